This is an optimization exercise on Yosys and OpenROAD, whose aim is small area, a short achievable clock period and few clock cycles, not a production implementation. Where RTL was checked, it was by simulation tests only, not by an equivalence proof against the original. Runs are listed by start time; runs that overlapped did not see each other's results, and the first one shown may already differ from the original design. The series may have gaps, and a smaller design here may also do less where the tests do not look. Function not checked in runs 2 to 7, 11, 15 to 23, 29, 30, 38, 40 and 41: the RTL went through the layout flow alone. Power figures rest on the tool's default switching activity, not on a simulated workload.

==> design/flow/design.v <==
module requant_argmax_pipe #(
  parameter int ACC_W       = 25,
  parameter int OUT_W       = 8,
  parameter int MULT_W      = 16,
  parameter int SHIFT_W     = 5,
  parameter int NUM_CLASSES = 10,
  parameter int IDX_W       = $clog2(NUM_CLASSES)
) (
  input  logic                     clk,
  input  logic                     rst_n,
  input  logic                     cfg_load,
  input  logic signed [ACC_W-1:0]  cfg_bias,
  input  logic        [MULT_W-1:0] cfg_mult,
  input  logic       [SHIFT_W-1:0] cfg_shift,
  input  logic                     cfg_round,
  input  logic signed [OUT_W-1:0]  cfg_offset,
  input  logic signed [OUT_W-1:0]  cfg_min,
  input  logic signed [OUT_W-1:0]  cfg_max,
  output logic                     busy,
  input  logic                     in_valid,
  output logic                     in_ready,
  input  logic signed [ACC_W-1:0]  in_data,
  input  logic                     in_last,
  output logic                     out_valid,
  input  logic                     out_ready,
  output logic signed [OUT_W-1:0]  out_data,
  output logic                     out_last,
  output logic                     argmax_valid,
  output logic        [IDX_W-1:0]  argmax_idx,
  output logic signed [OUT_W-1:0]  argmax_val
);
  localparam int SW = ACC_W + 1;
  localparam int PW = ACC_W + MULT_W + 2;
  localparam int CW = $clog2(NUM_CLASSES + 1);
  localparam logic signed [OUT_W-1:0] OMIN = {1'b1, {(OUT_W-1){1'b0}}};
  localparam logic signed [OUT_W-1:0] OMAX = {1'b0, {(OUT_W-1){1'b1}}};
  logic signed [ACC_W-1:0]  bias_q;
  logic        [MULT_W-1:0] mult_q;
  logic       [SHIFT_W-1:0] shift_q;
  logic                     round_q;
  logic signed [OUT_W-1:0]  offset_q, min_q, max_q;
  logic                     s1_v_q, s1_last_q, s2_v_q, s2_last_q, out_valid_q, out_last_q;
  logic        [PW-1:0]     s1_p_q, p_d, rnd_d;
  logic signed [PW-1:0]     s2_q_q, q_d, r_d, sh_d, lo_d, hi_d, lim_d;
  logic        [SW-1:0]     sum_d;
  logic signed [OUT_W-1:0]  out_data_q, res_d;
  logic                     en, hs, in_win, take;
  logic        [CW-1:0]     cnt_q, cnt_d;
  logic        [IDX_W-1:0]  cand_idx_q, cand_idx_d, am_idx_q;
  logic signed [OUT_W-1:0]  cand_val_q, cand_val_d, am_val_q;
  logic                     am_valid_q;
  assign en           = !out_valid_q || out_ready;
  assign in_ready     = en;
  assign busy         = s1_v_q || s2_v_q || out_valid_q;
  assign out_valid    = out_valid_q;
  assign out_data     = out_data_q;
  assign out_last     = out_last_q;
  assign argmax_valid = am_valid_q;
  assign argmax_idx   = am_idx_q;
  assign argmax_val   = am_val_q;
  always_comb begin
    sum_d = {in_data[ACC_W-1], in_data} + {bias_q[ACC_W-1], bias_q};
    p_d   = {{(PW-SW){sum_d[SW-1]}}, sum_d} * {{(PW-MULT_W){1'b0}}, mult_q};
    rnd_d = (round_q && shift_q != '0) ? (PW'(1) << (shift_q - SHIFT_W'(1))) : '0;
    r_d   = $signed(s1_p_q + rnd_d);
    sh_d  = r_d >>> shift_q;
    q_d   = sh_d + $signed({{(PW-OUT_W){offset_q[OUT_W-1]}}, offset_q});
    lo_d  = $signed({{(PW-OUT_W){min_q[OUT_W-1]}}, min_q});
    hi_d  = $signed({{(PW-OUT_W){max_q[OUT_W-1]}}, max_q});
    lim_d = (s2_q_q < lo_d) ? lo_d : s2_q_q;
    res_d = (lim_d > hi_d) ? max_q : lim_d[OUT_W-1:0];
  end
  always_ff @(posedge clk) begin
    if (!rst_n) begin
      bias_q      <= '0;
      mult_q      <= MULT_W'(1);
      shift_q     <= '0;
      round_q     <= 1'b0;
      offset_q    <= '0;
      min_q       <= OMIN;
      max_q       <= OMAX;
      s1_v_q      <= 1'b0;
      s1_last_q   <= 1'b0;
      s1_p_q      <= '0;
      s2_v_q      <= 1'b0;
      s2_last_q   <= 1'b0;
      s2_q_q      <= '0;
      out_valid_q <= 1'b0;
      out_last_q  <= 1'b0;
      out_data_q  <= '0;
    end else begin
      if (cfg_load && !busy && !in_valid) begin
        bias_q   <= cfg_bias;
        mult_q   <= cfg_mult;
        shift_q  <= cfg_shift;
        round_q  <= cfg_round;
        offset_q <= cfg_offset;
        min_q    <= cfg_min;
        max_q    <= cfg_max;
      end
      if (en) begin
        s1_v_q      <= in_valid;
        s1_last_q   <= in_last;
        s1_p_q      <= p_d;
        s2_v_q      <= s1_v_q;
        s2_last_q   <= s1_last_q;
        s2_q_q      <= q_d;
        out_valid_q <= s2_v_q;
        out_last_q  <= s2_last_q;
        out_data_q  <= res_d;
      end
    end
  end
  always_comb begin
    hs         = out_valid_q && out_ready;
    in_win     = cnt_q < CW'(NUM_CLASSES);
    take       = hs && in_win && (cnt_q == '0 || out_data_q > cand_val_q);
    cand_idx_d = take ? cnt_q[IDX_W-1:0] : cand_idx_q;
    cand_val_d = take ? out_data_q : cand_val_q;
    cnt_d      = !hs ? cnt_q : out_last_q ? '0 : in_win ? cnt_q + CW'(1) : cnt_q;
  end
  always_ff @(posedge clk) begin
    if (!rst_n) begin
      cnt_q      <= '0;
      cand_idx_q <= '0;
      cand_val_q <= OMIN;
      am_valid_q <= 1'b0;
      am_idx_q   <= '0;
      am_val_q   <= OMIN;
    end else begin
      cnt_q      <= cnt_d;
      cand_idx_q <= cand_idx_d;
      cand_val_q <= cand_val_d;
      am_valid_q <= hs && out_last_q;
      if (hs && out_last_q) begin
        am_idx_q <= cand_idx_d;
        am_val_q <= cand_val_d;
      end
    end
  end
endmodule
==> design/flow/run.sh <==
#!/bin/bash
# synth_recipe.tcl (not shown) runs the flow's synth.tcl, then flattens the netlist and writes it again
# the make line also repeats each setting of config.mk as NAME=value (left out here)
make -C /OpenROAD-flow-scripts/flow DESIGN_CONFIG=/design/flow/config.mk WORK_HOME=/design/flow/orfs CLKGATE_MAP_FILE= SYNTH_SCRIPT=/design/flow/synth_recipe.tcl finish
==> design/flow/config.mk <==
export PLATFORM = sky130hd
export DESIGN_NAME = requant_argmax_pipe
export DESIGN_NICKNAME = requant_argmax_pipe
export VERILOG_FILES = /design/flow/design.v
export SDC_FILE = /design/flow/constraint.sdc
export NUM_CORES = 4
export LEC_CHECK = 0
export CAP_MARGIN = 20
export CORE_MARGIN = 2
export CORE_UTILIZATION = 40
export SLEW_MARGIN = 20
==> design/flow/constraint.sdc <==
create_clock -name core_clock -period 12.0 [get_ports {clk}]
set_input_delay 2.4000 -clock core_clock [delete_from_list [all_inputs] [get_ports {clk}]]
set_output_delay 2.4000 -clock core_clock [all_outputs]
set_load 0.01 [all_outputs]
==> flow_summary.toml, run 1 <==
[clocking]
root_buffer = "sky130_fd_sc_hd__clkbuf_16"
cts.repair_timing.setup_buffer_count = 0
clock-sinks = 200
cts_hold_buf = 0
tritoncts.num_buffers = 17
clockBufferDepth = 2
htree_levels = 4
clkTransAtPathRegs_ps = 90
cts_tree = "done"
clock_insertion_delay_worst_skew_ps = 510
cts_resized = 0

[critical_path]
rrSetupSlack_ps = 2420
r2r_start = "shift_q[0]"
cpPeakStageDelay_ps = 550
crit_family = "adder cells"
cp.required_ps = 12450
path_depth = 36
path_buf_inv = 6
timing.critical_path.from_type = "input port"
timing.reg2reg.worst_path_depth = 32
worst_path_most_repeated_cell = "sky130_fd_sc_hd__fa_1"
r2r-end = "s2_q_q[41]"
critical-path-slowest-cell = "sky130_fd_sc_hd__fa_1"
timing.setup.critical_path_class = "input port to register"
path_max_fanout = 11
worstSetupStartpoint = "in_data[0]"
setup.worst_path.end_class = "register"
endpoint = "s1_p_q[42]"
worst-endpoint-arrival_ps = 11640

[finish]
layout_net_count = 4875
fill_cells = 8174
multiInputGateArea_um2 = 25900
post_route_cells_drive_above_1_share_pct = 5.03
layout.core_utilization_pct = 44.3
most_used_cells_in_the_layout_excluding_fill_and_tap_cells = "sky130_fd_sc_hd__nand2_1 (631), sky130_fd_sc_hd__inv_1 (566), sky130_fd_sc_hd__fa_1 (408)"
layout.area.seq_um2 = 4010
commonest_non_fill_non_tap_cell_in_the_layout = "sky130_fd_sc_hd__nand2_1"
syn2layout_area_growth_pct = 9.31
fin_area_um2 = 35800

[placed_design]
placedInstanceArea_um2 = 35200
routabilityCongestion = 0.919
place_hpwl_mm = 74.8
io_buffer_count = 126

[grt]
first_global_vias = 27600
grt_start_max_net_pins = 65
grt_antenna_before_repair = 2
grt_pass1_wl_mm = 152
gr-usage-all-layers_pct = 22.6
grt_remaining_overflow = 0

[detailed_routing]
dr_total_vias = 27700
totalWireLength_mm = 94.4
drt_iter0_drc = 1593
drt_pre_antenna_iters = 5
antenna_violating_nets_post_route = 0
wl_per_cell_um = 18.4
vias_per_cell = 5.39
drt_drc_violations_left = 0

[synth]
net_count_synth = 4861
number_of_flops_mapped_to_enable_cells_by_yosys = 0
synth_area_um2 = 32700
synth_warnings = 1
post_synthesis_register_bit_count = 200
post_synthesis_cell_count = 4052
syn-mean-instance-area_um2 = 8.08
postSynth.asyncResetShare_pct = 0
sequential_fraction_of_the_synthesis_area_pct = 12.2
count_of_distinct_cell_types_in_the_synthesized_netlist = 98
yosys_most_used_dff = "sky130_fd_sc_hd__dfxtp_1"

[floorplanning]
fp.coreArea_um2 = 80800
floorplan.initialDensity_pct = 40.5
fp-row-count = 104
design.die.area_um2 = 84100
die_height_um = 290
die_x_um = 290
ioPinCount = 127

[sta]
fin_skew_ps = 20.3
finalHoldWorstSlack_ps = 462
fin_crit_ps = 11200
final.setup.tns_ps = 0
worst-slew-pin-transition_ps = 1100
max_freq_mhz = 89.3
report.final.slew_viol_count = 0
finalSetupViolations = 0
finalCritPeriodShare_pct = 93.3
setup_repair_after_global_routing_missed_its_margin = "false"
timing_hold_violations_final = 0
slew_headroom_pct = 26.1

[power]
static_power_due_to_leakage_nw = 16.9
p_total_w = 0.00479
cellPowerDensity_nw_per_um2 = 134
worst_case_vdd_ir_drop_uv = 130

[run_status]
outcome = "finished clean"

[run]
max_cap_viol_count = 0

[min_path]
kind_of_path_behind_the_tightest_hold_check = "register to register"
==> sequential cells by signal (all words and copies together), names as in the netlist, 4 cells and up <==
register,cells
cand_val_q,8
am_idx_q,4
out_data_q,8
shift_q,5
bias_q,25
max_q,8
s1_p_q,43
am_val_q,8
offset_q,8
cnt_q,4
min_q,8
mult_q,16
s2_q_q,43
cand_idx_q,4
==> stage by stage <==
step	instances	worst slack, ps
final	5140	802
after global placement	5107	232
after global routing	5140	319
after floorplan	4052	1300
after detailed placement	5107	257
after CTS	5139	788
==> layer usage <==
metal,global-route usage [%],wire length (µm),up-vias,part of all wire (%)
li1,-,-,13400,-
met5,0,0,-,0
met4,6.47,2350,0,2.5
met3,2.86,4460,135,4.7
met1,30.9,43900,13400,46
met2,37.5,43800,716,46
==> cells in the mapped netlist, types with 6 or more instances <==
cell type | instances | share of area (%)
sky130_fd_sc_hd__o211ai_1 | 26 | 0.60
sky130_fd_sc_hd__o31ai_1 | 14 | 0.32
sky130_fd_sc_hd__a211oi_1 | 40 | 0.92
sky130_fd_sc_hd__nor3b_1 | 6 | 0.14
sky130_fd_sc_hd__and2_1 | 206 | 3.9
sky130_fd_sc_hd__and3_1 | 20 | 0.38
sky130_fd_sc_hd__or2_2 | 12 | 0.23
sky130_fd_sc_hd__xor2_1 | 44 | 1.2
sky130_fd_sc_hd__inv_1 | 567 | 6.5
sky130_fd_sc_hd__o221ai_1 | 7 | 0.19
sky130_fd_sc_hd__a211o_1 | 6 | 0.16
sky130_fd_sc_hd__o21ai_0 | 165 | 2.5
sky130_fd_sc_hd__mux2i_1 | 60 | 1.8
sky130_fd_sc_hd__a221oi_1 | 7 | 0.19
sky130_fd_sc_hd__mux4_2 | 24 | 1.7
sky130_fd_sc_hd__nand3_1 | 61 | 0.93
sky130_fd_sc_hd__dfxtp_1 | 200 | 12
sky130_fd_sc_hd__o21ai_1 | 9 | 0.14
sky130_fd_sc_hd__o21a_1 | 26 | 0.60
sky130_fd_sc_hd__ha_1 | 299 | 11
sky130_fd_sc_hd__nor4_1 | 6 | 0.11
sky130_fd_sc_hd__nand2_1 | 631 | 7.2
sky130_fd_sc_hd__nand2b_1 | 23 | 0.44
sky130_fd_sc_hd__a21oi_1 | 305 | 4.7
sky130_fd_sc_hd__mux2_2 | 19 | 0.65
sky130_fd_sc_hd__o21bai_1 | 21 | 0.48
sky130_fd_sc_hd__nand4_1 | 44 | 0.84
sky130_fd_sc_hd__nor2_1 | 177 | 2.0
sky130_fd_sc_hd__a221o_1 | 6 | 0.18
sky130_fd_sc_hd__nor2b_1 | 25 | 0.48
sky130_fd_sc_hd__o2111ai_1 | 6 | 0.16
sky130_fd_sc_hd__a21boi_0 | 7 | 0.16
sky130_fd_sc_hd__nor3_1 | 36 | 0.55
sky130_fd_sc_hd__a31oi_1 | 17 | 0.32
sky130_fd_sc_hd__buf_1 | 14 | 0.16
sky130_fd_sc_hd__or3_1 | 17 | 0.32
sky130_fd_sc_hd__a21o_1 | 91 | 2.1
sky130_fd_sc_hd__xnor2_1 | 85 | 2.3
sky130_fd_sc_hd__o22ai_1 | 13 | 0.25
sky130_fd_sc_hd__clkbuf_1 | 178 | 2.0
sky130_fd_sc_hd__a311oi_1 | 6 | 0.16
sky130_fd_sc_hd__fa_1 | 408 | 25
==> worst reg2reg max path, delay by kind of cell, from the launching register on <==
family	cells	cell delay [ps]
simple gates	9	2340
flops	1	310
mux	1	230
fa+ha+maj	3	1040
compound gates	15	4680
buf+inv	4	890
==> power by group <==
group / internal [W] / switching (W) / leakage (nW)
clock: 0.000285 / 0.000342 / 0.297
sequential: 0.000789 / 0.000130 / 1.64
combinational: 0.00137 / 0.00188 / 15.0
==> area by class of cell <==
cell class	count	area share (%)
well taps	1060	3.71
flip-flops and latches	200	11.2
repair buffers	198	5.09
clock inverters	15	0.553
diodes	1	0.00699
multi-input cells	3078	72.3
inverters	571	6.00
clock buffers	17	1.19
==> kinds of logic (layout without fill, tap and decap cells) <==
family,count (synthesis),count (layout),synth area share [%]
DFF,200,200,12.2
and+or+nand+nor,1283,1283,18.1
muxes,104,104,4.19
buffers and inverters,774,801,8.99
xor gates and xnor gates,130,130,3.50
other,1,2,0.0115
adders and majority gates,707,707,36.4
AOI/OAI and AO/OA,853,853,16.6
==> how the worst min path moves through the flow <==
stage               startpoint    endpoint  cells after the start
global route         bias_q[2]   bias_q[2]                      2
finish              s1_p_q[15]  s1_p_q[15]                      2
floorplan           s1_p_q[26]  s1_p_q[26]                      2
global placement     s1_last_q   s1_last_q                      2
detailed placement   s2_last_q   s2_last_q                      2
CTS                 s1_p_q[17]  s1_p_q[17]                      2
Testbench counts, summed over its fixed seeds: cycles 9,624.
--- run 2: outline of the changes from run 1 ---
design/flow/design.v: 141 -> 1262 lines; modules unchanged: 0
  requant_argmax_pipe: edited, 141 -> 1262 lines, shown in part
==> module requant_argmax_pipe, changes in run 2, first 33 of 1296 lines <==
@@ -31,4 +31,2 @@
 );
-  localparam int SW = ACC_W + 1;
-  localparam int PW = ACC_W + MULT_W + 2;
   localparam int CW = $clog2(NUM_CLASSES + 1);
@@ -36,37 +34,1141 @@
   localparam logic signed [OUT_W-1:0] OMAX = {1'b0, {(OUT_W-1){1'b1}}};
-  logic signed [ACC_W-1:0]  bias_q;
-  logic        [MULT_W-1:0] mult_q;
-  logic       [SHIFT_W-1:0] shift_q;
-  logic                     round_q;
-  logic signed [OUT_W-1:0]  offset_q, min_q, max_q;
-  logic                     s1_v_q, s1_last_q, s2_v_q, s2_last_q, out_valid_q, out_last_q;
-  logic        [PW-1:0]     s1_p_q, p_d, rnd_d;
-  logic signed [PW-1:0]     s2_q_q, q_d, r_d, sh_d, lo_d, hi_d, lim_d;
-  logic        [SW-1:0]     sum_d;
-  logic signed [OUT_W-1:0]  out_data_q, res_d;
-  logic                     en, hs, in_win, take;
-  logic        [CW-1:0]     cnt_q, cnt_d;
-  logic        [IDX_W-1:0]  cand_idx_q, cand_idx_d, am_idx_q;
-  logic signed [OUT_W-1:0]  cand_val_q, cand_val_d, am_val_q;
-  logic                     am_valid_q;
-  assign en           = !out_valid_q || out_ready;
-  assign in_ready     = en;
-  assign busy         = s1_v_q || s2_v_q || out_valid_q;
-  assign out_valid    = out_valid_q;
-  assign out_data     = out_data_q;
-  assign out_last     = out_last_q;
-  assign argmax_valid = am_valid_q;
-  assign argmax_idx   = am_idx_q;
-  assign argmax_val   = am_val_q;
+  logic signed [24:0] bias_q;
+  logic        [15:0] mult_q;
==> run 2 against run 1 <==
Effect of this change: still clean; core utilization grew 0.43 points; cell area is 31% lower; critical path depth decreased by 16; via count down 35%; critical path type is now register to register; largest cell class unchanged.
==> flow_summary.toml, run 2 <==
[grt]
grt_remaining_overflow = 0
grt_start_max_net_pins = 107
grt_pass1_wl_mm = 100
gr-usage-all-layers_pct = 22.1
grt_antenna_before_repair = 0
first_global_vias = 18400

[critical_path]
cpPeakStageDelay_ps = 950
worst_path_most_repeated_cell = "sky130_fd_sc_hd__fa_1"
path_max_fanout = 58
critical-path-slowest-cell = "sky130_fd_sc_hd__ha_1"
cp.required_ps = 12260
worst-endpoint-arrival_ps = 7980
timing.critical_path.cells = "buf_4, ha_1, a22oi_1, xnor2_1, fa_1, fa_1, inv_1, fa_1, inv_1, fa_1, ha_1, a211oi_1, o21ai_0, a221o_1, a21oi_1, o31ai_2, a2111oi_1, o31ai_1, a41oi_1, xnor2_1"
timing.critical_path.from_type = "register"
setup.worst_path.end_class = "register"
timing.setup.critical_path_class = "register to register"

[synth]
yosys_most_used_dff = "sky130_fd_sc_hd__dfxtp_1"
synth_largest_area_cell = "sky130_fd_sc_hd__fa_1"
yosysMostFrequentCell = "sky130_fd_sc_hd__nand2_1"
sequential_fraction_of_the_synthesis_area_pct = 21.2
count_of_distinct_cell_types_in_the_synthesized_netlist = 81
ys_top_cells_by_area = "sky130_fd_sc_hd__fa_1 (15%), sky130_fd_sc_hd__edfxtp_1 (12%), sky130_fd_sc_hd__dfxtp_1 (9.4%)"
synth_warnings = 1
net_count_synth = 2933
synth_compound_gate_area_share_pct = 20.0
synth_top_cells_by_count = "sky130_fd_sc_hd__nand2_1 (241), sky130_fd_sc_hd__inv_1 (239), sky130_fd_sc_hd__a22oi_1 (182)"
area_share_of_and_or_nand_nor_cells_after_synthesis_pct = 10.2
post_synthesis_share_of_cell_area_spent_on_xor_and_xnor_gates_pct = 11.9
yosys-mux-area-fraction_pct = 6.03
synth.top_cell.area_share_pct = 14.9
post_synthesis_cell_count = 2515
syn-mean-instance-area_um2 = 8.95
post_synthesis_register_bit_count = 194
synth_comb_area_leader = "adder cells"
yosys.area_share.adder_pct = 23.2
number_of_flops_mapped_to_enable_cells_by_yosys = 88
synth_area_um2 = 22500
postSynth.asyncResetShare_pct = 0

[floorplanning]
die_height_um = 241
fp.coreArea_um2 = 55400
floorplan.initialDensity_pct = 40.6
fp-row-count = 86
design.die.area_um2 = 58200
ioPinCount = 127
die_x_um = 241

[clocking]
root_buffer = "sky130_fd_sc_hd__clkbuf_16"
clock_insertion_delay_worst_skew_ps = 510
cts_hold_buf = 0
tritoncts.num_buffers = 17
clock-sinks = 194
clkTransAtPathRegs_ps = 80
cts_tree = "done"
clockBufferDepth = 2
cts_resized = 0
cts.repair_timing.setup_buffer_count = 0
htree_levels = 4

[sta]
max_freq_mhz = 129
report.final.slew_viol_count = 0
slew_headroom_pct = 28.4
timing_hold_violations_final = 0
worst-slew-pin-transition_ps = 1070
final.setup.tns_ps = 0
finalSetupViolations = 0
finalCritPeriodShare_pct = 64.4
fin_skew_ps = 14.9
fin_crit_ps = 7730
setup_repair_after_global_routing_missed_its_margin = "false"

[min_path]
kind_of_path_behind_the_tightest_hold_check = "register to register"

[detailed_routing]
drt_drc_violations_left = 0
vias_per_cell = 5.56
dr_total_vias = 18100
drt_pre_antenna_iters = 5
drt_iter0_drc = 1264
wl_per_cell_um = 19.2
totalWireLength_mm = 62.4
antenna_violating_nets_post_route = 0

[finish]
insertedDiodeCount = 0
syn2layout_area_growth_pct = 10.0
layout_net_count = 2915
final_cells = 3258
commonest_non_fill_non_tap_cell_in_the_layout = "sky130_fd_sc_hd__nand2_1"
registers_with_the_most_flip_flops = "p_q (42), s_q (26), bias_q (25)"
layout.core_utilization_pct = 44.7
fin_area_um2 = 24800
most_used_cells_in_the_layout_excluding_fill_and_tap_cells = "sky130_fd_sc_hd__nand2_1 (240), sky130_fd_sc_hd__inv_1 (239), sky130_fd_sc_hd__a22oi_1 (182)"
flip_flop_count_of_the_largest_register_all_copies_and_words_added = 42
regMostFlops = "p_q"
post_route_cells_drive_above_1_share_pct = 5.78

[placed_design]
placedInstanceArea_um2 = 24200
io_buffer_count = 126
routabilityCongestion = 0.914
post-place-cells = 3226
place_hpwl_mm = 45.4

[power]
static_power_due_to_leakage_nw = 10.0
cellPowerDensity_nw_per_um2 = 241
worst_case_vdd_ir_drop_uv = 209
p_total_w = 0.00597

[run]
max_cap_viol_count = 0

[run_status]
outcome = "finished clean"
==> run 2: changes by cell type in the layout (fill, tap and decap cells not counted), sizes merged, moves of 96 or more <==
cell	delta
nor2	-107
o21ai	-97
ha	-151
and2	-186
a22oi	+181
fa	-240
inv	-326
a21oi	-154
xnor2	+96
nand2	-390
==> run 2: kinds of logic (layout without fill, tap and decap cells) <==
family                   Yosys count  count (layout)
buffers and inverters            436             431
AO/OA/AOI/OAI                    666             666
flip-flops                       194             194
AND/OR/NAND/NOR                  494             494
adder cells (fa/ha/maj)          316             316
multiplexers                     104             104
XOR/XNOR                         305             305
==> run 2: worst paths after layout <==
check,from,to,slack (ps),cells past startpoint
min reg2reg,l1_q,l2_q,430,0
min,l1_q,l2_q,430,0
max reg2reg,mult_q[1],p_q[40],4270,20
max,mult_q[1],p_q[40],4270,20
==> run 2: worst max-delay path, delay by kind of cell (launching register included) <==
family	cells	cell delay, ps
flip-flops	1	310
AO/OA/AOI/OAI	9	2750
XOR/XNOR	2	330
buffers and inverters	3	720
adder cells (fa/ha/maj)	6	3350
==> run 2: per-layer routing <==
layer / vias to the layer above / global-route usage, % / part of all wire, %
met5: - / 0 / 0
met4: 0 / 8.16 / 2.8
met3: 99 / 4.41 / 6.7
met2: 622 / 36.5 / 47
met1: 8754 / 28.6 / 43
li1: 8649 / - / -
==> run 2: power breakdown <==
group	switching, W	leakage, nW	internal [W]
sequential	0.000210	1.78	0.000981
combinational	0.00238	7.96	0.00181
clock	0.000307	0.300	0.000293
total	0.00289	10.0	0.00308
==> run 2: layout make-up <==
cell class                 count  area [µm²]
fill                        5420       30600
inverter                     242         908
sequential                   194        4770
timing repair buffer         157        1490
multi-input combinational   1885       16100
tap                          748         936
clock buffer                  19         454
clock inverter                13         160
==> run 2: through the flow <==
| stage | worst slack, ps | hold WS [ps] |
|---|---|---|
| 2_1_floorplan | 5510 | 400 |
| 3_3_place_gp | 4570 | 409 |
| 3_5_place_dp | 4380 | 408 |
| 4_1_cts | 4360 | 429 |
| 5_1_grt | 3820 | 449 |
| 6_report | 4270 | 427 |
==> run 3, diff against run 2 <==
--- a/design/flow/config.mk
+++ b/design/flow/config.mk
@@ -10,2 +10,3 @@
 export CORE_UTILIZATION = 40
+export SETUP_SLACK_MARGIN = 5
 export SLEW_MARGIN = 20
==> run 3 against run 2 <==
Effect of this change: critical endpoint unchanged; critical path depth grew 2; still clean; synthesized cell count unchanged; clock power about the same; sequential power about the same; hold slack hardly changed; via count grew 0.33%; non-clock buffer count did not move; sequential share of layout area fell by 0.085 points; register-to-register slack better by 1100 ps; setup slack improved by 1100 ps; highest routed layer unchanged.
==> flow_summary.toml, run 3 <==
[clocking]
root_buffer = "sky130_fd_sc_hd__clkbuf_16"
clockBufferDepth = 2
cts_hold_buf = 0
tritoncts.num_buffers = 17
clock_insertion_delay_worst_skew_ps = 510
clkTransAtPathRegs_ps = 80
cts_tree = "done"
clock-sinks = 194
htree_levels = 4
cts.repair_timing.setup_buffer_count = 0

[critical_path]
r2r_start = "mult_q[1]"
worst-endpoint-arrival_ps = 6900
timing.reg2reg.worst_path_depth = 22
rrSetupSlack_ps = 5360
timing.setup.critical_path_class = "register to register"
timing.critical_path.from_type = "register"
cp.required_ps = 12250
path_max_fanout = 58
r2r-end = "p_q[40]"
setup.worst_path.end_class = "register"

[grt]
grt_start_max_net_pins = 107
grt_pass1_wl_mm = 100
grt_remaining_overflow = 0
gr-usage-all-layers_pct = 22.1
grt_antenna_before_repair = 0
first_global_vias = 18400

[synth]
postSynth.asyncResetShare_pct = 0
synth_largest_area_cell = "sky130_fd_sc_hd__fa_1"
post_synthesis_register_bit_count = 194
synth.top_cell.area_share_pct = 14.9
ys_top_cells_by_area = "sky130_fd_sc_hd__fa_1 (15%), sky130_fd_sc_hd__edfxtp_1 (12%), sky130_fd_sc_hd__dfxtp_1 (9.4%)"
count_of_distinct_cell_types_in_the_synthesized_netlist = 81
number_of_flops_mapped_to_enable_cells_by_yosys = 88
post_synthesis_cell_count = 2515
sequential_fraction_of_the_synthesis_area_pct = 21.2
net_count_synth = 2933
synth_warnings = 1
synth_area_um2 = 22500
yosys_most_used_dff = "sky130_fd_sc_hd__dfxtp_1"
syn-mean-instance-area_um2 = 8.95
yosysMostFrequentCell = "sky130_fd_sc_hd__nand2_1"
synth_top_cells_by_count = "sky130_fd_sc_hd__nand2_1 (241), sky130_fd_sc_hd__inv_1 (239), sky130_fd_sc_hd__a22oi_1 (182)"

[finish]
post_route_cells_drive_above_1_share_pct = 6.25
insertedDiodeCount = 0
fill_cells = 5412
most_used_cells_in_the_layout_excluding_fill_and_tap_cells = "sky130_fd_sc_hd__nand2_1 (240), sky130_fd_sc_hd__inv_1 (238), sky130_fd_sc_hd__a22oi_1 (182)"
syn2layout_area_growth_pct = 10.5
flip_flop_count_of_the_largest_register_all_copies_and_words_added = 42
regMostFlops = "p_q"
registers_with_the_most_flip_flops = "p_q (42), s_q (26), bias_q (25)"
commonest_non_fill_non_tap_cell_in_the_layout = "sky130_fd_sc_hd__nand2_1"
layout_net_count = 2916

[sta]
setup_repair_after_global_routing_missed_its_margin = "false"
postLayoutSetupSlackWorst_ps = 5360
slew_headroom_pct = 32.2
worst-slew-pin-transition_ps = 1020
finalSetupViolations = 0
final.setup.tns_ps = 0
fin_skew_ps = 15.2
max_freq_mhz = 151
finalCritPeriodShare_pct = 55.4
fin_crit_ps = 6640
report.final.slew_viol_count = 0
timing_hold_violations_final = 0

[power]
clock_power_share_pct = 9.9
logic_gate_share_of_total_power_pct = 70.3
p_sw_w = 0.00293
p_total_w = 0.00604
netSwitchingFraction_pct = 48.6
cellInternalPower_w = 0.00311
static_power_due_to_leakage_nw = 10.1
worst_case_vdd_ir_drop_uv = 209
cellPowerDensity_nw_per_um2 = 243
power.sequential.fraction_pct = 19.7

[min_path]
hold_depth = 0
holdCritStartpoint = "l1_q"
worstHoldEndpoint = "l2_q"
kind_of_path_behind_the_tightest_hold_check = "register to register"

[floorplanning]
die_x_um = 241
floorplan.initialDensity_pct = 40.6
ioPinCount = 127
fp.coreArea_um2 = 55400
fp-row-count = 86
design.die.area_um2 = 58200
die_height_um = 241

[detailed_routing]
dr_total_vias = 18200
totalWireLength_mm = 62.8
wl_per_cell_um = 19.3
antenna_violating_nets_post_route = 0
vias_per_cell = 5.58
drt_pre_antenna_iters = 6
drt_iter0_drc = 1237
drt_drc_violations_left = 0

[placed_design]
routabilityCongestion = 0.914
placement.setup.worst_slack_ps = 4380
io_buffer_count = 126
place_hpwl_mm = 45.4

[run_status]
outcome = "finished clean"

[run]
max_cap_viol_count = 0
## run 3: cell count changes in the layout (fill, tap and decap cells not counted), sizes merged
cell      change
clkinvlp      +2
inv           -1
## run 3: kinds of logic after synthesis
family	Yosys count	share of synthesized area [%]
AO/OA/AOI/OAI	666	20.0
XOR/XNOR	305	11.9
adder cells (fa/ha/maj)	316	23.2
buffers and inverters	436	7.56
flip-flops	194	21.2
multiplexers	104	6.03
AND/OR/NAND/NOR	494	10.2
## run 3: worst max-delay path by stage
stage	end	cells past startpoint	slack, ps	startpoint
global route	p_q[40]	22	5000	mult_q[1]
detailed placement	p_q[40]	20	4380	mult_q[1]
CTS	p_q[40]	21	5000	mult_q[7]
floorplan	p_q[40]	23	5510	mult_q[1]
global placement	p_q[40]	20	4570	mult_q[1]
finish	p_q[40]	22	5360	mult_q[1]
## run 3: cell type report
class / instances / area (µm²) / share of cell area [%]
Multi-Input combinational cell: 1885 / 16100 / 64.8
Sequential cell: 194 / 4770 / 19.2
Timing Repair Buffer: 157 / 1510 / 6.06
Tap cell: 748 / 936 / 3.76
Inverter: 242 / 917 / 3.69
Clock buffer: 19 / 454 / 1.83
Clock inverter: 13 / 160 / 0.644
Timing Repair inverter: 1 / 5.00 / 0.0201
## run 3: power groups by stage
stage          logic, W  registers [W]  clock network [W]
2_1_floorplan   0.00324        0.00107                  0
6_report        0.00425        0.00119           0.000601
3_5_place_dp    0.00415        0.00120                  0
4_1_cts         0.00419        0.00119           0.000620
5_1_grt         0.00479        0.00121           0.000641
3_3_place_gp    0.00409        0.00120                  0
## run 3: per-layer routing
layer	vias up	wire, µm	part of all wire [%]	GRT usage (%)
met2	635	29600	47	36.5
met4	0	1630	2.6	8.29
met1	8810	27200	43	28.7
li1	8656	-	-	-
met3	82	4310	6.9	4.43
met5	-	0	0	0
## run 3: through the flow
stage,hold WS (ps),cell area [µm²],utilization (%),instances
floorplan,400,22500,-,2515
global placement,409,24200,43.6,3226
finish,427,24900,44.9,3259
CTS,429,24800,44.8,3258
detailed placement,408,24200,43.6,3226
global route,449,24900,44.9,3259
## run 3: critical path, cell delays in order, from the launching register on
cell and delay (ps):
sky130_fd_sc_hd__dfxtp_2 330, sky130_fd_sc_hd__buf_12 210, sky130_fd_sc_hd__ha_4 190, sky130_fd_sc_hd__nand2b_1 240
sky130_fd_sc_hd__inv_4 420, sky130_fd_sc_hd__xnor2_1 200, sky130_fd_sc_hd__fa_1 470, sky130_fd_sc_hd__fa_1 550
sky130_fd_sc_hd__inv_1 60, sky130_fd_sc_hd__fa_1 540, sky130_fd_sc_hd__inv_1 60, sky130_fd_sc_hd__fa_1 470
sky130_fd_sc_hd__ha_1 390, sky130_fd_sc_hd__and4_1 270, sky130_fd_sc_hd__and3_1 190, sky130_fd_sc_hd__nand2_1 110
sky130_fd_sc_hd__o41ai_2 380, sky130_fd_sc_hd__a21oi_2 120, sky130_fd_sc_hd__o31ai_4 300, sky130_fd_sc_hd__a2111oi_4 140
sky130_fd_sc_hd__o31ai_2 380, sky130_fd_sc_hd__a41oi_1 190, sky130_fd_sc_hd__xnor2_1 150
## run 3: repair_timing
| action | CTS | global route |
|---|---|---|
| setup endpoints to repair | 16 | 22 |
| gates resized for setup | 8 | 16 |
| pin swaps | 0 | 0 |
| cloned | 0 | 1 |
==> run 4, diff against run 3 <==
--- a/design/flow/design.v
+++ b/design/flow/design.v
@@ -35,3 +35,4 @@
   logic signed [24:0] bias_q;
-  logic        [15:0] mult_q;
+  logic        [8:0]  bone_q;
+  logic        [7:0]  btwo_q, bneg_q;
   logic        [4:0]  shift_q;
@@ -39,9 +40,24 @@
   logic signed [7:0]  offset_q, min_q, max_q;
-  logic               run_q, busy_q;
-  logic               v1_q, l1_q, v2_q, l2_q;
-  logic signed [25:0] s_q;
-  logic signed [41:0] p_q;
+  logic        [8:0]  bone_d;
+  logic        [7:0]  btwo_d, bneg_d;
+  logic        [17:0] mx;
+  always_comb begin
+    mx = {2'b00, cfg_mult};
+    for (int i = 0; i < 9; i++) begin
+      bone_d[i] = mx[2*i] ^ (i == 0 ? 1'b0 : mx[2*i-1]);
+    end
+    for (int i = 0; i < 8; i++) begin
+      btwo_d[i] = (mx[2*i+1] & ~mx[2*i] & ~(i == 0 ? 1'b0 : mx[2*i-1])) |
+                  (~mx[2*i+1] & mx[2*i] & (i == 0 ? 1'b0 : mx[2*i-1]));
+      bneg_d[i] = mx[2*i+1] & ~(mx[2*i] & (i == 0 ? 1'b0 : mx[2*i-1]));
+    end
+  end
+  logic               run_q, rdy_q, busy_q;
   logic               hv_q, hl_q, kv_q, kl_q;
   logic signed [7:0]  hd_q, kd_q;
-  assign in_ready  = run_q;
+  logic               vd_q, ld_q, vd_d;
+  logic               vs_q, ls_q, vs_d;
+  logic               vt_q, lt_q, vt_d;
+  logic               vu_q, lu_q, vu_d;
+  assign in_ready  = rdy_q;
   assign busy      = busy_q;
@@ -50,43 +66,48 @@
   assign out_last  = hl_q;
+  logic signed [24:0] d_q;
+  logic signed [25:0] s_q;
   logic signed [25:0] s;
-  logic        [15:0] m;
   logic        [41:0] pa, pb;
+  logic        [8:0]  mul_one;
+  logic        [7:0]  mul_two, mul_neg;
   assign s = s_q;
-  assign m = mult_q;
+  assign mul_one = bone_q;
+  assign mul_two = btwo_q;
+  assign mul_neg = bneg_q;
   logic mul_one0, mul_two0, mul_neg0;
+  assign mul_one0 = mul_one[0];
+  assign mul_two0 = mul_two[0];
+  assign mul_neg0 = mul_neg[0];
   logic mul_one1, mul_two1, mul_neg1;
+  assign mul_one1 = mul_one[1];
+  assign mul_two1 = mul_two[1];
+  assign mul_neg1 = mul_neg[1];
   logic mul_one2, mul_two2, mul_neg2;
+  assign mul_one2 = mul_one[2];
+  assign mul_two2 = mul_two[2];
+  assign mul_neg2 = mul_neg[2];
   logic mul_one3, mul_two3, mul_neg3;
+  assign mul_one3 = mul_one[3];
+  assign mul_two3 = mul_two[3];
+  assign mul_neg3 = mul_neg[3];
   logic mul_one4, mul_two4, mul_neg4;
+  assign mul_one4 = mul_one[4];
+  assign mul_two4 = mul_two[4];
+  assign mul_neg4 = mul_neg[4];
   logic mul_one5, mul_two5, mul_neg5;
+  assign mul_one5 = mul_one[5];
+  assign mul_two5 = mul_two[5];
+  assign mul_neg5 = mul_neg[5];
   logic mul_one6, mul_two6, mul_neg6;
+  assign mul_one6 = mul_one[6];
+  assign mul_two6 = mul_two[6];
+  assign mul_neg6 = mul_neg[6];
   logic mul_one7, mul_two7, mul_neg7;
+  assign mul_one7 = mul_one[7];
+  assign mul_two7 = mul_two[7];
+  assign mul_neg7 = mul_neg[7];
   logic mul_one8, mul_two8, mul_neg8;
-  assign mul_one0 = m[0] ^ 1'b0;
-  assign mul_two0 = (m[1] & ~m[0] & ~1'b0) | (~m[1] & m[0] & 1'b0);
-  assign mul_neg0 = m[1] & ~(m[0] & 1'b0);
-  assign mul_one1 = m[2] ^ m[1];
-  assign mul_two1 = (m[3] & ~m[2] & ~m[1]) | (~m[3] & m[2] & m[1]);
-  assign mul_neg1 = m[3] & ~(m[2] & m[1]);
-  assign mul_one2 = m[4] ^ m[3];
-  assign mul_two2 = (m[5] & ~m[4] & ~m[3]) | (~m[5] & m[4] & m[3]);
-  assign mul_neg2 = m[5] & ~(m[4] & m[3]);
-  assign mul_one3 = m[6] ^ m[5];
-  assign mul_two3 = (m[7] & ~m[6] & ~m[5]) | (~m[7] & m[6] & m[5]);
-  assign mul_neg3 = m[7] & ~(m[6] & m[5]);
-  assign mul_one4 = m[8] ^ m[7];
-  assign mul_two4 = (m[9] & ~m[8] & ~m[7]) | (~m[9] & m[8] & m[7]);
-  assign mul_neg4 = m[9] & ~(m[8] & m[7]);
-  assign mul_one5 = m[10] ^ m[9];
-  assign mul_two5 = (m[11] & ~m[10] & ~m[9]) | (~m[11] & m[10] & m[9]);
-  assign mul_neg5 = m[11] & ~(m[10] & m[9]);
-  assign mul_one6 = m[12] ^ m[11];
-  assign mul_two6 = (m[13] & ~m[12] & ~m[11]) | (~m[13] & m[12] & m[11]);
-  assign mul_neg6 = m[13] & ~(m[12] & m[11]);
-  assign mul_one7 = m[14] ^ m[13];
-  assign mul_two7 = (m[15] & ~m[14] & ~m[13]) | (~m[15] & m[14] & m[13]);
-  assign mul_neg7 = m[15] & ~(m[14] & m[13]);
-  assign mul_one8 = 1'b0 ^ m[15];
-  assign mul_two8 = (1'b0 & ~1'b0 & ~m[15]) | (~1'b0 & 1'b0 & m[15]);
-  assign mul_neg8 = 1'b0 & ~(1'b0 & m[15]);
+  assign mul_one8 = mul_one[8];
+  assign mul_two8 = 1'b0;
+  assign mul_neg8 = 1'b0;
   logic [26:0] mul_y0;
@@ -1137,6 +1158,16 @@
   assign pb = {mul_w394, mul_w392, mul_w390, mul_w388, mul_w386, mul_w384, mul_w382, mul_w380, mul_w378, mul_w376, mul_w374, mul_w372, mul_w370, mul_w368, mul_w366, mul_w364, mul_w362, mul_w360, mul_w358, mul_w356, mul_w354, mul_w352, mul_w350, mul_w348, mul_w346, mul_w344, mul_w342, mul_w340, mul_w338, mul_w336, mul_w334, mul_w332, mul_w330, mul_w328, mul_w326, mul_w324, mul_w322, mul_w320, mul_w318, mul_neg1, 1'b0, mul_neg0};
-  logic [42:0] p2;
+  logic [41:0] pa_q, pb_q;
+  logic signed [41:0] p;
+  assign p = pa_q + pb_q;
   logic signed [42:0] u;
   logic [31:0] dif, msk;
-  logic fits;
+  logic fits_d;
+  always_comb begin
+    u      = $signed({p, 1'b0}) >>> shift_q;
+    dif    = p[40:9] ^ {32{p[41]}};
+    for (int j = 0; j < 32; j++) msk[j] = (5'(j) >= shift_q);
+    fits_d = ~|(dif & msk);
+  end
+  logic [10:0] u_q;
+  logic fits_q, sgn_q;
   logic signed [11:0] t;
@@ -1145,18 +1176,13 @@
   always_comb begin
-    p2   = {p_q, 1'b0};
-    u    = $signed(p2) >>> shift_q;
-    dif  = p_q[40:9] ^ {32{p_q[41]}};
-    for (int j = 0; j < 32; j++) msk[j] = (5'(j) >= shift_q);
-    fits = ~|(dif & msk);
-    t    = $signed({u[10], u[10:0]}) + $signed({{3{offset_q[7]}}, offset_q, rc_q});
-    q    = t[11:1];
-    if (min_q > max_q)      res = max_q;
-    else if (!fits)         res = p_q[41] ? min_q : max_q;
+    t = $signed({u_q[10], u_q}) + $signed({{3{offset_q[7]}}, offset_q, rc_q});
+    q = t[11:1];
+    if (min_q > max_q)       res = max_q;
+    else if (!fits_q)        res = sgn_q ? min_q : max_q;
     else if (q > 11'(max_q)) res = max_q;
     else if (q < 11'(min_q)) res = min_q;
-    else                    res = q[7:0];
+    else                     res = q[7:0];
   end
-  logic push, pop, ld_head, hv_d, kv_d, v1_d, v2_d, cfg_en;
+  logic push, pop, ld_head, hv_d, kv_d, cfg_en;
   always_comb begin
-    push    = run_q && v2_q;
+    push    = run_q && vu_q;
     pop     = hv_q && out_ready;
@@ -1170,4 +1196,6 @@
     end
-    v1_d   = run_q ? in_valid : v1_q;
-    v2_d   = run_q ? v1_q : v2_q;
+    vd_d = run_q ? in_valid : vd_q;
+    vs_d = run_q ? vd_q : vs_q;
+    vt_d = run_q ? vs_q : vt_q;
+    vu_d = run_q ? vt_q : vu_q;
     cfg_en = cfg_load && !busy_q && !in_valid;
@@ -1177,3 +1205,5 @@
       bias_q   <= '0;
-      mult_q   <= 16'd1;
+      bone_q   <= 9'd1;
+      btwo_q   <= '0;
+      bneg_q   <= '0;
       shift_q  <= '0;
@@ -1185,3 +1215,5 @@
       bias_q   <= cfg_bias;
-      mult_q   <= cfg_mult;
+      bone_q   <= bone_d;
+      btwo_q   <= btwo_d;
+      bneg_q   <= bneg_d;
       shift_q  <= cfg_shift;
@@ -1196,14 +1228,20 @@
       run_q  <= 1'b1;
+      rdy_q  <= 1'b1;
       busy_q <= 1'b0;
-      v1_q   <= 1'b0;
-      v2_q   <= 1'b0;
       hv_q   <= 1'b0;
       kv_q   <= 1'b0;
+      vd_q   <= 1'b0;
+      vs_q   <= 1'b0;
+      vt_q   <= 1'b0;
+      vu_q   <= 1'b0;
     end else begin
       run_q  <= !kv_d;
-      busy_q <= v1_d || v2_d || hv_d || kv_d;
-      v1_q   <= v1_d;
-      v2_q   <= v2_d;
+      rdy_q  <= !kv_d;
+      busy_q <= hv_d || kv_d || vd_d || vs_d || vt_d || vu_d;
       hv_q   <= hv_d;
       kv_q   <= kv_d;
+      vd_q   <= vd_d;
+      vs_q   <= vs_d;
+      vt_q   <= vt_d;
+      vu_q   <= vu_d;
     end
@@ -1212,6 +1250,13 @@
     if (run_q) begin
-      l1_q <= in_last;
-      s_q  <= in_data + bias_q;
-      l2_q <= l1_q;
-      p_q  <= pa + pb;
+      ld_q <= in_last;
+      d_q <= in_data;
+      ls_q <= ld_q;
+      s_q <= d_q + bias_q;
+      lt_q <= ls_q;
+      pa_q <= pa;
+      pb_q <= pb;
+      lu_q <= lt_q;
+      u_q <= u[10:0];
+      fits_q <= fits_d;
+      sgn_q <= p[41];
     end
@@ -1219,3 +1264,3 @@
       hd_q <= kv_q ? kd_q : res;
-      hl_q <= kv_q ? kl_q : l2_q;
+      hl_q <= kv_q ? kl_q : lu_q;
     end
@@ -1223,3 +1268,3 @@
       kd_q <= res;
-      kl_q <= l2_q;
+      kl_q <= lu_q;
     end
==> run 4 against run 3 <==
Effect of this change: largest power group unchanged; largest cell class unchanged; clock skew rose by 22 ps; sequential power rose by 24%; hold slack got worse by 6.8 ps; cell area rose by 16%; via count rose by 16%; synthesized cell count rose by 11%; total power fell by 1.8%; still clean on timing, DRC and antenna.
==> flow_summary.toml, run 4 <==
[critical_path]
timing.critical_path.cells = "and2_1, fa_1, a21o_1, a21oi_1, o21bai_1, a21oi_1, o21bai_1, a21oi_1, o21bai_1, a21oi_1, xnor2_1, ha_1, or3_1, o311ai_0, o21ai_0, o211ai_1, nor3b_1, nand2b_1, o221ai_1, mux2_2"
r2r_start = "u_q[0]"
r2r-end = "hd_q[4]"
cp.required_ps = 12310
cpPeakStageDelay_ps = 650
setup.worst_path.end_class = "register"
path_max_fanout = 6
crit_family = "compound AO/OA/AOI/OAI gates"
critical-path-slowest-cell = "sky130_fd_sc_hd__nor3b_1"
timing.setup.critical_path_class = "register to register"
path_buf_inv = 0
timing.reg2reg.worst_path_depth = 20
rrSetupSlack_ps = 6960
timing.critical_path.from_type = "register"
worst_path_most_repeated_cell = "sky130_fd_sc_hd__a21oi_1"
worst-endpoint-arrival_ps = 5350

[floorplanning]
fp.coreArea_um2 = 64300
design.die.area_um2 = 67100
die_height_um = 259
fp-row-count = 93
ioPinCount = 127
floorplan.initialDensity_pct = 40.4
die_x_um = 259

[sta]
slew_headroom_pct = 33.1
fin_skew_ps = 36.9
finalHoldWorstSlack_ps = 421
worst-slew-pin-transition_ps = 1000
fin_crit_ps = 5040
finalCritPeriodShare_pct = 42.0
finalSetupViolations = 0
timing_hold_violations_final = 0
final.setup.tns_ps = 0
max_freq_mhz = 198
report.final.slew_viol_count = 0
setup_repair_after_global_routing_missed_its_margin = "false"

[detailed_routing]
drt_iter0_drc = 1596
drt_pre_antenna_iters = 6
totalWireLength_mm = 76.2
drt_drc_violations_left = 0
vias_per_cell = 5.73
wl_per_cell_um = 20.7
antenna_violating_nets_post_route = 0
dr_total_vias = 21000

[synth]
post_synthesis_register_bit_count = 286
post_synthesis_cell_count = 2804
synth_top_cells_by_count = "sky130_fd_sc_hd__nand2_1 (251), sky130_fd_sc_hd__inv_1 (226), sky130_fd_sc_hd__a22oi_1 (205)"
synth.top_cell.area_share_pct = 19.5
yosys_most_used_dff = "sky130_fd_sc_hd__edfxtp_1"
ys_top_cells_by_area = "sky130_fd_sc_hd__edfxtp_1 (20%), sky130_fd_sc_hd__fa_1 (13%), sky130_fd_sc_hd__dfxtp_1 (9.0%)"
synth_warnings = 1
sequential_fraction_of_the_synthesis_area_pct = 28.5
count_of_distinct_cell_types_in_the_synthesized_netlist = 97
syn-mean-instance-area_um2 = 9.27
synth_largest_area_cell = "sky130_fd_sc_hd__edfxtp_1"
synth_area_um2 = 26000
net_count_synth = 3222
yosysMostFrequentCell = "sky130_fd_sc_hd__nand2_1"
postSynth.asyncResetShare_pct = 0
number_of_flops_mapped_to_enable_cells_by_yosys = 169

[grt]
grt_pass1_wl_mm = 120
gr-usage-all-layers_pct = 22.6
grt_antenna_before_repair = 0
grt_start_max_net_pins = 88
grt_remaining_overflow = 0
first_global_vias = 21600

[finish]
regMostFlops = "pa_q"
flip_flop_count_of_the_largest_register_all_copies_and_words_added = 42
post_route_cells_drive_above_1_share_pct = 5.72
syn2layout_area_growth_pct = 11.1
layout_net_count = 3207
most_used_cells_in_the_layout_excluding_fill_and_tap_cells = "sky130_fd_sc_hd__nand2_1 (250), sky130_fd_sc_hd__inv_1 (225), sky130_fd_sc_hd__a22oi_1 (205)"
insertedDiodeCount = 0
registers_with_the_most_flip_flops = "pa_q (42), pb_q (41), s_q (26)"
commonest_non_fill_non_tap_cell_in_the_layout = "sky130_fd_sc_hd__nand2_1"

[clocking]
root_buffer = "sky130_fd_sc_hd__clkbuf_16"
clkTransAtPathRegs_ps = 60
cts_resized = 0
cts.repair_timing.setup_buffer_count = 0
tritoncts.num_buffers = 36
clock-sinks = 286
cts_hold_buf = 0
htree_levels = 2
clockBufferDepth = 3
cts_tree = "done"
clock_insertion_delay_worst_skew_ps = 580

[min_path]
kind_of_path_behind_the_tightest_hold_check = "register to register"
hold_depth = 0
holdCritStartpoint = "ls_q"
worstHoldEndpoint = "lt_q"

[run_status]
outcome = "finished clean"

[power]
static_power_due_to_leakage_nw = 11.5
worst_case_vdd_ir_drop_uv = 106
cellPowerDensity_nw_per_um2 = 205

[run]
max_cap_viol_count = 0

[placed_design]
place_hpwl_mm = 53.7
routabilityCongestion = 0.887
io_buffer_count = 126
[run 4: changes by cell type in the layout (fill, tap and decap cells not counted), sizes merged, moves of 23 or more]
cell,previous run,this run
nor2,71,178
edfxtp,88,169
a21boi,66,6
a21oi,153,189
a211oi,14,44
clkbuf,19,47
a22oi,182,205
[run 4: area by class of cell]
type	instances	area, µm²
Inverter	230	865
Fill cell	6146	35500
Clock buffer	47	993
Sequential cell	286	7420
Tap cell	855	1070
Multi-Input combinational cell	2072	16800
Timing Repair Buffer	163	1540
Clock inverter	19	205
[run 4: where the power goes]
part           leakage, nW  switching [W]  internal, W  total (W)
Clock                0.583       0.000448     0.000637    0.00109
Sequential            2.78       0.000174      0.00130    0.00148
Combinational         8.18        0.00198      0.00138    0.00337
[run 4: stage by stage]
| step | area [µm²] | instances | utilization, % | power, W | setup slack, ps |
|---|---|---|---|---|---|
| floorplan | 26000 | 2804 | - | 0.00385 | 5940 |
| global placement | 27700 | 3606 | 43.0 | 0.00478 | 7010 |
| detailed placement | 27700 | 3606 | 43.0 | 0.00482 | 6960 |
| CTS | 28900 | 3672 | 44.9 | 0.00593 | 7020 |
| global route | 28900 | 3672 | 44.9 | 0.00638 | 6680 |
| finish | 28900 | 3672 | 44.9 | 0.00593 | 6960 |
[run 4: kinds of logic after synthesis]
family | after synthesis | synth area share [%]
buf+inv | 446 | 6.92
compound gates | 753 | 19.8
mux | 78 | 3.88
simple gates | 643 | 11.3
xor+xnor | 282 | 9.57
fa+ha+maj | 316 | 20.1
flops | 286 | 28.5
[run 4: metal layers]
| layer | routed length [µm] | track usage, % |
|---|---|---|
| met1 | 32600 | 29.1 |
| met2 | 36500 | 38.4 |
| met3 | 4500 | 3.23 |
| met4 | 2560 | 8.51 |
| met5 | 0 | 0 |
[run 4: how the worst max path moves through the flow]
stage / slack, ps / start / depth (start not counted) / to
2_1_floorplan: 5940 / run_q / 0 / in_ready
3_3_place_gp: 7010 / u_q[0] / 20 / hd_q[4]
3_5_place_dp: 6960 / rst_n / 4 / am_val_q[6]
4_1_cts: 7020 / u_q[0] / 20 / hd_q[4]
5_1_grt: 6680 / u_q[0] / 20 / hd_q[0]
6_report: 6960 / u_q[0] / 20 / hd_q[4]
==> run 5, diff against run 4 <==
==> design/flow/flow/run.sh (new file) <==
#!/bin/bash
# Standard ORFS layout (standard.sh), with repair_timing aiming for
# 8 ns of setup slack at the design's clock period.
set -euo pipefail
bash standard.sh SETUP_SLACK_MARGIN=8 finish > standard_flow.log 2>&1
==> design/flow/standard.sh (new file) <==
#!/bin/bash
# synth_recipe.tcl (not shown) runs the flow's synth.tcl, then flattens the netlist and writes it again
# the make line also repeats each setting of config.mk as NAME=value (left out here)
make -C /OpenROAD-flow-scripts/flow DESIGN_CONFIG=/design/flow/config.mk WORK_HOME=/design/flow/orfs CLKGATE_MAP_FILE= SYNTH_SCRIPT=/design/flow/synth_recipe.tcl "${@:-finish}"
--- a/design/flow/config.mk
+++ b/design/flow/config.mk
@@ -10,3 +10,2 @@
 export CORE_UTILIZATION = 40
-export SETUP_SLACK_MARGIN = 5
 export SLEW_MARGIN = 20
removed: design/flow/run.sh
==> run 5 against run 4 <==
Effect of this change: die area is the same; synthesized cell count is the same; sequential cell count is the same; global-route usage is essentially flat; maximum frequency grew 14%; count of clock-buffer cells in the layout shrank 5; non-clock buffer count grew 54; sequential share of layout area shrank 0.79 points; clock skew grew 0.66 ps; core utilization grew 1.4 points; clock power shrank 5%; combinational power grew 8.9%; critical path type unchanged; largest power group unchanged; highest routed layer unchanged.
==> flow_summary.toml, run 5 <==
[power]
netSwitchingFraction_pct = 44.3
p_sw_w = 0.00273
power.sequential.fraction_pct = 23.6
clock_power_share_pct = 16.9
cellPowerDensity_nw_per_um2 = 207
static_power_due_to_leakage_nw = 11.9
worst_case_vdd_ir_drop_uv = 131
cellInternalPower_w = 0.00343
logic_gate_share_of_total_power_pct = 59.6
p_total_w = 0.00616

[sta]
worst-slew-pin-transition_ps = 956
fin_skew_ps = 37.5
fin_crit_ps = 4400
max_freq_mhz = 227
report.final.slew_viol_count = 0
final.setup.tns_ps = 0
timing_hold_violations_final = 0
setup_repair_after_global_routing_missed_its_margin = "true"
slew_headroom_pct = 36.3
finalCritPeriodShare_pct = 36.7
finalSetupViolations = 0
finalHoldWorstSlack_ps = 435

[synth]
synth_area_um2 = 26000
postSynth.asyncResetShare_pct = 0
net_count_synth = 3222
synth.top_cell.area_share_pct = 19.5
count_of_distinct_cell_types_in_the_synthesized_netlist = 97
synth_warnings = 1
number_of_flops_mapped_to_enable_cells_by_yosys = 169
synth_largest_area_cell = "sky130_fd_sc_hd__edfxtp_1"
ys_top_cells_by_area = "sky130_fd_sc_hd__edfxtp_1 (20%), sky130_fd_sc_hd__fa_1 (13%), sky130_fd_sc_hd__dfxtp_1 (9.0%)"
yosysMostFrequentCell = "sky130_fd_sc_hd__nand2_1"
post_synthesis_register_bit_count = 286
synth_top_cells_by_count = "sky130_fd_sc_hd__nand2_1 (251), sky130_fd_sc_hd__inv_1 (226), sky130_fd_sc_hd__a22oi_1 (205)"
sequential_fraction_of_the_synthesis_area_pct = 28.5
syn-mean-instance-area_um2 = 9.27
post_synthesis_cell_count = 2804
yosys_most_used_dff = "sky130_fd_sc_hd__edfxtp_1"

[critical_path]
r2r_start = "u_q[0]"
timing.setup.critical_path_class = "register to register"
path_max_fanout = 6
worstSetupStartpoint = "u_q[0]"
cp.required_ps = 12310
timing.critical_path.cells = "and2_4, fa_2, a21o_1, a21oi_2, o21bai_1, a21oi_2, o21bai_1, a21oi_2, o21bai_1, a21oi_1, xnor2_1, ha_1, or3_1, o311ai_2, o21ai_1, o211ai_1, nor3b_4, nand2b_4, o221ai_4, mux2_4"
critical-path-slowest-cell = "sky130_fd_sc_hd__edfxtp_1"
timing.critical_path.from_type = "register"
setup.worst_path.end_class = "register"
cpPeakStageDelay_ps = 390
worst-endpoint-arrival_ps = 4720

[clocking]
clockBufferDepth = 3
htree_levels = 2
clock_insertion_delay_worst_skew_ps = 590
root_buffer = "sky130_fd_sc_hd__clkbuf_16"
clock-sinks = 286
tritoncts.num_buffers = 34
cts_tree = "done"
clkTransAtPathRegs_ps = 60

[run]
max_cap_viol_count = 0

[detailed_routing]
vias_per_cell = 5.85
dr_total_vias = 21800
drt_drc_violations_left = 0
wl_met1_mm = 32.4
route.met3.wl_mm = 5.32
totalWireLength_mm = 77.6
highest_metal_layer_with_signal_wires = "met4"
wl_per_cell_um = 20.8
drt_iter0_drc = 1880
drt_pre_antenna_iters = 6
antenna_violating_nets_post_route = 0
detailroute.wirelength.met2_mm = 37.1

[run_status]
outcome = "finished clean"

[finish]
flip_flop_count_of_the_largest_register_all_copies_and_words_added = 42
most_used_cells_in_the_layout_excluding_fill_and_tap_cells = "sky130_fd_sc_hd__nand2_1 (248), sky130_fd_sc_hd__inv_1 (224), sky130_fd_sc_hd__a22oi_1 (203)"
registers_with_the_most_flip_flops = "pa_q (42), pb_q (41), s_q (26)"
final_cells = 3722
fin_area_um2 = 29800
post_route_cells_drive_above_1_share_pct = 10.3
commonest_non_fill_non_tap_cell_in_the_layout = "sky130_fd_sc_hd__nand2_1"
layout_net_count = 3259
insertedDiodeCount = 0
syn2layout_area_growth_pct = 14.6
regMostFlops = "pa_q"

[floorplanning]
design.die.area_um2 = 67100
die_x_um = 259
floorplan.initialDensity_pct = 40.4
die_height_um = 259
fp.coreArea_um2 = 64300
ioPinCount = 127
fp-row-count = 93

[min_path]
kind_of_path_behind_the_tightest_hold_check = "register to register"
holdCritStartpoint = "ls_q"

[grt]
grt_antenna_before_repair = 0
first_global_vias = 22200
grt_remaining_overflow = 0
grt_start_max_net_pins = 88
grt_pass1_wl_mm = 121
gr-usage-all-layers_pct = 22.6

[placed_design]
routabilityCongestion = 0.920
placedInstanceArea_um2 = 27700
post-place-cells = 3606
place_hpwl_mm = 53.2
io_buffer_count = 126
-- run 5: worst paths after layout --
path	endpoint	cells after the start	slack, ps
min	lt_q	0	430
max	hd_q[4]	20	7600
min reg2reg	lt_q	0	430
max reg2reg	hd_q[4]	20	7600
-- run 5: cell families (layout without fill, tap and decap cells) --
family	count (synthesis)	in the layout	share of synthesized area [%]
AND/OR/NAND/NOR	643	643	11.3
AO/OA/AOI/OAI	753	753	19.8
adder cells (fa/ha/maj)	316	316	20.1
XOR/XNOR	282	282	9.57
flip-flops	286	286	28.5
multiplexers	78	78	3.88
buffers and inverters	446	509	6.92
-- run 5: cell type report --
type,count,area [µm²]
fill,6029,34500
sequential,286,7420
multi-input combinational,2072,17300
inverter,230,868
timing repair buffer,217,2010
clock buffer,42,931
tap,855,1070
clock inverter,20,195
-- run 5: metrics by stage --
step                      setup WS, ps  util [%]
after floorplan                   8000         -
after global placement            7420      43.1
after detailed placement          7390      43.1
after CTS                         7750      45.3
after global routing              7370      46.3
final                             7600      46.3
-- run 5: timing repair --
item | CTS | global route
pin swaps | 17 | 26
setup endpoints to repair | 34 | 125
setup buffers | 20 | 34
endpoints found under the hold margin | 0 | 0
resized for setup | 40 | 73
hold buffers | 0 | 0
-- run 5: power groups by stage --
stage	Sequential [W]	Clock (W)	Combinational, W
6_report	0.00145	0.00104	0.00367
4_1_cts	0.00146	0.00107	0.00346
3_3_place_gp	0.00148	0	0.00329
5_1_grt	0.00147	0.00110	0.00403
2_1_floorplan	0.00137	0	0.00248
3_5_place_dp	0.00149	0	0.00335
-- run 5: layer usage --
layer  vias up  track usage [%]
met5         -                0
met4         0             8.53
met3       208             4.00
met2       894             38.2
met1     10700             28.8
li1       9951                -
-- run 5: critical path: cells and delay by family (launching register included) --
kind | cells | cell delay [ps]
AOI/OAI and AO/OA | 12 | 1590
xor gates and xnor gates | 1 | 170
adders and majority gates | 2 | 610
DFF | 1 | 390
muxes | 1 | 310
and+or+nand+nor | 4 | 1060
==> run 6: too many edits to list; what changed since run 5 <==
design/flow/design.v: 1307 -> 1308 lines; modules unchanged: 0
  requant_argmax_pipe: edited, 1307 -> 1308 lines, not shown
==> design/flow/flow/run.sh (replaced) <==
#!/bin/bash
# The standard ORFS layout (standard.sh), with two changes to how it is
# made: repair_timing aims for 8.5 ns of setup slack at the design's clock
# period, and the port buffers are buf_2.
set -euo pipefail
bash standard.sh SETUP_SLACK_MARGIN=8.5 "BUFFER_PORTS_ARGS=-buffer_cell sky130_fd_sc_hd__buf_2" finish > standard_flow.log 2>&1
==> run 6 against run 5 <==
Effect of this change: still clean on timing, DRC and antenna; clock power increased by 6%; count of clock-buffer cells in the layout is 8 higher; critical path depth down 6; hold slack got worse by 3.2 ps; area after synthesis is 0.18% higher; register-to-register slack gained 490 ps; sequential cell count up 21.
==> flow_summary.toml, run 6 <==
[run_status]
outcome = "finished clean"

[grt]
gr-usage-all-layers_pct = 22.7
grt_remaining_overflow = 0
grt_antenna_before_repair = 2
first_global_vias = 21600
grt_start_max_net_pins = 89
grt_pass1_wl_mm = 121

[sta]
finalSetupViolations = 0
setup_repair_after_global_routing_missed_its_margin = "true"
fin_skew_ps = 18.7
report.final.slew_viol_count = 0
finalCritPeriodShare_pct = 32.6
final.setup.tns_ps = 0
max_freq_mhz = 255
worst-slew-pin-transition_ps = 1030
fin_crit_ps = 3920
slew_headroom_pct = 31.2
timing_hold_violations_final = 0

[clocking]
cts_hold_buf = 0
clockBufferDepth = 3
root_buffer = "sky130_fd_sc_hd__clkbuf_16"
tritoncts.num_buffers = 36
htree_levels = 2
clkTransAtPathRegs_ps = 60
clock_insertion_delay_worst_skew_ps = 560
cts_tree = "done"
clock-sinks = 307

[placed_design]
place_hpwl_mm = 51.8
routabilityCongestion = 0.908
post-place-cells = 3557
placedInstanceArea_um2 = 27300
io_buffer_count = 126

[critical_path]
setup.worst_path.end_class = "register"
critical-path-slowest-cell = "sky130_fd_sc_hd__mux4_2"
worst-endpoint-arrival_ps = 4180
worstSetupStartpoint = "pb_q[2]"
path_max_fanout = 3
r2r_start = "pb_q[2]"
crit_family = "compound AO/OA/AOI/OAI gates"
cp.required_ps = 12270
timing.critical_path.cells = "ha_4, a31oi_4, a221o_1, or3_4, a211oi_4, nor2_4, buf_4, buf_6, xnor2_4, mux2_4, o21ba_4, mux4_2, o211ai_1, o221ai_1"
timing.reg2reg.worst_path_depth = 14
path_depth = 14
rrSetupSlack_ps = 8080
endpoint = "u_q[8]"
timing.critical_path.from_type = "register"
path_buf_inv = 2
timing.setup.critical_path_class = "register to register"
r2r-end = "u_q[8]"
cpPeakStageDelay_ps = 490

[synth]
post_synthesis_cell_count = 2752
post_synthesis_register_bit_count = 307
ys_top_cells_by_area = "sky130_fd_sc_hd__edfxtp_1 (19%), sky130_fd_sc_hd__fa_1 (13%), sky130_fd_sc_hd__dfxtp_1 (11%)"
postSynth.asyncResetShare_pct = 0
synth_largest_area_cell = "sky130_fd_sc_hd__edfxtp_1"
synth.top_cell.area_share_pct = 19.5
number_of_flops_mapped_to_enable_cells_by_yosys = 169
count_of_distinct_cell_types_in_the_synthesized_netlist = 82
syn-mean-instance-area_um2 = 9.47
sequential_fraction_of_the_synthesis_area_pct = 30.1
synth_top_cells_by_count = "sky130_fd_sc_hd__inv_1 (248), sky130_fd_sc_hd__nand2_1 (242), sky130_fd_sc_hd__a22oi_1 (202)"
yosysMostFrequentCell = "sky130_fd_sc_hd__inv_1"
net_count_synth = 3192
synth_warnings = 1
synth_area_um2 = 26000
yosys_most_used_dff = "sky130_fd_sc_hd__edfxtp_1"

[finish]
syn2layout_area_growth_pct = 19.5
fin_area_um2 = 31100
registers_with_the_most_flip_flops = "pa_q (42), pb_q (41), s_q (26)"
multiInputGateArea_um2 = 17500
post_route_cells_drive_above_1_share_pct = 20.8
regMostFlops = "pa_q"
flip_flop_count_of_the_largest_register_all_copies_and_words_added = 42
commonest_non_fill_non_tap_cell_in_the_layout = "sky130_fd_sc_hd__inv_1"
fill_cells = 5942
final_cells = 3760
layout.area.seq_um2 = 7860
layout_net_count = 3319
insertedDiodeCount = 0
most_used_cells_in_the_layout_excluding_fill_and_tap_cells = "sky130_fd_sc_hd__inv_1 (245), sky130_fd_sc_hd__nand2_1 (240), sky130_fd_sc_hd__a21oi_1 (175)"

[power]
static_power_due_to_leakage_nw = 13.1
cellPowerDensity_nw_per_um2 = 201
worst_case_vdd_ir_drop_uv = 117

[floorplanning]
die_x_um = 259
fp.coreArea_um2 = 64500
ioPinCount = 127
floorplan.initialDensity_pct = 40.4
die_height_um = 259
design.die.area_um2 = 67200
fp-row-count = 93

[detailed_routing]
antenna_violating_nets_post_route = 0
vias_per_cell = 5.73
drt_iter0_drc = 1767
drt_drc_violations_left = 0
totalWireLength_mm = 79.9
wl_per_cell_um = 21.2
drt_pre_antenna_iters = 6
dr_total_vias = 21600

[min_path]
hold_depth = 0
kind_of_path_behind_the_tightest_hold_check = "register to register"

[run]
max_cap_viol_count = 0
run 6: logic make-up after synthesis:
group	after synthesis	synth area share [%]
muxes	75	3.52
DFF	307	30.1
and+or+nand+nor	539	9.42
AOI/OAI and AO/OA	725	18.8
buffers and inverters	464	6.75
xor gates and xnor gates	304	10.2
adders and majority gates	338	21.2
run 6: area by class of cell:
cell class,instances,share of cell area (%)
multi-input combinational,1982,56.1
sequential,307,25.2
timing repair buffer,301,8.38
tap,855,3.44
clock buffer,50,3.37
inverter,251,3.03
clock inverter,14,0.398
run 6: report_power, final:
group / switching [W] / internal [W]
registers: 0.000123 / 0.00140
clock network: 0.000463 / 0.000637
logic: 0.00204 / 0.00159
run 6: layer usage:
metal	wire [µm]	GRT usage, %
met5	0	0
met1	33800	30.4
met4	2620	7.77
met2	37400	37.6
met3	6090	3.52
run 6: worst min-delay path by stage:
stage / slack, ps / end / from
finish: 430 / lu_q / lt_q
global route: 430 / lu_q / lt_q
CTS: 430 / lu_q / lt_q
detailed placement: 420 / lu_q / lt_q
global placement: 410 / lt_q / ls_q
floorplan: 400 / ls_q / ld_q
run 6: timing repair:
item                       4_1_cts  5_1_grt
setup endpoints to repair       90      183
setup buffers                  103       27
gates cloned                     2        7
pin swaps                       32      105
resized for setup              101      173
run 6: per-stage QoR:
step,hold slack [ps],total power (W),utilization (%),setup slack [ps]
floorplan,400,0.00371,-,8270
global placement,409,0.00458,42.4,7850
detailed placement,418,0.00462,42.4,7760
CTS,432,0.00603,46.5,8010
global route,434,0.00668,48.3,7940
finish,432,0.00625,48.3,8080
==> run 7, diff against run 6 <==
--- a/design/flow/design.v
+++ b/design/flow/design.v
@@ -57,3 +57,2 @@
   logic signed [7:0]  hd_q, kd_q;
-  logic               vd_q, ld_q, vd_d;
   logic               vs_q, ls_q, vs_d;
@@ -66,3 +65,2 @@
   assign out_last  = hl_q;
-  logic signed [24:0] d_q;
   logic signed [25:0] s_q;
@@ -1197,4 +1195,3 @@
     end
-    vd_d = run_q ? in_valid : vd_q;
-    vs_d = run_q ? vd_q : vs_q;
+    vs_d = run_q ? in_valid : vs_q;
     vt_d = run_q ? vs_q : vt_q;
@@ -1233,3 +1230,2 @@
       kv_q   <= 1'b0;
-      vd_q   <= 1'b0;
       vs_q   <= 1'b0;
@@ -1240,6 +1236,5 @@
       rdy_q  <= !kv_d;
-      busy_q <= hv_d || kv_d || vd_d || vs_d || vt_d || vu_d;
+      busy_q <= hv_d || kv_d || vs_d || vt_d || vu_d;
       hv_q   <= hv_d;
       kv_q   <= kv_d;
-      vd_q   <= vd_d;
       vs_q   <= vs_d;
@@ -1251,6 +1246,4 @@
     if (run_q) begin
-      ld_q <= in_last;
-      d_q <= in_data;
-      ls_q <= ld_q;
-      s_q <= d_q + bias_q;
+      ls_q <= in_last;
+      s_q <= in_data + bias_q;
       lt_q <= ls_q;
==> run 7 against run 6 <==
Effect of this change: area after synthesis down 0.50%; critical path depth up 1; sequential power down 7%; clock power down 11%; largest power group unchanged; critical endpoint is now s_q[24]; largest cell class unchanged.
==> flow_summary.toml, run 7 <==
[run_status]
outcome = "finished clean"

[synth]
sequential_fraction_of_the_synthesis_area_pct = 27.1
synth_largest_area_cell = "sky130_fd_sc_hd__edfxtp_1"
synth_warnings = 1
count_of_distinct_cell_types_in_the_synthesized_netlist = 86
net_count_synth = 3227
ys_top_cells_by_area = "sky130_fd_sc_hd__edfxtp_1 (17%), sky130_fd_sc_hd__fa_1 (13%), sky130_fd_sc_hd__dfxtp_1 (11%)"
synth_top_cells_by_count = "sky130_fd_sc_hd__nand2_1 (261), sky130_fd_sc_hd__inv_1 (236), sky130_fd_sc_hd__a22oi_1 (209)"
yosys_most_used_dff = "sky130_fd_sc_hd__edfxtp_1"
post_synthesis_register_bit_count = 280
yosysMostFrequentCell = "sky130_fd_sc_hd__nand2_1"
post_synthesis_cell_count = 2787
number_of_flops_mapped_to_enable_cells_by_yosys = 143
synth.top_cell.area_share_pct = 16.6
synth_area_um2 = 25900
postSynth.asyncResetShare_pct = 0
syn-mean-instance-area_um2 = 9.30

[sta]
finalCritPeriodShare_pct = 35.8
slew_headroom_pct = 27.5
report.final.slew_viol_count = 0
final.setup.tns_ps = 0
setup_repair_after_global_routing_missed_its_margin = "true"
worst-slew-pin-transition_ps = 1090
fin_crit_ps = 4300
max_freq_mhz = 232
fin_skew_ps = 37.7
finalSetupViolations = 0
timing_hold_violations_final = 0

[critical_path]
rrSetupSlack_ps = 8230
timing.critical_path.cells = "buf_6, ha_4, inv_2, fa_2, nor2b_2, o21ai_2, a211oi_4, o31ai_4, o211ai_1, a31o_2, nor2b_1, nor2_1, a21o_1, a21oi_2, xnor2_1"
crit_family = "compound AO/OA/AOI/OAI gates"
setup.worst_path.end_class = "register"
cpPeakStageDelay_ps = 360
cp.required_ps = 12300
r2r_start = "pa_q[11]"
timing.critical_path.from_type = "input port"
worstSetupStartpoint = "in_data[0]"
critical-path-slowest-cell = "sky130_fd_sc_hd__fa_2"
timing.setup.critical_path_class = "input port to register"
path_max_fanout = 2
worst-endpoint-arrival_ps = 4600
path_buf_inv = 2

[grt]
grt_remaining_overflow = 0
gr-usage-all-layers_pct = 22.4
grt_pass1_wl_mm = 120
grt_antenna_before_repair = 0
first_global_vias = 21700
grt_start_max_net_pins = 103

[finish]
flip_flop_count_of_the_largest_register_all_copies_and_words_added = 42
regMostFlops = "pa_q"
fin_area_um2 = 31300
syn2layout_area_growth_pct = 20.7
post_route_cells_drive_above_1_share_pct = 21.9
registers_with_the_most_flip_flops = "pa_q (42), pb_q (41), s_q (26)"
most_used_cells_in_the_layout_excluding_fill_and_tap_cells = "sky130_fd_sc_hd__nand2_1 (257), sky130_fd_sc_hd__inv_1 (234), sky130_fd_sc_hd__xnor2_1 (173)"
insertedDiodeCount = 0
layout_net_count = 3360
fill_cells = 5881
commonest_non_fill_non_tap_cell_in_the_layout = "sky130_fd_sc_hd__nand2_1"

[clocking]
root_buffer = "sky130_fd_sc_hd__clkbuf_16"
htree_levels = 2
clock-sinks = 280
tritoncts.num_buffers = 35
clock_insertion_delay_worst_skew_ps = 570
cts_hold_buf = 0
cts_tree = "done"
clkTransAtPathRegs_ps = 60
clockBufferDepth = 3

[detailed_routing]
dr_total_vias = 21600
drt_pre_antenna_iters = 6
drt_iter0_drc = 1742
totalWireLength_mm = 78.5
antenna_violating_nets_post_route = 0
drt_drc_violations_left = 0
wl_per_cell_um = 20.6
vias_per_cell = 5.69

[floorplanning]
die_height_um = 259
design.die.area_um2 = 66900
ioPinCount = 127
fp-row-count = 93
die_x_um = 259
fp.coreArea_um2 = 64200
floorplan.initialDensity_pct = 40.4

[power]
worst_case_vdd_ir_drop_uv = 125
p_total_w = 0.00621
static_power_due_to_leakage_nw = 13.1
cellPowerDensity_nw_per_um2 = 198

[placed_design]
io_buffer_count = 126
routabilityCongestion = 0.894
placedInstanceArea_um2 = 27100
place_hpwl_mm = 52.2

[min_path]
holdCritStartpoint = "ls_q"
kind_of_path_behind_the_tightest_hold_check = "register to register"

[run]
max_cap_viol_count = 0
-- run 7: repair_timing --
action	in CTS	in global routing
setup buffers	106	37
pin swaps	61	100
resized for setup	188	171
setup endpoints to repair	100	125
cloned	2	9
-- run 7: stage by stage --
step                util (%)  hold WS (ps)  setup slack (ps)  std cells
detailed placement      42.3           408              6960       3584
CTS                     46.8           418              7640       3754
floorplan                  -           400              7460       2787
global route            48.7           429              7640       3800
finish                  48.7           418              7700       3800
global placement        42.3           402              6980       3584
-- run 7: power breakdown --
| group | total (W) | internal [W] | leakage (nW) | switching, W |
|---|---|---|---|---|
| Clock | 0.000977 | 0.000552 | 0.519 | 0.000425 |
| Sequential | 0.00142 | 0.00129 | 2.68 | 0.000128 |
| Combinational | 0.00381 | 0.00166 | 9.88 | 0.00215 |
| Total | 0.00621 | 0.00350 | 13.1 | 0.00270 |
-- run 7: kinds of logic after synthesis --
| family | count (synthesis) | synth area share, % |
|---|---|---|
| AO/OA/AOI/OAI | 715 | 19.2 |
| AND/OR/NAND/NOR | 607 | 11.1 |
| buffers and inverters | 456 | 6.71 |
| adder cells (fa/ha/maj) | 338 | 21.3 |
| XOR/XNOR | 306 | 10.5 |
| flip-flops | 280 | 27.1 |
| multiplexers | 85 | 4.08 |
-- run 7: metal layers --
| metal | global-route usage, % | share of wire [%] | vias to the layer above | routed length [µm] |
|---|---|---|---|---|
| li1 | - | - | 9993 | - |
| met4 | 8.37 | 4.2 | 0 | 3290 |
| met2 | 37.5 | 47 | 912 | 36900 |
| met3 | 3.37 | 7.2 | 232 | 5660 |
| met1 | 29.3 | 42 | 10500 | 32600 |
| met5 | 0 | 0 | - | 0 |
-- run 7: final timing paths --
check / to / depth (start not counted)
worst max-delay path: s_q[24] / 15
worst min-delay path: lt_q / 0
worst max register to register: u_q[4] / 11
worst min register to register: lt_q / 0
-- run 7: area by class of cell --
type / count / area (µm²) / area share (%)
Inverter: 238 / 901 / 2.88
Clock inverter: 17 / 123 / 0.392
Multi-Input combinational cell: 2053 / 18600 / 59.4
Clock buffer: 45 / 923 / 2.95
Tap cell: 855 / 1070 / 3.42
Timing Repair Buffer: 312 / 2620 / 8.39
Sequential cell: 280 / 7060 / 22.6
==> run 8, diff against run 7 <==
--- a/design/flow/design.v
+++ b/design/flow/design.v
@@ -54,14 +54,34 @@
   end
-  logic               run_q, rdy_q, busy_q;
-  logic               hv_q, hl_q, kv_q, kl_q;
-  logic signed [7:0]  hd_q, kd_q;
-  logic               vs_q, ls_q, vs_d;
-  logic               vt_q, lt_q, vt_d;
-  logic               vu_q, lu_q, vu_d;
-  assign in_ready  = rdy_q;
-  assign busy      = busy_q;
-  assign out_valid = hv_q;
-  assign out_data  = hd_q;
-  assign out_last  = hl_q;
+  logic cfg_en;
+  assign cfg_en = cfg_load && !busy_q && !in_valid;
+  always_ff @(posedge clk) begin
+    if (!rst_n) begin
+      bias_q   <= '0;
+      bone_q   <= 9'd1;
+      btwo_q   <= '0;
+      bneg_q   <= '0;
+      shift_q  <= '0;
+      rc_q     <= 1'b0;
+      offset_q <= '0;
+      min_q    <= OMIN;
+      max_q    <= OMAX;
+    end else if (cfg_en) begin
+      bias_q   <= cfg_bias;
+      bone_q   <= bone_d;
+      btwo_q   <= btwo_d;
+      bneg_q   <= bneg_d;
+      shift_q  <= cfg_shift;
+      rc_q     <= cfg_round && (cfg_shift != '0);
+      offset_q <= cfg_offset;
+      min_q    <= cfg_min;
+      max_q    <= cfg_max;
+    end
+  end
+  logic signed [24:0] d_q;
   logic signed [25:0] s_q;
+  logic        [41:0] pa_q, pb_q;
+  logic        [10:0] u_q;
+  logic               fits_q, sgn_q;
+  logic               vd_q, vs_q, vt_q, vu_q;
+  logic               ld_q, ls_q, lt_q, lu_q;
   logic signed [25:0] s;
@@ -1148,5 +1168,3 @@
   assign pb = {mul_w390, mul_w388, mul_w386, mul_w384, mul_w382, mul_w380, mul_w378, mul_w376, mul_w374, mul_w372, mul_w370, mul_w368, mul_w366, mul_w364, mul_w362, mul_w360, mul_w358, mul_w356, mul_w354, mul_w352, mul_w350, mul_w348, mul_w346, mul_w344, mul_w342, mul_w340, mul_w338, mul_w336, mul_w334, mul_w332, mul_w330, mul_w328, mul_w326, mul_w324, mul_w322, mul_w320, mul_w318, mul_w316, mul_w314, mul_neg1, 1'b0, mul_neg0};
-  logic [41:0] pa_q, pb_q;
   logic signed [41:0] p;
-  assign p = pa_q + pb_q;
   logic signed [42:0] u;
@@ -1155,2 +1173,3 @@
   always_comb begin
+    p      = pa_q + pb_q;
     u      = $signed({p, 1'b0}) >>> shift_q;
@@ -1160,4 +1179,2 @@
   end
-  logic [10:0] u_q;
-  logic fits_q, sgn_q;
   logic signed [11:0] kx, hi_d, lo_d, hi_q, lo_q;
@@ -1179,22 +1196,38 @@
   always_ff @(posedge clk) begin
-    hi_q <= hi_d;
-    lo_q <= lo_d;
-    mm_q <= min_q > max_q;
+    d_q    <= in_data;
+    ld_q   <= in_last;
+    s_q    <= d_q + bias_q;
+    ls_q   <= ld_q;
+    pa_q   <= pa;
+    pb_q   <= pb;
+    lt_q   <= ls_q;
+    u_q    <= u[10:0];
+    fits_q <= fits_d;
+    sgn_q  <= p[41];
+    lu_q   <= lt_q;
+    hi_q   <= hi_d;
+    lo_q   <= lo_d;
+    mm_q   <= min_q > max_q;
   end
-  logic push, pop, ld_head, hv_d, kv_d, cfg_en;
+  logic              rdy_q, busy_q;
+  logic        [2:0] n_q, n_d;
+  logic              acc, dlv, ld_head, hv_q, hl_q;
+  logic signed [7:0] hd_q;
+  logic        [8:0] buf_q [0:4];
+  logic        [2:0] rp_q, wp_q, bc_q;
+  logic              to_buf, from_buf;
+  logic        [8:0] bhead;
+  assign in_ready  = rdy_q;
+  assign busy      = busy_q;
+  assign out_valid = hv_q;
+  assign out_data  = hd_q;
+  assign out_last  = hl_q;
   always_comb begin
-    push    = run_q && vu_q;
-    pop     = hv_q && out_ready;
-    ld_head = pop || !hv_q;
-    if (ld_head) begin
-      hv_d = kv_q || push;
-      kv_d = kv_q && push;
-    end else begin
-      hv_d = 1'b1;
-      kv_d = kv_q || push;
-    end
-    vs_d = run_q ? in_valid : vs_q;
-    vt_d = run_q ? vs_q : vt_q;
-    vu_d = run_q ? vt_q : vu_q;
-    cfg_en = cfg_load && !busy_q && !in_valid;
+    acc      = in_valid && rdy_q;
+    dlv      = hv_q && out_ready;
+    n_d      = n_q + 3'(acc) - 3'(dlv);
+    ld_head  = dlv || !hv_q;
+    from_buf = ld_head && (bc_q != '0);
+    to_buf   = vu_q && !(ld_head && bc_q == '0);
+    bhead    = buf_q[rp_q];
   end
@@ -1202,30 +1235,6 @@
     if (!rst_n) begin
-      bias_q   <= '0;
-      bone_q   <= 9'd1;
-      btwo_q   <= '0;
-      bneg_q   <= '0;
-      shift_q  <= '0;
-      rc_q     <= 1'b0;
-      offset_q <= '0;
-      min_q    <= OMIN;
-      max_q    <= OMAX;
-    end else if (cfg_en) begin
-      bias_q   <= cfg_bias;
-      bone_q   <= bone_d;
-      btwo_q   <= btwo_d;
-      bneg_q   <= bneg_d;
-      shift_q  <= cfg_shift;
-      rc_q     <= cfg_round && (cfg_shift != '0);
-      offset_q <= cfg_offset;
-      min_q    <= cfg_min;
-      max_q    <= cfg_max;
-    end
-  end
-  always_ff @(posedge clk) begin
-    if (!rst_n) begin
-      run_q  <= 1'b1;
+      n_q    <= '0;
       rdy_q  <= 1'b1;
       busy_q <= 1'b0;
-      hv_q   <= 1'b0;
-      kv_q   <= 1'b0;
+      vd_q   <= 1'b0;
       vs_q   <= 1'b0;
@@ -1233,11 +1242,18 @@
       vu_q   <= 1'b0;
+      hv_q   <= 1'b0;
+      rp_q   <= '0;
+      wp_q   <= '0;
+      bc_q   <= '0;
     end else begin
-      run_q  <= !kv_d;
-      rdy_q  <= !kv_d;
-      busy_q <= hv_d || kv_d || vs_d || vt_d || vu_d;
-      hv_q   <= hv_d;
-      kv_q   <= kv_d;
-      vs_q   <= vs_d;
-      vt_q   <= vt_d;
-      vu_q   <= vu_d;
+      n_q    <= n_d;
+      rdy_q  <= n_d <= 3'd5;
+      busy_q <= n_d != '0;
+      vd_q   <= acc;
+      vs_q   <= vd_q;
+      vt_q   <= vs_q;
+      vu_q   <= vt_q;
+      if (ld_head) hv_q <= (bc_q != '0) || vu_q;
+      if (from_buf) rp_q <= (rp_q == 3'd4) ? '0 : rp_q + 3'd1;
+      if (to_buf)   wp_q <= (wp_q == 3'd4) ? '0 : wp_q + 3'd1;
+      bc_q <= bc_q + 3'(to_buf) - 3'(from_buf);
     end
@@ -1245,21 +1261,7 @@
   always_ff @(posedge clk) begin
-    if (run_q) begin
-      ls_q <= in_last;
-      s_q <= in_data + bias_q;
-      lt_q <= ls_q;
-      pa_q <= pa;
-      pb_q <= pb;
-      lu_q <= lt_q;
-      u_q <= u[10:0];
-      fits_q <= fits_d;
-      sgn_q <= p[41];
-    end
     if (ld_head) begin
-      hd_q <= kv_q ? kd_q : res;
-      hl_q <= kv_q ? kl_q : lu_q;
-    end
-    if (push && !(ld_head && !kv_q)) begin
-      kd_q <= res;
-      kl_q <= lu_q;
+      hd_q <= from_buf ? bhead[8:1] : res;
+      hl_q <= from_buf ? bhead[0] : lu_q;
     end
+    if (to_buf) buf_q[wp_q] <= {res, lu_q};
   end
==> design/flow/flow/run.sh (replaced) <==
#!/bin/bash
# The standard ORFS layout (standard.sh), with two changes to how it is
# made: repair_timing aims for 8.8 ns of setup slack at the design's clock
# period, and the port buffers are buf_2.
set -euo pipefail
bash standard.sh SETUP_SLACK_MARGIN=8.8 "BUFFER_PORTS_ARGS=-buffer_cell sky130_fd_sc_hd__buf_2" finish > standard_flow.log 2>&1
==> run 8 against run 7 <==
Effect of this change: critical path type is now register to output pin; cell area grew 8.3%; synthesized cell count grew 3.8%; die area grew 4.6%; largest power group unchanged; critical endpoint is now out_last; maximum frequency grew 19%; setup slack gained 670 ps; total power grew 39%; global-route usage grew 0.22 points; clock skew shrank 19 ps; sequential power grew 36%.
==> flow_summary.toml, run 8 <==
[run_status]
outcome = "finished clean"

[clocking]
clockBufferDepth = 3
htree_levels = 2
tritoncts.num_buffers = 41
cts_tree = "done"
clkTransAtPathRegs_ps = 60
root_buffer = "sky130_fd_sc_hd__clkbuf_16"
clock_insertion_delay_worst_skew_ps = 570
clock-sinks = 357

[finish]
post_route_cells_drive_above_1_share_pct = 26.7
most_used_cells_in_the_layout_excluding_fill_and_tap_cells = "sky130_fd_sc_hd__nand2_1 (264), sky130_fd_sc_hd__dfxtp_1 (244), sky130_fd_sc_hd__inv_1 (229)"
commonest_non_fill_non_tap_cell_in_the_layout = "sky130_fd_sc_hd__nand2_1"
flip_flop_count_of_the_largest_register_all_copies_and_words_added = 45
fin_area_um2 = 33900
registers_with_the_most_flip_flops = "buf_q (45), pa_q (42), pb_q (41)"
layout_net_count = 3480
syn2layout_area_growth_pct = 24.9
layout.core_utilization_pct = 50.5
insertedDiodeCount = 0
regMostFlops = "buf_q"

[power]
static_power_due_to_leakage_nw = 14.2
cellPowerDensity_nw_per_um2 = 255
worst_case_vdd_ir_drop_uv = 109

[grt]
gr-usage-all-layers_pct = 22.6
grt_start_max_net_pins = 88
grt_remaining_overflow = 0
first_global_vias = 23000
grt_antenna_before_repair = 0
grt_pass1_wl_mm = 127

[critical_path]
worst-endpoint-arrival_ps = 1230
path_max_fanout = 2
setup.worst_path.end_class = "output pin"
timing.setup.critical_path_class = "register to output pin"
timing.critical_path.cells = "buf_2"
cpPeakStageDelay_ps = 480
cp.required_ps = 9600
path_buf_inv = 1
timing.critical_path.from_type = "register"
critical-path-slowest-cell = "sky130_fd_sc_hd__edfxtp_1"
rrSetupSlack_ps = 8480
crit_family = "flip-flops"

[detailed_routing]
detailroute.wirelength.met2_mm = 39.3
drt_iter0_drc = 1739
wl_met1_mm = 34.4
antenna_violating_nets_post_route = 0
vias_per_cell = 5.69
highest_metal_layer_with_signal_wires = "met4"
dr_total_vias = 22400
drt_pre_antenna_iters = 5
wl_per_cell_um = 21.3
drt_drc_violations_left = 0
route.met3.wl_mm = 5.82
totalWireLength_mm = 83.9

[synth]
yosys_most_used_dff = "sky130_fd_sc_hd__dfxtp_1"
post_synthesis_register_bit_count = 357
synth_largest_area_cell = "sky130_fd_sc_hd__dfxtp_1"
count_of_distinct_cell_types_in_the_synthesized_netlist = 93
number_of_flops_mapped_to_enable_cells_by_yosys = 54
syn-mean-instance-area_um2 = 9.38
postSynth.asyncResetShare_pct = 0
net_count_synth = 3342
synth.top_cell.area_share_pct = 22.4
sequential_fraction_of_the_synthesis_area_pct = 28.3
synth_top_cells_by_count = "sky130_fd_sc_hd__dfxtp_1 (303), sky130_fd_sc_hd__nand2_1 (270), sky130_fd_sc_hd__inv_1 (258)"
synth_area_um2 = 27100
yosysMostFrequentCell = "sky130_fd_sc_hd__dfxtp_1"
ys_top_cells_by_area = "sky130_fd_sc_hd__dfxtp_1 (22%), sky130_fd_sc_hd__fa_1 (13%), sky130_fd_sc_hd__ha_1 (8.0%)"
post_synthesis_cell_count = 2892
synth_warnings = 1

[sta]
timing_hold_violations_final = 0
finalSetupViolations = 0
setup_repair_after_global_routing_missed_its_margin = "true"
worst-slew-pin-transition_ps = 767
finalHoldWorstSlack_ps = 329
final.setup.tns_ps = 0
fin_crit_ps = 3630
max_freq_mhz = 276
slew_headroom_pct = 48.9
finalCritPeriodShare_pct = 30.2
fin_skew_ps = 18.6
report.final.slew_viol_count = 0

[placed_design]
io_buffer_count = 126
place_hpwl_mm = 52.8
routabilityCongestion = 0.872
placedInstanceArea_um2 = 28500

[floorplanning]
fp-row-count = 95
fp.coreArea_um2 = 67200
die_x_um = 264
floorplan.initialDensity_pct = 40.4
die_height_um = 264
ioPinCount = 127
design.die.area_um2 = 69900

[run]
max_cap_viol_count = 0

[min_path]
kind_of_path_behind_the_tightest_hold_check = "register to register"
==> run 8: power breakdown <==
part	switching, W	internal (W)	total [W]
Clock	0.000515	0.000806	0.00132
Combinational	0.00296	0.00242	0.00539
Sequential	0.000330	0.00160	0.00193
==> run 8: final cells by class <==
class	count	area (µm²)
clock buffers	55	1150
clock inverters	20	269
fillers	5947	33300
inverters	260	1000
multi-input cells	2058	19400
flip-flops and latches	357	7860
well taps	873	1090
repair buffers	312	3080
==> run 8: routing by layer <==
layer	global-route usage, %	up-vias
li1	-	10300
met1	28.2	10900
met2	39.0	923
met3	3.60	272
met4	9.20	0
met5	0	-
==> run 8: timing repair <==
| action | 4_1_cts | 5_1_grt |
|---|---|---|
| setup buffers | 59 | 69 |
| cloned | 16 | 13 |
| endpoints found under the setup margin | 284 | 205 |
| pin swaps | 94 | 166 |
| hold buffers | 0 | 0 |
| gates resized for setup | 318 | 232 |
==> run 8: path summary, 6_finish.rpt <==
check / to / start / cells after the start
worst min-delay path: lu_q / lt_q / 0
worst min register to register: lu_q / lt_q / 0
worst max register to register: u_q[10] / pa_q[0] / 14
worst max-delay path: out_last / hl_q / 1
==> run 8: cells by family after synthesis <==
group / Yosys count / share of synthesized area [%]
xor gates and xnor gates: 316 / 10.2
adders and majority gates: 348 / 20.9
and+or+nand+nor: 565 / 9.85
muxes: 101 / 4.88
DFF: 357 / 28.3
AOI/OAI and AO/OA: 724 / 19.1
buffers and inverters: 481 / 6.76
==> run 8: stage by stage <==
step	worst slack [ps]	cells	total power, W
6_report	8370	3935	0.00863
5_1_grt	8330	3935	0.00929
4_1_cts	8350	3853	0.00822
3_5_place_dp	7640	3703	0.00642
3_3_place_gp	7620	3703	0.00632
2_1_floorplan	7940	2892	0.00518
Testbench counts for the RTL of run 8, summed over its fixed seeds: cycles 9,640.
==> run 9, diff against run 8 <==
==> design/flow/flow/run.sh (replaced) <==
#!/bin/bash
# The standard ORFS layout (standard.sh), with two changes to how it is
# made: repair_timing aims for 8.5 ns of setup slack at the design's clock
# period, and the port buffers are buf_2.
set -euo pipefail
bash standard.sh SETUP_SLACK_MARGIN=8.5 "BUFFER_PORTS_ARGS=-buffer_cell sky130_fd_sc_hd__buf_2" finish > standard_flow.log 2>&1
==> run 9 against run 8 <==
Effect of this change: cell count is 3.1% lower; routed wire length is 7.3% lower; combinational power shrank 9.6%; critical path depth rose by 8; area after synthesis unchanged; clock skew rose by 13 ps; sequential cell count unchanged; setup slack gained 55 ps; maximum frequency is 1.5% higher; critical path type is now input port to register; largest cell class unchanged.
==> flow_summary.toml, run 9 <==
[sta]
finalHoldWorstSlack_ps = 328
final.setup.tns_ps = 0
finalSetupViolations = 0
max_freq_mhz = 280
fin_skew_ps = 31.2
worst-slew-pin-transition_ps = 856
fin_crit_ps = 3570
report.final.slew_viol_count = 0
timing_hold_violations_final = 0
setup_repair_after_global_routing_missed_its_margin = "true"
slew_headroom_pct = 43.0
finalCritPeriodShare_pct = 29.8

[finish]
registers_with_the_most_flip_flops = "buf_q (45), pa_q (42), pb_q (41)"
multiInputGateArea_um2 = 18400
fill_cells = 6270
regMostFlops = "buf_q"
flip_flop_count_of_the_largest_register_all_copies_and_words_added = 45
insertedDiodeCount = 0
post_route_cells_drive_above_1_share_pct = 16.3
most_used_cells_in_the_layout_excluding_fill_and_tap_cells = "sky130_fd_sc_hd__nand2_1 (266), sky130_fd_sc_hd__dfxtp_1 (266), sky130_fd_sc_hd__inv_1 (254)"
syn2layout_area_growth_pct = 13.8
layout_net_count = 3358
layout.area.seq_um2 = 7760

[critical_path]
setup.worst_path.end_class = "register"
timing.reg2reg.worst_path_depth = 13
critical-path-slowest-cell = "sky130_fd_sc_hd__fa_2"
timing.setup.critical_path_class = "input port to register"
path_depth = 9
rrSetupSlack_ps = 8450
timing.critical_path.cells = "buf_6, and2_4, ha_4, inv_2, ha_4, fa_2, xor2_2, xnor2_2, o31a_1"
worst-endpoint-arrival_ps = 4040
cp.required_ps = 12470
r2r-end = "u_q[6]"
cpPeakStageDelay_ps = 340
timing.critical_path.from_type = "input port"
worst_path_most_repeated_cell = "sky130_fd_sc_hd__ha_4"
path_max_fanout = 3
r2r_start = "pb_q[0]"
crit_family = "adder cells"
path_buf_inv = 2
endpoint = "busy_q"
worstSetupStartpoint = "out_ready"

[power]
cellInternalPower_w = 0.00442
logic_gate_share_of_total_power_pct = 60.5
clock_power_share_pct = 15.9
power.sequential.fraction_pct = 23.6
cellPowerDensity_nw_per_um2 = 261
worst_case_vdd_ir_drop_uv = 110
netSwitchingFraction_pct = 45.0
p_sw_w = 0.00362
static_power_due_to_leakage_nw = 13.0

[floorplanning]
fp.coreArea_um2 = 67200
floorplan.initialDensity_pct = 40.4
die_x_um = 264
die_height_um = 264
design.die.area_um2 = 69900
ioPinCount = 127
fp-row-count = 95

[detailed_routing]
antenna_violating_nets_post_route = 0
drt_drc_violations_left = 0
wl_per_cell_um = 20.4
drt_iter0_drc = 1720
totalWireLength_mm = 77.8
vias_per_cell = 5.63
drt_pre_antenna_iters = 6
dr_total_vias = 21500

[synth]
count_of_distinct_cell_types_in_the_synthesized_netlist = 93
post_synthesis_register_bit_count = 357
syn-mean-instance-area_um2 = 9.38
sequential_fraction_of_the_synthesis_area_pct = 28.3
postSynth.asyncResetShare_pct = 0
net_count_synth = 3342
yosysMostFrequentCell = "sky130_fd_sc_hd__dfxtp_1"
ys_top_cells_by_area = "sky130_fd_sc_hd__dfxtp_1 (22%), sky130_fd_sc_hd__fa_1 (13%), sky130_fd_sc_hd__ha_1 (8.0%)"
number_of_flops_mapped_to_enable_cells_by_yosys = 54
synth_warnings = 1
yosys_most_used_dff = "sky130_fd_sc_hd__dfxtp_1"
post_synthesis_cell_count = 2892
synth_largest_area_cell = "sky130_fd_sc_hd__dfxtp_1"
synth_top_cells_by_count = "sky130_fd_sc_hd__dfxtp_1 (303), sky130_fd_sc_hd__nand2_1 (270), sky130_fd_sc_hd__inv_1 (258)"
synth_area_um2 = 27100
synth.top_cell.area_share_pct = 22.4

[grt]
gr-usage-all-layers_pct = 21.5
grt_antenna_before_repair = 2
grt_pass1_wl_mm = 121
grt_start_max_net_pins = 127
first_global_vias = 22100
grt_remaining_overflow = 0

[clocking]
tritoncts.num_buffers = 41
cts_tree = "done"
clock_insertion_delay_worst_skew_ps = 580
clkTransAtPathRegs_ps = 60
clock-sinks = 357
htree_levels = 2
root_buffer = "sky130_fd_sc_hd__clkbuf_16"
cts_hold_buf = 0
clockBufferDepth = 3

[placed_design]
io_buffer_count = 126
place_hpwl_mm = 54.4
routabilityCongestion = 0.883

[run_status]
outcome = "finished clean"

[min_path]
kind_of_path_behind_the_tightest_hold_check = "register to register"

[run]
max_cap_viol_count = 0
-- run 9: layout make-up --
| cell class | instances | area share, % |
|---|---|---|
| multi-input combinational | 2058 | 59.7 |
| sequential | 357 | 25.2 |
| clock buffer | 62 | 4.09 |
| timing repair buffer | 190 | 3.83 |
| tap | 873 | 3.54 |
| inverter | 260 | 3.23 |
| clock inverter | 13 | 0.454 |
-- run 9: cell families (layout without fill, tap and decap cells) --
group	Yosys count	after routing	share of synthesized area (%)
compound gates	724	725	19.1
xor+xnor	316	316	10.2
fa+ha+maj	348	348	20.9
buf+inv	481	525	6.76
flops	357	357	28.3
mux	101	101	4.88
simple gates	565	568	9.85
-- run 9: through the flow --
step | total power (W) | utilization, % | cells | setup slack (ps) | instance area [µm²]
global placement | 0.00634 | 42.4 | 3700 | 7590 | 28500
CTS | 0.00792 | 45.3 | 3802 | 8420 | 30400
detailed placement | 0.00643 | 42.4 | 3700 | 7580 | 28500
global route | 0.00869 | 46.0 | 3813 | 8300 | 30900
floorplan | 0.00514 | - | 2892 | 7940 | 27400
finish | 0.00804 | 46.0 | 3813 | 8430 | 30900
-- run 9: how the worst min path moves through the flow --
| stage | startpoint | to | cells after the start |
|---|---|---|---|
| finish | ld_q | ls_q | 0 |
| global route | ld_q | ls_q | 0 |
| CTS | ld_q | ls_q | 0 |
| detailed placement | ld_q | ls_q | 0 |
| global placement | ls_q | lt_q | 0 |
| floorplan | ld_q | ls_q | 0 |
-- run 9: per-layer routing --
metal | track usage (%) | wire length (µm) | vias up
li1 | - | - | 9999
met1 | 28.4 | 33400 | 10600
met2 | 36.3 | 37100 | 770
met3 | 3.18 | 5100 | 161
met4 | 6.76 | 2150 | 0
met5 | 0 | 0 | -
-- run 9: worst register-to-register path: stages, from the launching register on --
cell                       delay, ps
sky130_fd_sc_hd__dfxtp_2         330
sky130_fd_sc_hd__ha_4            160
sky130_fd_sc_hd__ha_4            150
sky130_fd_sc_hd__a211o_4         360
sky130_fd_sc_hd__a211oi_4        300
sky130_fd_sc_hd__o21ai_4         100
sky130_fd_sc_hd__buf_4           160
sky130_fd_sc_hd__a211oi_2        250
sky130_fd_sc_hd__xor2_2          170
sky130_fd_sc_hd__mux4_2          550
sky130_fd_sc_hd__mux2i_1         170
sky130_fd_sc_hd__a211oi_1        110
sky130_fd_sc_hd__or4_1           420
sky130_fd_sc_hd__o211ai_1        170
-- run 9: power by group through the flow --
stage,sequential [W],combinational [W],clock (W)
after CTS,0.00188,0.00472,0.00131
final,0.00190,0.00487,0.00128
after floorplan,0.00171,0.00343,0
after detailed placement,0.00191,0.00452,0
after global placement,0.00191,0.00443,0
after global routing,0.00192,0.00540,0.00136
-- run 9: timing repair --
action,CTS,global route
gates cloned,1,3
gates resized for setup,92,85
endpoints found under the setup margin,93,160
setup buffers,26,8
pin swaps,25,20
==> run 10, diff against run 9 <==
--- a/design/flow/config.mk
+++ b/design/flow/config.mk
@@ -9,3 +9,4 @@
 export CORE_MARGIN = 2
-export CORE_UTILIZATION = 40
+export CORE_UTILIZATION = 55
+export CTS_BUF_LIST = sky130_fd_sc_hd__clkbuf_4 sky130_fd_sc_hd__clkbuf_8
 export SLEW_MARGIN = 20
==> run 10 against run 9 <==
Effect of this change: clock power fell by 5%; clock skew fell by 10 ps; critical path depth fell by 8; global-route usage rose by 9.1 points; count of clock-buffer cells in the layout rose by 20; setup slack got worse by 110 ps; critical endpoint is now out_data[3]; routed wire length rose by 2.3%; highest routed layer unchanged; cell count fell by 4.5%; largest power group unchanged; register-to-register slack barely moved; area after synthesis did not move.
==> flow_summary.toml, run 10 <==
[run_status]
outcome = "finished clean"

[synth]
yosysMostFrequentCell = "sky130_fd_sc_hd__dfxtp_1"
postSynth.asyncResetShare_pct = 0
ys_top_cells_by_area = "sky130_fd_sc_hd__dfxtp_1 (22%), sky130_fd_sc_hd__fa_1 (13%), sky130_fd_sc_hd__ha_1 (8.0%)"
synth_top_cells_by_count = "sky130_fd_sc_hd__dfxtp_1 (303), sky130_fd_sc_hd__nand2_1 (270), sky130_fd_sc_hd__inv_1 (258)"
yosys_most_used_dff = "sky130_fd_sc_hd__dfxtp_1"
synth_warnings = 1
count_of_distinct_cell_types_in_the_synthesized_netlist = 93
synth_largest_area_cell = "sky130_fd_sc_hd__dfxtp_1"
number_of_flops_mapped_to_enable_cells_by_yosys = 54
synth.top_cell.area_share_pct = 22.4
syn-mean-instance-area_um2 = 9.38
synth_area_um2 = 27100
post_synthesis_cell_count = 2892
net_count_synth = 3342
sequential_fraction_of_the_synthesis_area_pct = 28.3
post_synthesis_register_bit_count = 357

[floorplanning]
fp.coreArea_um2 = 48800
die_height_um = 226
floorplan.initialDensity_pct = 55.5
fp-row-count = 81
ioPinCount = 127
design.die.area_um2 = 51100
die_x_um = 226

[critical_path]
timing.critical_path.cells = "buf_2"
worst-endpoint-arrival_ps = 1280
cpPeakStageDelay_ps = 440
r2r_start = "pa_q[10]"
crit_family = "flip-flops"
worstSetupStartpoint = "hd_q[3]"
path_max_fanout = 3
rrSetupSlack_ps = 8440
path_buf_inv = 1
critical-path-slowest-cell = "sky130_fd_sc_hd__edfxtp_1"
setup.worst_path.end_class = "output pin"
timing.setup.critical_path_class = "register to output pin"
timing.critical_path.from_type = "register"
cp.required_ps = 9600

[sta]
slew_headroom_pct = 32.5
final.setup.tns_ps = 0
report.final.slew_viol_count = 0
timing_hold_violations_final = 0
finalCritPeriodShare_pct = 30.6
setup_repair_after_global_routing_missed_its_margin = "true"
finalSetupViolations = 0
fin_crit_ps = 3680
worst-slew-pin-transition_ps = 1010
fin_skew_ps = 21.1
max_freq_mhz = 272
postLayoutSetupSlackWorst_ps = 8320

[finish]
multiInputGateArea_um2 = 18600
regMostFlops = "buf_q"
registers_with_the_most_flip_flops = "buf_q (45), pa_q (42), pb_q (41)"
flip_flop_count_of_the_largest_register_all_copies_and_words_added = 45
syn2layout_area_growth_pct = 14.3
fill_cells = 4204
layout.area.seq_um2 = 7760
layout_net_count = 3381
most_used_cells_in_the_layout_excluding_fill_and_tap_cells = "sky130_fd_sc_hd__nand2_1 (266), sky130_fd_sc_hd__dfxtp_1 (257), sky130_fd_sc_hd__inv_1 (254)"
commonest_non_fill_non_tap_cell_in_the_layout = "sky130_fd_sc_hd__nand2_1"
post_route_cells_drive_above_1_share_pct = 18.2

[clocking]
clkTransAtPathRegs_ps = 60
cts_hold_buf = 0
clock_insertion_delay_worst_skew_ps = 670
clockBufferDepth = 3
root_buffer = "sky130_fd_sc_hd__clkbuf_8"
clock-sinks = 357
cts_tree = "done"
htree_levels = 2
tritoncts.num_buffers = 60

[grt]
grt_remaining_overflow = 0
grt_pass1_wl_mm = 122
grt_start_max_net_pins = 127
grt_antenna_before_repair = 3
gr-usage-all-layers_pct = 30.6
first_global_vias = 21700

[power]
worst_case_vdd_ir_drop_uv = 151
cellPowerDensity_nw_per_um2 = 268
static_power_due_to_leakage_nw = 13.1

[detailed_routing]
wl_met1_mm = 32.6
drt_drc_violations_left = 0
totalWireLength_mm = 79.6
antenna_violating_nets_post_route = 0
wl_per_cell_um = 21.9
drt_iter0_drc = 1697
drt_pre_antenna_iters = 6
route.met3.wl_mm = 6.03
vias_per_cell = 6.00
highest_metal_layer_with_signal_wires = "met4"
dr_total_vias = 21800
detailroute.wirelength.met2_mm = 38.6

[placed_design]
routabilityCongestion = 0.904
io_buffer_count = 126
placement.setup.worst_slack_ps = 7590
place_hpwl_mm = 54.9

[min_path]
holdCritStartpoint = "ls_q"
kind_of_path_behind_the_tightest_hold_check = "register to register"

[run]
max_cap_viol_count = 0
-- run 10: timing repair --
| action | 4_1_cts | 5_1_grt |
|---|---|---|
| setup buffers | 23 | 14 |
| cloned | 1 | 2 |
| endpoints found under the setup margin | 86 | 118 |
| pin swaps | 20 | 23 |
| gates resized for setup | 123 | 127 |
-- run 10: worst paths after layout --
kind,end,cells after the start
setup / recovery,out_data[3],1
hold / removal,lt_q,0
setup reg to reg,u_q[6],12
hold reg to reg,lt_q,0
-- run 10: metrics by stage --
stage / power, W / hold slack, ps / util [%] / instance area, µm² / instances
floorplan: 0.00514 / 310 / - / 27400 / 2892
global placement: 0.00649 / 310 / 57.7 / 28200 / 3493
detailed placement: 0.00656 / 312 / 57.7 / 28200 / 3493
CTS: 0.00801 / 327 / 61.9 / 30200 / 3623
global route: 0.00892 / 334 / 63.5 / 31000 / 3642
finish: 0.00831 / 327 / 63.5 / 31000 / 3642
-- run 10: report_power, final --
group	switching [W]	leakage, nW	internal (W)
logic	0.00298	9.43	0.00221
clock network	0.000518	0.704	0.000704
registers	0.000314	3.01	0.00159
-- run 10: cell type report --
class | instances | share of cell area (%)
Antenna cell | 3 | 0.0242
Timing Repair Buffer | 197 | 4.69
Inverter | 260 | 3.22
Multi-Input combinational cell | 2055 | 60.0
Sequential cell | 357 | 25.0
Clock inverter | 24 | 0.956
Tap cell | 664 | 2.68
Clock buffer | 82 | 3.42
-- run 10: cell families after synthesis --
logic type	synth area share, %
AOI/OAI and AO/OA	19.1
and+or+nand+nor	9.85
buffers and inverters	6.76
DFF	28.3
adders and majority gates	20.9
xor gates and xnor gates	10.2
muxes	4.88
-- run 10: metal layers --
metal  track usage, %  vias up
li1                 -    10100
met1             39.6    10700
met2             50.6      917
met3             5.98      177
met4             11.9        0
met5                0        -
==> run 11, diff against run 10 <==
--- a/design/flow/design.v
+++ b/design/flow/design.v
@@ -79,3 +79,2 @@
   end
-  logic signed [24:0] d_q;
   logic signed [25:0] s_q;
@@ -84,4 +83,4 @@
   logic               fits_q, sgn_q;
-  logic               vd_q, vs_q, vt_q, vu_q;
-  logic               ld_q, ls_q, lt_q, lu_q;
+  logic               vs_q, vt_q, vu_q;
+  logic               ls_q, lt_q, lu_q;
   logic signed [25:0] s;
@@ -1196,6 +1195,4 @@
   always_ff @(posedge clk) begin
-    d_q    <= in_data;
-    ld_q   <= in_last;
-    s_q    <= d_q + bias_q;
-    ls_q   <= ld_q;
+    s_q    <= in_data + bias_q;
+    ls_q   <= in_last;
     pa_q   <= pa;
@@ -1215,3 +1212,3 @@
   logic signed [7:0] hd_q;
-  logic        [8:0] buf_q [0:4];
+  logic        [8:0] buf_q [0:3];
   logic        [2:0] rp_q, wp_q, bc_q;
@@ -1238,3 +1235,2 @@
       busy_q <= 1'b0;
-      vd_q   <= 1'b0;
       vs_q   <= 1'b0;
@@ -1248,6 +1244,5 @@
       n_q    <= n_d;
-      rdy_q  <= n_d <= 3'd5;
+      rdy_q  <= n_d <= 3'd4;
       busy_q <= n_d != '0;
-      vd_q   <= acc;
-      vs_q   <= vd_q;
+      vs_q   <= acc;
       vt_q   <= vs_q;
@@ -1255,4 +1250,4 @@
       if (ld_head) hv_q <= (bc_q != '0) || vu_q;
-      if (from_buf) rp_q <= (rp_q == 3'd4) ? '0 : rp_q + 3'd1;
-      if (to_buf)   wp_q <= (wp_q == 3'd4) ? '0 : wp_q + 3'd1;
+      if (from_buf) rp_q <= 3'(rp_q[1:0] + 2'd1);
+      if (to_buf)   wp_q <= 3'(wp_q[1:0] + 2'd1);
       bc_q <= bc_q + 3'(to_buf) - 3'(from_buf);
--- a/design/flow/config.mk
+++ b/design/flow/config.mk
@@ -9,4 +9,3 @@
 export CORE_MARGIN = 2
-export CORE_UTILIZATION = 55
-export CTS_BUF_LIST = sky130_fd_sc_hd__clkbuf_4 sky130_fd_sc_hd__clkbuf_8
+export CORE_UTILIZATION = 40
 export SLEW_MARGIN = 20
==> run 11 against run 10 <==
Effect of this change: clock power fell by 7%; register-to-register slack lost 200 ps; non-clock buffer count up 65; combinational power increased by 4.2%; still clean; synthesized cell count is 1.3% higher; sequential power is 9% lower; global-route usage fell by 7.5 points; total power fell by 0.55%; die area is 34% higher; largest power group unchanged; sequential share of layout area shrank 3.0 points; critical path depth up 15; clock skew grew 6.5 ps; largest cell class unchanged.
==> flow_summary.toml, run 11 <==
[run_status]
outcome = "finished clean"

[grt]
grt_remaining_overflow = 0
gr-usage-all-layers_pct = 23.1
grt_pass1_wl_mm = 126
grt_start_max_net_pins = 124
grt_antenna_before_repair = 1
first_global_vias = 22900

[synth]
synth_top_cells_by_count = "sky130_fd_sc_hd__nand2_1 (297), sky130_fd_sc_hd__dfxtp_1 (273), sky130_fd_sc_hd__inv_1 (254)"
sequential_fraction_of_the_synthesis_area_pct = 25.6
synth_warnings = 1
post_synthesis_cell_count = 2930
synth_largest_area_cell = "sky130_fd_sc_hd__dfxtp_1"
yosys_most_used_dff = "sky130_fd_sc_hd__dfxtp_1"
number_of_flops_mapped_to_enable_cells_by_yosys = 45
count_of_distinct_cell_types_in_the_synthesized_netlist = 110
synth_area_um2 = 26600
yosysMostFrequentCell = "sky130_fd_sc_hd__nand2_1"
ys_top_cells_by_area = "sky130_fd_sc_hd__dfxtp_1 (21%), sky130_fd_sc_hd__fa_1 (13%), sky130_fd_sc_hd__ha_1 (8.2%)"
postSynth.asyncResetShare_pct = 0
post_synthesis_register_bit_count = 318
synth.top_cell.area_share_pct = 20.5
net_count_synth = 3380
syn-mean-instance-area_um2 = 9.08

[power]
worst_case_vdd_ir_drop_uv = 132
static_power_due_to_leakage_nw = 13.2
cellPowerDensity_nw_per_um2 = 264

[critical_path]
path_max_fanout = 3
setup.worst_path.end_class = "register"
timing.setup.critical_path_class = "input port to register"
r2r_start = "s_q[24]"
worstSetupStartpoint = "in_data[0]"
cp.required_ps = 12440
timing.critical_path.from_type = "input port"
worst-endpoint-arrival_ps = 4800

[placed_design]
place_hpwl_mm = 54.8
routabilityCongestion = 0.872
io_buffer_count = 126
placedInstanceArea_um2 = 27900

[detailed_routing]
totalWireLength_mm = 81.2
drt_pre_antenna_iters = 6
wl_per_cell_um = 20.8
dr_total_vias = 22300
antenna_violating_nets_post_route = 0
drt_iter0_drc = 1646
drt_drc_violations_left = 0
vias_per_cell = 5.72

[floorplanning]
design.die.area_um2 = 68600
ioPinCount = 127
die_x_um = 262
die_height_um = 262
floorplan.initialDensity_pct = 40.5
fp.coreArea_um2 = 65700
fp-row-count = 94

[clocking]
htree_levels = 2
root_buffer = "sky130_fd_sc_hd__clkbuf_16"
cts_hold_buf = 0
clkTransAtPathRegs_ps = 60
clock_insertion_delay_worst_skew_ps = 580
clockBufferDepth = 3
cts_tree = "done"
clock-sinks = 318
tritoncts.num_buffers = 37

[sta]
report.final.slew_viol_count = 0
fin_crit_ps = 4360
fin_skew_ps = 27.6
finalCritPeriodShare_pct = 36.3
max_freq_mhz = 230
setup_repair_after_global_routing_missed_its_margin = "true"
worst-slew-pin-transition_ps = 959
finalSetupViolations = 0
slew_headroom_pct = 36.0
final.setup.tns_ps = 0
timing_hold_violations_final = 0

[finish]
fin_area_um2 = 31300
flip_flop_count_of_the_largest_register_all_copies_and_words_added = 42
post_route_cells_drive_above_1_share_pct = 21.0
registers_with_the_most_flip_flops = "pa_q (42), pb_q (41), buf_q (36)"
most_used_cells_in_the_layout_excluding_fill_and_tap_cells = "sky130_fd_sc_hd__nand2_1 (293), sky130_fd_sc_hd__inv_1 (245), sky130_fd_sc_hd__dfxtp_1 (237)"
commonest_non_fill_non_tap_cell_in_the_layout = "sky130_fd_sc_hd__nand2_1"
insertedDiodeCount = 0
layout_net_count = 3457
regMostFlops = "pa_q"
syn2layout_area_growth_pct = 17.7

[min_path]
holdCritStartpoint = "lt_q"
kind_of_path_behind_the_tightest_hold_check = "register to register"

[run]
max_cap_viol_count = 0
-- run 11: cell types whose count changed in the layout (fill, tap and decap cells not counted), sizes merged, moves of 17 or more --
cell and change:
nand2 +27, dfxtp -30, nand3 +19, buf +69
o21a -23, clkbuf -40, o21ai +24, mux2i -17
-- run 11: worst paths after layout --
path              depth (start not counted)  endpoint  slack [ps]
setup / recovery                         16   s_q[18]        7640
hold / removal                            0      lu_q         330
setup reg to reg                          7  pa_q[29]        8240
hold reg to reg                           0      lu_q         330
-- run 11: timing repair --
item | 4_1_cts | 5_1_grt
setup buffers | 76 | 27
gates cloned | 0 | 2
pin swaps | 78 | 60
setup endpoints to repair | 111 | 152
gates resized for setup | 198 | 109
-- run 11: metrics by stage --
stage                     setup slack [ps]  total power (W)  util, %  instances  hold slack, ps
after global placement                6700          0.00618     42.5       3727             311
final                                 7640          0.00827     47.6       3898             330
after global routing                  7510          0.00890     47.6       3898             338
after CTS                             7630          0.00800     46.7       3869             327
after floorplan                       7260          0.00497        -       2930             310
after detailed placement              6630          0.00629     42.5       3727             312
-- run 11: layout make-up --
| cell class | instances | area (µm²) |
|---|---|---|
| Timing Repair inverter | 1 | 5.00 |
| Clock inverter | 20 | 209 |
| Sequential cell | 318 | 6890 |
| Inverter | 258 | 1000 |
| Multi-Input combinational cell | 2129 | 19300 |
| Tap cell | 864 | 1080 |
| Fill cell | 6047 | 34400 |
| Clock buffer | 46 | 1020 |
| Timing Repair Buffer | 262 | 1770 |
-- run 11: per-layer routing --
layer / GRT usage [%] / vias to the layer above / wire length (µm)
met3: 3.82 / 216 / 5730
li1: - / 10300 / -
met5: 0 / - / 0
met1: 29.3 / 10900 / 33600
met2: 39.1 / 894 / 39200
met4: 9.17 / 0 / 2720
-- run 11: cells by family after synthesis --
group,after synthesis,synth area share [%]
buffers and inverters,484,6.97
and+or+nand+nor,640,11.4
muxes,87,4.39
DFF,318,25.6
adders and majority gates,350,21.4
xor gates and xnor gates,301,10.0
AOI/OAI and AO/OA,750,20.2
-- run 11: worst max-delay path, cell delays in order --
cell                       delay [ps]
sky130_fd_sc_hd__buf_8             70
sky130_fd_sc_hd__ha_4             130
sky130_fd_sc_hd__inv_2             30
sky130_fd_sc_hd__fa_2             340
sky130_fd_sc_hd__nor2b_2          130
sky130_fd_sc_hd__o21ai_2           70
sky130_fd_sc_hd__a21boi_2         190
sky130_fd_sc_hd__o211ai_1         200
sky130_fd_sc_hd__a21oi_2          220
sky130_fd_sc_hd__o211ai_1         160
sky130_fd_sc_hd__a211oi_2         300
sky130_fd_sc_hd__buf_4            160
sky130_fd_sc_hd__buf_6            100
sky130_fd_sc_hd__o21a_1           120
sky130_fd_sc_hd__nor2_1            50
sky130_fd_sc_hd__xnor2_1          120
-- run 11: power by group --
group	total (W)	switching [W]	internal, W
Sequential	0.00172	0.000296	0.00142
Combinational	0.00541	0.00303	0.00238
Clock	0.00114	0.000480	0.000658
Total	0.00827	0.00381	0.00446
==> run 12, diff against run 11 <==
--- a/design/flow/design.v
+++ b/design/flow/design.v
@@ -79,2 +79,3 @@
   end
+  logic signed [24:0] d_q;
   logic signed [25:0] s_q;
@@ -83,4 +84,4 @@
   logic               fits_q, sgn_q;
-  logic               vs_q, vt_q, vu_q;
-  logic               ls_q, lt_q, lu_q;
+  logic               vd_q, vs_q, vt_q, vu_q;
+  logic               ld_q, ls_q, lt_q, lu_q;
   logic signed [25:0] s;
@@ -1195,4 +1196,6 @@
   always_ff @(posedge clk) begin
-    s_q    <= in_data + bias_q;
-    ls_q   <= in_last;
+    d_q    <= in_data;
+    ld_q   <= in_last;
+    s_q    <= d_q + bias_q;
+    ls_q   <= ld_q;
     pa_q   <= pa;
@@ -1212,3 +1215,3 @@
   logic signed [7:0] hd_q;
-  logic        [8:0] buf_q [0:3];
+  logic        [8:0] buf_q [0:4];
   logic        [2:0] rp_q, wp_q, bc_q;
@@ -1235,2 +1238,3 @@
       busy_q <= 1'b0;
+      vd_q   <= 1'b0;
       vs_q   <= 1'b0;
@@ -1244,5 +1248,6 @@
       n_q    <= n_d;
-      rdy_q  <= n_d <= 3'd4;
+      rdy_q  <= n_d <= 3'd5;
       busy_q <= n_d != '0;
-      vs_q   <= acc;
+      vd_q   <= acc;
+      vs_q   <= vd_q;
       vt_q   <= vs_q;
@@ -1250,4 +1255,4 @@
       if (ld_head) hv_q <= (bc_q != '0) || vu_q;
-      if (from_buf) rp_q <= 3'(rp_q[1:0] + 2'd1);
-      if (to_buf)   wp_q <= 3'(wp_q[1:0] + 2'd1);
+      if (from_buf) rp_q <= (rp_q == 3'd4) ? '0 : rp_q + 3'd1;
+      if (to_buf)   wp_q <= (wp_q == 3'd4) ? '0 : wp_q + 3'd1;
       bc_q <= bc_q + 3'(to_buf) - 3'(from_buf);
--- a/design/flow/config.mk
+++ b/design/flow/config.mk
@@ -10,2 +10,4 @@
 export CORE_UTILIZATION = 40
+export CTS_CLUSTER_DIAMETER = 100
+export CTS_CLUSTER_SIZE = 30
 export SLEW_MARGIN = 20
==> run 12 against run 11 <==
Effect of this change: via count is 4.0% lower; area after synthesis is 2.0% higher; core utilization is 2.3 points lower; clock power is 22% lower; combinational power is 8.9% lower; setup slack better by 760 ps; highest routed layer unchanged; critical path depth is 15 lower; critical endpoint is now out_data[0].
==> flow_summary.toml, run 12 <==
[run_status]
outcome = "finished clean"

[run]
max_cap_viol_count = 0

[critical_path]
setup.worst_path.end_class = "output pin"
r2r-end = "u_q[2]"
timing.setup.critical_path_class = "register to output pin"
cp.required_ps = 9600
timing.critical_path.from_type = "register"
critical-path-slowest-cell = "sky130_fd_sc_hd__edfxtp_1"
crit_family = "flip-flops"
rrSetupSlack_ps = 8420
timing.critical_path.cells = "buf_2"
cpPeakStageDelay_ps = 450
r2r_start = "pa_q[0]"
path_max_fanout = 2
timing.reg2reg.worst_path_depth = 13
worst-endpoint-arrival_ps = 1190
path_buf_inv = 1

[synth]
area_share_of_and_or_nand_nor_cells_after_synthesis_pct = 9.85
yosys.area_share.adder_pct = 20.9
post_synthesis_register_bit_count = 357
ys_top_cells_by_area = "sky130_fd_sc_hd__dfxtp_1 (22%), sky130_fd_sc_hd__fa_1 (13%), sky130_fd_sc_hd__ha_1 (8.0%)"
post_synthesis_share_of_cell_area_spent_on_xor_and_xnor_gates_pct = 10.2
syn-mean-instance-area_um2 = 9.38
yosys_most_used_dff = "sky130_fd_sc_hd__dfxtp_1"
yosysMostFrequentCell = "sky130_fd_sc_hd__dfxtp_1"
synth_top_cells_by_count = "sky130_fd_sc_hd__dfxtp_1 (303), sky130_fd_sc_hd__nand2_1 (270), sky130_fd_sc_hd__inv_1 (258)"
number_of_flops_mapped_to_enable_cells_by_yosys = 54
postSynth.asyncResetShare_pct = 0
synth_compound_gate_area_share_pct = 19.1
synth_largest_area_cell = "sky130_fd_sc_hd__dfxtp_1"
net_count_synth = 3342
sequential_fraction_of_the_synthesis_area_pct = 28.3
synth.top_cell.area_share_pct = 22.4
post_synthesis_cell_count = 2892
synth_comb_area_leader = "adder cells"
yosys-mux-area-fraction_pct = 4.88
count_of_distinct_cell_types_in_the_synthesized_netlist = 93
synth_area_um2 = 27100
synth_warnings = 1

[finish]
commonest_non_fill_non_tap_cell_in_the_layout = "sky130_fd_sc_hd__nand2_1"
syn2layout_area_growth_pct = 12.1
flip_flop_count_of_the_largest_register_all_copies_and_words_added = 45
registers_with_the_most_flip_flops = "buf_q (45), pa_q (42), pb_q (41)"
most_used_cells_in_the_layout_excluding_fill_and_tap_cells = "sky130_fd_sc_hd__nand2_1 (266), sky130_fd_sc_hd__dfxtp_1 (260), sky130_fd_sc_hd__inv_1 (254)"
post_route_cells_drive_above_1_share_pct = 15.7
layout_net_count = 3344
regMostFlops = "buf_q"
fill_cells = 6327

[floorplanning]
die_x_um = 264
fp-row-count = 95
fp.coreArea_um2 = 67200
design.die.area_um2 = 69900
die_height_um = 264
floorplan.initialDensity_pct = 40.4
ioPinCount = 127

[clocking]
htree_levels = 1
tritoncts.num_buffers = 21
root_buffer = "sky130_fd_sc_hd__clkbuf_16"
cts_tree = "done"
clock-sinks = 357
clockBufferDepth = 3
clkTransAtPathRegs_ps = 110
clock_insertion_delay_worst_skew_ps = 580

[detailed_routing]
totalWireLength_mm = 77.4
drt_iter0_drc = 1758
wl_per_cell_um = 20.5
dr_total_vias = 21400
antenna_violating_nets_post_route = 0
vias_per_cell = 5.66
drt_pre_antenna_iters = 6
drt_drc_violations_left = 0

[sta]
fin_skew_ps = 37.1
slew_headroom_pct = 42.4
timing_hold_violations_final = 0
setup_repair_after_global_routing_missed_its_margin = "true"
finalSetupViolations = 0
fin_crit_ps = 3590
finalCritPeriodShare_pct = 29.9
report.final.slew_viol_count = 0
final.setup.tns_ps = 0
max_freq_mhz = 278
finalHoldWorstSlack_ps = 342
worst-slew-pin-transition_ps = 864

[min_path]
worstHoldEndpoint = "ls_q"
kind_of_path_behind_the_tightest_hold_check = "register to register"
holdCritStartpoint = "ld_q"
hold_depth = 0

[placed_design]
routabilityCongestion = 0.883
io_buffer_count = 126
place_hpwl_mm = 54.4

[power]
netSwitchingFraction_pct = 46.6
worst_case_vdd_ir_drop_uv = 147
logic_gate_share_of_total_power_pct = 64.0
cellPowerDensity_nw_per_um2 = 254
static_power_due_to_leakage_nw = 12.8
p_sw_w = 0.00360
clock_power_share_pct = 11.5
power.sequential.fraction_pct = 24.6
cellInternalPower_w = 0.00412

[grt]
first_global_vias = 21800
grt_antenna_before_repair = 4
gr-usage-all-layers_pct = 21.2
grt_pass1_wl_mm = 121
grt_remaining_overflow = 0
grt_start_max_net_pins = 127
## run 12: per-layer routing
layer | up-vias | share of wire (%) | GRT usage, %
li1 | 9951 | - | -
met1 | 10500 | 43 | 28.3
met2 | 774 | 48 | 36.1
met3 | 138 | 6.2 | 2.73
met4 | 0 | 2.5 | 6.04
met5 | - | 0 | 0
## run 12: what timing repair did
| item | 4_1_cts | 5_1_grt |
|---|---|---|
| setup buffers | 23 | 16 |
| gates cloned | 1 | 4 |
| hold buffers | 0 | 0 |
| resized for setup | 91 | 100 |
| pin swaps | 22 | 20 |
| setup endpoints to repair | 88 | 167 |
| endpoints found under the hold margin | 0 | 0 |
## run 12: per-stage QoR
| step | util [%] | area (µm²) | setup WS (ps) | std cells | total power, W |
|---|---|---|---|---|---|
| finish | 45.3 | 30400 | 8410 | 3782 | 0.00771 |
| global route | 45.3 | 30400 | 8320 | 3782 | 0.00835 |
| CTS | 44.3 | 29800 | 8390 | 3760 | 0.00749 |
| detailed placement | 42.4 | 28500 | 7580 | 3700 | 0.00643 |
| global placement | 42.4 | 28500 | 7590 | 3700 | 0.00634 |
| floorplan | - | 27400 | 7940 | 2892 | 0.00514 |
## run 12: cells by family after synthesis
logic type,after synthesis
AOI/OAI and AO/OA,724
xor gates and xnor gates,316
adders and majority gates,348
buffers and inverters,481
DFF,357
muxes,101
and+or+nand+nor,565
## run 12: how the worst max path moves through the flow
stage / start / end / slack, ps / cells past startpoint
finish: hd_q[0] / out_data[0] / 8410 / 1
global route: pa_q[0] / u_q[6] / 8320 / 13
CTS: hd_q[6] / out_data[6] / 8390 / 1
detailed placement: out_ready / bc_q[2] / 7580 / 10
global placement: out_ready / bc_q[2] / 7590 / 10
floorplan: out_ready / busy_q / 7940 / 9
## run 12: power by group through the flow
stage / Combinational [W] / Sequential [W] / Clock [W]
2_1_floorplan: 0.00343 / 0.00171 / 0
3_3_place_gp: 0.00443 / 0.00191 / 0
3_5_place_dp: 0.00452 / 0.00191 / 0
4_1_cts: 0.00469 / 0.00188 / 0.000913
5_1_grt: 0.00548 / 0.00192 / 0.000953
6_report: 0.00493 / 0.00189 / 0.000885
## run 12: final cells by class
class	instances	area, µm²	share of cell area, %
Tap cell	873	1090	3.59
Multi-Input combinational cell	2058	18500	60.7
Sequential cell	357	7770	25.6
Timing Repair Buffer	196	1260	4.15
Clock inverter	13	239	0.786
Antenna cell	2	5.00	0.0165
Inverter	260	997	3.28
Clock buffer	23	576	1.89
Testbench counts for the RTL of run 12, summed over its fixed seeds: cycles 9,640.
==> run 13, diff against run 12 <==
--- a/design/flow/config.mk
+++ b/design/flow/config.mk
@@ -9,5 +9,6 @@
 export CORE_MARGIN = 2
-export CORE_UTILIZATION = 40
-export CTS_CLUSTER_DIAMETER = 100
-export CTS_CLUSTER_SIZE = 30
+export CORE_UTILIZATION = 60
+export CTS_CLUSTER_DIAMETER = 80
+export CTS_CLUSTER_SIZE = 25
+export PLACE_DENSITY = 0.7
 export SLEW_MARGIN = 20
==> run 13 against run 12 <==
Effect of this change: clock power rose by about 10%; non-clock buffer count fell by 2; core utilization rose by 23 points; setup slack lost 10 ps; critical endpoint is now out_data[5]; cell count decreased by 7.2%; global-route usage is 10 points higher; register-to-register slack is essentially flat; still clean on timing, DRC and antenna; sequential cell count unchanged; synthesized cell count unchanged; largest cell class unchanged; die area decreased by 33%; combinational power up 0.8%.
==> flow_summary.toml, run 13 <==
[detailed_routing]
detailroute.wirelength.met2_mm = 35.6
drt_drc_violations_left = 0
totalWireLength_mm = 74.7
vias_per_cell = 6.19
wl_per_cell_um = 21.3
route.met3.wl_mm = 6.10
antenna_violating_nets_post_route = 0
highest_metal_layer_with_signal_wires = "met4"
dr_total_vias = 21700
drt_iter0_drc = 1967
drt_pre_antenna_iters = 6
wl_met1_mm = 30.7

[synth]
yosysMostFrequentCell = "sky130_fd_sc_hd__dfxtp_1"
synth_largest_area_cell = "sky130_fd_sc_hd__dfxtp_1"
synth_top_cells_by_count = "sky130_fd_sc_hd__dfxtp_1 (303), sky130_fd_sc_hd__nand2_1 (270), sky130_fd_sc_hd__inv_1 (258)"
number_of_flops_mapped_to_enable_cells_by_yosys = 54
post_synthesis_register_bit_count = 357
sequential_fraction_of_the_synthesis_area_pct = 28.3
post_synthesis_cell_count = 2892
synth.top_cell.area_share_pct = 22.4
yosys_most_used_dff = "sky130_fd_sc_hd__dfxtp_1"
net_count_synth = 3342
synth_warnings = 1
postSynth.asyncResetShare_pct = 0
count_of_distinct_cell_types_in_the_synthesized_netlist = 93
synth_area_um2 = 27100
syn-mean-instance-area_um2 = 9.38
ys_top_cells_by_area = "sky130_fd_sc_hd__dfxtp_1 (22%), sky130_fd_sc_hd__fa_1 (13%), sky130_fd_sc_hd__ha_1 (8.0%)"

[finish]
layout.area.seq_um2 = 7740
layout_net_count = 3344
most_used_cells_in_the_layout_excluding_fill_and_tap_cells = "sky130_fd_sc_hd__nand2_1 (266), sky130_fd_sc_hd__dfxtp_1 (263), sky130_fd_sc_hd__inv_1 (254)"
commonest_non_fill_non_tap_cell_in_the_layout = "sky130_fd_sc_hd__nand2_1"
fin_area_um2 = 30100
syn2layout_area_growth_pct = 11.1
multiInputGateArea_um2 = 18400
registers_with_the_most_flip_flops = "buf_q (45), pa_q (42), pb_q (41)"
fill_cells = 3537
flip_flop_count_of_the_largest_register_all_copies_and_words_added = 45
final_cells = 3508
post_route_cells_drive_above_1_share_pct = 15.6
regMostFlops = "buf_q"

[sta]
finalCritPeriodShare_pct = 30.0
fin_skew_ps = 22.3
final.setup.tns_ps = 0
max_freq_mhz = 278
setup_repair_after_global_routing_missed_its_margin = "true"
fin_crit_ps = 3600
finalSetupViolations = 0
timing_hold_violations_final = 0
slew_headroom_pct = 23.6
worst-slew-pin-transition_ps = 1150
report.final.slew_viol_count = 0

[placed_design]
post-place-cells = 3422
place_hpwl_mm = 53.2
io_buffer_count = 126
routabilityCongestion = 0.927
placedInstanceArea_um2 = 28100

[critical_path]
r2r_start = "pa_q[0]"
critical-path-slowest-cell = "sky130_fd_sc_hd__edfxtp_1"
timing.setup.critical_path_class = "register to output pin"
path_max_fanout = 2
endpoint = "out_data[5]"
timing.critical_path.cells = "buf_2"
setup.worst_path.end_class = "output pin"
cp.required_ps = 9600
path_depth = 1
crit_family = "flip-flops"
worst-endpoint-arrival_ps = 1200
path_buf_inv = 1
timing.critical_path.from_type = "register"
r2r-end = "u_q[6]"
cpPeakStageDelay_ps = 440
timing.reg2reg.worst_path_depth = 13
worstSetupStartpoint = "hd_q[5]"
rrSetupSlack_ps = 8410

[clocking]
root_buffer = "sky130_fd_sc_hd__clkbuf_16"
clock-sinks = 357
tritoncts.num_buffers = 26
clock_insertion_delay_worst_skew_ps = 590
clkTransAtPathRegs_ps = 100
cts_tree = "done"
clockBufferDepth = 3
htree_levels = 1
cts_hold_buf = 0

[grt]
grt_antenna_before_repair = 2
first_global_vias = 21400
grt_remaining_overflow = 0
gr-usage-all-layers_pct = 31.3
grt_start_max_net_pins = 127
grt_pass1_wl_mm = 118

[power]
worst_case_vdd_ir_drop_uv = 166
cellPowerDensity_nw_per_um2 = 260
static_power_due_to_leakage_nw = 12.8

[run_status]
outcome = "finished clean"

[min_path]
kind_of_path_behind_the_tightest_hold_check = "register to register"

[floorplanning]
die_height_um = 217
fp-row-count = 77
die_x_um = 217
ioPinCount = 127
floorplan.initialDensity_pct = 61.1
fp.coreArea_um2 = 44400
design.die.area_um2 = 46900

[run]
max_cap_viol_count = 0
## run 13: cell counts after synthesis
Identical to the previous run, type by type.
## run 13: worst register-to-register path, stage by stage, from the launching register on
cell and delay (ps):
sky130_fd_sc_hd__dfxtp_2 340, sky130_fd_sc_hd__ha_4 160, sky130_fd_sc_hd__ha_4 160, sky130_fd_sc_hd__a211o_4 360, sky130_fd_sc_hd__a2111oi_4 350, sky130_fd_sc_hd__nor3_2 120, sky130_fd_sc_hd__or2_4 270, sky130_fd_sc_hd__a21oi_4 190
sky130_fd_sc_hd__xor2_2 110, sky130_fd_sc_hd__mux4_2 520, sky130_fd_sc_hd__mux2i_1 200, sky130_fd_sc_hd__a211oi_2 110, sky130_fd_sc_hd__or4_1 420, sky130_fd_sc_hd__o211ai_1 170
## run 13: worst min-delay path by stage
stage	start	to	slack, ps	depth (start not counted)
after floorplan	ld_q	ls_q	310	0
after global placement	lt_q	lu_q	310	0
after detailed placement	ls_q	lt_q	320	0
after CTS	ld_q	ls_q	340	0
after global routing	ls_q	lt_q	340	0
final	ls_q	lt_q	340	0
## run 13: final cells by class
cell class,instances,share of cell area (%)
diodes,2,0.0166
clock buffers,28,2.18
clock inverters,20,1.00
inverters,260,3.31
multi-input cells,2055,61.1
flip-flops and latches,357,25.7
well taps,592,2.46
repair buffers,194,4.26
## run 13: cells by family after synthesis
logic type	count (synthesis)	share of synthesized area (%)
AND/OR/NAND/NOR	565	9.85
buffers and inverters	481	6.76
multiplexers	101	4.88
flip-flops	357	28.3
AO/OA/AOI/OAI	724	19.1
XOR/XNOR	316	10.2
adder cells (fa/ha/maj)	348	20.9
## run 13: repair_timing
| action | in CTS | in global routing |
|---|---|---|
| gates resized for setup | 89 | 94 |
| endpoints found under the setup margin | 80 | 55 |
| pin swaps | 20 | 14 |
| setup buffers | 22 | 12 |
| endpoints found under the hold margin | 0 | 0 |
| gates cloned | 1 | 1 |
## run 13: stage by stage
stage / setup WS (ps) / power, W / hold slack (ps) / utilization (%)
CTS: 8380 / 0.00760 / 344 / 66.6
global route: 8320 / 0.00842 / 345 / 67.9
finish: 8400 / 0.00784 / 341 / 67.9
global placement: 7620 / 0.00634 / 310 / 63.3
detailed placement: 7620 / 0.00645 / 322 / 63.3
floorplan: 7940 / 0.00514 / 310 / -
## run 13: power by group
group / internal, W / total (W) / switching [W]
logic: 0.00212 / 0.00497 / 0.00285
registers: 0.00159 / 0.00189 / 0.000301
clock network: 0.000461 / 0.000976 / 0.000515
## run 13: per-layer routing
| metal | vias up | track usage (%) |
|---|---|---|
| met5 | - | 0 |
| met4 | 0 | 11.1 |
| met3 | 165 | 4.49 |
| met2 | 969 | 51.7 |
| met1 | 10600 | 42.0 |
| li1 | 9958 | - |
==> run 14, diff against run 13 <==
--- a/design/flow/config.mk
+++ b/design/flow/config.mk
@@ -9,6 +9,5 @@
 export CORE_MARGIN = 2
-export CORE_UTILIZATION = 60
+export CORE_UTILIZATION = 40
 export CTS_CLUSTER_DIAMETER = 80
 export CTS_CLUSTER_SIZE = 25
-export PLACE_DENSITY = 0.7
 export SLEW_MARGIN = 20
==> run 14 against run 13 <==
Effect of this change: core utilization shrank 23 points; synthesized cell count stayed put; first-iteration DRC count fell by 6.5%; sequential cell count stayed put; maximum frequency fell by 0.23%; clock power grew 2%; hold slack gained 0.55 ps; area after synthesis stayed put.
==> flow_summary.toml, run 14 <==
[sta]
finalCritPeriodShare_pct = 30.1
report.final.slew_viol_count = 0
finalSetupViolations = 0
slew_headroom_pct = 42.1
worst-slew-pin-transition_ps = 868
timing_hold_violations_final = 0
final.setup.tns_ps = 0
fin_crit_ps = 3610
max_freq_mhz = 277
fin_skew_ps = 26.1
setup_repair_after_global_routing_missed_its_margin = "true"

[floorplanning]
design.die.area_um2 = 69900
die_x_um = 264
floorplan.initialDensity_pct = 40.4
die_height_um = 264
fp-row-count = 95
fp.coreArea_um2 = 67200
ioPinCount = 127

[power]
logic_gate_share_of_total_power_pct = 62.7
p_sw_w = 0.00358
power.sequential.fraction_pct = 24.4
worst_case_vdd_ir_drop_uv = 138
cellInternalPower_w = 0.00417
netSwitchingFraction_pct = 46.2
static_power_due_to_leakage_nw = 12.8
cellPowerDensity_nw_per_um2 = 255
clock_power_share_pct = 12.8

[grt]
first_global_vias = 21900
grt_start_max_net_pins = 127
grt_remaining_overflow = 0
grt_antenna_before_repair = 3
gr-usage-all-layers_pct = 21.2
grt_pass1_wl_mm = 121

[run_status]
outcome = "finished clean"

[finish]
multiInputGateArea_um2 = 18400
fill_cells = 6322
commonest_non_fill_non_tap_cell_in_the_layout = "sky130_fd_sc_hd__nand2_1"
final_cells = 3784
syn2layout_area_growth_pct = 12.2
layout_net_count = 3343
layout.area.seq_um2 = 7770
post_route_cells_drive_above_1_share_pct = 15.4
flip_flop_count_of_the_largest_register_all_copies_and_words_added = 45
regMostFlops = "buf_q"
registers_with_the_most_flip_flops = "buf_q (45), pa_q (42), pb_q (41)"
most_used_cells_in_the_layout_excluding_fill_and_tap_cells = "sky130_fd_sc_hd__nand2_1 (266), sky130_fd_sc_hd__dfxtp_1 (259), sky130_fd_sc_hd__inv_1 (254)"

[critical_path]
timing.critical_path.cells = "buf_2"
worstSetupStartpoint = "hd_q[7]"
r2r_start = "pa_q[0]"
path_buf_inv = 1
path_max_fanout = 2
crit_family = "flip-flops"
worst-endpoint-arrival_ps = 1210
cp.required_ps = 9600
critical-path-slowest-cell = "sky130_fd_sc_hd__edfxtp_1"
timing.critical_path.from_type = "register"
cpPeakStageDelay_ps = 450
setup.worst_path.end_class = "output pin"
timing.setup.critical_path_class = "register to output pin"

[synth]
post_synthesis_cell_count = 2892
synth_top_cells_by_count = "sky130_fd_sc_hd__dfxtp_1 (303), sky130_fd_sc_hd__nand2_1 (270), sky130_fd_sc_hd__inv_1 (258)"
postSynth.asyncResetShare_pct = 0
ys_top_cells_by_area = "sky130_fd_sc_hd__dfxtp_1 (22%), sky130_fd_sc_hd__fa_1 (13%), sky130_fd_sc_hd__ha_1 (8.0%)"
syn-mean-instance-area_um2 = 9.38
yosys_most_used_dff = "sky130_fd_sc_hd__dfxtp_1"
number_of_flops_mapped_to_enable_cells_by_yosys = 54
net_count_synth = 3342
synth.top_cell.area_share_pct = 22.4
yosysMostFrequentCell = "sky130_fd_sc_hd__dfxtp_1"
post_synthesis_register_bit_count = 357
synth_warnings = 1
sequential_fraction_of_the_synthesis_area_pct = 28.3
synth_largest_area_cell = "sky130_fd_sc_hd__dfxtp_1"
synth_area_um2 = 27100
count_of_distinct_cell_types_in_the_synthesized_netlist = 93

[detailed_routing]
drt_drc_violations_left = 0
vias_per_cell = 5.68
antenna_violating_nets_post_route = 0
drt_iter0_drc = 1839
totalWireLength_mm = 77.4
drt_pre_antenna_iters = 6
wl_per_cell_um = 20.5
dr_total_vias = 21500

[clocking]
root_buffer = "sky130_fd_sc_hd__clkbuf_16"
htree_levels = 1
clock-sinks = 357
clkTransAtPathRegs_ps = 100
clockBufferDepth = 3
tritoncts.num_buffers = 24
cts_hold_buf = 0
clock_insertion_delay_worst_skew_ps = 580
cts_tree = "done"

[min_path]
holdCritStartpoint = "ld_q"
kind_of_path_behind_the_tightest_hold_check = "register to register"

[placed_design]
post-place-cells = 3700
place_hpwl_mm = 54.4
io_buffer_count = 126
routabilityCongestion = 0.883

[run]
max_cap_viol_count = 0
[run 14: cell counts after synthesis]
Identical to the previous run, type by type.
[run 14: power groups by stage]
stage / Clock (W) / Sequential [W] / Combinational [W]
floorplan: 0 / 0.00171 / 0.00343
global placement: 0 / 0.00191 / 0.00443
detailed placement: 0 / 0.00191 / 0.00452
CTS: 0.00102 / 0.00188 / 0.00469
global route: 0.00106 / 0.00192 / 0.00540
finish: 0.000993 / 0.00189 / 0.00486
[run 14: cells by family after synthesis]
kind of cell | share of synthesized area, %
multiplexers | 4.88
AND/OR/NAND/NOR | 9.85
buffers and inverters | 6.76
flip-flops | 28.3
AO/OA/AOI/OAI | 19.1
adder cells (fa/ha/maj) | 20.9
XOR/XNOR | 10.2
[run 14: metal layers]
layer | part of all wire (%) | wire, µm | track usage (%) | up-vias
li1 | - | - | - | 9947
met1 | 43 | 33500 | 28.3 | 10600
met2 | 48 | 36900 | 35.9 | 764
met3 | 6.1 | 4750 | 2.70 | 150
met4 | 2.9 | 2210 | 6.37 | 0
met5 | 0 | 0 | 0 | -
[run 14: layout make-up]
cell class                      instances  area share, %
Antenna cell                            1        0.00822
Clock buffer                           29           2.24
Clock inverter                         14          0.921
Inverter                              260           3.28
Multi-Input combinational cell       2058           60.3
Sequential cell                       357           25.5
Tap cell                              873           3.59
Timing Repair Buffer                  192           4.10
[run 14: repair_timing]
action | in CTS | in global routing
endpoints found under the setup margin | 90 | 163
gates resized for setup | 90 | 83
setup buffers | 24 | 10
cloned | 1 | 5
pin swaps | 22 | 13
[run 14: path summary, 6_finish.rpt]
kind	endpoint	slack [ps]	cells after the start
max	out_data[7]	8390	1
min	ls_q	340	0
max reg2reg	u_q[6]	8430	13
min reg2reg	ls_q	340	0
[run 14: per-stage QoR]
step | hold WS [ps] | util, % | total power (W) | area [µm²] | setup WS, ps
after floorplan | 310 | - | 0.00514 | 27400 | 7940
after global placement | 312 | 42.4 | 0.00634 | 28500 | 7590
after detailed placement | 316 | 42.4 | 0.00643 | 28500 | 7580
after CTS | 339 | 44.5 | 0.00759 | 29900 | 8380
after global routing | 342 | 45.3 | 0.00838 | 30400 | 8350
final | 342 | 45.3 | 0.00775 | 30400 | 8390
==> run 15, diff against run 14 <==
--- a/design/flow/design.v
+++ b/design/flow/design.v
@@ -86,2 +86,7 @@
   logic               ld_q, ls_q, lt_q, lu_q;
+  logic signed [25:0] s_sum;
+  logic        [25:0] sadd_a, sadd_b;
+  assign sadd_a = {d_q[24], d_q};
+  assign sadd_b = {bias_q[24], bias_q};
+  assign s_sum = sadd_a + sadd_b;
   logic signed [25:0] s;
@@ -1169,11 +1174,135 @@
   logic signed [41:0] p;
-  logic signed [42:0] u;
-  logic [31:0] dif, msk;
-  logic fits_d;
+  logic        [41:0] x0;
+  logic        [25:0] x1;
+  logic        [17:0] x2;
+  logic        [13:0] x3;
+  logic        [11:0] x4;
+  logic        [10:0] x5;
+  logic               sg, o1, o2, o3, o4, fits_d;
+  logic [41:0] cpa_g0, cpa_p0;
+  assign cpa_g0 = pa_q & pb_q;
+  assign cpa_p0 = pa_q ^ pb_q;
+  logic cpa_G1; assign cpa_G1 = cpa_g0[1] | (cpa_p0[1] & cpa_g0[0]);
+  logic cpa_G2; assign cpa_G2 = cpa_g0[3] | (cpa_p0[3] & cpa_g0[2]);
+  logic cpa_P2; assign cpa_P2 = cpa_p0[3] & cpa_p0[2];
+  logic cpa_G3; assign cpa_G3 = cpa_g0[5] | (cpa_p0[5] & cpa_g0[4]);
+  logic cpa_P3; assign cpa_P3 = cpa_p0[5] & cpa_p0[4];
+  logic cpa_G4; assign cpa_G4 = cpa_g0[7] | (cpa_p0[7] & cpa_g0[6]);
+  logic cpa_P4; assign cpa_P4 = cpa_p0[7] & cpa_p0[6];
+  logic cpa_G5; assign cpa_G5 = cpa_g0[9] | (cpa_p0[9] & cpa_g0[8]);
+  logic cpa_P5; assign cpa_P5 = cpa_p0[9] & cpa_p0[8];
+  logic cpa_G6; assign cpa_G6 = cpa_g0[11] | (cpa_p0[11] & cpa_g0[10]);
+  logic cpa_P6; assign cpa_P6 = cpa_p0[11] & cpa_p0[10];
+  logic cpa_G7; assign cpa_G7 = cpa_g0[13] | (cpa_p0[13] & cpa_g0[12]);
+  logic cpa_P7; assign cpa_P7 = cpa_p0[13] & cpa_p0[12];
+  logic cpa_G8; assign cpa_G8 = cpa_g0[15] | (cpa_p0[15] & cpa_g0[14]);
+  logic cpa_P8; assign cpa_P8 = cpa_p0[15] & cpa_p0[14];
+  logic cpa_G9; assign cpa_G9 = cpa_g0[17] | (cpa_p0[17] & cpa_g0[16]);
+  logic cpa_P9; assign cpa_P9 = cpa_p0[17] & cpa_p0[16];
+  logic cpa_G10; assign cpa_G10 = cpa_g0[19] | (cpa_p0[19] & cpa_g0[18]);
+  logic cpa_P10; assign cpa_P10 = cpa_p0[19] & cpa_p0[18];
+  logic cpa_G11; assign cpa_G11 = cpa_g0[21] | (cpa_p0[21] & cpa_g0[20]);
+  logic cpa_P11; assign cpa_P11 = cpa_p0[21] & cpa_p0[20];
+  logic cpa_G12; assign cpa_G12 = cpa_g0[23] | (cpa_p0[23] & cpa_g0[22]);
+  logic cpa_P12; assign cpa_P12 = cpa_p0[23] & cpa_p0[22];
+  logic cpa_G13; assign cpa_G13 = cpa_g0[25] | (cpa_p0[25] & cpa_g0[24]);
+  logic cpa_P13; assign cpa_P13 = cpa_p0[25] & cpa_p0[24];
+  logic cpa_G14; assign cpa_G14 = cpa_g0[27] | (cpa_p0[27] & cpa_g0[26]);
+  logic cpa_P14; assign cpa_P14 = cpa_p0[27] & cpa_p0[26];
+  logic cpa_G15; assign cpa_G15 = cpa_g0[29] | (cpa_p0[29] & cpa_g0[28]);
+  logic cpa_P15; assign cpa_P15 = cpa_p0[29] & cpa_p0[28];
+  logic cpa_G16; assign cpa_G16 = cpa_g0[31] | (cpa_p0[31] & cpa_g0[30]);
+  logic cpa_P16; assign cpa_P16 = cpa_p0[31] & cpa_p0[30];
+  logic cpa_G17; assign cpa_G17 = cpa_g0[33] | (cpa_p0[33] & cpa_g0[32]);
+  logic cpa_P17; assign cpa_P17 = cpa_p0[33] & cpa_p0[32];
+  logic cpa_G18; assign cpa_G18 = cpa_g0[35] | (cpa_p0[35] & cpa_g0[34]);
+  logic cpa_P18; assign cpa_P18 = cpa_p0[35] & cpa_p0[34];
+  logic cpa_G19; assign cpa_G19 = cpa_g0[37] | (cpa_p0[37] & cpa_g0[36]);
+  logic cpa_P19; assign cpa_P19 = cpa_p0[37] & cpa_p0[36];
+  logic cpa_G20; assign cpa_G20 = cpa_g0[39] | (cpa_p0[39] & cpa_g0[38]);
+  logic cpa_P20; assign cpa_P20 = cpa_p0[39] & cpa_p0[38];
+  logic cpa_G21; assign cpa_G21 = cpa_g0[41] | (cpa_p0[41] & cpa_g0[40]);
+  logic cpa_P21; assign cpa_P21 = cpa_p0[41] & cpa_p0[40];
+  logic cpa_G22; assign cpa_G22 = cpa_G2 | (cpa_P2 & cpa_G1);
+  logic cpa_G23; assign cpa_G23 = cpa_G4 | (cpa_P4 & cpa_G3);
+  logic cpa_P23; assign cpa_P23 = cpa_P4 & cpa_P3;
+  logic cpa_G24; assign cpa_G24 = cpa_G6 | (cpa_P6 & cpa_G5);
+  logic cpa_P24; assign cpa_P24 = cpa_P6 & cpa_P5;
+  logic cpa_G25; assign cpa_G25 = cpa_G8 | (cpa_P8 & cpa_G7);
+  logic cpa_P25; assign cpa_P25 = cpa_P8 & cpa_P7;
+  logic cpa_G26; assign cpa_G26 = cpa_G10 | (cpa_P10 & cpa_G9);
+  logic cpa_P26; assign cpa_P26 = cpa_P10 & cpa_P9;
+  logic cpa_G27; assign cpa_G27 = cpa_G12 | (cpa_P12 & cpa_G11);
+  logic cpa_P27; assign cpa_P27 = cpa_P12 & cpa_P11;
+  logic cpa_G28; assign cpa_G28 = cpa_G14 | (cpa_P14 & cpa_G13);
+  logic cpa_P28; assign cpa_P28 = cpa_P14 & cpa_P13;
+  logic cpa_G29; assign cpa_G29 = cpa_G16 | (cpa_P16 & cpa_G15);
+  logic cpa_P29; assign cpa_P29 = cpa_P16 & cpa_P15;
+  logic cpa_G30; assign cpa_G30 = cpa_G18 | (cpa_P18 & cpa_G17);
+  logic cpa_P30; assign cpa_P30 = cpa_P18 & cpa_P17;
+  logic cpa_G31; assign cpa_G31 = cpa_G20 | (cpa_P20 & cpa_G19);
+  logic cpa_P31; assign cpa_P31 = cpa_P20 & cpa_P19;
+  logic cpa_G32; assign cpa_G32 = cpa_G23 | (cpa_P23 & cpa_G22);
+  logic cpa_G33; assign cpa_G33 = cpa_G25 | (cpa_P25 & cpa_G24);
+  logic cpa_P33; assign cpa_P33 = cpa_P25 & cpa_P24;
+  logic cpa_G34; assign cpa_G34 = cpa_G27 | (cpa_P27 & cpa_G26);
+  logic cpa_P34; assign cpa_P34 = cpa_P27 & cpa_P26;
+  logic cpa_G35; assign cpa_G35 = cpa_G29 | (cpa_P29 & cpa_G28);
+  logic cpa_P35; assign cpa_P35 = cpa_P29 & cpa_P28;
+  logic cpa_G36; assign cpa_G36 = cpa_G31 | (cpa_P31 & cpa_G30);
+  logic cpa_P36; assign cpa_P36 = cpa_P31 & cpa_P30;
+  logic cpa_G37; assign cpa_G37 = cpa_G33 | (cpa_P33 & cpa_G32);
+  logic cpa_G38; assign cpa_G38 = cpa_G35 | (cpa_P35 & cpa_G34);
+  logic cpa_P38; assign cpa_P38 = cpa_P35 & cpa_P34;
+  logic cpa_G39; assign cpa_G39 = cpa_G38 | (cpa_P38 & cpa_G37);
+  logic cpa_G40; assign cpa_G40 = cpa_G34 | (cpa_P34 & cpa_G37);
+  logic cpa_G41; assign cpa_G41 = cpa_G36 | (cpa_P36 & cpa_G39);
+  logic cpa_G42; assign cpa_G42 = cpa_G24 | (cpa_P24 & cpa_G32);
+  logic cpa_G43; assign cpa_G43 = cpa_G26 | (cpa_P26 & cpa_G37);
+  logic cpa_G44; assign cpa_G44 = cpa_G28 | (cpa_P28 & cpa_G40);
+  logic cpa_G45; assign cpa_G45 = cpa_G30 | (cpa_P30 & cpa_G39);
+  logic cpa_G46; assign cpa_G46 = cpa_G3 | (cpa_P3 & cpa_G22);
+  logic cpa_G47; assign cpa_G47 = cpa_G5 | (cpa_P5 & cpa_G32);
+  logic cpa_G48; assign cpa_G48 = cpa_G7 | (cpa_P7 & cpa_G42);
+  logic cpa_G49; assign cpa_G49 = cpa_G9 | (cpa_P9 & cpa_G37);
+  logic cpa_G50; assign cpa_G50 = cpa_G11 | (cpa_P11 & cpa_G43);
+  logic cpa_G51; assign cpa_G51 = cpa_G13 | (cpa_P13 & cpa_G40);
+  logic cpa_G52; assign cpa_G52 = cpa_G15 | (cpa_P15 & cpa_G44);
+  logic cpa_G53; assign cpa_G53 = cpa_G17 | (cpa_P17 & cpa_G39);
+  logic cpa_G54; assign cpa_G54 = cpa_G19 | (cpa_P19 & cpa_G45);
+  logic cpa_G55; assign cpa_G55 = cpa_G21 | (cpa_P21 & cpa_G41);
+  logic cpa_G56; assign cpa_G56 = cpa_g0[2] | (cpa_p0[2] & cpa_G1);
+  logic cpa_G57; assign cpa_G57 = cpa_g0[4] | (cpa_p0[4] & cpa_G22);
+  logic cpa_G58; assign cpa_G58 = cpa_g0[6] | (cpa_p0[6] & cpa_G46);
+  logic cpa_G59; assign cpa_G59 = cpa_g0[8] | (cpa_p0[8] & cpa_G32);
+  logic cpa_G60; assign cpa_G60 = cpa_g0[10] | (cpa_p0[10] & cpa_G47);
+  logic cpa_G61; assign cpa_G61 = cpa_g0[12] | (cpa_p0[12] & cpa_G42);
+  logic cpa_G62; assign cpa_G62 = cpa_g0[14] | (cpa_p0[14] & cpa_G48);
+  logic cpa_G63; assign cpa_G63 = cpa_g0[16] | (cpa_p0[16] & cpa_G37);
+  logic cpa_G64; assign cpa_G64 = cpa_g0[18] | (cpa_p0[18] & cpa_G49);
+  logic cpa_G65; assign cpa_G65 = cpa_g0[20] | (cpa_p0[20] & cpa_G43);
+  logic cpa_G66; assign cpa_G66 = cpa_g0[22] | (cpa_p0[22] & cpa_G50);
+  logic cpa_G67; assign cpa_G67 = cpa_g0[24] | (cpa_p0[24] & cpa_G40);
+  logic cpa_G68; assign cpa_G68 = cpa_g0[26] | (cpa_p0[26] & cpa_G51);
+  logic cpa_G69; assign cpa_G69 = cpa_g0[28] | (cpa_p0[28] & cpa_G44);
+  logic cpa_G70; assign cpa_G70 = cpa_g0[30] | (cpa_p0[30] & cpa_G52);
+  logic cpa_G71; assign cpa_G71 = cpa_g0[32] | (cpa_p0[32] & cpa_G39);
+  logic cpa_G72; assign cpa_G72 = cpa_g0[34] | (cpa_p0[34] & cpa_G53);
+  logic cpa_G73; assign cpa_G73 = cpa_g0[36] | (cpa_p0[36] & cpa_G45);
+  logic cpa_G74; assign cpa_G74 = cpa_g0[38] | (cpa_p0[38] & cpa_G54);
+  logic cpa_G75; assign cpa_G75 = cpa_g0[40] | (cpa_p0[40] & cpa_G41);
+  assign p = {(cpa_p0[41] ^ cpa_G75), (cpa_p0[40] ^ cpa_G41), (cpa_p0[39] ^ cpa_G74), (cpa_p0[38] ^ cpa_G54), (cpa_p0[37] ^ cpa_G73), (cpa_p0[36] ^ cpa_G45), (cpa_p0[35] ^ cpa_G72), (cpa_p0[34] ^ cpa_G53), (cpa_p0[33] ^ cpa_G71), (cpa_p0[32] ^ cpa_G39), (cpa_p0[31] ^ cpa_G70), (cpa_p0[30] ^ cpa_G52), (cpa_p0[29] ^ cpa_G69), (cpa_p0[28] ^ cpa_G44), (cpa_p0[27] ^ cpa_G68), (cpa_p0[26] ^ cpa_G51), (cpa_p0[25] ^ cpa_G67), (cpa_p0[24] ^ cpa_G40), (cpa_p0[23] ^ cpa_G66), (cpa_p0[22] ^ cpa_G50), (cpa_p0[21] ^ cpa_G65), (cpa_p0[20] ^ cpa_G43), (cpa_p0[19] ^ cpa_G64), (cpa_p0[18] ^ cpa_G49), (cpa_p0[17] ^ cpa_G63), (cpa_p0[16] ^ cpa_G37), (cpa_p0[15] ^ cpa_G62), (cpa_p0[14] ^ cpa_G48), (cpa_p0[13] ^ cpa_G61), (cpa_p0[12] ^ cpa_G42), (cpa_p0[11] ^ cpa_G60), (cpa_p0[10] ^ cpa_G47), (cpa_p0[9] ^ cpa_G59), (cpa_p0[8] ^ cpa_G32), (cpa_p0[7] ^ cpa_G58), (cpa_p0[6] ^ cpa_G46), (cpa_p0[5] ^ cpa_G57), (cpa_p0[4] ^ cpa_G22), (cpa_p0[3] ^ cpa_G56), (cpa_p0[2] ^ cpa_G1), (cpa_p0[1] ^ cpa_g0[0]), (cpa_p0[0])};
   always_comb begin
-    p      = pa_q + pb_q;
-    u      = $signed({p, 1'b0}) >>> shift_q;
-    dif    = p[40:9] ^ {32{p[41]}};
-    for (int j = 0; j < 32; j++) msk[j] = (5'(j) >= shift_q);
-    fits_d = ~|(dif & msk);
+    sg     = p[41];
+    x0     = {p[40:0], 1'b0};
+    x1     = shift_q[4] ? x0[41:16] : x0[25:0];
+    o1     = !shift_q[4] && (|(x0[41:26] ^ {16{sg}}));
+    x2     = shift_q[3] ? x1[25:8] : x1[17:0];
+    o2     = o1 || (!shift_q[3] && (|(x1[25:18] ^ {8{sg}})));
+    x3     = shift_q[2] ? x2[17:4] : x2[13:0];
+    o3     = o2 || (!shift_q[2] && (|(x2[17:14] ^ {4{sg}})));
+    x4     = shift_q[1] ? x3[13:2] : x3[11:0];
+    o4     = o3 || (!shift_q[1] && (|(x3[13:12] ^ {2{sg}})));
+    x5     = shift_q[0] ? x4[11:1] : x4[10:0];
+    fits_d = !(o4 || (!shift_q[0] && (x4[11] ^ sg)) || (x5[10] ^ sg));
   end
@@ -1198,3 +1327,3 @@
     ld_q   <= in_last;
-    s_q    <= d_q + bias_q;
+    s_q    <= s_sum;
     ls_q   <= ld_q;
@@ -1203,5 +1332,5 @@
     lt_q   <= ls_q;
-    u_q    <= u[10:0];
+    u_q    <= x5;
     fits_q <= fits_d;
-    sgn_q  <= p[41];
+    sgn_q  <= sg;
     lu_q   <= lt_q;
@@ -1213,3 +1342,3 @@
   logic        [2:0] n_q, n_d;
-  logic              acc, dlv, ld_head, hv_q, hl_q;
+  logic              acc, dlv, ld_head, hv_q, hl_q, busy_d, rdy_d;
   logic signed [7:0] hd_q;
@@ -1228,2 +1357,4 @@
     n_d      = n_q + 3'(acc) - 3'(dlv);
+    busy_d   = acc || (n_q > 3'd1) || ((n_q == 3'd1) && !dlv);
+    rdy_d    = (n_q < 3'd5) || ((n_q == 3'd5) && (dlv || !acc)) || ((n_q == 3'd6) && dlv && !acc);
     ld_head  = dlv || !hv_q;
@@ -1248,4 +1379,4 @@
       n_q    <= n_d;
-      rdy_q  <= n_d <= 3'd5;
-      busy_q <= n_d != '0;
+      rdy_q  <= rdy_d;
+      busy_q <= busy_d;
       vd_q   <= acc;
==> run 15 against run 14 <==
Effect of this change: sequential share of layout area up 2.2 points; count of clock-buffer cells in the layout down 2; non-clock buffer count up 2; still clean on timing, DRC and antenna; first-iteration DRC count down 20%; die area down 8.2%; setup slack worse by 680 ps; critical endpoint is now fits_q; highest routed layer unchanged; largest power group unchanged; total power down 24%; sequential cell count unchanged.
==> flow_summary.toml, run 15 <==
[critical_path]
timing.critical_path.from_type = "register"
cpPeakStageDelay_ps = 480
cp.required_ps = 12450
timing.critical_path.cells = "ha_4, ha_4, a211oi_4, o21ai_1, nor3b_4, a21o_1, a21oi_4, o21ai_4, o41ai_4, o21ai_2, a31oi_1, fa_2, or4_4, nand4b_1, o31ai_2, o22ai_1, a2111oi_2"
critical-path-slowest-cell = "sky130_fd_sc_hd__fa_2"
timing.reg2reg.worst_path_depth = 17
setup.worst_path.end_class = "register"
worst_path_most_repeated_cell = "sky130_fd_sc_hd__ha_4"
worst-endpoint-arrival_ps = 4740
path_max_fanout = 3
path_buf_inv = 0
path_depth = 17
timing.setup.critical_path_class = "register to register"
crit_family = "compound AO/OA/AOI/OAI gates"

[floorplanning]
fp.coreArea_um2 = 61600
design.die.area_um2 = 64200
ioPinCount = 127
floorplan.initialDensity_pct = 40.4
fp-row-count = 91
die_height_um = 253
die_x_um = 253

[sta]
timing_hold_violations_final = 0
finalCritPeriodShare_pct = 35.7
worst-slew-pin-transition_ps = 1170
report.final.slew_viol_count = 0
setup_repair_after_global_routing_missed_its_margin = "true"
max_freq_mhz = 233
finalSetupViolations = 0
finalHoldWorstSlack_ps = 334
fin_crit_ps = 4290
final.setup.tns_ps = 0
slew_headroom_pct = 22.0
fin_skew_ps = 27.0

[grt]
first_global_vias = 19700
grt_antenna_before_repair = 0
grt_remaining_overflow = 0
gr-usage-all-layers_pct = 19.9
grt_pass1_wl_mm = 103
grt_start_max_net_pins = 74

[synth]
sequential_fraction_of_the_synthesis_area_pct = 30.9
count_of_distinct_cell_types_in_the_synthesized_netlist = 68
post_synthesis_share_of_cell_area_spent_on_xor_and_xnor_gates_pct = 10.0
yosys-mux-area-fraction_pct = 4.50
synth_area_um2 = 24900
synth.top_cell.area_share_pct = 24.4
synth_warnings = 1
yosys_most_used_dff = "sky130_fd_sc_hd__dfxtp_1"
synth_top_cells_by_count = "sky130_fd_sc_hd__dfxtp_1 (303), sky130_fd_sc_hd__inv_1 (290), sky130_fd_sc_hd__nand2_1 (208)"
postSynth.asyncResetShare_pct = 0
number_of_flops_mapped_to_enable_cells_by_yosys = 54
yosysMostFrequentCell = "sky130_fd_sc_hd__dfxtp_1"
post_synthesis_register_bit_count = 357
synth_compound_gate_area_share_pct = 14.7
syn-mean-instance-area_um2 = 9.66
post_synthesis_cell_count = 2574
area_share_of_and_or_nand_nor_cells_after_synthesis_pct = 8.17
synth_comb_area_leader = "adder cells"
synth_largest_area_cell = "sky130_fd_sc_hd__dfxtp_1"
net_count_synth = 3047
yosys.area_share.adder_pct = 24.5
ys_top_cells_by_area = "sky130_fd_sc_hd__dfxtp_1 (24%), sky130_fd_sc_hd__fa_1 (16%), sky130_fd_sc_hd__ha_1 (8.9%)"

[detailed_routing]
drt_iter0_drc = 1471
drt_pre_antenna_iters = 5
dr_total_vias = 18500
vias_per_cell = 5.35
drt_drc_violations_left = 0
antenna_violating_nets_post_route = 0
wl_per_cell_um = 18.5
totalWireLength_mm = 64.2

[clocking]
clock-sinks = 357
clkTransAtPathRegs_ps = 100
htree_levels = 1
cts_tree = "done"
clock_insertion_delay_worst_skew_ps = 570
tritoncts.num_buffers = 23
cts_hold_buf = 0
root_buffer = "sky130_fd_sc_hd__clkbuf_16"
clockBufferDepth = 3

[finish]
post_route_cells_drive_above_1_share_pct = 14.6
flip_flop_count_of_the_largest_register_all_copies_and_words_added = 45
syn2layout_area_growth_pct = 12.4
commonest_non_fill_non_tap_cell_in_the_layout = "sky130_fd_sc_hd__inv_1"
regMostFlops = "buf_q"
registers_with_the_most_flip_flops = "buf_q (45), pa_q (42), pb_q (41)"
layout_net_count = 3091
insertedDiodeCount = 0
most_used_cells_in_the_layout_excluding_fill_and_tap_cells = "sky130_fd_sc_hd__inv_1 (285), sky130_fd_sc_hd__dfxtp_1 (266), sky130_fd_sc_hd__nand2_1 (204)"

[power]
static_power_due_to_leakage_nw = 11.7
cellPowerDensity_nw_per_um2 = 211
worst_case_vdd_ir_drop_uv = 111

[run_status]
outcome = "finished clean"

[run]
max_cap_viol_count = 0

[placed_design]
routabilityCongestion = 0.862
place_hpwl_mm = 45.7
io_buffer_count = 126

[min_path]
hold_depth = 0
kind_of_path_behind_the_tightest_hold_check = "register to register"
==> run 15: cell count changes after synthesis, moves of 15 or more <==
cell | before | now
sky130_fd_sc_hd__fa_1 | 174 | 194
sky130_fd_sc_hd__nand2_1 | 270 | 208
sky130_fd_sc_hd__o21ai_0 | 81 | 58
sky130_fd_sc_hd__and2_1 | 40 | 25
sky130_fd_sc_hd__o211a_1 | 19 | 0
sky130_fd_sc_hd__a21boi_0 | 70 | 3
sky130_fd_sc_hd__xor2_1 | 123 | 107
sky130_fd_sc_hd__nor2_1 | 86 | 116
sky130_fd_sc_hd__a21oi_1 | 97 | 139
sky130_fd_sc_hd__nor2b_1 | 29 | 12
sky130_fd_sc_hd__clkbuf_1 | 167 | 139
sky130_fd_sc_hd__inv_1 | 258 | 290
sky130_fd_sc_hd__o211ai_1 | 29 | 14
==> run 15: worst register-to-register path: stages (launching register included) <==
cell and delay (ps):
sky130_fd_sc_hd__dfxtp_2 340, sky130_fd_sc_hd__ha_4 160, sky130_fd_sc_hd__ha_4 160, sky130_fd_sc_hd__a211oi_4 250
sky130_fd_sc_hd__o21ai_1 100, sky130_fd_sc_hd__nor3b_4 180, sky130_fd_sc_hd__a21o_1 220, sky130_fd_sc_hd__a21oi_4 190
sky130_fd_sc_hd__o21ai_4 110, sky130_fd_sc_hd__o41ai_4 290, sky130_fd_sc_hd__o21ai_2 110, sky130_fd_sc_hd__a31oi_1 220
sky130_fd_sc_hd__fa_2 480, sky130_fd_sc_hd__or4_4 440, sky130_fd_sc_hd__nand4b_1 200, sky130_fd_sc_hd__o31ai_2 230
sky130_fd_sc_hd__o22ai_1 130, sky130_fd_sc_hd__a2111oi_2 370
==> run 15: timing repair <==
action	4_1_cts	5_1_grt
pin swaps	15	12
hold endpoints to repair	0	0
setup endpoints to repair	143	66
setup buffers	26	13
gates resized for setup	65	74
gates cloned	1	1
==> run 15: kinds of logic (layout without fill, tap and decap cells) <==
kind of cell	count (synthesis)	count (layout)
and+or+nand+nor	455	455
xor gates and xnor gates	285	285
muxes	91	91
AOI/OAI and AO/OA	544	545
buffers and inverters	471	529
DFF	357	357
adders and majority gates	371	371
==> run 15: path summary, 6_finish.rpt <==
path	startpoint	end	slack, ps
worst max-delay path	pa_q[0]	fits_q	7710
worst min-delay path	lt_q	lu_q	330
worst max register to register	pa_q[0]	fits_q	7710
worst min register to register	lt_q	lu_q	330
==> run 15: per-stage QoR <==
stage               power, W  worst slack [ps]  area [µm²]  utilization (%)  instances
floorplan            0.00389              7960       25100                -       2574
global placement     0.00469              7470       26300             42.7       3389
detailed placement   0.00476              7420       26300             42.7       3389
CTS                  0.00576              7660       27500             44.7       3456
global route         0.00639              7510       28000             45.4       3470
finish               0.00588              7710       28000             45.4       3470
==> run 15: layout make-up <==
type                    instances  area, µm²
multi-input cells            1747      15900
well taps                     837       1050
fillers                      5820      33600
clock inverters                13        190
clock buffers                  27        611
inverters                     295       1120
repair buffers                194       1300
flip-flops and latches        357       7750
==> run 15: layer usage <==
layer,global-route usage [%],share of wire (%)
met2,35.0,49
met5,0,0
met4,5.66,2.3
met3,2.73,6.1
met1,25.3,43
==> run 15: where the power goes <==
part | total, W | switching [W] | internal (W)
clock | 0.000871 | 0.000465 | 0.000406
sequential | 0.00180 | 0.000273 | 0.00153
combinational | 0.00321 | 0.00177 | 0.00144
total | 0.00588 | 0.00251 | 0.00338
==> run 16, diff against run 15 <==
--- a/design/flow/design.v
+++ b/design/flow/design.v
@@ -1181,115 +1181,3 @@
   logic               sg, o1, o2, o3, o4, fits_d;
-  logic [41:0] cpa_g0, cpa_p0;
-  assign cpa_g0 = pa_q & pb_q;
-  assign cpa_p0 = pa_q ^ pb_q;
-  logic cpa_G1; assign cpa_G1 = cpa_g0[1] | (cpa_p0[1] & cpa_g0[0]);
-  logic cpa_G2; assign cpa_G2 = cpa_g0[3] | (cpa_p0[3] & cpa_g0[2]);
-  logic cpa_P2; assign cpa_P2 = cpa_p0[3] & cpa_p0[2];
-  logic cpa_G3; assign cpa_G3 = cpa_g0[5] | (cpa_p0[5] & cpa_g0[4]);
-  logic cpa_P3; assign cpa_P3 = cpa_p0[5] & cpa_p0[4];
-  logic cpa_G4; assign cpa_G4 = cpa_g0[7] | (cpa_p0[7] & cpa_g0[6]);
-  logic cpa_P4; assign cpa_P4 = cpa_p0[7] & cpa_p0[6];
-  logic cpa_G5; assign cpa_G5 = cpa_g0[9] | (cpa_p0[9] & cpa_g0[8]);
-  logic cpa_P5; assign cpa_P5 = cpa_p0[9] & cpa_p0[8];
-  logic cpa_G6; assign cpa_G6 = cpa_g0[11] | (cpa_p0[11] & cpa_g0[10]);
-  logic cpa_P6; assign cpa_P6 = cpa_p0[11] & cpa_p0[10];
-  logic cpa_G7; assign cpa_G7 = cpa_g0[13] | (cpa_p0[13] & cpa_g0[12]);
-  logic cpa_P7; assign cpa_P7 = cpa_p0[13] & cpa_p0[12];
-  logic cpa_G8; assign cpa_G8 = cpa_g0[15] | (cpa_p0[15] & cpa_g0[14]);
-  logic cpa_P8; assign cpa_P8 = cpa_p0[15] & cpa_p0[14];
-  logic cpa_G9; assign cpa_G9 = cpa_g0[17] | (cpa_p0[17] & cpa_g0[16]);
-  logic cpa_P9; assign cpa_P9 = cpa_p0[17] & cpa_p0[16];
-  logic cpa_G10; assign cpa_G10 = cpa_g0[19] | (cpa_p0[19] & cpa_g0[18]);
-  logic cpa_P10; assign cpa_P10 = cpa_p0[19] & cpa_p0[18];
-  logic cpa_G11; assign cpa_G11 = cpa_g0[21] | (cpa_p0[21] & cpa_g0[20]);
-  logic cpa_P11; assign cpa_P11 = cpa_p0[21] & cpa_p0[20];
-  logic cpa_G12; assign cpa_G12 = cpa_g0[23] | (cpa_p0[23] & cpa_g0[22]);
-  logic cpa_P12; assign cpa_P12 = cpa_p0[23] & cpa_p0[22];
-  logic cpa_G13; assign cpa_G13 = cpa_g0[25] | (cpa_p0[25] & cpa_g0[24]);
-  logic cpa_P13; assign cpa_P13 = cpa_p0[25] & cpa_p0[24];
-  logic cpa_G14; assign cpa_G14 = cpa_g0[27] | (cpa_p0[27] & cpa_g0[26]);
-  logic cpa_P14; assign cpa_P14 = cpa_p0[27] & cpa_p0[26];
-  logic cpa_G15; assign cpa_G15 = cpa_g0[29] | (cpa_p0[29] & cpa_g0[28]);
-  logic cpa_P15; assign cpa_P15 = cpa_p0[29] & cpa_p0[28];
-  logic cpa_G16; assign cpa_G16 = cpa_g0[31] | (cpa_p0[31] & cpa_g0[30]);
-  logic cpa_P16; assign cpa_P16 = cpa_p0[31] & cpa_p0[30];
-  logic cpa_G17; assign cpa_G17 = cpa_g0[33] | (cpa_p0[33] & cpa_g0[32]);
-  logic cpa_P17; assign cpa_P17 = cpa_p0[33] & cpa_p0[32];
-  logic cpa_G18; assign cpa_G18 = cpa_g0[35] | (cpa_p0[35] & cpa_g0[34]);
-  logic cpa_P18; assign cpa_P18 = cpa_p0[35] & cpa_p0[34];
-  logic cpa_G19; assign cpa_G19 = cpa_g0[37] | (cpa_p0[37] & cpa_g0[36]);
-  logic cpa_P19; assign cpa_P19 = cpa_p0[37] & cpa_p0[36];
-  logic cpa_G20; assign cpa_G20 = cpa_g0[39] | (cpa_p0[39] & cpa_g0[38]);
-  logic cpa_P20; assign cpa_P20 = cpa_p0[39] & cpa_p0[38];
-  logic cpa_G21; assign cpa_G21 = cpa_g0[41] | (cpa_p0[41] & cpa_g0[40]);
-  logic cpa_P21; assign cpa_P21 = cpa_p0[41] & cpa_p0[40];
-  logic cpa_G22; assign cpa_G22 = cpa_G2 | (cpa_P2 & cpa_G1);
-  logic cpa_G23; assign cpa_G23 = cpa_G4 | (cpa_P4 & cpa_G3);
-  logic cpa_P23; assign cpa_P23 = cpa_P4 & cpa_P3;
-  logic cpa_G24; assign cpa_G24 = cpa_G6 | (cpa_P6 & cpa_G5);
-  logic cpa_P24; assign cpa_P24 = cpa_P6 & cpa_P5;
-  logic cpa_G25; assign cpa_G25 = cpa_G8 | (cpa_P8 & cpa_G7);
-  logic cpa_P25; assign cpa_P25 = cpa_P8 & cpa_P7;
-  logic cpa_G26; assign cpa_G26 = cpa_G10 | (cpa_P10 & cpa_G9);
-  logic cpa_P26; assign cpa_P26 = cpa_P10 & cpa_P9;
-  logic cpa_G27; assign cpa_G27 = cpa_G12 | (cpa_P12 & cpa_G11);
-  logic cpa_P27; assign cpa_P27 = cpa_P12 & cpa_P11;
-  logic cpa_G28; assign cpa_G28 = cpa_G14 | (cpa_P14 & cpa_G13);
-  logic cpa_P28; assign cpa_P28 = cpa_P14 & cpa_P13;
-  logic cpa_G29; assign cpa_G29 = cpa_G16 | (cpa_P16 & cpa_G15);
-  logic cpa_P29; assign cpa_P29 = cpa_P16 & cpa_P15;
-  logic cpa_G30; assign cpa_G30 = cpa_G18 | (cpa_P18 & cpa_G17);
-  logic cpa_P30; assign cpa_P30 = cpa_P18 & cpa_P17;
-  logic cpa_G31; assign cpa_G31 = cpa_G20 | (cpa_P20 & cpa_G19);
-  logic cpa_P31; assign cpa_P31 = cpa_P20 & cpa_P19;
-  logic cpa_G32; assign cpa_G32 = cpa_G23 | (cpa_P23 & cpa_G22);
-  logic cpa_G33; assign cpa_G33 = cpa_G25 | (cpa_P25 & cpa_G24);
-  logic cpa_P33; assign cpa_P33 = cpa_P25 & cpa_P24;
-  logic cpa_G34; assign cpa_G34 = cpa_G27 | (cpa_P27 & cpa_G26);
-  logic cpa_P34; assign cpa_P34 = cpa_P27 & cpa_P26;
-  logic cpa_G35; assign cpa_G35 = cpa_G29 | (cpa_P29 & cpa_G28);
-  logic cpa_P35; assign cpa_P35 = cpa_P29 & cpa_P28;
-  logic cpa_G36; assign cpa_G36 = cpa_G31 | (cpa_P31 & cpa_G30);
-  logic cpa_P36; assign cpa_P36 = cpa_P31 & cpa_P30;
-  logic cpa_G37; assign cpa_G37 = cpa_G33 | (cpa_P33 & cpa_G32);
-  logic cpa_G38; assign cpa_G38 = cpa_G35 | (cpa_P35 & cpa_G34);
-  logic cpa_P38; assign cpa_P38 = cpa_P35 & cpa_P34;
-  logic cpa_G39; assign cpa_G39 = cpa_G38 | (cpa_P38 & cpa_G37);
-  logic cpa_G40; assign cpa_G40 = cpa_G34 | (cpa_P34 & cpa_G37);
-  logic cpa_G41; assign cpa_G41 = cpa_G36 | (cpa_P36 & cpa_G39);
-  logic cpa_G42; assign cpa_G42 = cpa_G24 | (cpa_P24 & cpa_G32);
-  logic cpa_G43; assign cpa_G43 = cpa_G26 | (cpa_P26 & cpa_G37);
-  logic cpa_G44; assign cpa_G44 = cpa_G28 | (cpa_P28 & cpa_G40);
-  logic cpa_G45; assign cpa_G45 = cpa_G30 | (cpa_P30 & cpa_G39);
-  logic cpa_G46; assign cpa_G46 = cpa_G3 | (cpa_P3 & cpa_G22);
-  logic cpa_G47; assign cpa_G47 = cpa_G5 | (cpa_P5 & cpa_G32);
-  logic cpa_G48; assign cpa_G48 = cpa_G7 | (cpa_P7 & cpa_G42);
-  logic cpa_G49; assign cpa_G49 = cpa_G9 | (cpa_P9 & cpa_G37);
-  logic cpa_G50; assign cpa_G50 = cpa_G11 | (cpa_P11 & cpa_G43);
-  logic cpa_G51; assign cpa_G51 = cpa_G13 | (cpa_P13 & cpa_G40);
-  logic cpa_G52; assign cpa_G52 = cpa_G15 | (cpa_P15 & cpa_G44);
-  logic cpa_G53; assign cpa_G53 = cpa_G17 | (cpa_P17 & cpa_G39);
-  logic cpa_G54; assign cpa_G54 = cpa_G19 | (cpa_P19 & cpa_G45);
-  logic cpa_G55; assign cpa_G55 = cpa_G21 | (cpa_P21 & cpa_G41);
-  logic cpa_G56; assign cpa_G56 = cpa_g0[2] | (cpa_p0[2] & cpa_G1);
-  logic cpa_G57; assign cpa_G57 = cpa_g0[4] | (cpa_p0[4] & cpa_G22);
-  logic cpa_G58; assign cpa_G58 = cpa_g0[6] | (cpa_p0[6] & cpa_G46);
-  logic cpa_G59; assign cpa_G59 = cpa_g0[8] | (cpa_p0[8] & cpa_G32);
-  logic cpa_G60; assign cpa_G60 = cpa_g0[10] | (cpa_p0[10] & cpa_G47);
-  logic cpa_G61; assign cpa_G61 = cpa_g0[12] | (cpa_p0[12] & cpa_G42);
-  logic cpa_G62; assign cpa_G62 = cpa_g0[14] | (cpa_p0[14] & cpa_G48);
-  logic cpa_G63; assign cpa_G63 = cpa_g0[16] | (cpa_p0[16] & cpa_G37);
-  logic cpa_G64; assign cpa_G64 = cpa_g0[18] | (cpa_p0[18] & cpa_G49);
-  logic cpa_G65; assign cpa_G65 = cpa_g0[20] | (cpa_p0[20] & cpa_G43);
-  logic cpa_G66; assign cpa_G66 = cpa_g0[22] | (cpa_p0[22] & cpa_G50);
-  logic cpa_G67; assign cpa_G67 = cpa_g0[24] | (cpa_p0[24] & cpa_G40);
-  logic cpa_G68; assign cpa_G68 = cpa_g0[26] | (cpa_p0[26] & cpa_G51);
-  logic cpa_G69; assign cpa_G69 = cpa_g0[28] | (cpa_p0[28] & cpa_G44);
-  logic cpa_G70; assign cpa_G70 = cpa_g0[30] | (cpa_p0[30] & cpa_G52);
-  logic cpa_G71; assign cpa_G71 = cpa_g0[32] | (cpa_p0[32] & cpa_G39);
-  logic cpa_G72; assign cpa_G72 = cpa_g0[34] | (cpa_p0[34] & cpa_G53);
-  logic cpa_G73; assign cpa_G73 = cpa_g0[36] | (cpa_p0[36] & cpa_G45);
-  logic cpa_G74; assign cpa_G74 = cpa_g0[38] | (cpa_p0[38] & cpa_G54);
-  logic cpa_G75; assign cpa_G75 = cpa_g0[40] | (cpa_p0[40] & cpa_G41);
-  assign p = {(cpa_p0[41] ^ cpa_G75), (cpa_p0[40] ^ cpa_G41), (cpa_p0[39] ^ cpa_G74), (cpa_p0[38] ^ cpa_G54), (cpa_p0[37] ^ cpa_G73), (cpa_p0[36] ^ cpa_G45), (cpa_p0[35] ^ cpa_G72), (cpa_p0[34] ^ cpa_G53), (cpa_p0[33] ^ cpa_G71), (cpa_p0[32] ^ cpa_G39), (cpa_p0[31] ^ cpa_G70), (cpa_p0[30] ^ cpa_G52), (cpa_p0[29] ^ cpa_G69), (cpa_p0[28] ^ cpa_G44), (cpa_p0[27] ^ cpa_G68), (cpa_p0[26] ^ cpa_G51), (cpa_p0[25] ^ cpa_G67), (cpa_p0[24] ^ cpa_G40), (cpa_p0[23] ^ cpa_G66), (cpa_p0[22] ^ cpa_G50), (cpa_p0[21] ^ cpa_G65), (cpa_p0[20] ^ cpa_G43), (cpa_p0[19] ^ cpa_G64), (cpa_p0[18] ^ cpa_G49), (cpa_p0[17] ^ cpa_G63), (cpa_p0[16] ^ cpa_G37), (cpa_p0[15] ^ cpa_G62), (cpa_p0[14] ^ cpa_G48), (cpa_p0[13] ^ cpa_G61), (cpa_p0[12] ^ cpa_G42), (cpa_p0[11] ^ cpa_G60), (cpa_p0[10] ^ cpa_G47), (cpa_p0[9] ^ cpa_G59), (cpa_p0[8] ^ cpa_G32), (cpa_p0[7] ^ cpa_G58), (cpa_p0[6] ^ cpa_G46), (cpa_p0[5] ^ cpa_G57), (cpa_p0[4] ^ cpa_G22), (cpa_p0[3] ^ cpa_G56), (cpa_p0[2] ^ cpa_G1), (cpa_p0[1] ^ cpa_g0[0]), (cpa_p0[0])};
+  assign p = pa_q + pb_q;
   always_comb begin
==> run 16 against run 15 <==
Effect of this change: still clean on timing, DRC and antenna; routed wire length up 12%; setup slack improved by 260 ps; sequential cell count unchanged; non-clock buffer count grew 17; synthesized cell count increased by 7.3%; first-iteration DRC count down 8.7%; count of clock-buffer cells in the layout is the same; total power increased by 10%; cell count increased by 6.1%; hold slack improved by 5.6 ps; register-to-register slack better by 260 ps; cell area rose by 5.9%; largest cell class unchanged; largest power group unchanged; highest routed layer unchanged.
==> flow_summary.toml, run 16 <==
[sta]
fin_skew_ps = 23.9
setup_repair_after_global_routing_missed_its_margin = "true"
slew_headroom_pct = 36.6
report.final.slew_viol_count = 0
finalCritPeriodShare_pct = 33.6
worst-slew-pin-transition_ps = 944
max_freq_mhz = 248
finalSetupViolations = 0
timing_hold_violations_final = 0
final.setup.tns_ps = 0
fin_crit_ps = 4030

[power]
static_power_due_to_leakage_nw = 12.4
clock_power_share_pct = 12.9
p_sw_w = 0.00289
worst_case_vdd_ir_drop_uv = 106
logic_gate_share_of_total_power_pct = 59.5
cellInternalPower_w = 0.00359
cellPowerDensity_nw_per_um2 = 219
power.sequential.fraction_pct = 27.6
netSwitchingFraction_pct = 44.6
p_total_w = 0.00648

[synth]
sequential_fraction_of_the_synthesis_area_pct = 29.2
ys_top_cells_by_area = "sky130_fd_sc_hd__dfxtp_1 (23%), sky130_fd_sc_hd__fa_1 (13%), sky130_fd_sc_hd__ha_1 (8.5%)"
count_of_distinct_cell_types_in_the_synthesized_netlist = 103
yosys_most_used_dff = "sky130_fd_sc_hd__dfxtp_1"
number_of_flops_mapped_to_enable_cells_by_yosys = 54
synth_top_cells_by_count = "sky130_fd_sc_hd__dfxtp_1 (303), sky130_fd_sc_hd__nand2_1 (261), sky130_fd_sc_hd__inv_1 (251)"
post_synthesis_register_bit_count = 357
yosysMostFrequentCell = "sky130_fd_sc_hd__dfxtp_1"
synth_area_um2 = 26300
post_synthesis_cell_count = 2761
postSynth.asyncResetShare_pct = 0
synth_warnings = 1
net_count_synth = 3215
synth.top_cell.area_share_pct = 23.1
synth_largest_area_cell = "sky130_fd_sc_hd__dfxtp_1"
syn-mean-instance-area_um2 = 9.53

[critical_path]
setup.worst_path.end_class = "register"
timing.setup.critical_path_class = "register to register"
critical-path-slowest-cell = "sky130_fd_sc_hd__or4b_4"
cp.required_ps = 12470
crit_family = "compound AO/OA/AOI/OAI gates"
worst-endpoint-arrival_ps = 4500
cpPeakStageDelay_ps = 530
path_buf_inv = 0
worstSetupStartpoint = "pa_q[0]"
path_max_fanout = 5
timing.critical_path.from_type = "register"
r2r_start = "pa_q[0]"
timing.critical_path.cells = "ha_4, ha_4, a211o_1, a21o_1, a211oi_2, o21a_2, a21oi_4, o41ai_4, a211o_1, a21boi_2, or4b_4, a211oi_4, mux2i_1, a32o_1, nor4_2"

[grt]
grt_antenna_before_repair = 0
global_route.usage.met1_pct = 27.4
grt_pass1_wl_mm = 112
grt_peak_use_layer = "met2"
gr-usage-all-layers_pct = 20.7
grt_remaining_overflow = 0
met2_usage_pct = 35.5
first_global_vias = 20300
groute.layer.met3.usage_pct = 2.70
grt_start_max_net_pins = 127

[finish]
fill_cells = 6235
layout_net_count = 3256
syn2layout_area_growth_pct = 12.5
regMostFlops = "buf_q"
registers_with_the_most_flip_flops = "buf_q (45), pa_q (42), pb_q (41)"
flip_flop_count_of_the_largest_register_all_copies_and_words_added = 45
layout.area.seq_um2 = 7760
commonest_non_fill_non_tap_cell_in_the_layout = "sky130_fd_sc_hd__dfxtp_1"
multiInputGateArea_um2 = 17700
insertedDiodeCount = 0
most_used_cells_in_the_layout_excluding_fill_and_tap_cells = "sky130_fd_sc_hd__dfxtp_1 (266), sky130_fd_sc_hd__nand2_1 (254), sky130_fd_sc_hd__inv_1 (247)"
post_route_cells_drive_above_1_share_pct = 16.8

[clocking]
htree_levels = 1
cts_hold_buf = 0
clock-sinks = 357
clock_insertion_delay_worst_skew_ps = 570
root_buffer = "sky130_fd_sc_hd__clkbuf_16"
clockBufferDepth = 3
clkTransAtPathRegs_ps = 100
tritoncts.num_buffers = 23
cts_tree = "done"

[placed_design]
place_hpwl_mm = 50.8
routabilityCongestion = 0.863
io_buffer_count = 126

[floorplanning]
floorplan.initialDensity_pct = 40.2
die_height_um = 260
design.die.area_um2 = 67800
fp.coreArea_um2 = 65400
ioPinCount = 127
die_x_um = 260
fp-row-count = 94

[detailed_routing]
totalWireLength_mm = 72.1
dr_total_vias = 20300
vias_per_cell = 5.52
wl_per_cell_um = 19.6
drt_drc_violations_left = 0
drt_iter0_drc = 1343
drt_pre_antenna_iters = 5
antenna_violating_nets_post_route = 0

[run]
max_cap_viol_count = 0

[min_path]
holdCritStartpoint = "ld_q"
kind_of_path_behind_the_tightest_hold_check = "register to register"

[run_status]
outcome = "finished clean"
## run 16: changes by cell type after synthesis, sizes merged, moves of 15 or more
cell    previous run  this run
nor2b             12        36
o211a              0        18
fa               194       174
a21oi            140        93
mux2i             68        48
nand2            208       261
a211oi            32        17
inv              294       252
nand3             19        34
a21boi             3        73
nor2             116        88
and2              25        44
## run 16: per-layer routing
| metal | routed length [µm] | part of all wire (%) | up-vias |
|---|---|---|---|
| li1 | - | - | 9542 |
| met1 | 31300 | 43 | 9973 |
| met2 | 34800 | 48 | 666 |
| met3 | 4310 | 6.0 | 141 |
| met4 | 1670 | 2.3 | 0 |
| met5 | 0 | 0 | - |
## run 16: logic make-up (layout without fill, tap and decap cells)
logic type / Yosys count / count (layout) / synth area share, %
flip-flops: 357 / 357 / 29.2
AO/OA/AOI/OAI: 645 / 646 / 17.8
AND/OR/NAND/NOR: 585 / 585 / 10.8
adder cells (fa/ha/maj): 352 / 352 / 21.7
buffers and inverters: 448 / 502 / 6.70
XOR/XNOR: 290 / 290 / 9.68
multiplexers: 84 / 84 / 4.09
## run 16: power by group through the flow
stage                     Combinational, W  Sequential [W]  Clock [W]
after floorplan                    0.00267         0.00164          0
after global placement             0.00345         0.00180          0
after detailed placement           0.00351         0.00180          0
after CTS                          0.00365         0.00177   0.000867
after global routing               0.00428         0.00181   0.000907
final                              0.00386         0.00179   0.000838
## run 16: worst reg2reg max path, stage by stage (launching register included)
cell and delay, ps:
sky130_fd_sc_hd__dfxtp_2 340, sky130_fd_sc_hd__ha_4 160, sky130_fd_sc_hd__ha_4 150, sky130_fd_sc_hd__a211o_1 310, sky130_fd_sc_hd__a21o_1 210, sky130_fd_sc_hd__a211oi_2 230
sky130_fd_sc_hd__o21a_2 230, sky130_fd_sc_hd__a21oi_4 90, sky130_fd_sc_hd__o41ai_4 470, sky130_fd_sc_hd__a211o_1 260, sky130_fd_sc_hd__a21boi_2 80, sky130_fd_sc_hd__or4b_4 530
sky130_fd_sc_hd__a211oi_4 270, sky130_fd_sc_hd__mux2i_1 100, sky130_fd_sc_hd__a32o_1 280, sky130_fd_sc_hd__nor4_2 230
## run 16: final timing paths
check / to / slack (ps) / cells after the start
max: fits_q / 7970 / 15
min: ls_q / 340 / 0
max reg2reg: fits_q / 7970 / 15
min reg2reg: ls_q / 340 / 0
## run 16: cell type report
type	instances	area share, %
inverters	252	3.21
repair buffers	211	4.71
clock inverters	12	0.554
well taps	864	3.65
clock buffers	27	1.99
flip-flops and latches	357	26.2
multi-input cells	1957	59.7
## run 16: through the flow
stage	worst slack (ps)	utilization (%)	instances	hold slack [ps]	instance area, µm²
after floorplan	7880	-	2761	310	26600
after global placement	7420	42.3	3588	318	27700
after detailed placement	7430	42.3	3588	315	27700
after CTS	7930	44.3	3652	339	28900
after global routing	7820	45.3	3680	351	29600
final	7970	45.3	3680	340	29600
## run 16: repair_timing
| item | in CTS | in global routing |
|---|---|---|
| resized for setup | 90 | 107 |
| setup endpoints to repair | 158 | 84 |
| cloned | 1 | 1 |
| pin swaps | 23 | 45 |
| setup buffers | 24 | 27 |
==> run 17, diff against run 16 <==
--- a/design/flow/design.v
+++ b/design/flow/design.v
@@ -1180,3 +1180,4 @@
   logic        [10:0] x5;
-  logic               sg, o1, o2, o3, o4, fits_d;
+  logic        [31:0] dif, msk;
+  logic               sg, fits_d;
   assign p = pa_q + pb_q;
@@ -1186,11 +1187,9 @@
     x1     = shift_q[4] ? x0[41:16] : x0[25:0];
-    o1     = !shift_q[4] && (|(x0[41:26] ^ {16{sg}}));
     x2     = shift_q[3] ? x1[25:8] : x1[17:0];
-    o2     = o1 || (!shift_q[3] && (|(x1[25:18] ^ {8{sg}})));
     x3     = shift_q[2] ? x2[17:4] : x2[13:0];
-    o3     = o2 || (!shift_q[2] && (|(x2[17:14] ^ {4{sg}})));
     x4     = shift_q[1] ? x3[13:2] : x3[11:0];
-    o4     = o3 || (!shift_q[1] && (|(x3[13:12] ^ {2{sg}})));
     x5     = shift_q[0] ? x4[11:1] : x4[10:0];
-    fits_d = !(o4 || (!shift_q[0] && (x4[11] ^ sg)) || (x5[10] ^ sg));
+    dif    = p[40:9] ^ {32{sg}};
+    for (int j = 0; j < 32; j++) msk[j] = (5'(j) >= shift_q);
+    fits_d = ~|(dif & msk);
   end
==> run 17 against run 16 <==
Effect of this change: clock skew shrank 1.6 ps; clock power grew 14%; count of clock-buffer cells in the layout grew 1; area after synthesis grew 1.2%; maximum frequency grew 11%; still clean; synthesized cell count grew 5.1%; register-to-register slack gained 460 ps; global-route usage grew 1.9 points; critical endpoint is now out_data[7]; critical path type is now register to output pin.
==> flow_summary.toml, run 17 <==
[run_status]
outcome = "finished clean"

[synth]
synth_area_um2 = 26600
number_of_flops_mapped_to_enable_cells_by_yosys = 54
yosys_most_used_dff = "sky130_fd_sc_hd__dfxtp_1"
synth_largest_area_cell = "sky130_fd_sc_hd__dfxtp_1"
net_count_synth = 3356
synth_top_cells_by_count = "sky130_fd_sc_hd__dfxtp_1 (303), sky130_fd_sc_hd__inv_1 (255), sky130_fd_sc_hd__nand2_1 (243)"
synth_warnings = 1
yosys.area_share.adder_pct = 21.5
yosys-mux-area-fraction_pct = 4.06
synth_compound_gate_area_share_pct = 18.7
count_of_distinct_cell_types_in_the_synthesized_netlist = 98
area_share_of_and_or_nand_nor_cells_after_synthesis_pct = 10.3
synth_comb_area_leader = "adder cells"
post_synthesis_register_bit_count = 357
syn-mean-instance-area_um2 = 9.18
ys_top_cells_by_area = "sky130_fd_sc_hd__dfxtp_1 (23%), sky130_fd_sc_hd__fa_1 (13%), sky130_fd_sc_hd__ha_1 (8.4%)"
yosysMostFrequentCell = "sky130_fd_sc_hd__dfxtp_1"
synth.top_cell.area_share_pct = 22.8
postSynth.asyncResetShare_pct = 0
post_synthesis_cell_count = 2902
sequential_fraction_of_the_synthesis_area_pct = 28.9
post_synthesis_share_of_cell_area_spent_on_xor_and_xnor_gates_pct = 9.80

[grt]
grt_remaining_overflow = 0
grt_pass1_wl_mm = 123
grt_antenna_before_repair = 0
grt_start_max_net_pins = 88
gr-usage-all-layers_pct = 22.6
first_global_vias = 22200

[clocking]
cts_tree = "done"
root_buffer = "sky130_fd_sc_hd__clkbuf_16"
clock-sinks = 357
clockBufferDepth = 3
htree_levels = 1
cts_hold_buf = 0
clock_insertion_delay_worst_skew_ps = 590
clkTransAtPathRegs_ps = 90
tritoncts.num_buffers = 24

[min_path]
holdCritStartpoint = "lt_q"
kind_of_path_behind_the_tightest_hold_check = "register to register"

[critical_path]
path_max_fanout = 3
cp.required_ps = 9600
timing.setup.critical_path_class = "register to output pin"
crit_family = "flip-flops"
r2r_start = "pa_q[11]"
path_depth = 1
endpoint = "out_data[7]"
critical-path-slowest-cell = "sky130_fd_sc_hd__edfxtp_1"
path_buf_inv = 1
rrSetupSlack_ps = 8430
r2r-end = "fits_q"
timing.critical_path.cells = "buf_2"
cpPeakStageDelay_ps = 470
setup.worst_path.end_class = "output pin"
worstSetupStartpoint = "hd_q[7]"
timing.critical_path.from_type = "register"
worst-endpoint-arrival_ps = 1240
timing.reg2reg.worst_path_depth = 12

[sta]
slew_headroom_pct = 32.2
final.setup.tns_ps = 0
report.final.slew_viol_count = 0
finalCritPeriodShare_pct = 30.4
finalSetupViolations = 0
setup_repair_after_global_routing_missed_its_margin = "true"
finalHoldWorstSlack_ps = 335
max_freq_mhz = 274
fin_skew_ps = 22.3
timing_hold_violations_final = 0
worst-slew-pin-transition_ps = 1020
fin_crit_ps = 3640

[detailed_routing]
dr_total_vias = 21800
wl_per_cell_um = 20.6
drt_drc_violations_left = 0
totalWireLength_mm = 78.8
drt_pre_antenna_iters = 6
antenna_violating_nets_post_route = 0
drt_iter0_drc = 2077
vias_per_cell = 5.70

[finish]
syn2layout_area_growth_pct = 14.3
commonest_non_fill_non_tap_cell_in_the_layout = "sky130_fd_sc_hd__dfxtp_1"
layout_net_count = 3399
fill_cells = 6259
regMostFlops = "buf_q"
most_used_cells_in_the_layout_excluding_fill_and_tap_cells = "sky130_fd_sc_hd__dfxtp_1 (253), sky130_fd_sc_hd__inv_1 (251), sky130_fd_sc_hd__nand2_1 (238)"
registers_with_the_most_flip_flops = "buf_q (45), pa_q (42), pb_q (41)"
layout.core_utilization_pct = 46.2
post_route_cells_drive_above_1_share_pct = 17.4
insertedDiodeCount = 0
flip_flop_count_of_the_largest_register_all_copies_and_words_added = 45
fin_area_um2 = 30400

[placed_design]
io_buffer_count = 126
placedInstanceArea_um2 = 27900
place_hpwl_mm = 54.8
routabilityCongestion = 0.907

[floorplanning]
die_x_um = 262
ioPinCount = 127
fp.coreArea_um2 = 65900
floorplan.initialDensity_pct = 40.4
fp-row-count = 94
die_height_um = 262
design.die.area_um2 = 68600

[power]
cellPowerDensity_nw_per_um2 = 236
worst_case_vdd_ir_drop_uv = 116
p_total_w = 0.00718
static_power_due_to_leakage_nw = 12.5

[run]
max_cap_viol_count = 0
[run 17: power breakdown]
part,switching (W),internal [W],leakage [nW]
Sequential,0.000302,0.00154,3.02
Clock,0.000489,0.000464,0.442
Combinational,0.00249,0.00190,9.05
[run 17: final cells by class]
class                      count  area [µm²]  area share, %
sequential                   357        7780           25.6
clock inverter                14         231          0.761
inverter                     262         987           3.25
tap                          864        1080           3.55
timing repair buffer         223        1560           5.12
clock buffer                  28         668           2.20
multi-input combinational   2077       18100           59.5
[run 17: repair_timing]
action | 4_1_cts | 5_1_grt
pin swaps | 36 | 36
cloned | 1 | 1
resized for setup | 141 | 129
endpoints found under the setup margin | 159 | 111
setup buffers | 33 | 32
[run 17: kinds of logic (layout without fill, tap and decap cells)]
family	count (synthesis)	in the layout
buf+inv	469	527
xor+xnor	298	298
compound gates	744	745
fa+ha+maj	354	354
simple gates	593	593
mux	87	87
flops	357	357
[run 17: per-layer routing]
layer	part of all wire [%]	global-route usage [%]	vias up	wire, µm
met5	0	0	-	0
met4	3.7	8.02	0	2900
met3	6.7	3.36	198	5260
met2	48	38.7	889	37500
met1	42	29.0	10600	33100
li1	-	-	10100	-
[run 17: worst min-delay path by stage]
stage	end	cells past startpoint	slack (ps)
floorplan	ls_q	0	310
global placement	lu_q	0	310
detailed placement	lu_q	0	310
CTS	lu_q	0	340
global route	ls_q	0	350
finish	lu_q	0	340
[run 17: per-stage QoR]
stage	setup slack [ps]	instances
detailed placement	7520	3716
finish	8360	3825
CTS	8320	3792
floorplan	7970	2902
global placement	7500	3715
global route	8300	3825
--- run 18: outline of the changes from run 17 ---
design/flow/design.v: 1321 -> 1590 lines; modules unchanged: 0
  requant_argmax_pipe: edited, 1321 -> 1590 lines, shown in part
==> module requant_argmax_pipe, changes in run 18, first 24 of 388 lines <==
@@ -90,3 +90,95 @@
   assign sadd_b = {bias_q[24], bias_q};
-  assign s_sum = sadd_a + sadd_b;
+  logic [25:0] sad_g0, sad_p0;
+  assign sad_g0 = sadd_a & sadd_b;
+  assign sad_p0 = sadd_a ^ sadd_b;
+  logic sad_G1; assign sad_G1 = sad_g0[1] | (sad_p0[1] & sad_g0[0]);
+  logic sad_G2; assign sad_G2 = sad_g0[3] | (sad_p0[3] & sad_g0[2]);
+  logic sad_P2; assign sad_P2 = sad_p0[3] & sad_p0[2];
+  logic sad_G3; assign sad_G3 = sad_g0[5] | (sad_p0[5] & sad_g0[4]);
+  logic sad_P3; assign sad_P3 = sad_p0[5] & sad_p0[4];
+  logic sad_G4; assign sad_G4 = sad_g0[7] | (sad_p0[7] & sad_g0[6]);
+  logic sad_P4; assign sad_P4 = sad_p0[7] & sad_p0[6];
+  logic sad_G5; assign sad_G5 = sad_g0[9] | (sad_p0[9] & sad_g0[8]);
+  logic sad_P5; assign sad_P5 = sad_p0[9] & sad_p0[8];
+  logic sad_G6; assign sad_G6 = sad_g0[11] | (sad_p0[11] & sad_g0[10]);
+  logic sad_P6; assign sad_P6 = sad_p0[11] & sad_p0[10];
+  logic sad_G7; assign sad_G7 = sad_g0[13] | (sad_p0[13] & sad_g0[12]);
+  logic sad_P7; assign sad_P7 = sad_p0[13] & sad_p0[12];
+  logic sad_G8; assign sad_G8 = sad_g0[15] | (sad_p0[15] & sad_g0[14]);
+  logic sad_P8; assign sad_P8 = sad_p0[15] & sad_p0[14];
+  logic sad_G9; assign sad_G9 = sad_g0[17] | (sad_p0[17] & sad_g0[16]);
+  logic sad_P9; assign sad_P9 = sad_p0[17] & sad_p0[16];
+  logic sad_G10; assign sad_G10 = sad_g0[19] | (sad_p0[19] & sad_g0[18]);
==> run 18 against run 17 <==
Effect of this change: still clean; routed wire length up 0.30%; combinational power down 7.3%; first-iteration DRC count up 13%; count of clock-buffer cells in the layout down 1; via count down 0.41%; largest cell class unchanged; highest routed layer unchanged.
==> flow_summary.toml, run 18 <==
[critical_path]
r2r_start = "pa_q[25]"
worst-endpoint-arrival_ps = 5250
cp.required_ps = 12490
timing.reg2reg.worst_path_depth = 18
path_max_fanout = 4
r2r-end = "fits_q"
timing.setup.critical_path_class = "register to register"
rrSetupSlack_ps = 7230
setup.worst_path.end_class = "register"
timing.critical_path.from_type = "register"

[sta]
final.setup.tns_ps = 0
fin_skew_ps = 22.4
timing_hold_violations_final = 0
slew_headroom_pct = 33.6
max_freq_mhz = 210
finalCritPeriodShare_pct = 39.7
worst-slew-pin-transition_ps = 996
setup_repair_after_global_routing_missed_its_margin = "true"
finalSetupViolations = 0
fin_crit_ps = 4770
report.final.slew_viol_count = 0

[placed_design]
io_buffer_count = 126
routabilityCongestion = 0.970
place_hpwl_mm = 56.5
placedInstanceArea_um2 = 27900

[synth]
synth_top_cells_by_count = "sky130_fd_sc_hd__dfxtp_1 (315), sky130_fd_sc_hd__inv_1 (267), sky130_fd_sc_hd__a22oi_1 (257)"
yosys-mux-area-fraction_pct = 2.59
post_synthesis_share_of_cell_area_spent_on_xor_and_xnor_gates_pct = 9.28
number_of_flops_mapped_to_enable_cells_by_yosys = 54
synth_area_um2 = 26600
postSynth.asyncResetShare_pct = 0
post_synthesis_cell_count = 2882
synth_largest_area_cell = "sky130_fd_sc_hd__dfxtp_1"
synth_comb_area_leader = "adder cells"
yosys_most_used_dff = "sky130_fd_sc_hd__dfxtp_1"
yosys.area_share.adder_pct = 22.0
synth_warnings = 2
syn-mean-instance-area_um2 = 9.24
net_count_synth = 3342
area_share_of_and_or_nand_nor_cells_after_synthesis_pct = 10.4
count_of_distinct_cell_types_in_the_synthesized_netlist = 91
synth.top_cell.area_share_pct = 23.7
sequential_fraction_of_the_synthesis_area_pct = 29.8
yosysMostFrequentCell = "sky130_fd_sc_hd__dfxtp_1"
post_synthesis_register_bit_count = 369
ys_top_cells_by_area = "sky130_fd_sc_hd__dfxtp_1 (24%), sky130_fd_sc_hd__fa_1 (14%), sky130_fd_sc_hd__ha_1 (8.2%)"
synth_compound_gate_area_share_pct = 19.2

[min_path]
hold_depth = 0
kind_of_path_behind_the_tightest_hold_check = "register to register"
worstHoldEndpoint = "lu_q"
holdCritStartpoint = "lt_q"

[clocking]
clock_insertion_delay_worst_skew_ps = 590
clock-sinks = 369
root_buffer = "sky130_fd_sc_hd__clkbuf_16"
clockBufferDepth = 3
cts_hold_buf = 0
htree_levels = 1
cts_tree = "done"
clkTransAtPathRegs_ps = 90
tritoncts.num_buffers = 24

[finish]
layout_net_count = 3354
syn2layout_area_growth_pct = 12.5
post_route_cells_drive_above_1_share_pct = 14.7
most_used_cells_in_the_layout_excluding_fill_and_tap_cells = "sky130_fd_sc_hd__dfxtp_1 (263), sky130_fd_sc_hd__inv_1 (261), sky130_fd_sc_hd__a22oi_1 (256)"
fin_area_um2 = 30000
regMostFlops = "mem_q"
commonest_non_fill_non_tap_cell_in_the_layout = "sky130_fd_sc_hd__dfxtp_1"
flip_flop_count_of_the_largest_register_all_copies_and_words_added = 54
registers_with_the_most_flip_flops = "mem_q (54), pa_q (42), pb_q (41)"

[detailed_routing]
drt_iter0_drc = 2344
wl_per_cell_um = 20.9
dr_total_vias = 21700
antenna_violating_nets_post_route = 0
totalWireLength_mm = 79.0
drt_drc_violations_left = 0
vias_per_cell = 5.75
drt_pre_antenna_iters = 5

[grt]
gr-usage-all-layers_pct = 22.9
first_global_vias = 22400
global_route.usage.met1_pct = 29.8
grt_pass1_wl_mm = 125
grt_peak_use_layer = "met2"
grt_start_max_net_pins = 88
grt_remaining_overflow = 0
groute.layer.met3.usage_pct = 2.94
grt_antenna_before_repair = 1
met2_usage_pct = 39.1

[floorplanning]
floorplan.initialDensity_pct = 40.4
fp.coreArea_um2 = 65900
fp-row-count = 94
design.die.area_um2 = 68600
die_x_um = 262
die_height_um = 262
ioPinCount = 127

[power]
static_power_due_to_leakage_nw = 12.4
logic_gate_share_of_total_power_pct = 59.4
p_total_w = 0.00685
clock_power_share_pct = 13.8
netSwitchingFraction_pct = 44.5
cellInternalPower_w = 0.00380
p_sw_w = 0.00305
cellPowerDensity_nw_per_um2 = 229
power.sequential.fraction_pct = 26.9
worst_case_vdd_ir_drop_uv = 126

[run]
max_cap_viol_count = 0

[run_status]
outcome = "finished clean"
run 18: changes by cell type after synthesis, moves of 13 or more:
| cell | previous run | this run |
|---|---|---|
| sky130_fd_sc_hd__o211ai_1 | 28 | 15 |
| sky130_fd_sc_hd__o21a_1 | 21 | 35 |
| sky130_fd_sc_hd__a21oi_1 | 183 | 166 |
| sky130_fd_sc_hd__a22oi_1 | 205 | 257 |
| sky130_fd_sc_hd__xnor2_1 | 183 | 168 |
| sky130_fd_sc_hd__o21ai_0 | 101 | 74 |
| sky130_fd_sc_hd__o21ai_1 | 15 | 0 |
run 18: power groups by stage:
stage	clock network [W]	logic, W	registers, W
finish	0.000944	0.00407	0.00184
global route	0.00101	0.00452	0.00186
CTS	0.000971	0.00392	0.00183
detailed placement	0	0.00367	0.00184
global placement	0	0.00363	0.00183
floorplan	0	0.00270	0.00168
run 18: how the worst max path moves through the flow:
stage	start	end	slack, ps	depth (start not counted)
4_1_cts	pa_q[25]	fits_q	7250	18
2_1_floorplan	pa_q[29]	fits_q	7590	18
5_1_grt	pa_q[25]	fits_q	6960	18
3_3_place_gp	pa_q[9]	fits_q	7050	18
6_report	pa_q[25]	fits_q	7230	18
3_5_place_dp	pa_q[17]	fits_q	6880	18
run 18: metal layers:
metal | vias to the layer above | wire length [µm]
met5 | - | 0
met4 | 0 | 2390
met3 | 183 | 5240
met2 | 877 | 37500
met1 | 10700 | 33800
li1 | 9974 | -
run 18: cells by family after synthesis:
| group | Yosys count |
|---|---|
| flip-flops | 369 |
| multiplexers | 62 |
| AO/OA/AOI/OAI | 736 |
| adder cells (fa/ha/maj) | 358 |
| XOR/XNOR | 282 |
| AND/OR/NAND/NOR | 596 |
| buffers and inverters | 479 |
run 18: cell type report:
class	count	area, µm²
fill	6260	35900
multi-input combinational	2034	17500
sequential	369	8040
timing repair buffer	197	1430
tap	864	1080
inverter	268	1020
clock buffer	27	664
clock inverter	16	220
antenna	1	2.50
run 18: per-stage QoR:
| step | hold WS, ps | util [%] | std cells | setup WS (ps) |
|---|---|---|---|---|
| 4_1_cts | 337 | 44.6 | 3759 | 7250 |
| 6_report | 334 | 45.5 | 3776 | 7230 |
| 3_3_place_gp | 320 | 42.4 | 3693 | 7050 |
| 2_1_floorplan | 310 | - | 2882 | 7590 |
| 3_5_place_dp | 314 | 42.4 | 3693 | 6880 |
| 5_1_grt | 352 | 45.5 | 3775 | 6960 |
run 18: worst max-delay path, cell delays in order, from the launching register on:
cell and delay (ps):
sky130_fd_sc_hd__dfxtp_2 340, sky130_fd_sc_hd__ha_4 240, sky130_fd_sc_hd__a211oi_2 200, sky130_fd_sc_hd__nor2_1 80
sky130_fd_sc_hd__o41a_1 460, sky130_fd_sc_hd__a221o_1 370, sky130_fd_sc_hd__or2_4 260, sky130_fd_sc_hd__fa_2 400
sky130_fd_sc_hd__xor2_4 200, sky130_fd_sc_hd__o211ai_1 140, sky130_fd_sc_hd__a211oi_2 210, sky130_fd_sc_hd__o311ai_1 120
sky130_fd_sc_hd__nor4_1 330, sky130_fd_sc_hd__and4_1 230, sky130_fd_sc_hd__nand4_1 100, sky130_fd_sc_hd__or4_1 440
sky130_fd_sc_hd__nor4_2 230, sky130_fd_sc_hd__nand3_1 110, sky130_fd_sc_hd__o32ai_1 220
run 18: what timing repair did:
item	4_1_cts	5_1_grt
cloned	0	2
setup buffers	23	14
pin swaps	16	14
resized for setup	122	97
endpoints found under the setup margin	188	104
endpoints found under the hold margin	0	0
==> run 19, diff against run 18 <==
--- a/design/flow/design.v
+++ b/design/flow/design.v
@@ -90,95 +90,3 @@
   assign sadd_b = {bias_q[24], bias_q};
-  logic [25:0] sad_g0, sad_p0;
-  assign sad_g0 = sadd_a & sadd_b;
-  assign sad_p0 = sadd_a ^ sadd_b;
-  logic sad_G1; assign sad_G1 = sad_g0[1] | (sad_p0[1] & sad_g0[0]);
-  logic sad_G2; assign sad_G2 = sad_g0[3] | (sad_p0[3] & sad_g0[2]);
-  logic sad_P2; assign sad_P2 = sad_p0[3] & sad_p0[2];
-  logic sad_G3; assign sad_G3 = sad_g0[5] | (sad_p0[5] & sad_g0[4]);
-  logic sad_P3; assign sad_P3 = sad_p0[5] & sad_p0[4];
-  logic sad_G4; assign sad_G4 = sad_g0[7] | (sad_p0[7] & sad_g0[6]);
-  logic sad_P4; assign sad_P4 = sad_p0[7] & sad_p0[6];
-  logic sad_G5; assign sad_G5 = sad_g0[9] | (sad_p0[9] & sad_g0[8]);
-  logic sad_P5; assign sad_P5 = sad_p0[9] & sad_p0[8];
-  logic sad_G6; assign sad_G6 = sad_g0[11] | (sad_p0[11] & sad_g0[10]);
-  logic sad_P6; assign sad_P6 = sad_p0[11] & sad_p0[10];
-  logic sad_G7; assign sad_G7 = sad_g0[13] | (sad_p0[13] & sad_g0[12]);
-  logic sad_P7; assign sad_P7 = sad_p0[13] & sad_p0[12];
-  logic sad_G8; assign sad_G8 = sad_g0[15] | (sad_p0[15] & sad_g0[14]);
-  logic sad_P8; assign sad_P8 = sad_p0[15] & sad_p0[14];
-  logic sad_G9; assign sad_G9 = sad_g0[17] | (sad_p0[17] & sad_g0[16]);
-  logic sad_P9; assign sad_P9 = sad_p0[17] & sad_p0[16];
-  logic sad_G10; assign sad_G10 = sad_g0[19] | (sad_p0[19] & sad_g0[18]);
-  logic sad_P10; assign sad_P10 = sad_p0[19] & sad_p0[18];
-  logic sad_G11; assign sad_G11 = sad_g0[21] | (sad_p0[21] & sad_g0[20]);
-  logic sad_P11; assign sad_P11 = sad_p0[21] & sad_p0[20];
-  logic sad_G12; assign sad_G12 = sad_g0[23] | (sad_p0[23] & sad_g0[22]);
-  logic sad_P12; assign sad_P12 = sad_p0[23] & sad_p0[22];
-  logic sad_G13; assign sad_G13 = sad_g0[25] | (sad_p0[25] & sad_g0[24]);
-  logic sad_P13; assign sad_P13 = sad_p0[25] & sad_p0[24];
-  logic sad_G14; assign sad_G14 = sad_g0[2] | (sad_p0[2] & sad_G1);
-  logic sad_G15; assign sad_G15 = sad_G2 | (sad_P2 & sad_G1);
-  logic sad_G16; assign sad_G16 = sad_g0[6] | (sad_p0[6] & sad_G3);
-  logic sad_P16; assign sad_P16 = sad_p0[6] & sad_P3;
-  logic sad_G17; assign sad_G17 = sad_G4 | (sad_P4 & sad_G3);
-  logic sad_P17; assign sad_P17 = sad_P4 & sad_P3;
-  logic sad_G18; assign sad_G18 = sad_g0[10] | (sad_p0[10] & sad_G5);
-  logic sad_P18; assign sad_P18 = sad_p0[10] & sad_P5;
-  logic sad_G19; assign sad_G19 = sad_G6 | (sad_P6 & sad_G5);
-  logic sad_P19; assign sad_P19 = sad_P6 & sad_P5;
-  logic sad_G20; assign sad_G20 = sad_g0[14] | (sad_p0[14] & sad_G7);
-  logic sad_P20; assign sad_P20 = sad_p0[14] & sad_P7;
-  logic sad_G21; assign sad_G21 = sad_G8 | (sad_P8 & sad_G7);
-  logic sad_P21; assign sad_P21 = sad_P8 & sad_P7;
-  logic sad_G22; assign sad_G22 = sad_g0[18] | (sad_p0[18] & sad_G9);
-  logic sad_P22; assign sad_P22 = sad_p0[18] & sad_P9;
-  logic sad_G23; assign sad_G23 = sad_G10 | (sad_P10 & sad_G9);
-  logic sad_P23; assign sad_P23 = sad_P10 & sad_P9;
-  logic sad_G24; assign sad_G24 = sad_g0[22] | (sad_p0[22] & sad_G11);
-  logic sad_P24; assign sad_P24 = sad_p0[22] & sad_P11;
-  logic sad_G25; assign sad_G25 = sad_G12 | (sad_P12 & sad_G11);
-  logic sad_P25; assign sad_P25 = sad_P12 & sad_P11;
-  logic sad_G26; assign sad_G26 = sad_g0[4] | (sad_p0[4] & sad_G15);
-  logic sad_G27; assign sad_G27 = sad_G3 | (sad_P3 & sad_G15);
-  logic sad_G28; assign sad_G28 = sad_G16 | (sad_P16 & sad_G15);
-  logic sad_G29; assign sad_G29 = sad_G17 | (sad_P17 & sad_G15);
-  logic sad_G30; assign sad_G30 = sad_g0[12] | (sad_p0[12] & sad_G19);
-  logic sad_P30; assign sad_P30 = sad_p0[12] & sad_P19;
-  logic sad_G31; assign sad_G31 = sad_G7 | (sad_P7 & sad_G19);
-  logic sad_P31; assign sad_P31 = sad_P7 & sad_P19;
-  logic sad_G32; assign sad_G32 = sad_G20 | (sad_P20 & sad_G19);
-  logic sad_P32; assign sad_P32 = sad_P20 & sad_P19;
-  logic sad_G33; assign sad_G33 = sad_G21 | (sad_P21 & sad_G19);
-  logic sad_P33; assign sad_P33 = sad_P21 & sad_P19;
-  logic sad_G34; assign sad_G34 = sad_g0[20] | (sad_p0[20] & sad_G23);
-  logic sad_P34; assign sad_P34 = sad_p0[20] & sad_P23;
-  logic sad_G35; assign sad_G35 = sad_G11 | (sad_P11 & sad_G23);
-  logic sad_P35; assign sad_P35 = sad_P11 & sad_P23;
-  logic sad_G36; assign sad_G36 = sad_G24 | (sad_P24 & sad_G23);
-  logic sad_P36; assign sad_P36 = sad_P24 & sad_P23;
-  logic sad_G37; assign sad_G37 = sad_G25 | (sad_P25 & sad_G23);
-  logic sad_P37; assign sad_P37 = sad_P25 & sad_P23;
-  logic sad_G38; assign sad_G38 = sad_g0[8] | (sad_p0[8] & sad_G29);
-  logic sad_G39; assign sad_G39 = sad_G5 | (sad_P5 & sad_G29);
-  logic sad_G40; assign sad_G40 = sad_G18 | (sad_P18 & sad_G29);
-  logic sad_G41; assign sad_G41 = sad_G19 | (sad_P19 & sad_G29);
-  logic sad_G42; assign sad_G42 = sad_G30 | (sad_P30 & sad_G29);
-  logic sad_G43; assign sad_G43 = sad_G31 | (sad_P31 & sad_G29);
-  logic sad_G44; assign sad_G44 = sad_G32 | (sad_P32 & sad_G29);
-  logic sad_G45; assign sad_G45 = sad_G33 | (sad_P33 & sad_G29);
-  logic sad_G46; assign sad_G46 = sad_g0[24] | (sad_p0[24] & sad_G37);
-  logic sad_P46; assign sad_P46 = sad_p0[24] & sad_P37;
-  logic sad_G47; assign sad_G47 = sad_G13 | (sad_P13 & sad_G37);
-  logic sad_P47; assign sad_P47 = sad_P13 & sad_P37;
-  logic sad_G48; assign sad_G48 = sad_g0[16] | (sad_p0[16] & sad_G45);
-  logic sad_G49; assign sad_G49 = sad_G9 | (sad_P9 & sad_G45);
-  logic sad_G50; assign sad_G50 = sad_G22 | (sad_P22 & sad_G45);
-  logic sad_G51; assign sad_G51 = sad_G23 | (sad_P23 & sad_G45);
-  logic sad_G52; assign sad_G52 = sad_G34 | (sad_P34 & sad_G45);
-  logic sad_G53; assign sad_G53 = sad_G35 | (sad_P35 & sad_G45);
-  logic sad_G54; assign sad_G54 = sad_G36 | (sad_P36 & sad_G45);
-  logic sad_G55; assign sad_G55 = sad_G37 | (sad_P37 & sad_G45);
-  logic sad_G56; assign sad_G56 = sad_G46 | (sad_P46 & sad_G45);
-  logic sad_G57; assign sad_G57 = sad_G47 | (sad_P47 & sad_G45);
-  assign s_sum = {(sad_p0[25] ^ sad_G56), (sad_p0[24] ^ sad_G55), (sad_p0[23] ^ sad_G54), (sad_p0[22] ^ sad_G53), (sad_p0[21] ^ sad_G52), (sad_p0[20] ^ sad_G51), (sad_p0[19] ^ sad_G50), (sad_p0[18] ^ sad_G49), (sad_p0[17] ^ sad_G48), (sad_p0[16] ^ sad_G45), (sad_p0[15] ^ sad_G44), (sad_p0[14] ^ sad_G43), (sad_p0[13] ^ sad_G42), (sad_p0[12] ^ sad_G41), (sad_p0[11] ^ sad_G40), (sad_p0[10] ^ sad_G39), (sad_p0[9] ^ sad_G38), (sad_p0[8] ^ sad_G29), (sad_p0[7] ^ sad_G28), (sad_p0[6] ^ sad_G27), (sad_p0[5] ^ sad_G26), (sad_p0[4] ^ sad_G15), (sad_p0[3] ^ sad_G14), (sad_p0[2] ^ sad_G1), (sad_p0[1] ^ sad_g0[0]), (sad_p0[0])};
+  assign s_sum = sadd_a + sadd_b;
   logic signed [25:0] s;
==> run 19 against run 18 <==
Effect of this change: combinational power shrank 6.6%; cell area about the same; setup slack better by 920 ps; clock skew down 0.68 ps; largest power group unchanged; sequential share of layout area about the same; critical path type unchanged; total power down 4.3%; routed wire length decreased by 2.1%; largest cell class unchanged; sequential cell count did not move; critical endpoint is now u_q[9]; die area rose by 0.78%; non-clock buffer count fell by 3.
==> flow_summary.toml, run 19 <==
[finish]
syn2layout_area_growth_pct = 11.6
regMostFlops = "mem_q"
post_route_cells_drive_above_1_share_pct = 15.0
layout_net_count = 3337
fin_area_um2 = 30000
fill_cells = 6362
commonest_non_fill_non_tap_cell_in_the_layout = "sky130_fd_sc_hd__dfxtp_1"
registers_with_the_most_flip_flops = "mem_q (54), pa_q (42), pb_q (41)"
flip_flop_count_of_the_largest_register_all_copies_and_words_added = 54
most_used_cells_in_the_layout_excluding_fill_and_tap_cells = "sky130_fd_sc_hd__dfxtp_1 (266), sky130_fd_sc_hd__nand2_1 (255), sky130_fd_sc_hd__a22oi_1 (254)"
insertedDiodeCount = 0

[grt]
grt_antenna_before_repair = 5
first_global_vias = 22100
gr-usage-all-layers_pct = 21.7
grt_remaining_overflow = 0
grt_start_max_net_pins = 122
grt_pass1_wl_mm = 122

[clocking]
clockBufferDepth = 3
htree_levels = 1
clkTransAtPathRegs_ps = 90
tritoncts.num_buffers = 22
root_buffer = "sky130_fd_sc_hd__clkbuf_16"
cts_hold_buf = 0
cts_tree = "done"
clock-sinks = 369
clock_insertion_delay_worst_skew_ps = 580

[synth]
syn-mean-instance-area_um2 = 9.36
synth.top_cell.area_share_pct = 23.5
synth_warnings = 2
ys_top_cells_by_area = "sky130_fd_sc_hd__dfxtp_1 (23%), sky130_fd_sc_hd__fa_1 (13%), sky130_fd_sc_hd__ha_1 (8.2%)"
sequential_fraction_of_the_synthesis_area_pct = 29.5
count_of_distinct_cell_types_in_the_synthesized_netlist = 97
number_of_flops_mapped_to_enable_cells_by_yosys = 54
post_synthesis_register_bit_count = 369
synth_top_cells_by_count = "sky130_fd_sc_hd__dfxtp_1 (315), sky130_fd_sc_hd__nand2_1 (261), sky130_fd_sc_hd__inv_1 (256)"
post_synthesis_cell_count = 2867
net_count_synth = 3324
synth_area_um2 = 26800
yosysMostFrequentCell = "sky130_fd_sc_hd__dfxtp_1"
postSynth.asyncResetShare_pct = 0
synth_largest_area_cell = "sky130_fd_sc_hd__dfxtp_1"
yosys_most_used_dff = "sky130_fd_sc_hd__dfxtp_1"

[sta]
max_freq_mhz = 260
finalCritPeriodShare_pct = 32.1
setup_repair_after_global_routing_missed_its_margin = "true"
fin_crit_ps = 3850
finalSetupViolations = 0
slew_headroom_pct = 28.9
fin_skew_ps = 21.7
final.setup.tns_ps = 0
report.final.slew_viol_count = 0
worst-slew-pin-transition_ps = 1070
timing_hold_violations_final = 0
finalHoldWorstSlack_ps = 334

[placed_design]
place_hpwl_mm = 53.7
io_buffer_count = 126
placedInstanceArea_um2 = 28100
routabilityCongestion = 0.888

[critical_path]
cpPeakStageDelay_ps = 470
setup.worst_path.end_class = "register"
worst_path_most_repeated_cell = "sky130_fd_sc_hd__buf_4"
timing.critical_path.from_type = "register"
cp.required_ps = 12460
critical-path-slowest-cell = "sky130_fd_sc_hd__a2111oi_2"
path_max_fanout = 4
path_buf_inv = 2
timing.critical_path.cells = "ha_1, a211oi_4, o211ai_2, nand4_1, a211o_2, buf_4, buf_4, a21oi_2, nor2_1, xor2_1, a221oi_2, a2111oi_2, a211oi_2, mux2_4"
worst-endpoint-arrival_ps = 4310
timing.setup.critical_path_class = "register to register"
crit_family = "compound AO/OA/AOI/OAI gates"

[power]
static_power_due_to_leakage_nw = 12.4
cellPowerDensity_nw_per_um2 = 219
worst_case_vdd_ir_drop_uv = 130

[detailed_routing]
totalWireLength_mm = 77.4
dr_total_vias = 21500
detailroute.wirelength.met2_mm = 37.1
wl_per_cell_um = 20.6
highest_metal_layer_with_signal_wires = "met5"
route.met3.wl_mm = 5.17
wl_met1_mm = 32.6
antenna_violating_nets_post_route = 0
drt_pre_antenna_iters = 6
drt_drc_violations_left = 0
vias_per_cell = 5.73
drt_iter0_drc = 1667

[run_status]
outcome = "finished clean"

[floorplanning]
ioPinCount = 127
floorplan.initialDensity_pct = 40.6
die_x_um = 263
die_height_um = 263
design.die.area_um2 = 69200
fp-row-count = 94
fp.coreArea_um2 = 66100

[run]
max_cap_viol_count = 0

[min_path]
kind_of_path_behind_the_tightest_hold_check = "register to register"
[run 19: path summary, 6_finish.rpt]
path,startpoint,to,slack (ps),cells past startpoint
worst max-delay path,pa_q[2],u_q[9],8150,14
worst min-delay path,ls_q,lt_q,330,0
worst max register to register,pa_q[2],u_q[9],8150,14
worst min register to register,ls_q,lt_q,330,0
[run 19: worst register-to-register path, cell delays in order, from the launching register on]
cell	delay, ps
sky130_fd_sc_hd__dfxtp_1	330
sky130_fd_sc_hd__ha_1	340
sky130_fd_sc_hd__a211oi_4	80
sky130_fd_sc_hd__o211ai_2	250
sky130_fd_sc_hd__nand4_1	230
sky130_fd_sc_hd__a211o_2	420
sky130_fd_sc_hd__buf_4	140
sky130_fd_sc_hd__buf_4	130
sky130_fd_sc_hd__a21oi_2	220
sky130_fd_sc_hd__nor2_1	90
sky130_fd_sc_hd__xor2_1	450
sky130_fd_sc_hd__a221oi_2	220
sky130_fd_sc_hd__a2111oi_2	470
sky130_fd_sc_hd__a211oi_2	80
sky130_fd_sc_hd__mux2_4	280
[run 19: cell families (layout without fill, tap and decap cells)]
family | count (synthesis) | in the layout | synth area share, %
buffers and inverters | 465 | 491 | 6.83
XOR/XNOR | 283 | 283 | 9.26
multiplexers | 50 | 50 | 2.20
adder cells (fa/ha/maj) | 355 | 355 | 21.6
AO/OA/AOI/OAI | 748 | 748 | 20.1
AND/OR/NAND/NOR | 597 | 598 | 10.5
flip-flops | 369 | 369 | 29.5
[run 19: report_power, final]
part	leakage (nW)	switching [W]	total [W]	internal [W]
clock	0.395	0.000462	0.000928	0.000465
combinational	8.86	0.00220	0.00380	0.00160
sequential	3.10	0.000257	0.00182	0.00156
[run 19: timing repair]
item	CTS	global route
cloned	0	3
setup buffers	21	14
endpoints found under the setup margin	122	118
pin swaps	16	36
resized for setup	100	93
[run 19: stage by stage]
stage | utilization, % | power (W) | std cells | setup WS, ps
after floorplan | - | 0.00422 | 2867 | 8230
after global placement | 42.4 | 0.00526 | 3682 | 7790
after detailed placement | 42.4 | 0.00533 | 3682 | 7740
after CTS | 44.4 | 0.00641 | 3741 | 8250
after global routing | 45.3 | 0.00708 | 3758 | 8060
final | 45.3 | 0.00655 | 3758 | 8150
[run 19: cell type report]
cell class / count / area [µm²] / area share, %
Multi-Input combinational cell: 2034 / 17800 / 59.3
Sequential cell: 369 / 8020 / 26.8
Timing Repair Buffer: 194 / 1270 / 4.24
Tap cell: 864 / 1080 / 3.61
Inverter: 259 / 977 / 3.26
Clock buffer: 25 / 562 / 1.88
Clock inverter: 13 / 260 / 0.869
[run 19: per-layer routing]
layer / vias up / GRT usage (%)
li1: 9917 / -
met1: 10600 / 27.8
met4: 4 / 7.03
met3: 197 / 3.03
met2: 846 / 37.7
met5: - / 0
==> run 20, diff against run 19 <==
--- a/design/flow/design.v
+++ b/design/flow/design.v
@@ -1175,6 +1175,3 @@
   logic        [41:0] x0;
-  logic        [25:0] x1;
   logic        [17:0] x2;
-  logic        [13:0] x3;
-  logic        [11:0] x4;
   logic        [10:0] x5;
@@ -1358,7 +1355,8 @@
     x0     = {p[40:0], 1'b0};
-    x1     = shift_q[4] ? x0[41:16] : x0[25:0];
-    x2     = shift_q[3] ? x1[25:8] : x1[17:0];
-    x3     = shift_q[2] ? x2[17:4] : x2[13:0];
-    x4     = shift_q[1] ? x3[13:2] : x3[11:0];
-    x5     = shift_q[0] ? x4[11:1] : x4[10:0];
+    x2     = '0;
+    for (int j = 0; j < 4; j++)
+      x2 = x2 | (x0[8*j +: 18] & {18{shift_q[4:3] == 2'(j)}});
+    x5     = '0;
+    for (int j = 0; j < 8; j++)
+      x5 = x5 | (x2[j +: 11] & {11{shift_q[2:0] == 3'(j)}});
     for (int j = 0; j < 33; j++) msk[j] = (6'(j) >= {1'b0, shift_q});
==> run 20 against run 19 <==
Effect of this change: critical path type unchanged; cell count rose by 2.0%; core utilization grew 0.27 points; maximum frequency is 20% lower; clock power increased by 12%; via count up 1.6%; synthesized cell count up 1.6%; first-iteration DRC count rose by 8.7%; sequential share of layout area fell by 0.44 points.
==> flow_summary.toml, run 20 <==
[sta]
postLayoutSetupSlackWorst_ps = 7200
worst-slew-pin-transition_ps = 909
timing_hold_violations_final = 0
finalCritPeriodShare_pct = 40.0
finalSetupViolations = 0
final.setup.tns_ps = 0
report.final.slew_viol_count = 0
fin_crit_ps = 4800
setup_repair_after_global_routing_missed_its_margin = "true"
fin_skew_ps = 30.2
slew_headroom_pct = 39.3
max_freq_mhz = 208

[run_status]
outcome = "finished clean"

[critical_path]
timing.reg2reg.worst_path_depth = 19
r2r_start = "pa_q[22]"
worst-endpoint-arrival_ps = 5350
timing.setup.critical_path_class = "register to register"
timing.critical_path.from_type = "register"
setup.worst_path.end_class = "register"
worstSetupStartpoint = "pa_q[22]"
cp.required_ps = 12560
path_max_fanout = 4
endpoint = "fits_q"
r2r-end = "fits_q"
rrSetupSlack_ps = 7200

[power]
cellPowerDensity_nw_per_um2 = 224
cellInternalPower_w = 0.00376
p_sw_w = 0.00306
worst_case_vdd_ir_drop_uv = 123
static_power_due_to_leakage_nw = 12.6
netSwitchingFraction_pct = 44.9
logic_gate_share_of_total_power_pct = 58.2
clock_power_share_pct = 15.2
power.sequential.fraction_pct = 26.7

[grt]
grt_start_max_net_pins = 76
gr-usage-all-layers_pct = 22.3
grt_antenna_before_repair = 2
grt_remaining_overflow = 0
grt_pass1_wl_mm = 125
first_global_vias = 22900

[floorplanning]
ioPinCount = 127
die_x_um = 263
floorplan.initialDensity_pct = 40.2
design.die.area_um2 = 69400
fp.coreArea_um2 = 66900
die_height_um = 263
fp-row-count = 95

[placed_design]
placedInstanceArea_um2 = 28200
placement.setup.worst_slack_ps = 6660
place_hpwl_mm = 56.7
routabilityCongestion = 0.906
io_buffer_count = 126

[finish]
regMostFlops = "mem_q"
commonest_non_fill_non_tap_cell_in_the_layout = "sky130_fd_sc_hd__nand2_1"
most_used_cells_in_the_layout_excluding_fill_and_tap_cells = "sky130_fd_sc_hd__nand2_1 (258), sky130_fd_sc_hd__a22oi_1 (257), sky130_fd_sc_hd__inv_1 (256)"
flip_flop_count_of_the_largest_register_all_copies_and_words_added = 54
layout_net_count = 3393
layout.core_utilization_pct = 45.6
registers_with_the_most_flip_flops = "mem_q (54), pa_q (42), pb_q (41)"
syn2layout_area_growth_pct = 13.3
post_route_cells_drive_above_1_share_pct = 15.6
fin_area_um2 = 30500

[detailed_routing]
totalWireLength_mm = 78.9
wl_per_cell_um = 20.6
drt_iter0_drc = 1812
antenna_violating_nets_post_route = 0
vias_per_cell = 5.71
drt_drc_violations_left = 0
drt_pre_antenna_iters = 6
dr_total_vias = 21900

[synth]
synth_top_cells_by_count = "sky130_fd_sc_hd__dfxtp_1 (315), sky130_fd_sc_hd__inv_1 (262), sky130_fd_sc_hd__nand2_1 (260)"
ys_top_cells_by_area = "sky130_fd_sc_hd__dfxtp_1 (23%), sky130_fd_sc_hd__fa_1 (13%), sky130_fd_sc_hd__ha_1 (8.2%)"
synth_largest_area_cell = "sky130_fd_sc_hd__dfxtp_1"
post_synthesis_cell_count = 2914
yosys_most_used_dff = "sky130_fd_sc_hd__dfxtp_1"
yosysMostFrequentCell = "sky130_fd_sc_hd__dfxtp_1"
synth_warnings = 2
postSynth.asyncResetShare_pct = 0
net_count_synth = 3371
post_synthesis_register_bit_count = 369
synth_area_um2 = 26900
syn-mean-instance-area_um2 = 9.24
count_of_distinct_cell_types_in_the_synthesized_netlist = 86
number_of_flops_mapped_to_enable_cells_by_yosys = 54
synth.top_cell.area_share_pct = 23.4
sequential_fraction_of_the_synthesis_area_pct = 29.4

[min_path]
kind_of_path_behind_the_tightest_hold_check = "register to register"
holdCritStartpoint = "ld_q"

[clocking]
cts_tree = "done"
tritoncts.num_buffers = 27
cts_hold_buf = 0
clock-sinks = 369
clockBufferDepth = 3
clkTransAtPathRegs_ps = 100
root_buffer = "sky130_fd_sc_hd__clkbuf_16"
clock_insertion_delay_worst_skew_ps = 620
htree_levels = 1

[run]
max_cap_viol_count = 0
-- run 20: kinds of logic (layout without fill, tap and decap cells) --
kind of cell    count (synthesis)  in the layout  share of synthesized area [%]
other cells                     0              2                              0
simple gates                  607            607                           10.5
mux                            53             53                           2.31
fa+ha+maj                     356            356                           21.5
compound gates                763            763                           20.2
xor+xnor                      288            288                           9.37
flops                         369            369                           29.4
buf+inv                       478            521                           6.69
-- run 20: power by group through the flow --
stage | registers (W) | clock network, W | logic, W
final | 0.00182 | 0.00104 | 0.00397
after floorplan | 0.00167 | 0 | 0.00265
after global placement | 0.00182 | 0 | 0.00354
after detailed placement | 0.00182 | 0 | 0.00360
after CTS | 0.00181 | 0.00107 | 0.00389
after global routing | 0.00184 | 0.00111 | 0.00442
-- run 20: area by class of cell --
cell class | count | area [µm²]
Clock buffer | 29 | 683
Clock inverter | 21 | 327
Sequential cell | 369 | 8040
Antenna cell | 2 | 5.00
Tap cell | 873 | 1090
Fill cell | 6318 | 36400
Inverter | 266 | 1000
Multi-Input combinational cell | 2067 | 17900
Timing Repair Buffer | 205 | 1490
-- run 20: per-layer routing --
layer  vias to the layer above  wire length [µm]  GRT usage [%]
met1                     10700             32200           27.6
met5                         -                 0              0
li1                      10100                 -              -
met4                         0              3220           8.62
met3                       238              4710           2.95
met2                       826             38800           39.4
-- run 20: metrics by stage --
| step | total power (W) | hold slack, ps | instances |
|---|---|---|---|
| detailed placement | 0.00542 | 314 | 3734 |
| global route | 0.00736 | 340 | 3832 |
| finish | 0.00683 | 338 | 3832 |
| floorplan | 0.00433 | 310 | 2914 |
| global placement | 0.00536 | 310 | 3734 |
| CTS | 0.00676 | 329 | 3825 |
-- run 20: worst min-delay path by stage --
stage / depth (start not counted) / endpoint / slack, ps
after global routing: 0 / ls_q / 340
after detailed placement: 0 / lt_q / 310
after global placement: 0 / lt_q / 310
final: 0 / ls_q / 340
after CTS: 0 / ls_q / 330
after floorplan: 0 / ls_q / 310
-- run 20: what timing repair did --
item	CTS	global route
setup buffers	41	4
pin swaps	41	8
resized for setup	166	69
endpoints found under the setup margin	134	101
gates cloned	0	1
-- run 20: critical path, cell delays in order, from the launching register on --
cell,delay [ps]
sky130_fd_sc_hd__dfxtp_2,340
sky130_fd_sc_hd__ha_4,260
sky130_fd_sc_hd__a21oi_2,170
sky130_fd_sc_hd__a21boi_1,130
sky130_fd_sc_hd__a311o_2,390
sky130_fd_sc_hd__o31a_1,350
sky130_fd_sc_hd__or3_4,340
sky130_fd_sc_hd__fa_2,390
sky130_fd_sc_hd__xor2_4,190
sky130_fd_sc_hd__nor2_2,110
sky130_fd_sc_hd__o32a_1,140
sky130_fd_sc_hd__o211ai_1,90
sky130_fd_sc_hd__nor4_2,230
sky130_fd_sc_hd__o211ai_1,120
sky130_fd_sc_hd__or4_1,540
sky130_fd_sc_hd__a2111o_1,380
sky130_fd_sc_hd__nor4_2,150
sky130_fd_sc_hd__nand4b_1,150
sky130_fd_sc_hd__nor4_2,160
sky130_fd_sc_hd__a31o_1,130
==> run 21, diff against run 20 <==
==> design/flow/flow/run.sh (replaced) <==
#!/bin/bash
# The standard ORFS layout (standard.sh), with two changes to how it is
# made: repair_timing aims for 8.7 ns of setup slack at the design's clock
# period, and the port buffers are buf_2.
set -euo pipefail
bash standard.sh SETUP_SLACK_MARGIN=8.7 "BUFFER_PORTS_ARGS=-buffer_cell sky130_fd_sc_hd__buf_2" finish > standard_flow.log 2>&1
==> run 21 against run 20 <==
Effect of this change: still clean; first-iteration DRC count is 2.3% higher; sequential cell count stayed put; routed wire length is 4.9% higher; combinational power up 4%; via count up 2.2%; total power is 2.1% higher; global-route usage increased by 0.63 points; setup slack better by 55 ps; die area is the same; largest cell class unchanged.
==> flow_summary.toml, run 21 <==
[sta]
worst-slew-pin-transition_ps = 860
timing_hold_violations_final = 0
setup_repair_after_global_routing_missed_its_margin = "true"
max_freq_mhz = 211
final.setup.tns_ps = 0
report.final.slew_viol_count = 0
finalSetupViolations = 0
fin_skew_ps = 35.9
slew_headroom_pct = 42.6
finalCritPeriodShare_pct = 39.5
fin_crit_ps = 4740

[detailed_routing]
drt_iter0_drc = 1854
antenna_violating_nets_post_route = 0
drt_drc_violations_left = 0
dr_total_vias = 22300
totalWireLength_mm = 82.7
wl_per_cell_um = 21.4
drt_pre_antenna_iters = 5
vias_per_cell = 5.78

[clocking]
htree_levels = 1
tritoncts.num_buffers = 27
root_buffer = "sky130_fd_sc_hd__clkbuf_16"
cts_tree = "done"
clockBufferDepth = 3
clock-sinks = 369
clock_insertion_delay_worst_skew_ps = 620
clkTransAtPathRegs_ps = 100

[critical_path]
worst-endpoint-arrival_ps = 5310
critical-path-slowest-cell = "sky130_fd_sc_hd__or4_4"
crit_family = "simple AND/OR/NAND/NOR gates"
endpoint = "fits_q"
r2r-end = "fits_q"
rrSetupSlack_ps = 7260
worst_path_most_repeated_cell = "sky130_fd_sc_hd__nor4_2"
setup.worst_path.end_class = "register"
worstSetupStartpoint = "pa_q[20]"
path_max_fanout = 6
timing.reg2reg.worst_path_depth = 20
path_depth = 20
path_buf_inv = 0
cpPeakStageDelay_ps = 530
cp.required_ps = 12570
timing.critical_path.from_type = "register"
timing.setup.critical_path_class = "register to register"
r2r_start = "pa_q[20]"
timing.critical_path.cells = "ha_4, and3_4, and4_4, and2b_2, o21a_1, o31a_1, or3_4, fa_2, xor2_4, nor2_2, o32a_1, o211ai_1, nor4_2, o211ai_1, or4_4, a2111o_1, nor4_2, nand4b_1, nor4_2, a31o_1"

[finish]
layout_net_count = 3427
syn2layout_area_growth_pct = 17.5
fin_area_um2 = 31600
commonest_non_fill_non_tap_cell_in_the_layout = "sky130_fd_sc_hd__nand2_1"
regMostFlops = "mem_q"
most_used_cells_in_the_layout_excluding_fill_and_tap_cells = "sky130_fd_sc_hd__nand2_1 (257), sky130_fd_sc_hd__inv_1 (251), sky130_fd_sc_hd__dfxtp_1 (238)"
insertedDiodeCount = 0
layout.core_utilization_pct = 47.3
flip_flop_count_of_the_largest_register_all_copies_and_words_added = 54
post_route_cells_drive_above_1_share_pct = 19.7
registers_with_the_most_flip_flops = "mem_q (54), pa_q (42), pb_q (41)"
fill_cells = 6197

[synth]
ys_top_cells_by_area = "sky130_fd_sc_hd__dfxtp_1 (23%), sky130_fd_sc_hd__fa_1 (13%), sky130_fd_sc_hd__ha_1 (8.2%)"
synth.top_cell.area_share_pct = 23.4
synth_area_um2 = 26900
synth_comb_area_leader = "adder cells"
number_of_flops_mapped_to_enable_cells_by_yosys = 54
post_synthesis_share_of_cell_area_spent_on_xor_and_xnor_gates_pct = 9.37
syn-mean-instance-area_um2 = 9.24
synth_largest_area_cell = "sky130_fd_sc_hd__dfxtp_1"
yosys.area_share.adder_pct = 21.5
synth_warnings = 2
post_synthesis_register_bit_count = 369
sequential_fraction_of_the_synthesis_area_pct = 29.4
yosysMostFrequentCell = "sky130_fd_sc_hd__dfxtp_1"
postSynth.asyncResetShare_pct = 0
yosys_most_used_dff = "sky130_fd_sc_hd__dfxtp_1"
area_share_of_and_or_nand_nor_cells_after_synthesis_pct = 10.5
synth_top_cells_by_count = "sky130_fd_sc_hd__dfxtp_1 (315), sky130_fd_sc_hd__inv_1 (262), sky130_fd_sc_hd__nand2_1 (260)"
yosys-mux-area-fraction_pct = 2.31
net_count_synth = 3371
count_of_distinct_cell_types_in_the_synthesized_netlist = 86
synth_compound_gate_area_share_pct = 20.2
post_synthesis_cell_count = 2914

[floorplanning]
fp.coreArea_um2 = 66900
ioPinCount = 127
die_x_um = 263
die_height_um = 263
design.die.area_um2 = 69400
floorplan.initialDensity_pct = 40.2
fp-row-count = 95

[power]
p_total_w = 0.00698
worst_case_vdd_ir_drop_uv = 176
static_power_due_to_leakage_nw = 12.9
cellPowerDensity_nw_per_um2 = 220

[grt]
grt_antenna_before_repair = 0
gr-usage-all-layers_pct = 23.0
first_global_vias = 23000
grt_remaining_overflow = 0
grt_start_max_net_pins = 77
grt_pass1_wl_mm = 128

[placed_design]
placedInstanceArea_um2 = 28300
io_buffer_count = 126
routabilityCongestion = 0.920
place_hpwl_mm = 56.3

[run_status]
outcome = "finished clean"

[min_path]
kind_of_path_behind_the_tightest_hold_check = "register to register"

[run]
max_cap_viol_count = 0
==> run 21: cell counts after synthesis <==
No cell type changed its count.
==> run 21: timing repair <==
item                       4_1_cts  5_1_grt
setup endpoints to repair      206      189
setup buffers                   33       35
hold buffers                     0        0
gates resized for setup        230      184
cloned                           7        5
pin swaps                       41       71
==> run 21: cell type report <==
| class | count | area [µm²] | share of cell area (%) |
|---|---|---|---|
| inverter | 266 | 1010 | 3.20 |
| clock buffer | 29 | 683 | 2.16 |
| sequential | 369 | 8130 | 25.7 |
| clock inverter | 21 | 292 | 0.921 |
| tap | 873 | 1090 | 3.45 |
| multi-input combinational | 2070 | 18300 | 58.0 |
| timing repair buffer | 236 | 2090 | 6.60 |
==> run 21: logic make-up (layout without fill, tap and decap cells) <==
family | count (synthesis) | after routing
compound gates | 763 | 763
buf+inv | 478 | 552
simple gates | 607 | 610
xor+xnor | 288 | 288
flops | 369 | 369
mux | 53 | 53
fa+ha+maj | 356 | 356
==> run 21: worst register-to-register path, delay by kind of cell (launching register included) <==
family | cells | cell delay [ps]
DFF | 1 | 340
and+or+nand+nor | 10 | 2210
AOI/OAI and AO/OA | 7 | 1350
xor gates and xnor gates | 1 | 180
adders and majority gates | 2 | 640
==> run 21: worst min path at each step <==
stage | from | endpoint | cells after the start
after CTS | ld_q | ls_q | 0
after detailed placement | ls_q | lt_q | 0
after global placement | lt_q | lu_q | 0
after global routing | ld_q | ls_q | 0
final | ld_q | ls_q | 0
after floorplan | ld_q | ls_q | 0
==> run 21: power breakdown <==
| part | switching [W] | internal, W |
|---|---|---|
| Clock | 0.000559 | 0.000463 |
| Combinational | 0.00232 | 0.00179 |
| Sequential | 0.000269 | 0.00157 |
| Total | 0.00315 | 0.00383 |
==> run 21: metrics by stage <==
step / setup slack, ps / cells / hold slack (ps)
finish: 7260 / 3864 / 324
global route: 6970 / 3864 / 323
CTS: 7170 / 3824 / 313
detailed placement: 6710 / 3734 / 313
global placement: 6770 / 3734 / 316
floorplan: 7320 / 2914 / 310
==> run 21: layer usage <==
layer | up-vias | wire, µm | GRT usage (%)
li1 | 10200 | - | -
met1 | 11000 | 33600 | 28.6
met2 | 918 | 40400 | 40.0
met3 | 225 | 5290 | 3.29
met4 | 0 | 3480 | 9.22
met5 | - | 0 | 0
==> run 22: too many edits to list; what changed since run 21 <==
design/flow/design.v: 1496 -> 1433 lines; modules unchanged: 0
  requant_argmax_pipe: edited, 1496 -> 1433 lines, not shown
==> design/flow/flow/run.sh (replaced) <==
#!/bin/bash
# The standard ORFS layout (standard.sh), with two changes to how it is
# made: repair_timing aims for 8.5 ns of setup slack at the design's clock
# period, and the port buffers are buf_2.
set -euo pipefail
bash standard.sh SETUP_SLACK_MARGIN=8.5 "BUFFER_PORTS_ARGS=-buffer_cell sky130_fd_sc_hd__buf_2" finish > standard_flow.log 2>&1
==> run 22 against run 21 <==
Effect of this change: critical path depth shrank 3; largest cell class unchanged; sequential share of layout area grew 2.5 points; sequential cell count increased by 29.
==> flow_summary.toml, run 22 <==
[run_status]
outcome = "finished clean"

[finish]
most_used_cells_in_the_layout_excluding_fill_and_tap_cells = "sky130_fd_sc_hd__dfxtp_1 (289), sky130_fd_sc_hd__a22oi_1 (256), sky130_fd_sc_hd__inv_1 (254)"
insertedDiodeCount = 0
layout.core_utilization_pct = 46.3
commonest_non_fill_non_tap_cell_in_the_layout = "sky130_fd_sc_hd__dfxtp_1"
flip_flop_count_of_the_largest_register_all_copies_and_words_added = 54
registers_with_the_most_flip_flops = "mem_q (54), p_q (42), pa_q (42)"
layout_net_count = 3291
syn2layout_area_growth_pct = 14.0
post_route_cells_drive_above_1_share_pct = 16.2
fill_cells = 6188
regMostFlops = "mem_q"

[grt]
gr-usage-all-layers_pct = 21.5
grt_pass1_wl_mm = 120
first_global_vias = 21700
grt_remaining_overflow = 0
grt_start_max_net_pins = 79
grt_antenna_before_repair = 1

[synth]
count_of_distinct_cell_types_in_the_synthesized_netlist = 76
synth.top_cell.area_share_pct = 25.7
ys_top_cells_by_area = "sky130_fd_sc_hd__dfxtp_1 (26%), sky130_fd_sc_hd__fa_1 (14%), sky130_fd_sc_hd__ha_1 (8.2%)"
post_synthesis_cell_count = 2773
synth_area_um2 = 26800
number_of_flops_mapped_to_enable_cells_by_yosys = 54
post_synthesis_register_bit_count = 398
yosysMostFrequentCell = "sky130_fd_sc_hd__dfxtp_1"
synth_top_cells_by_count = "sky130_fd_sc_hd__dfxtp_1 (344), sky130_fd_sc_hd__inv_1 (261), sky130_fd_sc_hd__a22oi_1 (257)"
syn-mean-instance-area_um2 = 9.67
synth_largest_area_cell = "sky130_fd_sc_hd__dfxtp_1"
sequential_fraction_of_the_synthesis_area_pct = 31.7
net_count_synth = 3244
synth_warnings = 2
yosys_most_used_dff = "sky130_fd_sc_hd__dfxtp_1"
postSynth.asyncResetShare_pct = 0

[critical_path]
timing.setup.critical_path_class = "register to register"
critical-path-slowest-cell = "sky130_fd_sc_hd__mux4_2"
rrSetupSlack_ps = 8040
timing.critical_path.cells = "buf_12, mux4_2, mux2i_2, nand2_1, o21ai_2, nor2_1, a21o_1, ha_1, o21a_1, o21ai_1, a21o_1, a21oi_2, o22ai_2, mux2i_4, mux2i_2, mux2i_4, a221o_1"
r2r_start = "shift_q[3]"
timing.reg2reg.worst_path_depth = 17
path_max_fanout = 8
crit_family = "multiplexers"
r2r-end = "od_q[3]"
path_buf_inv = 1
cpPeakStageDelay_ps = 540
cp.required_ps = 12500
worst-endpoint-arrival_ps = 4460
setup.worst_path.end_class = "register"
timing.critical_path.from_type = "register"

[sta]
finalHoldWorstSlack_ps = 338
postLayoutSetupSlackWorst_ps = 8040
setup_repair_after_global_routing_missed_its_margin = "true"
fin_skew_ps = 27.3
final.setup.tns_ps = 0
slew_headroom_pct = 39.9
timing_hold_violations_final = 0
finalCritPeriodShare_pct = 33.0
report.final.slew_viol_count = 0
finalSetupViolations = 0
worst-slew-pin-transition_ps = 900
fin_crit_ps = 3960
max_freq_mhz = 253

[floorplanning]
die_x_um = 263
design.die.area_um2 = 69100
ioPinCount = 127
fp.coreArea_um2 = 66100
die_height_um = 263
floorplan.initialDensity_pct = 40.6
fp-row-count = 94

[detailed_routing]
totalWireLength_mm = 75.1
antenna_violating_nets_post_route = 0
drt_iter0_drc = 1284
drt_drc_violations_left = 0
dr_total_vias = 20700
drt_pre_antenna_iters = 5
wl_per_cell_um = 20.3
vias_per_cell = 5.58

[placed_design]
placement.setup.worst_slack_ps = 7330
routabilityCongestion = 0.885
io_buffer_count = 126
place_hpwl_mm = 51.7

[min_path]
worstHoldEndpoint = "lu_q"
holdCritStartpoint = "lt_q"
kind_of_path_behind_the_tightest_hold_check = "register to register"
hold_depth = 0

[power]
p_sw_w = 0.00258
power.sequential.fraction_pct = 34.5
logic_gate_share_of_total_power_pct = 49.3
netSwitchingFraction_pct = 41.8
cellPowerDensity_nw_per_um2 = 202
clock_power_share_pct = 16.2
cellInternalPower_w = 0.00358
p_total_w = 0.00616
worst_case_vdd_ir_drop_uv = 134
static_power_due_to_leakage_nw = 12.7

[run]
max_cap_viol_count = 0

[clocking]
htree_levels = 1
clock_insertion_delay_worst_skew_ps = 600
clockBufferDepth = 3
cts_tree = "done"
tritoncts.num_buffers = 27
cts_hold_buf = 0
clkTransAtPathRegs_ps = 100
root_buffer = "sky130_fd_sc_hd__clkbuf_16"
clock-sinks = 398
run 22: changes by cell type after synthesis, sizes merged, moves of 7 or more:
cell | before | now
nor3 | 28 | 13
dfxtp | 315 | 344
o21a | 29 | 13
nor2b | 32 | 39
fa | 179 | 194
nor2 | 114 | 72
mux2 | 13 | 5
xnor2 | 172 | 164
clkbuf | 174 | 161
a21oi | 110 | 81
a211oi | 16 | 9
o21ai | 71 | 88
nand3 | 37 | 30
nor4 | 11 | 4
run 22: power groups by stage:
| stage | registers [W] | clock network [W] | logic (W) |
|---|---|---|---|
| global route | 0.00214 | 0.00108 | 0.00343 |
| CTS | 0.00210 | 0.00103 | 0.00296 |
| finish | 0.00213 | 0.000999 | 0.00304 |
| global placement | 0.00213 | 0 | 0.00264 |
| detailed placement | 0.00213 | 0 | 0.00271 |
| floorplan | 0.00188 | 0 | 0.00205 |
run 22: layout make-up:
class                           count  area (µm²)  share of cell area (%)
Timing Repair inverter              1        7.51                  0.0245
Multi-Input combinational cell   1909       17200                    56.1
Inverter                          265        1000                    3.28
Clock buffer                       30         697                    2.28
Timing Repair Buffer              218        1750                    5.72
Tap cell                          864        1080                    3.53
Clock inverter                     19         254                   0.831
Sequential cell                   398        8620                    28.2
run 22: worst max path at each step:
stage / start / to / slack (ps) / cells past startpoint
floorplan: shift_q[3] / od_q[3] / 8150 / 17
global placement: shift_q[3] / od_q[0] / 7420 / 17
global route: shift_q[3] / od_q[3] / 7910 / 18
detailed placement: shift_q[3] / mem_q[0][5] / 7330 / 16
finish: shift_q[3] / od_q[3] / 8040 / 17
CTS: pa_q[0] / p_q[39] / 8000 / 14
run 22: kinds of logic (layout without fill, tap and decap cells):
group / Yosys count / count (layout) / share of synthesized area (%)
AOI/OAI and AO/OA: 692 / 692 / 18.3
and+or+nand+nor: 507 / 508 / 8.70
buffers and inverters: 467 / 533 / 6.65
DFF: 398 / 398 / 31.7
adders and majority gates: 369 / 369 / 22.6
xor gates and xnor gates: 284 / 284 / 9.28
muxes: 56 / 56 / 2.69
run 22: metrics by stage:
| step | instances | area [µm²] |
|---|---|---|
| floorplan | 2773 | 27000 |
| global placement | 3593 | 28100 |
| detailed placement | 3593 | 28200 |
| CTS | 3691 | 30100 |
| global route | 3704 | 30600 |
| finish | 3704 | 30600 |
run 22: timing repair:
action	CTS	global route
setup endpoints to repair	146	143
pin swaps	42	24
setup buffers	44	13
resized for setup	181	84
cloned	5	0
run 22: layer usage:
metal / up-vias / global-route usage [%] / routed length, µm / share of wire, %
met2: 795 / 36.6 / 35600 / 47
met1: 10100 / 27.4 / 31600 / 42
met5: - / 0 / 10 / 0.013
met3: 215 / 2.74 / 4690 / 6.2
met4: 2 / 9.10 / 3140 / 4.2
li1: 9556 / - / - / -
==> run 23, diff against run 22 <==
--- a/design/flow/design.v
+++ b/design/flow/design.v
@@ -1173,115 +1173,3 @@
   logic signed [41:0] p;
-  logic [41:0] cpa_g0, cpa_p0;
-  assign cpa_g0 = pa_q & pb_q;
-  assign cpa_p0 = pa_q ^ pb_q;
-  logic cpa_G1; assign cpa_G1 = cpa_g0[1] | (cpa_p0[1] & cpa_g0[0]);
-  logic cpa_G2; assign cpa_G2 = cpa_g0[3] | (cpa_p0[3] & cpa_g0[2]);
-  logic cpa_P2; assign cpa_P2 = cpa_p0[3] & cpa_p0[2];
-  logic cpa_G3; assign cpa_G3 = cpa_g0[5] | (cpa_p0[5] & cpa_g0[4]);
-  logic cpa_P3; assign cpa_P3 = cpa_p0[5] & cpa_p0[4];
-  logic cpa_G4; assign cpa_G4 = cpa_g0[7] | (cpa_p0[7] & cpa_g0[6]);
-  logic cpa_P4; assign cpa_P4 = cpa_p0[7] & cpa_p0[6];
-  logic cpa_G5; assign cpa_G5 = cpa_g0[9] | (cpa_p0[9] & cpa_g0[8]);
-  logic cpa_P5; assign cpa_P5 = cpa_p0[9] & cpa_p0[8];
-  logic cpa_G6; assign cpa_G6 = cpa_g0[11] | (cpa_p0[11] & cpa_g0[10]);
-  logic cpa_P6; assign cpa_P6 = cpa_p0[11] & cpa_p0[10];
-  logic cpa_G7; assign cpa_G7 = cpa_g0[13] | (cpa_p0[13] & cpa_g0[12]);
-  logic cpa_P7; assign cpa_P7 = cpa_p0[13] & cpa_p0[12];
-  logic cpa_G8; assign cpa_G8 = cpa_g0[15] | (cpa_p0[15] & cpa_g0[14]);
-  logic cpa_P8; assign cpa_P8 = cpa_p0[15] & cpa_p0[14];
-  logic cpa_G9; assign cpa_G9 = cpa_g0[17] | (cpa_p0[17] & cpa_g0[16]);
-  logic cpa_P9; assign cpa_P9 = cpa_p0[17] & cpa_p0[16];
-  logic cpa_G10; assign cpa_G10 = cpa_g0[19] | (cpa_p0[19] & cpa_g0[18]);
-  logic cpa_P10; assign cpa_P10 = cpa_p0[19] & cpa_p0[18];
-  logic cpa_G11; assign cpa_G11 = cpa_g0[21] | (cpa_p0[21] & cpa_g0[20]);
-  logic cpa_P11; assign cpa_P11 = cpa_p0[21] & cpa_p0[20];
-  logic cpa_G12; assign cpa_G12 = cpa_g0[23] | (cpa_p0[23] & cpa_g0[22]);
-  logic cpa_P12; assign cpa_P12 = cpa_p0[23] & cpa_p0[22];
-  logic cpa_G13; assign cpa_G13 = cpa_g0[25] | (cpa_p0[25] & cpa_g0[24]);
-  logic cpa_P13; assign cpa_P13 = cpa_p0[25] & cpa_p0[24];
-  logic cpa_G14; assign cpa_G14 = cpa_g0[27] | (cpa_p0[27] & cpa_g0[26]);
-  logic cpa_P14; assign cpa_P14 = cpa_p0[27] & cpa_p0[26];
-  logic cpa_G15; assign cpa_G15 = cpa_g0[29] | (cpa_p0[29] & cpa_g0[28]);
-  logic cpa_P15; assign cpa_P15 = cpa_p0[29] & cpa_p0[28];
-  logic cpa_G16; assign cpa_G16 = cpa_g0[31] | (cpa_p0[31] & cpa_g0[30]);
-  logic cpa_P16; assign cpa_P16 = cpa_p0[31] & cpa_p0[30];
-  logic cpa_G17; assign cpa_G17 = cpa_g0[33] | (cpa_p0[33] & cpa_g0[32]);
-  logic cpa_P17; assign cpa_P17 = cpa_p0[33] & cpa_p0[32];
-  logic cpa_G18; assign cpa_G18 = cpa_g0[35] | (cpa_p0[35] & cpa_g0[34]);
-  logic cpa_P18; assign cpa_P18 = cpa_p0[35] & cpa_p0[34];
-  logic cpa_G19; assign cpa_G19 = cpa_g0[37] | (cpa_p0[37] & cpa_g0[36]);
-  logic cpa_P19; assign cpa_P19 = cpa_p0[37] & cpa_p0[36];
-  logic cpa_G20; assign cpa_G20 = cpa_g0[39] | (cpa_p0[39] & cpa_g0[38]);
-  logic cpa_P20; assign cpa_P20 = cpa_p0[39] & cpa_p0[38];
-  logic cpa_G21; assign cpa_G21 = cpa_g0[41] | (cpa_p0[41] & cpa_g0[40]);
-  logic cpa_P21; assign cpa_P21 = cpa_p0[41] & cpa_p0[40];
-  logic cpa_G22; assign cpa_G22 = cpa_G2 | (cpa_P2 & cpa_G1);
-  logic cpa_G23; assign cpa_G23 = cpa_G4 | (cpa_P4 & cpa_G3);
-  logic cpa_P23; assign cpa_P23 = cpa_P4 & cpa_P3;
-  logic cpa_G24; assign cpa_G24 = cpa_G6 | (cpa_P6 & cpa_G5);
-  logic cpa_P24; assign cpa_P24 = cpa_P6 & cpa_P5;
-  logic cpa_G25; assign cpa_G25 = cpa_G8 | (cpa_P8 & cpa_G7);
-  logic cpa_P25; assign cpa_P25 = cpa_P8 & cpa_P7;
-  logic cpa_G26; assign cpa_G26 = cpa_G10 | (cpa_P10 & cpa_G9);
-  logic cpa_P26; assign cpa_P26 = cpa_P10 & cpa_P9;
-  logic cpa_G27; assign cpa_G27 = cpa_G12 | (cpa_P12 & cpa_G11);
-  logic cpa_P27; assign cpa_P27 = cpa_P12 & cpa_P11;
-  logic cpa_G28; assign cpa_G28 = cpa_G14 | (cpa_P14 & cpa_G13);
-  logic cpa_P28; assign cpa_P28 = cpa_P14 & cpa_P13;
-  logic cpa_G29; assign cpa_G29 = cpa_G16 | (cpa_P16 & cpa_G15);
-  logic cpa_P29; assign cpa_P29 = cpa_P16 & cpa_P15;
-  logic cpa_G30; assign cpa_G30 = cpa_G18 | (cpa_P18 & cpa_G17);
-  logic cpa_P30; assign cpa_P30 = cpa_P18 & cpa_P17;
-  logic cpa_G31; assign cpa_G31 = cpa_G20 | (cpa_P20 & cpa_G19);
-  logic cpa_P31; assign cpa_P31 = cpa_P20 & cpa_P19;
-  logic cpa_G32; assign cpa_G32 = cpa_G23 | (cpa_P23 & cpa_G22);
-  logic cpa_G33; assign cpa_G33 = cpa_G25 | (cpa_P25 & cpa_G24);
-  logic cpa_P33; assign cpa_P33 = cpa_P25 & cpa_P24;
-  logic cpa_G34; assign cpa_G34 = cpa_G27 | (cpa_P27 & cpa_G26);
-  logic cpa_P34; assign cpa_P34 = cpa_P27 & cpa_P26;
-  logic cpa_G35; assign cpa_G35 = cpa_G29 | (cpa_P29 & cpa_G28);
-  logic cpa_P35; assign cpa_P35 = cpa_P29 & cpa_P28;
-  logic cpa_G36; assign cpa_G36 = cpa_G31 | (cpa_P31 & cpa_G30);
-  logic cpa_P36; assign cpa_P36 = cpa_P31 & cpa_P30;
-  logic cpa_G37; assign cpa_G37 = cpa_G33 | (cpa_P33 & cpa_G32);
-  logic cpa_G38; assign cpa_G38 = cpa_G35 | (cpa_P35 & cpa_G34);
-  logic cpa_P38; assign cpa_P38 = cpa_P35 & cpa_P34;
-  logic cpa_G39; assign cpa_G39 = cpa_G38 | (cpa_P38 & cpa_G37);
-  logic cpa_G40; assign cpa_G40 = cpa_G34 | (cpa_P34 & cpa_G37);
-  logic cpa_G41; assign cpa_G41 = cpa_G36 | (cpa_P36 & cpa_G39);
-  logic cpa_G42; assign cpa_G42 = cpa_G24 | (cpa_P24 & cpa_G32);
-  logic cpa_G43; assign cpa_G43 = cpa_G26 | (cpa_P26 & cpa_G37);
-  logic cpa_G44; assign cpa_G44 = cpa_G28 | (cpa_P28 & cpa_G40);
-  logic cpa_G45; assign cpa_G45 = cpa_G30 | (cpa_P30 & cpa_G39);
-  logic cpa_G46; assign cpa_G46 = cpa_G3 | (cpa_P3 & cpa_G22);
-  logic cpa_G47; assign cpa_G47 = cpa_G5 | (cpa_P5 & cpa_G32);
-  logic cpa_G48; assign cpa_G48 = cpa_G7 | (cpa_P7 & cpa_G42);
-  logic cpa_G49; assign cpa_G49 = cpa_G9 | (cpa_P9 & cpa_G37);
-  logic cpa_G50; assign cpa_G50 = cpa_G11 | (cpa_P11 & cpa_G43);
-  logic cpa_G51; assign cpa_G51 = cpa_G13 | (cpa_P13 & cpa_G40);
-  logic cpa_G52; assign cpa_G52 = cpa_G15 | (cpa_P15 & cpa_G44);
-  logic cpa_G53; assign cpa_G53 = cpa_G17 | (cpa_P17 & cpa_G39);
-  logic cpa_G54; assign cpa_G54 = cpa_G19 | (cpa_P19 & cpa_G45);
-  logic cpa_G55; assign cpa_G55 = cpa_G21 | (cpa_P21 & cpa_G41);
-  logic cpa_G56; assign cpa_G56 = cpa_g0[2] | (cpa_p0[2] & cpa_G1);
-  logic cpa_G57; assign cpa_G57 = cpa_g0[4] | (cpa_p0[4] & cpa_G22);
-  logic cpa_G58; assign cpa_G58 = cpa_g0[6] | (cpa_p0[6] & cpa_G46);
-  logic cpa_G59; assign cpa_G59 = cpa_g0[8] | (cpa_p0[8] & cpa_G32);
-  logic cpa_G60; assign cpa_G60 = cpa_g0[10] | (cpa_p0[10] & cpa_G47);
-  logic cpa_G61; assign cpa_G61 = cpa_g0[12] | (cpa_p0[12] & cpa_G42);
-  logic cpa_G62; assign cpa_G62 = cpa_g0[14] | (cpa_p0[14] & cpa_G48);
-  logic cpa_G63; assign cpa_G63 = cpa_g0[16] | (cpa_p0[16] & cpa_G37);
-  logic cpa_G64; assign cpa_G64 = cpa_g0[18] | (cpa_p0[18] & cpa_G49);
-  logic cpa_G65; assign cpa_G65 = cpa_g0[20] | (cpa_p0[20] & cpa_G43);
-  logic cpa_G66; assign cpa_G66 = cpa_g0[22] | (cpa_p0[22] & cpa_G50);
-  logic cpa_G67; assign cpa_G67 = cpa_g0[24] | (cpa_p0[24] & cpa_G40);
-  logic cpa_G68; assign cpa_G68 = cpa_g0[26] | (cpa_p0[26] & cpa_G51);
-  logic cpa_G69; assign cpa_G69 = cpa_g0[28] | (cpa_p0[28] & cpa_G44);
-  logic cpa_G70; assign cpa_G70 = cpa_g0[30] | (cpa_p0[30] & cpa_G52);
-  logic cpa_G71; assign cpa_G71 = cpa_g0[32] | (cpa_p0[32] & cpa_G39);
-  logic cpa_G72; assign cpa_G72 = cpa_g0[34] | (cpa_p0[34] & cpa_G53);
-  logic cpa_G73; assign cpa_G73 = cpa_g0[36] | (cpa_p0[36] & cpa_G45);
-  logic cpa_G74; assign cpa_G74 = cpa_g0[38] | (cpa_p0[38] & cpa_G54);
-  logic cpa_G75; assign cpa_G75 = cpa_g0[40] | (cpa_p0[40] & cpa_G41);
-  assign p = {(cpa_p0[41] ^ cpa_G75), (cpa_p0[40] ^ cpa_G41), (cpa_p0[39] ^ cpa_G74), (cpa_p0[38] ^ cpa_G54), (cpa_p0[37] ^ cpa_G73), (cpa_p0[36] ^ cpa_G45), (cpa_p0[35] ^ cpa_G72), (cpa_p0[34] ^ cpa_G53), (cpa_p0[33] ^ cpa_G71), (cpa_p0[32] ^ cpa_G39), (cpa_p0[31] ^ cpa_G70), (cpa_p0[30] ^ cpa_G52), (cpa_p0[29] ^ cpa_G69), (cpa_p0[28] ^ cpa_G44), (cpa_p0[27] ^ cpa_G68), (cpa_p0[26] ^ cpa_G51), (cpa_p0[25] ^ cpa_G67), (cpa_p0[24] ^ cpa_G40), (cpa_p0[23] ^ cpa_G66), (cpa_p0[22] ^ cpa_G50), (cpa_p0[21] ^ cpa_G65), (cpa_p0[20] ^ cpa_G43), (cpa_p0[19] ^ cpa_G64), (cpa_p0[18] ^ cpa_G49), (cpa_p0[17] ^ cpa_G63), (cpa_p0[16] ^ cpa_G37), (cpa_p0[15] ^ cpa_G62), (cpa_p0[14] ^ cpa_G48), (cpa_p0[13] ^ cpa_G61), (cpa_p0[12] ^ cpa_G42), (cpa_p0[11] ^ cpa_G60), (cpa_p0[10] ^ cpa_G47), (cpa_p0[9] ^ cpa_G59), (cpa_p0[8] ^ cpa_G32), (cpa_p0[7] ^ cpa_G58), (cpa_p0[6] ^ cpa_G46), (cpa_p0[5] ^ cpa_G57), (cpa_p0[4] ^ cpa_G22), (cpa_p0[3] ^ cpa_G56), (cpa_p0[2] ^ cpa_G1), (cpa_p0[1] ^ cpa_g0[0]), (cpa_p0[0])};
+  assign p = pa_q + pb_q;
   logic        [41:0] x0;
==> run 23 against run 22 <==
Effect of this change: synthesized cell count increased by 1.6%; critical path depth grew 2; cell area down 0.60%; first-iteration DRC count increased by 31%; sequential share of layout area rose by 0.17 points; largest cell class unchanged; count of clock-buffer cells in the layout unchanged; cell count is 1.2% higher; still clean on timing, DRC and antenna; routed wire length grew 2.0%; combinational power grew 4%; die area is 0.85% higher; core utilization fell by 0.92 points; critical path type unchanged.
==> flow_summary.toml, run 23 <==
[power]
netSwitchingFraction_pct = 41.9
logic_gate_share_of_total_power_pct = 50.7
cellInternalPower_w = 0.00361
static_power_due_to_leakage_nw = 12.8
clock_power_share_pct = 15.8
cellPowerDensity_nw_per_um2 = 204
worst_case_vdd_ir_drop_uv = 130
power.sequential.fraction_pct = 33.5
p_total_w = 0.00621
p_sw_w = 0.00261

[floorplanning]
ioPinCount = 127
floorplan.initialDensity_pct = 40.3
fp-row-count = 95
design.die.area_um2 = 69700
fp.coreArea_um2 = 67000
die_x_um = 264
die_height_um = 264

[detailed_routing]
antenna_violating_nets_post_route = 0
dr_total_vias = 21000
drt_drc_violations_left = 0
wl_per_cell_um = 20.4
drt_pre_antenna_iters = 8
vias_per_cell = 5.61
drt_iter0_drc = 1684
totalWireLength_mm = 76.6

[synth]
area_share_of_and_or_nand_nor_cells_after_synthesis_pct = 9.13
synth_area_um2 = 27000
count_of_distinct_cell_types_in_the_synthesized_netlist = 81
syn-mean-instance-area_um2 = 9.60
synth_compound_gate_area_share_pct = 19.1
post_synthesis_share_of_cell_area_spent_on_xor_and_xnor_gates_pct = 9.68
synth.top_cell.area_share_pct = 25.5
synth_top_cells_by_count = "sky130_fd_sc_hd__dfxtp_1 (344), sky130_fd_sc_hd__nand2_1 (257), sky130_fd_sc_hd__a22oi_1 (250)"
yosys-mux-area-fraction_pct = 2.99
postSynth.asyncResetShare_pct = 0
post_synthesis_cell_count = 2818
yosys_most_used_dff = "sky130_fd_sc_hd__dfxtp_1"
synth_largest_area_cell = "sky130_fd_sc_hd__dfxtp_1"
yosysMostFrequentCell = "sky130_fd_sc_hd__dfxtp_1"
ys_top_cells_by_area = "sky130_fd_sc_hd__dfxtp_1 (25%), sky130_fd_sc_hd__fa_1 (13%), sky130_fd_sc_hd__ha_1 (8.1%)"
net_count_synth = 3270
yosys.area_share.adder_pct = 21.2
number_of_flops_mapped_to_enable_cells_by_yosys = 54
synth_comb_area_leader = "adder cells"
post_synthesis_register_bit_count = 398
synth_warnings = 2
sequential_fraction_of_the_synthesis_area_pct = 31.5

[sta]
finalSetupViolations = 0
postLayoutSetupSlackWorst_ps = 8030
finalHoldWorstSlack_ps = 337
max_freq_mhz = 252
finalCritPeriodShare_pct = 33.1
fin_crit_ps = 3970
setup_repair_after_global_routing_missed_its_margin = "true"
final.setup.tns_ps = 0
worst-slew-pin-transition_ps = 981
report.final.slew_viol_count = 0
slew_headroom_pct = 34.3
fin_skew_ps = 27.8
timing_hold_violations_final = 0

[critical_path]
timing.setup.critical_path_class = "register to register"
timing.critical_path.cells = "buf_12, buf_12, mux4_2, nand2_2, nand2_4, mux2i_4, mux2i_2, ha_1, a211o_1, o221ai_2, a21oi_2, o31ai_2, nand3_1, o21ai_2, mux2_4, buf_6, mux2i_4, a21oi_4, a21o_1"
timing.critical_path.from_type = "register"
worst-endpoint-arrival_ps = 4450
path_max_fanout = 8
setup.worst_path.end_class = "register"
cpPeakStageDelay_ps = 520
cp.required_ps = 12490
critical-path-slowest-cell = "sky130_fd_sc_hd__mux4_2"
rrSetupSlack_ps = 8030

[clocking]
clock_insertion_delay_worst_skew_ps = 600
clock-sinks = 398
clockBufferDepth = 3
htree_levels = 1
cts_tree = "done"
cts_hold_buf = 0
clkTransAtPathRegs_ps = 90
tritoncts.num_buffers = 26
root_buffer = "sky130_fd_sc_hd__clkbuf_16"

[finish]
multiInputGateArea_um2 = 17200
post_route_cells_drive_above_1_share_pct = 14.5
insertedDiodeCount = 0
layout_net_count = 3309
syn2layout_area_growth_pct = 12.4
fill_cells = 6387
flip_flop_count_of_the_largest_register_all_copies_and_words_added = 54
layout.core_utilization_pct = 45.3
registers_with_the_most_flip_flops = "mem_q (54), p_q (42), pa_q (42)"
regMostFlops = "mem_q"
commonest_non_fill_non_tap_cell_in_the_layout = "sky130_fd_sc_hd__dfxtp_1"
most_used_cells_in_the_layout_excluding_fill_and_tap_cells = "sky130_fd_sc_hd__dfxtp_1 (288), sky130_fd_sc_hd__nand2_1 (251), sky130_fd_sc_hd__a22oi_1 (249)"
layout.area.seq_um2 = 8620

[grt]
grt_start_max_net_pins = 95
first_global_vias = 22200
grt_pass1_wl_mm = 122
grt_antenna_before_repair = 0
grt_remaining_overflow = 0
gr-usage-all-layers_pct = 21.7

[min_path]
kind_of_path_behind_the_tightest_hold_check = "register to register"

[placed_design]
routabilityCongestion = 0.847
place_hpwl_mm = 51.4
placement.setup.worst_slack_ps = 7020
io_buffer_count = 126

[run]
max_cap_viol_count = 0

[run_status]
outcome = "finished clean"
## run 23: cell count changes after synthesis, moves of 8 or more
cell and delta:
sky130_fd_sc_hd__fa_1 -20, sky130_fd_sc_hd__xnor2_1 +19, sky130_fd_sc_hd__inv_1 -15, sky130_fd_sc_hd__clkbuf_1 -18, sky130_fd_sc_hd__a21oi_1 +12, sky130_fd_sc_hd__buf_1 +10, sky130_fd_sc_hd__a221oi_1 +8, sky130_fd_sc_hd__a21o_1 +14
sky130_fd_sc_hd__and3_1 +14, sky130_fd_sc_hd__o21a_1 +15
## run 23: per-layer routing
metal / wire [µm] / part of all wire, % / track usage [%] / up-vias
met4: 2610 / 3.4 / 8.40 / 0
met5: 0 / 0 / 0 / -
li1: - / - / - / 9811
met1: 31300 / 41 / 26.8 / 10200
met2: 37600 / 49 / 38.1 / 833
met3: 5070 / 6.6 / 3.02 / 177
## run 23: final cells by class
cell class	instances	share of cell area, %
clock inverter	17	0.696
clock buffer	30	2.33
sequential	398	28.4
tap	873	3.59
inverter	251	3.13
timing repair buffer	210	5.22
multi-input combinational	1970	56.7
## run 23: worst max-delay path, delay by kind of cell (launching register included)
| kind | cells | cell delay [ps] |
|---|---|---|
| adder cells (fa/ha/maj) | 1 | 330 |
| AND/OR/NAND/NOR | 3 | 290 |
| AO/OA/AOI/OAI | 7 | 1160 |
| buffers and inverters | 3 | 370 |
| flip-flops | 1 | 390 |
| multiplexers | 5 | 1330 |
## run 23: power groups by stage
stage	combinational, W	sequential (W)	clock [W]
global route	0.00355	0.00210	0.00106
floorplan	0.00221	0.00186	0
finish	0.00315	0.00208	0.000982
detailed placement	0.00288	0.00209	0
CTS	0.00305	0.00206	0.00101
global placement	0.00280	0.00209	0
## run 23: cells by family (layout without fill, tap and decap cells)
group	Yosys count	in the layout
multiplexers	58	58
AND/OR/NAND/NOR	527	527
adder cells (fa/ha/maj)	354	354
XOR/XNOR	299	299
flip-flops	398	398
buffers and inverters	450	508
AO/OA/AOI/OAI	732	732
## run 23: path summary, 6_finish.rpt
| path | startpoint | to | depth (start not counted) |
|---|---|---|---|
| max | shift_q[3] | od_q[2] | 19 |
| min | lt_q | lu_q | 0 |
| max reg2reg | shift_q[3] | od_q[2] | 19 |
| min reg2reg | lt_q | lu_q | 0 |
## run 23: repair_timing
action                     in CTS  in global routing
setup endpoints to repair     120                145
resized for setup             118                 82
pin swaps                      15                 14
setup buffers                  37                 16
gates cloned                    0                  1
## run 23: through the flow
step | instances | cell area, µm²
after floorplan | 2818 | 27200
after global placement | 3648 | 28300
after detailed placement | 3648 | 28300
after CTS | 3732 | 29900
after global routing | 3749 | 30400
final | 3749 | 30400
==> run 24: too many edits to list; what changed since run 23 <==
design/flow/design.v: 1321 -> 1493 lines; modules unchanged: 0
  requant_argmax_pipe: edited, 1321 -> 1493 lines, shown in part
==> module requant_argmax_pipe, changes in run 24, first 33 of 337 lines <==
@@ -82,3 +82,4 @@
   logic        [41:0] pa_q, pb_q;
-  logic        [41:0] p_q;
+  logic        [10:0] u_q;
+  logic               fits_q, sgn_q;
   logic               vd_q, vs_q, vt_q, vu_q;
@@ -1173,19 +1174,194 @@
   logic signed [41:0] p;
-  assign p = pa_q + pb_q;
   logic        [41:0] x0;
+  logic        [25:0] x1;
   logic        [17:0] x2;
+  logic        [13:0] x3;
+  logic        [11:0] x4;
   logic        [10:0] x5;
-  logic        [32:0] msk;
-  logic               sg, fits;
+  logic        [31:0] dif, msk;
+  logic               sg, fits_d;
+  logic [41:0] cpa_g0, cpa_p0;
+  assign cpa_g0 = pa_q & pb_q;
+  assign cpa_p0 = pa_q ^ pb_q;
+  logic cpa_G1; assign cpa_G1 = cpa_g0[1] | (cpa_p0[1] & cpa_g0[0]);
+  logic cpa_G2; assign cpa_G2 = cpa_g0[3] | (cpa_p0[3] & cpa_g0[2]);
+  logic cpa_P2; assign cpa_P2 = cpa_p0[3] & cpa_p0[2];
+  logic cpa_G3; assign cpa_G3 = cpa_g0[5] | (cpa_p0[5] & cpa_g0[4]);
+  logic cpa_P3; assign cpa_P3 = cpa_p0[5] & cpa_p0[4];
+  logic cpa_G4; assign cpa_G4 = cpa_g0[7] | (cpa_p0[7] & cpa_g0[6]);
+  logic cpa_P4; assign cpa_P4 = cpa_p0[7] & cpa_p0[6];
+  logic cpa_G5; assign cpa_G5 = cpa_g0[9] | (cpa_p0[9] & cpa_g0[8]);
+  logic cpa_P5; assign cpa_P5 = cpa_p0[9] & cpa_p0[8];
+  logic cpa_G6; assign cpa_G6 = cpa_g0[11] | (cpa_p0[11] & cpa_g0[10]);
+  logic cpa_P6; assign cpa_P6 = cpa_p0[11] & cpa_p0[10];
==> run 24 against run 23 <==
Effect of this change: cell area fell by 2.2%; sequential power fell by 13%; largest cell class unchanged; highest routed layer unchanged; critical path depth fell by 2; core utilization is essentially flat; still clean on timing, DRC and antenna; critical endpoint is now fits_q; cell count down 0.45%; register-to-register slack improved by 340 ps.
==> flow_summary.toml, run 24 <==
[run_status]
outcome = "finished clean"

[sta]
report.final.slew_viol_count = 0
finalSetupViolations = 0
max_freq_mhz = 276
setup_repair_after_global_routing_missed_its_margin = "true"
timing_hold_violations_final = 0
fin_skew_ps = 21.9
final.setup.tns_ps = 0
slew_headroom_pct = 40.6
worst-slew-pin-transition_ps = 869
fin_crit_ps = 3620
finalCritPeriodShare_pct = 30.2

[floorplanning]
fp-row-count = 94
die_x_um = 261
fp.coreArea_um2 = 65500
die_height_um = 261
ioPinCount = 127
design.die.area_um2 = 67900
floorplan.initialDensity_pct = 40.2

[detailed_routing]
drt_iter0_drc = 1454
vias_per_cell = 5.62
drt_pre_antenna_iters = 6
totalWireLength_mm = 74.4
drt_drc_violations_left = 0
antenna_violating_nets_post_route = 0
dr_total_vias = 21000
wl_per_cell_um = 19.9

[synth]
synth.top_cell.area_share_pct = 23.0
ys_top_cells_by_area = "sky130_fd_sc_hd__dfxtp_1 (23%), sky130_fd_sc_hd__fa_1 (14%), sky130_fd_sc_hd__ha_1 (8.5%)"
synth_top_cells_by_count = "sky130_fd_sc_hd__dfxtp_1 (303), sky130_fd_sc_hd__inv_1 (271), sky130_fd_sc_hd__nand2_1 (241)"
post_synthesis_cell_count = 2823
number_of_flops_mapped_to_enable_cells_by_yosys = 54
synth_warnings = 1
net_count_synth = 3282
postSynth.asyncResetShare_pct = 0
yosys_most_used_dff = "sky130_fd_sc_hd__dfxtp_1"
yosysMostFrequentCell = "sky130_fd_sc_hd__dfxtp_1"
count_of_distinct_cell_types_in_the_synthesized_netlist = 82
post_synthesis_register_bit_count = 357
syn-mean-instance-area_um2 = 9.33
synth_area_um2 = 26300
synth_largest_area_cell = "sky130_fd_sc_hd__dfxtp_1"
sequential_fraction_of_the_synthesis_area_pct = 29.2

[critical_path]
rrSetupSlack_ps = 8380
worst-endpoint-arrival_ps = 4100
cp.required_ps = 12480
path_buf_inv = 1
timing.setup.critical_path_class = "register to register"
timing.critical_path.from_type = "register"
crit_family = "compound AO/OA/AOI/OAI gates"
critical-path-slowest-cell = "sky130_fd_sc_hd__fa_2"
worstSetupStartpoint = "pa_q[0]"
cpPeakStageDelay_ps = 420
timing.critical_path.cells = "ha_4, ha_4, a211oi_4, o21ai_2, a21o_1, nand2_1, nand2_1, fa_2, xor2_4, buf_4, a31oi_2, nand3_1, a21oi_2, o311ai_1, a2111oi_2, a41oi_1, nor3_2"
setup.worst_path.end_class = "register"
r2r_start = "pa_q[0]"
r2r-end = "fits_q"
timing.reg2reg.worst_path_depth = 17
path_max_fanout = 3

[power]
cellPowerDensity_nw_per_um2 = 219
cellInternalPower_w = 0.00361
logic_gate_share_of_total_power_pct = 59.2
p_sw_w = 0.00291
netSwitchingFraction_pct = 44.6
clock_power_share_pct = 13.1
worst_case_vdd_ir_drop_uv = 132
static_power_due_to_leakage_nw = 12.4
power.sequential.fraction_pct = 27.7
p_total_w = 0.00652

[grt]
grt_start_max_net_pins = 98
first_global_vias = 21800
grt_pass1_wl_mm = 118
grt_antenna_before_repair = 0
gr-usage-all-layers_pct = 21.6
grt_remaining_overflow = 0

[placed_design]
io_buffer_count = 126
routabilityCongestion = 0.896
place_hpwl_mm = 52.9

[min_path]
hold_depth = 0
kind_of_path_behind_the_tightest_hold_check = "register to register"
worstHoldEndpoint = "ls_q"
holdCritStartpoint = "ld_q"

[finish]
most_used_cells_in_the_layout_excluding_fill_and_tap_cells = "sky130_fd_sc_hd__inv_1 (265), sky130_fd_sc_hd__dfxtp_1 (261), sky130_fd_sc_hd__nand2_1 (234)"
layout_net_count = 3313
regMostFlops = "buf_q"
syn2layout_area_growth_pct = 12.9
commonest_non_fill_non_tap_cell_in_the_layout = "sky130_fd_sc_hd__inv_1"
flip_flop_count_of_the_largest_register_all_copies_and_words_added = 45
registers_with_the_most_flip_flops = "buf_q (45), pa_q (42), pb_q (41)"
post_route_cells_drive_above_1_share_pct = 15.0
insertedDiodeCount = 0

[clocking]
cts_tree = "done"
root_buffer = "sky130_fd_sc_hd__clkbuf_16"
clock-sinks = 357
cts_hold_buf = 0
tritoncts.num_buffers = 21
clockBufferDepth = 3
clkTransAtPathRegs_ps = 100
htree_levels = 1
clock_insertion_delay_worst_skew_ps = 560

[run]
max_cap_viol_count = 0
[run 24: cell count changes in the layout (fill, tap and decap cells not counted), sizes merged, moves of 11 or more]
cell   change
a21o      -18
dfxtp     -41
o21ai     +26
nor2      +36
nor3      +11
mux2i     +20
and3      -11
a22oi     -50
inv       +21
nand2     -16
[run 24: area by class of cell]
class / instances / area [µm²]
Inverter: 274 / 1030
Timing Repair Buffer: 209 / 1410
Tap cell: 864 / 1080
Sequential cell: 357 / 7760
Clock inverter: 12 / 208
Fill cell: 6121 / 35800
Clock buffer: 25 / 551
Multi-Input combinational cell: 1991 / 17700
[run 24: power by group through the flow]
stage               Sequential (W)  Combinational (W)  Clock, W
floorplan                  0.00165            0.00263         0
global placement           0.00181            0.00343         0
detailed placement         0.00181            0.00350         0
CTS                        0.00179            0.00375  0.000879
global route               0.00183            0.00432  0.000921
finish                     0.00181            0.00386  0.000854
[run 24: cell families (layout without fill, tap and decap cells)]
| logic type | count (synthesis) | count (layout) | share of synthesized area (%) |
|---|---|---|---|
| compound gates | 709 | 710 | 18.8 |
| xor+xnor | 290 | 290 | 9.67 |
| fa+ha+maj | 357 | 357 | 22.1 |
| buf+inv | 477 | 520 | 6.84 |
| flops | 357 | 357 | 29.2 |
| mux | 74 | 74 | 3.50 |
| simple gates | 559 | 560 | 9.96 |
[run 24: what timing repair did]
item / 4_1_cts / 5_1_grt
setup buffers: 32 / 15
setup endpoints to repair: 152 / 173
resized for setup: 130 / 80
gates cloned: 1 / 2
pin swaps: 26 / 30
[run 24: per-layer routing]
layer,vias up,GRT usage (%),routed length (µm)
met2,831,38.1,36500
met3,201,2.58,4600
li1,9752,-,-
met5,-,0,0
met4,0,8.41,2760
met1,10200,26.9,30500
[run 24: per-stage QoR]
stage	setup slack, ps	hold WS [ps]	instances	util [%]	area, µm²
2_1_floorplan	8070	310	2823	-	26500
3_3_place_gp	7700	320	3645	42.3	27700
3_5_place_dp	7660	314	3645	42.3	27700
4_1_cts	8370	340	3715	44.6	29200
5_1_grt	8190	339	3732	45.4	29700
6_report	8380	334	3732	45.4	29700
[run 24: how the worst max path moves through the flow]
stage / endpoint / slack, ps / depth (start not counted)
2_1_floorplan: bc_q[2] / 8070 / 10
3_3_place_gp: bc_q[2] / 7700 / 11
3_5_place_dp: buf_q[0][1] / 7660 / 5
4_1_cts: buf_q[1][5] / 8370 / 5
5_1_grt: fits_q / 8190 / 17
6_report: fits_q / 8380 / 17
[run 24: worst reg2reg max path: cells and delay by family, from the launching register on]
family,cells,cell delay [ps]
adder cells (fa/ha/maj),3,740
XOR/XNOR,1,210
buffers and inverters,1,150
AND/OR/NAND/NOR,4,430
flip-flops,1,340
AO/OA/AOI/OAI,8,1690
Testbench counts for the RTL of run 24, summed over its fixed seeds: cycles 9,640.
==> run 25, diff against run 24 <==
==> design/flow/flow/run.sh (replaced) <==
#!/bin/bash
# The standard ORFS layout (standard.sh), with two changes to how it is
# made: repair_timing aims for 8.35 ns of setup slack at the design's clock
# period, and the port buffers are buf_2.
set -euo pipefail
bash standard.sh SETUP_SLACK_MARGIN=8.35 "BUFFER_PORTS_ARGS=-buffer_cell sky130_fd_sc_hd__buf_2" finish > standard_flow.log 2>&1
==> run 25 against run 24 <==
Effect of this change: still clean on timing, DRC and antenna; cell count is 0.29% lower; core utilization is 0.53 points lower; hold slack better by 16 ps; critical path depth is 16 lower; total power is 0.13% lower; sequential share of layout area is 0.19 points higher; clock power is 11% higher; die area stayed put; sequential power hardly changed; clock skew is 4.5 ps higher; largest cell class unchanged.
==> flow_summary.toml, run 25 <==
[finish]
flip_flop_count_of_the_largest_register_all_copies_and_words_added = 45
most_used_cells_in_the_layout_excluding_fill_and_tap_cells = "sky130_fd_sc_hd__dfxtp_1 (276), sky130_fd_sc_hd__inv_1 (265), sky130_fd_sc_hd__nand2_1 (234)"
syn2layout_area_growth_pct = 11.6
insertedDiodeCount = 0
commonest_non_fill_non_tap_cell_in_the_layout = "sky130_fd_sc_hd__dfxtp_1"
regMostFlops = "buf_q"
fill_cells = 6196
post_route_cells_drive_above_1_share_pct = 13.6
registers_with_the_most_flip_flops = "buf_q (45), pa_q (42), pb_q (41)"
layout_net_count = 3298
fin_area_um2 = 29400

[grt]
grt_start_max_net_pins = 100
grt_remaining_overflow = 0
first_global_vias = 21800
grt_antenna_before_repair = 1
gr-usage-all-layers_pct = 22.2
grt_pass1_wl_mm = 120

[synth]
number_of_flops_mapped_to_enable_cells_by_yosys = 54
synth_top_cells_by_count = "sky130_fd_sc_hd__dfxtp_1 (303), sky130_fd_sc_hd__inv_1 (271), sky130_fd_sc_hd__nand2_1 (241)"
syn-mean-instance-area_um2 = 9.33
postSynth.asyncResetShare_pct = 0
net_count_synth = 3282
ys_top_cells_by_area = "sky130_fd_sc_hd__dfxtp_1 (23%), sky130_fd_sc_hd__fa_1 (14%), sky130_fd_sc_hd__ha_1 (8.5%)"
yosysMostFrequentCell = "sky130_fd_sc_hd__dfxtp_1"
count_of_distinct_cell_types_in_the_synthesized_netlist = 82
sequential_fraction_of_the_synthesis_area_pct = 29.2
synth_largest_area_cell = "sky130_fd_sc_hd__dfxtp_1"
post_synthesis_register_bit_count = 357
synth_area_um2 = 26300
synth_warnings = 1
post_synthesis_cell_count = 2823
synth.top_cell.area_share_pct = 23.0
yosys_most_used_dff = "sky130_fd_sc_hd__dfxtp_1"

[sta]
finalSetupViolations = 0
finalCritPeriodShare_pct = 30.0
postLayoutSetupSlackWorst_ps = 8400
fin_crit_ps = 3600
slew_headroom_pct = 29.6
max_freq_mhz = 278
report.final.slew_viol_count = 0
worst-slew-pin-transition_ps = 1060
timing_hold_violations_final = 0
setup_repair_after_global_routing_missed_its_margin = "true"
final.setup.tns_ps = 0
fin_skew_ps = 26.4

[critical_path]
cp.required_ps = 9600
timing.setup.critical_path_class = "register to output pin"
cpPeakStageDelay_ps = 460
worst-endpoint-arrival_ps = 1200
path_max_fanout = 3
crit_family = "flip-flops"
timing.critical_path.cells = "buf_2"
critical-path-slowest-cell = "sky130_fd_sc_hd__edfxtp_1"
setup.worst_path.end_class = "output pin"
timing.critical_path.from_type = "register"
path_buf_inv = 1

[floorplanning]
fp-row-count = 94
die_height_um = 261
floorplan.initialDensity_pct = 40.2
ioPinCount = 127
die_x_um = 261
design.die.area_um2 = 67900
fp.coreArea_um2 = 65500

[clocking]
clock-sinks = 357
cts_tree = "done"
clockBufferDepth = 3
root_buffer = "sky130_fd_sc_hd__clkbuf_16"
clkTransAtPathRegs_ps = 100
cts_hold_buf = 0
htree_levels = 1
tritoncts.num_buffers = 24
clock_insertion_delay_worst_skew_ps = 570

[detailed_routing]
totalWireLength_mm = 75.6
antenna_violating_nets_post_route = 0
dr_total_vias = 20900
wl_per_cell_um = 20.3
vias_per_cell = 5.63
drt_drc_violations_left = 0
drt_iter0_drc = 1669
drt_pre_antenna_iters = 6

[placed_design]
io_buffer_count = 126
placedInstanceArea_um2 = 27700
routabilityCongestion = 0.904
placement.setup.worst_slack_ps = 7660
place_hpwl_mm = 53.4

[power]
cellPowerDensity_nw_per_um2 = 222
static_power_due_to_leakage_nw = 12.3
worst_case_vdd_ir_drop_uv = 114

[run]
max_cap_viol_count = 0

[min_path]
kind_of_path_behind_the_tightest_hold_check = "register to register"

[run_status]
outcome = "finished clean"
## run 25: timing repair
action                     CTS  global route
setup buffers               12            21
setup endpoints to repair   62           100
gates cloned                 1             0
pin swaps                   18            33
gates resized for setup     62            71
## run 25: worst paths after layout
kind,startpoint,to,slack [ps],depth (start not counted)
setup / recovery,hd_q[6],out_data[6],8400,1
hold / removal,lt_q,lu_q,350,0
hold reg to reg,lt_q,lu_q,350,0
setup reg to reg,pa_q[9],fits_q,8440,14
## run 25: stage by stage
| step | std cells | power, W | utilization, % | hold slack, ps |
|---|---|---|---|---|
| floorplan | 2823 | 0.00427 | - | 310 |
| global placement | 3643 | 0.00527 | 42.2 | 318 |
| detailed placement | 3643 | 0.00533 | 42.2 | 322 |
| CTS | 3700 | 0.00640 | 44.2 | 350 |
| global route | 3721 | 0.00705 | 44.8 | 360 |
| finish | 3721 | 0.00651 | 44.8 | 350 |
## run 25: per-layer routing
metal | vias up | routed length [µm] | GRT usage, %
met5 | - | 13 | 0
li1 | 9726 | - | -
met2 | 831 | 37100 | 39.3
met3 | 200 | 4850 | 2.82
met4 | 2 | 2850 | 8.19
met1 | 10200 | 30700 | 27.5
## run 25: cell type report
type / count / area, µm² / area share [%]
multi-input combinational: 1990 / 17500 / 59.6
sequential: 357 / 7720 / 26.3
timing repair buffer: 192 / 1140 / 3.89
tap: 864 / 1080 / 3.68
inverter: 274 / 1030 / 3.51
clock buffer: 28 / 637 / 2.17
clock inverter: 16 / 251 / 0.856
## run 25: where the power goes
group          internal, W  switching, W  total [W]
logic              0.00158       0.00218    0.00376
clock network     0.000474      0.000472   0.000946
registers          0.00153      0.000278    0.00180
## run 25: logic make-up after synthesis
family                   count (synthesis)  share of synthesized area, %
AO/OA/AOI/OAI                          709                          18.8
AND/OR/NAND/NOR                        559                          9.96
buffers and inverters                  477                          6.84
adder cells (fa/ha/maj)                357                          22.1
flip-flops                             357                          29.2
XOR/XNOR                               290                          9.67
multiplexers                            74                          3.50
==> run 26, diff against run 25 <==
==> design/flow/flow/run.sh (replaced) <==
#!/bin/bash
# The standard ORFS layout (standard.sh), with two changes to how it is
# made: repair_timing aims for 8.5 ns of setup slack at the design's clock
# period, and the port buffers are buf_2.
set -euo pipefail
bash standard.sh SETUP_SLACK_MARGIN=8.5 "BUFFER_PORTS_ARGS=-buffer_cell sky130_fd_sc_hd__buf_2" finish > standard_flow.log 2>&1
--- a/design/flow/config.mk
+++ b/design/flow/config.mk
@@ -7,2 +7,3 @@
 export LEC_CHECK = 0
+export ABC_AREA = 1
 export CAP_MARGIN = 20
==> run 26 against run 25 <==
Effect of this change: highest routed layer is now met4; non-clock buffer count increased by 29; combinational power increased by 27%; clock power about the same; sequential cell count unchanged; hold slack got worse by 23 ps; cell count increased by 12%; still clean on timing, DRC and antenna; maximum frequency decreased by 0.55%; die area decreased by 1.3%.
==> flow_summary.toml, run 26 <==
[run_status]
outcome = "finished clean"

[clocking]
clock_insertion_delay_worst_skew_ps = 610
root_buffer = "sky130_fd_sc_hd__clkbuf_16"
cts_tree = "done"
clock-sinks = 357
cts_hold_buf = 0
clockBufferDepth = 3
tritoncts.num_buffers = 25
htree_levels = 1
clkTransAtPathRegs_ps = 90

[sta]
timing_hold_violations_final = 0
fin_skew_ps = 30.8
worst-slew-pin-transition_ps = 895
slew_headroom_pct = 40.3
max_freq_mhz = 276
setup_repair_after_global_routing_missed_its_margin = "true"
finalSetupViolations = 0
finalCritPeriodShare_pct = 30.2
final.setup.tns_ps = 0
fin_crit_ps = 3620
report.final.slew_viol_count = 0
finalHoldWorstSlack_ps = 327

[critical_path]
path_buf_inv = 1
cp.required_ps = 9600
cpPeakStageDelay_ps = 460
crit_family = "flip-flops"
critical-path-slowest-cell = "sky130_fd_sc_hd__edfxtp_1"
timing.critical_path.from_type = "register"
timing.setup.critical_path_class = "register to output pin"
setup.worst_path.end_class = "output pin"
path_max_fanout = 3
timing.critical_path.cells = "buf_2"
worst-endpoint-arrival_ps = 1220

[floorplanning]
fp-row-count = 93
ioPinCount = 127
floorplan.initialDensity_pct = 40.4
fp.coreArea_um2 = 64300
design.die.area_um2 = 67000
die_x_um = 259
die_height_um = 259

[synth]
number_of_flops_mapped_to_enable_cells_by_yosys = 54
post_synthesis_register_bit_count = 357
ys_top_cells_by_area = "sky130_fd_sc_hd__dfxtp_1 (23%), sky130_fd_sc_hd__fa_1 (14%), sky130_fd_sc_hd__ha_1 (8.6%)"
synth_warnings = 1
synth_largest_area_cell = "sky130_fd_sc_hd__dfxtp_1"
post_synthesis_cell_count = 3191
sequential_fraction_of_the_synthesis_area_pct = 29.6
net_count_synth = 3650
syn-mean-instance-area_um2 = 8.14
count_of_distinct_cell_types_in_the_synthesized_netlist = 54
postSynth.asyncResetShare_pct = 0
synth_area_um2 = 26000
yosys_most_used_dff = "sky130_fd_sc_hd__dfxtp_1"
synth.top_cell.area_share_pct = 23.3
yosysMostFrequentCell = "sky130_fd_sc_hd__nand2_1"
synth_top_cells_by_count = "sky130_fd_sc_hd__nand2_1 (500), sky130_fd_sc_hd__inv_1 (454), sky130_fd_sc_hd__dfxtp_1 (303)"

[grt]
grt_pass1_wl_mm = 120
gr-usage-all-layers_pct = 22.5
first_global_vias = 21400
grt_start_max_net_pins = 89
grt_antenna_before_repair = 2
grt_remaining_overflow = 0

[placed_design]
place_hpwl_mm = 55.5
placedInstanceArea_um2 = 27400
routabilityCongestion = 0.934
io_buffer_count = 126

[finish]
fin_area_um2 = 29600
regMostFlops = "buf_q"
post_route_cells_drive_above_1_share_pct = 12.6
fill_cells = 6330
layout.core_utilization_pct = 46.0
layout_net_count = 3758
multiInputGateArea_um2 = 16100
commonest_non_fill_non_tap_cell_in_the_layout = "sky130_fd_sc_hd__nand2_1"
most_used_cells_in_the_layout_excluding_fill_and_tap_cells = "sky130_fd_sc_hd__nand2_1 (495), sky130_fd_sc_hd__inv_1 (423), sky130_fd_sc_hd__dfxtp_1 (275)"
flip_flop_count_of_the_largest_register_all_copies_and_words_added = 45
layout.area.seq_um2 = 7750
syn2layout_area_growth_pct = 14.0
registers_with_the_most_flip_flops = "buf_q (45), pa_q (42), pb_q (41)"

[min_path]
kind_of_path_behind_the_tightest_hold_check = "register to register"

[run]
max_cap_viol_count = 0

[power]
worst_case_vdd_ir_drop_uv = 109
static_power_due_to_leakage_nw = 14.3
cellPowerDensity_nw_per_um2 = 254

[detailed_routing]
totalWireLength_mm = 77.0
antenna_violating_nets_post_route = 0
drt_pre_antenna_iters = 6
vias_per_cell = 5.30
drt_iter0_drc = 2006
wl_per_cell_um = 18.4
drt_drc_violations_left = 0
dr_total_vias = 22100
## run 26: power by group
group	switching (W)	internal (W)	total, W
combinational	0.00296	0.00183	0.00479
sequential	0.000196	0.00159	0.00179
clock	0.000513	0.000434	0.000947
total	0.00367	0.00386	0.00752
## run 26: what timing repair did
| action | 4_1_cts | 5_1_grt |
|---|---|---|
| setup buffers | 37 | 36 |
| gates cloned | 2 | 2 |
| setup endpoints to repair | 157 | 159 |
| resized for setup | 86 | 69 |
| pin swaps | 1 | 14 |
## run 26: cell type report
class                           instances  share of cell area, %
Sequential cell                       357                   26.2
Antenna cell                            1                0.00845
Multi-Input combinational cell       2205                   54.3
Timing Repair Buffer                  221                   5.78
Clock buffer                           30                   2.24
Clock inverter                         16                  0.739
Tap cell                              855                   3.61
Inverter                              485                   7.06
Timing Repair inverter                  4                 0.0676
## run 26: cells by family after synthesis
family / count (synthesis) / synth area share [%]
flip-flops: 357 / 29.6
AND/OR/NAND/NOR: 942 / 15.4
XOR/XNOR: 271 / 9.13
AO/OA/AOI/OAI: 634 / 14.3
multiplexers: 1 / 0.0433
buffers and inverters: 629 / 9.19
adder cells (fa/ha/maj): 357 / 22.4
## run 26: path summary, 6_finish.rpt
path / from / end / slack [ps] / cells past startpoint
worst min register to register: ls_q / lt_q / 330 / 0
worst min-delay path: ls_q / lt_q / 330 / 0
worst max register to register: s_q[11] / pa_q[26] / 8550 / 10
worst max-delay path: hd_q[6] / out_data[6] / 8380 / 1
## run 26: per-layer routing
layer | GRT usage, % | share of wire [%] | routed length, µm
met1 | 32.0 | 45 | 34700
met2 | 35.4 | 44 | 33800
met3 | 3.40 | 8.3 | 6360
met4 | 6.66 | 2.8 | 2170
met5 | 0 | 0 | 0
## run 26: through the flow
step | cells | total power, W | setup WS, ps
finish | 4174 | 0.00752 | 8380
CTS | 4135 | 0.00742 | 8360
global placement | 4050 | 0.00625 | 7380
global route | 4174 | 0.00831 | 8340
floorplan | 3191 | 0.00509 | 8090
detailed placement | 4050 | 0.00634 | 7370
==> run 27, diff against run 26 <==
==> design/flow/flow/run.sh (replaced) <==
#!/bin/bash
# The standard ORFS layout (standard.sh), with two changes to how it is
# made: repair_timing aims for 8.2 ns of setup slack at the design's clock
# period, and the port buffers are buf_2.
set -euo pipefail
bash standard.sh SETUP_SLACK_MARGIN=8.2 "BUFFER_PORTS_ARGS=-buffer_cell sky130_fd_sc_hd__buf_2" finish > standard_flow.log 2>&1
--- a/design/flow/config.mk
+++ b/design/flow/config.mk
@@ -7,3 +7,2 @@
 export LEC_CHECK = 0
-export ABC_AREA = 1
 export CAP_MARGIN = 20
==> run 27 against run 26 <==
Effect of this change: clock skew decreased by 12 ps; synthesized cell count decreased by 12%; core utilization decreased by 1.8 points; global-route usage decreased by 0.57 points; cell count decreased by 11%; largest cell class unchanged; highest routed layer unchanged; first-iteration DRC count decreased by 13%; combinational power decreased by 23%; sequential share of layout area increased by 0.43 points.
==> flow_summary.toml, run 27 <==
[run_status]
outcome = "finished clean"

[sta]
slew_headroom_pct = 32.4
setup_repair_after_global_routing_missed_its_margin = "true"
fin_crit_ps = 3790
finalSetupViolations = 0
report.final.slew_viol_count = 0
max_freq_mhz = 264
fin_skew_ps = 19.1
worst-slew-pin-transition_ps = 1010
final.setup.tns_ps = 0
timing_hold_violations_final = 0
finalCritPeriodShare_pct = 31.6

[synth]
postSynth.asyncResetShare_pct = 0
syn-mean-instance-area_um2 = 9.33
synth_top_cells_by_count = "sky130_fd_sc_hd__dfxtp_1 (303), sky130_fd_sc_hd__inv_1 (271), sky130_fd_sc_hd__nand2_1 (241)"
post_synthesis_cell_count = 2823
post_synthesis_register_bit_count = 357
count_of_distinct_cell_types_in_the_synthesized_netlist = 82
synth_warnings = 1
sequential_fraction_of_the_synthesis_area_pct = 29.2
synth_largest_area_cell = "sky130_fd_sc_hd__dfxtp_1"
synth.top_cell.area_share_pct = 23.0
yosysMostFrequentCell = "sky130_fd_sc_hd__dfxtp_1"
number_of_flops_mapped_to_enable_cells_by_yosys = 54
synth_area_um2 = 26300
net_count_synth = 3282
yosys_most_used_dff = "sky130_fd_sc_hd__dfxtp_1"
ys_top_cells_by_area = "sky130_fd_sc_hd__dfxtp_1 (23%), sky130_fd_sc_hd__fa_1 (14%), sky130_fd_sc_hd__ha_1 (8.5%)"

[floorplanning]
fp-row-count = 94
fp.coreArea_um2 = 65500
ioPinCount = 127
design.die.area_um2 = 67900
die_height_um = 261
floorplan.initialDensity_pct = 40.2
die_x_um = 261

[critical_path]
setup.worst_path.end_class = "register"
path_buf_inv = 1
timing.critical_path.cells = "ha_4, ha_4, a211oi_4, o21ai_2, a21o_1, nand2_1, nand2_1, fa_2, xor2_4, buf_4, a31oi_1, nand3_1, a21oi_1, o311ai_1, a2111oi_1, a41oi_1, nor3_2"
path_max_fanout = 3
worst-endpoint-arrival_ps = 4270
cpPeakStageDelay_ps = 440
rrSetupSlack_ps = 8210
r2r_start = "pb_q[0]"
timing.reg2reg.worst_path_depth = 17
critical-path-slowest-cell = "sky130_fd_sc_hd__a2111oi_1"
crit_family = "compound AO/OA/AOI/OAI gates"
cp.required_ps = 12480
timing.setup.critical_path_class = "register to register"
timing.critical_path.from_type = "register"
r2r-end = "fits_q"

[clocking]
clkTransAtPathRegs_ps = 90
clock-sinks = 357
tritoncts.num_buffers = 22
clockBufferDepth = 3
cts_hold_buf = 0
clock_insertion_delay_worst_skew_ps = 550
htree_levels = 1
cts_tree = "done"
root_buffer = "sky130_fd_sc_hd__clkbuf_16"

[finish]
multiInputGateArea_um2 = 17400
layout_net_count = 3283
post_route_cells_drive_above_1_share_pct = 12.1
syn2layout_area_growth_pct = 10.1
most_used_cells_in_the_layout_excluding_fill_and_tap_cells = "sky130_fd_sc_hd__dfxtp_1 (286), sky130_fd_sc_hd__inv_1 (265), sky130_fd_sc_hd__nand2_1 (236)"
fill_cells = 6180
flip_flop_count_of_the_largest_register_all_copies_and_words_added = 45
registers_with_the_most_flip_flops = "buf_q (45), pa_q (42), pb_q (41)"
commonest_non_fill_non_tap_cell_in_the_layout = "sky130_fd_sc_hd__dfxtp_1"
fin_area_um2 = 29000
insertedDiodeCount = 0
layout.area.seq_um2 = 7710
regMostFlops = "buf_q"

[min_path]
worstHoldEndpoint = "ls_q"
kind_of_path_behind_the_tightest_hold_check = "register to register"
holdCritStartpoint = "ld_q"
hold_depth = 0

[placed_design]
io_buffer_count = 126
place_hpwl_mm = 53.7
placedInstanceArea_um2 = 27700
routabilityCongestion = 0.920

[power]
worst_case_vdd_ir_drop_uv = 105
cellPowerDensity_nw_per_um2 = 219
p_sw_w = 0.00289
static_power_due_to_leakage_nw = 12.2
cellInternalPower_w = 0.00345
power.sequential.fraction_pct = 28.4
netSwitchingFraction_pct = 45.6
logic_gate_share_of_total_power_pct = 58.3
clock_power_share_pct = 13.3

[run]
max_cap_viol_count = 0

[detailed_routing]
dr_total_vias = 20900
totalWireLength_mm = 75.1
antenna_violating_nets_post_route = 0
drt_pre_antenna_iters = 6
drt_drc_violations_left = 0
drt_iter0_drc = 1739
vias_per_cell = 5.63
wl_per_cell_um = 20.3

[grt]
grt_remaining_overflow = 0
grt_start_max_net_pins = 100
grt_pass1_wl_mm = 119
gr-usage-all-layers_pct = 22.0
grt_antenna_before_repair = 0
first_global_vias = 21600
==> run 27: per-layer routing <==
layer	wire (µm)	track usage, %	part of all wire [%]
met1	30600	27.1	41
met5	0	0	0
met4	2590	7.32	3.4
met3	4900	2.48	6.5
met2	37000	39.6	49
==> run 27: logic make-up (layout without fill, tap and decap cells) <==
logic type / Yosys count / in the layout / synth area share (%)
flops: 357 / 357 / 29.2
fa+ha+maj: 357 / 357 / 22.1
simple gates: 559 / 559 / 9.96
mux: 74 / 74 / 3.50
xor+xnor: 290 / 290 / 9.67
compound gates: 709 / 710 / 18.8
buf+inv: 477 / 493 / 6.84
==> run 27: final cells by class <==
type	instances	area share [%]
Tap cell	864	3.73
Clock inverter	14	0.617
Inverter	274	3.55
Clock buffer	26	2.06
Multi-Input combinational cell	1990	59.9
Timing Repair Buffer	179	3.56
Sequential cell	357	26.6
==> run 27: worst max path at each step <==
stage | to | cells past startpoint | start
detailed placement | buf_q[2][2] | 5 | out_ready
CTS | u_q[8] | 14 | pa_q[0]
floorplan | bc_q[2] | 10 | out_ready
global placement | bc_q[2] | 11 | out_ready
finish | fits_q | 17 | pb_q[0]
global route | fits_q | 11 | shift_q[1]
==> run 27: worst register-to-register path, delay by kind of cell, from the launching register on <==
kind | cells | cell delay [ps]
xor+xnor | 1 | 180
flops | 1 | 340
buf+inv | 1 | 160
simple gates | 4 | 440
fa+ha+maj | 3 | 750
compound gates | 8 | 1860
==> run 27: stage by stage <==
stage          util [%]  setup WS, ps  hold slack, ps  cells  power, W
2_1_floorplan         -          8070             310   2823   0.00426
3_3_place_gp       42.2          7720             317   3643   0.00528
3_5_place_dp       42.2          7690             312   3644   0.00534
4_1_cts            43.6          8140             335   3689   0.00623
5_1_grt            44.3          8020             342   3704   0.00686
6_report           44.3          8210             335   3704   0.00634
==> run 27: power by group through the flow <==
stage	clock (W)	sequential (W)	combinational [W]
global placement	0	0.00181	0.00347
global route	0.000910	0.00182	0.00413
floorplan	0	0.00165	0.00261
detailed placement	0	0.00181	0.00353
CTS	0.000873	0.00178	0.00358
finish	0.000843	0.00180	0.00370
==> run 27: repair_timing <==
item | 4_1_cts | 5_1_grt
setup buffers | 5 | 14
setup endpoints to repair | 17 | 59
gates resized for setup | 20 | 72
gates cloned | 0 | 1
pin swaps | 4 | 21
==> run 28, diff against run 27 <==
==> design/flow/flow/run.sh (replaced) <==
#!/bin/bash
# The standard ORFS layout (standard.sh), with two changes to how it is
# made: repair_timing aims for 8.35 ns of setup slack at the design's clock
# period, and the port buffers are buf_2.
set -euo pipefail
bash standard.sh SETUP_SLACK_MARGIN=8.35 "BUFFER_PORTS_ARGS=-buffer_cell sky130_fd_sc_hd__buf_2" finish > standard_flow.log 2>&1
--- a/design/flow/config.mk
+++ b/design/flow/config.mk
@@ -7,2 +7,3 @@
 export LEC_CHECK = 0
+export ABC_AREA = 1
 export CAP_MARGIN = 20
==> run 28 against run 27 <==
Effect of this change: synthesized cell count rose by 13%; sequential share of layout area rose by 0.19 points; first-iteration DRC count rose by 11%; register-to-register slack improved by 180 ps; non-clock buffer count fell by 11; setup slack improved by 170 ps; core utilization rose by 0.44 points; area after synthesis fell by 1.3%; critical endpoint is now out_data[0]; largest cell class unchanged.
==> flow_summary.toml, run 28 <==
[finish]
post_route_cells_drive_above_1_share_pct = 9.80
final_cells = 4122
fill_cells = 6329
syn2layout_area_growth_pct = 10.7
registers_with_the_most_flip_flops = "buf_q (45), pa_q (42), pb_q (41)"
layout_net_count = 3704
most_used_cells_in_the_layout_excluding_fill_and_tap_cells = "sky130_fd_sc_hd__nand2_1 (496), sky130_fd_sc_hd__inv_1 (438), sky130_fd_sc_hd__dfxtp_1 (295)"
layout.area.seq_um2 = 7700
commonest_non_fill_non_tap_cell_in_the_layout = "sky130_fd_sc_hd__nand2_1"
flip_flop_count_of_the_largest_register_all_copies_and_words_added = 45
multiInputGateArea_um2 = 16000
regMostFlops = "buf_q"

[floorplanning]
ioPinCount = 127
fp-row-count = 93
fp.coreArea_um2 = 64300
die_height_um = 259
design.die.area_um2 = 67000
floorplan.initialDensity_pct = 40.4
die_x_um = 259

[clocking]
clock-sinks = 357
tritoncts.num_buffers = 26
clockBufferDepth = 3
clock_insertion_delay_worst_skew_ps = 610
htree_levels = 1
root_buffer = "sky130_fd_sc_hd__clkbuf_16"
clkTransAtPathRegs_ps = 90
cts_tree = "done"

[critical_path]
timing.critical_path.from_type = "register"
timing.setup.critical_path_class = "register to output pin"
timing.reg2reg.worst_path_depth = 10
path_buf_inv = 1
path_depth = 1
cpPeakStageDelay_ps = 450
cp.required_ps = 9600
worst-endpoint-arrival_ps = 1220
setup.worst_path.end_class = "output pin"
crit_family = "flip-flops"
timing.critical_path.cells = "buf_2"
critical-path-slowest-cell = "sky130_fd_sc_hd__edfxtp_1"
path_max_fanout = 3

[synth]
synth_comb_area_leader = "adder cells"
post_synthesis_register_bit_count = 357
yosys.area_share.adder_pct = 22.4
postSynth.asyncResetShare_pct = 0
sequential_fraction_of_the_synthesis_area_pct = 29.6
synth.top_cell.area_share_pct = 23.3
yosys_most_used_dff = "sky130_fd_sc_hd__dfxtp_1"
yosysMostFrequentCell = "sky130_fd_sc_hd__nand2_1"
synth_compound_gate_area_share_pct = 14.3
synth_top_cells_by_count = "sky130_fd_sc_hd__nand2_1 (500), sky130_fd_sc_hd__inv_1 (454), sky130_fd_sc_hd__dfxtp_1 (303)"
post_synthesis_share_of_cell_area_spent_on_xor_and_xnor_gates_pct = 9.13
count_of_distinct_cell_types_in_the_synthesized_netlist = 54
post_synthesis_cell_count = 3191
syn-mean-instance-area_um2 = 8.14
ys_top_cells_by_area = "sky130_fd_sc_hd__dfxtp_1 (23%), sky130_fd_sc_hd__fa_1 (14%), sky130_fd_sc_hd__ha_1 (8.6%)"
synth_warnings = 1
area_share_of_and_or_nand_nor_cells_after_synthesis_pct = 15.4
number_of_flops_mapped_to_enable_cells_by_yosys = 54
yosys-mux-area-fraction_pct = 0.0433
net_count_synth = 3650
synth_area_um2 = 26000
synth_largest_area_cell = "sky130_fd_sc_hd__dfxtp_1"

[grt]
gr-usage-all-layers_pct = 22.3
grt_start_max_net_pins = 89
first_global_vias = 21000
grt_pass1_wl_mm = 118
grt_remaining_overflow = 0
grt_antenna_before_repair = 1

[power]
worst_case_vdd_ir_drop_uv = 125
static_power_due_to_leakage_nw = 14.0
cellPowerDensity_nw_per_um2 = 257

[placed_design]
routabilityCongestion = 0.937
io_buffer_count = 126
post-place-cells = 4052
place_hpwl_mm = 55.4

[detailed_routing]
antenna_violating_nets_post_route = 0
drt_pre_antenna_iters = 5
drt_iter0_drc = 1935
vias_per_cell = 5.31
wl_per_cell_um = 18.3
dr_total_vias = 21900
totalWireLength_mm = 75.4
drt_drc_violations_left = 0

[sta]
max_freq_mhz = 276
slew_headroom_pct = 42.3
setup_repair_after_global_routing_missed_its_margin = "true"
fin_skew_ps = 29.2
final.setup.tns_ps = 0
finalSetupViolations = 0
finalHoldWorstSlack_ps = 324
worst-slew-pin-transition_ps = 857
finalCritPeriodShare_pct = 30.2
timing_hold_violations_final = 0
fin_crit_ps = 3620
report.final.slew_viol_count = 0

[min_path]
hold_depth = 0
kind_of_path_behind_the_tightest_hold_check = "register to register"

[run]
max_cap_viol_count = 0

[run_status]
outcome = "finished clean"
==> run 28: per-layer routing <==
metal	track usage, %	vias to the layer above	wire length [µm]
li1	-	10600	-
met1	31.5	10300	34100
met2	34.7	911	32600
met3	3.70	147	6370
met4	7.10	0	2260
met5	0	-	0
==> run 28: layout make-up <==
type / count / area share [%]
repair buffers: 168 / 3.73
diodes: 2 / 0.0174
inverters: 485 / 6.65
repair inverters: 2 / 0.0348
multi-input cells: 2205 / 55.7
flip-flops and latches: 357 / 26.8
clock buffers: 28 / 2.32
clock inverters: 20 / 1.01
well taps: 855 / 3.72
==> run 28: stage by stage <==
step                      instance area (µm²)  utilization [%]  power, W  setup WS, ps
final                                   28800             44.7   0.00739          8380
after global routing                    28800             44.7   0.00816          8270
after CTS                               28500             44.2   0.00735          8250
after detailed placement                27400             42.6   0.00631          7370
after global placement                  27400             42.6   0.00624          7400
after floorplan                         26100                -   0.00509          8090
==> run 28: report_power, final <==
part / internal (W) / switching, W / total, W / leakage [nW]
combinational: 0.00171 / 0.00289 / 0.00461 / 10.6
clock: 0.000468 / 0.000535 / 0.00100 / 0.456
sequential: 0.00159 / 0.000193 / 0.00178 / 3.01
total: 0.00377 / 0.00362 / 0.00739 / 14.0
==> run 28: kinds of logic after synthesis <==
family,Yosys count
DFF,357
AOI/OAI and AO/OA,634
xor gates and xnor gates,271
muxes,1
and+or+nand+nor,942
buffers and inverters,629
adders and majority gates,357
==> run 28: worst paths after layout <==
path                            startpoint          end  slack [ps]
worst max-delay path               hd_q[0]  out_data[0]        8380
worst min register to register        lt_q         lu_q         320
worst max register to register     s_q[12]     pa_q[13]        8390
worst min-delay path                  lt_q         lu_q         320
==> run 28: timing repair <==
item,4_1_cts,5_1_grt
hold buffers,0,0
gates cloned,0,2
gates resized for setup,31,30
endpoints found under the setup margin,132,89
setup buffers,5,13
==> run 29, diff against run 28 <==
--- a/design/flow/design.v
+++ b/design/flow/design.v
@@ -79,3 +79,2 @@
   end
-  logic signed [24:0] d_q;
   logic signed [25:0] s_q;
@@ -84,9 +83,101 @@
   logic               fits_q, sgn_q;
-  logic               vd_q, vs_q, vt_q, vu_q;
-  logic               ld_q, ls_q, lt_q, lu_q;
+  logic               vs_q, vt_q, vu_q;
+  logic               ls_q, lt_q, lu_q;
   logic signed [25:0] s_sum;
   logic        [25:0] sadd_a, sadd_b;
-  assign sadd_a = {d_q[24], d_q};
+  assign sadd_a = {in_data[24], in_data};
   assign sadd_b = {bias_q[24], bias_q};
-  assign s_sum = sadd_a + sadd_b;
+  logic [25:0] sad_g0, sad_p0;
+  assign sad_g0 = sadd_a & sadd_b;
+  assign sad_p0 = sadd_a ^ sadd_b;
+  logic sad_G1; assign sad_G1 = sad_g0[1] | (sad_p0[1] & sad_g0[0]);
+  logic sad_G2; assign sad_G2 = sad_g0[3] | (sad_p0[3] & sad_g0[2]);
+  logic sad_P2; assign sad_P2 = sad_p0[3] & sad_p0[2];
+  logic sad_G3; assign sad_G3 = sad_g0[5] | (sad_p0[5] & sad_g0[4]);
+  logic sad_P3; assign sad_P3 = sad_p0[5] & sad_p0[4];
+  logic sad_G4; assign sad_G4 = sad_g0[7] | (sad_p0[7] & sad_g0[6]);
+  logic sad_P4; assign sad_P4 = sad_p0[7] & sad_p0[6];
+  logic sad_G5; assign sad_G5 = sad_g0[9] | (sad_p0[9] & sad_g0[8]);
+  logic sad_P5; assign sad_P5 = sad_p0[9] & sad_p0[8];
+  logic sad_G6; assign sad_G6 = sad_g0[11] | (sad_p0[11] & sad_g0[10]);
+  logic sad_P6; assign sad_P6 = sad_p0[11] & sad_p0[10];
+  logic sad_G7; assign sad_G7 = sad_g0[13] | (sad_p0[13] & sad_g0[12]);
+  logic sad_P7; assign sad_P7 = sad_p0[13] & sad_p0[12];
+  logic sad_G8; assign sad_G8 = sad_g0[15] | (sad_p0[15] & sad_g0[14]);
+  logic sad_P8; assign sad_P8 = sad_p0[15] & sad_p0[14];
+  logic sad_G9; assign sad_G9 = sad_g0[17] | (sad_p0[17] & sad_g0[16]);
+  logic sad_P9; assign sad_P9 = sad_p0[17] & sad_p0[16];
+  logic sad_G10; assign sad_G10 = sad_g0[19] | (sad_p0[19] & sad_g0[18]);
+  logic sad_P10; assign sad_P10 = sad_p0[19] & sad_p0[18];
+  logic sad_G11; assign sad_G11 = sad_g0[21] | (sad_p0[21] & sad_g0[20]);
+  logic sad_P11; assign sad_P11 = sad_p0[21] & sad_p0[20];
+  logic sad_G12; assign sad_G12 = sad_g0[23] | (sad_p0[23] & sad_g0[22]);
+  logic sad_P12; assign sad_P12 = sad_p0[23] & sad_p0[22];
+  logic sad_G13; assign sad_G13 = sad_g0[25] | (sad_p0[25] & sad_g0[24]);
+  logic sad_P13; assign sad_P13 = sad_p0[25] & sad_p0[24];
+  logic sad_G14; assign sad_G14 = sad_g0[2] | (sad_p0[2] & sad_G1);
+  logic sad_G15; assign sad_G15 = sad_G2 | (sad_P2 & sad_G1);
+  logic sad_G16; assign sad_G16 = sad_g0[6] | (sad_p0[6] & sad_G3);
+  logic sad_P16; assign sad_P16 = sad_p0[6] & sad_P3;
+  logic sad_G17; assign sad_G17 = sad_G4 | (sad_P4 & sad_G3);
+  logic sad_P17; assign sad_P17 = sad_P4 & sad_P3;
+  logic sad_G18; assign sad_G18 = sad_g0[10] | (sad_p0[10] & sad_G5);
+  logic sad_P18; assign sad_P18 = sad_p0[10] & sad_P5;
+  logic sad_G19; assign sad_G19 = sad_G6 | (sad_P6 & sad_G5);
+  logic sad_P19; assign sad_P19 = sad_P6 & sad_P5;
+  logic sad_G20; assign sad_G20 = sad_g0[14] | (sad_p0[14] & sad_G7);
+  logic sad_P20; assign sad_P20 = sad_p0[14] & sad_P7;
+  logic sad_G21; assign sad_G21 = sad_G8 | (sad_P8 & sad_G7);
+  logic sad_P21; assign sad_P21 = sad_P8 & sad_P7;
+  logic sad_G22; assign sad_G22 = sad_g0[18] | (sad_p0[18] & sad_G9);
+  logic sad_P22; assign sad_P22 = sad_p0[18] & sad_P9;
+  logic sad_G23; assign sad_G23 = sad_G10 | (sad_P10 & sad_G9);
+  logic sad_P23; assign sad_P23 = sad_P10 & sad_P9;
+  logic sad_G24; assign sad_G24 = sad_g0[22] | (sad_p0[22] & sad_G11);
+  logic sad_P24; assign sad_P24 = sad_p0[22] & sad_P11;
+  logic sad_G25; assign sad_G25 = sad_G12 | (sad_P12 & sad_G11);
+  logic sad_P25; assign sad_P25 = sad_P12 & sad_P11;
+  logic sad_G26; assign sad_G26 = sad_g0[4] | (sad_p0[4] & sad_G15);
+  logic sad_G27; assign sad_G27 = sad_G3 | (sad_P3 & sad_G15);
+  logic sad_G28; assign sad_G28 = sad_G16 | (sad_P16 & sad_G15);
+  logic sad_G29; assign sad_G29 = sad_G17 | (sad_P17 & sad_G15);
+  logic sad_G30; assign sad_G30 = sad_g0[12] | (sad_p0[12] & sad_G19);
+  logic sad_P30; assign sad_P30 = sad_p0[12] & sad_P19;
+  logic sad_G31; assign sad_G31 = sad_G7 | (sad_P7 & sad_G19);
+  logic sad_P31; assign sad_P31 = sad_P7 & sad_P19;
+  logic sad_G32; assign sad_G32 = sad_G20 | (sad_P20 & sad_G19);
+  logic sad_P32; assign sad_P32 = sad_P20 & sad_P19;
+  logic sad_G33; assign sad_G33 = sad_G21 | (sad_P21 & sad_G19);
+  logic sad_P33; assign sad_P33 = sad_P21 & sad_P19;
+  logic sad_G34; assign sad_G34 = sad_g0[20] | (sad_p0[20] & sad_G23);
+  logic sad_P34; assign sad_P34 = sad_p0[20] & sad_P23;
+  logic sad_G35; assign sad_G35 = sad_G11 | (sad_P11 & sad_G23);
+  logic sad_P35; assign sad_P35 = sad_P11 & sad_P23;
+  logic sad_G36; assign sad_G36 = sad_G24 | (sad_P24 & sad_G23);
+  logic sad_P36; assign sad_P36 = sad_P24 & sad_P23;
+  logic sad_G37; assign sad_G37 = sad_G25 | (sad_P25 & sad_G23);
+  logic sad_P37; assign sad_P37 = sad_P25 & sad_P23;
+  logic sad_G38; assign sad_G38 = sad_g0[8] | (sad_p0[8] & sad_G29);
+  logic sad_G39; assign sad_G39 = sad_G5 | (sad_P5 & sad_G29);
+  logic sad_G40; assign sad_G40 = sad_G18 | (sad_P18 & sad_G29);
+  logic sad_G41; assign sad_G41 = sad_G19 | (sad_P19 & sad_G29);
+  logic sad_G42; assign sad_G42 = sad_G30 | (sad_P30 & sad_G29);
+  logic sad_G43; assign sad_G43 = sad_G31 | (sad_P31 & sad_G29);
+  logic sad_G44; assign sad_G44 = sad_G32 | (sad_P32 & sad_G29);
+  logic sad_G45; assign sad_G45 = sad_G33 | (sad_P33 & sad_G29);
+  logic sad_G46; assign sad_G46 = sad_g0[24] | (sad_p0[24] & sad_G37);
+  logic sad_P46; assign sad_P46 = sad_p0[24] & sad_P37;
+  logic sad_G47; assign sad_G47 = sad_G13 | (sad_P13 & sad_G37);
+  logic sad_P47; assign sad_P47 = sad_P13 & sad_P37;
+  logic sad_G48; assign sad_G48 = sad_g0[16] | (sad_p0[16] & sad_G45);
+  logic sad_G49; assign sad_G49 = sad_G9 | (sad_P9 & sad_G45);
+  logic sad_G50; assign sad_G50 = sad_G22 | (sad_P22 & sad_G45);
+  logic sad_G51; assign sad_G51 = sad_G23 | (sad_P23 & sad_G45);
+  logic sad_G52; assign sad_G52 = sad_G34 | (sad_P34 & sad_G45);
+  logic sad_G53; assign sad_G53 = sad_G35 | (sad_P35 & sad_G45);
+  logic sad_G54; assign sad_G54 = sad_G36 | (sad_P36 & sad_G45);
+  logic sad_G55; assign sad_G55 = sad_G37 | (sad_P37 & sad_G45);
+  logic sad_G56; assign sad_G56 = sad_G46 | (sad_P46 & sad_G45);
+  logic sad_G57; assign sad_G57 = sad_G47 | (sad_P47 & sad_G45);
+  assign s_sum = {(sad_p0[25] ^ sad_G56), (sad_p0[24] ^ sad_G55), (sad_p0[23] ^ sad_G54), (sad_p0[22] ^ sad_G53), (sad_p0[21] ^ sad_G52), (sad_p0[20] ^ sad_G51), (sad_p0[19] ^ sad_G50), (sad_p0[18] ^ sad_G49), (sad_p0[17] ^ sad_G48), (sad_p0[16] ^ sad_G45), (sad_p0[15] ^ sad_G44), (sad_p0[14] ^ sad_G43), (sad_p0[13] ^ sad_G42), (sad_p0[12] ^ sad_G41), (sad_p0[11] ^ sad_G40), (sad_p0[10] ^ sad_G39), (sad_p0[9] ^ sad_G38), (sad_p0[8] ^ sad_G29), (sad_p0[7] ^ sad_G28), (sad_p0[6] ^ sad_G27), (sad_p0[5] ^ sad_G26), (sad_p0[4] ^ sad_G15), (sad_p0[3] ^ sad_G14), (sad_p0[2] ^ sad_G1), (sad_p0[1] ^ sad_g0[0]), (sad_p0[0])};
   logic signed [25:0] s;
@@ -1384,6 +1475,4 @@
   always_ff @(posedge clk) begin
-    d_q    <= in_data;
-    ld_q   <= in_last;
     s_q    <= s_sum;
-    ls_q   <= ld_q;
+    ls_q   <= in_last;
     pa_q   <= pa;
@@ -1403,3 +1492,3 @@
   logic signed [7:0] hd_q;
-  logic        [8:0] buf_q [0:4];
+  logic        [8:0] buf_q [0:3];
   logic        [2:0] rp_q, wp_q, bc_q;
@@ -1417,3 +1506,3 @@
     busy_d   = acc || (n_q > 3'd1) || ((n_q == 3'd1) && !dlv);
-    rdy_d    = (n_q < 3'd5) || ((n_q == 3'd5) && (dlv || !acc)) || ((n_q == 3'd6) && dlv && !acc);
+    rdy_d    = (n_q < 3'd4) || ((n_q == 3'd4) && (dlv || !acc)) || ((n_q == 3'd5) && dlv && !acc);
     ld_head  = dlv || !hv_q;
@@ -1428,3 +1517,2 @@
       busy_q <= 1'b0;
-      vd_q   <= 1'b0;
       vs_q   <= 1'b0;
@@ -1440,4 +1528,3 @@
       busy_q <= busy_d;
-      vd_q   <= acc;
-      vs_q   <= vd_q;
+      vs_q   <= acc;
       vt_q   <= vs_q;
@@ -1445,4 +1532,4 @@
       if (ld_head) hv_q <= (bc_q != '0) || vu_q;
-      if (from_buf) rp_q <= (rp_q == 3'd4) ? '0 : rp_q + 3'd1;
-      if (to_buf)   wp_q <= (wp_q == 3'd4) ? '0 : wp_q + 3'd1;
+      if (from_buf) rp_q <= 3'(rp_q[1:0] + 2'd1);
+      if (to_buf)   wp_q <= 3'(wp_q[1:0] + 2'd1);
       bc_q <= bc_q + 3'(to_buf) - 3'(from_buf);
--- a/design/flow/config.mk
+++ b/design/flow/config.mk
@@ -7,3 +7,2 @@
 export LEC_CHECK = 0
-export ABC_AREA = 1
 export CAP_MARGIN = 20
==> run 29 against run 28 <==
Effect of this change: sequential power fell by 8%; cell area fell by 1.5%; core utilization rose by 1.2 points; sequential share of layout area fell by 2.6 points; sequential cell count fell by 39; count of clock-buffer cells in the layout fell by 5; first-iteration DRC count fell by 20%; largest cell class unchanged.
==> flow_summary.toml, run 29 <==
[floorplanning]
die_height_um = 254
fp.coreArea_um2 = 61700
ioPinCount = 127
design.die.area_um2 = 64400
floorplan.initialDensity_pct = 40.4
fp-row-count = 91
die_x_um = 254

[detailed_routing]
drt_drc_violations_left = 0
totalWireLength_mm = 71.9
vias_per_cell = 5.49
drt_pre_antenna_iters = 7
wl_per_cell_um = 20.2
antenna_violating_nets_post_route = 0
drt_iter0_drc = 1549
dr_total_vias = 19500

[power]
static_power_due_to_leakage_nw = 12.0
worst_case_vdd_ir_drop_uv = 135
cellPowerDensity_nw_per_um2 = 227

[clocking]
clock_insertion_delay_worst_skew_ps = 580
tritoncts.num_buffers = 23
htree_levels = 1
clkTransAtPathRegs_ps = 100
root_buffer = "sky130_fd_sc_hd__clkbuf_16"
clockBufferDepth = 3
clock-sinks = 318
cts_hold_buf = 0
cts_tree = "done"

[sta]
timing_hold_violations_final = 0
finalCritPeriodShare_pct = 37.0
fin_skew_ps = 22.1
postLayoutSetupSlackWorst_ps = 7560
max_freq_mhz = 225
report.final.slew_viol_count = 0
final.setup.tns_ps = 0
worst-slew-pin-transition_ps = 1160
setup_repair_after_global_routing_missed_its_margin = "true"
fin_crit_ps = 4440
slew_headroom_pct = 22.9
finalSetupViolations = 0

[placed_design]
place_hpwl_mm = 49.7
routabilityCongestion = 0.856
placement.setup.worst_slack_ps = 6730
placedInstanceArea_um2 = 26400
io_buffer_count = 126

[finish]
registers_with_the_most_flip_flops = "pa_q (42), pb_q (41), buf_q (36)"
syn2layout_area_growth_pct = 13.6
post_route_cells_drive_above_1_share_pct = 16.3
regMostFlops = "pa_q"
flip_flop_count_of_the_largest_register_all_copies_and_words_added = 42
most_used_cells_in_the_layout_excluding_fill_and_tap_cells = "sky130_fd_sc_hd__inv_1 (255), sky130_fd_sc_hd__nand2_1 (245), sky130_fd_sc_hd__dfxtp_1 (245)"
commonest_non_fill_non_tap_cell_in_the_layout = "sky130_fd_sc_hd__inv_1"
fin_area_um2 = 28300
insertedDiodeCount = 0
layout_net_count = 3161

[grt]
grt_remaining_overflow = 0
grt_pass1_wl_mm = 111
grt_antenna_before_repair = 1
gr-usage-all-layers_pct = 21.8
first_global_vias = 20100
grt_start_max_net_pins = 125

[synth]
postSynth.asyncResetShare_pct = 0
number_of_flops_mapped_to_enable_cells_by_yosys = 45
syn-mean-instance-area_um2 = 9.38
synth_warnings = 1
post_synthesis_register_bit_count = 318
post_synthesis_cell_count = 2660
sequential_fraction_of_the_synthesis_area_pct = 27.3
count_of_distinct_cell_types_in_the_synthesized_netlist = 90
synth_area_um2 = 24900
synth_largest_area_cell = "sky130_fd_sc_hd__dfxtp_1"
yosysMostFrequentCell = "sky130_fd_sc_hd__dfxtp_1"
net_count_synth = 3120
synth.top_cell.area_share_pct = 21.9
ys_top_cells_by_area = "sky130_fd_sc_hd__dfxtp_1 (22%), sky130_fd_sc_hd__fa_1 (15%), sky130_fd_sc_hd__ha_1 (8.8%)"
yosys_most_used_dff = "sky130_fd_sc_hd__dfxtp_1"
synth_top_cells_by_count = "sky130_fd_sc_hd__dfxtp_1 (273), sky130_fd_sc_hd__inv_1 (264), sky130_fd_sc_hd__nand2_1 (250)"

[critical_path]
timing.critical_path.from_type = "input port"
path_buf_inv = 3
worst-endpoint-arrival_ps = 4920
timing.critical_path.cells = "buf_6, ha_4, inv_2, fa_2, inv_2, a21o_1, a21o_1, a21o_1, a21o_1, a21oi_4, o21ai_4, a221oi_4, o21ai_4, o211ai_1, a21oi_2, o21ba_2"
cp.required_ps = 12480
cpPeakStageDelay_ps = 330
timing.setup.critical_path_class = "input port to register"
path_max_fanout = 4
setup.worst_path.end_class = "register"
crit_family = "compound AO/OA/AOI/OAI gates"
critical-path-slowest-cell = "sky130_fd_sc_hd__a221oi_4"
worst_path_most_repeated_cell = "sky130_fd_sc_hd__a21o_1"

[run]
max_cap_viol_count = 0

[min_path]
kind_of_path_behind_the_tightest_hold_check = "register to register"

[run_status]
outcome = "finished clean"
run 29: changes by cell type after synthesis, moves of 134 or more:
cell,delta
sky130_fd_sc_hd__o22ai_1,-201
sky130_fd_sc_hd__nand2_1,-250
sky130_fd_sc_hd__xor2_1,-134
sky130_fd_sc_hd__a22oi_1,+198
sky130_fd_sc_hd__nand3_1,-152
sky130_fd_sc_hd__inv_1,-190
sky130_fd_sc_hd__xnor2_1,+157
run 29: routing by layer:
layer  up-vias  GRT usage, %  part of all wire (%)
met5         -             0                 0.018
met4         2          6.96                   2.9
met3       143          3.36                   5.9
met2       660          36.2                    47
met1      9595          29.1                    44
li1       9125             -                     -
run 29: cell families after synthesis:
family | count (synthesis) | synth area share (%)
fa+ha+maj | 358 | 23.5
flops | 318 | 27.3
xor+xnor | 295 | 10.4
compound gates | 621 | 18.1
mux | 62 | 3.39
simple gates | 542 | 10.3
buf+inv | 464 | 7.03
run 29: final timing paths:
| path | from | slack, ps | endpoint | cells after the start |
|---|---|---|---|---|
| worst min-delay path | ls_q | 340 | lt_q | 0 |
| worst max-delay path | in_data[0] | 7560 | s_q[23] | 16 |
| worst min register to register | ls_q | 340 | lt_q | 0 |
| worst max register to register | pb_q[0] | 8110 | u_q[10] | 18 |
run 29: worst register-to-register path, cell delays in order (launching register included):
cell	delay [ps]
sky130_fd_sc_hd__dfxtp_2	340
sky130_fd_sc_hd__ha_4	160
sky130_fd_sc_hd__ha_4	170
sky130_fd_sc_hd__a211oi_4	280
sky130_fd_sc_hd__o211a_4	220
sky130_fd_sc_hd__nor3_4	60
sky130_fd_sc_hd__o211ai_4	210
sky130_fd_sc_hd__a211oi_2	100
sky130_fd_sc_hd__nand2b_4	150
sky130_fd_sc_hd__a21o_1	220
sky130_fd_sc_hd__fa_2	390
sky130_fd_sc_hd__xnor2_2	170
sky130_fd_sc_hd__buf_4	160
sky130_fd_sc_hd__o211ai_1	260
sky130_fd_sc_hd__o211ai_1	200
sky130_fd_sc_hd__a221oi_2	340
sky130_fd_sc_hd__a31oi_1	90
sky130_fd_sc_hd__o22ai_1	200
sky130_fd_sc_hd__a311o_1	120
run 29: final cells by class:
class,instances,area [µm²]
clock inverter,18,287
sequential,318,6850
inverter,266,1020
fill,5843,33400
clock buffer,23,576
multi-input combinational,1879,17200
timing repair buffer,213,1350
tap,837,1050
run 29: report_power, final:
group	internal, W	switching (W)
Clock	0.000428	0.000464
Combinational	0.00170	0.00221
Sequential	0.00138	0.000261
run 29: through the flow:
stage	cells	util [%]	power (W)	hold WS, ps
3_3_place_gp	3458	42.8	0.00513	312
4_1_cts	3530	45.2	0.00629	338
6_report	3554	45.9	0.00644	336
5_1_grt	3554	45.9	0.00695	352
3_5_place_dp	3458	42.8	0.00521	318
2_1_floorplan	2660	-	0.00414	310
run 29: repair_timing:
action | in CTS | in global routing
setup endpoints to repair | 59 | 90
setup buffers | 31 | 22
pin swaps | 37 | 33
resized for setup | 70 | 67
gates cloned | 0 | 2
==> run 30, diff against run 29 <==
==> design/flow/design.v: back to that of run 19 <==
--- a/design/flow/config.mk
+++ b/design/flow/config.mk
@@ -7,2 +7,3 @@
 export LEC_CHECK = 0
+export ABC_AREA = 1
 export CAP_MARGIN = 20
==> run 30 against run 29 <==
Effect of this change: non-clock buffer count is 33 lower; total power is 11% higher; synthesized cell count increased by 21%; sequential cell count is 51 higher; core utilization down 0.96 points; setup slack better by 860 ps.
==> flow_summary.toml, run 30 <==
[run_status]
outcome = "finished clean"

[sta]
worst-slew-pin-transition_ps = 949
fin_skew_ps = 23.3
timing_hold_violations_final = 0
report.final.slew_viol_count = 0
slew_headroom_pct = 36.1
setup_repair_after_global_routing_missed_its_margin = "true"
finalCritPeriodShare_pct = 29.9
final.setup.tns_ps = 0
finalSetupViolations = 0
fin_crit_ps = 3590
max_freq_mhz = 279
postLayoutSetupSlackWorst_ps = 8410

[critical_path]
timing.setup.critical_path_class = "register to output pin"
timing.reg2reg.worst_path_depth = 9
cp.required_ps = 9600
cpPeakStageDelay_ps = 430
path_max_fanout = 3
r2r-end = "pa_q[30]"
path_buf_inv = 1
timing.critical_path.cells = "buf_2"
path_depth = 1
rrSetupSlack_ps = 8450
worst-endpoint-arrival_ps = 1190
crit_family = "flip-flops"
critical-path-slowest-cell = "sky130_fd_sc_hd__dfxtp_2"
setup.worst_path.end_class = "output pin"
timing.critical_path.from_type = "register"
r2r_start = "s_q[20]"

[run]
max_cap_viol_count = 0

[synth]
synth_top_cells_by_count = "sky130_fd_sc_hd__nand2_1 (515), sky130_fd_sc_hd__inv_1 (457), sky130_fd_sc_hd__dfxtp_1 (315)"
yosysMostFrequentCell = "sky130_fd_sc_hd__nand2_1"
post_synthesis_cell_count = 3220
yosys_most_used_dff = "sky130_fd_sc_hd__dfxtp_1"
net_count_synth = 3677
syn-mean-instance-area_um2 = 8.15
synth_warnings = 2
synth_largest_area_cell = "sky130_fd_sc_hd__dfxtp_1"
synth_area_um2 = 26200
sequential_fraction_of_the_synthesis_area_pct = 30.2
synth.top_cell.area_share_pct = 24.0
number_of_flops_mapped_to_enable_cells_by_yosys = 54
count_of_distinct_cell_types_in_the_synthesized_netlist = 51
ys_top_cells_by_area = "sky130_fd_sc_hd__dfxtp_1 (24%), sky130_fd_sc_hd__fa_1 (14%), sky130_fd_sc_hd__ha_1 (8.4%)"
postSynth.asyncResetShare_pct = 0
post_synthesis_register_bit_count = 369

[finish]
registers_with_the_most_flip_flops = "mem_q (54), pa_q (42), pb_q (41)"
post_route_cells_drive_above_1_share_pct = 10.2
most_used_cells_in_the_layout_excluding_fill_and_tap_cells = "sky130_fd_sc_hd__nand2_1 (513), sky130_fd_sc_hd__inv_1 (441), sky130_fd_sc_hd__dfxtp_1 (300)"
flip_flop_count_of_the_largest_register_all_copies_and_words_added = 54
syn2layout_area_growth_pct = 10.8
fin_area_um2 = 29100
commonest_non_fill_non_tap_cell_in_the_layout = "sky130_fd_sc_hd__nand2_1"
regMostFlops = "mem_q"
layout_net_count = 3738

[floorplanning]
ioPinCount = 127
die_height_um = 260
die_x_um = 260
fp-row-count = 93
design.die.area_um2 = 67700
fp.coreArea_um2 = 64700
floorplan.initialDensity_pct = 40.6

[placed_design]
routabilityCongestion = 0.946
io_buffer_count = 126
place_hpwl_mm = 55.9
placedInstanceArea_um2 = 27600
placement.setup.worst_slack_ps = 7500

[clocking]
clockBufferDepth = 3
cts_tree = "done"
clock-sinks = 369
clkTransAtPathRegs_ps = 100
root_buffer = "sky130_fd_sc_hd__clkbuf_16"
tritoncts.num_buffers = 25
htree_levels = 1
cts_hold_buf = 0
clock_insertion_delay_worst_skew_ps = 590

[detailed_routing]
dr_total_vias = 21900
drt_drc_violations_left = 0
drt_pre_antenna_iters = 6
drt_iter0_drc = 2017
wl_per_cell_um = 18.3
vias_per_cell = 5.28
totalWireLength_mm = 76.1
antenna_violating_nets_post_route = 0

[grt]
grt_remaining_overflow = 0
grt_pass1_wl_mm = 119
first_global_vias = 21500
grt_start_max_net_pins = 89
gr-usage-all-layers_pct = 22.4
grt_antenna_before_repair = 5

[power]
p_total_w = 0.00717
worst_case_vdd_ir_drop_uv = 126
cellPowerDensity_nw_per_um2 = 247
static_power_due_to_leakage_nw = 14.1

[min_path]
worstHoldEndpoint = "lu_q"
holdCritStartpoint = "lt_q"
hold_depth = 0
kind_of_path_behind_the_tightest_hold_check = "register to register"
## run 30: cell types whose count changed after synthesis, moves of 108 or more
cell                      change
sky130_fd_sc_hd__nand3_1    +153
sky130_fd_sc_hd__xor2_1     +130
sky130_fd_sc_hd__o22ai_1    +205
sky130_fd_sc_hd__a22oi_1    -199
sky130_fd_sc_hd__nor2_1     +108
sky130_fd_sc_hd__xnor2_1    -158
sky130_fd_sc_hd__inv_1      +193
sky130_fd_sc_hd__nand2_1    +265
## run 30: how the worst max path moves through the flow
| stage | start | endpoint | slack, ps |
|---|---|---|---|
| 6_report | od_q[2] | out_data[2] | 8410 |
| 5_1_grt | pa_q[23] | fits_q | 8280 |
| 4_1_cts | ov_q | out_valid | 8350 |
| 3_5_place_dp | cfg_load | rc_q | 7500 |
| 3_3_place_gp | cfg_load | rc_q | 7530 |
| 2_1_floorplan | out_ready | c_q[1] | 8370 |
## run 30: worst reg2reg max path, delay by kind of cell (launching register included)
family | cells | cell delay (ps)
fa+ha+maj | 4 | 2050
compound gates | 1 | 170
xor+xnor | 1 | 130
buf+inv | 3 | 640
flops | 1 | 460
## run 30: what timing repair did
action | 4_1_cts | 5_1_grt
cloned | 0 | 2
setup buffers | 2 | 32
hold endpoints to repair | 0 | 0
endpoints found under the setup margin | 107 | 83
pin swaps | 0 | 1
resized for setup | 38 | 46
## run 30: metrics by stage
stage	std cells	util [%]	hold slack [ps]
after floorplan	3220	-	310
after global routing	4156	44.9	344
after detailed placement	4073	42.6	314
after global placement	4073	42.6	310
after CTS	4121	44.1	338
final	4156	44.9	334
## run 30: per-layer routing
metal | wire [µm] | GRT usage (%)
met4 | 2120 | 7.02
met1 | 33900 | 30.5
met5 | 27 | 0
met3 | 5970 | 4.26
met2 | 34100 | 35.8
## run 30: area by class of cell
| cell class | count | area, µm² |
|---|---|---|
| tap | 855 | 1070 |
| sequential | 369 | 7950 |
| timing repair buffer | 180 | 1210 |
| inverter | 484 | 1940 |
| multi-input combinational | 2219 | 16000 |
| antenna | 1 | 2.50 |
| clock inverter | 17 | 231 |
| fill | 6490 | 35600 |
| clock buffer | 29 | 651 |
| timing repair inverter | 2 | 10.0 |
## run 30: power breakdown
part | switching (W) | internal (W) | leakage (nW) | total, W
registers | 0.000223 | 0.00162 | 3.10 | 0.00184
logic | 0.00269 | 0.00168 | 10.6 | 0.00438
clock network | 0.000523 | 0.000429 | 0.430 | 0.000951
total | 0.00344 | 0.00373 | 14.1 | 0.00717
## run 30: cell families (layout without fill, tap and decap cells)
group / Yosys count / in the layout / share of synthesized area (%)
other: 0 / 1 / 0
buffers and inverters: 632 / 712 / 9.15
AND/OR/NAND/NOR: 980 / 980 / 16.0
AO/OA/AOI/OAI: 617 / 617 / 13.7
XOR/XNOR: 266 / 266 / 8.88
flip-flops: 369 / 369 / 30.2
adder cells (fa/ha/maj): 355 / 355 / 22.0
multiplexers: 1 / 1 / 0.0429
==> run 31, diff against run 30 <==
--- a/design/flow/design.v
+++ b/design/flow/design.v
@@ -1180,3 +1180,3 @@
   logic        [10:0] x5;
-  logic        [32:0] msk;
+  logic        [31:0] dif, msk;
   logic               sg, fits_d;
@@ -1363,4 +1363,5 @@
     x5     = shift_q[0] ? x4[11:1] : x4[10:0];
-    for (int j = 0; j < 33; j++) msk[j] = (6'(j) >= {1'b0, shift_q});
-    fits_d = (&(p[41:9] | ~msk)) || !(|(p[41:9] & msk));
+    dif    = p[40:9] ^ {32{sg}};
+    for (int j = 0; j < 32; j++) msk[j] = (5'(j) >= shift_q);
+    fits_d = ~|(dif & msk);
   end
==> run 31 against run 30 <==
Effect of this change: routed wire length decreased by 1.8%; largest cell class unchanged; non-clock buffer count is 22 lower; still clean; cell count increased by 0.63%; cell area is 0.54% lower.
==> flow_summary.toml, run 31 <==
[run_status]
outcome = "finished clean"

[detailed_routing]
drt_iter0_drc = 1831
antenna_violating_nets_post_route = 0
drt_pre_antenna_iters = 5
dr_total_vias = 22000
totalWireLength_mm = 74.8
drt_drc_violations_left = 0
vias_per_cell = 5.25
wl_per_cell_um = 17.9

[critical_path]
crit_family = "flip-flops"
rrSetupSlack_ps = 8410
critical-path-slowest-cell = "sky130_fd_sc_hd__dfxtp_1"
timing.critical_path.cells = "buf_2"
timing.critical_path.from_type = "register"
timing.setup.critical_path_class = "register to output pin"
setup.worst_path.end_class = "output pin"
path_max_fanout = 3
cpPeakStageDelay_ps = 460
cp.required_ps = 9600
worst-endpoint-arrival_ps = 1220
path_buf_inv = 1

[synth]
yosysMostFrequentCell = "sky130_fd_sc_hd__nand2_1"
post_synthesis_share_of_cell_area_spent_on_xor_and_xnor_gates_pct = 8.94
count_of_distinct_cell_types_in_the_synthesized_netlist = 52
area_share_of_and_or_nand_nor_cells_after_synthesis_pct = 16.0
number_of_flops_mapped_to_enable_cells_by_yosys = 54
syn-mean-instance-area_um2 = 8.12
synth_warnings = 2
yosys_most_used_dff = "sky130_fd_sc_hd__dfxtp_1"
synth_comb_area_leader = "adder cells"
synth.top_cell.area_share_pct = 23.8
post_synthesis_cell_count = 3269
postSynth.asyncResetShare_pct = 0
yosys-mux-area-fraction_pct = 0.0424
synth_largest_area_cell = "sky130_fd_sc_hd__dfxtp_1"
yosys.area_share.adder_pct = 21.8
net_count_synth = 3726
synth_area_um2 = 26500
sequential_fraction_of_the_synthesis_area_pct = 29.9
synth_top_cells_by_count = "sky130_fd_sc_hd__nand2_1 (560), sky130_fd_sc_hd__inv_1 (462), sky130_fd_sc_hd__dfxtp_1 (315)"
post_synthesis_register_bit_count = 369
ys_top_cells_by_area = "sky130_fd_sc_hd__dfxtp_1 (24%), sky130_fd_sc_hd__fa_1 (13%), sky130_fd_sc_hd__ha_1 (8.3%)"
synth_compound_gate_area_share_pct = 14.1

[floorplanning]
die_height_um = 262
design.die.area_um2 = 68400
ioPinCount = 127
die_x_um = 262
floorplan.initialDensity_pct = 40.4
fp.coreArea_um2 = 65700
fp-row-count = 94

[finish]
layout.area.seq_um2 = 7940
most_used_cells_in_the_layout_excluding_fill_and_tap_cells = "sky130_fd_sc_hd__nand2_1 (558), sky130_fd_sc_hd__inv_1 (453), sky130_fd_sc_hd__dfxtp_1 (311)"
flip_flop_count_of_the_largest_register_all_copies_and_words_added = 54
multiInputGateArea_um2 = 16200
layout_net_count = 3757
regMostFlops = "mem_q"
layout.core_utilization_pct = 44.0
registers_with_the_most_flip_flops = "mem_q (54), pa_q (42), pb_q (41)"
commonest_non_fill_non_tap_cell_in_the_layout = "sky130_fd_sc_hd__nand2_1"
fin_area_um2 = 28900
fill_cells = 6497
post_route_cells_drive_above_1_share_pct = 8.54
syn2layout_area_growth_pct = 8.92

[clocking]
htree_levels = 1
clock_insertion_delay_worst_skew_ps = 580
cts_tree = "done"
clock-sinks = 369
clkTransAtPathRegs_ps = 90
root_buffer = "sky130_fd_sc_hd__clkbuf_16"
clockBufferDepth = 3
cts_hold_buf = 0
tritoncts.num_buffers = 23

[placed_design]
place_hpwl_mm = 56.0
placedInstanceArea_um2 = 27900
routabilityCongestion = 0.934
io_buffer_count = 126

[run]
max_cap_viol_count = 0

[sta]
timing_hold_violations_final = 0
final.setup.tns_ps = 0
slew_headroom_pct = 37.4
worst-slew-pin-transition_ps = 931
report.final.slew_viol_count = 0
finalHoldWorstSlack_ps = 335
max_freq_mhz = 276
finalCritPeriodShare_pct = 30.2
fin_crit_ps = 3620
finalSetupViolations = 0
fin_skew_ps = 25.8
setup_repair_after_global_routing_missed_its_margin = "true"

[grt]
grt_start_max_net_pins = 111
first_global_vias = 21100
gr-usage-all-layers_pct = 21.6
grt_antenna_before_repair = 6
grt_remaining_overflow = 0
grt_pass1_wl_mm = 116

[power]
cellPowerDensity_nw_per_um2 = 252
worst_case_vdd_ir_drop_uv = 133
static_power_due_to_leakage_nw = 14.2

[min_path]
kind_of_path_behind_the_tightest_hold_check = "register to register"
-- run 31: layout make-up --
cell class	count	share of cell area, %
Timing Repair inverter	1	0.0173
Multi-Input combinational cell	2252	56.1
Clock inverter	10	0.532
Clock buffer	30	2.15
Sequential cell	369	27.4
Timing Repair Buffer	158	3.31
Tap cell	864	3.74
Antenna cell	3	0.0260
Inverter	495	6.72
-- run 31: cells by family (layout without fill, tap and decap cells) --
| group | after synthesis | after routing |
|---|---|---|
| other cells | 0 | 3 |
| mux | 1 | 1 |
| buf+inv | 648 | 694 |
| fa+ha+maj | 355 | 355 |
| flops | 369 | 369 |
| compound gates | 619 | 619 |
| xor+xnor | 271 | 271 |
| simple gates | 1006 | 1006 |
-- run 31: metrics by stage --
step | setup WS (ps) | total power, W | std cells
2_1_floorplan | 8340 | 0.00517 | 3269
3_3_place_gp | 7770 | 0.00626 | 4127
3_5_place_dp | 7740 | 0.00637 | 4127
4_1_cts | 8360 | 0.00728 | 4168
5_1_grt | 8320 | 0.00807 | 4182
6_report | 8380 | 0.00728 | 4182
-- run 31: timing repair --
item | CTS | global route
endpoints found under the setup margin | 48 | 40
setup buffers | 1 | 10
cloned | 0 | 1
gates resized for setup | 27 | 20
-- run 31: metal layers --
metal | vias to the layer above | track usage [%] | routed length (µm)
li1 | 10700 | - | -
met1 | 10300 | 29.9 | 33800
met2 | 814 | 34.9 | 33500
met3 | 103 | 3.28 | 5490
met4 | 6 | 6.28 | 2030
met5 | - | 0 | 28
-- run 31: power breakdown --
part,switching [W],internal (W)
clock,0.000479,0.000396
combinational,0.00288,0.00171
sequential,0.000202,0.00161
total,0.00356,0.00372
-- run 31: path summary, 6_finish.rpt --
kind	start	depth (start not counted)	end
worst max-delay path	od_q[3]	1	out_data[3]
worst max register to register	s_q[20]	9	pa_q[21]
worst min register to register	ld_q	0	ls_q
worst min-delay path	ld_q	0	ls_q
-- run 31: worst reg2reg max path, delay by kind of cell, from the launching register on --
family	cells	cell delay (ps)
adder cells (fa/ha/maj)	4	2100
flip-flops	1	430
XOR/XNOR	1	130
AO/OA/AOI/OAI	1	290
buffers and inverters	3	500
Testbench counts for the RTL of run 31, summed over its fixed seeds: cycles 9,640.
==> run 32, diff against run 31 <==
==> design/flow/flow/run.sh (replaced) <==
#!/bin/bash
# The standard ORFS layout (standard.sh), with two changes to how it is
# made: repair_timing aims for 8.6 ns of setup slack at the design's clock
# period, and the port buffers are buf_2.
set -euo pipefail
bash standard.sh SETUP_SLACK_MARGIN=8.6 "BUFFER_PORTS_ARGS=-buffer_cell sky130_fd_sc_hd__buf_2" finish > standard_flow.log 2>&1
==> run 32 against run 31 <==
Effect of this change: critical endpoint is now out_data[1]; sequential power increased by 2%; critical path depth unchanged; clock power increased by 5.1%; area after synthesis unchanged; cell area increased by 5.8%; sequential cell count unchanged.
==> flow_summary.toml, run 32 <==
[sta]
final.setup.tns_ps = 0
fin_crit_ps = 3490
max_freq_mhz = 286
finalSetupViolations = 0
finalCritPeriodShare_pct = 29.1
finalHoldWorstSlack_ps = 333
fin_skew_ps = 20.3
slew_headroom_pct = 40.3
timing_hold_violations_final = 0
setup_repair_after_global_routing_missed_its_margin = "true"
report.final.slew_viol_count = 0
worst-slew-pin-transition_ps = 895

[critical_path]
crit_family = "flip-flops"
timing.critical_path.cells = "buf_6"
rrSetupSlack_ps = 8610
worst-endpoint-arrival_ps = 1090
timing.critical_path.from_type = "register"
setup.worst_path.end_class = "output pin"
cp.required_ps = 9600
path_max_fanout = 2
r2r_start = "s_q[13]"
timing.reg2reg.worst_path_depth = 11
cpPeakStageDelay_ps = 380
critical-path-slowest-cell = "sky130_fd_sc_hd__dfxtp_4"
timing.setup.critical_path_class = "register to output pin"
r2r-end = "pa_q[13]"
path_buf_inv = 1

[clocking]
clockBufferDepth = 3
clkTransAtPathRegs_ps = 90
htree_levels = 1
clock_insertion_delay_worst_skew_ps = 590
root_buffer = "sky130_fd_sc_hd__clkbuf_16"
tritoncts.num_buffers = 24
cts_tree = "done"
clock-sinks = 369
cts_hold_buf = 0

[grt]
grt_start_max_net_pins = 76
grt_antenna_before_repair = 6
gr-usage-all-layers_pct = 22.7
grt_remaining_overflow = 0
grt_pass1_wl_mm = 122
first_global_vias = 22000

[synth]
post_synthesis_register_bit_count = 369
synth_largest_area_cell = "sky130_fd_sc_hd__dfxtp_1"
synth_area_um2 = 26500
number_of_flops_mapped_to_enable_cells_by_yosys = 54
synth.top_cell.area_share_pct = 23.8
area_share_of_and_or_nand_nor_cells_after_synthesis_pct = 16.0
yosysMostFrequentCell = "sky130_fd_sc_hd__nand2_1"
ys_top_cells_by_area = "sky130_fd_sc_hd__dfxtp_1 (24%), sky130_fd_sc_hd__fa_1 (13%), sky130_fd_sc_hd__ha_1 (8.3%)"
synth_comb_area_leader = "adder cells"
yosys-mux-area-fraction_pct = 0.0424
yosys.area_share.adder_pct = 21.8
count_of_distinct_cell_types_in_the_synthesized_netlist = 52
sequential_fraction_of_the_synthesis_area_pct = 29.9
synth_top_cells_by_count = "sky130_fd_sc_hd__nand2_1 (560), sky130_fd_sc_hd__inv_1 (462), sky130_fd_sc_hd__dfxtp_1 (315)"
synth_warnings = 2
syn-mean-instance-area_um2 = 8.12
post_synthesis_cell_count = 3269
yosys_most_used_dff = "sky130_fd_sc_hd__dfxtp_1"
synth_compound_gate_area_share_pct = 14.1
postSynth.asyncResetShare_pct = 0
post_synthesis_share_of_cell_area_spent_on_xor_and_xnor_gates_pct = 8.94
net_count_synth = 3726

[floorplanning]
fp.coreArea_um2 = 65700
ioPinCount = 127
floorplan.initialDensity_pct = 40.4
die_x_um = 262
die_height_um = 262
fp-row-count = 94
design.die.area_um2 = 68400

[detailed_routing]
totalWireLength_mm = 80.0
drt_pre_antenna_iters = 5
dr_total_vias = 22800
drt_drc_violations_left = 0
antenna_violating_nets_post_route = 0
drt_iter0_drc = 1984
vias_per_cell = 5.34
wl_per_cell_um = 18.7

[power]
static_power_due_to_leakage_nw = 14.7
worst_case_vdd_ir_drop_uv = 134
cellPowerDensity_nw_per_um2 = 249

[min_path]
holdCritStartpoint = "ld_q"
kind_of_path_behind_the_tightest_hold_check = "register to register"
worstHoldEndpoint = "ls_q"
hold_depth = 0

[finish]
syn2layout_area_growth_pct = 15.2
registers_with_the_most_flip_flops = "mem_q (54), pa_q (42), pb_q (41)"
final_cells = 4269
regMostFlops = "mem_q"
commonest_non_fill_non_tap_cell_in_the_layout = "sky130_fd_sc_hd__nand2_1"
most_used_cells_in_the_layout_excluding_fill_and_tap_cells = "sky130_fd_sc_hd__nand2_1 (557), sky130_fd_sc_hd__inv_1 (429), sky130_fd_sc_hd__dfxtp_1 (256)"
flip_flop_count_of_the_largest_register_all_copies_and_words_added = 54
layout_net_count = 3842
fill_cells = 6339
post_route_cells_drive_above_1_share_pct = 14.3

[run]
max_cap_viol_count = 0

[placed_design]
io_buffer_count = 126
routabilityCongestion = 0.941
post-place-cells = 4127
place_hpwl_mm = 56.5

[run_status]
outcome = "finished clean"
## run 32: cells by family after synthesis
kind of cell	after synthesis
AO/OA/AOI/OAI	619
XOR/XNOR	271
adder cells (fa/ha/maj)	355
buffers and inverters	648
flip-flops	369
multiplexers	1
AND/OR/NAND/NOR	1006
## run 32: timing repair
action                                  4_1_cts  5_1_grt
cloned                                        9        5
endpoints found under the setup margin      144      133
hold endpoints to repair                      0        0
setup buffers                                62       20
resized for setup                           156      103
pin swaps                                     6       32
## run 32: worst max-delay path by stage
stage | startpoint | endpoint | slack [ps] | cells after the start
CTS | od_q[1] | out_data[1] | 8460 | 1
floorplan | out_ready | n_q[1] | 8410 | 8
global route | am_val_q[7] | argmax_val[7] | 8480 | 1
detailed placement | cfg_load | btwo_q[4] | 7580 | 8
global placement | cfg_load | btwo_q[2] | 7650 | 8
finish | od_q[1] | out_data[1] | 8510 | 1
## run 32: cell type report
class | count | area [µm²] | area share (%)
multi-input combinational | 2252 | 16500 | 53.9
sequential | 369 | 8060 | 26.3
inverter | 495 | 2140 | 7.00
timing repair buffer | 232 | 1920 | 6.28
tap | 864 | 1080 | 3.53
clock buffer | 28 | 626 | 2.05
clock inverter | 15 | 205 | 0.671
timing repair inverter | 11 | 66.3 | 0.217
antenna | 3 | 7.51 | 0.0245
## run 32: metrics by stage
step	area [µm²]	setup slack, ps	total power (W)	utilization (%)
2_1_floorplan	26700	8410	0.00518	-
3_3_place_gp	27900	7650	0.00627	42.5
3_5_place_dp	27900	7580	0.00638	42.5
4_1_cts	29900	8460	0.00752	45.4
5_1_grt	30600	8480	0.00841	46.5
6_report	30600	8510	0.00762	46.5
## run 32: where the power goes
group / total, W / switching [W] / leakage (nW) / internal, W
clock: 0.000919 / 0.000511 / 0.407 / 0.000408
sequential: 0.00186 / 0.000227 / 3.11 / 0.00163
combinational: 0.00484 / 0.00296 / 11.2 / 0.00188
total: 0.00762 / 0.00370 / 14.7 / 0.00392
## run 32: routing by layer
metal | global-route usage [%] | up-vias | share of wire (%)
met1 | 31.8 | 10700 | 44
met2 | 35.0 | 954 | 43
li1 | - | 10900 | -
met3 | 4.23 | 170 | 9.2
met4 | 7.86 | 8 | 3.4
met5 | 0 | - | 0.057
==> run 33, diff against run 32 <==
==> design/flow/flow/run.sh (replaced) <==
#!/bin/bash
# The standard ORFS layout (standard.sh), with two changes to how it is
# made: repair_timing aims for 8.5 ns of setup slack at the design's clock
# period, and the port buffers are buf_2.
set -euo pipefail
bash standard.sh SETUP_SLACK_MARGIN=8.5 "BUFFER_PORTS_ARGS=-buffer_cell sky130_fd_sc_hd__buf_2" finish > standard_flow.log 2>&1
==> run 33 against run 32 <==
Effect of this change: via count fell by 0.92%; first-iteration DRC count rose by 8.1%; synthesized cell count did not move; hold slack improved by 1.9 ps; critical endpoint unchanged; largest power group unchanged.
==> flow_summary.toml, run 33 <==
[grt]
grt_remaining_overflow = 0
global_route.usage.met1_pct = 30.6
groute.layer.met3.usage_pct = 4.10
first_global_vias = 21700
grt_start_max_net_pins = 111
grt_antenna_before_repair = 5
grt_pass1_wl_mm = 119
met2_usage_pct = 34.7
grt_peak_use_layer = "met2"
gr-usage-all-layers_pct = 22.1

[detailed_routing]
drt_pre_antenna_iters = 5
vias_per_cell = 5.32
antenna_violating_nets_post_route = 0
totalWireLength_mm = 77.7
drt_iter0_drc = 2145
drt_drc_violations_left = 0
dr_total_vias = 22600
wl_per_cell_um = 18.3

[clocking]
clock_insertion_delay_worst_skew_ps = 590
clock-sinks = 369
cts_tree = "done"
htree_levels = 1
tritoncts.num_buffers = 24
cts_hold_buf = 0
clockBufferDepth = 3
root_buffer = "sky130_fd_sc_hd__clkbuf_16"
clkTransAtPathRegs_ps = 100

[critical_path]
timing.reg2reg.worst_path_depth = 10
timing.setup.critical_path_class = "register to output pin"
timing.critical_path.cells = "buf_6"
critical-path-slowest-cell = "sky130_fd_sc_hd__dfxtp_4"
crit_family = "flip-flops"
setup.worst_path.end_class = "output pin"
timing.critical_path.from_type = "register"
path_buf_inv = 1
endpoint = "out_data[1]"
r2r-end = "pb_q[26]"
r2r_start = "s_q[13]"
cpPeakStageDelay_ps = 400
path_max_fanout = 3
worstSetupStartpoint = "od_q[1]"
cp.required_ps = 9600
rrSetupSlack_ps = 8550
path_depth = 1
worst-endpoint-arrival_ps = 1090

[floorplanning]
design.die.area_um2 = 68400
die_x_um = 262
fp.coreArea_um2 = 65700
ioPinCount = 127
die_height_um = 262
floorplan.initialDensity_pct = 40.4
fp-row-count = 94

[sta]
slew_headroom_pct = 43.8
final.setup.tns_ps = 0
fin_crit_ps = 3490
finalSetupViolations = 0
fin_skew_ps = 31.7
timing_hold_violations_final = 0
report.final.slew_viol_count = 0
worst-slew-pin-transition_ps = 841
max_freq_mhz = 286
finalHoldWorstSlack_ps = 335
postLayoutSetupSlackWorst_ps = 8510
setup_repair_after_global_routing_missed_its_margin = "true"
finalCritPeriodShare_pct = 29.1

[finish]
commonest_non_fill_non_tap_cell_in_the_layout = "sky130_fd_sc_hd__nand2_1"
layout_net_count = 3821
flip_flop_count_of_the_largest_register_all_copies_and_words_added = 54
regMostFlops = "mem_q"
post_route_cells_drive_above_1_share_pct = 12.2
registers_with_the_most_flip_flops = "mem_q (54), pa_q (42), pb_q (41)"
syn2layout_area_growth_pct = 13.1
most_used_cells_in_the_layout_excluding_fill_and_tap_cells = "sky130_fd_sc_hd__nand2_1 (557), sky130_fd_sc_hd__inv_1 (430), sky130_fd_sc_hd__dfxtp_1 (280)"

[synth]
count_of_distinct_cell_types_in_the_synthesized_netlist = 52
synth_largest_area_cell = "sky130_fd_sc_hd__dfxtp_1"
yosys_most_used_dff = "sky130_fd_sc_hd__dfxtp_1"
synth.top_cell.area_share_pct = 23.8
number_of_flops_mapped_to_enable_cells_by_yosys = 54
synth_top_cells_by_count = "sky130_fd_sc_hd__nand2_1 (560), sky130_fd_sc_hd__inv_1 (462), sky130_fd_sc_hd__dfxtp_1 (315)"
net_count_synth = 3726
post_synthesis_register_bit_count = 369
synth_warnings = 2
postSynth.asyncResetShare_pct = 0
yosysMostFrequentCell = "sky130_fd_sc_hd__nand2_1"
syn-mean-instance-area_um2 = 8.12
synth_area_um2 = 26500
post_synthesis_cell_count = 3269
sequential_fraction_of_the_synthesis_area_pct = 29.9
ys_top_cells_by_area = "sky130_fd_sc_hd__dfxtp_1 (24%), sky130_fd_sc_hd__fa_1 (13%), sky130_fd_sc_hd__ha_1 (8.3%)"

[placed_design]
io_buffer_count = 126
routabilityCongestion = 0.919
placement.setup.worst_slack_ps = 7610
place_hpwl_mm = 55.6

[power]
cellInternalPower_w = 0.00389
clock_power_share_pct = 12.3
p_sw_w = 0.00363
power.sequential.fraction_pct = 24.6
netSwitchingFraction_pct = 48.3
logic_gate_share_of_total_power_pct = 63.1
cellPowerDensity_nw_per_um2 = 251
worst_case_vdd_ir_drop_uv = 162
static_power_due_to_leakage_nw = 14.5

[min_path]
holdCritStartpoint = "ld_q"
kind_of_path_behind_the_tightest_hold_check = "register to register"

[run_status]
outcome = "finished clean"

[run]
max_cap_viol_count = 0
## run 33: cell counts after synthesis
Identical to the previous run, type by type.
## run 33: worst min path at each step
stage,end,slack (ps),cells after the start
after floorplan,ls_q,310,0
after global placement,lu_q,310,0
after detailed placement,lt_q,310,0
after CTS,ls_q,330,0
after global routing,lu_q,350,0
final,ls_q,330,0
## run 33: power by group through the flow
stage          clock network [W]  logic [W]  registers (W)
2_1_floorplan                  0    0.00343        0.00175
3_3_place_gp                   0    0.00440        0.00185
3_5_place_dp                   0    0.00451        0.00185
4_1_cts                 0.000949    0.00464        0.00184
5_1_grt                 0.000990    0.00548        0.00188
6_report                0.000924    0.00474        0.00185
## run 33: stage by stage
step	power [W]	std cells	cell area (µm²)	util (%)
3_5_place_dp	0.00635	4118	27800	42.4
2_1_floorplan	0.00518	3269	26600	-
6_report	0.00752	4247	30000	45.7
3_3_place_gp	0.00625	4118	27800	42.4
5_1_grt	0.00835	4244	30000	45.6
4_1_cts	0.00743	4204	29300	44.6
## run 33: kinds of logic after synthesis
| kind of cell | count (synthesis) | synth area share, % |
|---|---|---|
| multiplexers | 1 | 0.0424 |
| flip-flops | 369 | 29.9 |
| AO/OA/AOI/OAI | 619 | 14.1 |
| adder cells (fa/ha/maj) | 355 | 21.8 |
| XOR/XNOR | 271 | 8.94 |
| AND/OR/NAND/NOR | 1006 | 16.0 |
| buffers and inverters | 648 | 9.27 |
## run 33: per-layer routing
layer  routed length [µm]  share of wire (%)
met1                33900                 44
met2                33600                 43
met3                 7450                9.6
met4                 2670                3.4
met5                   65              0.084
## run 33: cell type report
cell class / count / area [µm²]
clock inverters: 11 / 176
repair inverters: 9 / 48.8
clock buffers: 31 / 658
fillers: 6375 / 35700
multi-input cells: 2252 / 16300
flip-flops and latches: 369 / 8010
repair buffers: 213 / 1620
diodes: 3 / 7.51
inverters: 495 / 2100
well taps: 864 / 1080
## run 33: timing repair
item	4_1_cts	5_1_grt
pin swaps	1	13
endpoints found under the setup margin	125	126
setup buffers	42	32
gates cloned	2	8
gates resized for setup	86	75
==> run 34, diff against run 33 <==
--- a/design/flow/config.mk
+++ b/design/flow/config.mk
@@ -11,4 +11,4 @@
 export CORE_UTILIZATION = 40
-export CTS_CLUSTER_DIAMETER = 80
-export CTS_CLUSTER_SIZE = 25
+export CTS_CLUSTER_DIAMETER = 100
+export CTS_CLUSTER_SIZE = 30
 export SLEW_MARGIN = 20
==> run 34 against run 33 <==
Effect of this change: hold slack better by 3.3 ps; cell count down 0.66%; sequential cell count unchanged; via count down 0.85%; register-to-register slack about the same; critical path depth unchanged; critical path type unchanged.
==> flow_summary.toml, run 34 <==
[run_status]
outcome = "finished clean"

[synth]
count_of_distinct_cell_types_in_the_synthesized_netlist = 52
post_synthesis_register_bit_count = 369
synth_top_cells_by_count = "sky130_fd_sc_hd__nand2_1 (560), sky130_fd_sc_hd__inv_1 (462), sky130_fd_sc_hd__dfxtp_1 (315)"
number_of_flops_mapped_to_enable_cells_by_yosys = 54
net_count_synth = 3726
ys_top_cells_by_area = "sky130_fd_sc_hd__dfxtp_1 (24%), sky130_fd_sc_hd__fa_1 (13%), sky130_fd_sc_hd__ha_1 (8.3%)"
yosys_most_used_dff = "sky130_fd_sc_hd__dfxtp_1"
synth.top_cell.area_share_pct = 23.8
synth_warnings = 2
synth_largest_area_cell = "sky130_fd_sc_hd__dfxtp_1"
post_synthesis_cell_count = 3269
yosysMostFrequentCell = "sky130_fd_sc_hd__nand2_1"
postSynth.asyncResetShare_pct = 0
syn-mean-instance-area_um2 = 8.12
synth_area_um2 = 26500
sequential_fraction_of_the_synthesis_area_pct = 29.9

[sta]
fin_skew_ps = 18.6
worst-slew-pin-transition_ps = 877
report.final.slew_viol_count = 0
slew_headroom_pct = 41.4
max_freq_mhz = 289
setup_repair_after_global_routing_missed_its_margin = "true"
postLayoutSetupSlackWorst_ps = 8530
timing_hold_violations_final = 0
finalCritPeriodShare_pct = 28.9
fin_crit_ps = 3470
finalSetupViolations = 0
final.setup.tns_ps = 0

[detailed_routing]
wl_met1_mm = 33.9
drt_pre_antenna_iters = 5
antenna_violating_nets_post_route = 0
vias_per_cell = 5.31
wl_per_cell_um = 18.2
drt_drc_violations_left = 0
dr_total_vias = 22400
highest_metal_layer_with_signal_wires = "met5"
totalWireLength_mm = 76.7
route.met3.wl_mm = 6.58
detailroute.wirelength.met2_mm = 33.6
drt_iter0_drc = 2044

[clocking]
tritoncts.num_buffers = 18
clock_insertion_delay_worst_skew_ps = 550
root_buffer = "sky130_fd_sc_hd__clkbuf_16"
cts_tree = "done"
clkTransAtPathRegs_ps = 120
clock-sinks = 369
clockBufferDepth = 3
htree_levels = 1

[critical_path]
cp.required_ps = 9600
path_depth = 1
crit_family = "flip-flops"
path_buf_inv = 1
timing.setup.critical_path_class = "register to output pin"
timing.critical_path.cells = "buf_2"
timing.reg2reg.worst_path_depth = 9
path_max_fanout = 2
critical-path-slowest-cell = "sky130_fd_sc_hd__dfxtp_1"
setup.worst_path.end_class = "output pin"
worst-endpoint-arrival_ps = 1070
cpPeakStageDelay_ps = 360
timing.critical_path.from_type = "register"

[placed_design]
placement.setup.worst_slack_ps = 7610
io_buffer_count = 126
placedInstanceArea_um2 = 27800
routabilityCongestion = 0.919
place_hpwl_mm = 55.6

[finish]
flip_flop_count_of_the_largest_register_all_copies_and_words_added = 54
registers_with_the_most_flip_flops = "mem_q (54), pa_q (42), pb_q (41)"
commonest_non_fill_non_tap_cell_in_the_layout = "sky130_fd_sc_hd__nand2_1"
syn2layout_area_growth_pct = 11.4
layout.core_utilization_pct = 45.0
most_used_cells_in_the_layout_excluding_fill_and_tap_cells = "sky130_fd_sc_hd__nand2_1 (557), sky130_fd_sc_hd__inv_1 (430), sky130_fd_sc_hd__dfxtp_1 (286)"
fin_area_um2 = 29600
post_route_cells_drive_above_1_share_pct = 11.4
regMostFlops = "mem_q"
layout_net_count = 3800

[floorplanning]
die_x_um = 262
floorplan.initialDensity_pct = 40.4
fp.coreArea_um2 = 65700
design.die.area_um2 = 68400
fp-row-count = 94
ioPinCount = 127
die_height_um = 262

[grt]
grt_remaining_overflow = 0
first_global_vias = 21500
gr-usage-all-layers_pct = 22.0
grt_antenna_before_repair = 4
grt_start_max_net_pins = 111
grt_pass1_wl_mm = 119

[power]
cellPowerDensity_nw_per_um2 = 247
static_power_due_to_leakage_nw = 14.3
worst_case_vdd_ir_drop_uv = 121
p_total_w = 0.00729

[run]
max_cap_viol_count = 0

[min_path]
hold_depth = 0
kind_of_path_behind_the_tightest_hold_check = "register to register"
[run 34: cell types whose count changed in the layout (fill, tap and decap cells not counted), moves of 2 or more]
cell,before,now
sky130_fd_sc_hd__inv_16,3,0
sky130_fd_sc_hd__diode_2,3,1
sky130_fd_sc_hd__dfxtp_1,280,286
sky130_fd_sc_hd__o22ai_1,199,202
sky130_fd_sc_hd__inv_8,7,3
sky130_fd_sc_hd__buf_4,55,51
sky130_fd_sc_hd__clkbuf_16,26,20
sky130_fd_sc_hd__dfxtp_4,15,11
sky130_fd_sc_hd__inv_12,1,3
sky130_fd_sc_hd__clkinv_2,6,4
sky130_fd_sc_hd__dfxtp_2,20,18
sky130_fd_sc_hd__o22ai_2,6,2
sky130_fd_sc_hd__buf_6,19,12
[run 34: power by group]
part           switching [W]  internal (W)  total, W  leakage, nW
combinational        0.00288       0.00182   0.00469         10.9
sequential          0.000225       0.00162   0.00185         3.10
clock               0.000441      0.000311  0.000752        0.279
total                0.00354       0.00375   0.00729         14.3
[run 34: per-stage QoR]
stage	hold WS, ps	cells
after detailed placement	313	4118
after CTS	339	4194
after global placement	313	4118
after floorplan	310	3269
after global routing	349	4218
final	338	4219
[run 34: layer usage]
| metal | vias up | track usage, % |
|---|---|---|
| met3 | 143 | 3.90 |
| met1 | 10500 | 30.8 |
| li1 | 10800 | - |
| met5 | - | 0 |
| met2 | 900 | 34.5 |
| met4 | 4 | 7.21 |
[run 34: final cells by class]
| cell class | instances | area, µm² |
|---|---|---|
| inverters | 495 | 2070 |
| clock inverters | 7 | 87.6 |
| fillers | 6442 | 36200 |
| repair buffers | 203 | 1520 |
| repair inverters | 4 | 20.0 |
| clock buffers | 24 | 494 |
| well taps | 864 | 1080 |
| diodes | 1 | 2.50 |
| flip-flops and latches | 369 | 7990 |
| multi-input cells | 2252 | 16300 |
[run 34: cells by family (layout without fill, tap and decap cells)]
kind of cell / after synthesis / after routing / synth area share, %
AO/OA/AOI/OAI: 619 / 619 / 14.1
XOR/XNOR: 271 / 271 / 8.94
adder cells (fa/ha/maj): 355 / 355 / 21.8
buffers and inverters: 648 / 733 / 9.27
flip-flops: 369 / 369 / 29.9
multiplexers: 1 / 1 / 0.0424
other: 0 / 1 / 0
AND/OR/NAND/NOR: 1006 / 1006 / 16.0
[run 34: repair_timing]
item	CTS	global route
hold buffers	0	0
resized for setup	84	59
setup buffers	44	20
setup endpoints to repair	129	86
cloned	1	4
pin swaps	1	10
[run 34: final timing paths]
path | startpoint | to | slack, ps
worst max-delay path | am_val_q[5] | argmax_val[5] | 8530
worst max register to register | s_q[4] | pa_q[16] | 8560
worst min register to register | ld_q | ls_q | 340
worst min-delay path | ld_q | ls_q | 340
==> run 35, diff against run 34 <==
--- a/design/flow/config.mk
+++ b/design/flow/config.mk
@@ -11,4 +11,4 @@
 export CORE_UTILIZATION = 40
-export CTS_CLUSTER_DIAMETER = 100
-export CTS_CLUSTER_SIZE = 30
+export CTS_CLUSTER_DIAMETER = 90
+export CTS_CLUSTER_SIZE = 28
 export SLEW_MARGIN = 20
==> run 35 against run 34 <==
Effect of this change: cell area up 0.88%; critical path type unchanged; die area stayed put; clock skew rose by 12 ps; area after synthesis stayed put; non-clock buffer count rose by 13; largest cell class unchanged; critical path depth is the same; cell count rose by 0.59%; sequential power about the same; still clean on timing, DRC and antenna; sequential cell count unchanged; via count rose by 0.77%; register-to-register slack hardly changed.
==> flow_summary.toml, run 35 <==
[clocking]
clock_insertion_delay_worst_skew_ps = 570
cts_hold_buf = 0
tritoncts.num_buffers = 21
clockBufferDepth = 3
clkTransAtPathRegs_ps = 110
htree_levels = 1
clock-sinks = 369
cts_tree = "done"
root_buffer = "sky130_fd_sc_hd__clkbuf_16"

[synth]
post_synthesis_register_bit_count = 369
yosysMostFrequentCell = "sky130_fd_sc_hd__nand2_1"
post_synthesis_share_of_cell_area_spent_on_xor_and_xnor_gates_pct = 8.94
postSynth.asyncResetShare_pct = 0
synth_top_cells_by_count = "sky130_fd_sc_hd__nand2_1 (560), sky130_fd_sc_hd__inv_1 (462), sky130_fd_sc_hd__dfxtp_1 (315)"
synth_largest_area_cell = "sky130_fd_sc_hd__dfxtp_1"
net_count_synth = 3726
area_share_of_and_or_nand_nor_cells_after_synthesis_pct = 16.0
synth_comb_area_leader = "adder cells"
post_synthesis_cell_count = 3269
synth_area_um2 = 26500
synth_compound_gate_area_share_pct = 14.1
yosys_most_used_dff = "sky130_fd_sc_hd__dfxtp_1"
yosys.area_share.adder_pct = 21.8
syn-mean-instance-area_um2 = 8.12
synth.top_cell.area_share_pct = 23.8
yosys-mux-area-fraction_pct = 0.0424
ys_top_cells_by_area = "sky130_fd_sc_hd__dfxtp_1 (24%), sky130_fd_sc_hd__fa_1 (13%), sky130_fd_sc_hd__ha_1 (8.3%)"
sequential_fraction_of_the_synthesis_area_pct = 29.9
synth_warnings = 2
count_of_distinct_cell_types_in_the_synthesized_netlist = 52
number_of_flops_mapped_to_enable_cells_by_yosys = 54

[detailed_routing]
drt_drc_violations_left = 0
drt_pre_antenna_iters = 8
drt_iter0_drc = 2019
dr_total_vias = 22600
vias_per_cell = 5.32
wl_per_cell_um = 18.4
totalWireLength_mm = 78.2
antenna_violating_nets_post_route = 0

[grt]
grt_remaining_overflow = 0
first_global_vias = 21700
grt_pass1_wl_mm = 119
grt_antenna_before_repair = 4
gr-usage-all-layers_pct = 22.1
grt_start_max_net_pins = 111

[finish]
regMostFlops = "mem_q"
layout_net_count = 3823
syn2layout_area_growth_pct = 12.4
post_route_cells_drive_above_1_share_pct = 12.6
most_used_cells_in_the_layout_excluding_fill_and_tap_cells = "sky130_fd_sc_hd__nand2_1 (557), sky130_fd_sc_hd__inv_1 (428), sky130_fd_sc_hd__dfxtp_1 (270)"
registers_with_the_most_flip_flops = "mem_q (54), pa_q (42), pb_q (41)"
fin_area_um2 = 29800
commonest_non_fill_non_tap_cell_in_the_layout = "sky130_fd_sc_hd__nand2_1"
flip_flop_count_of_the_largest_register_all_copies_and_words_added = 54

[floorplanning]
fp.coreArea_um2 = 65700
die_x_um = 262
fp-row-count = 94
floorplan.initialDensity_pct = 40.4
die_height_um = 262
design.die.area_um2 = 68400
ioPinCount = 127

[sta]
setup_repair_after_global_routing_missed_its_margin = "true"
slew_headroom_pct = 42.6
fin_skew_ps = 30.8
max_freq_mhz = 287
final.setup.tns_ps = 0
fin_crit_ps = 3480
worst-slew-pin-transition_ps = 860
finalSetupViolations = 0
report.final.slew_viol_count = 0
finalCritPeriodShare_pct = 29.0
timing_hold_violations_final = 0

[critical_path]
timing.critical_path.cells = "buf_6"
timing.setup.critical_path_class = "register to output pin"
path_max_fanout = 3
worst-endpoint-arrival_ps = 1080
cpPeakStageDelay_ps = 400
cp.required_ps = 9600
timing.critical_path.from_type = "register"
timing.reg2reg.worst_path_depth = 9
setup.worst_path.end_class = "output pin"
crit_family = "flip-flops"
path_depth = 1
critical-path-slowest-cell = "sky130_fd_sc_hd__dfxtp_4"
path_buf_inv = 1

[placed_design]
io_buffer_count = 126
place_hpwl_mm = 55.6
routabilityCongestion = 0.919
placedInstanceArea_um2 = 27800

[run_status]
outcome = "finished clean"

[run]
max_cap_viol_count = 0

[power]
cellPowerDensity_nw_per_um2 = 248
worst_case_vdd_ir_drop_uv = 126
static_power_due_to_leakage_nw = 14.4

[min_path]
hold_depth = 0
kind_of_path_behind_the_tightest_hold_check = "register to register"
## run 35: changes by cell type in the layout (fill, tap and decap cells not counted), moves of 3 or more
cell / previous run / this run
sky130_fd_sc_hd__inv_12: 3 / 0
sky130_fd_sc_hd__clkinv_4: 10 / 14
sky130_fd_sc_hd__buf_12: 18 / 14
sky130_fd_sc_hd__clkinv_2: 4 / 7
sky130_fd_sc_hd__clkinv_8: 1 / 4
sky130_fd_sc_hd__buf_4: 51 / 69
sky130_fd_sc_hd__dfxtp_1: 286 / 270
sky130_fd_sc_hd__dfxtp_2: 18 / 32
## run 35: layout make-up
class	count	area, µm²
Clock inverter	10	169
Sequential cell	369	8020
Antenna cell	1	2.50
Multi-Input combinational cell	2252	16300
Timing Repair inverter	11	60.1
Timing Repair Buffer	216	1580
Fill cell	6414	35900
Clock buffer	26	546
Inverter	495	2080
Tap cell	864	1080
## run 35: final timing paths
| path | start | endpoint | slack, ps |
|---|---|---|---|
| worst max-delay path | od_q[1] | out_data[1] | 8520 |
| worst min-delay path | lt_q | lu_q | 340 |
| worst max register to register | bone_q[1] | pb_q[26] | 8570 |
| worst min register to register | lt_q | lu_q | 340 |
## run 35: where the power goes
part / internal (W) / switching, W / total [W] / leakage (nW)
clock: 0.000353 / 0.000479 / 0.000833 / 0.342
sequential: 0.00162 / 0.000230 / 0.00185 / 3.11
combinational: 0.00183 / 0.00289 / 0.00472 / 11.0
## run 35: repair_timing
item,in CTS,in global routing
gates resized for setup,90,72
setup buffers,48,29
gates cloned,1,11
pin swaps,1,12
setup endpoints to repair,127,90
## run 35: cells by family (layout without fill, tap and decap cells)
group,after synthesis,after routing
fa+ha+maj,355,355
buf+inv,648,758
flops,369,369
simple gates,1006,1006
other cells,0,1
xor+xnor,271,271
compound gates,619,619
mux,1,1
## run 35: through the flow
step	total power, W	setup slack, ps	instances	utilization, %	hold slack [ps]
floorplan	0.00518	8410	3269	-	310
global placement	0.00625	7640	4118	42.4	313
detailed placement	0.00635	7610	4118	42.4	313
CTS	0.00734	8470	4203	44.5	338
global route	0.00825	8460	4243	45.4	348
finish	0.00741	8520	4244	45.4	338
## run 35: routing by layer
metal | vias up | share of wire [%] | track usage [%]
li1 | 10900 | - | -
met1 | 10600 | 43 | 30.7
met2 | 944 | 44 | 34.6
met3 | 147 | 9.4 | 4.09
met4 | 4 | 3.3 | 7.48
met5 | - | 0.088 | 0.694
==> run 36, diff against run 35 <==
--- a/design/flow/config.mk
+++ b/design/flow/config.mk
@@ -11,4 +11,5 @@
 export CORE_UTILIZATION = 40
-export CTS_CLUSTER_DIAMETER = 90
-export CTS_CLUSTER_SIZE = 28
+export CTS_BUF_LIST = sky130_fd_sc_hd__clkbuf_16
+export CTS_CLUSTER_DIAMETER = 100
+export CTS_CLUSTER_SIZE = 30
 export SLEW_MARGIN = 20
==> run 36 against run 35 <==
Effect of this change: sequential share of layout area grew 0.15 points; still clean on timing, DRC and antenna; critical path type unchanged; largest cell class unchanged; critical path depth is the same; clock power decreased by 11%; first-iteration DRC count grew 0.20%; global-route usage down 0.10 points.
==> flow_summary.toml, run 36 <==
[sta]
finalCritPeriodShare_pct = 28.8
fin_skew_ps = 15.5
slew_headroom_pct = 42.0
setup_repair_after_global_routing_missed_its_margin = "true"
timing_hold_violations_final = 0
final.setup.tns_ps = 0
fin_crit_ps = 3460
finalSetupViolations = 0
report.final.slew_viol_count = 0
max_freq_mhz = 289
worst-slew-pin-transition_ps = 870

[critical_path]
timing.setup.critical_path_class = "register to output pin"
cpPeakStageDelay_ps = 380
path_buf_inv = 1
path_max_fanout = 3
cp.required_ps = 9600
critical-path-slowest-cell = "sky130_fd_sc_hd__dfxtp_4"
setup.worst_path.end_class = "output pin"
rrSetupSlack_ps = 8570
crit_family = "flip-flops"
worst-endpoint-arrival_ps = 1060
timing.critical_path.cells = "buf_6"
timing.critical_path.from_type = "register"

[finish]
multiInputGateArea_um2 = 16300
layout_net_count = 3800
fin_area_um2 = 29600
syn2layout_area_growth_pct = 11.4
post_route_cells_drive_above_1_share_pct = 11.4
registers_with_the_most_flip_flops = "mem_q (54), pa_q (42), pb_q (41)"
fill_cells = 6442
commonest_non_fill_non_tap_cell_in_the_layout = "sky130_fd_sc_hd__nand2_1"
most_used_cells_in_the_layout_excluding_fill_and_tap_cells = "sky130_fd_sc_hd__nand2_1 (557), sky130_fd_sc_hd__inv_1 (435), sky130_fd_sc_hd__dfxtp_1 (285)"
flip_flop_count_of_the_largest_register_all_copies_and_words_added = 54
regMostFlops = "mem_q"
layout.area.seq_um2 = 7990

[power]
static_power_due_to_leakage_nw = 14.3
p_sw_w = 0.00354
cellPowerDensity_nw_per_um2 = 246
power.sequential.fraction_pct = 25.3
cellInternalPower_w = 0.00375
worst_case_vdd_ir_drop_uv = 121
logic_gate_share_of_total_power_pct = 64.4
clock_power_share_pct = 10.2
netSwitchingFraction_pct = 48.6

[placed_design]
routabilityCongestion = 0.919
place_hpwl_mm = 55.6
io_buffer_count = 126
placedInstanceArea_um2 = 27800

[synth]
yosys_most_used_dff = "sky130_fd_sc_hd__dfxtp_1"
yosysMostFrequentCell = "sky130_fd_sc_hd__nand2_1"
sequential_fraction_of_the_synthesis_area_pct = 29.9
ys_top_cells_by_area = "sky130_fd_sc_hd__dfxtp_1 (24%), sky130_fd_sc_hd__fa_1 (13%), sky130_fd_sc_hd__ha_1 (8.3%)"
synth_largest_area_cell = "sky130_fd_sc_hd__dfxtp_1"
net_count_synth = 3726
synth.top_cell.area_share_pct = 23.8
post_synthesis_cell_count = 3269
syn-mean-instance-area_um2 = 8.12
synth_warnings = 2
synth_top_cells_by_count = "sky130_fd_sc_hd__nand2_1 (560), sky130_fd_sc_hd__inv_1 (462), sky130_fd_sc_hd__dfxtp_1 (315)"
number_of_flops_mapped_to_enable_cells_by_yosys = 54
postSynth.asyncResetShare_pct = 0
count_of_distinct_cell_types_in_the_synthesized_netlist = 52
synth_area_um2 = 26500
post_synthesis_register_bit_count = 369

[clocking]
cts_hold_buf = 0
cts_tree = "done"
htree_levels = 1
root_buffer = "sky130_fd_sc_hd__clkbuf_16"
clkTransAtPathRegs_ps = 120
clock_insertion_delay_worst_skew_ps = 560
tritoncts.num_buffers = 18
clockBufferDepth = 3
clock-sinks = 369

[detailed_routing]
totalWireLength_mm = 76.7
vias_per_cell = 5.30
drt_pre_antenna_iters = 6
wl_per_cell_um = 18.2
dr_total_vias = 22400
drt_drc_violations_left = 0
antenna_violating_nets_post_route = 0
drt_iter0_drc = 2023

[grt]
first_global_vias = 21500
grt_start_max_net_pins = 111
grt_pass1_wl_mm = 119
grt_antenna_before_repair = 4
gr-usage-all-layers_pct = 22.0
grt_remaining_overflow = 0

[floorplanning]
ioPinCount = 127
die_height_um = 262
fp.coreArea_um2 = 65700
floorplan.initialDensity_pct = 40.4
design.die.area_um2 = 68400
die_x_um = 262
fp-row-count = 94

[run]
max_cap_viol_count = 0

[min_path]
kind_of_path_behind_the_tightest_hold_check = "register to register"

[run_status]
outcome = "finished clean"
## run 36: cell counts after synthesis
No cell type changed its count.
## run 36: stage by stage
stage	total power [W]	instances	hold slack, ps	worst slack (ps)	utilization [%]
finish	0.00728	4219	339	8540	45.0
global route	0.00813	4218	349	8430	45.0
CTS	0.00724	4194	339	8490	44.2
detailed placement	0.00635	4118	313	7610	42.4
global placement	0.00625	4118	313	7640	42.4
floorplan	0.00518	3269	310	8410	-
## run 36: cell families after synthesis
group	count (synthesis)	synth area share [%]
AOI/OAI and AO/OA	619	14.1
adders and majority gates	355	21.8
buffers and inverters	648	9.27
xor gates and xnor gates	271	8.94
DFF	369	29.9
muxes	1	0.0424
and+or+nand+nor	1006	16.0
## run 36: worst paths after layout
check | to | cells past startpoint | startpoint
setup / recovery | out_data[3] | 1 | od_q[3]
hold / removal | ls_q | 0 | ld_q
setup reg to reg | pa_q[13] | 10 | s_q[13]
hold reg to reg | ls_q | 0 | ld_q
## run 36: power groups by stage
stage / combinational, W / sequential (W) / clock, W
after global placement: 0.00440 / 0.00185 / 0
after CTS: 0.00463 / 0.00184 / 0.000772
after global routing: 0.00544 / 0.00188 / 0.000810
final: 0.00469 / 0.00185 / 0.000744
after detailed placement: 0.00451 / 0.00185 / 0
after floorplan: 0.00343 / 0.00175 / 0
## run 36: final cells by class
cell class / count / share of cell area, %
multi-input cells: 2252 / 55.1
flip-flops and latches: 369 / 27.0
inverters: 495 / 7.01
repair buffers: 203 / 5.13
well taps: 864 / 3.66
clock buffers: 19 / 1.61
clock inverters: 12 / 0.360
repair inverters: 4 / 0.0677
diodes: 1 / 0.00846
## run 36: per-layer routing
metal	GRT usage, %	routed length (µm)
met3	3.94	5960
met1	30.7	34500
met4	7.18	2480
met2	34.6	33700
met5	0	24
## run 36: repair_timing
item,4_1_cts,5_1_grt
setup buffers,44,20
endpoints found under the setup margin,129,87
pin swaps,1,10
gates resized for setup,84,60
gates cloned,1,4
==> run 37, diff against run 36 <==
--- a/design/flow/config.mk
+++ b/design/flow/config.mk
@@ -15 +15,2 @@
 export SLEW_MARGIN = 20
+export TNS_END_PERCENT = 5
==> run 37 against run 36 <==
Effect of this change: global-route usage fell by 0.065 points; sequential cell count did not move; critical path depth rose by 9; cell count fell by 0.55%; cell area fell by 1.4%; clock power rose by 3%; sequential power barely moved; clock skew rose by 0.59 ps; setup slack got worse by 72 ps; area after synthesis did not move; non-clock buffer count fell by 21; critical path type is now register to register; largest power group unchanged.
==> flow_summary.toml, run 37 <==
[floorplanning]
die_height_um = 262
fp-row-count = 94
design.die.area_um2 = 68400
die_x_um = 262
floorplan.initialDensity_pct = 40.4
fp.coreArea_um2 = 65700
ioPinCount = 127

[detailed_routing]
vias_per_cell = 5.27
wl_per_cell_um = 18.0
drt_drc_violations_left = 0
drt_iter0_drc = 2021
drt_pre_antenna_iters = 6
totalWireLength_mm = 75.3
antenna_violating_nets_post_route = 0
dr_total_vias = 22100

[synth]
yosys_most_used_dff = "sky130_fd_sc_hd__dfxtp_1"
count_of_distinct_cell_types_in_the_synthesized_netlist = 52
synth_largest_area_cell = "sky130_fd_sc_hd__dfxtp_1"
yosys-mux-area-fraction_pct = 0.0424
net_count_synth = 3726
synth.top_cell.area_share_pct = 23.8
post_synthesis_register_bit_count = 369
synth_compound_gate_area_share_pct = 14.1
synth_comb_area_leader = "adder cells"
synth_area_um2 = 26500
synth_warnings = 2
syn-mean-instance-area_um2 = 8.12
ys_top_cells_by_area = "sky130_fd_sc_hd__dfxtp_1 (24%), sky130_fd_sc_hd__fa_1 (13%), sky130_fd_sc_hd__ha_1 (8.3%)"
area_share_of_and_or_nand_nor_cells_after_synthesis_pct = 16.0
sequential_fraction_of_the_synthesis_area_pct = 29.9
post_synthesis_cell_count = 3269
synth_top_cells_by_count = "sky130_fd_sc_hd__nand2_1 (560), sky130_fd_sc_hd__inv_1 (462), sky130_fd_sc_hd__dfxtp_1 (315)"
post_synthesis_share_of_cell_area_spent_on_xor_and_xnor_gates_pct = 8.94
postSynth.asyncResetShare_pct = 0
number_of_flops_mapped_to_enable_cells_by_yosys = 54
yosys.area_share.adder_pct = 21.8
yosysMostFrequentCell = "sky130_fd_sc_hd__nand2_1"

[sta]
fin_skew_ps = 16.1
slew_headroom_pct = 41.2
finalSetupViolations = 0
final.setup.tns_ps = 0
finalCritPeriodShare_pct = 29.4
fin_crit_ps = 3530
finalHoldWorstSlack_ps = 340
report.final.slew_viol_count = 0
max_freq_mhz = 283
timing_hold_violations_final = 0
setup_repair_after_global_routing_missed_its_margin = "true"
worst-slew-pin-transition_ps = 874

[placed_design]
place_hpwl_mm = 55.3
io_buffer_count = 126
routabilityCongestion = 0.921

[run_status]
outcome = "finished clean"

[clocking]
cts_tree = "done"
tritoncts.num_buffers = 18
root_buffer = "sky130_fd_sc_hd__clkbuf_16"
htree_levels = 1
clockBufferDepth = 3
cts_hold_buf = 0
clock-sinks = 369
clkTransAtPathRegs_ps = 110
clock_insertion_delay_worst_skew_ps = 570

[power]
worst_case_vdd_ir_drop_uv = 127
static_power_due_to_leakage_nw = 14.2
cellPowerDensity_nw_per_um2 = 249

[run]
max_cap_viol_count = 0

[grt]
first_global_vias = 21500
gr-usage-all-layers_pct = 22.0
grt_pass1_wl_mm = 118
grt_remaining_overflow = 0
grt_start_max_net_pins = 111
grt_antenna_before_repair = 5

[finish]
post_route_cells_drive_above_1_share_pct = 9.85
syn2layout_area_growth_pct = 9.80
layout_net_count = 3777
commonest_non_fill_non_tap_cell_in_the_layout = "sky130_fd_sc_hd__nand2_1"
most_used_cells_in_the_layout_excluding_fill_and_tap_cells = "sky130_fd_sc_hd__nand2_1 (557), sky130_fd_sc_hd__inv_1 (446), sky130_fd_sc_hd__dfxtp_1 (296)"
regMostFlops = "mem_q"
flip_flop_count_of_the_largest_register_all_copies_and_words_added = 54
registers_with_the_most_flip_flops = "mem_q (54), pa_q (42), pb_q (41)"

[critical_path]
worst-endpoint-arrival_ps = 3980
timing.setup.critical_path_class = "register to register"
setup.worst_path.end_class = "register"
path_max_fanout = 24
rrSetupSlack_ps = 8470
timing.critical_path.from_type = "register"
cp.required_ps = 12440

[min_path]
kind_of_path_behind_the_tightest_hold_check = "register to register"
-- run 37: routing by layer --
layer	vias up	GRT usage [%]	routed length, µm
li1	10800	-	-
met4	6	7.17	2460
met5	-	0.347	34
met2	854	34.7	32900
met1	10300	30.5	34200
met3	135	3.70	5750
-- run 37: path summary, 6_finish.rpt --
check / end / cells past startpoint / startpoint
worst min register to register: lu_q / 0 / lt_q
worst max-delay path: pa_q[27] / 10 / bneg_q[0]
worst min-delay path: lu_q / 0 / lt_q
worst max register to register: pa_q[27] / 10 / bneg_q[0]
-- run 37: layout make-up --
type,count,area [µm²]
fill,6532,36600
multi-input combinational,2252,16200
sequential,369,7970
inverter,495,2010
timing repair buffer,182,1230
tap,864,1080
clock buffer,18,450
clock inverter,13,156
timing repair inverter,2,10.0
antenna,1,2.50
-- run 37: cells by family (layout without fill, tap and decap cells) --
family                   after synthesis  in the layout
XOR/XNOR                             271            271
AND/OR/NAND/NOR                     1006           1006
multiplexers                           1              1
buffers and inverters                648            710
other                                  0              1
flip-flops                           369            369
adder cells (fa/ha/maj)              355            355
AO/OA/AOI/OAI                        619            619
-- run 37: where the power goes --
group          total [W]  internal [W]  switching, W
Combinational    0.00466       0.00177       0.00289
Clock           0.000763      0.000317      0.000446
Sequential       0.00183       0.00162      0.000209
-- run 37: per-stage QoR --
step | setup slack [ps] | instances | cell area, µm² | power (W) | util, %
6_report | 8470 | 4196 | 29100 | 0.00726 | 44.3
5_1_grt | 8320 | 4195 | 29100 | 0.00808 | 44.3
4_1_cts | 8460 | 4175 | 28800 | 0.00724 | 43.9
2_1_floorplan | 8410 | 3269 | 26600 | 0.00518 | -
3_3_place_gp | 7710 | 4124 | 27900 | 0.00629 | 42.4
3_5_place_dp | 7680 | 4124 | 27900 | 0.00640 | 42.4
-- run 37: critical path, stage by stage, from the launching register on --
cell and delay (ps):
sky130_fd_sc_hd__dfxtp_1 340, sky130_fd_sc_hd__clkbuf_8 300, sky130_fd_sc_hd__clkinv_4 180, sky130_fd_sc_hd__xor2_1 240, sky130_fd_sc_hd__inv_1 140, sky130_fd_sc_hd__fa_1 540
sky130_fd_sc_hd__inv_1 50, sky130_fd_sc_hd__fa_1 540, sky130_fd_sc_hd__inv_1 60, sky130_fd_sc_hd__fa_1 510, sky130_fd_sc_hd__fa_1 480
-- run 37: timing repair --
item	4_1_cts	5_1_grt
endpoints found under the hold margin	0	0
endpoints found under the setup margin	124	153
pin swaps	1	0
cloned	0	2
gates resized for setup	61	32
setup buffers	20	18
--- run 38: outline of the changes from run 37 ---
design/flow/design.v: 1499 -> 1327 lines; modules unchanged: 0
  requant_argmax_pipe: edited, 1499 -> 1327 lines, not shown
--- a/design/flow/config.mk
+++ b/design/flow/config.mk
@@ -15,2 +15 @@
 export SLEW_MARGIN = 20
-export TNS_END_PERCENT = 5
==> run 38 against run 37 <==
Effect of this change: still clean on timing, DRC and antenna; non-clock buffer count increased by 22; register-to-register slack better by 130 ps; sequential power about the same; sequential cell count unchanged; core utilization is 0.84 points higher; area after synthesis increased by 5.4%; setup slack improved by 51 ps; via count is 11% higher; cell count up 11%; critical endpoint is now out_valid; largest power group unchanged.
==> flow_summary.toml, run 38 <==
[run_status]
outcome = "finished clean"

[detailed_routing]
drt_iter0_drc = 2229
totalWireLength_mm = 85.8
wl_per_cell_um = 18.4
dr_total_vias = 24500
drt_pre_antenna_iters = 5
vias_per_cell = 5.24
drt_drc_violations_left = 0
antenna_violating_nets_post_route = 0

[power]
p_total_w = 0.00769
p_sw_w = 0.00387
power.sequential.fraction_pct = 23.9
cellPowerDensity_nw_per_um2 = 247
netSwitchingFraction_pct = 50.3
static_power_due_to_leakage_nw = 15.4
worst_case_vdd_ir_drop_uv = 115
cellInternalPower_w = 0.00382
logic_gate_share_of_total_power_pct = 66.3
clock_power_share_pct = 9.8

[sta]
final.setup.tns_ps = 0
report.final.slew_viol_count = 0
finalCritPeriodShare_pct = 29.0
max_freq_mhz = 287
finalSetupViolations = 0
worst-slew-pin-transition_ps = 971
fin_crit_ps = 3480
setup_repair_after_global_routing_missed_its_margin = "true"
fin_skew_ps = 31.2
slew_headroom_pct = 34.8
timing_hold_violations_final = 0

[synth]
synth_warnings = 2
post_synthesis_register_bit_count = 369
ys_top_cells_by_area = "sky130_fd_sc_hd__dfxtp_1 (23%), sky130_fd_sc_hd__fa_1 (12%), sky130_fd_sc_hd__nand2_1 (10%)"
synth.top_cell.area_share_pct = 22.5
post_synthesis_share_of_cell_area_spent_on_xor_and_xnor_gates_pct = 8.67
synth_largest_area_cell = "sky130_fd_sc_hd__dfxtp_1"
synth_compound_gate_area_share_pct = 13.4
area_share_of_and_or_nand_nor_cells_after_synthesis_pct = 19.1
synth_top_cells_by_count = "sky130_fd_sc_hd__nand2_1 (745), sky130_fd_sc_hd__inv_1 (568), sky130_fd_sc_hd__dfxtp_1 (315)"
yosys-mux-area-fraction_pct = 0.0403
yosys_most_used_dff = "sky130_fd_sc_hd__dfxtp_1"
number_of_flops_mapped_to_enable_cells_by_yosys = 54
synth_comb_area_leader = "adder cells"
yosys.area_share.adder_pct = 20.3
post_synthesis_cell_count = 3640
count_of_distinct_cell_types_in_the_synthesized_netlist = 52
syn-mean-instance-area_um2 = 7.69
postSynth.asyncResetShare_pct = 0
yosysMostFrequentCell = "sky130_fd_sc_hd__nand2_1"
synth_area_um2 = 28000
net_count_synth = 4092
sequential_fraction_of_the_synthesis_area_pct = 28.3

[min_path]
worstHoldEndpoint = "lt_q"
hold_depth = 0
kind_of_path_behind_the_tightest_hold_check = "register to register"
holdCritStartpoint = "ls_q"

[critical_path]
setup.worst_path.end_class = "output pin"
critical-path-slowest-cell = "sky130_fd_sc_hd__dfxtp_4"
timing.critical_path.from_type = "register"
timing.reg2reg.worst_path_depth = 10
path_depth = 1
path_buf_inv = 1
rrSetupSlack_ps = 8600
r2r-end = "pa_q[26]"
cpPeakStageDelay_ps = 380
path_max_fanout = 2
r2r_start = "bneg_q[0]"
crit_family = "flip-flops"
timing.critical_path.cells = "buf_6"
worst-endpoint-arrival_ps = 1080
timing.setup.critical_path_class = "register to output pin"
cp.required_ps = 9600

[floorplanning]
fp-row-count = 96
ioPinCount = 127
floorplan.initialDensity_pct = 40.6
design.die.area_um2 = 72100
die_x_um = 268
die_height_um = 268
fp.coreArea_um2 = 68900

[placed_design]
post-place-cells = 4566
routabilityCongestion = 0.934
io_buffer_count = 126
placedInstanceArea_um2 = 29400
place_hpwl_mm = 63.6

[finish]
flip_flop_count_of_the_largest_register_all_copies_and_words_added = 54
fin_area_um2 = 31100
final_cells = 4669
layout_net_count = 4174
layout.area.seq_um2 = 8000
multiInputGateArea_um2 = 17400
regMostFlops = "mem_q"
registers_with_the_most_flip_flops = "mem_q (54), pa_q (42), pb_q (41)"
post_route_cells_drive_above_1_share_pct = 10.6
fill_cells = 7016
layout.core_utilization_pct = 45.2
syn2layout_area_growth_pct = 11.3
commonest_non_fill_non_tap_cell_in_the_layout = "sky130_fd_sc_hd__nand2_1"
most_used_cells_in_the_layout_excluding_fill_and_tap_cells = "sky130_fd_sc_hd__nand2_1 (742), sky130_fd_sc_hd__inv_1 (545), sky130_fd_sc_hd__dfxtp_1 (275)"

[grt]
gr-usage-all-layers_pct = 23.5
first_global_vias = 23500
grt_start_max_net_pins = 113
grt_remaining_overflow = 0
grt_pass1_wl_mm = 133
grt_antenna_before_repair = 8

[clocking]
root_buffer = "sky130_fd_sc_hd__clkbuf_16"
cts_tree = "done"
clkTransAtPathRegs_ps = 120
clock_insertion_delay_worst_skew_ps = 580
htree_levels = 1
tritoncts.num_buffers = 18
clockBufferDepth = 3
clock-sinks = 369

[run]
max_cap_viol_count = 0
-- run 38: changes by cell type in the layout (fill, tap and decap cells not counted), moves of 9 or more --
cell / previous run / this run
sky130_fd_sc_hd__buf_4: 39 / 57
sky130_fd_sc_hd__inv_1: 446 / 545
sky130_fd_sc_hd__nand4_1: 13 / 25
sky130_fd_sc_hd__clkinvlp_4: 15 / 25
sky130_fd_sc_hd__a21oi_1: 137 / 166
sky130_fd_sc_hd__nor2_1: 182 / 216
sky130_fd_sc_hd__nand3_1: 195 / 207
sky130_fd_sc_hd__nand2_1: 557 / 742
sky130_fd_sc_hd__nor2_2: 2 / 11
sky130_fd_sc_hd__buf_6: 4 / 17
sky130_fd_sc_hd__buf_2: 125 / 114
sky130_fd_sc_hd__dfxtp_1: 296 / 275
sky130_fd_sc_hd__dfxtp_2: 13 / 30
-- run 38: area by class of cell --
cell class | instances | area share [%]
repair inverters | 6 | 0.0964
flip-flops and latches | 369 | 25.7
diodes | 4 | 0.0321
repair buffers | 204 | 4.87
clock buffers | 18 | 1.45
inverters | 597 | 7.90
well taps | 931 | 3.74
clock inverters | 14 | 0.438
multi-input cells | 2526 | 55.8
-- run 38: how the worst max path moves through the flow --
stage / end / from / slack (ps)
after floorplan: n_q[1] / out_ready / 8410
after global placement: cand_val_q[6] / out_ready / 7740
after detailed placement: cand_val_q[2] / out_ready / 7750
after CTS: out_valid / ov_q / 8440
after global routing: pa_q[26] / bneg_q[0] / 8460
final: out_valid / ov_q / 8520
-- run 38: logic make-up (layout without fill, tap and decap cells) --
group | after synthesis | in the layout
fa+ha+maj | 350 | 350
xor+xnor | 277 | 277
simple gates | 1270 | 1270
other cells | 0 | 4
flops | 369 | 369
mux | 1 | 1
buf+inv | 745 | 839
compound gates | 628 | 628
-- run 38: timing repair --
item / CTS / global route
setup buffers: 36 / 24
gates cloned: 2 / 5
setup endpoints to repair: 129 / 90
hold buffers: 0 / 0
gates resized for setup: 94 / 62
pin swaps: 0 / 3
-- run 38: metal layers --
layer,up-vias,GRT usage (%),share of wire [%]
li1,11900,-,-
met2,933,37.5,45
met4,8,8.45,3.5
met5,-,0,0.055
met1,11500,32.6,45
met3,170,3.02,7.1
-- run 38: power by group through the flow --
stage	Sequential (W)	Combinational, W	Clock, W
2_1_floorplan	0.00174	0.00364	0
3_3_place_gp	0.00184	0.00477	0
3_5_place_dp	0.00184	0.00488	0
4_1_cts	0.00183	0.00499	0.000776
5_1_grt	0.00186	0.00582	0.000818
6_report	0.00184	0.00510	0.000753
-- run 38: metrics by stage --
step / hold slack, ps / setup WS [ps]
after floorplan: 310 / 8410
after global placement: 313 / 7740
after detailed placement: 316 / 7750
after CTS: 345 / 8440
after global routing: 346 / 8460
final: 342 / 8520
==> run 39, diff against run 38 <==
==> design/flow/design.v: back to that of run 31 <==
==> design/flow/flow/run.sh (replaced) <==
#!/bin/bash
# The standard ORFS layout (standard.sh), with two changes to how it is
# made: repair_timing aims for 8.5 ns of setup slack at the design's clock
# period, and the port buffers are buf_1.
set -euo pipefail
bash standard.sh SETUP_SLACK_MARGIN=8.5 "BUFFER_PORTS_ARGS=-buffer_cell sky130_fd_sc_hd__buf_1" finish > standard_flow.log 2>&1
==> run 39 against run 38 <==
Effect of this change: still clean; non-clock buffer count increased by 5; die area decreased by 5.0%; combinational power decreased by 7.1%; cell area decreased by 5.2%; critical path type unchanged; critical endpoint is now out_last; largest cell class unchanged; largest power group unchanged.
==> flow_summary.toml, run 39 <==
[run_status]
outcome = "finished clean"

[detailed_routing]
drt_drc_violations_left = 0
totalWireLength_mm = 77.9
dr_total_vias = 22300
drt_iter0_drc = 2010
vias_per_cell = 5.27
antenna_violating_nets_post_route = 0
wl_per_cell_um = 18.4
drt_pre_antenna_iters = 6

[critical_path]
path_max_fanout = 2
timing.setup.critical_path_class = "register to output pin"
cp.required_ps = 9600
crit_family = "flip-flops"
path_depth = 1
worst-endpoint-arrival_ps = 1080
path_buf_inv = 1
setup.worst_path.end_class = "output pin"
timing.critical_path.cells = "buf_6"
cpPeakStageDelay_ps = 400
timing.critical_path.from_type = "register"
timing.reg2reg.worst_path_depth = 10
critical-path-slowest-cell = "sky130_fd_sc_hd__dfxtp_4"

[placed_design]
routabilityCongestion = 0.913
place_hpwl_mm = 56.0
io_buffer_count = 126
post-place-cells = 4125

[clocking]
clock-sinks = 369
cts_tree = "done"
clock_insertion_delay_worst_skew_ps = 570
clkTransAtPathRegs_ps = 110
clockBufferDepth = 3
tritoncts.num_buffers = 18
root_buffer = "sky130_fd_sc_hd__clkbuf_16"
htree_levels = 1

[power]
netSwitchingFraction_pct = 48.7
cellInternalPower_w = 0.00377
cellPowerDensity_nw_per_um2 = 249
static_power_due_to_leakage_nw = 14.1
worst_case_vdd_ir_drop_uv = 133
clock_power_share_pct = 10.3
power.sequential.fraction_pct = 25.2
p_sw_w = 0.00358
logic_gate_share_of_total_power_pct = 64.5

[min_path]
kind_of_path_behind_the_tightest_hold_check = "register to register"
hold_depth = 0

[synth]
yosys_most_used_dff = "sky130_fd_sc_hd__dfxtp_1"
post_synthesis_register_bit_count = 369
number_of_flops_mapped_to_enable_cells_by_yosys = 54
synth_top_cells_by_count = "sky130_fd_sc_hd__nand2_1 (560), sky130_fd_sc_hd__inv_1 (462), sky130_fd_sc_hd__dfxtp_1 (315)"
synth_warnings = 2
ys_top_cells_by_area = "sky130_fd_sc_hd__dfxtp_1 (24%), sky130_fd_sc_hd__fa_1 (13%), sky130_fd_sc_hd__ha_1 (8.3%)"
syn-mean-instance-area_um2 = 8.12
synth_area_um2 = 26500
count_of_distinct_cell_types_in_the_synthesized_netlist = 52
synth.top_cell.area_share_pct = 23.8
postSynth.asyncResetShare_pct = 0
yosysMostFrequentCell = "sky130_fd_sc_hd__nand2_1"
post_synthesis_cell_count = 3269
net_count_synth = 3726
sequential_fraction_of_the_synthesis_area_pct = 29.9
synth_largest_area_cell = "sky130_fd_sc_hd__dfxtp_1"

[floorplanning]
die_x_um = 262
floorplan.initialDensity_pct = 40.4
die_height_um = 262
fp.coreArea_um2 = 65700
design.die.area_um2 = 68400
fp-row-count = 94
ioPinCount = 127

[sta]
fin_skew_ps = 29.3
worst-slew-pin-transition_ps = 866
report.final.slew_viol_count = 0
finalSetupViolations = 0
final.setup.tns_ps = 0
finalHoldWorstSlack_ps = 338
max_freq_mhz = 288
setup_repair_after_global_routing_missed_its_margin = "true"
slew_headroom_pct = 42.2
fin_crit_ps = 3480
finalCritPeriodShare_pct = 29.0
timing_hold_violations_final = 0

[finish]
regMostFlops = "mem_q"
flip_flop_count_of_the_largest_register_all_copies_and_words_added = 54
insertedDiodeCount = 0
final_cells = 4225
commonest_non_fill_non_tap_cell_in_the_layout = "sky130_fd_sc_hd__nand2_1"
layout_net_count = 3808
registers_with_the_most_flip_flops = "mem_q (54), pa_q (42), pb_q (41)"
post_route_cells_drive_above_1_share_pct = 8.78
most_used_cells_in_the_layout_excluding_fill_and_tap_cells = "sky130_fd_sc_hd__nand2_1 (557), sky130_fd_sc_hd__inv_1 (435), sky130_fd_sc_hd__dfxtp_1 (276)"
syn2layout_area_growth_pct = 11.2
layout.core_utilization_pct = 44.9

[grt]
met2_usage_pct = 35.1
grt_start_max_net_pins = 111
gr-usage-all-layers_pct = 22.3
grt_remaining_overflow = 0
grt_peak_use_layer = "met2"
grt_pass1_wl_mm = 120
grt_antenna_before_repair = 3
first_global_vias = 21400
groute.layer.met3.usage_pct = 4.43
global_route.usage.met1_pct = 30.7

[run]
max_cap_viol_count = 0
[run 39: cell count changes after synthesis, moves of 6 or more]
cell | previous run | this run
sky130_fd_sc_hd__nand2_1 | 745 | 560
sky130_fd_sc_hd__nor2_2 | 8 | 1
sky130_fd_sc_hd__o21ai_0 | 143 | 149
sky130_fd_sc_hd__nand4_1 | 25 | 13
sky130_fd_sc_hd__or2_2 | 9 | 3
sky130_fd_sc_hd__inv_1 | 568 | 462
sky130_fd_sc_hd__nand3_1 | 207 | 195
sky130_fd_sc_hd__a21oi_1 | 168 | 137
sky130_fd_sc_hd__nor2_1 | 219 | 183
[run 39: logic make-up (layout without fill, tap and decap cells)]
family                   count (synthesis)  count (layout)  synth area share, %
multiplexers                             1               1               0.0424
adder cells (fa/ha/maj)                355             355                 21.8
AO/OA/AOI/OAI                          619             619                 14.1
flip-flops                             369             369                 29.9
XOR/XNOR                               271             271                 8.94
buffers and inverters                  648             740                 9.27
AND/OR/NAND/NOR                       1006            1006                 16.0
[run 39: area by class of cell]
cell class,count,area (µm²)
Multi-Input combinational cell,2252,16300
Sequential cell,369,8010
Timing Repair Buffer,209,1480
Tap cell,864,1080
Clock buffer,19,475
Inverter,495,2040
Timing Repair inverter,6,30.0
Clock inverter,11,124
Fill cell,6417,36200
[run 39: what timing repair did]
item                                    CTS  global route
cloned                                    2             5
hold endpoints to repair                  0             0
endpoints found under the setup margin  139           102
setup buffers                            41            22
gates resized for setup                 104            70
hold buffers                              0             0
pin swaps                                 1             1
[run 39: through the flow]
stage	instance area [µm²]	total power, W	setup WS, ps
floorplan	26600	0.00518	8410
global placement	27700	0.00628	7640
detailed placement	27700	0.00638	7570
CTS	29100	0.00729	8480
global route	29500	0.00814	8490
finish	29500	0.00734	8520
[run 39: path summary, 6_finish.rpt]
path / startpoint / endpoint / slack [ps]
setup reg to reg: bone_q[7] / pa_q[25] / 8560
hold reg to reg: ls_q / lt_q / 340
hold / removal: ls_q / lt_q / 340
setup / recovery: ol_q / out_last / 8520
[run 39: power by group through the flow]
stage | Sequential (W) | Clock [W] | Combinational (W)
2_1_floorplan | 0.00175 | 0 | 0.00343
3_3_place_gp | 0.00185 | 0 | 0.00443
3_5_place_dp | 0.00185 | 0 | 0.00454
4_1_cts | 0.00184 | 0.000776 | 0.00467
5_1_grt | 0.00188 | 0.000818 | 0.00545
6_report | 0.00185 | 0.000757 | 0.00474
[run 39: per-layer routing]
metal  routed length [µm]  vias to the layer above
li1                     -                    10800
met1                34200                    10400
met2                34100                      851
met3                 6950                      146
met4                 2570                        6
met5                   37                        -
Testbench counts for the RTL of run 39, summed over its fixed seeds: cycles 9,640.
==> run 40: too many edits to list; what changed since run 39 <==
design/flow/design.v: 1499 -> 1439 lines; modules unchanged: 0
  requant_argmax_pipe: edited, 1499 -> 1439 lines, not shown
==> design/flow/flow/run.sh (replaced) <==
#!/bin/bash
# The standard ORFS layout (standard.sh), with two changes to how it is
# made: repair_timing aims for 8.5 ns of setup slack at the design's clock
# period, and the port buffers are buf_2.
set -euo pipefail
bash standard.sh SETUP_SLACK_MARGIN=8.5 "BUFFER_PORTS_ARGS=-buffer_cell sky130_fd_sc_hd__buf_2" finish > standard_flow.log 2>&1
==> run 40 against run 39 <==
Effect of this change: still clean; clock skew grew 6.2 ps; die area decreased by 0.64%; maximum frequency about the same; sequential power about the same; largest power group unchanged.
==> flow_summary.toml, run 40 <==
[floorplanning]
floorplan.initialDensity_pct = 40.3
ioPinCount = 127
die_x_um = 261
fp.coreArea_um2 = 65500
design.die.area_um2 = 68000
die_height_um = 261
fp-row-count = 94

[grt]
grt_antenna_before_repair = 8
gr-usage-all-layers_pct = 21.7
met2_usage_pct = 34.5
grt_start_max_net_pins = 108
global_route.usage.met1_pct = 30.5
grt_peak_use_layer = "met2"
groute.layer.met3.usage_pct = 3.08
first_global_vias = 21200
grt_pass1_wl_mm = 117
grt_remaining_overflow = 0

[run]
max_cap_viol_count = 0

[synth]
synth_area_um2 = 26400
yosys.area_share.adder_pct = 23.0
area_share_of_and_or_nand_nor_cells_after_synthesis_pct = 13.7
post_synthesis_cell_count = 3125
yosysMostFrequentCell = "sky130_fd_sc_hd__nand2_1"
synth_top_cells_by_count = "sky130_fd_sc_hd__nand2_1 (484), sky130_fd_sc_hd__inv_1 (446), sky130_fd_sc_hd__dfxtp_1 (315)"
net_count_synth = 3596
syn-mean-instance-area_um2 = 8.44
synth_comb_area_leader = "adder cells"
synth_warnings = 2
count_of_distinct_cell_types_in_the_synthesized_netlist = 67
yosys-mux-area-fraction_pct = 0.119
sequential_fraction_of_the_synthesis_area_pct = 30.1
yosys_most_used_dff = "sky130_fd_sc_hd__dfxtp_1"
synth_largest_area_cell = "sky130_fd_sc_hd__dfxtp_1"
number_of_flops_mapped_to_enable_cells_by_yosys = 54
post_synthesis_share_of_cell_area_spent_on_xor_and_xnor_gates_pct = 9.67
postSynth.asyncResetShare_pct = 0
synth_compound_gate_area_share_pct = 14.1
ys_top_cells_by_area = "sky130_fd_sc_hd__dfxtp_1 (24%), sky130_fd_sc_hd__fa_1 (15%), sky130_fd_sc_hd__xor2_1 (8.9%)"
synth.top_cell.area_share_pct = 23.9
post_synthesis_register_bit_count = 369

[detailed_routing]
dr_total_vias = 21700
wl_per_cell_um = 18.4
antenna_violating_nets_post_route = 0
totalWireLength_mm = 75.4
drt_pre_antenna_iters = 8
drt_iter0_drc = 2004
drt_drc_violations_left = 0
vias_per_cell = 5.30

[placed_design]
placement.setup.worst_slack_ps = 7090
post-place-cells = 3981
io_buffer_count = 126
routabilityCongestion = 0.879
place_hpwl_mm = 54.0
placedInstanceArea_um2 = 27600

[critical_path]
timing.critical_path.from_type = "register"
r2r_start = "s_q[12]"
timing.reg2reg.worst_path_depth = 10
timing.critical_path.cells = "buf_6"
timing.setup.critical_path_class = "register to output pin"
critical-path-slowest-cell = "sky130_fd_sc_hd__dfxtp_4"
cpPeakStageDelay_ps = 390
path_max_fanout = 3
worst-endpoint-arrival_ps = 1080
setup.worst_path.end_class = "output pin"
r2r-end = "pa_q[13]"
rrSetupSlack_ps = 8570
cp.required_ps = 9600
path_buf_inv = 1
crit_family = "flip-flops"

[clocking]
clockBufferDepth = 3
root_buffer = "sky130_fd_sc_hd__clkbuf_16"
tritoncts.num_buffers = 20
cts_tree = "done"
clock-sinks = 369
clkTransAtPathRegs_ps = 110
htree_levels = 1
cts_hold_buf = 0
clock_insertion_delay_worst_skew_ps = 570

[sta]
final.setup.tns_ps = 0
fin_skew_ps = 35.6
max_freq_mhz = 288
worst-slew-pin-transition_ps = 1080
timing_hold_violations_final = 0
fin_crit_ps = 3480
slew_headroom_pct = 28.1
setup_repair_after_global_routing_missed_its_margin = "true"
postLayoutSetupSlackWorst_ps = 8520
finalCritPeriodShare_pct = 29.0
finalHoldWorstSlack_ps = 338
report.final.slew_viol_count = 0
finalSetupViolations = 0

[finish]
registers_with_the_most_flip_flops = "mem_q (54), pa_q (42), pb_q (41)"
post_route_cells_drive_above_1_share_pct = 14.3
fin_area_um2 = 29900
final_cells = 4102
commonest_non_fill_non_tap_cell_in_the_layout = "sky130_fd_sc_hd__nand2_1"
syn2layout_area_growth_pct = 13.4
most_used_cells_in_the_layout_excluding_fill_and_tap_cells = "sky130_fd_sc_hd__nand2_1 (469), sky130_fd_sc_hd__inv_1 (419), sky130_fd_sc_hd__dfxtp_1 (271)"
regMostFlops = "mem_q"
flip_flop_count_of_the_largest_register_all_copies_and_words_added = 54
layout_net_count = 3693

[min_path]
hold_depth = 0
worstHoldEndpoint = "ls_q"
holdCritStartpoint = "ld_q"
kind_of_path_behind_the_tightest_hold_check = "register to register"

[run_status]
outcome = "finished clean"

[power]
worst_case_vdd_ir_drop_uv = 129
static_power_due_to_leakage_nw = 14.1
cellPowerDensity_nw_per_um2 = 251
==> run 40: metrics by stage <==
step / util [%] / total power [W]
after detailed placement: 42.2 / 0.00628
after CTS: 44.3 / 0.00727
after floorplan: - / 0.00504
after global routing: 45.6 / 0.00829
after global placement: 42.1 / 0.00617
final: 45.6 / 0.00750
==> run 40: worst max path at each step <==
stage / slack [ps] / startpoint / depth (start not counted) / endpoint
final: 8520 / od_q[7] / 1 / out_data[7]
after global routing: 8410 / pb_q[3] / 24 / u_q[2]
after CTS: 8480 / od_q[7] / 1 / out_data[7]
after detailed placement: 7090 / rst_n / 6 / am_idx_q[2]
after global placement: 7120 / rst_n / 6 / am_val_q[2]
after floorplan: 8410 / out_ready / 8 / n_q[1]
==> run 40: cell type report <==
cell class,instances,area [µm²]
repair buffers,214,1580
clock inverters,14,138
fillers,6333,35600
multi-input cells,2129,16500
flip-flops and latches,369,8020
inverters,477,2000
diodes,3,7.51
clock buffers,21,526
well taps,864,1080
repair inverters,11,66.3
==> run 40: kinds of logic (layout without fill, tap and decap cells) <==
logic type | Yosys count | after routing
AND/OR/NAND/NOR | 849 | 849
multiplexers | 3 | 3
adder cells (fa/ha/maj) | 369 | 369
flip-flops | 369 | 369
buffers and inverters | 627 | 737
XOR/XNOR | 291 | 291
AO/OA/AOI/OAI | 617 | 617
other | 0 | 3
==> run 40: metal layers <==
metal  share of wire [%]  vias up  routed length [µm]
met4                 3.2        8                2390
met1                  45    10300               33700
met2                  45      821               33800
met5               0.069        -                  52
li1                    -    10500                   -
met3                 7.3      146                5520
==> run 40: power breakdown <==
group          switching [W]  internal (W)  leakage, nW
Clock               0.000450      0.000340        0.333
Sequential          0.000241       0.00163         3.10
Combinational        0.00286       0.00198         10.6
Total                0.00355       0.00395         14.1
==> run 40: repair_timing <==
action                                  4_1_cts  5_1_grt
gates cloned                                  1       11
endpoints found under the setup margin      171       88
resized for setup                           105      129
setup buffers                                42       29
pin swaps                                     1       33
## Run 41: large edit since run 40, in outline
design/flow/design.v: 1439 -> 1565 lines; modules unchanged: 0
  requant_argmax_pipe: edited, 1439 -> 1565 lines, shown in part
==> module requant_argmax_pipe, changes in run 41, first 24 of 272 lines <==
@@ -90,3 +90,69 @@
   assign sadd_b = {bias_q[24], bias_q};
-  assign s_sum = sadd_a + sadd_b;
+  logic [25:0] sad_g0, sad_p0;
+  assign sad_g0 = sadd_a & sadd_b;
+  assign sad_p0 = sadd_a ^ sadd_b;
+  logic sad_G1; assign sad_G1 = sad_g0[1] | (sad_p0[1] & sad_g0[0]);
+  logic sad_G2; assign sad_G2 = sad_g0[3] | (sad_p0[3] & sad_g0[2]);
+  logic sad_P2; assign sad_P2 = sad_p0[3] & sad_p0[2];
+  logic sad_G3; assign sad_G3 = sad_g0[5] | (sad_p0[5] & sad_g0[4]);
+  logic sad_P3; assign sad_P3 = sad_p0[5] & sad_p0[4];
+  logic sad_G4; assign sad_G4 = sad_g0[7] | (sad_p0[7] & sad_g0[6]);
+  logic sad_P4; assign sad_P4 = sad_p0[7] & sad_p0[6];
+  logic sad_G5; assign sad_G5 = sad_g0[9] | (sad_p0[9] & sad_g0[8]);
+  logic sad_P5; assign sad_P5 = sad_p0[9] & sad_p0[8];
+  logic sad_G6; assign sad_G6 = sad_g0[11] | (sad_p0[11] & sad_g0[10]);
+  logic sad_P6; assign sad_P6 = sad_p0[11] & sad_p0[10];
+  logic sad_G7; assign sad_G7 = sad_g0[13] | (sad_p0[13] & sad_g0[12]);
+  logic sad_P7; assign sad_P7 = sad_p0[13] & sad_p0[12];
+  logic sad_G8; assign sad_G8 = sad_g0[15] | (sad_p0[15] & sad_g0[14]);
+  logic sad_P8; assign sad_P8 = sad_p0[15] & sad_p0[14];
+  logic sad_G9; assign sad_G9 = sad_g0[17] | (sad_p0[17] & sad_g0[16]);
+  logic sad_P9; assign sad_P9 = sad_p0[17] & sad_p0[16];
+  logic sad_G10; assign sad_G10 = sad_g0[19] | (sad_p0[19] & sad_g0[18]);
==> run 41 against run 40 <==
Effect of this change: total power down 1.7%; die area grew 0.58%; area after synthesis grew 0.58%; cell count is 3.2% higher; global-route usage is 0.79 points higher; via count increased by 2.9%; clock power up 1%; maximum frequency barely moved; clock skew decreased by 3.0 ps; synthesized cell count increased by 4.2%; sequential power about the same; critical path type unchanged; highest routed layer unchanged.
==> flow_summary.toml, run 41 <==
[run_status]
outcome = "finished clean"

[grt]
grt_pass1_wl_mm = 120
first_global_vias = 21000
grt_remaining_overflow = 0
gr-usage-all-layers_pct = 22.5
grt_antenna_before_repair = 10
grt_start_max_net_pins = 93

[clocking]
clock-sinks = 369
cts_hold_buf = 0
htree_levels = 1
clkTransAtPathRegs_ps = 110
tritoncts.num_buffers = 19
clock_insertion_delay_worst_skew_ps = 570
root_buffer = "sky130_fd_sc_hd__clkbuf_16"
clockBufferDepth = 3
cts_tree = "done"

[placed_design]
place_hpwl_mm = 56.4
placedInstanceArea_um2 = 27900
placement.setup.worst_slack_ps = 7070
io_buffer_count = 126
routabilityCongestion = 0.935

[finish]
syn2layout_area_growth_pct = 12.0
registers_with_the_most_flip_flops = "mem_q (54), pa_q (42), pb_q (41)"
layout_net_count = 3824
fill_cells = 6494
fin_area_um2 = 29700
regMostFlops = "mem_q"
most_used_cells_in_the_layout_excluding_fill_and_tap_cells = "sky130_fd_sc_hd__nand2_1 (590), sky130_fd_sc_hd__inv_1 (454), sky130_fd_sc_hd__dfxtp_1 (278)"
flip_flop_count_of_the_largest_register_all_copies_and_words_added = 54
post_route_cells_drive_above_1_share_pct = 11.9
layout.core_utilization_pct = 45.2
commonest_non_fill_non_tap_cell_in_the_layout = "sky130_fd_sc_hd__nand2_1"

[sta]
report.final.slew_viol_count = 0
timing_hold_violations_final = 0
final.setup.tns_ps = 0
fin_crit_ps = 3480
fin_skew_ps = 32.6
max_freq_mhz = 288
finalSetupViolations = 0
slew_headroom_pct = 35.8
finalCritPeriodShare_pct = 29.0
postLayoutSetupSlackWorst_ps = 8520
setup_repair_after_global_routing_missed_its_margin = "true"
worst-slew-pin-transition_ps = 958

[synth]
synth_top_cells_by_count = "sky130_fd_sc_hd__nand2_1 (592), sky130_fd_sc_hd__inv_1 (478), sky130_fd_sc_hd__dfxtp_1 (315)"
synth_warnings = 2
count_of_distinct_cell_types_in_the_synthesized_netlist = 52
synth.top_cell.area_share_pct = 23.8
net_count_synth = 3723
post_synthesis_register_bit_count = 369
number_of_flops_mapped_to_enable_cells_by_yosys = 54
ys_top_cells_by_area = "sky130_fd_sc_hd__dfxtp_1 (24%), sky130_fd_sc_hd__fa_1 (14%), sky130_fd_sc_hd__nand2_1 (8.4%)"
synth_area_um2 = 26500
syn-mean-instance-area_um2 = 8.15
yosys_most_used_dff = "sky130_fd_sc_hd__dfxtp_1"
post_synthesis_cell_count = 3255
sequential_fraction_of_the_synthesis_area_pct = 29.9
yosysMostFrequentCell = "sky130_fd_sc_hd__nand2_1"
synth_largest_area_cell = "sky130_fd_sc_hd__dfxtp_1"
postSynth.asyncResetShare_pct = 0

[detailed_routing]
dr_total_vias = 22400
vias_per_cell = 5.28
drt_pre_antenna_iters = 7
wl_per_cell_um = 18.7
drt_iter0_drc = 2363
antenna_violating_nets_post_route = 0
totalWireLength_mm = 79.2
drt_drc_violations_left = 0

[floorplanning]
die_height_um = 262
ioPinCount = 127
fp-row-count = 94
floorplan.initialDensity_pct = 40.3
design.die.area_um2 = 68400
die_x_um = 262
fp.coreArea_um2 = 65700

[power]
worst_case_vdd_ir_drop_uv = 119
cellPowerDensity_nw_per_um2 = 248
static_power_due_to_leakage_nw = 14.5

[critical_path]
timing.critical_path.cells = "buf_6"
timing.setup.critical_path_class = "register to output pin"
cp.required_ps = 9600
critical-path-slowest-cell = "sky130_fd_sc_hd__dfxtp_4"
setup.worst_path.end_class = "output pin"
r2r_start = "s_q[13]"
path_buf_inv = 1
worst-endpoint-arrival_ps = 1080
cpPeakStageDelay_ps = 400
path_depth = 1
worstSetupStartpoint = "ol_q"
path_max_fanout = 2
timing.reg2reg.worst_path_depth = 10
crit_family = "flip-flops"
timing.critical_path.from_type = "register"

[min_path]
kind_of_path_behind_the_tightest_hold_check = "register to register"
hold_depth = 0
holdCritStartpoint = "ld_q"

[run]
max_cap_viol_count = 0
-- run 41: path summary, 6_finish.rpt --
check	slack, ps	endpoint
max	8520	out_last
min	340	ls_q
max reg2reg	8540	pa_q[13]
min reg2reg	340	ls_q
-- run 41: kinds of logic after synthesis --
kind of cell    count (synthesis)  share of synthesized area (%)
mux                             1                         0.0425
xor+xnor                      260                           8.59
fa+ha+maj                     366                           22.7
compound gates                547                           12.4
simple gates                 1054                           17.0
buf+inv                       658                           9.44
flops                         369                           29.9
-- run 41: through the flow --
step,power [W],hold WS [ps],cells
after floorplan,0.00511,310,3255
after global placement,0.00628,311,4115
after detailed placement,0.00634,324,4115
after CTS,0.00728,349,4192
after global routing,0.00812,353,4232
final,0.00737,344,4233
-- run 41: cell type report --
| cell class | instances | area (µm²) | share of cell area, % |
|---|---|---|---|
| clock buffer | 19 | 475 | 1.60 |
| inverter | 508 | 2120 | 7.14 |
| timing repair inverter | 9 | 50.0 | 0.168 |
| multi-input combinational | 2228 | 16200 | 54.6 |
| tap | 864 | 1080 | 3.64 |
| clock inverter | 14 | 179 | 0.602 |
| timing repair buffer | 221 | 1590 | 5.34 |
| antenna | 1 | 2.50 | 0.00842 |
| sequential | 369 | 8000 | 26.9 |
-- run 41: layer usage --
layer / up-vias / routed length (µm) / GRT usage [%]
met1: 10500 / 34800 / 31.8
li1: 10800 / - / -
met5: - / 74 / 0
met2: 929 / 34100 / 34.7
met3: 165 / 7400 / 4.42
met4: 12 / 2730 / 7.24
-- run 41: what timing repair did --
item                       4_1_cts  5_1_grt
hold endpoints to repair         0        0
pin swaps                        0        1
setup buffers                   43       31
setup endpoints to repair      139       89
gates cloned                     1        9
resized for setup               74       67
-- run 41: power by group --
| part | internal, W | switching, W |
|---|---|---|
| clock | 0.000350 | 0.000448 |
| sequential | 0.00162 | 0.000216 |
| combinational | 0.00182 | 0.00292 |
| total | 0.00379 | 0.00359 |
==> run 42, diff against run 41 <==
==> design/flow/design.v: back to that of run 31 <==
==> design/flow/flow/run.sh (replaced) <==
#!/bin/bash
# The standard ORFS layout (standard.sh) with these changes to how it is
# made:
#  - repair_timing aims for 8.5 ns of setup slack at the design's clock period;
#  - the port buffers are sky130_fd_sc_hd__buf_2;
#  - after the standard synthesis, fa_polarity.py removes inverters around
#    full-adder cells (FA(~a,~b,~c) = ~FA(a,b,c)); registers and ports are
#    untouched. The layout is then built from that netlist.
set -euo pipefail
K=(SETUP_SLACK_MARGIN=8.5 "BUFFER_PORTS_ARGS=-buffer_cell sky130_fd_sc_hd__buf_2")
R=orfs/results/sky130hd/requant_argmax_pipe/base
bash standard.sh "${K[@]}" synth > standard_synth.log 2>&1
cp $R/1_2_yosys.v $R/1_2_yosys.standard.v
python3 flow/fa_polarity.py $R/1_2_yosys.standard.v $R/1_2_yosys.v > fa_polarity.log 2>&1
rm -f $R/1_synth.odb $R/1_synth.sdc
bash standard.sh "${K[@]}" finish > standard_flow.log 2>&1
==> design/flow/flow/fa_polarity.py (new file) <==
#!/usr/bin/env python3
"""Remove inverters around full adders in a mapped sky130 netlist.

A full adder is self-dual: FA(~a, ~b, ~c) = (~sum, ~cout). An FA whose
inputs come through inverters can therefore take the uninverted nets and
produce complemented outputs, which replaces the inverters that downstream
cells put on its outputs. This pass flips an FA whenever that lowers the
number of inverters, and repeats until no flip helps. Registers and ports
are untouched; the function of every register input and output port is kept.

usage: fa_polarity.py IN.v OUT.v
"""
import re, sys, collections

src = open(sys.argv[1]).read()
OUTPINS = {"X", "Y", "Q", "Q_N", "SUM", "COUT", "HI", "LO"}
inst_re = re.compile(r"^  (sky130_fd_sc_hd__\w+) (\S+)\s+\((.*?)\n  \);\n", re.S | re.M)
pin_re = re.compile(r"\.(\w+)\(([^()]*)\)")

# split the module body into instances and the rest (header, wire decls)
insts = {}      # name -> [type, {pin: net}]
order = []
first = None
last_end = 0
for m in inst_re.finditer(src):
    if first is None:
        first = m.start()
    else:
        assert src[last_end:m.start()].strip() == "", src[last_end:m.start()][:200]
    typ, name, body = m.group(1), m.group(2), m.group(3)
    pins = {p: n.strip() for p, n in pin_re.findall(body)}
    insts[name] = [typ, pins]
    order.append(name)
    last_end = m.end()
head = src[:first]
tail = src[last_end:]
ports = set()
for kind in ("input", "output", "inout"):
    for m in re.finditer(r"^\s*%s\s+(\[[^\]]*\]\s*)?([^;]+);" % kind, head, re.M):
        for n in m.group(2).split(","):
            ports.add(n.strip())
def is_port(net):
    base = net.lstrip("\\").split("[")[0].strip()
    return base in ports or net in ports

def isinv(t): return re.match(r"sky130_fd_sc_hd__inv_\d+$", t) is not None
def isfa(t): return re.match(r"sky130_fd_sc_hd__fa_\d+$", t) is not None

def build():
    drv, loads = {}, collections.defaultdict(list)
    for name, (t, pins) in insts.items():
        for p, n in pins.items():
            if not n: continue
            if p in OUTPINS: drv[n] = (name, p)
            else: loads[n].append((name, p))
    return drv, loads

newid = [0]
def newnet():
    newid[0] += 1
    return "_fapol_n%d_" % newid[0]
def newinst():
    newid[0] += 1
    return "_fapol_i%d_" % newid[0]

def plan(x, drv, loads):
    """Inverter count change if FA x is flipped, and the edits."""
    t, pins = insts[x]
    delta = 0
    in_edit = {}
    cand, used = set(), set()
    for p in ("A", "B", "CIN"):
        n = pins[p]
        d = drv.get(n)
        if d and isinv(insts[d[0]][0]):
            i = d[0]
            in_edit[p] = ("use", insts[i][1]["A"])
            if all(l[0] == x for l in loads[n]) and not is_port(n):
                cand.add(i)
        else:
            ex = [l[0] for l in loads[n] if isinv(insts[l[0]][0])]
            if ex:
                in_edit[p] = ("use", insts[ex[0]][1]["Y"])
                used.add(ex[0])
            else:
                in_edit[p] = ("new", n)
                delta += 1
    removed = cand - used
    delta -= len(removed)
    out_edit = {}
    for p in ("SUM", "COUT"):
        o = pins[p]
        if is_port(o):
            return None
        ld = loads[o]
        invl = [l[0] for l in ld if isinv(insts[l[0]][0]) and not is_port(insts[l[0]][1]["Y"])]
        other = [l for l in ld if l[0] not in invl]
        delta -= len(invl)
        if other:
            delta += 1
        out_edit[p] = (o, invl, other)
    return delta, in_edit, out_edit, removed

def apply(x, in_edit, out_edit, removed, drv, loads):
    t, pins = insts[x]
    for i in removed:
        del insts[i]
    for p, (kind, n) in in_edit.items():
        if kind == "use":
            pins[p] = n
        else:
            nn = newnet(); ni = newinst()
            insts[ni] = ["sky130_fd_sc_hd__inv_1", {"A": n, "Y": nn}]
            pins[p] = nn
    for p, (o, invl, other) in out_edit.items():
        if invl:
            keep = insts[invl[0]][1]["Y"]
            for j in invl[1:]:
                jn = insts[j][1]["Y"]
                for (ln, lp) in loads[jn]:
                    if ln in insts:
                        insts[ln][1][lp] = keep
            for j in invl:
                del insts[j]
            pins[p] = keep
            if other:
                ni = newinst()
                insts[ni] = ["sky130_fd_sc_hd__inv_1", {"A": keep, "Y": o}]
        else:
            nn = newnet(); ni = newinst()
            pins[p] = nn
            insts[ni] = ["sky130_fd_sc_hd__inv_1", {"A": nn, "Y": o}]

total = 0
def ninv(): return sum(1 for t, p in insts.values() if isinv(t))
it = 0
MAXF = 2000
while it < MAXF:
    it += 1
    drv, loads = build()
    best = None
    for x in list(insts):
        if x not in insts or not isfa(insts[x][0]):
            continue
        r = plan(x, drv, loads)
        if r and r[0] < 0 and (best is None or r[0] < best[1][0]):
            best = (x, r)
    if best is None:
        break
    x, (delta, ie, oe, rem) = best
    before = ninv()
    apply(x, ie, oe, rem, drv, loads)
    after = ninv()
    if after - before != delta:
        print("mismatch", x, delta, after - before, file=sys.stderr)
    total += after - before
    if after >= before:
        break

# drop inverters left without loads
while True:
    drv, loads = build()
    dead = [n for n, (t, p) in insts.items() if isinv(t) and not loads.get(p["Y"]) and not is_port(p["Y"])]
    if not dead: break
    for n in dead:
        del insts[n]
        total -= 1

wires = set()
for name, (t, pins) in insts.items():
    for n in pins.values():
        if n.startswith("_fapol_"): wires.add(n)
out = [head]
out += ["  wire %s;\n" % w for w in sorted(wires)]
for name, (t, pins) in insts.items():
    body = ",\n".join("    .%s(%s)" % (p, n + " " if n.startswith("\\") else n) for p, n in pins.items())
    out.append("  %s %s (\n%s\n  );\n" % (t, name, body))
out.append(tail)
open(sys.argv[2], "w").write("".join(out))
print("fa_polarity: inverter count change %d" % total, file=sys.stderr)
==> run 42 against run 41 <==
Effect of this change: still clean; cell area fell by 2.3%; first-iteration DRC count down 25%; global-route usage down 0.18 points; register-to-register slack improved by 20 ps; sequential cell count did not move; count of clock-buffer cells in the layout did not move; sequential power barely moved; hold slack got worse by 4.7 ps; via count fell by 1.7%; clock skew is 4.9 ps lower; critical path type unchanged; largest power group unchanged; highest routed layer unchanged.
==> flow_summary.toml, run 42 <==
[run_status]
outcome = "finished clean"

[critical_path]
crit_family = "flip-flops"
worst-endpoint-arrival_ps = 1070
path_depth = 1
rrSetupSlack_ps = 8560
setup.worst_path.end_class = "output pin"
timing.setup.critical_path_class = "register to output pin"
cp.required_ps = 9600
r2r-end = "pa_q[28]"
timing.reg2reg.worst_path_depth = 10
path_max_fanout = 3
path_buf_inv = 1
critical-path-slowest-cell = "sky130_fd_sc_hd__dfxtp_4"
timing.critical_path.cells = "buf_6"
cpPeakStageDelay_ps = 380
timing.critical_path.from_type = "register"
r2r_start = "btwo_q[0]"

[clocking]
tritoncts.num_buffers = 18
cts_tree = "done"
htree_levels = 1
clkTransAtPathRegs_ps = 120
root_buffer = "sky130_fd_sc_hd__clkbuf_16"
clock_insertion_delay_worst_skew_ps = 570
clockBufferDepth = 3
clock-sinks = 369
cts_hold_buf = 0

[grt]
grt_antenna_before_repair = 10
grt_remaining_overflow = 0
grt_pass1_wl_mm = 120
first_global_vias = 21500
gr-usage-all-layers_pct = 22.4
grt_start_max_net_pins = 111

[sta]
worst-slew-pin-transition_ps = 828
finalSetupViolations = 0
report.final.slew_viol_count = 0
fin_skew_ps = 27.7
max_freq_mhz = 289
slew_headroom_pct = 44.8
timing_hold_violations_final = 0
finalCritPeriodShare_pct = 28.9
fin_crit_ps = 3470
setup_repair_after_global_routing_missed_its_margin = "true"
final.setup.tns_ps = 0

[synth]
synth_warnings = 2
synth_area_um2 = 26200
syn-mean-instance-area_um2 = 8.23
post_synthesis_cell_count = 3190
net_count_synth = 3647

[detailed_routing]
antenna_violating_nets_post_route = 0
drt_drc_violations_left = 0
totalWireLength_mm = 76.2
drt_pre_antenna_iters = 6
vias_per_cell = 5.35
dr_total_vias = 22000
wl_per_cell_um = 18.5
drt_iter0_drc = 1773

[floorplanning]
ioPinCount = 127
die_x_um = 260
floorplan.initialDensity_pct = 40.6
fp.coreArea_um2 = 64700
die_height_um = 260
design.die.area_um2 = 67700
fp-row-count = 93

[finish]
flip_flop_count_of_the_largest_register_all_copies_and_words_added = 54
regMostFlops = "mem_q"
final_cells = 4113
layout_net_count = 3702
fill_cells = 6445
most_used_cells_in_the_layout_excluding_fill_and_tap_cells = "sky130_fd_sc_hd__nand2_1 (557), sky130_fd_sc_hd__inv_1 (359), sky130_fd_sc_hd__dfxtp_1 (292)"
post_route_cells_drive_above_1_share_pct = 10.7
commonest_non_fill_non_tap_cell_in_the_layout = "sky130_fd_sc_hd__nand2_1"
registers_with_the_most_flip_flops = "mem_q (54), pa_q (42), pb_q (41)"
syn2layout_area_growth_pct = 10.6

[placed_design]
place_hpwl_mm = 56.1
io_buffer_count = 126
post-place-cells = 4035
routabilityCongestion = 0.888

[run]
max_cap_viol_count = 0

[min_path]
hold_depth = 0
kind_of_path_behind_the_tightest_hold_check = "register to register"
holdCritStartpoint = "ls_q"
worstHoldEndpoint = "lt_q"

[power]
worst_case_vdd_ir_drop_uv = 101
static_power_due_to_leakage_nw = 14.0
cellPowerDensity_nw_per_um2 = 249
-- run 42: stage by stage --
step / worst slack, ps / instance area (µm²) / hold slack (ps) / utilization (%) / power [W]
detailed placement: 7710 / 27600 / 315 / 42.6 / 0.00633
floorplan: 8410 / 26300 / 310 / - / 0.00514
global placement: 7760 / 27600 / 312 / 42.6 / 0.00624
CTS: 8500 / 28400 / 343 / 43.8 / 0.00713
finish: 8530 / 29000 / 339 / 44.9 / 0.00724
global route: 8450 / 29000 / 347 / 44.9 / 0.00804
-- run 42: worst max path at each step --
stage / end / slack, ps / start
6_report: out_data[1] / 8530 / od_q[1]
5_1_grt: pa_q[15] / 8450 / bone_q[4]
4_1_cts: out_data[4] / 8500 / od_q[4]
3_5_place_dp: rc_q / 7710 / cfg_load
3_3_place_gp: rc_q / 7760 / cfg_load
2_1_floorplan: n_q[1] / 8410 / out_ready
-- run 42: layout make-up --
cell class / instances / area, µm² / area share [%]
multi-input combinational: 2252 / 16300 / 56.0
inverter: 416 / 1750 / 6.04
clock buffer: 19 / 475 / 1.64
antenna: 1 / 2.50 / 0.00862
timing repair buffer: 186 / 1360 / 4.67
clock inverter: 13 / 120 / 0.414
timing repair inverter: 2 / 10.0 / 0.0345
tap: 855 / 1070 / 3.68
sequential: 369 / 7980 / 27.5
-- run 42: what timing repair did --
item | in CTS | in global routing
gates resized for setup | 55 | 51
pin swaps | 0 | 0
setup buffers | 7 | 36
endpoints found under the setup margin | 142 | 92
cloned | 0 | 2
-- run 42: per-layer routing --
| metal | up-vias | share of wire (%) | GRT usage (%) | wire [µm] |
|---|---|---|---|---|
| met5 | - | 0.13 | 0 | 100 |
| met4 | 16 | 2.7 | 6.41 | 2040 |
| li1 | 10600 | - | - | - |
| met2 | 843 | 45 | 36.0 | 34500 |
| met1 | 10300 | 44 | 30.6 | 33500 |
| met3 | 136 | 8.0 | 4.15 | 6070 |
-- run 42: power by group --
group | internal, W | switching (W) | total, W
Combinational | 0.00185 | 0.00279 | 0.00464
Clock | 0.000308 | 0.000446 | 0.000753
Sequential | 0.00162 | 0.000224 | 0.00185
Total | 0.00378 | 0.00346 | 0.00724
Testbench counts for the RTL of run 42, summed over its fixed seeds: cycles 9,640.
==> run 43, diff against run 42 <==
--- a/design/flow/flow/run.sh
+++ b/design/flow/flow/run.sh
@@ -3,3 +3,3 @@
 # made:
-#  - repair_timing aims for 8.5 ns of setup slack at the design's clock period;
+#  - repair_timing aims for 8.4 ns of setup slack at the design's clock period;
 #  - the port buffers are sky130_fd_sc_hd__buf_2;
@@ -9,3 +9,3 @@
 set -euo pipefail
-K=(SETUP_SLACK_MARGIN=8.5 "BUFFER_PORTS_ARGS=-buffer_cell sky130_fd_sc_hd__buf_2")
+K=(SETUP_SLACK_MARGIN=8.4 "BUFFER_PORTS_ARGS=-buffer_cell sky130_fd_sc_hd__buf_2")
 R=orfs/results/sky130hd/requant_argmax_pipe/base
==> run 43 against run 42 <==
Effect of this change: first-iteration DRC count rose by 7.2%; cell count fell by 0.75%; maximum frequency fell by 2.4%; global-route usage fell by 0.28 points; routed wire length fell by 1.7%; cell area fell by 2.1%; critical path depth did not move; highest routed layer unchanged; setup slack got worse by 84 ps; register-to-register slack got worse by 90 ps; area after synthesis did not move; still clean on timing, DRC and antenna; largest power group unchanged; synthesized cell count did not move; die area did not move; largest cell class unchanged.
==> flow_summary.toml, run 43 <==
[run_status]
outcome = "finished clean"

[grt]
grt_pass1_wl_mm = 118
groute.layer.met3.usage_pct = 3.89
met2_usage_pct = 35.2
gr-usage-all-layers_pct = 22.1
grt_remaining_overflow = 0
grt_start_max_net_pins = 78
grt_peak_use_layer = "met2"
global_route.usage.met1_pct = 30.5
first_global_vias = 21100
grt_antenna_before_repair = 7

[sta]
finalHoldWorstSlack_ps = 339
report.final.slew_viol_count = 0
postLayoutSetupSlackWorst_ps = 8450
slew_headroom_pct = 35.9
fin_crit_ps = 3550
timing_hold_violations_final = 0
worst-slew-pin-transition_ps = 953
finalCritPeriodShare_pct = 29.6
max_freq_mhz = 282
setup_repair_after_global_routing_missed_its_margin = "true"
final.setup.tns_ps = 0
finalSetupViolations = 0
fin_skew_ps = 25.3

[finish]
commonest_non_fill_non_tap_cell_in_the_layout = "sky130_fd_sc_hd__nand2_1"
flip_flop_count_of_the_largest_register_all_copies_and_words_added = 54
layout.area.seq_um2 = 7940
layout.core_utilization_pct = 43.9
most_used_cells_in_the_layout_excluding_fill_and_tap_cells = "sky130_fd_sc_hd__nand2_1 (557), sky130_fd_sc_hd__inv_1 (377), sky130_fd_sc_hd__dfxtp_1 (307)"
post_route_cells_drive_above_1_share_pct = 8.53
regMostFlops = "mem_q"
syn2layout_area_growth_pct = 8.25
layout_net_count = 3669
registers_with_the_most_flip_flops = "mem_q (54), pa_q (42), pb_q (41)"
fill_cells = 6523
final_cells = 4082
multiInputGateArea_um2 = 16200

[floorplanning]
floorplan.initialDensity_pct = 40.6
die_x_um = 260
die_height_um = 260
fp.coreArea_um2 = 64700
ioPinCount = 127
design.die.area_um2 = 67700
fp-row-count = 93

[detailed_routing]
drt_drc_violations_left = 0
drt_pre_antenna_iters = 6
drt_iter0_drc = 1901
antenna_violating_nets_post_route = 0
dr_total_vias = 21600
wl_per_cell_um = 18.3
vias_per_cell = 5.30
totalWireLength_mm = 74.9

[critical_path]
path_buf_inv = 1
worst-endpoint-arrival_ps = 1150
path_max_fanout = 3
timing.critical_path.cells = "buf_2"
cp.required_ps = 9600
timing.critical_path.from_type = "register"
timing.setup.critical_path_class = "register to output pin"
setup.worst_path.end_class = "output pin"
crit_family = "flip-flops"
critical-path-slowest-cell = "sky130_fd_sc_hd__dfxtp_1"
cpPeakStageDelay_ps = 430

[power]
static_power_due_to_leakage_nw = 13.9
cellPowerDensity_nw_per_um2 = 251
worst_case_vdd_ir_drop_uv = 114

[run]
max_cap_viol_count = 0

[placed_design]
io_buffer_count = 126
post-place-cells = 4041
placement.setup.worst_slack_ps = 7450
place_hpwl_mm = 55.8
routabilityCongestion = 0.915

[clocking]
root_buffer = "sky130_fd_sc_hd__clkbuf_16"
cts_tree = "done"
clockBufferDepth = 3
clkTransAtPathRegs_ps = 120
clock_insertion_delay_worst_skew_ps = 560
tritoncts.num_buffers = 18
clock-sinks = 369
htree_levels = 1

[min_path]
kind_of_path_behind_the_tightest_hold_check = "register to register"

[synth]
post_synthesis_cell_count = 3190
synth_area_um2 = 26200
net_count_synth = 3647
synth_warnings = 2
syn-mean-instance-area_um2 = 8.23
[run 43: layer usage]
layer	vias to the layer above	part of all wire, %
met5	-	0.076
li1	10600	-
met4	8	2.7
met3	119	7.0
met1	10200	45
met2	742	45
[run 43: what timing repair did]
action / 4_1_cts / 5_1_grt
gates resized for setup: 26 / 27
setup endpoints to repair: 120 / 61
hold buffers: 0 / 0
gates cloned: 0 / 1
setup buffers: 1 / 4
[run 43: final cells by class]
cell class | count | share of cell area [%]
Inverter | 416 | 5.78
Clock buffer | 19 | 1.67
Multi-Input combinational cell | 2252 | 57.2
Clock inverter | 13 | 0.493
Timing Repair inverter | 1 | 0.0176
Antenna cell | 3 | 0.0264
Timing Repair Buffer | 154 | 3.14
Sequential cell | 369 | 27.9
Tap cell | 855 | 3.77
[run 43: worst paths after layout]
kind	start	end	slack [ps]	cells after the start
setup / recovery	od_q[4]	out_data[4]	8450	1
setup reg to reg	bneg_q[4]	pa_q[15]	8470	8
hold / removal	ls_q	lt_q	340	0
hold reg to reg	ls_q	lt_q	340	0
[run 43: through the flow]
step / power [W] / area [µm²]
after detailed placement: 0.00636 / 27600
after global routing: 0.00789 / 28400
final: 0.00714 / 28400
after global placement: 0.00627 / 27600
after CTS: 0.00714 / 28300
after floorplan: 0.00514 / 26300
[run 43: where the power goes]
group          internal, W  total (W)  switching, W  leakage (nW)
Sequential         0.00161    0.00183      0.000212          3.10
Clock             0.000329   0.000765      0.000436         0.315
Combinational      0.00176    0.00454       0.00279          10.4
Total              0.00370    0.00714       0.00344          13.9
==> run 44, diff against run 43 <==
--- a/design/flow/flow/run.sh
+++ b/design/flow/flow/run.sh
@@ -3,3 +3,3 @@
 # made:
-#  - repair_timing aims for 8.4 ns of setup slack at the design's clock period;
+#  - repair_timing aims for 8.6 ns of setup slack at the design's clock period;
 #  - the port buffers are sky130_fd_sc_hd__buf_2;
@@ -9,3 +9,3 @@
 set -euo pipefail
-K=(SETUP_SLACK_MARGIN=8.4 "BUFFER_PORTS_ARGS=-buffer_cell sky130_fd_sc_hd__buf_2")
+K=(SETUP_SLACK_MARGIN=8.6 "BUFFER_PORTS_ARGS=-buffer_cell sky130_fd_sc_hd__buf_2")
 R=orfs/results/sky130hd/requant_argmax_pipe/base
==> run 44 against run 43 <==
Effect of this change: synthesized cell count unchanged; hold slack better by 0.62 ps; core utilization increased by 1.9 points; die area stayed put; clock power increased by 5.4%; global-route usage is 0.36 points higher; area after synthesis is the same; largest cell class unchanged; critical path type unchanged; register-to-register slack improved by 190 ps; still clean on timing, DRC and antenna; via count grew 2.9%.
==> flow_summary.toml, run 44 <==
[run_status]
outcome = "finished clean"

[synth]
synth_area_um2 = 26200
net_count_synth = 3647
synth_warnings = 2
syn-mean-instance-area_um2 = 8.23
post_synthesis_cell_count = 3190

[placed_design]
io_buffer_count = 126
place_hpwl_mm = 55.5
placedInstanceArea_um2 = 27600
routabilityCongestion = 0.903
placement.setup.worst_slack_ps = 7360
post-place-cells = 4038

[sta]
postLayoutSetupSlackWorst_ps = 8550
max_freq_mhz = 290
finalCritPeriodShare_pct = 28.8
fin_skew_ps = 31.5
final.setup.tns_ps = 0
timing_hold_violations_final = 0
slew_headroom_pct = 40.8
report.final.slew_viol_count = 0
finalSetupViolations = 0
fin_crit_ps = 3450
finalHoldWorstSlack_ps = 340
setup_repair_after_global_routing_missed_its_margin = "true"
worst-slew-pin-transition_ps = 886

[grt]
grt_start_max_net_pins = 84
grt_remaining_overflow = 0
first_global_vias = 22000
grt_pass1_wl_mm = 120
gr-usage-all-layers_pct = 22.4
grt_antenna_before_repair = 8

[clocking]
clock-sinks = 369
cts_tree = "done"
tritoncts.num_buffers = 19
cts_hold_buf = 0
htree_levels = 1
root_buffer = "sky130_fd_sc_hd__clkbuf_16"
clkTransAtPathRegs_ps = 110
clock_insertion_delay_worst_skew_ps = 570
clockBufferDepth = 3

[power]
static_power_due_to_leakage_nw = 14.3
cellPowerDensity_nw_per_um2 = 250
worst_case_vdd_ir_drop_uv = 93.8

[floorplanning]
die_x_um = 260
design.die.area_um2 = 67700
die_height_um = 260
floorplan.initialDensity_pct = 40.6
ioPinCount = 127
fp.coreArea_um2 = 64700
fp-row-count = 93

[finish]
regMostFlops = "mem_q"
fin_area_um2 = 29700
post_route_cells_drive_above_1_share_pct = 12.4
most_used_cells_in_the_layout_excluding_fill_and_tap_cells = "sky130_fd_sc_hd__nand2_1 (557), sky130_fd_sc_hd__inv_1 (354), sky130_fd_sc_hd__dfxtp_1 (271)"
flip_flop_count_of_the_largest_register_all_copies_and_words_added = 54
registers_with_the_most_flip_flops = "mem_q (54), pa_q (42), pb_q (41)"
fill_cells = 6368
layout.area.seq_um2 = 8010
final_cells = 4143
multiInputGateArea_um2 = 16300
layout_net_count = 3733
syn2layout_area_growth_pct = 13.0
commonest_non_fill_non_tap_cell_in_the_layout = "sky130_fd_sc_hd__nand2_1"

[critical_path]
timing.setup.critical_path_class = "register to output pin"
crit_family = "flip-flops"
rrSetupSlack_ps = 8660
setup.worst_path.end_class = "output pin"
timing.critical_path.cells = "buf_6"
critical-path-slowest-cell = "sky130_fd_sc_hd__dfxtp_4"
cp.required_ps = 9600
cpPeakStageDelay_ps = 380
timing.critical_path.from_type = "register"
worst-endpoint-arrival_ps = 1050
path_buf_inv = 1
path_max_fanout = 2

[detailed_routing]
vias_per_cell = 5.38
wl_per_cell_um = 19.1
drt_iter0_drc = 1886
drt_drc_violations_left = 0
dr_total_vias = 22300
drt_pre_antenna_iters = 5
antenna_violating_nets_post_route = 0
totalWireLength_mm = 79.0

[run]
max_cap_viol_count = 0

[min_path]
kind_of_path_behind_the_tightest_hold_check = "register to register"
[run 44: changes by cell type in the layout (fill, tap and decap cells not counted), sizes merged]
| cell | previous run | this run |
|---|---|---|
| clkbuf | 21 | 25 |
| buf | 152 | 205 |
| clkinvlp | 7 | 29 |
| bufinv | 1 | 3 |
| diode | 3 | 2 |
| inv | 407 | 382 |
| clkinv | 15 | 21 |
[run 44: metrics by stage]
stage	power [W]	utilization [%]
2_1_floorplan	0.00515	-
3_3_place_gp	0.00627	42.7
3_5_place_dp	0.00637	42.7
4_1_cts	0.00731	44.8
5_1_grt	0.00819	45.9
6_report	0.00742	45.9
[run 44: worst paths after layout]
| path | endpoint | depth (start not counted) | from |
|---|---|---|---|
| worst min register to register | lt_q | 0 | ls_q |
| worst max-delay path | out_last | 1 | ol_q |
| worst max register to register | pa_q[15] | 7 | s_q[0] |
| worst min-delay path | lt_q | 0 | ls_q |
[run 44: layer usage]
layer	vias up	GRT usage [%]	share of wire (%)
li1	10700	-	-
met1	10500	30.3	43
met2	905	36.8	46
met3	153	3.77	8.2
met4	12	6.65	2.7
met5	-	0	0.080
[run 44: area by class of cell]
class                      count  share of cell area [%]
clock buffer                  20                    1.69
timing repair inverter         8                   0.169
inverter                     416                    6.07
tap                          855                    3.61
clock inverter                11                   0.586
sequential                   369                    27.0
multi-input combinational   2252                    55.0
timing repair buffer         210                    5.91
antenna                        2                  0.0169
[run 44: power by group]
part	leakage, nW	internal, W	switching, W
clock network	0.336	0.000348	0.000457
logic	10.8	0.00190	0.00286
registers	3.11	0.00162	0.000222
[run 44: repair_timing]
action	in CTS	in global routing
setup buffers	32	28
endpoints found under the setup margin	174	101
gates resized for setup	117	62
pin swaps	0	12
gates cloned	1	11

-- re-timing with driven ports --
The results above use ideal ports. As a check the final layouts listed here were re-extracted and re-timed, cells and wires unchanged.
Step 1 assumes that a clkbuf_16 drives the clock port and a buf_2 every other input.
Step 2, shift: input delay + t, output delay - t, t = (earliest + latest rising clock arrival at the registers) / 2. This alone moves slack from input paths to output paths.
a / b / c = ideal ports / drivers / drivers and shift; a / b = the first two.
run	t (ns)	setup WS [ns]	hold slack, ns	latest minus earliest clock arrival (ns)	worst register clock-pin slew, ns
run 1	0.569	0.802 / 0.847 / 0.279	0.462 / 0.462 / 0.462	0.023 / 0.023	0.09 / 0.09
run 2	0.559	4.271 / 4.271 / 4.271	0.427 / 0.427 / 0.427	0.015 / 0.015	0.09 / 0.09
run 3	0.556	5.357 / 5.357 / 5.357	0.427 / 0.427 / 0.427	0.015 / 0.015	0.09 / 0.09
run 4	0.629	6.962 / 6.962 / 6.962	0.421 / 0.421 / 0.421	0.040 / 0.039	0.06 / 0.06
run 5	0.632	7.596 / 7.596 / 7.596	0.435 / 0.435 / 0.435	0.039 / 0.040	0.07 / 0.07
run 6	0.615	8.085 / 8.085 / 8.045	0.432 / 0.432 / 0.432	0.020 / 0.020	0.07 / 0.07
run 7	0.609	7.699 / 7.695 / 7.087	0.418 / 0.418 / 0.418	0.038 / 0.039	0.06 / 0.06
run 8	0.619	8.373 / 8.310 / 7.811	0.329 / 0.329 / 0.329	0.018 / 0.019	0.06 / 0.06
run 9	0.633	8.428 / 8.363 / 7.826	0.328 / 0.328 / 0.328	0.032 / 0.032	0.07 / 0.07
run 10	0.714	8.322 / 8.266 / 7.806	0.327 / 0.327 / 0.327	0.023 / 0.023	0.07 / 0.07
run 11	0.631	7.644 / 7.655 / 7.024	0.329 / 0.329 / 0.329	0.030 / 0.030	0.06 / 0.06
run 12	0.627	8.408 / 8.341 / 7.857	0.342 / 0.342 / 0.342	0.043 / 0.043	0.12 / 0.12
run 13	0.637	8.398 / 8.336 / 7.868	0.341 / 0.341 / 0.341	0.025 / 0.025	0.10 / 0.10
run 14	0.639	8.390 / 8.324 / 7.843	0.342 / 0.342 / 0.342	0.038 / 0.038	0.10 / 0.10
run 15	0.615	7.712 / 7.712 / 7.712	0.334 / 0.334 / 0.334	0.031 / 0.031	0.10 / 0.10
run 16	0.618	7.968 / 7.968 / 7.800	0.340 / 0.340 / 0.340	0.032 / 0.032	0.10 / 0.10
run 17	0.641	8.356 / 8.295 / 7.822	0.335 / 0.335 / 0.335	0.023 / 0.023	0.10 / 0.10
run 18	0.634	7.231 / 7.231 / 7.231	0.334 / 0.334 / 0.334	0.024 / 0.024	0.10 / 0.10
run 19	0.627	8.153 / 8.153 / 7.985	0.334 / 0.334 / 0.334	0.023 / 0.024	0.10 / 0.10
run 20	0.665	7.203 / 7.203 / 7.203	0.338 / 0.338 / 0.338	0.031 / 0.031	0.10 / 0.10
run 21	0.666	7.258 / 7.258 / 7.258	0.324 / 0.324 / 0.324	0.036 / 0.036	0.10 / 0.10
run 22	0.651	8.040 / 8.040 / 7.991	0.338 / 0.338 / 0.338	0.032 / 0.031	0.10 / 0.10
run 23	0.645	8.033 / 8.033 / 7.986	0.337 / 0.337 / 0.337	0.029 / 0.030	0.10 / 0.10
run 24	0.605	8.377 / 8.355 / 7.938	0.334 / 0.334 / 0.334	0.024 / 0.023	0.10 / 0.10
run 25	0.617	8.398 / 8.340 / 7.832	0.350 / 0.350 / 0.350	0.029 / 0.029	0.10 / 0.10
run 26	0.653	8.378 / 8.320 / 7.916	0.327 / 0.327 / 0.327	0.032 / 0.033	0.10 / 0.10
run 27	0.605	8.208 / 8.208 / 7.758	0.335 / 0.335 / 0.335	0.026 / 0.025	0.10 / 0.10
run 28	0.647	8.376 / 8.323 / 7.812	0.324 / 0.324 / 0.324	0.029 / 0.029	0.10 / 0.10
run 29	0.631	7.557 / 7.584 / 6.953	0.336 / 0.336 / 0.336	0.024 / 0.024	0.10 / 0.10
run 30	0.651	8.413 / 8.349 / 7.913	0.334 / 0.334 / 0.334	0.033 / 0.032	0.10 / 0.10
run 31	0.627	8.379 / 8.325 / 7.891	0.335 / 0.335 / 0.335	0.035 / 0.035	0.11 / 0.11
run 32	0.645	8.509 / 8.448 / 8.105	0.333 / 0.333 / 0.333	0.021 / 0.021	0.10 / 0.10
run 33	0.637	8.506 / 8.446 / 8.011	0.335 / 0.335 / 0.335	0.040 / 0.039	0.10 / 0.10
run 34	0.610	8.535 / 8.475 / 8.047	0.338 / 0.338 / 0.338	0.028 / 0.028	0.12 / 0.12
run 35	0.617	8.517 / 8.458 / 8.027	0.338 / 0.338 / 0.338	0.032 / 0.032	0.12 / 0.12
run 36	0.609	8.539 / 8.479 / 8.032	0.339 / 0.339 / 0.339	0.022 / 0.023	0.12 / 0.12
run 37	0.626	8.468 / 8.432 / 8.038	0.340 / 0.340 / 0.340	0.020 / 0.020	0.12 / 0.12
run 38	0.627	8.519 / 8.456 / 8.116	0.342 / 0.342 / 0.342	0.035 / 0.035	0.12 / 0.12
run 39	0.617	8.523 / 8.459 / 8.086	0.338 / 0.338 / 0.338	0.036 / 0.036	0.12 / 0.12
run 40	0.619	8.522 / 8.455 / 7.987	0.338 / 0.338 / 0.338	0.037 / 0.037	0.12 / 0.12
run 41	0.625	8.522 / 8.456 / 8.090	0.344 / 0.344 / 0.344	0.034 / 0.033	0.12 / 0.12
run 42	0.616	8.534 / 8.472 / 8.093	0.339 / 0.339 / 0.339	0.028 / 0.028	0.12 / 0.12
run 43	0.603	8.450 / 8.393 / 8.019	0.339 / 0.339 / 0.339	0.029 / 0.028	0.12 / 0.12
run 44	0.618	8.549 / 8.486 / 8.124	0.340 / 0.340 / 0.340	0.031 / 0.032	0.12 / 0.12
After both steps setup and hold are still met in every run listed. For run 11, which loses most, drivers alone change the setup slack by +0.011 ns; drivers and shift together by -0.620 ns.
